Background: an optimization exercise with open tools, aiming at small area, a short achievable clock period and few clock cycles. Do not read the settings as production practice. At most, simulation tests tie the RTL to the original design; equivalence was not proved. Runs are listed by start time; runs that overlapped did not see each other's results, and the first one shown may already differ from the original design. The series may have gaps, and a smaller design here may also do less where the tests do not look. The RTL of runs 5 and 8 to 10 was laid out without a check of its function. No activity file was given, so power comes from the tool's default toggle rates.

==> design/flow/design.v <==
module alpha_calc_param #(
  parameter int DATA_WIDTH   = 16,
  parameter int MAX_SIZE_LOG = 8,
  parameter int ALPHA_WIDTH  = 10,
  parameter int ALPHA_FRAC   = 9
) (
  input  logic                   clk,
  input  logic                   rst,
  input  logic                   x_valid,
  output logic                   x_ready,
  input  logic [DATA_WIDTH-1:0]  x_data,
  input  logic                   xhat_valid,
  output logic                   xhat_ready,
  input  logic [DATA_WIDTH-1:0]  xhat_data,
  input  logic                   xhat_last_s,
  input  logic                   xmean_valid,
  output logic                   xmean_ready,
  input  logic [DATA_WIDTH-1:0]  xmean_data,
  input  logic                   xhatmean_valid,
  output logic                   xhatmean_ready,
  input  logic [DATA_WIDTH-1:0]  xhatmean_data,
  output logic                   alpha_valid,
  input  logic                   alpha_ready,
  output logic [ALPHA_WIDTH-1:0] alpha_data
);
  localparam int D_W   = DATA_WIDTH + 1;
  localparam int P_W   = 2 * D_W;
  localparam int ACC_W = P_W + MAX_SIZE_LOG;
  localparam int Q_W   = ALPHA_WIDTH;
  localparam int SH_W    = Q_W - ALPHA_WIDTH + ALPHA_FRAC;
  localparam int R_W     = ACC_W + Q_W + 1;
  localparam int DIV_CYC = ALPHA_WIDTH + 2;
  localparam int CNT_W   = $clog2(DIV_CYC);
  localparam logic [CNT_W-1:0] DIV_LAST  = CNT_W'(DIV_CYC - 1);
  localparam logic [CNT_W-1:0] ITER_LAST = CNT_W'(Q_W);
  typedef enum logic [2:0] {S_IDLE, S_ACC, S_DIV, S_RND, S_OUT} state_t;
  typedef enum logic [1:0] {R_DIV, R_ZERO, R_SAT} res_t;
  function automatic logic [ALPHA_WIDTH-1:0] sat_alpha(input res_t mode,
                                                       input logic [ALPHA_WIDTH:0] val);
    logic [ALPHA_WIDTH-1:0] r;
    if (mode == R_ZERO)
      r = '0;
    else if (mode == R_SAT || val[ALPHA_WIDTH])
      r = '1;
    else
      r = val[ALPHA_WIDTH-1:0];
    sat_alpha = r;
  endfunction
  state_t                  state, state_nx;
  logic [DATA_WIDTH-1:0]   xmean_q, xhatmean_q;
  logic signed [ACC_W-1:0] num_acc;
  logic [ACC_W-1:0]        den_acc;
  logic [MAX_SIZE_LOG-1:0] smp_cnt;
  logic [CNT_W-1:0]        div_cnt;
  logic [R_W-1:0]          rem, dsr;
  logic [Q_W-1:0]          quo;
  res_t                    res_mode;
  logic [ALPHA_WIDTH-1:0]  alpha_q;
  logic                    mean_hs, pair_hs, blk_end, div_done;
  logic signed [D_W-1:0]   dx, dh;
  logic signed [P_W-1:0]   prod_xh, prod_hh;
  logic [R_W-1:0]          num_u, den_u;
  logic                    num_pos, is_sat;
  assign mean_hs  = (state == S_IDLE) & xmean_valid & xhatmean_valid;
  assign pair_hs  = (state == S_ACC) & x_valid & xhat_valid;
  assign blk_end  = pair_hs & (xhat_last_s | (&smp_cnt));
  assign div_done = (state == S_DIV) && (div_cnt == DIV_LAST);
  assign dx      = $signed({1'b0, x_data}) - $signed({1'b0, xmean_q});
  assign dh      = $signed({1'b0, xhat_data}) - $signed({1'b0, xhatmean_q});
  assign prod_xh = dh * dx;
  assign prod_hh = dh * dh;
  assign num_u   = {{(R_W-ACC_W){1'b0}}, num_acc};
  assign den_u   = {{(R_W-ACC_W){1'b0}}, den_acc};
  assign num_pos = ~num_acc[ACC_W-1] & (|num_acc);
  assign is_sat  = (num_u << ALPHA_FRAC) >= (den_u << ALPHA_WIDTH);
  assign alpha_valid = (state == S_OUT);
  assign alpha_data  = alpha_q;
  always_comb begin
    x_ready        = 1'b0;
    xhat_ready     = 1'b0;
    xmean_ready    = 1'b0;
    xhatmean_ready = 1'b0;
    if (!rst) begin
      if (state == S_IDLE) begin
        xmean_ready    = 1'b1;
        xhatmean_ready = 1'b1;
      end
      if (state == S_ACC) begin
        x_ready    = x_valid & xhat_valid;
        xhat_ready = x_valid & xhat_valid;
      end
    end
  end
  always_ff @(posedge clk or posedge rst) begin
    if (rst)
      state <= S_IDLE;
    else
      state <= state_nx;
  end
  always_comb begin
    state_nx = state;
    unique case (state)
      S_IDLE: if (mean_hs) state_nx = S_ACC;
      S_ACC:  if (blk_end) state_nx = S_DIV;
      S_DIV: begin
        if (div_done) begin
          state_nx = S_OUT;
        end
      end
      S_RND:  state_nx = S_OUT;
      S_OUT:  if (alpha_ready) state_nx = S_IDLE;
      default: state_nx = S_IDLE;
    endcase
  end
  always_ff @(posedge clk or posedge rst) begin
    if (rst) begin
      xmean_q    <= '0;
      xhatmean_q <= '0;
      num_acc    <= '0;
      den_acc    <= '0;
      smp_cnt    <= '0;
      div_cnt    <= '0;
      rem        <= '0;
      dsr        <= '0;
      quo        <= '0;
      res_mode   <= R_ZERO;
      alpha_q    <= '0;
    end else begin
      if (mean_hs) begin
        xmean_q    <= xmean_data;
        xhatmean_q <= xhatmean_data;
        num_acc    <= '0;
        den_acc    <= '0;
        smp_cnt    <= '0;
      end
      if (pair_hs) begin
        num_acc <= num_acc + $signed({{(ACC_W-P_W){prod_xh[P_W-1]}}, prod_xh});
        den_acc <= den_acc + {{(ACC_W-P_W){1'b0}}, prod_hh};
        smp_cnt <= smp_cnt + MAX_SIZE_LOG'(1);
      end
      if (blk_end)
        div_cnt <= '0;
      if (state == S_DIV) begin
        div_cnt <= div_cnt + CNT_W'(1);
        if (div_cnt == '0) begin
          rem <= num_u << SH_W;
          dsr <= den_u << (Q_W - 1);
          quo <= '0;
          if (den_acc == '0 || !num_pos)
            res_mode <= R_ZERO;
          else if (is_sat)
            res_mode <= R_SAT;
          else
            res_mode <= R_DIV;
        end else if (div_cnt <= ITER_LAST) begin
          if (rem >= dsr) begin
            rem <= rem - dsr;
            quo <= {quo[Q_W-2:0], 1'b1};
          end else begin
            quo <= {quo[Q_W-2:0], 1'b0};
          end
          dsr <= dsr >> 1;
        end
      end
      if (div_done)
        alpha_q <= sat_alpha(res_mode, {1'b0, quo});
    end
  end
endmodule
==> design/flow/run.sh <==
#!/bin/bash
# synth_recipe.tcl (not shown) runs the flow's synth.tcl, then flattens the netlist and writes it again
# the make line also repeats each setting of config.mk as NAME=value (left out here)
make -C /OpenROAD-flow-scripts/flow DESIGN_CONFIG=/design/flow/config.mk WORK_HOME=/design/flow/orfs CLKGATE_MAP_FILE= SYNTH_SCRIPT=/design/flow/synth_recipe.tcl finish
==> design/flow/config.mk <==
export PLATFORM = sky130hd
export DESIGN_NAME = alpha_calc_param
export DESIGN_NICKNAME = alpha_calc_param
export VERILOG_FILES = /design/flow/design.v
export SDC_FILE = /design/flow/constraint.sdc
export NUM_CORES = 4
export LEC_CHECK = 0
export CAP_MARGIN = 20
export CORE_MARGIN = 2
export CORE_UTILIZATION = 40
export SLEW_MARGIN = 20
==> design/flow/constraint.sdc <==
create_clock -name core_clock -period 12.0 [get_ports {clk}]
set_input_delay 2.4000 -clock core_clock [delete_from_list [all_inputs] [get_ports {clk}]]
set_output_delay 2.4000 -clock core_clock [all_outputs]
set_load 0.01 [all_outputs]
==> metrics.cfg, run 1 <==
[worst_setup_path]
cpMostUsedCell = fa_1
slowest_delay_ns = 0.57
startpoint_type = input pin
crit_fanout = 19
reg2regPathDepth = 43
crit_slowest_cell = fa_1
worstPathRequired_ns = 12.55
cp.arrival_ns = 12.07
critPathCaptureType = register
r2r-start = xhatmean_q[1]$_DFFE_PP0P_
worst-r2r-setup-slack_ns = 2.27
worstSetupPathType = input pin to register
r2r-end = den_acc[41]$_DFFE_PP0P_

[global_routing]
grt.total_usage = 0.216
grt_pass1_vias = 32600
grt_start_max_net_pins = 165
antenna_found_initial = 1
gr-total-overflow = 0
grt_first_pass_wirelength_microns = 182000

[timing]
fin_crit_sh = 0.960
setup_viol = 0
final.min_clock_period_ns = 11.52
max-slew-margin-rel = 0.289
max_freq_mhz = 86.8
setup_ws_ns = 0.479
hold_violations = 0
slew_violations = 0
fin_hold_ws_ns = 0.473
worstMarginPinSlew_ns = 1.06
finClkSkew_ns = 0.0232

[route]
drt_iter0_drc = 2051
final_antenna_net_count = 0
firstDrtPassIters = 5
drc_errors = 0
vias = 32100
wl_per_cell_microns = 18.2
wirelength_microns = 113000
viasPerCell = 5.17

[logic_synthesis]
synth_seq_area_share = 0.157
async_flop_share = 1.00
yosys.area.top_type = fa_1
yosys_warnings = 1
synth-seq-cells = 257
yosysUniqueCellTypes = 92
synth.top_cell.area_share = 0.320
yosys_most_used_dff = dfrtp_1
syn_avg_cell_area_sq_um = 8.82
syn_area_sq_um = 41000
synth.area.top_cells = fa_1, dfrtp_1, ha_1, inv_1, nand2_1
synth-edff-count = 0
netlist_instances = 4652

[clock_network]
h-tree-depth = 1
clkSinkCount = 257
cts_max_path_buffers = 3
cts_root_buffer = clkbuf_16
cts_buffers = 31
cts_tree = built
clkTransAtPathRegs_ns = 0.06
clk_latency_ns = 0.63

[placed_design]
dp_hpwl_microns = 91000
port_buffers = 86
place.gp.congestion = 0.880
place_inst = 6145
pre_cts_ws_ns = -0.206

[outcome]
status = complete, no violations

[floorplan]
io_pins = 87
num_rows = 117
chipWidth_microns = 324
die_y_microns = 324
die_area_sq_um = 105000
core_sq_um = 102000
initial_utilization = 0.403

[worst_hold_path]
hold_depth = 2
holdCritStartpoint = alpha_q[3]$_DFFE_PP0P_
hold_class = register to register
holdPathEnd = alpha_q[3]$_DFFE_PP0P_

[cells_and_area]
syn2layout_area_growth_pct = 11.4
drive_gt1_frac = 0.0693
final_cells = 6202
antennaDiodeCount = 0
finalNetCount = 5912

[flow_run]
max_cap_viol_count = 0

synthesized netlist by cell type, drive strengths merged, types with 24 or more instances:
library cell and n:
and3 24, nor2b 27, fa 657, o21ai 282, clkbuf 128, xor2 69, a21o 85, ha 372
nor2 307, a211oi 68, nand2 563, a21oi 220, buf 40, o21bai 24, nand3 64, nand4 39
nand2b 34, nor3 37, and2 42, a31oi 31, inv 910, xnor2 119, nor4 27, dfrtp 256
worst max-delay path, delay by kind of cell:
family	cells	cell delay, ns
buffers and inverters	11	1.67
adder cells (fa/ha/maj)	9	3.84
multiplexers	1	0.20
XOR/XNOR	2	0.23
AO/OA/AOI/OAI	12	2.55
AND/OR/NAND/NOR	8	1.19
cell usage in the layout, fill, tap and decap left out, drive strengths merged, types with 23 or more instances in the layout:
cell type | netlist | layout
a211oi | 68 | 68
a21o | 85 | 85
a21oi | 220 | 220
a31oi | 31 | 31
and2 | 42 | 42
and3 | 24 | 24
buf | 40 | 208
clkbuf | 128 | 42
clkdlybuf4s50 | 0 | 86
dfrtp | 256 | 256
fa | 657 | 657
ha | 372 | 372
inv | 910 | 911
nand2 | 563 | 563
nand2b | 34 | 34
nand3 | 64 | 64
nand4 | 39 | 39
nor2 | 307 | 307
nor2b | 27 | 27
nor3 | 37 | 37
nor4 | 27 | 27
o21a | 23 | 23
o21ai | 282 | 282
o21bai | 24 | 24
xnor2 | 119 | 119
xor2 | 69 | 69
cells by family after synthesis:
| group | after synthesis | share of synthesized area |
|---|---|---|
| AO/OA/AOI/OAI | 864 | 0.133 |
| flip-flops | 257 | 0.157 |
| adder cells (fa/ha/maj) | 1029 | 0.434 |
| buffers and inverters | 1080 | 0.100 |
| multiplexers | 22 | 0.00552 |
| AND/OR/NAND/NOR | 1212 | 0.131 |
| XOR/XNOR | 188 | 0.0403 |
sequential cells by signal, indices dropped and copies added (netlist names):
signal,flops
quo,10
div_cnt,4
rem,53
num_acc,42
res_mode,2
xhatmean_q,16
alpha_q,10
dsr,51
smp_cnt,8
state,3
xmean_q,16
den_acc,42
timing repair:
item,CTS,global route
hold buffers,0,0
resized for setup,0,10
setup buffers,0,1
endpoints found under the setup margin,0,9
area by class of cell:
cell class	count	area, sq um
fill	10000	56000
clock inverter	14	194
sequential	257	6430
clock buffer	42	877
inverter	912	3430
tap	1368	1710
multi-input combinational	3315	30600
timing repair buffer	294	2430
through the flow:
step / cell area [sq um] / util / setup TNS (ns)
floorplan: 41000 / - / 0
global placement: 44600 / 0.438 / -0.230
detailed placement: 44600 / 0.438 / -1.30
CTS: 45700 / 0.449 / 0
global route: 45700 / 0.449 / -0.0860
finish: 45700 / 0.449 / 0
metal layers:
metal,track usage,part of all wire,wire length [microns],vias up
met2,0.342,0.45,50400,897
met1,0.310,0.46,51600,15900
met4,0.0598,0.032,3560,0
li1,-,-,-,15200
met5,0,0,0,-
met3,0.0298,0.062,7040,152
worst max-delay path by stage:
| stage | startpoint | to |
|---|---|---|
| 2_1_floorplan | xhat_data[0] | den_acc[41]$_DFFE_PP0P_ |
| 3_3_place_gp | xhat_data[0] | den_acc[37]$_DFFE_PP0P_ |
| 3_5_place_dp | xhat_data[1] | den_acc[41]$_DFFE_PP0P_ |
| 4_1_cts | xhat_data[1] | den_acc[41]$_DFFE_PP0P_ |
| 5_1_grt | xhat_data[1] | den_acc[37]$_DFFE_PP0P_ |
| 6_report | xhat_data[1] | den_acc[41]$_DFFE_PP0P_ |
Testbench counts, summed over its fixed seeds: cycles 29,038.
Power of run 1 is not shown: default switching activity piles up to over one toggle a cycle in this logic, so the estimate is an artifact.
==> run 2: changes to the inputs <==
==> design/flow/design.v (replaced) <==
module alpha_calc_param #(
  parameter int DATA_WIDTH   = 16,
  parameter int MAX_SIZE_LOG = 8,
  parameter int ALPHA_WIDTH  = 10,
  parameter int ALPHA_FRAC   = 9
) (
  input  logic                   clk,
  input  logic                   rst,
  input  logic                   x_valid,
  output logic                   x_ready,
  input  logic [DATA_WIDTH-1:0]  x_data,
  input  logic                   xhat_valid,
  output logic                   xhat_ready,
  input  logic [DATA_WIDTH-1:0]  xhat_data,
  input  logic                   xhat_last_s,
  input  logic                   xmean_valid,
  output logic                   xmean_ready,
  input  logic [DATA_WIDTH-1:0]  xmean_data,
  input  logic                   xhatmean_valid,
  output logic                   xhatmean_ready,
  input  logic [DATA_WIDTH-1:0]  xhatmean_data,
  output logic                   alpha_valid,
  input  logic                   alpha_ready,
  output logic [ALPHA_WIDTH-1:0] alpha_data
);
  localparam int D_W   = DATA_WIDTH + 1;           
  localparam int P_W   = 2 * D_W;                  
  localparam int ACC_W = 2 * DATA_WIDTH + MAX_SIZE_LOG + 1;   
  localparam int DEN_W = 2 * DATA_WIDTH + MAX_SIZE_LOG;       
  localparam int Q_W   = ALPHA_WIDTH + 1;           
  localparam int SC_W  = $clog2(Q_W + 1);
  logic                    open_q;       
  logic                    pair_rdy_q;   
  logic                    mean_rdy_q;   
  logic [MAX_SIZE_LOG-1:0] cnt_q;        
  logic                    accq_q;       
  logic                    busy_q;       
  logic                    aval_q;       
  logic [SC_W-1:0]         step_q;
  logic                    sat_q, pos_q, lsb_q;
  logic [DATA_WIDTH-1:0]   xmean_q, xhatmean_q;
  logic signed [D_W-1:0]   dx_q, dh_q;
  logic                    first_q, last_q;
  logic signed [ACC_W-1:0] num_q;
  logic [DEN_W-1:0]        den_q;
  logic [ACC_W-1:0]        r_q;
  logic [DEN_W-1:0]        d_q;
  logic [ALPHA_WIDTH-1:0]  q_q;
  logic mean_hs, pair_hs, blk_last, load, step_last, a_hs;
  logic open_nx, accq_nx, busy_nx, aval_nx, idle_nx;
  assign mean_hs  = mean_rdy_q & xmean_valid & xhatmean_valid;
  assign pair_hs  = pair_rdy_q & x_valid & xhat_valid;
  assign blk_last = pair_hs & (xhat_last_s | (&cnt_q));
  assign a_hs     = aval_q & alpha_ready;
  assign load     = accq_q & ~last_q & ~busy_q & ~aval_q;
  assign step_last = busy_q & (step_q == SC_W'(Q_W - 1));
  assign open_nx = mean_hs | (open_q & ~blk_last);
  assign accq_nx = blk_last | (accq_q & ~load);
  assign busy_nx = load | (busy_q & ~step_last);
  assign aval_nx = step_last | (aval_q & ~alpha_ready);
  assign idle_nx = ~busy_nx & ~aval_nx;
  assign x_ready        = pair_rdy_q;
  assign xhat_ready     = pair_rdy_q;
  assign xmean_ready    = mean_rdy_q;
  assign xhatmean_ready = mean_rdy_q;
  assign alpha_valid    = aval_q;
  assign alpha_data     = q_q;
  always_ff @(posedge clk or posedge rst) begin
    if (rst) begin
      open_q     <= 1'b0;
      pair_rdy_q <= 1'b0;
      mean_rdy_q <= 1'b0;
      accq_q     <= 1'b0;
      busy_q     <= 1'b0;
      aval_q     <= 1'b0;
      first_q    <= 1'b0;
      last_q     <= 1'b0;
    end else begin
      open_q     <= open_nx;
      pair_rdy_q <= open_nx;
      mean_rdy_q <= ~open_nx & ~mean_hs & (~accq_nx | idle_nx);
      accq_q     <= accq_nx;
      busy_q     <= busy_nx;
      aval_q     <= aval_nx;
      first_q    <= pair_hs & (cnt_q == '0);
      last_q     <= blk_last;
    end
  end
  logic signed [P_W-1:0] prod_xh, prod_hh;
  assign prod_xh = dx_q * dh_q;
  assign prod_hh = dh_q * dh_q;
  logic [ACC_W:0] sub;
  logic           ge;
  assign sub = {1'b0, r_q} - {2'b0, d_q};
  assign ge  = ~sub[ACC_W];
  always_ff @(posedge clk) begin
    if (mean_hs) begin
      xmean_q    <= xmean_data;
      xhatmean_q <= xhatmean_data;
    end
    if (mean_hs)
      cnt_q <= '0;
    else if (pair_hs)
      cnt_q <= cnt_q + 1'b1;
    if (pair_hs) begin
      dx_q <= $signed({1'b0, x_data}) - $signed({1'b0, xmean_q});
      dh_q <= $signed({1'b0, xhat_data}) - $signed({1'b0, xhatmean_q});
    end else begin
      dx_q <= '0;
      dh_q <= '0;
    end
    num_q <= (first_q ? '0 : num_q) + ACC_W'(prod_xh);
    den_q <= (first_q ? '0 : den_q) + DEN_W'(prod_hh);
    if (load) begin
      r_q    <= {1'b0, num_q[ACC_W-1:1]};
      lsb_q  <= num_q[0];
      d_q    <= den_q;
      pos_q  <= ~num_q[ACC_W-1] & (|num_q);
      sat_q  <= 1'b0;
      step_q <= '0;
    end else if (busy_q) begin
      step_q <= step_q + 1'b1;
      r_q    <= {(ge ? sub[ACC_W-2:0] : r_q[ACC_W-2:0]), (step_q == '0) ? lsb_q : 1'b0};
      if (step_q == '0) sat_q <= ge;
      else q_q <= {q_q[ALPHA_WIDTH-2:0], ge};
      if (step_last)
        q_q <= ~pos_q ? '0 : (sat_q ? '1 : {q_q[ALPHA_WIDTH-2:0], ge});
    end
  end
endmodule
==> run 2 against run 1 <==
Cell count is 18% lower. Clock skew decreased by 0.0099 ns. Area after synthesis fell by 12%. Largest cell class unchanged.
==> metrics.cfg, run 2 <==
[outcome]
status = complete, no violations

[timing]
setup_viol = 0
hold_violations = 0
max_freq_mhz = 106
slew_violations = 0
setup_tns_ns = 0
finClkSkew_ns = 0.0133
final.min_clock_period_ns = 9.43
setup_ws_ns = 2.57
max-slew-margin-rel = 0.266
fin_hold_ws_ns = 0.422
grt_setup_unrepaired = no
worstMarginPinSlew_ns = 1.09
fin_crit_sh = 0.786

[floorplan]
die_y_microns = 304
io_pins = 87
num_rows = 110
die_area_sq_um = 92600
chipWidth_microns = 304
initial_utilization = 0.402
core_sq_um = 89700

[pwr]
irDropWorstVdd_mv = 0.119
p_leak_nw = 19.9
p_sw_mw = 2.80
switching_share = 0.443
power_mw = 6.31
comb_power_share = 0.583
clockPowerShare = 0.150
intPower_mw = 3.51
p_per_area_nw_per_um2 = 161
p_seq_frac = 0.268

[logic_synthesis]
synth_compound_area_frac = 0.104
yosysMostFrequentCell = inv_1
yosys_most_used_dff = dfxtp_1
yosys.area.top_type = fa_1
netlist_instances = 3874
synth_xor_area_frac = 0.0549
synthSimpleGateAreaFrac = 0.138
synth.top_cell.area_share = 0.315
synthAdderAreaFrac = 0.430
syn_area_sq_um = 36100
synthMuxAreaShare = 0.000312
yosysUniqueCellTypes = 76
synth-seq-cells = 260
synth_seq_area_share = 0.180
synth-edff-count = 124
synth.area.top_cells = fa_1, ha_1, edfxtp_1, inv_1, dfxtp_1
synth_comb_area_leader = adder cells
yosys_warnings = 1
syn_avg_cell_area_sq_um = 9.31
ys_top_cells_by_count = inv_1, fa_1, nand2_1
async_flop_share = 0.0269

[worst_setup_path]
slowest_delay_ns = 0.61
crit_slowest_cell = dfxtp_1
critPathCaptureType = register
r2r-start = dh_q[7]$_SDFF_PN0_
path_buf_inv = 7
crit_path_start = dh_q[7]$_SDFF_PN0_
crit_family = adder cells
crit_fanout = 25
startpoint_type = register
cp.arrival_ns = 9.93
worstSetupPathType = register to register
worstPathRequired_ns = 12.50

[cells_and_area]
drive_gt1_frac = 0.0300
syn2layout_area_growth_pct = 8.52
reg_top3 = num_q (41), r_q (41)
layout_common_cells = inv_1, fa_1, nand2_1
finalNetCount = 4875
final_common_cell = inv_1

[clock_network]
clk_latency_ns = 0.58
clkSinkCount = 260
cts_setup_buffers = 0
cts_hold_buf = 0
cts-resized-gates = 0
h-tree-depth = 1
cts_tree = built
clkTransAtPathRegs_ns = 0.07
cts_root_buffer = clkbuf_16
cts_buffers = 29
cts_max_path_buffers = 3

[placed_design]
port_buffers = 86
pre_cts_ws_ns = 2.65
dp_hpwl_microns = 69800
place.gp.congestion = 0.879

[global_routing]
gr-total-overflow = 0
grt.total_usage = 0.196
grt_start_max_net_pins = 77
antenna_found_initial = 1
grt_pass1_vias = 27100
grt_first_pass_wirelength_microns = 145000

[route]
wirelength_microns = 88700
firstDrtPassIters = 5
final_antenna_net_count = 0
viasPerCell = 5.05
drc_errors = 0
drt_iter0_drc = 1343
vias = 25800
wl_per_cell_microns = 17.4

[worst_hold_path]
hold_class = register to register
holdCritStartpoint = den_q[0]$_DFF_P_

[flow_run]
max_cap_viol_count = 0

run 2: worst reg2reg max path: cells and delay by family, from the launching register on:
kind / cells / cell delay (ns)
adders and majority gates: 8 / 3.38
AOI/OAI and AO/OA: 14 / 3.29
and+or+nand+nor: 7 / 1.07
buffers and inverters: 7 / 0.75
DFF: 1 / 0.61
xor gates and xnor gates: 2 / 0.27
run 2: layer usage:
metal	up-vias	track usage	share of wire
li1	12300	-	-
met1	12900	0.266	0.44
met2	514	0.330	0.48
met4	0	0.0492	0.027
met3	130	0.0292	0.052
met5	-	0	0
run 2: layout make-up:
| type | instances | area (sq um) |
|---|---|---|
| Clock buffer | 35 | 758 |
| Antenna cell | 1 | 2.50 |
| Sequential cell | 260 | 6480 |
| Tap cell | 1176 | 1470 |
| Multi-Input combinational cell | 2733 | 26200 |
| Clock inverter | 18 | 219 |
| Fill cell | 8828 | 50600 |
| Timing Repair Buffer | 114 | 1070 |
| Inverter | 769 | 2890 |
run 2: power by group through the flow:
stage	clock [mW]	combinational (mW)	sequential, mW
floorplan	0	2.89	1.54
global placement	0	3.65	1.70
global route	0.998	4.16	1.73
CTS	0.969	3.71	1.69
detailed placement	0	3.68	1.70
finish	0.944	3.68	1.69
run 2: kinds of logic after synthesis:
group           count (synthesis)
compound gates                590
xor+xnor                      221
fa+ha+maj                     898
buf+inv                       881
flops                         260
mux                             1
simple gates                 1023
run 2: final timing paths:
path | to | slack [ns] | depth (start not counted)
worst max-delay path | den_q[37]$_DFF_P_ | 2.57 | 38
worst max register to register | den_q[37]$_DFF_P_ | 2.57 | 38
worst min-delay path | d_q[0]$_DFFE_PP_ | 0.42 | 0
min in group asynchronous | busy_q$_DFF_PP0_ | 2.07 | 2
max in group asynchronous | first_q$_DFF_PP0_ | 9.66 | 2
worst min register to register | d_q[0]$_DFFE_PP_ | 0.42 | 0
run 2: through the flow:
step / cells / utilization / cell area [sq um]
4_1_cts: 5105 / 0.436 / 39100
6_report: 5106 / 0.436 / 39100
2_1_floorplan: 3874 / - / 36100
3_3_place_gp: 5052 / 0.425 / 38100
5_1_grt: 5105 / 0.436 / 39100
3_5_place_dp: 5052 / 0.425 / 38100
Testbench counts for the RTL of run 2, summed over its fixed seeds: cycles 24,527.
==> run 3: changes to the inputs <==
==> design/flow/design.v (replaced) <==
module alpha_calc_param #(
  parameter int DATA_WIDTH   = 16,
  parameter int MAX_SIZE_LOG = 8,
  parameter int ALPHA_WIDTH  = 10,
  parameter int ALPHA_FRAC   = 9
) (
  input  logic                   clk,
  input  logic                   rst,
  input  logic                   x_valid,
  output logic                   x_ready,
  input  logic [DATA_WIDTH-1:0]  x_data,
  input  logic                   xhat_valid,
  output logic                   xhat_ready,
  input  logic [DATA_WIDTH-1:0]  xhat_data,
  input  logic                   xhat_last_s,
  input  logic                   xmean_valid,
  output logic                   xmean_ready,
  input  logic [DATA_WIDTH-1:0]  xmean_data,
  input  logic                   xhatmean_valid,
  output logic                   xhatmean_ready,
  input  logic [DATA_WIDTH-1:0]  xhatmean_data,
  output logic                   alpha_valid,
  input  logic                   alpha_ready,
  output logic [ALPHA_WIDTH-1:0] alpha_data
);
  localparam int D_W   = DATA_WIDTH + 1;           
  localparam int ACC_W = 2 * DATA_WIDTH + MAX_SIZE_LOG + 1;   
  localparam int DEN_W = 2 * DATA_WIDTH + MAX_SIZE_LOG;       
  localparam int Q_W   = ALPHA_WIDTH + 1;           
  localparam int SC_W  = $clog2(Q_W + 1);
  logic                    open_q;       
  logic                    fresh_q;      
  logic                    pair_rdy_q;   
  logic                    mean_rdy_q;   
  logic [MAX_SIZE_LOG-1:0] cnt_q;        
  logic [1:0]              nres_q;       
  logic                    fin_q;        
  logic                    pend_q;       
  logic                    busy_q;       
  logic                    aval_q;       
  logic [SC_W-1:0]         step_q;
  logic                    sat_q, pos_q, lsb_q;
  logic [DATA_WIDTH-1:0]   xmean_q, xhatmean_q;
  logic signed [D_W-1:0]   dx_q, dh_q;
  logic                    first_q, last_q;    
  logic                    first1_q, last1_q;  
  logic signed [ACC_W-1:0] num_q;
  logic [DEN_W-1:0]        den_q;
  logic [ACC_W-1:0]        r_q;
  logic [DEN_W-1:0]        d_q;
  logic [ALPHA_WIDTH-1:0]  q_q;
  logic mean_hs, pair_hs, blk_last, load, step_last;
  logic open_nx, fresh_nx, busy_nx, aval_nx, idle_nx, hold_nx;
  logic [1:0] nres_nx;
  assign mean_hs   = mean_rdy_q & xmean_valid & xhatmean_valid;
  assign pair_hs   = pair_rdy_q & x_valid & xhat_valid;
  assign blk_last  = pair_hs & (xhat_last_s | (&cnt_q));
  assign load      = (fin_q | pend_q) & ~busy_q & ~aval_q;
  assign step_last = busy_q & (step_q == SC_W'(Q_W - 1));
  assign open_nx  = mean_hs | (open_q & ~blk_last);
  assign fresh_nx = mean_hs | (fresh_q & ~pair_hs);
  assign nres_nx  = nres_q + {1'b0, blk_last} - {1'b0, load};
  assign busy_nx  = load | (busy_q & ~step_last);
  assign aval_nx  = step_last | (aval_q & ~alpha_ready);
  assign idle_nx  = ~busy_nx & ~aval_nx;
  assign hold_nx  = fresh_nx & (nres_nx[1] | (nres_nx[0] & ~idle_nx));
  assign x_ready        = pair_rdy_q;
  assign xhat_ready     = pair_rdy_q;
  assign xmean_ready    = mean_rdy_q;
  assign xhatmean_ready = mean_rdy_q;
  assign alpha_valid    = aval_q;
  assign alpha_data     = q_q;
  always_ff @(posedge clk or posedge rst) begin
    if (rst) begin
      open_q     <= 1'b0;
      fresh_q    <= 1'b0;
      pair_rdy_q <= 1'b0;
      mean_rdy_q <= 1'b0;
      nres_q     <= '0;
      fin_q      <= 1'b0;
      pend_q     <= 1'b0;
      busy_q     <= 1'b0;
      aval_q     <= 1'b0;
      first_q    <= 1'b0;
      last_q     <= 1'b0;
      first1_q   <= 1'b0;
      last1_q    <= 1'b0;
    end else begin
      open_q     <= open_nx;
      fresh_q    <= fresh_nx;
      pair_rdy_q <= open_nx & ~hold_nx;
      mean_rdy_q <= ~open_nx;
      nres_q     <= nres_nx;
      fin_q      <= last1_q;
      pend_q     <= (fin_q | pend_q) & ~load;
      busy_q     <= busy_nx;
      aval_q     <= aval_nx;
      first_q    <= pair_hs & (cnt_q == '0);
      last_q     <= blk_last;
      first1_q   <= first_q;
      last1_q    <= last_q;
    end
  end
  logic [34:0]      np_a, np_b;
  logic [31:0]      dp_a, dp_b;
  logic [33:0]      npa_q, npb_q;
  logic             nph_q0, nph_q1;
  logic [31:0]      dpa_q, dpb_q;
  logic [ACC_W-1:0] num_ta, num_tb;
  logic [DEN_W-1:0] den_ta, den_tb;
  wire bo0 = dh_q[0] ^ 1'b0;
  wire bt0 = (dh_q[1] & ~dh_q[0] & ~1'b0) | (~dh_q[1] & dh_q[0] & 1'b0);
  wire bn0 = dh_q[1];
  wire bnn0 = ~dh_q[1];
  wire pp0_0 = ((bo0 & dx_q[0])) ^ bn0;
  wire pp0_1 = ((bo0 & dx_q[1]) | (bt0 & dx_q[0])) ^ bn0;
  wire pp0_2 = ((bo0 & dx_q[2]) | (bt0 & dx_q[1])) ^ bn0;
  wire pp0_3 = ((bo0 & dx_q[3]) | (bt0 & dx_q[2])) ^ bn0;
  wire pp0_4 = ((bo0 & dx_q[4]) | (bt0 & dx_q[3])) ^ bn0;
  wire pp0_5 = ((bo0 & dx_q[5]) | (bt0 & dx_q[4])) ^ bn0;
  wire pp0_6 = ((bo0 & dx_q[6]) | (bt0 & dx_q[5])) ^ bn0;
  wire pp0_7 = ((bo0 & dx_q[7]) | (bt0 & dx_q[6])) ^ bn0;
  wire pp0_8 = ((bo0 & dx_q[8]) | (bt0 & dx_q[7])) ^ bn0;
  wire pp0_9 = ((bo0 & dx_q[9]) | (bt0 & dx_q[8])) ^ bn0;
  wire pp0_10 = ((bo0 & dx_q[10]) | (bt0 & dx_q[9])) ^ bn0;
  wire pp0_11 = ((bo0 & dx_q[11]) | (bt0 & dx_q[10])) ^ bn0;
  wire pp0_12 = ((bo0 & dx_q[12]) | (bt0 & dx_q[11])) ^ bn0;
  wire pp0_13 = ((bo0 & dx_q[13]) | (bt0 & dx_q[12])) ^ bn0;
  wire pp0_14 = ((bo0 & dx_q[14]) | (bt0 & dx_q[13])) ^ bn0;
  wire pp0_15 = ((bo0 & dx_q[15]) | (bt0 & dx_q[14])) ^ bn0;
  wire pp0_16 = ((bo0 & dx_q[16]) | (bt0 & dx_q[15])) ^ bn0;
  wire pp0_17 = ((bo0 & dx_q[16]) | (bt0 & dx_q[16])) ^ bnn0;
  wire bo1 = dh_q[2] ^ dh_q[1];
  wire bt1 = (dh_q[3] & ~dh_q[2] & ~dh_q[1]) | (~dh_q[3] & dh_q[2] & dh_q[1]);
  wire bn1 = dh_q[3];
  wire bnn1 = ~dh_q[3];
  wire pp1_0 = ((bo1 & dx_q[0])) ^ bn1;
  wire pp1_1 = ((bo1 & dx_q[1]) | (bt1 & dx_q[0])) ^ bn1;
  wire pp1_2 = ((bo1 & dx_q[2]) | (bt1 & dx_q[1])) ^ bn1;
  wire pp1_3 = ((bo1 & dx_q[3]) | (bt1 & dx_q[2])) ^ bn1;
  wire pp1_4 = ((bo1 & dx_q[4]) | (bt1 & dx_q[3])) ^ bn1;
  wire pp1_5 = ((bo1 & dx_q[5]) | (bt1 & dx_q[4])) ^ bn1;
  wire pp1_6 = ((bo1 & dx_q[6]) | (bt1 & dx_q[5])) ^ bn1;
  wire pp1_7 = ((bo1 & dx_q[7]) | (bt1 & dx_q[6])) ^ bn1;
  wire pp1_8 = ((bo1 & dx_q[8]) | (bt1 & dx_q[7])) ^ bn1;
  wire pp1_9 = ((bo1 & dx_q[9]) | (bt1 & dx_q[8])) ^ bn1;
  wire pp1_10 = ((bo1 & dx_q[10]) | (bt1 & dx_q[9])) ^ bn1;
  wire pp1_11 = ((bo1 & dx_q[11]) | (bt1 & dx_q[10])) ^ bn1;
  wire pp1_12 = ((bo1 & dx_q[12]) | (bt1 & dx_q[11])) ^ bn1;
  wire pp1_13 = ((bo1 & dx_q[13]) | (bt1 & dx_q[12])) ^ bn1;
  wire pp1_14 = ((bo1 & dx_q[14]) | (bt1 & dx_q[13])) ^ bn1;
  wire pp1_15 = ((bo1 & dx_q[15]) | (bt1 & dx_q[14])) ^ bn1;
  wire pp1_16 = ((bo1 & dx_q[16]) | (bt1 & dx_q[15])) ^ bn1;
  wire pp1_17 = ((bo1 & dx_q[16]) | (bt1 & dx_q[16])) ^ bnn1;
  wire bo2 = dh_q[4] ^ dh_q[3];
  wire bt2 = (dh_q[5] & ~dh_q[4] & ~dh_q[3]) | (~dh_q[5] & dh_q[4] & dh_q[3]);
  wire bn2 = dh_q[5];
  wire bnn2 = ~dh_q[5];
  wire pp2_0 = ((bo2 & dx_q[0])) ^ bn2;
  wire pp2_1 = ((bo2 & dx_q[1]) | (bt2 & dx_q[0])) ^ bn2;
  wire pp2_2 = ((bo2 & dx_q[2]) | (bt2 & dx_q[1])) ^ bn2;
  wire pp2_3 = ((bo2 & dx_q[3]) | (bt2 & dx_q[2])) ^ bn2;
  wire pp2_4 = ((bo2 & dx_q[4]) | (bt2 & dx_q[3])) ^ bn2;
  wire pp2_5 = ((bo2 & dx_q[5]) | (bt2 & dx_q[4])) ^ bn2;
  wire pp2_6 = ((bo2 & dx_q[6]) | (bt2 & dx_q[5])) ^ bn2;
  wire pp2_7 = ((bo2 & dx_q[7]) | (bt2 & dx_q[6])) ^ bn2;
  wire pp2_8 = ((bo2 & dx_q[8]) | (bt2 & dx_q[7])) ^ bn2;
  wire pp2_9 = ((bo2 & dx_q[9]) | (bt2 & dx_q[8])) ^ bn2;
  wire pp2_10 = ((bo2 & dx_q[10]) | (bt2 & dx_q[9])) ^ bn2;
  wire pp2_11 = ((bo2 & dx_q[11]) | (bt2 & dx_q[10])) ^ bn2;
  wire pp2_12 = ((bo2 & dx_q[12]) | (bt2 & dx_q[11])) ^ bn2;
  wire pp2_13 = ((bo2 & dx_q[13]) | (bt2 & dx_q[12])) ^ bn2;
  wire pp2_14 = ((bo2 & dx_q[14]) | (bt2 & dx_q[13])) ^ bn2;
  wire pp2_15 = ((bo2 & dx_q[15]) | (bt2 & dx_q[14])) ^ bn2;
  wire pp2_16 = ((bo2 & dx_q[16]) | (bt2 & dx_q[15])) ^ bn2;
  wire pp2_17 = ((bo2 & dx_q[16]) | (bt2 & dx_q[16])) ^ bnn2;
  wire bo3 = dh_q[6] ^ dh_q[5];
  wire bt3 = (dh_q[7] & ~dh_q[6] & ~dh_q[5]) | (~dh_q[7] & dh_q[6] & dh_q[5]);
  wire bn3 = dh_q[7];
  wire bnn3 = ~dh_q[7];
  wire pp3_0 = ((bo3 & dx_q[0])) ^ bn3;
  wire pp3_1 = ((bo3 & dx_q[1]) | (bt3 & dx_q[0])) ^ bn3;
  wire pp3_2 = ((bo3 & dx_q[2]) | (bt3 & dx_q[1])) ^ bn3;
  wire pp3_3 = ((bo3 & dx_q[3]) | (bt3 & dx_q[2])) ^ bn3;
  wire pp3_4 = ((bo3 & dx_q[4]) | (bt3 & dx_q[3])) ^ bn3;
  wire pp3_5 = ((bo3 & dx_q[5]) | (bt3 & dx_q[4])) ^ bn3;
  wire pp3_6 = ((bo3 & dx_q[6]) | (bt3 & dx_q[5])) ^ bn3;
  wire pp3_7 = ((bo3 & dx_q[7]) | (bt3 & dx_q[6])) ^ bn3;
  wire pp3_8 = ((bo3 & dx_q[8]) | (bt3 & dx_q[7])) ^ bn3;
  wire pp3_9 = ((bo3 & dx_q[9]) | (bt3 & dx_q[8])) ^ bn3;
  wire pp3_10 = ((bo3 & dx_q[10]) | (bt3 & dx_q[9])) ^ bn3;
  wire pp3_11 = ((bo3 & dx_q[11]) | (bt3 & dx_q[10])) ^ bn3;
  wire pp3_12 = ((bo3 & dx_q[12]) | (bt3 & dx_q[11])) ^ bn3;
  wire pp3_13 = ((bo3 & dx_q[13]) | (bt3 & dx_q[12])) ^ bn3;
  wire pp3_14 = ((bo3 & dx_q[14]) | (bt3 & dx_q[13])) ^ bn3;
  wire pp3_15 = ((bo3 & dx_q[15]) | (bt3 & dx_q[14])) ^ bn3;
  wire pp3_16 = ((bo3 & dx_q[16]) | (bt3 & dx_q[15])) ^ bn3;
  wire pp3_17 = ((bo3 & dx_q[16]) | (bt3 & dx_q[16])) ^ bnn3;
  wire bo4 = dh_q[8] ^ dh_q[7];
  wire bt4 = (dh_q[9] & ~dh_q[8] & ~dh_q[7]) | (~dh_q[9] & dh_q[8] & dh_q[7]);
  wire bn4 = dh_q[9];
  wire bnn4 = ~dh_q[9];
  wire pp4_0 = ((bo4 & dx_q[0])) ^ bn4;
  wire pp4_1 = ((bo4 & dx_q[1]) | (bt4 & dx_q[0])) ^ bn4;
  wire pp4_2 = ((bo4 & dx_q[2]) | (bt4 & dx_q[1])) ^ bn4;
  wire pp4_3 = ((bo4 & dx_q[3]) | (bt4 & dx_q[2])) ^ bn4;
  wire pp4_4 = ((bo4 & dx_q[4]) | (bt4 & dx_q[3])) ^ bn4;
  wire pp4_5 = ((bo4 & dx_q[5]) | (bt4 & dx_q[4])) ^ bn4;
  wire pp4_6 = ((bo4 & dx_q[6]) | (bt4 & dx_q[5])) ^ bn4;
  wire pp4_7 = ((bo4 & dx_q[7]) | (bt4 & dx_q[6])) ^ bn4;
  wire pp4_8 = ((bo4 & dx_q[8]) | (bt4 & dx_q[7])) ^ bn4;
  wire pp4_9 = ((bo4 & dx_q[9]) | (bt4 & dx_q[8])) ^ bn4;
  wire pp4_10 = ((bo4 & dx_q[10]) | (bt4 & dx_q[9])) ^ bn4;
  wire pp4_11 = ((bo4 & dx_q[11]) | (bt4 & dx_q[10])) ^ bn4;
  wire pp4_12 = ((bo4 & dx_q[12]) | (bt4 & dx_q[11])) ^ bn4;
  wire pp4_13 = ((bo4 & dx_q[13]) | (bt4 & dx_q[12])) ^ bn4;
  wire pp4_14 = ((bo4 & dx_q[14]) | (bt4 & dx_q[13])) ^ bn4;
  wire pp4_15 = ((bo4 & dx_q[15]) | (bt4 & dx_q[14])) ^ bn4;
  wire pp4_16 = ((bo4 & dx_q[16]) | (bt4 & dx_q[15])) ^ bn4;
  wire pp4_17 = ((bo4 & dx_q[16]) | (bt4 & dx_q[16])) ^ bnn4;
  wire bo5 = dh_q[10] ^ dh_q[9];
  wire bt5 = (dh_q[11] & ~dh_q[10] & ~dh_q[9]) | (~dh_q[11] & dh_q[10] & dh_q[9]);
  wire bn5 = dh_q[11];
  wire bnn5 = ~dh_q[11];
  wire pp5_0 = ((bo5 & dx_q[0])) ^ bn5;
  wire pp5_1 = ((bo5 & dx_q[1]) | (bt5 & dx_q[0])) ^ bn5;
  wire pp5_2 = ((bo5 & dx_q[2]) | (bt5 & dx_q[1])) ^ bn5;
  wire pp5_3 = ((bo5 & dx_q[3]) | (bt5 & dx_q[2])) ^ bn5;
  wire pp5_4 = ((bo5 & dx_q[4]) | (bt5 & dx_q[3])) ^ bn5;
  wire pp5_5 = ((bo5 & dx_q[5]) | (bt5 & dx_q[4])) ^ bn5;
  wire pp5_6 = ((bo5 & dx_q[6]) | (bt5 & dx_q[5])) ^ bn5;
  wire pp5_7 = ((bo5 & dx_q[7]) | (bt5 & dx_q[6])) ^ bn5;
  wire pp5_8 = ((bo5 & dx_q[8]) | (bt5 & dx_q[7])) ^ bn5;
  wire pp5_9 = ((bo5 & dx_q[9]) | (bt5 & dx_q[8])) ^ bn5;
  wire pp5_10 = ((bo5 & dx_q[10]) | (bt5 & dx_q[9])) ^ bn5;
  wire pp5_11 = ((bo5 & dx_q[11]) | (bt5 & dx_q[10])) ^ bn5;
  wire pp5_12 = ((bo5 & dx_q[12]) | (bt5 & dx_q[11])) ^ bn5;
  wire pp5_13 = ((bo5 & dx_q[13]) | (bt5 & dx_q[12])) ^ bn5;
  wire pp5_14 = ((bo5 & dx_q[14]) | (bt5 & dx_q[13])) ^ bn5;
  wire pp5_15 = ((bo5 & dx_q[15]) | (bt5 & dx_q[14])) ^ bn5;
  wire pp5_16 = ((bo5 & dx_q[16]) | (bt5 & dx_q[15])) ^ bn5;
  wire pp5_17 = ((bo5 & dx_q[16]) | (bt5 & dx_q[16])) ^ bnn5;
  wire bo6 = dh_q[12] ^ dh_q[11];
  wire bt6 = (dh_q[13] & ~dh_q[12] & ~dh_q[11]) | (~dh_q[13] & dh_q[12] & dh_q[11]);
  wire bn6 = dh_q[13];
  wire bnn6 = ~dh_q[13];
  wire pp6_0 = ((bo6 & dx_q[0])) ^ bn6;
  wire pp6_1 = ((bo6 & dx_q[1]) | (bt6 & dx_q[0])) ^ bn6;
  wire pp6_2 = ((bo6 & dx_q[2]) | (bt6 & dx_q[1])) ^ bn6;
  wire pp6_3 = ((bo6 & dx_q[3]) | (bt6 & dx_q[2])) ^ bn6;
  wire pp6_4 = ((bo6 & dx_q[4]) | (bt6 & dx_q[3])) ^ bn6;
  wire pp6_5 = ((bo6 & dx_q[5]) | (bt6 & dx_q[4])) ^ bn6;
  wire pp6_6 = ((bo6 & dx_q[6]) | (bt6 & dx_q[5])) ^ bn6;
  wire pp6_7 = ((bo6 & dx_q[7]) | (bt6 & dx_q[6])) ^ bn6;
  wire pp6_8 = ((bo6 & dx_q[8]) | (bt6 & dx_q[7])) ^ bn6;
  wire pp6_9 = ((bo6 & dx_q[9]) | (bt6 & dx_q[8])) ^ bn6;
  wire pp6_10 = ((bo6 & dx_q[10]) | (bt6 & dx_q[9])) ^ bn6;
  wire pp6_11 = ((bo6 & dx_q[11]) | (bt6 & dx_q[10])) ^ bn6;
  wire pp6_12 = ((bo6 & dx_q[12]) | (bt6 & dx_q[11])) ^ bn6;
  wire pp6_13 = ((bo6 & dx_q[13]) | (bt6 & dx_q[12])) ^ bn6;
  wire pp6_14 = ((bo6 & dx_q[14]) | (bt6 & dx_q[13])) ^ bn6;
  wire pp6_15 = ((bo6 & dx_q[15]) | (bt6 & dx_q[14])) ^ bn6;
  wire pp6_16 = ((bo6 & dx_q[16]) | (bt6 & dx_q[15])) ^ bn6;
  wire pp6_17 = ((bo6 & dx_q[16]) | (bt6 & dx_q[16])) ^ bnn6;
  wire bo7 = dh_q[14] ^ dh_q[13];
  wire bt7 = (dh_q[15] & ~dh_q[14] & ~dh_q[13]) | (~dh_q[15] & dh_q[14] & dh_q[13]);
  wire bn7 = dh_q[15];
  wire bnn7 = ~dh_q[15];
  wire pp7_0 = ((bo7 & dx_q[0])) ^ bn7;
  wire pp7_1 = ((bo7 & dx_q[1]) | (bt7 & dx_q[0])) ^ bn7;
  wire pp7_2 = ((bo7 & dx_q[2]) | (bt7 & dx_q[1])) ^ bn7;
  wire pp7_3 = ((bo7 & dx_q[3]) | (bt7 & dx_q[2])) ^ bn7;
  wire pp7_4 = ((bo7 & dx_q[4]) | (bt7 & dx_q[3])) ^ bn7;
  wire pp7_5 = ((bo7 & dx_q[5]) | (bt7 & dx_q[4])) ^ bn7;
  wire pp7_6 = ((bo7 & dx_q[6]) | (bt7 & dx_q[5])) ^ bn7;
  wire pp7_7 = ((bo7 & dx_q[7]) | (bt7 & dx_q[6])) ^ bn7;
  wire pp7_8 = ((bo7 & dx_q[8]) | (bt7 & dx_q[7])) ^ bn7;
  wire pp7_9 = ((bo7 & dx_q[9]) | (bt7 & dx_q[8])) ^ bn7;
  wire pp7_10 = ((bo7 & dx_q[10]) | (bt7 & dx_q[9])) ^ bn7;
  wire pp7_11 = ((bo7 & dx_q[11]) | (bt7 & dx_q[10])) ^ bn7;
  wire pp7_12 = ((bo7 & dx_q[12]) | (bt7 & dx_q[11])) ^ bn7;
  wire pp7_13 = ((bo7 & dx_q[13]) | (bt7 & dx_q[12])) ^ bn7;
  wire pp7_14 = ((bo7 & dx_q[14]) | (bt7 & dx_q[13])) ^ bn7;
  wire pp7_15 = ((bo7 & dx_q[15]) | (bt7 & dx_q[14])) ^ bn7;
  wire pp7_16 = ((bo7 & dx_q[16]) | (bt7 & dx_q[15])) ^ bn7;
  wire pp7_17 = ((bo7 & dx_q[16]) | (bt7 & dx_q[16])) ^ bnn7;
  wire bo8 = dh_q[16] ^ dh_q[15];
  wire bt8 = (dh_q[16] & ~dh_q[16] & ~dh_q[15]) | (~dh_q[16] & dh_q[16] & dh_q[15]);
  wire bn8 = dh_q[16];
  wire bnn8 = ~dh_q[16];
  wire pp8_0 = ((bo8 & dx_q[0])) ^ bn8;
  wire pp8_1 = ((bo8 & dx_q[1]) | (bt8 & dx_q[0])) ^ bn8;
  wire pp8_2 = ((bo8 & dx_q[2]) | (bt8 & dx_q[1])) ^ bn8;
  wire pp8_3 = ((bo8 & dx_q[3]) | (bt8 & dx_q[2])) ^ bn8;
  wire pp8_4 = ((bo8 & dx_q[4]) | (bt8 & dx_q[3])) ^ bn8;
  wire pp8_5 = ((bo8 & dx_q[5]) | (bt8 & dx_q[4])) ^ bn8;
  wire pp8_6 = ((bo8 & dx_q[6]) | (bt8 & dx_q[5])) ^ bn8;
  wire pp8_7 = ((bo8 & dx_q[7]) | (bt8 & dx_q[6])) ^ bn8;
  wire pp8_8 = ((bo8 & dx_q[8]) | (bt8 & dx_q[7])) ^ bn8;
  wire pp8_9 = ((bo8 & dx_q[9]) | (bt8 & dx_q[8])) ^ bn8;
  wire pp8_10 = ((bo8 & dx_q[10]) | (bt8 & dx_q[9])) ^ bn8;
  wire pp8_11 = ((bo8 & dx_q[11]) | (bt8 & dx_q[10])) ^ bn8;
  wire pp8_12 = ((bo8 & dx_q[12]) | (bt8 & dx_q[11])) ^ bn8;
  wire pp8_13 = ((bo8 & dx_q[13]) | (bt8 & dx_q[12])) ^ bn8;
  wire pp8_14 = ((bo8 & dx_q[14]) | (bt8 & dx_q[13])) ^ bn8;
  wire pp8_15 = ((bo8 & dx_q[15]) | (bt8 & dx_q[14])) ^ bn8;
  wire pp8_16 = ((bo8 & dx_q[16]) | (bt8 & dx_q[15])) ^ bn8;
  wire pp8_17 = ((bo8 & dx_q[16]) | (bt8 & dx_q[16])) ^ bnn8;
  wire nt_s0, nt_c0;
  acp_ha u_nt_1(.a(pp0_16), .b(pp1_14), .s(nt_s0), .co(nt_c0));
  wire nt_s1 = ~(pp0_17 ^ pp1_15);
  wire nt_c1 = pp0_17 | pp1_15;
  wire nt_s2 = ~pp1_16;
  wire nt_s3, nt_c3;
  acp_ha u_nt_4(.a(pp0_10), .b(pp1_8), .s(nt_s3), .co(nt_c3));
  wire nt_s4, nt_c4;
  acp_ha u_nt_5(.a(pp0_11), .b(pp1_9), .s(nt_s4), .co(nt_c4));
  wire nt_s5, nt_c5;
  acp_fa u_nt_6(.a(pp0_12), .b(pp1_10), .c(pp2_8), .s(nt_s5), .co(nt_c5));
  wire nt_s6, nt_c6;
  acp_ha u_nt_7(.a(pp3_6), .b(pp4_4), .s(nt_s6), .co(nt_c6));
  wire nt_s7, nt_c7;
  acp_fa u_nt_8(.a(pp0_13), .b(pp1_11), .c(pp2_9), .s(nt_s7), .co(nt_c7));
  wire nt_s8, nt_c8;
  acp_ha u_nt_9(.a(pp3_7), .b(pp4_5), .s(nt_s8), .co(nt_c8));
  wire nt_s9, nt_c9;
  acp_fa u_nt_10(.a(pp0_14), .b(pp1_12), .c(pp2_10), .s(nt_s9), .co(nt_c9));
  wire nt_s10, nt_c10;
  acp_fa u_nt_11(.a(pp3_8), .b(pp4_6), .c(pp5_4), .s(nt_s10), .co(nt_c10));
  wire nt_s11, nt_c11;
  acp_ha u_nt_12(.a(pp6_2), .b(pp7_0), .s(nt_s11), .co(nt_c11));
  wire nt_s12, nt_c12;
  acp_fa u_nt_13(.a(pp0_15), .b(pp1_13), .c(pp2_11), .s(nt_s12), .co(nt_c12));
  wire nt_s13, nt_c13;
  acp_fa u_nt_14(.a(pp3_9), .b(pp4_7), .c(pp5_5), .s(nt_s13), .co(nt_c13));
  wire nt_s14, nt_c14;
  acp_ha u_nt_15(.a(pp6_3), .b(pp7_1), .s(nt_s14), .co(nt_c14));
  wire nt_s15, nt_c15;
  acp_fa u_nt_16(.a(nt_s0), .b(pp2_12), .c(pp3_10), .s(nt_s15), .co(nt_c15));
  wire nt_s16, nt_c16;
  acp_fa u_nt_17(.a(pp4_8), .b(pp5_6), .c(pp6_4), .s(nt_s16), .co(nt_c16));
  wire nt_s17, nt_c17;
  acp_fa u_nt_18(.a(pp7_2), .b(pp8_0), .c(bn8), .s(nt_s17), .co(nt_c17));
  wire nt_s18, nt_c18;
  acp_fa u_nt_19(.a(nt_c0), .b(nt_s1), .c(pp2_13), .s(nt_s18), .co(nt_c18));
  wire nt_s19, nt_c19;
  acp_fa u_nt_20(.a(pp3_11), .b(pp4_9), .c(pp5_7), .s(nt_s19), .co(nt_c19));
  wire nt_s20, nt_c20;
  acp_fa u_nt_21(.a(pp6_5), .b(pp7_3), .c(pp8_1), .s(nt_s20), .co(nt_c20));
  wire nt_s21, nt_c21;
  acp_fa u_nt_22(.a(nt_c1), .b(nt_s2), .c(pp2_14), .s(nt_s21), .co(nt_c21));
  wire nt_s22, nt_c22;
  acp_fa u_nt_23(.a(pp3_12), .b(pp4_10), .c(pp5_8), .s(nt_s22), .co(nt_c22));
  wire nt_s23, nt_c23;
  acp_fa u_nt_24(.a(pp6_6), .b(pp7_4), .c(pp8_2), .s(nt_s23), .co(nt_c23));
  wire nt_s24, nt_c24;
  acp_fa u_nt_25(.a(pp1_16), .b(pp1_17), .c(pp2_15), .s(nt_s24), .co(nt_c24));
  wire nt_s25, nt_c25;
  acp_fa u_nt_26(.a(pp3_13), .b(pp4_11), .c(pp5_9), .s(nt_s25), .co(nt_c25));
  wire nt_s26, nt_c26;
  acp_fa u_nt_27(.a(pp6_7), .b(pp7_5), .c(pp8_3), .s(nt_s26), .co(nt_c26));
  wire nt_s27 = ~(pp2_16 ^ pp3_14);
  wire nt_c27 = pp2_16 | pp3_14;
  wire nt_s28, nt_c28;
  acp_fa u_nt_29(.a(pp4_12), .b(pp5_10), .c(pp6_8), .s(nt_s28), .co(nt_c28));
  wire nt_s29, nt_c29;
  acp_ha u_nt_30(.a(pp7_6), .b(pp8_4), .s(nt_s29), .co(nt_c29));
  wire nt_s30, nt_c30;
  acp_fa u_nt_31(.a(pp2_17), .b(pp3_15), .c(pp4_13), .s(nt_s30), .co(nt_c30));
  wire nt_s31, nt_c31;
  acp_fa u_nt_32(.a(pp5_11), .b(pp6_9), .c(pp7_7), .s(nt_s31), .co(nt_c31));
  wire nt_s32 = ~(pp3_16 ^ pp4_14);
  wire nt_c32 = pp3_16 | pp4_14;
  wire nt_s33, nt_c33;
  acp_ha u_nt_34(.a(pp5_12), .b(pp6_10), .s(nt_s33), .co(nt_c33));
  wire nt_s34, nt_c34;
  acp_fa u_nt_35(.a(pp3_17), .b(pp4_15), .c(pp5_13), .s(nt_s34), .co(nt_c34));
  wire nt_s35 = ~pp4_16;
  wire nt_s36, nt_c36;
  acp_ha u_nt_37(.a(pp0_6), .b(pp1_4), .s(nt_s36), .co(nt_c36));
  wire nt_s37, nt_c37;
  acp_ha u_nt_38(.a(pp0_7), .b(pp1_5), .s(nt_s37), .co(nt_c37));
  wire nt_s38, nt_c38;
  acp_fa u_nt_39(.a(pp0_8), .b(pp1_6), .c(pp2_4), .s(nt_s38), .co(nt_c38));
  wire nt_s39, nt_c39;
  acp_ha u_nt_40(.a(pp3_2), .b(pp4_0), .s(nt_s39), .co(nt_c39));
  wire nt_s40, nt_c40;
  acp_fa u_nt_41(.a(pp0_9), .b(pp1_7), .c(pp2_5), .s(nt_s40), .co(nt_c40));
  wire nt_s41, nt_c41;
  acp_ha u_nt_42(.a(pp3_3), .b(pp4_1), .s(nt_s41), .co(nt_c41));
  wire nt_s42, nt_c42;
  acp_fa u_nt_43(.a(nt_s3), .b(pp2_6), .c(pp3_4), .s(nt_s42), .co(nt_c42));
  wire nt_s43, nt_c43;
  acp_fa u_nt_44(.a(pp4_2), .b(pp5_0), .c(bn5), .s(nt_s43), .co(nt_c43));
  wire nt_s44, nt_c44;
  acp_fa u_nt_45(.a(nt_c3), .b(nt_s4), .c(pp2_7), .s(nt_s44), .co(nt_c44));
  wire nt_s45, nt_c45;
  acp_fa u_nt_46(.a(pp3_5), .b(pp4_3), .c(pp5_1), .s(nt_s45), .co(nt_c45));
  wire nt_s46, nt_c46;
  acp_fa u_nt_47(.a(nt_c4), .b(nt_s5), .c(nt_s6), .s(nt_s46), .co(nt_c46));
  wire nt_s47, nt_c47;
  acp_fa u_nt_48(.a(pp5_2), .b(pp6_0), .c(bn6), .s(nt_s47), .co(nt_c47));
  wire nt_s48, nt_c48;
  acp_fa u_nt_49(.a(nt_c5), .b(nt_c6), .c(nt_s7), .s(nt_s48), .co(nt_c48));
  wire nt_s49, nt_c49;
  acp_fa u_nt_50(.a(nt_s8), .b(pp5_3), .c(pp6_1), .s(nt_s49), .co(nt_c49));
  wire nt_s50, nt_c50;
  acp_fa u_nt_51(.a(nt_c7), .b(nt_c8), .c(nt_s9), .s(nt_s50), .co(nt_c50));
  wire nt_s51, nt_c51;
  acp_fa u_nt_52(.a(nt_s10), .b(nt_s11), .c(bn7), .s(nt_s51), .co(nt_c51));
  wire nt_s52, nt_c52;
  acp_fa u_nt_53(.a(nt_c9), .b(nt_c10), .c(nt_c11), .s(nt_s52), .co(nt_c52));
  wire nt_s53, nt_c53;
  acp_fa u_nt_54(.a(nt_s12), .b(nt_s13), .c(nt_s14), .s(nt_s53), .co(nt_c53));
  wire nt_s54, nt_c54;
  acp_fa u_nt_55(.a(nt_c12), .b(nt_c13), .c(nt_c14), .s(nt_s54), .co(nt_c54));
  wire nt_s55, nt_c55;
  acp_fa u_nt_56(.a(nt_s15), .b(nt_s16), .c(nt_s17), .s(nt_s55), .co(nt_c55));
  wire nt_s56, nt_c56;
  acp_fa u_nt_57(.a(nt_c15), .b(nt_c16), .c(nt_c17), .s(nt_s56), .co(nt_c56));
  wire nt_s57, nt_c57;
  acp_fa u_nt_58(.a(nt_s18), .b(nt_s19), .c(nt_s20), .s(nt_s57), .co(nt_c57));
  wire nt_s58, nt_c58;
  acp_fa u_nt_59(.a(nt_c18), .b(nt_c19), .c(nt_c20), .s(nt_s58), .co(nt_c58));
  wire nt_s59, nt_c59;
  acp_fa u_nt_60(.a(nt_s21), .b(nt_s22), .c(nt_s23), .s(nt_s59), .co(nt_c59));
  wire nt_s60, nt_c60;
  acp_fa u_nt_61(.a(nt_c21), .b(nt_c22), .c(nt_c23), .s(nt_s60), .co(nt_c60));
  wire nt_s61, nt_c61;
  acp_fa u_nt_62(.a(nt_s24), .b(nt_s25), .c(nt_s26), .s(nt_s61), .co(nt_c61));
  wire nt_s62, nt_c62;
  acp_fa u_nt_63(.a(nt_c24), .b(nt_c25), .c(nt_c26), .s(nt_s62), .co(nt_c62));
  wire nt_s63, nt_c63;
  acp_fa u_nt_64(.a(nt_s27), .b(nt_s28), .c(nt_s29), .s(nt_s63), .co(nt_c63));
  wire nt_s64, nt_c64;
  acp_fa u_nt_65(.a(nt_c27), .b(nt_c28), .c(nt_c29), .s(nt_s64), .co(nt_c64));
  wire nt_s65, nt_c65;
  acp_fa u_nt_66(.a(nt_s30), .b(nt_s31), .c(pp8_5), .s(nt_s65), .co(nt_c65));
  wire nt_s66, nt_c66;
  acp_fa u_nt_67(.a(nt_c30), .b(nt_c31), .c(nt_s32), .s(nt_s66), .co(nt_c66));
  wire nt_s67, nt_c67;
  acp_fa u_nt_68(.a(nt_s33), .b(pp7_8), .c(pp8_6), .s(nt_s67), .co(nt_c67));
  wire nt_s68, nt_c68;
  acp_fa u_nt_69(.a(nt_c32), .b(nt_c33), .c(nt_s34), .s(nt_s68), .co(nt_c68));
  wire nt_s69, nt_c69;
  acp_fa u_nt_70(.a(pp6_11), .b(pp7_9), .c(pp8_7), .s(nt_s69), .co(nt_c69));
  wire nt_s70, nt_c70;
  acp_fa u_nt_71(.a(nt_c34), .b(nt_s35), .c(pp5_14), .s(nt_s70), .co(nt_c70));
  wire nt_s71, nt_c71;
  acp_fa u_nt_72(.a(pp6_12), .b(pp7_10), .c(pp8_8), .s(nt_s71), .co(nt_c71));
  wire nt_s72, nt_c72;
  acp_fa u_nt_73(.a(pp4_16), .b(pp4_17), .c(pp5_15), .s(nt_s72), .co(nt_c72));
  wire nt_s73, nt_c73;
  acp_fa u_nt_74(.a(pp6_13), .b(pp7_11), .c(pp8_9), .s(nt_s73), .co(nt_c73));
  wire nt_s74 = ~(pp5_16 ^ pp6_14);
  wire nt_c74 = pp5_16 | pp6_14;
  wire nt_s75, nt_c75;
  acp_ha u_nt_76(.a(pp7_12), .b(pp8_10), .s(nt_s75), .co(nt_c75));
  wire nt_s76, nt_c76;
  acp_fa u_nt_77(.a(pp5_17), .b(pp6_15), .c(pp7_13), .s(nt_s76), .co(nt_c76));
  wire nt_s77 = ~pp6_16;
  wire nt_s78, nt_c78;
  acp_ha u_nt_79(.a(pp0_4), .b(pp1_2), .s(nt_s78), .co(nt_c78));
  wire nt_s79, nt_c79;
  acp_ha u_nt_80(.a(pp0_5), .b(pp1_3), .s(nt_s79), .co(nt_c79));
  wire nt_s80, nt_c80;
  acp_fa u_nt_81(.a(nt_s36), .b(pp2_2), .c(pp3_0), .s(nt_s80), .co(nt_c80));
  wire nt_s81, nt_c81;
  acp_fa u_nt_82(.a(nt_c36), .b(nt_s37), .c(pp2_3), .s(nt_s81), .co(nt_c81));
  wire nt_s82, nt_c82;
  acp_fa u_nt_83(.a(nt_c37), .b(nt_s38), .c(nt_s39), .s(nt_s82), .co(nt_c82));
  wire nt_s83, nt_c83;
  acp_fa u_nt_84(.a(nt_c38), .b(nt_c39), .c(nt_s40), .s(nt_s83), .co(nt_c83));
  wire nt_s84, nt_c84;
  acp_fa u_nt_85(.a(nt_c40), .b(nt_c41), .c(nt_s42), .s(nt_s84), .co(nt_c84));
  wire nt_s85, nt_c85;
  acp_fa u_nt_86(.a(nt_c42), .b(nt_c43), .c(nt_s44), .s(nt_s85), .co(nt_c85));
  wire nt_s86, nt_c86;
  acp_fa u_nt_87(.a(nt_c44), .b(nt_c45), .c(nt_s46), .s(nt_s86), .co(nt_c86));
  wire nt_s87, nt_c87;
  acp_fa u_nt_88(.a(nt_c46), .b(nt_c47), .c(nt_s48), .s(nt_s87), .co(nt_c87));
  wire nt_s88, nt_c88;
  acp_fa u_nt_89(.a(nt_c48), .b(nt_c49), .c(nt_s50), .s(nt_s88), .co(nt_c88));
  wire nt_s89, nt_c89;
  acp_fa u_nt_90(.a(nt_c50), .b(nt_c51), .c(nt_s52), .s(nt_s89), .co(nt_c89));
  wire nt_s90, nt_c90;
  acp_fa u_nt_91(.a(nt_c52), .b(nt_c53), .c(nt_s54), .s(nt_s90), .co(nt_c90));
  wire nt_s91, nt_c91;
  acp_fa u_nt_92(.a(nt_c54), .b(nt_c55), .c(nt_s56), .s(nt_s91), .co(nt_c91));
  wire nt_s92, nt_c92;
  acp_fa u_nt_93(.a(nt_c56), .b(nt_c57), .c(nt_s58), .s(nt_s92), .co(nt_c92));
  wire nt_s93, nt_c93;
  acp_fa u_nt_94(.a(nt_c58), .b(nt_c59), .c(nt_s60), .s(nt_s93), .co(nt_c93));
  wire nt_s94, nt_c94;
  acp_fa u_nt_95(.a(nt_c60), .b(nt_c61), .c(nt_s62), .s(nt_s94), .co(nt_c94));
  wire nt_s95, nt_c95;
  acp_fa u_nt_96(.a(nt_c62), .b(nt_c63), .c(nt_s64), .s(nt_s95), .co(nt_c95));
  wire nt_s96, nt_c96;
  acp_fa u_nt_97(.a(nt_c64), .b(nt_c65), .c(nt_s66), .s(nt_s96), .co(nt_c96));
  wire nt_s97, nt_c97;
  acp_fa u_nt_98(.a(nt_c66), .b(nt_c67), .c(nt_s68), .s(nt_s97), .co(nt_c97));
  wire nt_s98, nt_c98;
  acp_fa u_nt_99(.a(nt_c68), .b(nt_c69), .c(nt_s70), .s(nt_s98), .co(nt_c98));
  wire nt_s99, nt_c99;
  acp_fa u_nt_100(.a(nt_c70), .b(nt_c71), .c(nt_s72), .s(nt_s99), .co(nt_c99));
  wire nt_s100, nt_c100;
  acp_fa u_nt_101(.a(nt_c72), .b(nt_c73), .c(nt_s74), .s(nt_s100), .co(nt_c100));
  wire nt_s101, nt_c101;
  acp_fa u_nt_102(.a(nt_c74), .b(nt_c75), .c(nt_s76), .s(nt_s101), .co(nt_c101));
  wire nt_s102, nt_c102;
  acp_fa u_nt_103(.a(nt_c76), .b(nt_s77), .c(pp7_14), .s(nt_s102), .co(nt_c102));
  wire nt_s103, nt_c103;
  acp_fa u_nt_104(.a(pp6_16), .b(pp6_17), .c(pp7_15), .s(nt_s103), .co(nt_c103));
  wire nt_s104 = ~pp7_16;
  wire nt_s105, nt_c105;
  acp_ha u_nt_106(.a(pp0_2), .b(pp1_0), .s(nt_s105), .co(nt_c105));
  wire nt_s106, nt_c106;
  acp_ha u_nt_107(.a(pp0_3), .b(pp1_1), .s(nt_s106), .co(nt_c106));
  wire nt_s107, nt_c107;
  acp_fa u_nt_108(.a(nt_s78), .b(pp2_0), .c(bn2), .s(nt_s107), .co(nt_c107));
  wire nt_s108, nt_c108;
  acp_fa u_nt_109(.a(nt_c78), .b(nt_s79), .c(pp2_1), .s(nt_s108), .co(nt_c108));
  wire nt_s109, nt_c109;
  acp_fa u_nt_110(.a(nt_c79), .b(nt_s80), .c(bn3), .s(nt_s109), .co(nt_c109));
  wire nt_s110, nt_c110;
  acp_fa u_nt_111(.a(nt_c80), .b(nt_s81), .c(pp3_1), .s(nt_s110), .co(nt_c110));
  wire nt_s111, nt_c111;
  acp_fa u_nt_112(.a(nt_c81), .b(nt_s82), .c(bn4), .s(nt_s111), .co(nt_c111));
  wire nt_s112, nt_c112;
  acp_fa u_nt_113(.a(nt_c82), .b(nt_s83), .c(nt_s41), .s(nt_s112), .co(nt_c112));
  wire nt_s113, nt_c113;
  acp_fa u_nt_114(.a(nt_c83), .b(nt_s84), .c(nt_s43), .s(nt_s113), .co(nt_c113));
  wire nt_s114, nt_c114;
  acp_fa u_nt_115(.a(nt_c84), .b(nt_s85), .c(nt_s45), .s(nt_s114), .co(nt_c114));
  wire nt_s115, nt_c115;
  acp_fa u_nt_116(.a(nt_c85), .b(nt_s86), .c(nt_s47), .s(nt_s115), .co(nt_c115));
  wire nt_s116, nt_c116;
  acp_fa u_nt_117(.a(nt_c86), .b(nt_s87), .c(nt_s49), .s(nt_s116), .co(nt_c116));
  wire nt_s117, nt_c117;
  acp_fa u_nt_118(.a(nt_c87), .b(nt_s88), .c(nt_s51), .s(nt_s117), .co(nt_c117));
  wire nt_s118, nt_c118;
  acp_fa u_nt_119(.a(nt_c88), .b(nt_s89), .c(nt_s53), .s(nt_s118), .co(nt_c118));
  wire nt_s119, nt_c119;
  acp_fa u_nt_120(.a(nt_c89), .b(nt_s90), .c(nt_s55), .s(nt_s119), .co(nt_c119));
  wire nt_s120, nt_c120;
  acp_fa u_nt_121(.a(nt_c90), .b(nt_s91), .c(nt_s57), .s(nt_s120), .co(nt_c120));
  wire nt_s121, nt_c121;
  acp_fa u_nt_122(.a(nt_c91), .b(nt_s92), .c(nt_s59), .s(nt_s121), .co(nt_c121));
  wire nt_s122, nt_c122;
  acp_fa u_nt_123(.a(nt_c92), .b(nt_s93), .c(nt_s61), .s(nt_s122), .co(nt_c122));
  wire nt_s123, nt_c123;
  acp_fa u_nt_124(.a(nt_c93), .b(nt_s94), .c(nt_s63), .s(nt_s123), .co(nt_c123));
  wire nt_s124, nt_c124;
  acp_fa u_nt_125(.a(nt_c94), .b(nt_s95), .c(nt_s65), .s(nt_s124), .co(nt_c124));
  wire nt_s125, nt_c125;
  acp_fa u_nt_126(.a(nt_c95), .b(nt_s96), .c(nt_s67), .s(nt_s125), .co(nt_c125));
  wire nt_s126, nt_c126;
  acp_fa u_nt_127(.a(nt_c96), .b(nt_s97), .c(nt_s69), .s(nt_s126), .co(nt_c126));
  wire nt_s127, nt_c127;
  acp_fa u_nt_128(.a(nt_c97), .b(nt_s98), .c(nt_s71), .s(nt_s127), .co(nt_c127));
  wire nt_s128, nt_c128;
  acp_fa u_nt_129(.a(nt_c98), .b(nt_s99), .c(nt_s73), .s(nt_s128), .co(nt_c128));
  wire nt_s129, nt_c129;
  acp_fa u_nt_130(.a(nt_c99), .b(nt_s100), .c(nt_s75), .s(nt_s129), .co(nt_c129));
  wire nt_s130, nt_c130;
  acp_fa u_nt_131(.a(nt_c100), .b(nt_s101), .c(pp8_11), .s(nt_s130), .co(nt_c130));
  wire nt_s131, nt_c131;
  acp_fa u_nt_132(.a(nt_c101), .b(nt_s102), .c(pp8_12), .s(nt_s131), .co(nt_c131));
  wire nt_s132, nt_c132;
  acp_fa u_nt_133(.a(nt_c102), .b(nt_s103), .c(pp8_13), .s(nt_s132), .co(nt_c132));
  wire nt_s133, nt_c133;
  acp_fa u_nt_134(.a(nt_c103), .b(nt_s104), .c(pp8_14), .s(nt_s133), .co(nt_c133));
  wire nt_s134, nt_c134;
  acp_fa u_nt_135(.a(pp7_16), .b(pp7_17), .c(pp8_15), .s(nt_s134), .co(nt_c134));
  wire nt_s135 = ~pp8_16;
  assign np_a = {1'b0, pp8_16, nt_c134, nt_c133, nt_c132, nt_c131, nt_c130, nt_c129, nt_c128, nt_c127, nt_c126, nt_c125, nt_c124, nt_c123, nt_c122, nt_c121, nt_c120, nt_c119, nt_c118, nt_c117, nt_c116, nt_c115, nt_c114, nt_c113, nt_c112, nt_c111, nt_c110, nt_c109, nt_c108, nt_c107, nt_c106, nt_c105, nt_s105, pp0_1, pp0_0};
  assign np_b = {1'b0, pp8_17, nt_s135, nt_s134, nt_s133, nt_s132, nt_s131, nt_s130, nt_s129, nt_s128, nt_s127, nt_s126, nt_s125, nt_s124, nt_s123, nt_s122, nt_s121, nt_s120, nt_s119, nt_s118, nt_s117, nt_s116, nt_s115, nt_s114, nt_s113, nt_s112, nt_s111, nt_s110, nt_s109, nt_s108, nt_s107, nt_s106, bn1, 1'b0, bn0};
  wire dsg = dh_q[16];
  wire dv0 = dh_q[0] ^ dsg;
  wire dv1 = dh_q[1] ^ dsg;
  wire dv2 = dh_q[2] ^ dsg;
  wire dv3 = dh_q[3] ^ dsg;
  wire dv4 = dh_q[4] ^ dsg;
  wire dv5 = dh_q[5] ^ dsg;
  wire dv6 = dh_q[6] ^ dsg;
  wire dv7 = dh_q[7] ^ dsg;
  wire dv8 = dh_q[8] ^ dsg;
  wire dv9 = dh_q[9] ^ dsg;
  wire dv10 = dh_q[10] ^ dsg;
  wire dv11 = dh_q[11] ^ dsg;
  wire dv12 = dh_q[12] ^ dsg;
  wire dv13 = dh_q[13] ^ dsg;
  wire dv14 = dh_q[14] ^ dsg;
  wire dv15 = dh_q[15] ^ dsg;
  wire dq0_1 = dv0 & dv1;
  wire dq0_2 = dv0 & dv2;
  wire dq0_3 = dv0 & dv3;
  wire dq0_4 = dv0 & dv4;
  wire dq0_5 = dv0 & dv5;
  wire dq0_6 = dv0 & dv6;
  wire dq0_7 = dv0 & dv7;
  wire dq0_8 = dv0 & dv8;
  wire dq0_9 = dv0 & dv9;
  wire dq0_10 = dv0 & dv10;
  wire dq0_11 = dv0 & dv11;
  wire dq0_12 = dv0 & dv12;
  wire dq0_13 = dv0 & dv13;
  wire dq0_14 = dv0 & dv14;
  wire dq0_15 = dv0 & dv15;
  wire ds0 = dv0 & dsg;
  wire dq1_2 = dv1 & dv2;
  wire dq1_3 = dv1 & dv3;
  wire dq1_4 = dv1 & dv4;
  wire dq1_5 = dv1 & dv5;
  wire dq1_6 = dv1 & dv6;
  wire dq1_7 = dv1 & dv7;
  wire dq1_8 = dv1 & dv8;
  wire dq1_9 = dv1 & dv9;
  wire dq1_10 = dv1 & dv10;
  wire dq1_11 = dv1 & dv11;
  wire dq1_12 = dv1 & dv12;
  wire dq1_13 = dv1 & dv13;
  wire dq1_14 = dv1 & dv14;
  wire dq1_15 = dv1 & dv15;
  wire ds1 = dv1 & dsg;
  wire dq2_3 = dv2 & dv3;
  wire dq2_4 = dv2 & dv4;
  wire dq2_5 = dv2 & dv5;
  wire dq2_6 = dv2 & dv6;
  wire dq2_7 = dv2 & dv7;
  wire dq2_8 = dv2 & dv8;
  wire dq2_9 = dv2 & dv9;
  wire dq2_10 = dv2 & dv10;
  wire dq2_11 = dv2 & dv11;
  wire dq2_12 = dv2 & dv12;
  wire dq2_13 = dv2 & dv13;
  wire dq2_14 = dv2 & dv14;
  wire dq2_15 = dv2 & dv15;
  wire ds2 = dv2 & dsg;
  wire dq3_4 = dv3 & dv4;
  wire dq3_5 = dv3 & dv5;
  wire dq3_6 = dv3 & dv6;
  wire dq3_7 = dv3 & dv7;
  wire dq3_8 = dv3 & dv8;
  wire dq3_9 = dv3 & dv9;
  wire dq3_10 = dv3 & dv10;
  wire dq3_11 = dv3 & dv11;
  wire dq3_12 = dv3 & dv12;
  wire dq3_13 = dv3 & dv13;
  wire dq3_14 = dv3 & dv14;
  wire dq3_15 = dv3 & dv15;
  wire ds3 = dv3 & dsg;
  wire dq4_5 = dv4 & dv5;
  wire dq4_6 = dv4 & dv6;
  wire dq4_7 = dv4 & dv7;
  wire dq4_8 = dv4 & dv8;
  wire dq4_9 = dv4 & dv9;
  wire dq4_10 = dv4 & dv10;
  wire dq4_11 = dv4 & dv11;
  wire dq4_12 = dv4 & dv12;
  wire dq4_13 = dv4 & dv13;
  wire dq4_14 = dv4 & dv14;
  wire dq4_15 = dv4 & dv15;
  wire ds4 = dv4 & dsg;
  wire dq5_6 = dv5 & dv6;
  wire dq5_7 = dv5 & dv7;
  wire dq5_8 = dv5 & dv8;
  wire dq5_9 = dv5 & dv9;
  wire dq5_10 = dv5 & dv10;
  wire dq5_11 = dv5 & dv11;
  wire dq5_12 = dv5 & dv12;
  wire dq5_13 = dv5 & dv13;
  wire dq5_14 = dv5 & dv14;
  wire dq5_15 = dv5 & dv15;
  wire ds5 = dv5 & dsg;
  wire dq6_7 = dv6 & dv7;
  wire dq6_8 = dv6 & dv8;
  wire dq6_9 = dv6 & dv9;
  wire dq6_10 = dv6 & dv10;
  wire dq6_11 = dv6 & dv11;
  wire dq6_12 = dv6 & dv12;
  wire dq6_13 = dv6 & dv13;
  wire dq6_14 = dv6 & dv14;
  wire dq6_15 = dv6 & dv15;
  wire ds6 = dv6 & dsg;
  wire dq7_8 = dv7 & dv8;
  wire dq7_9 = dv7 & dv9;
  wire dq7_10 = dv7 & dv10;
  wire dq7_11 = dv7 & dv11;
  wire dq7_12 = dv7 & dv12;
  wire dq7_13 = dv7 & dv13;
  wire dq7_14 = dv7 & dv14;
  wire dq7_15 = dv7 & dv15;
  wire ds7 = dv7 & dsg;
  wire dq8_9 = dv8 & dv9;
  wire dq8_10 = dv8 & dv10;
  wire dq8_11 = dv8 & dv11;
  wire dq8_12 = dv8 & dv12;
  wire dq8_13 = dv8 & dv13;
  wire dq8_14 = dv8 & dv14;
  wire dq8_15 = dv8 & dv15;
  wire ds8 = dv8 & dsg;
  wire dq9_10 = dv9 & dv10;
  wire dq9_11 = dv9 & dv11;
  wire dq9_12 = dv9 & dv12;
  wire dq9_13 = dv9 & dv13;
  wire dq9_14 = dv9 & dv14;
  wire dq9_15 = dv9 & dv15;
  wire ds9 = dv9 & dsg;
  wire dq10_11 = dv10 & dv11;
  wire dq10_12 = dv10 & dv12;
  wire dq10_13 = dv10 & dv13;
  wire dq10_14 = dv10 & dv14;
  wire dq10_15 = dv10 & dv15;
  wire ds10 = dv10 & dsg;
  wire dq11_12 = dv11 & dv12;
  wire dq11_13 = dv11 & dv13;
  wire dq11_14 = dv11 & dv14;
  wire dq11_15 = dv11 & dv15;
  wire ds11 = dv11 & dsg;
  wire dq12_13 = dv12 & dv13;
  wire dq12_14 = dv12 & dv14;
  wire dq12_15 = dv12 & dv15;
  wire ds12 = dv12 & dsg;
  wire dq13_14 = dv13 & dv14;
  wire dq13_15 = dv13 & dv15;
  wire ds13 = dv13 & dsg;
  wire dq14_15 = dv14 & dv15;
  wire ds14 = dv14 & dsg;
  wire ds15 = dv15 & dsg;
  wire dt_s0, dt_c0;
  acp_ha u_dt_1(.a(dq0_15), .b(dq1_14), .s(dt_s0), .co(dt_c0));
  wire dt_s1, dt_c1;
  acp_ha u_dt_2(.a(dq0_9), .b(dq1_8), .s(dt_s1), .co(dt_c1));
  wire dt_s2, dt_c2;
  acp_ha u_dt_3(.a(dq0_10), .b(dq1_9), .s(dt_s2), .co(dt_c2));
  wire dt_s3, dt_c3;
  acp_fa u_dt_4(.a(dq0_11), .b(dq1_10), .c(dq2_9), .s(dt_s3), .co(dt_c3));
  wire dt_s4, dt_c4;
  acp_ha u_dt_5(.a(dq3_8), .b(dq4_7), .s(dt_s4), .co(dt_c4));
  wire dt_s5, dt_c5;
  acp_fa u_dt_6(.a(dq0_12), .b(dq1_11), .c(dq2_10), .s(dt_s5), .co(dt_c5));
  wire dt_s6, dt_c6;
  acp_ha u_dt_7(.a(dq3_9), .b(dq4_8), .s(dt_s6), .co(dt_c6));
  wire dt_s7, dt_c7;
  acp_fa u_dt_8(.a(dq0_13), .b(dq1_12), .c(dq2_11), .s(dt_s7), .co(dt_c7));
  wire dt_s8, dt_c8;
  acp_fa u_dt_9(.a(dq3_10), .b(dq4_9), .c(dq5_8), .s(dt_s8), .co(dt_c8));
  wire dt_s9, dt_c9;
  acp_ha u_dt_10(.a(dq6_7), .b(dv7), .s(dt_s9), .co(dt_c9));
  wire dt_s10, dt_c10;
  acp_fa u_dt_11(.a(dq0_14), .b(dq1_13), .c(dq2_12), .s(dt_s10), .co(dt_c10));
  wire dt_s11, dt_c11;
  acp_fa u_dt_12(.a(dq3_11), .b(dq4_10), .c(dq5_9), .s(dt_s11), .co(dt_c11));
  wire dt_s12, dt_c12;
  acp_ha u_dt_13(.a(dq6_8), .b(ds14), .s(dt_s12), .co(dt_c12));
  wire dt_s13, dt_c13;
  acp_fa u_dt_14(.a(dt_s0), .b(dq2_13), .c(dq3_12), .s(dt_s13), .co(dt_c13));
  wire dt_s14, dt_c14;
  acp_fa u_dt_15(.a(dq4_11), .b(dq5_10), .c(dq6_9), .s(dt_s14), .co(dt_c14));
  wire dt_s15, dt_c15;
  acp_fa u_dt_16(.a(dq7_8), .b(dv8), .c(ds15), .s(dt_s15), .co(dt_c15));
  wire dt_s16, dt_c16;
  acp_fa u_dt_17(.a(dt_c0), .b(dq1_15), .c(dq2_14), .s(dt_s16), .co(dt_c16));
  wire dt_s17, dt_c17;
  acp_fa u_dt_18(.a(dq3_13), .b(dq4_12), .c(dq5_11), .s(dt_s17), .co(dt_c17));
  wire dt_s18, dt_c18;
  acp_ha u_dt_19(.a(dq6_10), .b(dq7_9), .s(dt_s18), .co(dt_c18));
  wire dt_s19, dt_c19;
  acp_fa u_dt_20(.a(dq2_15), .b(dq3_14), .c(dq4_13), .s(dt_s19), .co(dt_c19));
  wire dt_s20, dt_c20;
  acp_fa u_dt_21(.a(dq5_12), .b(dq6_11), .c(dq7_10), .s(dt_s20), .co(dt_c20));
  wire dt_s21, dt_c21;
  acp_ha u_dt_22(.a(dq8_9), .b(dv9), .s(dt_s21), .co(dt_c21));
  wire dt_s22, dt_c22;
  acp_fa u_dt_23(.a(dq3_15), .b(dq4_14), .c(dq5_13), .s(dt_s22), .co(dt_c22));
  wire dt_s23, dt_c23;
  acp_ha u_dt_24(.a(dq6_12), .b(dq7_11), .s(dt_s23), .co(dt_c23));
  wire dt_s24, dt_c24;
  acp_fa u_dt_25(.a(dq4_15), .b(dq5_14), .c(dq6_13), .s(dt_s24), .co(dt_c24));
  wire dt_s25, dt_c25;
  acp_ha u_dt_26(.a(dq7_12), .b(dq8_11), .s(dt_s25), .co(dt_c25));
  wire dt_s26, dt_c26;
  acp_ha u_dt_27(.a(dq5_15), .b(dq6_14), .s(dt_s26), .co(dt_c26));
  wire dt_s27, dt_c27;
  acp_ha u_dt_28(.a(dq6_15), .b(dq7_14), .s(dt_s27), .co(dt_c27));
  wire dt_s28, dt_c28;
  acp_ha u_dt_29(.a(dq0_5), .b(dq1_4), .s(dt_s28), .co(dt_c28));
  wire dt_s29, dt_c29;
  acp_ha u_dt_30(.a(dq0_6), .b(dq1_5), .s(dt_s29), .co(dt_c29));
  wire dt_s30, dt_c30;
  acp_fa u_dt_31(.a(dq0_7), .b(dq1_6), .c(dq2_5), .s(dt_s30), .co(dt_c30));
  wire dt_s31, dt_c31;
  acp_ha u_dt_32(.a(dq3_4), .b(dv4), .s(dt_s31), .co(dt_c31));
  wire dt_s32, dt_c32;
  acp_fa u_dt_33(.a(dq0_8), .b(dq1_7), .c(dq2_6), .s(dt_s32), .co(dt_c32));
  wire dt_s33, dt_c33;
  acp_ha u_dt_34(.a(dq3_5), .b(ds8), .s(dt_s33), .co(dt_c33));
  wire dt_s34, dt_c34;
  acp_fa u_dt_35(.a(dt_s1), .b(dq2_7), .c(dq3_6), .s(dt_s34), .co(dt_c34));
  wire dt_s35, dt_c35;
  acp_fa u_dt_36(.a(dq4_5), .b(dv5), .c(ds9), .s(dt_s35), .co(dt_c35));
  wire dt_s36, dt_c36;
  acp_fa u_dt_37(.a(dt_c1), .b(dt_s2), .c(dq2_8), .s(dt_s36), .co(dt_c36));
  wire dt_s37, dt_c37;
  acp_fa u_dt_38(.a(dq3_7), .b(dq4_6), .c(ds10), .s(dt_s37), .co(dt_c37));
  wire dt_s38, dt_c38;
  acp_fa u_dt_39(.a(dt_c2), .b(dt_s3), .c(dt_s4), .s(dt_s38), .co(dt_c38));
  wire dt_s39, dt_c39;
  acp_fa u_dt_40(.a(dq5_6), .b(dv6), .c(ds11), .s(dt_s39), .co(dt_c39));
  wire dt_s40, dt_c40;
  acp_fa u_dt_41(.a(dt_c3), .b(dt_c4), .c(dt_s5), .s(dt_s40), .co(dt_c40));
  wire dt_s41, dt_c41;
  acp_fa u_dt_42(.a(dt_s6), .b(dq5_7), .c(ds12), .s(dt_s41), .co(dt_c41));
  wire dt_s42, dt_c42;
  acp_fa u_dt_43(.a(dt_c5), .b(dt_c6), .c(dt_s7), .s(dt_s42), .co(dt_c42));
  wire dt_s43, dt_c43;
  acp_fa u_dt_44(.a(dt_s8), .b(dt_s9), .c(ds13), .s(dt_s43), .co(dt_c43));
  wire dt_s44, dt_c44;
  acp_fa u_dt_45(.a(dt_c7), .b(dt_c8), .c(dt_c9), .s(dt_s44), .co(dt_c44));
  wire dt_s45, dt_c45;
  acp_fa u_dt_46(.a(dt_s10), .b(dt_s11), .c(dt_s12), .s(dt_s45), .co(dt_c45));
  wire dt_s46, dt_c46;
  acp_fa u_dt_47(.a(dt_c10), .b(dt_c11), .c(dt_c12), .s(dt_s46), .co(dt_c46));
  wire dt_s47, dt_c47;
  acp_fa u_dt_48(.a(dt_s13), .b(dt_s14), .c(dt_s15), .s(dt_s47), .co(dt_c47));
  wire dt_s48, dt_c48;
  acp_fa u_dt_49(.a(dt_c13), .b(dt_c14), .c(dt_c15), .s(dt_s48), .co(dt_c48));
  wire dt_s49, dt_c49;
  acp_fa u_dt_50(.a(dt_s16), .b(dt_s17), .c(dt_s18), .s(dt_s49), .co(dt_c49));
  wire dt_s50, dt_c50;
  acp_fa u_dt_51(.a(dt_c16), .b(dt_c17), .c(dt_c18), .s(dt_s50), .co(dt_c50));
  wire dt_s51, dt_c51;
  acp_fa u_dt_52(.a(dt_s19), .b(dt_s20), .c(dt_s21), .s(dt_s51), .co(dt_c51));
  wire dt_s52, dt_c52;
  acp_fa u_dt_53(.a(dt_c19), .b(dt_c20), .c(dt_c21), .s(dt_s52), .co(dt_c52));
  wire dt_s53, dt_c53;
  acp_fa u_dt_54(.a(dt_s22), .b(dt_s23), .c(dq8_10), .s(dt_s53), .co(dt_c53));
  wire dt_s54, dt_c54;
  acp_fa u_dt_55(.a(dt_c22), .b(dt_c23), .c(dt_s24), .s(dt_s54), .co(dt_c54));
  wire dt_s55, dt_c55;
  acp_fa u_dt_56(.a(dt_s25), .b(dq9_10), .c(dv10), .s(dt_s55), .co(dt_c55));
  wire dt_s56, dt_c56;
  acp_fa u_dt_57(.a(dt_c24), .b(dt_c25), .c(dt_s26), .s(dt_s56), .co(dt_c56));
  wire dt_s57, dt_c57;
  acp_fa u_dt_58(.a(dq7_13), .b(dq8_12), .c(dq9_11), .s(dt_s57), .co(dt_c57));
  wire dt_s58, dt_c58;
  acp_fa u_dt_59(.a(dt_c26), .b(dt_s27), .c(dq8_13), .s(dt_s58), .co(dt_c58));
  wire dt_s59, dt_c59;
  acp_fa u_dt_60(.a(dq9_12), .b(dq10_11), .c(dv11), .s(dt_s59), .co(dt_c59));
  wire dt_s60, dt_c60;
  acp_fa u_dt_61(.a(dt_c27), .b(dq7_15), .c(dq8_14), .s(dt_s60), .co(dt_c60));
  wire dt_s61, dt_c61;
  acp_ha u_dt_62(.a(dq9_13), .b(dq10_12), .s(dt_s61), .co(dt_c61));
  wire dt_s62, dt_c62;
  acp_fa u_dt_63(.a(dq8_15), .b(dq9_14), .c(dq10_13), .s(dt_s62), .co(dt_c62));
  wire dt_s63, dt_c63;
  acp_ha u_dt_64(.a(dq11_12), .b(dv12), .s(dt_s63), .co(dt_c63));
  wire dt_s64, dt_c64;
  acp_ha u_dt_65(.a(dq9_15), .b(dq10_14), .s(dt_s64), .co(dt_c64));
  wire dt_s65, dt_c65;
  acp_ha u_dt_66(.a(dq10_15), .b(dq11_14), .s(dt_s65), .co(dt_c65));
  wire dt_s66, dt_c66;
  acp_ha u_dt_67(.a(dq0_3), .b(dq1_2), .s(dt_s66), .co(dt_c66));
  wire dt_s67, dt_c67;
  acp_ha u_dt_68(.a(dq0_4), .b(dq1_3), .s(dt_s67), .co(dt_c67));
  wire dt_s68, dt_c68;
  acp_fa u_dt_69(.a(dt_s28), .b(dq2_3), .c(dv3), .s(dt_s68), .co(dt_c68));
  wire dt_s69, dt_c69;
  acp_fa u_dt_70(.a(dt_c28), .b(dt_s29), .c(dq2_4), .s(dt_s69), .co(dt_c69));
  wire dt_s70, dt_c70;
  acp_fa u_dt_71(.a(dt_c29), .b(dt_s30), .c(dt_s31), .s(dt_s70), .co(dt_c70));
  wire dt_s71, dt_c71;
  acp_fa u_dt_72(.a(dt_c30), .b(dt_c31), .c(dt_s32), .s(dt_s71), .co(dt_c71));
  wire dt_s72, dt_c72;
  acp_fa u_dt_73(.a(dt_c32), .b(dt_c33), .c(dt_s34), .s(dt_s72), .co(dt_c72));
  wire dt_s73, dt_c73;
  acp_fa u_dt_74(.a(dt_c34), .b(dt_c35), .c(dt_s36), .s(dt_s73), .co(dt_c73));
  wire dt_s74, dt_c74;
  acp_fa u_dt_75(.a(dt_c36), .b(dt_c37), .c(dt_s38), .s(dt_s74), .co(dt_c74));
  wire dt_s75, dt_c75;
  acp_fa u_dt_76(.a(dt_c38), .b(dt_c39), .c(dt_s40), .s(dt_s75), .co(dt_c75));
  wire dt_s76, dt_c76;
  acp_fa u_dt_77(.a(dt_c40), .b(dt_c41), .c(dt_s42), .s(dt_s76), .co(dt_c76));
  wire dt_s77, dt_c77;
  acp_fa u_dt_78(.a(dt_c42), .b(dt_c43), .c(dt_s44), .s(dt_s77), .co(dt_c77));
  wire dt_s78, dt_c78;
  acp_fa u_dt_79(.a(dt_c44), .b(dt_c45), .c(dt_s46), .s(dt_s78), .co(dt_c78));
  wire dt_s79, dt_c79;
  acp_fa u_dt_80(.a(dt_c46), .b(dt_c47), .c(dt_s48), .s(dt_s79), .co(dt_c79));
  wire dt_s80, dt_c80;
  acp_fa u_dt_81(.a(dt_c48), .b(dt_c49), .c(dt_s50), .s(dt_s80), .co(dt_c80));
  wire dt_s81, dt_c81;
  acp_fa u_dt_82(.a(dt_c50), .b(dt_c51), .c(dt_s52), .s(dt_s81), .co(dt_c81));
  wire dt_s82, dt_c82;
  acp_fa u_dt_83(.a(dt_c52), .b(dt_c53), .c(dt_s54), .s(dt_s82), .co(dt_c82));
  wire dt_s83, dt_c83;
  acp_fa u_dt_84(.a(dt_c54), .b(dt_c55), .c(dt_s56), .s(dt_s83), .co(dt_c83));
  wire dt_s84, dt_c84;
  acp_fa u_dt_85(.a(dt_c56), .b(dt_c57), .c(dt_s58), .s(dt_s84), .co(dt_c84));
  wire dt_s85, dt_c85;
  acp_fa u_dt_86(.a(dt_c58), .b(dt_c59), .c(dt_s60), .s(dt_s85), .co(dt_c85));
  wire dt_s86, dt_c86;
  acp_fa u_dt_87(.a(dt_c60), .b(dt_c61), .c(dt_s62), .s(dt_s86), .co(dt_c86));
  wire dt_s87, dt_c87;
  acp_fa u_dt_88(.a(dt_c62), .b(dt_c63), .c(dt_s64), .s(dt_s87), .co(dt_c87));
  wire dt_s88, dt_c88;
  acp_fa u_dt_89(.a(dt_c64), .b(dt_s65), .c(dq12_13), .s(dt_s88), .co(dt_c88));
  wire dt_s89, dt_c89;
  acp_ha u_dt_90(.a(dt_c65), .b(dq11_15), .s(dt_s89), .co(dt_c89));
  wire dt_s90, dt_c90;
  acp_ha u_dt_91(.a(dq12_15), .b(dq13_14), .s(dt_s90), .co(dt_c90));
  wire dt_s91, dt_c91;
  acp_ha u_dt_92(.a(dq0_1), .b(dv1), .s(dt_s91), .co(dt_c91));
  wire dt_s92, dt_c92;
  acp_ha u_dt_93(.a(dq0_2), .b(ds2), .s(dt_s92), .co(dt_c92));
  wire dt_s93, dt_c93;
  acp_fa u_dt_94(.a(dt_s66), .b(dv2), .c(ds3), .s(dt_s93), .co(dt_c93));
  wire dt_s94, dt_c94;
  acp_fa u_dt_95(.a(dt_c66), .b(dt_s67), .c(ds4), .s(dt_s94), .co(dt_c94));
  wire dt_s95, dt_c95;
  acp_fa u_dt_96(.a(dt_c67), .b(dt_s68), .c(ds5), .s(dt_s95), .co(dt_c95));
  wire dt_s96, dt_c96;
  acp_fa u_dt_97(.a(dt_c68), .b(dt_s69), .c(ds6), .s(dt_s96), .co(dt_c96));
  wire dt_s97, dt_c97;
  acp_fa u_dt_98(.a(dt_c69), .b(dt_s70), .c(ds7), .s(dt_s97), .co(dt_c97));
  wire dt_s98, dt_c98;
  acp_fa u_dt_99(.a(dt_c70), .b(dt_s71), .c(dt_s33), .s(dt_s98), .co(dt_c98));
  wire dt_s99, dt_c99;
  acp_fa u_dt_100(.a(dt_c71), .b(dt_s72), .c(dt_s35), .s(dt_s99), .co(dt_c99));
  wire dt_s100, dt_c100;
  acp_fa u_dt_101(.a(dt_c72), .b(dt_s73), .c(dt_s37), .s(dt_s100), .co(dt_c100));
  wire dt_s101, dt_c101;
  acp_fa u_dt_102(.a(dt_c73), .b(dt_s74), .c(dt_s39), .s(dt_s101), .co(dt_c101));
  wire dt_s102, dt_c102;
  acp_fa u_dt_103(.a(dt_c74), .b(dt_s75), .c(dt_s41), .s(dt_s102), .co(dt_c102));
  wire dt_s103, dt_c103;
  acp_fa u_dt_104(.a(dt_c75), .b(dt_s76), .c(dt_s43), .s(dt_s103), .co(dt_c103));
  wire dt_s104, dt_c104;
  acp_fa u_dt_105(.a(dt_c76), .b(dt_s77), .c(dt_s45), .s(dt_s104), .co(dt_c104));
  wire dt_s105, dt_c105;
  acp_fa u_dt_106(.a(dt_c77), .b(dt_s78), .c(dt_s47), .s(dt_s105), .co(dt_c105));
  wire dt_s106, dt_c106;
  acp_fa u_dt_107(.a(dt_c78), .b(dt_s79), .c(dt_s49), .s(dt_s106), .co(dt_c106));
  wire dt_s107, dt_c107;
  acp_fa u_dt_108(.a(dt_c79), .b(dt_s80), .c(dt_s51), .s(dt_s107), .co(dt_c107));
  wire dt_s108, dt_c108;
  acp_fa u_dt_109(.a(dt_c80), .b(dt_s81), .c(dt_s53), .s(dt_s108), .co(dt_c108));
  wire dt_s109, dt_c109;
  acp_fa u_dt_110(.a(dt_c81), .b(dt_s82), .c(dt_s55), .s(dt_s109), .co(dt_c109));
  wire dt_s110, dt_c110;
  acp_fa u_dt_111(.a(dt_c82), .b(dt_s83), .c(dt_s57), .s(dt_s110), .co(dt_c110));
  wire dt_s111, dt_c111;
  acp_fa u_dt_112(.a(dt_c83), .b(dt_s84), .c(dt_s59), .s(dt_s111), .co(dt_c111));
  wire dt_s112, dt_c112;
  acp_fa u_dt_113(.a(dt_c84), .b(dt_s85), .c(dt_s61), .s(dt_s112), .co(dt_c112));
  wire dt_s113, dt_c113;
  acp_fa u_dt_114(.a(dt_c85), .b(dt_s86), .c(dt_s63), .s(dt_s113), .co(dt_c113));
  wire dt_s114, dt_c114;
  acp_fa u_dt_115(.a(dt_c86), .b(dt_s87), .c(dq11_13), .s(dt_s114), .co(dt_c114));
  wire dt_s115, dt_c115;
  acp_fa u_dt_116(.a(dt_c87), .b(dt_s88), .c(dv13), .s(dt_s115), .co(dt_c115));
  wire dt_s116, dt_c116;
  acp_fa u_dt_117(.a(dt_c88), .b(dt_s89), .c(dq12_14), .s(dt_s116), .co(dt_c116));
  wire dt_s117, dt_c117;
  acp_fa u_dt_118(.a(dt_c89), .b(dt_s90), .c(dv14), .s(dt_s117), .co(dt_c117));
  wire dt_s118, dt_c118;
  acp_ha u_dt_119(.a(dt_c90), .b(dq13_15), .s(dt_s118), .co(dt_c118));
  wire dt_s119, dt_c119;
  acp_ha u_dt_120(.a(dq14_15), .b(dv15), .s(dt_s119), .co(dt_c119));
  assign dp_a = {dt_c119, dt_c118, dt_c117, dt_c116, dt_c115, dt_c114, dt_c113, dt_c112, dt_c111, dt_c110, dt_c109, dt_c108, dt_c107, dt_c106, dt_c105, dt_c104, dt_c103, dt_c102, dt_c101, dt_c100, dt_c99, dt_c98, dt_c97, dt_c96, dt_c95, dt_c94, dt_c93, dt_c92, dt_c91, dt_s91, ds0, dv0};
  assign dp_b = {1'b0, dt_s119, dt_s118, dt_s117, dt_s116, dt_s115, dt_s114, dt_s113, dt_s112, dt_s111, dt_s110, dt_s109, dt_s108, dt_s107, dt_s106, dt_s105, dt_s104, dt_s103, dt_s102, dt_s101, dt_s100, dt_s99, dt_s98, dt_s97, dt_s96, dt_s95, dt_s94, dt_s93, dt_s92, ds1, 1'b0, dsg};
  wire nacc0 = num_q[0] & ~first1_q;
  wire nacc1 = num_q[1] & ~first1_q;
  wire nacc2 = num_q[2] & ~first1_q;
  wire nacc3 = num_q[3] & ~first1_q;
  wire nacc4 = num_q[4] & ~first1_q;
  wire nacc5 = num_q[5] & ~first1_q;
  wire nacc6 = num_q[6] & ~first1_q;
  wire nacc7 = num_q[7] & ~first1_q;
  wire nacc8 = num_q[8] & ~first1_q;
  wire nacc9 = num_q[9] & ~first1_q;
  wire nacc10 = num_q[10] & ~first1_q;
  wire nacc11 = num_q[11] & ~first1_q;
  wire nacc12 = num_q[12] & ~first1_q;
  wire nacc13 = num_q[13] & ~first1_q;
  wire nacc14 = num_q[14] & ~first1_q;
  wire nacc15 = num_q[15] & ~first1_q;
  wire nacc16 = num_q[16] & ~first1_q;
  wire nacc17 = num_q[17] & ~first1_q;
  wire nacc18 = num_q[18] & ~first1_q;
  wire nacc19 = num_q[19] & ~first1_q;
  wire nacc20 = num_q[20] & ~first1_q;
  wire nacc21 = num_q[21] & ~first1_q;
  wire nacc22 = num_q[22] & ~first1_q;
  wire nacc23 = num_q[23] & ~first1_q;
  wire nacc24 = num_q[24] & ~first1_q;
  wire nacc25 = num_q[25] & ~first1_q;
  wire nacc26 = num_q[26] & ~first1_q;
  wire nacc27 = num_q[27] & ~first1_q;
  wire nacc28 = num_q[28] & ~first1_q;
  wire nacc29 = num_q[29] & ~first1_q;
  wire nacc30 = num_q[30] & ~first1_q;
  wire nacc31 = num_q[31] & ~first1_q;
  wire nacc32 = num_q[32] & ~first1_q;
  wire nacc33 = num_q[33] & ~first1_q;
  wire nacc34 = num_q[34] & ~first1_q;
  wire nacc35 = num_q[35] & ~first1_q;
  wire nacc36 = num_q[36] & ~first1_q;
  wire nacc37 = num_q[37] & ~first1_q;
  wire nacc38 = num_q[38] & ~first1_q;
  wire nacc39 = num_q[39] & ~first1_q;
  wire nacc40 = num_q[40] & ~first1_q;
  wire nph_lo = ~(nph_q0 ^ nph_q1);
  wire nph_hi = ~(nph_q0 | nph_q1);
  wire na_s0, na_c0;
  acp_ha u_na_1(.a(nacc0), .b(npa_q[0]), .s(na_s0), .co(na_c0));
  wire na_s1, na_c1;
  acp_fa u_na_2(.a(nacc1), .b(npa_q[1]), .c(npb_q[1]), .s(na_s1), .co(na_c1));
  wire na_s2, na_c2;
  acp_fa u_na_3(.a(nacc2), .b(npa_q[2]), .c(npb_q[2]), .s(na_s2), .co(na_c2));
  wire na_s3, na_c3;
  acp_fa u_na_4(.a(nacc3), .b(npa_q[3]), .c(npb_q[3]), .s(na_s3), .co(na_c3));
  wire na_s4, na_c4;
  acp_fa u_na_5(.a(nacc4), .b(npa_q[4]), .c(npb_q[4]), .s(na_s4), .co(na_c4));
  wire na_s5, na_c5;
  acp_fa u_na_6(.a(nacc5), .b(npa_q[5]), .c(npb_q[5]), .s(na_s5), .co(na_c5));
  wire na_s6, na_c6;
  acp_fa u_na_7(.a(nacc6), .b(npa_q[6]), .c(npb_q[6]), .s(na_s6), .co(na_c6));
  wire na_s7, na_c7;
  acp_fa u_na_8(.a(nacc7), .b(npa_q[7]), .c(npb_q[7]), .s(na_s7), .co(na_c7));
  wire na_s8, na_c8;
  acp_fa u_na_9(.a(nacc8), .b(npa_q[8]), .c(npb_q[8]), .s(na_s8), .co(na_c8));
  wire na_s9, na_c9;
  acp_fa u_na_10(.a(nacc9), .b(npa_q[9]), .c(npb_q[9]), .s(na_s9), .co(na_c9));
  wire na_s10, na_c10;
  acp_fa u_na_11(.a(nacc10), .b(npa_q[10]), .c(npb_q[10]), .s(na_s10), .co(na_c10));
  wire na_s11, na_c11;
  acp_fa u_na_12(.a(nacc11), .b(npa_q[11]), .c(npb_q[11]), .s(na_s11), .co(na_c11));
  wire na_s12, na_c12;
  acp_fa u_na_13(.a(nacc12), .b(npa_q[12]), .c(npb_q[12]), .s(na_s12), .co(na_c12));
  wire na_s13, na_c13;
  acp_fa u_na_14(.a(nacc13), .b(npa_q[13]), .c(npb_q[13]), .s(na_s13), .co(na_c13));
  wire na_s14, na_c14;
  acp_fa u_na_15(.a(nacc14), .b(npa_q[14]), .c(npb_q[14]), .s(na_s14), .co(na_c14));
  wire na_s15, na_c15;
  acp_fa u_na_16(.a(nacc15), .b(npa_q[15]), .c(npb_q[15]), .s(na_s15), .co(na_c15));
  wire na_s16, na_c16;
  acp_fa u_na_17(.a(nacc16), .b(npa_q[16]), .c(npb_q[16]), .s(na_s16), .co(na_c16));
  wire na_s17, na_c17;
  acp_fa u_na_18(.a(nacc17), .b(npa_q[17]), .c(npb_q[17]), .s(na_s17), .co(na_c17));
  wire na_s18, na_c18;
  acp_fa u_na_19(.a(nacc18), .b(npa_q[18]), .c(npb_q[18]), .s(na_s18), .co(na_c18));
  wire na_s19, na_c19;
  acp_fa u_na_20(.a(nacc19), .b(npa_q[19]), .c(npb_q[19]), .s(na_s19), .co(na_c19));
  wire na_s20, na_c20;
  acp_fa u_na_21(.a(nacc20), .b(npa_q[20]), .c(npb_q[20]), .s(na_s20), .co(na_c20));
  wire na_s21, na_c21;
  acp_fa u_na_22(.a(nacc21), .b(npa_q[21]), .c(npb_q[21]), .s(na_s21), .co(na_c21));
  wire na_s22, na_c22;
  acp_fa u_na_23(.a(nacc22), .b(npa_q[22]), .c(npb_q[22]), .s(na_s22), .co(na_c22));
  wire na_s23, na_c23;
  acp_fa u_na_24(.a(nacc23), .b(npa_q[23]), .c(npb_q[23]), .s(na_s23), .co(na_c23));
  wire na_s24, na_c24;
  acp_fa u_na_25(.a(nacc24), .b(npa_q[24]), .c(npb_q[24]), .s(na_s24), .co(na_c24));
  wire na_s25, na_c25;
  acp_fa u_na_26(.a(nacc25), .b(npa_q[25]), .c(npb_q[25]), .s(na_s25), .co(na_c25));
  wire na_s26, na_c26;
  acp_fa u_na_27(.a(nacc26), .b(npa_q[26]), .c(npb_q[26]), .s(na_s26), .co(na_c26));
  wire na_s27, na_c27;
  acp_fa u_na_28(.a(nacc27), .b(npa_q[27]), .c(npb_q[27]), .s(na_s27), .co(na_c27));
  wire na_s28, na_c28;
  acp_fa u_na_29(.a(nacc28), .b(npa_q[28]), .c(npb_q[28]), .s(na_s28), .co(na_c28));
  wire na_s29, na_c29;
  acp_fa u_na_30(.a(nacc29), .b(npa_q[29]), .c(npb_q[29]), .s(na_s29), .co(na_c29));
  wire na_s30, na_c30;
  acp_fa u_na_31(.a(nacc30), .b(npa_q[30]), .c(npb_q[30]), .s(na_s30), .co(na_c30));
  wire na_s31, na_c31;
  acp_fa u_na_32(.a(nacc31), .b(npa_q[31]), .c(npb_q[31]), .s(na_s31), .co(na_c31));
  wire na_s32, na_c32;
  acp_fa u_na_33(.a(nacc32), .b(npa_q[32]), .c(npb_q[32]), .s(na_s32), .co(na_c32));
  wire na_s33, na_c33;
  acp_fa u_na_34(.a(nacc33), .b(npa_q[33]), .c(npb_q[33]), .s(na_s33), .co(na_c33));
  wire na_s34, na_c34;
  acp_ha u_na_35(.a(nacc34), .b(nph_lo), .s(na_s34), .co(na_c34));
  wire na_s35, na_c35;
  acp_ha u_na_36(.a(nacc35), .b(nph_hi), .s(na_s35), .co(na_c35));
  wire na_s36, na_c36;
  acp_ha u_na_37(.a(nacc36), .b(nph_hi), .s(na_s36), .co(na_c36));
  wire na_s37, na_c37;
  acp_ha u_na_38(.a(nacc37), .b(nph_hi), .s(na_s37), .co(na_c37));
  wire na_s38, na_c38;
  acp_ha u_na_39(.a(nacc38), .b(nph_hi), .s(na_s38), .co(na_c38));
  wire na_s39, na_c39;
  acp_ha u_na_40(.a(nacc39), .b(nph_hi), .s(na_s39), .co(na_c39));
  wire na_s40, na_c40;
  acp_ha u_na_41(.a(nacc40), .b(nph_hi), .s(na_s40), .co(na_c40));
  assign num_ta = {na_c39, na_c38, na_c37, na_c36, na_c35, na_c34, na_c33, na_c32, na_c31, na_c30, na_c29, na_c28, na_c27, na_c26, na_c25, na_c24, na_c23, na_c22, na_c21, na_c20, na_c19, na_c18, na_c17, na_c16, na_c15, na_c14, na_c13, na_c12, na_c11, na_c10, na_c9, na_c8, na_c7, na_c6, na_c5, na_c4, na_c3, na_c2, na_c1, na_c0, na_s0};
  assign num_tb = {na_s40, na_s39, na_s38, na_s37, na_s36, na_s35, na_s34, na_s33, na_s32, na_s31, na_s30, na_s29, na_s28, na_s27, na_s26, na_s25, na_s24, na_s23, na_s22, na_s21, na_s20, na_s19, na_s18, na_s17, na_s16, na_s15, na_s14, na_s13, na_s12, na_s11, na_s10, na_s9, na_s8, na_s7, na_s6, na_s5, na_s4, na_s3, na_s2, na_s1, npb_q[0]};
  wire dacc0 = den_q[0] & ~first1_q;
  wire dacc1 = den_q[1] & ~first1_q;
  wire dacc2 = den_q[2] & ~first1_q;
  wire dacc3 = den_q[3] & ~first1_q;
  wire dacc4 = den_q[4] & ~first1_q;
  wire dacc5 = den_q[5] & ~first1_q;
  wire dacc6 = den_q[6] & ~first1_q;
  wire dacc7 = den_q[7] & ~first1_q;
  wire dacc8 = den_q[8] & ~first1_q;
  wire dacc9 = den_q[9] & ~first1_q;
  wire dacc10 = den_q[10] & ~first1_q;
  wire dacc11 = den_q[11] & ~first1_q;
  wire dacc12 = den_q[12] & ~first1_q;
  wire dacc13 = den_q[13] & ~first1_q;
  wire dacc14 = den_q[14] & ~first1_q;
  wire dacc15 = den_q[15] & ~first1_q;
  wire dacc16 = den_q[16] & ~first1_q;
  wire dacc17 = den_q[17] & ~first1_q;
  wire dacc18 = den_q[18] & ~first1_q;
  wire dacc19 = den_q[19] & ~first1_q;
  wire dacc20 = den_q[20] & ~first1_q;
  wire dacc21 = den_q[21] & ~first1_q;
  wire dacc22 = den_q[22] & ~first1_q;
  wire dacc23 = den_q[23] & ~first1_q;
  wire dacc24 = den_q[24] & ~first1_q;
  wire dacc25 = den_q[25] & ~first1_q;
  wire dacc26 = den_q[26] & ~first1_q;
  wire dacc27 = den_q[27] & ~first1_q;
  wire dacc28 = den_q[28] & ~first1_q;
  wire dacc29 = den_q[29] & ~first1_q;
  wire dacc30 = den_q[30] & ~first1_q;
  wire dacc31 = den_q[31] & ~first1_q;
  wire dacc32 = den_q[32] & ~first1_q;
  wire dacc33 = den_q[33] & ~first1_q;
  wire dacc34 = den_q[34] & ~first1_q;
  wire dacc35 = den_q[35] & ~first1_q;
  wire dacc36 = den_q[36] & ~first1_q;
  wire dacc37 = den_q[37] & ~first1_q;
  wire dacc38 = den_q[38] & ~first1_q;
  wire dacc39 = den_q[39] & ~first1_q;
  wire da_s0, da_c0;
  acp_ha u_da_1(.a(dacc0), .b(dpa_q[0]), .s(da_s0), .co(da_c0));
  wire da_s1, da_c1;
  acp_fa u_da_2(.a(dacc1), .b(dpa_q[1]), .c(dpb_q[1]), .s(da_s1), .co(da_c1));
  wire da_s2, da_c2;
  acp_fa u_da_3(.a(dacc2), .b(dpa_q[2]), .c(dpb_q[2]), .s(da_s2), .co(da_c2));
  wire da_s3, da_c3;
  acp_fa u_da_4(.a(dacc3), .b(dpa_q[3]), .c(dpb_q[3]), .s(da_s3), .co(da_c3));
  wire da_s4, da_c4;
  acp_fa u_da_5(.a(dacc4), .b(dpa_q[4]), .c(dpb_q[4]), .s(da_s4), .co(da_c4));
  wire da_s5, da_c5;
  acp_fa u_da_6(.a(dacc5), .b(dpa_q[5]), .c(dpb_q[5]), .s(da_s5), .co(da_c5));
  wire da_s6, da_c6;
  acp_fa u_da_7(.a(dacc6), .b(dpa_q[6]), .c(dpb_q[6]), .s(da_s6), .co(da_c6));
  wire da_s7, da_c7;
  acp_fa u_da_8(.a(dacc7), .b(dpa_q[7]), .c(dpb_q[7]), .s(da_s7), .co(da_c7));
  wire da_s8, da_c8;
  acp_fa u_da_9(.a(dacc8), .b(dpa_q[8]), .c(dpb_q[8]), .s(da_s8), .co(da_c8));
  wire da_s9, da_c9;
  acp_fa u_da_10(.a(dacc9), .b(dpa_q[9]), .c(dpb_q[9]), .s(da_s9), .co(da_c9));
  wire da_s10, da_c10;
  acp_fa u_da_11(.a(dacc10), .b(dpa_q[10]), .c(dpb_q[10]), .s(da_s10), .co(da_c10));
  wire da_s11, da_c11;
  acp_fa u_da_12(.a(dacc11), .b(dpa_q[11]), .c(dpb_q[11]), .s(da_s11), .co(da_c11));
  wire da_s12, da_c12;
  acp_fa u_da_13(.a(dacc12), .b(dpa_q[12]), .c(dpb_q[12]), .s(da_s12), .co(da_c12));
  wire da_s13, da_c13;
  acp_fa u_da_14(.a(dacc13), .b(dpa_q[13]), .c(dpb_q[13]), .s(da_s13), .co(da_c13));
  wire da_s14, da_c14;
  acp_fa u_da_15(.a(dacc14), .b(dpa_q[14]), .c(dpb_q[14]), .s(da_s14), .co(da_c14));
  wire da_s15, da_c15;
  acp_fa u_da_16(.a(dacc15), .b(dpa_q[15]), .c(dpb_q[15]), .s(da_s15), .co(da_c15));
  wire da_s16, da_c16;
  acp_fa u_da_17(.a(dacc16), .b(dpa_q[16]), .c(dpb_q[16]), .s(da_s16), .co(da_c16));
  wire da_s17, da_c17;
  acp_fa u_da_18(.a(dacc17), .b(dpa_q[17]), .c(dpb_q[17]), .s(da_s17), .co(da_c17));
  wire da_s18, da_c18;
  acp_fa u_da_19(.a(dacc18), .b(dpa_q[18]), .c(dpb_q[18]), .s(da_s18), .co(da_c18));
  wire da_s19, da_c19;
  acp_fa u_da_20(.a(dacc19), .b(dpa_q[19]), .c(dpb_q[19]), .s(da_s19), .co(da_c19));
  wire da_s20, da_c20;
  acp_fa u_da_21(.a(dacc20), .b(dpa_q[20]), .c(dpb_q[20]), .s(da_s20), .co(da_c20));
  wire da_s21, da_c21;
  acp_fa u_da_22(.a(dacc21), .b(dpa_q[21]), .c(dpb_q[21]), .s(da_s21), .co(da_c21));
  wire da_s22, da_c22;
  acp_fa u_da_23(.a(dacc22), .b(dpa_q[22]), .c(dpb_q[22]), .s(da_s22), .co(da_c22));
  wire da_s23, da_c23;
  acp_fa u_da_24(.a(dacc23), .b(dpa_q[23]), .c(dpb_q[23]), .s(da_s23), .co(da_c23));
  wire da_s24, da_c24;
  acp_fa u_da_25(.a(dacc24), .b(dpa_q[24]), .c(dpb_q[24]), .s(da_s24), .co(da_c24));
  wire da_s25, da_c25;
  acp_fa u_da_26(.a(dacc25), .b(dpa_q[25]), .c(dpb_q[25]), .s(da_s25), .co(da_c25));
  wire da_s26, da_c26;
  acp_fa u_da_27(.a(dacc26), .b(dpa_q[26]), .c(dpb_q[26]), .s(da_s26), .co(da_c26));
  wire da_s27, da_c27;
  acp_fa u_da_28(.a(dacc27), .b(dpa_q[27]), .c(dpb_q[27]), .s(da_s27), .co(da_c27));
  wire da_s28, da_c28;
  acp_fa u_da_29(.a(dacc28), .b(dpa_q[28]), .c(dpb_q[28]), .s(da_s28), .co(da_c28));
  wire da_s29, da_c29;
  acp_fa u_da_30(.a(dacc29), .b(dpa_q[29]), .c(dpb_q[29]), .s(da_s29), .co(da_c29));
  wire da_s30, da_c30;
  acp_fa u_da_31(.a(dacc30), .b(dpa_q[30]), .c(dpb_q[30]), .s(da_s30), .co(da_c30));
  wire da_s31, da_c31;
  acp_fa u_da_32(.a(dacc31), .b(dpa_q[31]), .c(dpb_q[31]), .s(da_s31), .co(da_c31));
  assign den_ta = {dacc39, dacc38, dacc37, dacc36, dacc35, dacc34, dacc33, da_c31, da_c30, da_c29, da_c28, da_c27, da_c26, da_c25, da_c24, da_c23, da_c22, da_c21, da_c20, da_c19, da_c18, da_c17, da_c16, da_c15, da_c14, da_c13, da_c12, da_c11, da_c10, da_c9, da_c8, da_c7, da_c6, da_c5, da_c4, da_c3, da_c2, da_c1, da_c0, da_s0};
  assign den_tb = {1'b0, 1'b0, 1'b0, 1'b0, 1'b0, 1'b0, 1'b0, dacc32, da_s31, da_s30, da_s29, da_s28, da_s27, da_s26, da_s25, da_s24, da_s23, da_s22, da_s21, da_s20, da_s19, da_s18, da_s17, da_s16, da_s15, da_s14, da_s13, da_s12, da_s11, da_s10, da_s9, da_s8, da_s7, da_s6, da_s5, da_s4, da_s3, da_s2, da_s1, dpb_q[0]};
  logic [ACC_W:0] sub;
  logic           ge;
  assign sub = {1'b0, r_q} - {2'b0, d_q};
  assign ge  = ~sub[ACC_W];
  always_ff @(posedge clk) begin
    if (mean_hs) begin
      xmean_q    <= xmean_data;
      xhatmean_q <= xhatmean_data;
    end
    if (mean_hs)
      cnt_q <= '0;
    else if (pair_hs)
      cnt_q <= cnt_q + 1'b1;
    if (pair_hs) begin
      dx_q <= $signed({1'b0, x_data}) - $signed({1'b0, xmean_q});
      dh_q <= $signed({1'b0, xhat_data}) - $signed({1'b0, xhatmean_q});
    end else begin
      dx_q <= '0;
      dh_q <= '0;
    end
    npa_q  <= np_a[33:0];
    npb_q  <= np_b[33:0];
    nph_q0 <= np_a[34];
    nph_q1 <= np_b[34];
    dpa_q  <= dp_a;
    dpb_q  <= dp_b;
    num_q <= num_ta + num_tb;
    den_q <= den_ta + den_tb;
    if (load) begin
      r_q    <= {1'b0, num_q[ACC_W-1:1]};
      step_q <= '0;
    end else begin
      r_q    <= {(ge ? sub[ACC_W-2:0] : r_q[ACC_W-2:0]), (step_q == '0) & lsb_q};
      step_q <= step_q + 1'b1;
    end
    if (load) begin
      lsb_q  <= num_q[0];
      d_q    <= den_q;
      pos_q  <= ~num_q[ACC_W-1] & (|num_q);
    end
    if (busy_q) begin
      if (step_q == '0) sat_q <= ge;
      if (step_last)
        q_q <= ~pos_q ? '0 : (sat_q ? '1 : {q_q[ALPHA_WIDTH-2:0], ge});
      else
        q_q <= {q_q[ALPHA_WIDTH-2:0], ge};
    end
  end
endmodule
module acp_fa (
  input  logic a,
  input  logic b,
  input  logic c,
  output logic s,
  output logic co
);
  assign s  = a ^ b ^ c;
  assign co = (a & b) | (a & c) | (b & c);
endmodule
module acp_ha (
  input  logic a,
  input  logic b,
  output logic s,
  output logic co
);
  assign s  = a ^ b;
  assign co = a & b;
endmodule
==> design/flow/flow/run.sh (new file) <==
#!/bin/bash
set -euo pipefail
bash standard.sh synth > synth.log 2>&1
bash standard.sh SETUP_SLACK_MARGIN=8.5 finish > layout.log 2>&1
==> design/flow/standard.sh (new file) <==
#!/bin/bash
# synth_recipe.tcl (not shown) runs the flow's synth.tcl, then flattens the netlist and writes it again
# the make line also repeats each setting of config.mk as NAME=value (left out here)
make -C /OpenROAD-flow-scripts/flow DESIGN_CONFIG=/design/flow/config.mk WORK_HOME=/design/flow/orfs CLKGATE_MAP_FILE= SYNTH_SCRIPT=/design/flow/synth_recipe.tcl "${@:-finish}"
--- a/design/flow/config.mk
+++ b/design/flow/config.mk
@@ -9,3 +9,6 @@
 export CORE_MARGIN = 2
 export CORE_UTILIZATION = 40
+export SETUP_SLACK_MARGIN = 5
 export SLEW_MARGIN = 20
+export SYNTH_HIERARCHICAL = 1
+export SYNTH_MINIMUM_KEEP_SIZE = 0
removed: design/flow/run.sh
==> run 3 against run 2 <==
Total power rose by 67%. Utilization rose by 8.5 points. Clock power rose by 58%. Area after synthesis fell by 13%. Cell count fell by 5.0%. Flip-flop and latch count rose by 135. Worst hold slack got worse by 0.076 ns. First-iteration DRC count rose by 110%. Sequential power rose by 32%. Die area fell by 13%. Register-to-register slack improved by 5.4 ns. Routed wire length rose by 11%. Critical endpoint is now dx_q[14]$_SDFF_PN0_. Largest cell class unchanged. Highest routed layer is now met5.
==> metrics.cfg, run 3 <==
[route]
firstDrtPassIters = 6
wirelength_microns = 98400
viasPerCell = 5.71
drc_errors = 0
wl_per_cell_microns = 20.3
final_antenna_net_count = 0
vias = 27700
drt_iter0_drc = 2767

[timing]
hold_violations = 0
setup_viol = 0
max_freq_mhz = 244
grt_setup_unrepaired = yes
setup_tns_ns = 0
max-slew-margin-rel = 0.427
worstMarginPinSlew_ns = 0.860
slew_violations = 0
final.min_clock_period_ns = 4.10
finClkSkew_ns = 0.0457
fin_crit_sh = 0.342

[floorplan]
die_area_sq_um = 80700
initial_utilization = 0.405
die_y_microns = 284
io_pins = 87
core_sq_um = 77600
num_rows = 102
chipWidth_microns = 284

[cells_and_area]
finalNetCount = 4341
layout_common_cells = a21oi_1, nor2_1, dfxtp_1
final_cells = 4851
antennaDiodeCount = 0
syn2layout_area_growth_pct = 28.8
final_common_cell = a21oi_1
finalInstanceArea_sq_um = 40400
reg_top3 = num_q (41), r_q (41)
drive_gt1_frac = 0.215
fin_util = 0.521

[clock_network]
clkSinkCount = 395
cts_tree = built
clk_latency_ns = 0.60
cts_hold_buf = 0
cts_buffers = 47
h-tree-depth = 2
cts_max_path_buffers = 3
cts_root_buffer = clkbuf_16
clkTransAtPathRegs_ns = 0.06

[logic_synthesis]
yosys_warnings = 7
synth.area.top_cells = dfxtp_1, fa_1, ha_1, edfxtp_1, a21oi_1
synth-seq-cells = 395
yosys_most_used_dff = dfxtp_1
yosys.area.top_type = dfxtp_1
syn_area_sq_um = 31400
syn_avg_cell_area_sq_um = 8.73
yosysMostFrequentCell = a21oi_1
synth-edff-count = 85
netlist_instances = 3595
async_flop_share = 0.0354
synth.top_cell.area_share = 0.189
yosysUniqueCellTypes = 82
ys_top_cells_by_count = a21oi_1, nor2_1, dfxtp_1
synth_seq_area_share = 0.281

[placed_design]
placed_area_sq_um = 33200
dp_hpwl_microns = 59700
place_inst = 4486
place.gp.congestion = 0.853
port_buffers = 86

[pwr]
p_leak_nw = 16.8
p_per_area_nw_per_um2 = 260
irDropWorstVdd_mv = 0.224

[worst_setup_path]
worstSetupPathType = input pin to register
critPathCaptureType = register
cp.arrival_ns = 4.59
reg2regPathDepth = 15
startpoint_type = input pin
r2r-start = first1_q$_DFF_PP0_
r2r-end = num_q[40]$_DFF_P_
worst-r2r-setup-slack_ns = 8.01
worstPathRequired_ns = 12.49
crit_fanout = 3

[worst_hold_path]
holdPathEnd = fin_q$_DFF_PP0_
hold_class = register to register
holdCritStartpoint = last1_q$_DFF_PP0_
hold_depth = 0

[global_routing]
antenna_found_initial = 1
grt_start_max_net_pins = 90
grt_pass1_vias = 26300
grt.total_usage = 0.229
gr-total-overflow = 0
grt_first_pass_wirelength_microns = 148000

[flow_run]
max_cap_viol_count = 0

[outcome]
status = complete, no violations

[run 3: cell types whose count changed after synthesis, moves of 104 or more]
cell,change
inv_1,-591
fa_1,-299
a21oi_1,+268
and2_1,-181
dfxtp_1,+167
o21ai_0,+145
clkbuf_1,+139
nor2_1,+137
nand2_1,-104
[run 3: kinds of logic (layout without fill, tap and decap cells)]
group           Yosys count  after routing  share of synthesized area
simple gates            900            900                      0.129
xor+xnor                154            154                     0.0430
fa+ha+maj               503            503                      0.264
compound gates         1144           1144                      0.217
flops                   395            395                      0.281
buf+inv                 473            681                     0.0575
other cells               2             10                   0.000239
mux                      24             24                    0.00773
[run 3: report_power, final]
| part | leakage (nW) | switching, mW | internal (mW) | total [mW] |
|---|---|---|---|---|
| Sequential | 3.43 | 0.335 | 1.89 | 2.23 |
| Combinational | 12.5 | 3.55 | 3.24 | 6.79 |
| Clock | 0.812 | 0.604 | 0.888 | 1.49 |
[run 3: routing by layer]
layer	up-vias	track usage	share of wire
li1	12900	-	-
met1	13300	0.318	0.43
met2	1216	0.352	0.44
met3	253	0.0467	0.090
met4	2	0.0786	0.042
met5	-	0.00714	0.00013
[run 3: per-module statistics from Yosys, one instance, submodules excluded]
| module | cell area [sq um] | flip-flops and latches | times used | cells |
|---|---|---|---|---|
| acp_fa | 20.0 | 0 | 264 | 1 |
| alpha_calc_param | 25400 | 395 | 1 | 3275 |
| acp_ha | 12.5 | 0 | 56 | 1 |
[run 3: worst max-delay path by stage]
stage,from,to,slack [ns]
after floorplan,x_data[0],dx_q[16]$_SDFF_PN0_,7.49
after global placement,x_data[0],dx_q[16]$_SDFF_PN0_,6.57
after detailed placement,x_data[0],dx_q[16]$_SDFF_PN0_,6.59
after CTS,x_data[0],dx_q[14]$_SDFF_PN0_,7.93
after global routing,x_data[0],dx_q[14]$_SDFF_PN0_,7.77
final,x_data[0],dx_q[14]$_SDFF_PN0_,7.90
[run 3: layout make-up]
| class | instances | area, sq um |
|---|---|---|
| clock buffer | 63 | 1390 |
| clock inverter | 25 | 258 |
| fill | 6935 | 37200 |
| inverter | 185 | 850 |
| multi-input combinational | 2735 | 23000 |
| sequential | 395 | 8900 |
| tap | 1040 | 1300 |
| timing repair buffer | 408 | 4760 |
[run 3: what timing repair did]
action / CTS / global route
setup buffers: 158 / 81
setup endpoints to repair: 222 / 165
pin swaps: 127 / 153
gates resized for setup: 476 / 225
cloned: 24 / 14
[run 3: through the flow]
stage | power [mW] | hold slack (ns) | setup WS, ns
2_1_floorplan | 6.12 | 0.331 | 7.49
3_3_place_gp | 7.26 | 0.336 | 6.57
3_5_place_dp | 7.32 | 0.336 | 6.59
4_1_cts | 9.73 | 0.348 | 7.93
5_1_grt | 11.3 | 0.364 | 7.77
6_report | 10.5 | 0.346 | 7.90
[run 3: critical path, cell delays in order]
cell and delay (ns):
buf_8 0.09, inv_12 0.03, ha_4 0.15, fa_2 0.36, nor2b_4 0.14, o21ai_2 0.08
a21boi_2 0.16, o21ai_2 0.09, a21boi_2 0.18, o2111ai_2 0.19, a31oi_2 0.28, a311oi_2 0.14
buf_4 0.16, o21ai_2 0.10, a21oi_1 0.04
Testbench counts for the RTL of run 3, summed over its fixed seeds: cycles 24,535.
==> run 4: changes to the inputs <==
==> design/flow/run.sh (new file) <==
#!/bin/bash
# synth_recipe.tcl (not shown) runs the flow's synth.tcl, then flattens the netlist and writes it again
# the make line also repeats each setting of config.mk as NAME=value (left out here)
make -C /OpenROAD-flow-scripts/flow DESIGN_CONFIG=/design/flow/config.mk WORK_HOME=/design/flow/orfs CLKGATE_MAP_FILE= SYNTH_SCRIPT=/design/flow/synth_recipe.tcl finish
removed: design/flow/flow/run.sh
removed: design/flow/standard.sh
==> run 4 against run 3 <==
Combinational power fell by 25%. Flip-flop and latch count stayed put. Still clean on timing, DRC and antenna. Total power shrank 17%. Register-to-register slack got worse by 1.3 ns. Die area is the same. Routed wire length is 15% lower. Critical endpoint is now den_q[36]$_DFF_P_. Largest power group unchanged. Fmax shrank 22%. Global-route usage down 2.4 points.
==> metrics.cfg, run 4 <==
[clock_network]
cts_buffers = 46
clkTransAtPathRegs_ns = 0.06
h-tree-depth = 2
cts_setup_buffers = 0
clk_latency_ns = 0.59
clkSinkCount = 395
cts_tree = built
cts_root_buffer = clkbuf_16
cts-resized-gates = 0
cts_max_path_buffers = 3
cts_hold_buf = 0

[worst_setup_path]
critPathCaptureType = register
cp.arrival_ns = 5.68
crit_fanout = 82
startpoint_type = register
worstSetupPathType = register to register
reg2regPathDepth = 14
worstPathRequired_ns = 12.43

[cells_and_area]
fin_util = 0.444
final_common_cell = a21oi_1
n_fill_cell = 7676
syn2layout_area_growth_pct = 9.64
finalNetCount = 4067
final_cells = 4575
reg_top3 = num_q (41), r_q (41)
multi_input_area_sq_um = 20800
layout_common_cells = a21oi_1, nor2_1, dfxtp_1
drive_gt1_frac = 0.0456
ff_latch_area_sq_um = 8850

[placed_design]
port_buffers = 86
pre_cts_ws_ns = 6.44
place.gp.congestion = 0.864
dp_hpwl_microns = 59900
place_inst = 4490

[route]
firstDrtPassIters = 6
final_antenna_net_count = 0
drt_iter0_drc = 2144
vias = 25500
wl_per_cell_microns = 18.2
wirelength_microns = 83200
viasPerCell = 5.56
drc_errors = 0

[pwr]
p_sw_mw = 3.79
p_per_area_nw_per_um2 = 252
irDropWorstVdd_mv = 0.151
p_leak_nw = 14.5
intPower_mw = 4.88
comb_power_share = 0.583
clockPowerShare = 0.162
switching_share = 0.437
p_seq_frac = 0.255

[floorplan]
chipWidth_microns = 284
die_y_microns = 284
num_rows = 102
initial_utilization = 0.405
core_sq_um = 77600
io_pins = 87
die_area_sq_um = 80700

[logic_synthesis]
yosys_warnings = 7
synth.top_cell.area_share = 0.189
yosys_most_used_dff = dfxtp_1
yosysMostFrequentCell = a21oi_1
syn_avg_cell_area_sq_um = 8.73
async_flop_share = 0.0354
synth_seq_area_share = 0.281
netlist_instances = 3595
ys_top_cells_by_count = a21oi_1, nor2_1, dfxtp_1
yosys.area.top_type = dfxtp_1
synth.area.top_cells = dfxtp_1, fa_1, ha_1, edfxtp_1, a21oi_1
yosysUniqueCellTypes = 82
synth-edff-count = 85
syn_area_sq_um = 31400
synth-seq-cells = 395

[timing]
slew_violations = 0
max_freq_mhz = 190
worstMarginPinSlew_ns = 1.13
hold_violations = 0
setup_ws_ns = 6.75
finClkSkew_ns = 0.0340
setup_viol = 0
final.min_clock_period_ns = 5.25
fin_crit_sh = 0.438
grt_setup_unrepaired = no
max-slew-margin-rel = 0.248
setup_tns_ns = 0

[global_routing]
grt_start_max_net_pins = 92
grt_pass1_vias = 24300
antenna_found_initial = 3
grt.total_usage = 0.204
gr-total-overflow = 0
grt_first_pass_wirelength_microns = 134000

[outcome]
status = complete, no violations

[worst_hold_path]
hold_depth = 0
hold_class = register to register

[flow_run]
max_cap_viol_count = 0

==> run 4: cell counts after synthesis <==
Identical to the previous run, type by type.
==> run 4: path summary, 6_finish.rpt <==
path / startpoint / end / slack (ns)
max in group asynchronous: rst / first1_q$_DFF_PP0_ / 9.46
setup reg to reg: first1_q$_DFF_PP0_ / den_q[36]$_DFF_P_ / 6.75
min in group asynchronous: rst / open_q$_DFF_PP0_ / 2.15
hold reg to reg: first_q$_DFF_PP0_ / first1_q$_DFF_PP0_ / 0.35
setup / recovery: first1_q$_DFF_PP0_ / den_q[36]$_DFF_P_ / 6.75
hold / removal: first_q$_DFF_PP0_ / first1_q$_DFF_PP0_ / 0.35
==> run 4: layer usage <==
metal | wire length [microns] | vias to the layer above | part of all wire | track usage
met5 | 0 | - | 0 | 0
met4 | 1700 | 0 | 0.020 | 0.0521
met3 | 6010 | 111 | 0.072 | 0.0337
met2 | 36200 | 775 | 0.44 | 0.312
met1 | 39300 | 12200 | 0.47 | 0.299
li1 | - | 12300 | - | -
==> run 4: cell type report <==
class | count | area share
well taps | 1040 | 0.0378
clock buffers | 67 | 0.0390
clock inverters | 17 | 0.00520
flip-flops and latches | 395 | 0.257
multi-input cells | 2735 | 0.605
repair buffers | 135 | 0.0357
diodes | 1 | 0.0000727
inverters | 185 | 0.0202
==> run 4: critical path, stage by stage, from the launching register on <==
cell and delay [ns]:
dfrtp_2 0.34, buf_4 0.68, nor2b_1 0.17, fa_1 0.56
fa_1 0.46, a211oi_1 0.25, nor2_1 0.14, o211ai_1 0.33
a211o_1 0.22, a211oi_1 0.11, o41ai_1 0.79, o21ai_0 0.43
and4_1 0.34, xnor2_1 0.13, nor2_1 0.05
==> run 4: metrics by stage <==
stage	total power [mW]	hold WS, ns	cell area, sq um
after floorplan	6.01	0.331	31400
after global placement	7.19	0.335	32900
after detailed placement	7.25	0.337	32900
after CTS	8.71	0.352	34400
after global routing	9.46	0.358	34400
final	8.67	0.354	34400
==> run 4: power by group through the flow <==
stage | clock, mW | combinational (mW) | sequential, mW
after global routing | 1.50 | 5.70 | 2.26
after detailed placement | 0 | 5.02 | 2.24
after CTS | 1.45 | 5.04 | 2.21
after floorplan | 0 | 3.92 | 2.09
after global placement | 0 | 4.96 | 2.23
final | 1.41 | 5.06 | 2.21
==> run 4: per-module statistics from Yosys, one instance, submodules excluded <==
module            flip-flops and latches  copies in the design
acp_ha                                 0                    56
alpha_calc_param                     395                     1
acp_fa                                 0                   264
==> run 4: cell families (layout without fill, tap and decap cells) <==
group | after synthesis | after routing | synth area share
other cells | 2 | 11 | 0.000239
simple gates | 900 | 900 | 0.129
flops | 395 | 395 | 0.281
buf+inv | 473 | 404 | 0.0575
fa+ha+maj | 503 | 503 | 0.264
mux | 24 | 24 | 0.00773
xor+xnor | 154 | 154 | 0.0430
compound gates | 1144 | 1144 | 0.217
==> run 5: changes to the inputs <==
--- a/design/flow/design.v
+++ b/design/flow/design.v
@@ -43,6 +43,8 @@
   logic [DATA_WIDTH-1:0]   xmean_q, xhatmean_q;
   logic signed [D_W-1:0]   dx_q, dh_q;
-  logic                    first_q, last_q;    
-  logic                    first1_q, last1_q;  
+  logic                    last_q;       
+  logic                    last1_q;      
+  logic                    init_q;       
+  logic                    clr;          
   logic signed [ACC_W-1:0] num_q;
   logic [DEN_W-1:0]        den_q;
@@ -82,7 +84,5 @@
       busy_q     <= 1'b0;
       aval_q     <= 1'b0;
-      first_q    <= 1'b0;
       last_q     <= 1'b0;
-      first1_q   <= 1'b0;
       last1_q    <= 1'b0;
     end else begin
@@ -96,10 +96,15 @@
       busy_q     <= busy_nx;
       aval_q     <= aval_nx;
-      first_q    <= pair_hs & (cnt_q == '0);
       last_q     <= blk_last;
-      first1_q   <= first_q;
       last1_q    <= last_q;
     end
   end
+  always_ff @(posedge clk or posedge rst) begin
+    if (rst)
+      init_q <= 1'b1;
+    else
+      init_q <= 1'b0;
+  end
+  assign clr = load | init_q;
   logic [34:0]      np_a, np_b;
   logic [31:0]      dp_a, dp_b;
@@ -971,237 +976,156 @@
   assign dp_a = {dt_c119, dt_c118, dt_c117, dt_c116, dt_c115, dt_c114, dt_c113, dt_c112, dt_c111, dt_c110, dt_c109, dt_c108, dt_c107, dt_c106, dt_c105, dt_c104, dt_c103, dt_c102, dt_c101, dt_c100, dt_c99, dt_c98, dt_c97, dt_c96, dt_c95, dt_c94, dt_c93, dt_c92, dt_c91, dt_s91, ds0, dv0};
   assign dp_b = {1'b0, dt_s119, dt_s118, dt_s117, dt_s116, dt_s115, dt_s114, dt_s113, dt_s112, dt_s111, dt_s110, dt_s109, dt_s108, dt_s107, dt_s106, dt_s105, dt_s104, dt_s103, dt_s102, dt_s101, dt_s100, dt_s99, dt_s98, dt_s97, dt_s96, dt_s95, dt_s94, dt_s93, dt_s92, ds1, 1'b0, dsg};
-  wire nacc0 = num_q[0] & ~first1_q;
-  wire nacc1 = num_q[1] & ~first1_q;
-  wire nacc2 = num_q[2] & ~first1_q;
-  wire nacc3 = num_q[3] & ~first1_q;
-  wire nacc4 = num_q[4] & ~first1_q;
-  wire nacc5 = num_q[5] & ~first1_q;
-  wire nacc6 = num_q[6] & ~first1_q;
-  wire nacc7 = num_q[7] & ~first1_q;
-  wire nacc8 = num_q[8] & ~first1_q;
-  wire nacc9 = num_q[9] & ~first1_q;
-  wire nacc10 = num_q[10] & ~first1_q;
-  wire nacc11 = num_q[11] & ~first1_q;
-  wire nacc12 = num_q[12] & ~first1_q;
-  wire nacc13 = num_q[13] & ~first1_q;
-  wire nacc14 = num_q[14] & ~first1_q;
-  wire nacc15 = num_q[15] & ~first1_q;
-  wire nacc16 = num_q[16] & ~first1_q;
-  wire nacc17 = num_q[17] & ~first1_q;
-  wire nacc18 = num_q[18] & ~first1_q;
-  wire nacc19 = num_q[19] & ~first1_q;
-  wire nacc20 = num_q[20] & ~first1_q;
-  wire nacc21 = num_q[21] & ~first1_q;
-  wire nacc22 = num_q[22] & ~first1_q;
-  wire nacc23 = num_q[23] & ~first1_q;
-  wire nacc24 = num_q[24] & ~first1_q;
-  wire nacc25 = num_q[25] & ~first1_q;
-  wire nacc26 = num_q[26] & ~first1_q;
-  wire nacc27 = num_q[27] & ~first1_q;
-  wire nacc28 = num_q[28] & ~first1_q;
-  wire nacc29 = num_q[29] & ~first1_q;
-  wire nacc30 = num_q[30] & ~first1_q;
-  wire nacc31 = num_q[31] & ~first1_q;
-  wire nacc32 = num_q[32] & ~first1_q;
-  wire nacc33 = num_q[33] & ~first1_q;
-  wire nacc34 = num_q[34] & ~first1_q;
-  wire nacc35 = num_q[35] & ~first1_q;
-  wire nacc36 = num_q[36] & ~first1_q;
-  wire nacc37 = num_q[37] & ~first1_q;
-  wire nacc38 = num_q[38] & ~first1_q;
-  wire nacc39 = num_q[39] & ~first1_q;
-  wire nacc40 = num_q[40] & ~first1_q;
   wire nph_lo = ~(nph_q0 ^ nph_q1);
   wire nph_hi = ~(nph_q0 | nph_q1);
   wire na_s0, na_c0;
-  acp_ha u_na_1(.a(nacc0), .b(npa_q[0]), .s(na_s0), .co(na_c0));
+  acp_ha u_na_1(.a(num_q[0]), .b(npa_q[0]), .s(na_s0), .co(na_c0));
   wire na_s1, na_c1;
-  acp_fa u_na_2(.a(nacc1), .b(npa_q[1]), .c(npb_q[1]), .s(na_s1), .co(na_c1));
+  acp_fa u_na_2(.a(num_q[1]), .b(npa_q[1]), .c(npb_q[1]), .s(na_s1), .co(na_c1));
   wire na_s2, na_c2;
-  acp_fa u_na_3(.a(nacc2), .b(npa_q[2]), .c(npb_q[2]), .s(na_s2), .co(na_c2));
+  acp_fa u_na_3(.a(num_q[2]), .b(npa_q[2]), .c(npb_q[2]), .s(na_s2), .co(na_c2));
   wire na_s3, na_c3;
-  acp_fa u_na_4(.a(nacc3), .b(npa_q[3]), .c(npb_q[3]), .s(na_s3), .co(na_c3));
+  acp_fa u_na_4(.a(num_q[3]), .b(npa_q[3]), .c(npb_q[3]), .s(na_s3), .co(na_c3));
   wire na_s4, na_c4;
-  acp_fa u_na_5(.a(nacc4), .b(npa_q[4]), .c(npb_q[4]), .s(na_s4), .co(na_c4));
+  acp_fa u_na_5(.a(num_q[4]), .b(npa_q[4]), .c(npb_q[4]), .s(na_s4), .co(na_c4));
   wire na_s5, na_c5;
-  acp_fa u_na_6(.a(nacc5), .b(npa_q[5]), .c(npb_q[5]), .s(na_s5), .co(na_c5));
+  acp_fa u_na_6(.a(num_q[5]), .b(npa_q[5]), .c(npb_q[5]), .s(na_s5), .co(na_c5));
   wire na_s6, na_c6;
-  acp_fa u_na_7(.a(nacc6), .b(npa_q[6]), .c(npb_q[6]), .s(na_s6), .co(na_c6));
+  acp_fa u_na_7(.a(num_q[6]), .b(npa_q[6]), .c(npb_q[6]), .s(na_s6), .co(na_c6));
   wire na_s7, na_c7;
-  acp_fa u_na_8(.a(nacc7), .b(npa_q[7]), .c(npb_q[7]), .s(na_s7), .co(na_c7));
+  acp_fa u_na_8(.a(num_q[7]), .b(npa_q[7]), .c(npb_q[7]), .s(na_s7), .co(na_c7));
   wire na_s8, na_c8;
-  acp_fa u_na_9(.a(nacc8), .b(npa_q[8]), .c(npb_q[8]), .s(na_s8), .co(na_c8));
+  acp_fa u_na_9(.a(num_q[8]), .b(npa_q[8]), .c(npb_q[8]), .s(na_s8), .co(na_c8));
   wire na_s9, na_c9;
-  acp_fa u_na_10(.a(nacc9), .b(npa_q[9]), .c(npb_q[9]), .s(na_s9), .co(na_c9));
+  acp_fa u_na_10(.a(num_q[9]), .b(npa_q[9]), .c(npb_q[9]), .s(na_s9), .co(na_c9));
   wire na_s10, na_c10;
-  acp_fa u_na_11(.a(nacc10), .b(npa_q[10]), .c(npb_q[10]), .s(na_s10), .co(na_c10));
+  acp_fa u_na_11(.a(num_q[10]), .b(npa_q[10]), .c(npb_q[10]), .s(na_s10), .co(na_c10));
   wire na_s11, na_c11;
-  acp_fa u_na_12(.a(nacc11), .b(npa_q[11]), .c(npb_q[11]), .s(na_s11), .co(na_c11));
+  acp_fa u_na_12(.a(num_q[11]), .b(npa_q[11]), .c(npb_q[11]), .s(na_s11), .co(na_c11));
   wire na_s12, na_c12;
-  acp_fa u_na_13(.a(nacc12), .b(npa_q[12]), .c(npb_q[12]), .s(na_s12), .co(na_c12));
+  acp_fa u_na_13(.a(num_q[12]), .b(npa_q[12]), .c(npb_q[12]), .s(na_s12), .co(na_c12));
   wire na_s13, na_c13;
-  acp_fa u_na_14(.a(nacc13), .b(npa_q[13]), .c(npb_q[13]), .s(na_s13), .co(na_c13));
+  acp_fa u_na_14(.a(num_q[13]), .b(npa_q[13]), .c(npb_q[13]), .s(na_s13), .co(na_c13));
   wire na_s14, na_c14;
-  acp_fa u_na_15(.a(nacc14), .b(npa_q[14]), .c(npb_q[14]), .s(na_s14), .co(na_c14));
+  acp_fa u_na_15(.a(num_q[14]), .b(npa_q[14]), .c(npb_q[14]), .s(na_s14), .co(na_c14));
   wire na_s15, na_c15;
-  acp_fa u_na_16(.a(nacc15), .b(npa_q[15]), .c(npb_q[15]), .s(na_s15), .co(na_c15));
+  acp_fa u_na_16(.a(num_q[15]), .b(npa_q[15]), .c(npb_q[15]), .s(na_s15), .co(na_c15));
   wire na_s16, na_c16;
-  acp_fa u_na_17(.a(nacc16), .b(npa_q[16]), .c(npb_q[16]), .s(na_s16), .co(na_c16));
+  acp_fa u_na_17(.a(num_q[16]), .b(npa_q[16]), .c(npb_q[16]), .s(na_s16), .co(na_c16));
   wire na_s17, na_c17;
-  acp_fa u_na_18(.a(nacc17), .b(npa_q[17]), .c(npb_q[17]), .s(na_s17), .co(na_c17));
+  acp_fa u_na_18(.a(num_q[17]), .b(npa_q[17]), .c(npb_q[17]), .s(na_s17), .co(na_c17));
   wire na_s18, na_c18;
-  acp_fa u_na_19(.a(nacc18), .b(npa_q[18]), .c(npb_q[18]), .s(na_s18), .co(na_c18));
+  acp_fa u_na_19(.a(num_q[18]), .b(npa_q[18]), .c(npb_q[18]), .s(na_s18), .co(na_c18));
   wire na_s19, na_c19;
-  acp_fa u_na_20(.a(nacc19), .b(npa_q[19]), .c(npb_q[19]), .s(na_s19), .co(na_c19));
+  acp_fa u_na_20(.a(num_q[19]), .b(npa_q[19]), .c(npb_q[19]), .s(na_s19), .co(na_c19));
   wire na_s20, na_c20;
-  acp_fa u_na_21(.a(nacc20), .b(npa_q[20]), .c(npb_q[20]), .s(na_s20), .co(na_c20));
+  acp_fa u_na_21(.a(num_q[20]), .b(npa_q[20]), .c(npb_q[20]), .s(na_s20), .co(na_c20));
   wire na_s21, na_c21;
-  acp_fa u_na_22(.a(nacc21), .b(npa_q[21]), .c(npb_q[21]), .s(na_s21), .co(na_c21));
+  acp_fa u_na_22(.a(num_q[21]), .b(npa_q[21]), .c(npb_q[21]), .s(na_s21), .co(na_c21));
   wire na_s22, na_c22;
-  acp_fa u_na_23(.a(nacc22), .b(npa_q[22]), .c(npb_q[22]), .s(na_s22), .co(na_c22));
+  acp_fa u_na_23(.a(num_q[22]), .b(npa_q[22]), .c(npb_q[22]), .s(na_s22), .co(na_c22));
   wire na_s23, na_c23;
-  acp_fa u_na_24(.a(nacc23), .b(npa_q[23]), .c(npb_q[23]), .s(na_s23), .co(na_c23));
+  acp_fa u_na_24(.a(num_q[23]), .b(npa_q[23]), .c(npb_q[23]), .s(na_s23), .co(na_c23));
   wire na_s24, na_c24;
-  acp_fa u_na_25(.a(nacc24), .b(npa_q[24]), .c(npb_q[24]), .s(na_s24), .co(na_c24));
+  acp_fa u_na_25(.a(num_q[24]), .b(npa_q[24]), .c(npb_q[24]), .s(na_s24), .co(na_c24));
   wire na_s25, na_c25;
-  acp_fa u_na_26(.a(nacc25), .b(npa_q[25]), .c(npb_q[25]), .s(na_s25), .co(na_c25));
+  acp_fa u_na_26(.a(num_q[25]), .b(npa_q[25]), .c(npb_q[25]), .s(na_s25), .co(na_c25));
   wire na_s26, na_c26;
-  acp_fa u_na_27(.a(nacc26), .b(npa_q[26]), .c(npb_q[26]), .s(na_s26), .co(na_c26));
+  acp_fa u_na_27(.a(num_q[26]), .b(npa_q[26]), .c(npb_q[26]), .s(na_s26), .co(na_c26));
   wire na_s27, na_c27;
-  acp_fa u_na_28(.a(nacc27), .b(npa_q[27]), .c(npb_q[27]), .s(na_s27), .co(na_c27));
+  acp_fa u_na_28(.a(num_q[27]), .b(npa_q[27]), .c(npb_q[27]), .s(na_s27), .co(na_c27));
   wire na_s28, na_c28;
-  acp_fa u_na_29(.a(nacc28), .b(npa_q[28]), .c(npb_q[28]), .s(na_s28), .co(na_c28));
+  acp_fa u_na_29(.a(num_q[28]), .b(npa_q[28]), .c(npb_q[28]), .s(na_s28), .co(na_c28));
   wire na_s29, na_c29;
-  acp_fa u_na_30(.a(nacc29), .b(npa_q[29]), .c(npb_q[29]), .s(na_s29), .co(na_c29));
+  acp_fa u_na_30(.a(num_q[29]), .b(npa_q[29]), .c(npb_q[29]), .s(na_s29), .co(na_c29));
   wire na_s30, na_c30;
-  acp_fa u_na_31(.a(nacc30), .b(npa_q[30]), .c(npb_q[30]), .s(na_s30), .co(na_c30));
+  acp_fa u_na_31(.a(num_q[30]), .b(npa_q[30]), .c(npb_q[30]), .s(na_s30), .co(na_c30));
   wire na_s31, na_c31;
-  acp_fa u_na_32(.a(nacc31), .b(npa_q[31]), .c(npb_q[31]), .s(na_s31), .co(na_c31));
+  acp_fa u_na_32(.a(num_q[31]), .b(npa_q[31]), .c(npb_q[31]), .s(na_s31), .co(na_c31));
   wire na_s32, na_c32;
-  acp_fa u_na_33(.a(nacc32), .b(npa_q[32]), .c(npb_q[32]), .s(na_s32), .co(na_c32));
+  acp_fa u_na_33(.a(num_q[32]), .b(npa_q[32]), .c(npb_q[32]), .s(na_s32), .co(na_c32));
   wire na_s33, na_c33;
-  acp_fa u_na_34(.a(nacc33), .b(npa_q[33]), .c(npb_q[33]), .s(na_s33), .co(na_c33));
+  acp_fa u_na_34(.a(num_q[33]), .b(npa_q[33]), .c(npb_q[33]), .s(na_s33), .co(na_c33));
   wire na_s34, na_c34;
-  acp_ha u_na_35(.a(nacc34), .b(nph_lo), .s(na_s34), .co(na_c34));
+  acp_ha u_na_35(.a(num_q[34]), .b(nph_lo), .s(na_s34), .co(na_c34));
   wire na_s35, na_c35;
-  acp_ha u_na_36(.a(nacc35), .b(nph_hi), .s(na_s35), .co(na_c35));
+  acp_ha u_na_36(.a(num_q[35]), .b(nph_hi), .s(na_s35), .co(na_c35));
   wire na_s36, na_c36;
-  acp_ha u_na_37(.a(nacc36), .b(nph_hi), .s(na_s36), .co(na_c36));
+  acp_ha u_na_37(.a(num_q[36]), .b(nph_hi), .s(na_s36), .co(na_c36));
   wire na_s37, na_c37;
-  acp_ha u_na_38(.a(nacc37), .b(nph_hi), .s(na_s37), .co(na_c37));
+  acp_ha u_na_38(.a(num_q[37]), .b(nph_hi), .s(na_s37), .co(na_c37));
   wire na_s38, na_c38;
-  acp_ha u_na_39(.a(nacc38), .b(nph_hi), .s(na_s38), .co(na_c38));
+  acp_ha u_na_39(.a(num_q[38]), .b(nph_hi), .s(na_s38), .co(na_c38));
   wire na_s39, na_c39;
-  acp_ha u_na_40(.a(nacc39), .b(nph_hi), .s(na_s39), .co(na_c39));
+  acp_ha u_na_40(.a(num_q[39]), .b(nph_hi), .s(na_s39), .co(na_c39));
   wire na_s40, na_c40;
-  acp_ha u_na_41(.a(nacc40), .b(nph_hi), .s(na_s40), .co(na_c40));
+  acp_ha u_na_41(.a(num_q[40]), .b(nph_hi), .s(na_s40), .co(na_c40));
   assign num_ta = {na_c39, na_c38, na_c37, na_c36, na_c35, na_c34, na_c33, na_c32, na_c31, na_c30, na_c29, na_c28, na_c27, na_c26, na_c25, na_c24, na_c23, na_c22, na_c21, na_c20, na_c19, na_c18, na_c17, na_c16, na_c15, na_c14, na_c13, na_c12, na_c11, na_c10, na_c9, na_c8, na_c7, na_c6, na_c5, na_c4, na_c3, na_c2, na_c1, na_c0, na_s0};
   assign num_tb = {na_s40, na_s39, na_s38, na_s37, na_s36, na_s35, na_s34, na_s33, na_s32, na_s31, na_s30, na_s29, na_s28, na_s27, na_s26, na_s25, na_s24, na_s23, na_s22, na_s21, na_s20, na_s19, na_s18, na_s17, na_s16, na_s15, na_s14, na_s13, na_s12, na_s11, na_s10, na_s9, na_s8, na_s7, na_s6, na_s5, na_s4, na_s3, na_s2, na_s1, npb_q[0]};
-  wire dacc0 = den_q[0] & ~first1_q;
-  wire dacc1 = den_q[1] & ~first1_q;
-  wire dacc2 = den_q[2] & ~first1_q;
-  wire dacc3 = den_q[3] & ~first1_q;
-  wire dacc4 = den_q[4] & ~first1_q;
-  wire dacc5 = den_q[5] & ~first1_q;
-  wire dacc6 = den_q[6] & ~first1_q;
-  wire dacc7 = den_q[7] & ~first1_q;
-  wire dacc8 = den_q[8] & ~first1_q;
-  wire dacc9 = den_q[9] & ~first1_q;
-  wire dacc10 = den_q[10] & ~first1_q;
-  wire dacc11 = den_q[11] & ~first1_q;
-  wire dacc12 = den_q[12] & ~first1_q;
-  wire dacc13 = den_q[13] & ~first1_q;
-  wire dacc14 = den_q[14] & ~first1_q;
-  wire dacc15 = den_q[15] & ~first1_q;
-  wire dacc16 = den_q[16] & ~first1_q;
-  wire dacc17 = den_q[17] & ~first1_q;
-  wire dacc18 = den_q[18] & ~first1_q;
-  wire dacc19 = den_q[19] & ~first1_q;
-  wire dacc20 = den_q[20] & ~first1_q;
-  wire dacc21 = den_q[21] & ~first1_q;
-  wire dacc22 = den_q[22] & ~first1_q;
-  wire dacc23 = den_q[23] & ~first1_q;
-  wire dacc24 = den_q[24] & ~first1_q;
-  wire dacc25 = den_q[25] & ~first1_q;
-  wire dacc26 = den_q[26] & ~first1_q;
-  wire dacc27 = den_q[27] & ~first1_q;
-  wire dacc28 = den_q[28] & ~first1_q;
-  wire dacc29 = den_q[29] & ~first1_q;
-  wire dacc30 = den_q[30] & ~first1_q;
-  wire dacc31 = den_q[31] & ~first1_q;
-  wire dacc32 = den_q[32] & ~first1_q;
-  wire dacc33 = den_q[33] & ~first1_q;
-  wire dacc34 = den_q[34] & ~first1_q;
-  wire dacc35 = den_q[35] & ~first1_q;
-  wire dacc36 = den_q[36] & ~first1_q;
-  wire dacc37 = den_q[37] & ~first1_q;
-  wire dacc38 = den_q[38] & ~first1_q;
-  wire dacc39 = den_q[39] & ~first1_q;
   wire da_s0, da_c0;
-  acp_ha u_da_1(.a(dacc0), .b(dpa_q[0]), .s(da_s0), .co(da_c0));
+  acp_ha u_da_1(.a(den_q[0]), .b(dpa_q[0]), .s(da_s0), .co(da_c0));
   wire da_s1, da_c1;
-  acp_fa u_da_2(.a(dacc1), .b(dpa_q[1]), .c(dpb_q[1]), .s(da_s1), .co(da_c1));
+  acp_fa u_da_2(.a(den_q[1]), .b(dpa_q[1]), .c(dpb_q[1]), .s(da_s1), .co(da_c1));
   wire da_s2, da_c2;
-  acp_fa u_da_3(.a(dacc2), .b(dpa_q[2]), .c(dpb_q[2]), .s(da_s2), .co(da_c2));
+  acp_fa u_da_3(.a(den_q[2]), .b(dpa_q[2]), .c(dpb_q[2]), .s(da_s2), .co(da_c2));
   wire da_s3, da_c3;
-  acp_fa u_da_4(.a(dacc3), .b(dpa_q[3]), .c(dpb_q[3]), .s(da_s3), .co(da_c3));
+  acp_fa u_da_4(.a(den_q[3]), .b(dpa_q[3]), .c(dpb_q[3]), .s(da_s3), .co(da_c3));
   wire da_s4, da_c4;
-  acp_fa u_da_5(.a(dacc4), .b(dpa_q[4]), .c(dpb_q[4]), .s(da_s4), .co(da_c4));
+  acp_fa u_da_5(.a(den_q[4]), .b(dpa_q[4]), .c(dpb_q[4]), .s(da_s4), .co(da_c4));
   wire da_s5, da_c5;
-  acp_fa u_da_6(.a(dacc5), .b(dpa_q[5]), .c(dpb_q[5]), .s(da_s5), .co(da_c5));
+  acp_fa u_da_6(.a(den_q[5]), .b(dpa_q[5]), .c(dpb_q[5]), .s(da_s5), .co(da_c5));
   wire da_s6, da_c6;
-  acp_fa u_da_7(.a(dacc6), .b(dpa_q[6]), .c(dpb_q[6]), .s(da_s6), .co(da_c6));
+  acp_fa u_da_7(.a(den_q[6]), .b(dpa_q[6]), .c(dpb_q[6]), .s(da_s6), .co(da_c6));
   wire da_s7, da_c7;
-  acp_fa u_da_8(.a(dacc7), .b(dpa_q[7]), .c(dpb_q[7]), .s(da_s7), .co(da_c7));
+  acp_fa u_da_8(.a(den_q[7]), .b(dpa_q[7]), .c(dpb_q[7]), .s(da_s7), .co(da_c7));
   wire da_s8, da_c8;
-  acp_fa u_da_9(.a(dacc8), .b(dpa_q[8]), .c(dpb_q[8]), .s(da_s8), .co(da_c8));
+  acp_fa u_da_9(.a(den_q[8]), .b(dpa_q[8]), .c(dpb_q[8]), .s(da_s8), .co(da_c8));
   wire da_s9, da_c9;
-  acp_fa u_da_10(.a(dacc9), .b(dpa_q[9]), .c(dpb_q[9]), .s(da_s9), .co(da_c9));
+  acp_fa u_da_10(.a(den_q[9]), .b(dpa_q[9]), .c(dpb_q[9]), .s(da_s9), .co(da_c9));
   wire da_s10, da_c10;
-  acp_fa u_da_11(.a(dacc10), .b(dpa_q[10]), .c(dpb_q[10]), .s(da_s10), .co(da_c10));
+  acp_fa u_da_11(.a(den_q[10]), .b(dpa_q[10]), .c(dpb_q[10]), .s(da_s10), .co(da_c10));
   wire da_s11, da_c11;
-  acp_fa u_da_12(.a(dacc11), .b(dpa_q[11]), .c(dpb_q[11]), .s(da_s11), .co(da_c11));
+  acp_fa u_da_12(.a(den_q[11]), .b(dpa_q[11]), .c(dpb_q[11]), .s(da_s11), .co(da_c11));
   wire da_s12, da_c12;
-  acp_fa u_da_13(.a(dacc12), .b(dpa_q[12]), .c(dpb_q[12]), .s(da_s12), .co(da_c12));
+  acp_fa u_da_13(.a(den_q[12]), .b(dpa_q[12]), .c(dpb_q[12]), .s(da_s12), .co(da_c12));
   wire da_s13, da_c13;
-  acp_fa u_da_14(.a(dacc13), .b(dpa_q[13]), .c(dpb_q[13]), .s(da_s13), .co(da_c13));
+  acp_fa u_da_14(.a(den_q[13]), .b(dpa_q[13]), .c(dpb_q[13]), .s(da_s13), .co(da_c13));
   wire da_s14, da_c14;
-  acp_fa u_da_15(.a(dacc14), .b(dpa_q[14]), .c(dpb_q[14]), .s(da_s14), .co(da_c14));
+  acp_fa u_da_15(.a(den_q[14]), .b(dpa_q[14]), .c(dpb_q[14]), .s(da_s14), .co(da_c14));
   wire da_s15, da_c15;
-  acp_fa u_da_16(.a(dacc15), .b(dpa_q[15]), .c(dpb_q[15]), .s(da_s15), .co(da_c15));
+  acp_fa u_da_16(.a(den_q[15]), .b(dpa_q[15]), .c(dpb_q[15]), .s(da_s15), .co(da_c15));
   wire da_s16, da_c16;
-  acp_fa u_da_17(.a(dacc16), .b(dpa_q[16]), .c(dpb_q[16]), .s(da_s16), .co(da_c16));
+  acp_fa u_da_17(.a(den_q[16]), .b(dpa_q[16]), .c(dpb_q[16]), .s(da_s16), .co(da_c16));
   wire da_s17, da_c17;
-  acp_fa u_da_18(.a(dacc17), .b(dpa_q[17]), .c(dpb_q[17]), .s(da_s17), .co(da_c17));
+  acp_fa u_da_18(.a(den_q[17]), .b(dpa_q[17]), .c(dpb_q[17]), .s(da_s17), .co(da_c17));
   wire da_s18, da_c18;
-  acp_fa u_da_19(.a(dacc18), .b(dpa_q[18]), .c(dpb_q[18]), .s(da_s18), .co(da_c18));
+  acp_fa u_da_19(.a(den_q[18]), .b(dpa_q[18]), .c(dpb_q[18]), .s(da_s18), .co(da_c18));
   wire da_s19, da_c19;
-  acp_fa u_da_20(.a(dacc19), .b(dpa_q[19]), .c(dpb_q[19]), .s(da_s19), .co(da_c19));
+  acp_fa u_da_20(.a(den_q[19]), .b(dpa_q[19]), .c(dpb_q[19]), .s(da_s19), .co(da_c19));
   wire da_s20, da_c20;
-  acp_fa u_da_21(.a(dacc20), .b(dpa_q[20]), .c(dpb_q[20]), .s(da_s20), .co(da_c20));
+  acp_fa u_da_21(.a(den_q[20]), .b(dpa_q[20]), .c(dpb_q[20]), .s(da_s20), .co(da_c20));
   wire da_s21, da_c21;
-  acp_fa u_da_22(.a(dacc21), .b(dpa_q[21]), .c(dpb_q[21]), .s(da_s21), .co(da_c21));
+  acp_fa u_da_22(.a(den_q[21]), .b(dpa_q[21]), .c(dpb_q[21]), .s(da_s21), .co(da_c21));
   wire da_s22, da_c22;
-  acp_fa u_da_23(.a(dacc22), .b(dpa_q[22]), .c(dpb_q[22]), .s(da_s22), .co(da_c22));
+  acp_fa u_da_23(.a(den_q[22]), .b(dpa_q[22]), .c(dpb_q[22]), .s(da_s22), .co(da_c22));
   wire da_s23, da_c23;
-  acp_fa u_da_24(.a(dacc23), .b(dpa_q[23]), .c(dpb_q[23]), .s(da_s23), .co(da_c23));
+  acp_fa u_da_24(.a(den_q[23]), .b(dpa_q[23]), .c(dpb_q[23]), .s(da_s23), .co(da_c23));
   wire da_s24, da_c24;
-  acp_fa u_da_25(.a(dacc24), .b(dpa_q[24]), .c(dpb_q[24]), .s(da_s24), .co(da_c24));
+  acp_fa u_da_25(.a(den_q[24]), .b(dpa_q[24]), .c(dpb_q[24]), .s(da_s24), .co(da_c24));
   wire da_s25, da_c25;
-  acp_fa u_da_26(.a(dacc25), .b(dpa_q[25]), .c(dpb_q[25]), .s(da_s25), .co(da_c25));
+  acp_fa u_da_26(.a(den_q[25]), .b(dpa_q[25]), .c(dpb_q[25]), .s(da_s25), .co(da_c25));
   wire da_s26, da_c26;
-  acp_fa u_da_27(.a(dacc26), .b(dpa_q[26]), .c(dpb_q[26]), .s(da_s26), .co(da_c26));
+  acp_fa u_da_27(.a(den_q[26]), .b(dpa_q[26]), .c(dpb_q[26]), .s(da_s26), .co(da_c26));
   wire da_s27, da_c27;
-  acp_fa u_da_28(.a(dacc27), .b(dpa_q[27]), .c(dpb_q[27]), .s(da_s27), .co(da_c27));
+  acp_fa u_da_28(.a(den_q[27]), .b(dpa_q[27]), .c(dpb_q[27]), .s(da_s27), .co(da_c27));
   wire da_s28, da_c28;
-  acp_fa u_da_29(.a(dacc28), .b(dpa_q[28]), .c(dpb_q[28]), .s(da_s28), .co(da_c28));
+  acp_fa u_da_29(.a(den_q[28]), .b(dpa_q[28]), .c(dpb_q[28]), .s(da_s28), .co(da_c28));
   wire da_s29, da_c29;
-  acp_fa u_da_30(.a(dacc29), .b(dpa_q[29]), .c(dpb_q[29]), .s(da_s29), .co(da_c29));
+  acp_fa u_da_30(.a(den_q[29]), .b(dpa_q[29]), .c(dpb_q[29]), .s(da_s29), .co(da_c29));
   wire da_s30, da_c30;
-  acp_fa u_da_31(.a(dacc30), .b(dpa_q[30]), .c(dpb_q[30]), .s(da_s30), .co(da_c30));
+  acp_fa u_da_31(.a(den_q[30]), .b(dpa_q[30]), .c(dpb_q[30]), .s(da_s30), .co(da_c30));
   wire da_s31, da_c31;
-  acp_fa u_da_32(.a(dacc31), .b(dpa_q[31]), .c(dpb_q[31]), .s(da_s31), .co(da_c31));
-  assign den_ta = {dacc39, dacc38, dacc37, dacc36, dacc35, dacc34, dacc33, da_c31, da_c30, da_c29, da_c28, da_c27, da_c26, da_c25, da_c24, da_c23, da_c22, da_c21, da_c20, da_c19, da_c18, da_c17, da_c16, da_c15, da_c14, da_c13, da_c12, da_c11, da_c10, da_c9, da_c8, da_c7, da_c6, da_c5, da_c4, da_c3, da_c2, da_c1, da_c0, da_s0};
-  assign den_tb = {1'b0, 1'b0, 1'b0, 1'b0, 1'b0, 1'b0, 1'b0, dacc32, da_s31, da_s30, da_s29, da_s28, da_s27, da_s26, da_s25, da_s24, da_s23, da_s22, da_s21, da_s20, da_s19, da_s18, da_s17, da_s16, da_s15, da_s14, da_s13, da_s12, da_s11, da_s10, da_s9, da_s8, da_s7, da_s6, da_s5, da_s4, da_s3, da_s2, da_s1, dpb_q[0]};
+  acp_fa u_da_32(.a(den_q[31]), .b(dpa_q[31]), .c(dpb_q[31]), .s(da_s31), .co(da_c31));
+  assign den_ta = {den_q[39], den_q[38], den_q[37], den_q[36], den_q[35], den_q[34], den_q[33], da_c31, da_c30, da_c29, da_c28, da_c27, da_c26, da_c25, da_c24, da_c23, da_c22, da_c21, da_c20, da_c19, da_c18, da_c17, da_c16, da_c15, da_c14, da_c13, da_c12, da_c11, da_c10, da_c9, da_c8, da_c7, da_c6, da_c5, da_c4, da_c3, da_c2, da_c1, da_c0, da_s0};
+  assign den_tb = {1'b0, 1'b0, 1'b0, 1'b0, 1'b0, 1'b0, 1'b0, den_q[32], da_s31, da_s30, da_s29, da_s28, da_s27, da_s26, da_s25, da_s24, da_s23, da_s22, da_s21, da_s20, da_s19, da_s18, da_s17, da_s16, da_s15, da_s14, da_s13, da_s12, da_s11, da_s10, da_s9, da_s8, da_s7, da_s6, da_s5, da_s4, da_s3, da_s2, da_s1, dpb_q[0]};
   logic [ACC_W:0] sub;
   logic           ge;
@@ -1230,6 +1154,6 @@
     dpa_q  <= dp_a;
     dpb_q  <= dp_b;
-    num_q <= num_ta + num_tb;
-    den_q <= den_ta + den_tb;
+    num_q <= clr ? '0 : num_ta + num_tb;
+    den_q <= clr ? '0 : den_ta + den_tb;
     if (load) begin
       r_q    <= {1'b0, num_q[ACC_W-1:1]};
==> design/flow/flow/run.sh (new file) <==
#!/bin/bash
set -euo pipefail
bash standard.sh synth > synth.log 2>&1
bash standard.sh SETUP_SLACK_MARGIN=8.5 "BUFFER_PORTS_ARGS=-buffer_cell sky130_fd_sc_hd__buf_2" finish > layout.log 2>&1
==> design/flow/standard.sh (new file) <==
#!/bin/bash
# synth_recipe.tcl (not shown) runs the flow's synth.tcl, then flattens the netlist and writes it again
# the make line also repeats each setting of config.mk as NAME=value (left out here)
make -C /OpenROAD-flow-scripts/flow DESIGN_CONFIG=/design/flow/config.mk WORK_HOME=/design/flow/orfs CLKGATE_MAP_FILE= SYNTH_SCRIPT=/design/flow/synth_recipe.tcl "${@:-finish}"
removed: design/flow/run.sh
==> run 5 against run 4 <==
Combinational power down 9.9%. Critical endpoint is now dh_q[14]$_SDFF_PN0_. Area after synthesis down 1.7%. Critical path type is now input pin to register. Clock skew down 0.0037 ns. Largest cell class unchanged. Still clean.
==> metrics.cfg, run 5 <==
[worst_setup_path]
critPathCaptureType = register
cp.arrival_ns = 4.34
startpoint_type = input pin
crit_fanout = 3
worstPathRequired_ns = 12.52
worstSetupPathType = input pin to register

[timing]
setup_viol = 0
grt_setup_unrepaired = yes
max-slew-margin-rel = 0.332
max_freq_mhz = 262
fin_hold_ws_ns = 0.346
hold_violations = 0
final.min_clock_period_ns = 3.82
setup_tns_ns = 0
slew_violations = 0
fin_crit_sh = 0.318
finClkSkew_ns = 0.0303
worstMarginPinSlew_ns = 1.00

[logic_synthesis]
synth_seq_area_share = 0.285
synth_comb_area_leader = adder cells
syn_avg_cell_area_sq_um = 8.67
ys_top_cells_by_count = nor2_1, a21oi_1, dfxtp_1
synth.top_cell.area_share = 0.192
yosys_most_used_dff = dfxtp_1
synth_xor_area_frac = 0.0389
yosysUniqueCellTypes = 73
synthSimpleGateAreaFrac = 0.140
yosys.area.top_type = dfxtp_1
synth.area.top_cells = dfxtp_1, fa_1, ha_1, edfxtp_1, a21oi_1
synthAdderAreaFrac = 0.268
async_flop_share = 0.0330
synth-seq-cells = 394
synthMuxAreaShare = 0.00454
yosysMostFrequentCell = nor2_1
synth-edff-count = 85
yosys_warnings = 7
syn_area_sq_um = 30900
synth_compound_area_frac = 0.207
netlist_instances = 3559

[global_routing]
grt_pass1_vias = 24400
grt_first_pass_wirelength_microns = 138000
grt.total_usage = 0.219
antenna_found_initial = 0
gr-total-overflow = 0
grt_start_max_net_pins = 85

[cells_and_area]
reg_top3 = num_q (41), r_q (41)
syn2layout_area_growth_pct = 18.1
finalNetCount = 4172
drive_gt1_frac = 0.152
layout_common_cells = nor2_1, a21oi_1, dfxtp_1
n_fill_cell = 7183
final_common_cell = nor2_1
antennaDiodeCount = 0

[pwr]
p_seq_frac = 0.262
comb_power_share = 0.555
intPower_mw = 4.63
switching_share = 0.437
p_sw_mw = 3.59
irDropWorstVdd_mv = 0.136
p_leak_nw = 15.5
p_per_area_nw_per_um2 = 225
clockPowerShare = 0.183

[floorplan]
io_pins = 87
chipWidth_microns = 282
core_sq_um = 76200
die_y_microns = 282
initial_utilization = 0.405
num_rows = 101
die_area_sq_um = 79400

[route]
highest_layer = met4
met3_length_microns = 8160
routed-wl-met2_microns = 38800
wl_per_cell_microns = 19.4
viasPerCell = 5.69
firstDrtPassIters = 6
drt-met1-wl_microns = 41100
drc_errors = 0
final_antenna_net_count = 0
wirelength_microns = 90600
vias = 26600
drt_iter0_drc = 2736

[flow_run]
max_cap_viol_count = 0

[clock_network]
h-tree-depth = 2
clkSinkCount = 394
cts_tree = built
clk_latency_ns = 0.62
clkTransAtPathRegs_ns = 0.06
cts_hold_buf = 0
cts_buffers = 47
cts_root_buffer = clkbuf_16
cts_max_path_buffers = 3

[placed_design]
place.gp.congestion = 0.898
dp_hpwl_microns = 61000
port_buffers = 86

[outcome]
status = complete, no violations

[worst_hold_path]
hold_class = register to register

==> run 5: cell count changes in the layout (fill, tap and decap cells not counted), moves of 39 or more <==
cell | before | now
buf_4 | 49 | 115
a21oi_1 | 464 | 380
nor2b_1 | 90 | 11
nor2_1 | 353 | 415
nand2_1 | 227 | 266
clkdlybuf4s50_1 | 86 | 0
buf_2 | 0 | 81
==> run 5: cell type report <==
cell class	count	area, sq um	area share
Tap cell	1030	1290	0.0354
Clock buffer	68	1420	0.0389
Multi-Input combinational cell	2715	21400	0.586
Inverter	186	827	0.0227
Sequential cell	394	8850	0.243
Timing Repair inverter	2	12.5	0.000343
Clock inverter	19	229	0.00628
Timing Repair Buffer	258	2460	0.0675
==> run 5: path summary, 6_finish.rpt <==
check / to / cells past startpoint / startpoint / slack (ns)
setup / recovery: dh_q[14]$_SDFF_PN0_ / 13 / xhat_data[0] / 8.18
hold / removal: fin_q$_DFF_PP0_ / 0 / last1_q$_DFF_PP0_ / 0.35
setup reg to reg: npb_q[18]$_DFF_P_ / 10 / dh_q[10]$_SDFF_PN0_ / 8.35
hold reg to reg: fin_q$_DFF_PP0_ / 0 / last1_q$_DFF_PP0_ / 0.35
max in group asynchronous: pair_rdy_q$_DFF_PP0_ / 2 / rst / 9.80
min in group asynchronous: fin_q$_DFF_PP0_ / 2 / rst / 1.82
==> run 5: cell families (layout without fill, tap and decap cells) <==
group / Yosys count / after routing
XOR/XNOR: 137 / 137
adder cells (fa/ha/maj): 499 / 499
flip-flops: 394 / 394
buffers and inverters: 459 / 533
other: 2 / 11
AO/OA/AOI/OAI: 1065 / 1065
AND/OR/NAND/NOR: 989 / 989
multiplexers: 14 / 14
==> run 5: modules after synthesis, one instance, submodules excluded <==
| module | copies in the design | cells | flops+latches |
|---|---|---|---|
| acp_fa | 264 | 1 | 0 |
| alpha_calc_param | 1 | 3239 | 394 |
| acp_ha | 56 | 1 | 0 |
==> run 5: repair_timing <==
| item | CTS | global route |
|---|---|---|
| setup buffers | 47 | 65 |
| gates cloned | 4 | 14 |
| pin swaps | 45 | 33 |
| resized for setup | 170 | 154 |
| setup endpoints to repair | 176 | 140 |
==> run 5: per-layer routing <==
metal	vias up	track usage
met5	-	0
met4	0	0.0645
met3	163	0.0355
met2	1131	0.325
met1	12800	0.326
li1	12600	-
==> run 5: power by group through the flow <==
stage / sequential [mW] / clock [mW] / combinational (mW)
global route: 2.20 / 1.59 / 5.06
finish: 2.15 / 1.50 / 4.56
CTS: 2.14 / 1.53 / 4.25
detailed placement: 2.17 / 0 / 4.06
global placement: 2.17 / 0 / 4.02
floorplan: 2.02 / 0 / 3.16
==> run 5: stage by stage <==
stage               power [mW]  std cells  instance area, sq um  utilization  setup WS (ns)
detailed placement        6.23       4455                 32100        0.421           7.33
floorplan                 5.18       3568                 31300            -           7.72
global route              8.84       4672                 36500        0.478           8.08
finish                    8.22       4672                 36500        0.478           8.18
global placement          6.18       4455                 32100        0.421           7.32
CTS                       7.92       4593                 34900        0.458           8.13
==> run 5: worst max-delay path, stage by stage <==
cell	delay, ns
buf_8	0.09
inv_12	0.03
ha_4	0.15
fa_2	0.37
nor2b_4	0.15
o21ai_2	0.07
a21boi_2	0.16
o21ai_2	0.08
a21boi_2	0.13
o21ai_2	0.07
a211o_1	0.35
a21o_1	0.17
a21oi_1	0.10
==> run 6: changes to the inputs <==
--- a/design/flow/design.v
+++ b/design/flow/design.v
@@ -1141,11 +1141,9 @@
     else if (pair_hs)
       cnt_q <= cnt_q + 1'b1;
-    if (pair_hs) begin
-      dx_q <= $signed({1'b0, x_data}) - $signed({1'b0, xmean_q});
+    dx_q <= $signed({1'b0, x_data}) - $signed({1'b0, xmean_q});
+    if (pair_hs)
       dh_q <= $signed({1'b0, xhat_data}) - $signed({1'b0, xhatmean_q});
-    end else begin
-      dx_q <= '0;
+    else
       dh_q <= '0;
-    end
     npa_q  <= np_a[33:0];
     npb_q  <= np_b[33:0];
==> design/flow/flow/run.sh (replaced) <==
#!/bin/bash
set -euo pipefail
bash standard.sh synth > synth.log 2>&1
bash standard.sh SETUP_SLACK_MARGIN=8.2 "BUFFER_PORTS_ARGS=-buffer_cell sky130_fd_sc_hd__buf_2" finish > layout.log 2>&1
==> run 6 against run 5 <==
Combinational power up 3%. Via count down 3.6%. Sequential power about the same. Critical endpoint unchanged.
==> metrics.cfg, run 6 <==
[logic_synthesis]
yosys_most_used_dff = dfxtp_1
yosys_warnings = 7
yosys.area.top_type = dfxtp_1
synth-edff-count = 85
synth-seq-cells = 394
syn_area_sq_um = 30900
synth_seq_area_share = 0.285
yosysUniqueCellTypes = 86
syn_avg_cell_area_sq_um = 8.76
synth.top_cell.area_share = 0.192
synth.area.top_cells = dfxtp_1, fa_1, ha_1, edfxtp_1, a21oi_1
async_flop_share = 0.0330
ys_top_cells_by_count = nor2_1, a21oi_1, dfxtp_1
yosysMostFrequentCell = nor2_1
netlist_instances = 3524

[placed_design]
place.gp.congestion = 0.923
port_buffers = 86
placed_area_sq_um = 32100
dp_hpwl_microns = 61100

[global_routing]
gr-total-overflow = 0
grt_pass1_vias = 24100
grt_first_pass_wirelength_microns = 135000
grt_start_max_net_pins = 87
antenna_found_initial = 0
grt.total_usage = 0.215

[clock_network]
cts_tree = built
clk_latency_ns = 0.60
h-tree-depth = 2
cts_buffers = 47
clkSinkCount = 394
cts_hold_buf = 0
cts_root_buffer = clkbuf_16
clkTransAtPathRegs_ns = 0.06
cts_max_path_buffers = 3

[flow_run]
max_cap_viol_count = 0

[route]
highest_layer = met4
final_antenna_net_count = 0
firstDrtPassIters = 6
viasPerCell = 5.65
routed-wl-met2_microns = 37600
wirelength_microns = 86800
drt-met1-wl_microns = 40400
vias = 25600
drt_iter0_drc = 2283
drc_errors = 0
met3_length_microns = 6440
wl_per_cell_microns = 19.1

[cells_and_area]
antennaDiodeCount = 0
finalInstanceArea_sq_um = 34800
layout_common_cells = nor2_1, a21oi_1, dfxtp_1
finalNetCount = 4036
fin_util = 0.457
reg_top3 = num_q (41), r_q (41)
drive_gt1_frac = 0.114
syn2layout_area_growth_pct = 12.7
final_common_cell = nor2_1

[timing]
fin_crit_sh = 0.318
finClkSkew_ns = 0.0230
final.min_clock_period_ns = 3.81
setup_tns_ns = 0
hold_violations = 0
grt_setup_unrepaired = yes
max-slew-margin-rel = 0.370
worstMarginPinSlew_ns = 0.945
max_freq_mhz = 262
fin_hold_ws_ns = 0.353
slew_violations = 0
setup_viol = 0

[worst_setup_path]
worstPathRequired_ns = 12.49
crit_fanout = 2
startpoint_type = input pin
r2r-end = npb_q[15]$_DFF_P_
reg2regPathDepth = 10
r2r-start = dh_q[10]$_SDFF_PN0_
worstSetupPathType = input pin to register
cp.arrival_ns = 4.30
critPathCaptureType = register
worst-r2r-setup-slack_ns = 8.21

[worst_hold_path]
holdPathEnd = last1_q$_DFF_PP0_
holdCritStartpoint = last_q$_DFF_PP0_
hold_depth = 0
hold_class = register to register

[floorplan]
chipWidth_microns = 282
die_y_microns = 282
initial_utilization = 0.405
num_rows = 101
core_sq_um = 76200
io_pins = 87
die_area_sq_um = 79500

[pwr]
power_mw = 8.28
p_leak_nw = 15.1
irDropWorstVdd_mv = 0.128
p_per_area_nw_per_um2 = 238

[outcome]
status = complete, no violations

run 6: cell count changes in the layout (fill, tap and decap cells not counted), sizes merged, moves of 14 or more:
cell    change
buf        -75
nand2      -54
a21o       +35
xnor2      +19
a31oi      -18
a21oi      +17
or3        -17
clkbuf     -14
nor3       -14
run 6: layout make-up:
| cell class | instances | area, sq um |
|---|---|---|
| clock buffer | 66 | 1350 |
| clock inverter | 21 | 239 |
| fill | 7374 | 41400 |
| inverter | 172 | 716 |
| multi-input combinational | 2685 | 21000 |
| sequential | 394 | 8830 |
| tap | 1030 | 1290 |
| timing repair buffer | 168 | 1350 |
run 6: layer usage:
| layer | vias up | GRT usage |
|---|---|---|
| met3 | 148 | 0.0317 |
| met2 | 875 | 0.329 |
| met4 | 0 | 0.0627 |
| li1 | 12200 | - |
| met1 | 12400 | 0.314 |
| met5 | - | 0 |
run 6: cells by family after synthesis:
family / synth area share
DFF: 0.285
AOI/OAI and AO/OA: 0.215
other: 0.000243
and+or+nand+nor: 0.127
buffers and inverters: 0.0566
xor gates and xnor gates: 0.0457
muxes: 0.00328
adders and majority gates: 0.267
run 6: worst max-delay path: stages:
cell and delay [ns]:
buf_8 0.09, inv_12 0.03, ha_4 0.16, fa_2 0.41
nor2b_4 0.14, o21ai_2 0.07, a21boi_2 0.16, o21ai_1 0.08
nand2b_1 0.15, and2_4 0.19, o41ai_4 0.07, o21ai_2 0.16
xnor2_1 0.13, nor2_1 0.05
run 6: what timing repair did:
item | 4_1_cts | 5_1_grt
gates cloned | 0 | 4
pin swaps | 5 | 36
resized for setup | 73 | 103
hold endpoints to repair | 0 | 0
endpoints found under the setup margin | 93 | 100
setup buffers | 5 | 26
run 6: per-module statistics from Yosys, one instance, submodules excluded:
module            cells inside  flops+latches  cell area [sq um]
acp_fa                       1              0               20.0
acp_ha                       1              0               12.5
alpha_calc_param          3204            394              24900
run 6: how the worst max path moves through the flow:
stage                                endpoint  slack, ns  cells past startpoint                start
final                     dh_q[14]$_SDFF_PN0_       8.19                     14         xhat_data[0]
after global routing      dh_q[14]$_SDFF_PN0_       8.10                     14         xhat_data[0]
after CTS                   dpb_q[17]$_DFF_P_       8.21                      8  dh_q[16]$_SDFF_PN0_
after detailed placement    dpb_q[15]$_DFF_P_       6.89                      8   dh_q[3]$_SDFF_PN0_
after global placement      dpb_q[20]$_DFF_P_       6.97                      8   dh_q[3]$_SDFF_PN0_
after floorplan              dx_q[16]$_DFF_P_       7.84                     13            x_data[0]
run 6: where the power goes:
group / switching [mW] / total (mW) / internal [mW]
clock: 0.599 / 1.46 / 0.859
combinational: 2.78 / 4.69 / 1.91
sequential: 0.324 / 2.13 / 1.80
run 6: through the flow:
| step | instances | setup WS (ns) |
|---|---|---|
| detailed placement | 4414 | 6.89 |
| CTS | 4506 | 8.21 |
| global placement | 4414 | 6.97 |
| finish | 4536 | 8.19 |
| floorplan | 3533 | 7.84 |
| global route | 4536 | 8.10 |
Testbench counts for the RTL of run 6, summed over its fixed seeds: cycles 24,535.
==> run 7: changes to the inputs <==
==> design/flow/flow/run.sh (replaced) <==
#!/bin/bash
set -euo pipefail
bash standard.sh synth > synth.log 2>&1
bash standard.sh SETUP_SLACK_MARGIN=8.2 \
  "BUFFER_PORTS_ARGS=-buffer_cell sky130_fd_sc_hd__buf_2" \
  "CTS_ARGS=-sink_clustering_enable -repair_clock_nets -dont_use_dummy_load" \
  finish > layout.log 2>&1
==> run 7 against run 6 <==
Highest routed layer unchanged. Cell count fell by 0.84%. Die area did not move. Utilization fell by 0.48 points. Critical path depth did not move. Area after synthesis did not move. Cell area fell by 1.0%. Fmax fell by 0.84%. Critical path type unchanged. Global-route usage barely moved.
==> metrics.cfg, run 7 <==
[outcome]
status = complete, no violations

[global_routing]
grt.met3_usage = 0.0320
grt_first_pass_wirelength_microns = 135000
busiest_layer = met2
grt_start_max_net_pins = 81
grt_pass1_vias = 24100
met1_usage = 0.313
grt.total_usage = 0.215
gr-total-overflow = 0
use_met2 = 0.331
antenna_found_initial = 0

[worst_setup_path]
r2r-start = dx_q[4]$_DFF_P_
crit_fanout = 2
worstPathRequired_ns = 12.46
critPathCaptureType = register
startpoint_type = input pin
worst-r2r-setup-slack_ns = 8.27
reg2regPathDepth = 9
cp.arrival_ns = 4.30
worstSetupPathType = input pin to register
r2r-end = npb_q[15]$_DFF_P_

[logic_synthesis]
synth.top_cell.area_share = 0.192
yosys_most_used_dff = dfxtp_1
synth-edff-count = 85
ys_top_cells_by_count = nor2_1, a21oi_1, dfxtp_1
synth_seq_area_share = 0.285
async_flop_share = 0.0330
yosys_warnings = 7
yosys.area.top_type = dfxtp_1
synth-seq-cells = 394
netlist_instances = 3524
syn_area_sq_um = 30900
syn_avg_cell_area_sq_um = 8.76
yosysUniqueCellTypes = 86
synth.area.top_cells = dfxtp_1, fa_1, ha_1, edfxtp_1, a21oi_1
yosysMostFrequentCell = nor2_1

[clock_network]
clkSinkCount = 394
cts_max_path_buffers = 3
cts_tree = built
clkTransAtPathRegs_ns = 0.05
cts_root_buffer = clkbuf_16
cts_hold_buf = 0
cts_buffers = 47
clk_latency_ns = 0.60
h-tree-depth = 2

[timing]
hold_violations = 0
max-slew-margin-rel = 0.351
finClkSkew_ns = 0.0605
worstMarginPinSlew_ns = 0.974
slew_violations = 0
final.min_clock_period_ns = 3.84
grt_setup_unrepaired = yes
setup_viol = 0
setup_tns_ns = 0
fin_crit_sh = 0.320
max_freq_mhz = 260
setup_ws_ns = 8.16
fin_hold_ws_ns = 0.353

[floorplan]
io_pins = 87
initial_utilization = 0.405
die_area_sq_um = 79500
die_y_microns = 282
num_rows = 101
core_sq_um = 76200
chipWidth_microns = 282

[cells_and_area]
layout_common_cells = nor2_1, a21oi_1, dfxtp_1
syn2layout_area_growth_pct = 11.5
reg_top3 = num_q (41), r_q (41)
finalNetCount = 4038
drive_gt1_frac = 0.106
antennaDiodeCount = 0
final_common_cell = nor2_1
final_cells = 4498

[placed_design]
place.gp.congestion = 0.923
port_buffers = 86
pre_cts_ws_ns = 6.89
place_inst = 4414
dp_hpwl_microns = 61100

[route]
vias = 25600
final_antenna_net_count = 0
viasPerCell = 5.69
drt_iter0_drc = 2267
firstDrtPassIters = 6
wirelength_microns = 86700
drc_errors = 0
wl_per_cell_microns = 19.3

[pwr]
power_mw = 8.03
switching_share = 0.452
clockPowerShare = 0.150
irDropWorstVdd_mv = 0.123
p_per_area_nw_per_um2 = 233
intPower_mw = 4.40
p_seq_frac = 0.265
p_leak_nw = 15.0
p_sw_mw = 3.63
comb_power_share = 0.586

[worst_hold_path]
hold_class = register to register
holdCritStartpoint = last_q$_DFF_PP0_
holdPathEnd = last1_q$_DFF_PP0_
hold_depth = 0

[flow_run]
max_cap_viol_count = 0

## run 7: per-layer routing
metal / up-vias / share of wire
li1: 12200 / -
met1: 12300 / 0.46
met2: 934 / 0.44
met3: 142 / 0.074
met4: 0 / 0.024
met5: - / 0
## run 7: cell families after synthesis
group	count (synthesis)	synth area share
AO/OA/AOI/OAI	1100	0.215
XOR/XNOR	161	0.0457
adder cells (fa/ha/maj)	499	0.267
buffers and inverters	454	0.0566
flip-flops	394	0.285
multiplexers	10	0.00328
other	2	0.000243
AND/OR/NAND/NOR	904	0.127
## run 7: worst max path at each step
stage                                  start            endpoint  slack, ns
after floorplan                    x_data[0]    dx_q[16]$_DFF_P_       7.84
after global placement    dh_q[3]$_SDFF_PN0_   dpb_q[20]$_DFF_P_       6.97
after detailed placement  dh_q[3]$_SDFF_PN0_   dpb_q[15]$_DFF_P_       6.89
after CTS                       xhat_data[0]  dh_q[8]$_SDFF_PN0_       8.17
after global routing            xhat_data[0]  dh_q[8]$_SDFF_PN0_       8.07
final                           xhat_data[0]  dh_q[8]$_SDFF_PN0_       8.16
## run 7: worst max-delay path: stages
cell      delay, ns
buf_8          0.09
inv_12         0.03
ha_4           0.16
fa_2           0.41
nor2b_4        0.14
o21ai_2        0.07
a21boi_2       0.16
o21ai_1        0.09
nand2b_1       0.14
buf_4          0.14
a21o_1         0.12
a21oi_2        0.06
xor2_1         0.14
nor2_1         0.14
## run 7: cell type report
class	instances	area (sq um)
Tap cell	1030	1290
Sequential cell	394	8830
Fill cell	7394	41800
Timing Repair Buffer	170	1400
Clock buffer	47	1180
Multi-Input combinational cell	2685	21000
Inverter	172	707
## run 7: per-module statistics from Yosys (local to each module, per instance)
module            flops+latches  copies in the design  cells inside
acp_fa                        0                   264             1
alpha_calc_param            394                     1          3204
acp_ha                        0                    56             1
## run 7: through the flow
stage          instance area (sq um)  utilization
6_report                       34400        0.452
2_1_floorplan                  31200            -
3_3_place_gp                   32100        0.422
3_5_place_dp                   32100        0.422
5_1_grt                        34400        0.452
4_1_cts                        33700        0.443
## run 7: timing repair
item                       4_1_cts  5_1_grt
pin swaps                        6       37
cloned                           1        4
setup buffers                    6       26
setup endpoints to repair       94      104
gates resized for setup         77       96
## run 7: power by group through the flow
stage | sequential [mW] | clock [mW] | combinational (mW)
floorplan | 2.03 | 0 | 3.48
global placement | 2.15 | 0 | 4.43
detailed placement | 2.15 | 0 | 4.46
CTS | 2.13 | 1.24 | 4.54
global route | 2.17 | 1.28 | 5.25
finish | 2.12 | 1.20 | 4.70
==> run 8: changes to the inputs <==
--- a/design/flow/design.v
+++ b/design/flow/design.v
@@ -135,5 +135,8 @@
   wire pp0_15 = ((bo0 & dx_q[15]) | (bt0 & dx_q[14])) ^ bn0;
   wire pp0_16 = ((bo0 & dx_q[16]) | (bt0 & dx_q[15])) ^ bn0;
-  wire pp0_17 = ((bo0 & dx_q[16]) | (bt0 & dx_q[16])) ^ bnn0;
+  wire ns0 = ((bo0 & dx_q[16]) | (bt0 & dx_q[16])) ^ bn0;
+  wire nk17 = nc1 ^ ns0;
+  wire nk18 = ~nc1 & ns0;
+  wire nk19 = nc1 | ~ns0;
   wire bo1 = dh_q[2] ^ dh_q[1];
   wire bt1 = (dh_q[3] & ~dh_q[2] & ~dh_q[1]) | (~dh_q[3] & dh_q[2] & dh_q[1]);
@@ -291,294 +294,289 @@
   wire pp7_17 = ((bo7 & dx_q[16]) | (bt7 & dx_q[16])) ^ bnn7;
   wire bo8 = dh_q[16] ^ dh_q[15];
-  wire bt8 = (dh_q[16] & ~dh_q[16] & ~dh_q[15]) | (~dh_q[16] & dh_q[16] & dh_q[15]);
   wire bn8 = dh_q[16];
   wire bnn8 = ~dh_q[16];
-  wire pp8_0 = ((bo8 & dx_q[0])) ^ bn8;
-  wire pp8_1 = ((bo8 & dx_q[1]) | (bt8 & dx_q[0])) ^ bn8;
-  wire pp8_2 = ((bo8 & dx_q[2]) | (bt8 & dx_q[1])) ^ bn8;
-  wire pp8_3 = ((bo8 & dx_q[3]) | (bt8 & dx_q[2])) ^ bn8;
-  wire pp8_4 = ((bo8 & dx_q[4]) | (bt8 & dx_q[3])) ^ bn8;
-  wire pp8_5 = ((bo8 & dx_q[5]) | (bt8 & dx_q[4])) ^ bn8;
-  wire pp8_6 = ((bo8 & dx_q[6]) | (bt8 & dx_q[5])) ^ bn8;
-  wire pp8_7 = ((bo8 & dx_q[7]) | (bt8 & dx_q[6])) ^ bn8;
-  wire pp8_8 = ((bo8 & dx_q[8]) | (bt8 & dx_q[7])) ^ bn8;
-  wire pp8_9 = ((bo8 & dx_q[9]) | (bt8 & dx_q[8])) ^ bn8;
-  wire pp8_10 = ((bo8 & dx_q[10]) | (bt8 & dx_q[9])) ^ bn8;
-  wire pp8_11 = ((bo8 & dx_q[11]) | (bt8 & dx_q[10])) ^ bn8;
-  wire pp8_12 = ((bo8 & dx_q[12]) | (bt8 & dx_q[11])) ^ bn8;
-  wire pp8_13 = ((bo8 & dx_q[13]) | (bt8 & dx_q[12])) ^ bn8;
-  wire pp8_14 = ((bo8 & dx_q[14]) | (bt8 & dx_q[13])) ^ bn8;
-  wire pp8_15 = ((bo8 & dx_q[15]) | (bt8 & dx_q[14])) ^ bn8;
-  wire pp8_16 = ((bo8 & dx_q[16]) | (bt8 & dx_q[15])) ^ bn8;
-  wire pp8_17 = ((bo8 & dx_q[16]) | (bt8 & dx_q[16])) ^ bnn8;
+  wire nc0 = (bo8 & dx_q[0]);
+  wire nc1 = bn8 & ~nc0;
+  wire pp8_1 = ((bo8 & dx_q[1])) ^ bn8;
+  wire pp8_2 = ((bo8 & dx_q[2])) ^ bn8;
+  wire pp8_3 = ((bo8 & dx_q[3])) ^ bn8;
+  wire pp8_4 = ((bo8 & dx_q[4])) ^ bn8;
+  wire pp8_5 = ((bo8 & dx_q[5])) ^ bn8;
+  wire pp8_6 = ((bo8 & dx_q[6])) ^ bn8;
+  wire pp8_7 = ((bo8 & dx_q[7])) ^ bn8;
+  wire pp8_8 = ((bo8 & dx_q[8])) ^ bn8;
+  wire pp8_9 = ((bo8 & dx_q[9])) ^ bn8;
+  wire pp8_10 = ((bo8 & dx_q[10])) ^ bn8;
+  wire pp8_11 = ((bo8 & dx_q[11])) ^ bn8;
+  wire pp8_12 = ((bo8 & dx_q[12])) ^ bn8;
+  wire pp8_13 = ((bo8 & dx_q[13])) ^ bn8;
+  wire pp8_14 = ((bo8 & dx_q[14])) ^ bn8;
+  wire pp8_15 = ((bo8 & dx_q[15])) ^ bn8;
+  wire pp8_16 = ((bo8 & dx_q[16])) ^ bn8;
+  wire pp8_17 = ((bo8 & dx_q[16])) ^ bnn8;
   wire nt_s0, nt_c0;
-  acp_ha u_nt_1(.a(pp0_16), .b(pp1_14), .s(nt_s0), .co(nt_c0));
-  wire nt_s1 = ~(pp0_17 ^ pp1_15);
-  wire nt_c1 = pp0_17 | pp1_15;
-  wire nt_s2 = ~pp1_16;
+  acp_ha u_nt_1(.a(pp0_10), .b(pp1_8), .s(nt_s0), .co(nt_c0));
+  wire nt_s1, nt_c1;
+  acp_ha u_nt_2(.a(pp0_11), .b(pp1_9), .s(nt_s1), .co(nt_c1));
+  wire nt_s2, nt_c2;
+  acp_fa u_nt_3(.a(pp0_12), .b(pp1_10), .c(pp2_8), .s(nt_s2), .co(nt_c2));
   wire nt_s3, nt_c3;
-  acp_ha u_nt_4(.a(pp0_10), .b(pp1_8), .s(nt_s3), .co(nt_c3));
+  acp_ha u_nt_4(.a(pp3_6), .b(pp4_4), .s(nt_s3), .co(nt_c3));
   wire nt_s4, nt_c4;
-  acp_ha u_nt_5(.a(pp0_11), .b(pp1_9), .s(nt_s4), .co(nt_c4));
+  acp_fa u_nt_5(.a(pp0_13), .b(pp1_11), .c(pp2_9), .s(nt_s4), .co(nt_c4));
   wire nt_s5, nt_c5;
-  acp_fa u_nt_6(.a(pp0_12), .b(pp1_10), .c(pp2_8), .s(nt_s5), .co(nt_c5));
+  acp_ha u_nt_6(.a(pp3_7), .b(pp4_5), .s(nt_s5), .co(nt_c5));
   wire nt_s6, nt_c6;
-  acp_ha u_nt_7(.a(pp3_6), .b(pp4_4), .s(nt_s6), .co(nt_c6));
+  acp_fa u_nt_7(.a(pp0_14), .b(pp1_12), .c(pp2_10), .s(nt_s6), .co(nt_c6));
   wire nt_s7, nt_c7;
-  acp_fa u_nt_8(.a(pp0_13), .b(pp1_11), .c(pp2_9), .s(nt_s7), .co(nt_c7));
+  acp_fa u_nt_8(.a(pp3_8), .b(pp4_6), .c(pp5_4), .s(nt_s7), .co(nt_c7));
   wire nt_s8, nt_c8;
-  acp_ha u_nt_9(.a(pp3_7), .b(pp4_5), .s(nt_s8), .co(nt_c8));
+  acp_ha u_nt_9(.a(pp6_2), .b(pp7_0), .s(nt_s8), .co(nt_c8));
   wire nt_s9, nt_c9;
-  acp_fa u_nt_10(.a(pp0_14), .b(pp1_12), .c(pp2_10), .s(nt_s9), .co(nt_c9));
+  acp_fa u_nt_10(.a(pp0_15), .b(pp1_13), .c(pp2_11), .s(nt_s9), .co(nt_c9));
   wire nt_s10, nt_c10;
-  acp_fa u_nt_11(.a(pp3_8), .b(pp4_6), .c(pp5_4), .s(nt_s10), .co(nt_c10));
+  acp_fa u_nt_11(.a(pp3_9), .b(pp4_7), .c(pp5_5), .s(nt_s10), .co(nt_c10));
   wire nt_s11, nt_c11;
-  acp_ha u_nt_12(.a(pp6_2), .b(pp7_0), .s(nt_s11), .co(nt_c11));
+  acp_ha u_nt_12(.a(pp6_3), .b(pp7_1), .s(nt_s11), .co(nt_c11));
   wire nt_s12, nt_c12;
-  acp_fa u_nt_13(.a(pp0_15), .b(pp1_13), .c(pp2_11), .s(nt_s12), .co(nt_c12));
+  acp_fa u_nt_13(.a(pp0_16), .b(pp1_14), .c(pp2_12), .s(nt_s12), .co(nt_c12));
   wire nt_s13, nt_c13;
-  acp_fa u_nt_14(.a(pp3_9), .b(pp4_7), .c(pp5_5), .s(nt_s13), .co(nt_c13));
+  acp_fa u_nt_14(.a(pp3_10), .b(pp4_8), .c(pp5_6), .s(nt_s13), .co(nt_c13));
   wire nt_s14, nt_c14;
-  acp_ha u_nt_15(.a(pp6_3), .b(pp7_1), .s(nt_s14), .co(nt_c14));
+  acp_fa u_nt_15(.a(pp6_4), .b(pp7_2), .c(nc0), .s(nt_s14), .co(nt_c14));
   wire nt_s15, nt_c15;
-  acp_fa u_nt_16(.a(nt_s0), .b(pp2_12), .c(pp3_10), .s(nt_s15), .co(nt_c15));
+  acp_fa u_nt_16(.a(nk17), .b(pp1_15), .c(pp2_13), .s(nt_s15), .co(nt_c15));
   wire nt_s16, nt_c16;
-  acp_fa u_nt_17(.a(pp4_8), .b(pp5_6), .c(pp6_4), .s(nt_s16), .co(nt_c16));
+  acp_fa u_nt_17(.a(pp3_11), .b(pp4_9), .c(pp5_7), .s(nt_s16), .co(nt_c16));
   wire nt_s17, nt_c17;
-  acp_fa u_nt_18(.a(pp7_2), .b(pp8_0), .c(bn8), .s(nt_s17), .co(nt_c17));
+  acp_fa u_nt_18(.a(pp6_5), .b(pp7_3), .c(pp8_1), .s(nt_s17), .co(nt_c17));
   wire nt_s18, nt_c18;
-  acp_fa u_nt_19(.a(nt_c0), .b(nt_s1), .c(pp2_13), .s(nt_s18), .co(nt_c18));
+  acp_fa u_nt_19(.a(nk18), .b(pp1_16), .c(pp2_14), .s(nt_s18), .co(nt_c18));
   wire nt_s19, nt_c19;
-  acp_fa u_nt_20(.a(pp3_11), .b(pp4_9), .c(pp5_7), .s(nt_s19), .co(nt_c19));
+  acp_fa u_nt_20(.a(pp3_12), .b(pp4_10), .c(pp5_8), .s(nt_s19), .co(nt_c19));
   wire nt_s20, nt_c20;
-  acp_fa u_nt_21(.a(pp6_5), .b(pp7_3), .c(pp8_1), .s(nt_s20), .co(nt_c20));
+  acp_fa u_nt_21(.a(pp6_6), .b(pp7_4), .c(pp8_2), .s(nt_s20), .co(nt_c20));
   wire nt_s21, nt_c21;
-  acp_fa u_nt_22(.a(nt_c1), .b(nt_s2), .c(pp2_14), .s(nt_s21), .co(nt_c21));
+  acp_fa u_nt_22(.a(nk19), .b(pp1_17), .c(pp2_15), .s(nt_s21), .co(nt_c21));
   wire nt_s22, nt_c22;
-  acp_fa u_nt_23(.a(pp3_12), .b(pp4_10), .c(pp5_8), .s(nt_s22), .co(nt_c22));
+  acp_fa u_nt_23(.a(pp3_13), .b(pp4_11), .c(pp5_9), .s(nt_s22), .co(nt_c22));
   wire nt_s23, nt_c23;
-  acp_fa u_nt_24(.a(pp6_6), .b(pp7_4), .c(pp8_2), .s(nt_s23), .co(nt_c23));
-  wire nt_s24, nt_c24;
-  acp_fa u_nt_25(.a(pp1_16), .b(pp1_17), .c(pp2_15), .s(nt_s24), .co(nt_c24));
+  acp_fa u_nt_24(.a(pp6_7), .b(pp7_5), .c(pp8_3), .s(nt_s23), .co(nt_c23));
+  wire nt_s24 = ~(pp2_16 ^ pp3_14);
+  wire nt_c24 = pp2_16 | pp3_14;
   wire nt_s25, nt_c25;
-  acp_fa u_nt_26(.a(pp3_13), .b(pp4_11), .c(pp5_9), .s(nt_s25), .co(nt_c25));
+  acp_fa u_nt_26(.a(pp4_12), .b(pp5_10), .c(pp6_8), .s(nt_s25), .co(nt_c25));
   wire nt_s26, nt_c26;
-  acp_fa u_nt_27(.a(pp6_7), .b(pp7_5), .c(pp8_3), .s(nt_s26), .co(nt_c26));
-  wire nt_s27 = ~(pp2_16 ^ pp3_14);
-  wire nt_c27 = pp2_16 | pp3_14;
+  acp_ha u_nt_27(.a(pp7_6), .b(pp8_4), .s(nt_s26), .co(nt_c26));
+  wire nt_s27, nt_c27;
+  acp_fa u_nt_28(.a(pp2_17), .b(pp3_15), .c(pp4_13), .s(nt_s27), .co(nt_c27));
   wire nt_s28, nt_c28;
-  acp_fa u_nt_29(.a(pp4_12), .b(pp5_10), .c(pp6_8), .s(nt_s28), .co(nt_c28));
-  wire nt_s29, nt_c29;
-  acp_ha u_nt_30(.a(pp7_6), .b(pp8_4), .s(nt_s29), .co(nt_c29));
+  acp_fa u_nt_29(.a(pp5_11), .b(pp6_9), .c(pp7_7), .s(nt_s28), .co(nt_c28));
+  wire nt_s29 = ~(pp3_16 ^ pp4_14);
+  wire nt_c29 = pp3_16 | pp4_14;
   wire nt_s30, nt_c30;
-  acp_fa u_nt_31(.a(pp2_17), .b(pp3_15), .c(pp4_13), .s(nt_s30), .co(nt_c30));
+  acp_ha u_nt_31(.a(pp5_12), .b(pp6_10), .s(nt_s30), .co(nt_c30));
   wire nt_s31, nt_c31;
-  acp_fa u_nt_32(.a(pp5_11), .b(pp6_9), .c(pp7_7), .s(nt_s31), .co(nt_c31));
-  wire nt_s32 = ~(pp3_16 ^ pp4_14);
-  wire nt_c32 = pp3_16 | pp4_14;
+  acp_fa u_nt_32(.a(pp3_17), .b(pp4_15), .c(pp5_13), .s(nt_s31), .co(nt_c31));
+  wire nt_s32 = ~pp4_16;
   wire nt_s33, nt_c33;
-  acp_ha u_nt_34(.a(pp5_12), .b(pp6_10), .s(nt_s33), .co(nt_c33));
+  acp_ha u_nt_34(.a(pp0_6), .b(pp1_4), .s(nt_s33), .co(nt_c33));
   wire nt_s34, nt_c34;
-  acp_fa u_nt_35(.a(pp3_17), .b(pp4_15), .c(pp5_13), .s(nt_s34), .co(nt_c34));
-  wire nt_s35 = ~pp4_16;
+  acp_ha u_nt_35(.a(pp0_7), .b(pp1_5), .s(nt_s34), .co(nt_c34));
+  wire nt_s35, nt_c35;
+  acp_fa u_nt_36(.a(pp0_8), .b(pp1_6), .c(pp2_4), .s(nt_s35), .co(nt_c35));
   wire nt_s36, nt_c36;
-  acp_ha u_nt_37(.a(pp0_6), .b(pp1_4), .s(nt_s36), .co(nt_c36));
+  acp_ha u_nt_37(.a(pp3_2), .b(pp4_0), .s(nt_s36), .co(nt_c36));
   wire nt_s37, nt_c37;
-  acp_ha u_nt_38(.a(pp0_7), .b(pp1_5), .s(nt_s37), .co(nt_c37));
+  acp_fa u_nt_38(.a(pp0_9), .b(pp1_7), .c(pp2_5), .s(nt_s37), .co(nt_c37));
   wire nt_s38, nt_c38;
-  acp_fa u_nt_39(.a(pp0_8), .b(pp1_6), .c(pp2_4), .s(nt_s38), .co(nt_c38));
+  acp_ha u_nt_39(.a(pp3_3), .b(pp4_1), .s(nt_s38), .co(nt_c38));
   wire nt_s39, nt_c39;
-  acp_ha u_nt_40(.a(pp3_2), .b(pp4_0), .s(nt_s39), .co(nt_c39));
+  acp_fa u_nt_40(.a(nt_s0), .b(pp2_6), .c(pp3_4), .s(nt_s39), .co(nt_c39));
   wire nt_s40, nt_c40;
-  acp_fa u_nt_41(.a(pp0_9), .b(pp1_7), .c(pp2_5), .s(nt_s40), .co(nt_c40));
+  acp_fa u_nt_41(.a(pp4_2), .b(pp5_0), .c(bn5), .s(nt_s40), .co(nt_c40));
   wire nt_s41, nt_c41;
-  acp_ha u_nt_42(.a(pp3_3), .b(pp4_1), .s(nt_s41), .co(nt_c41));
+  acp_fa u_nt_42(.a(nt_c0), .b(nt_s1), .c(pp2_7), .s(nt_s41), .co(nt_c41));
   wire nt_s42, nt_c42;
-  acp_fa u_nt_43(.a(nt_s3), .b(pp2_6), .c(pp3_4), .s(nt_s42), .co(nt_c42));
+  acp_fa u_nt_43(.a(pp3_5), .b(pp4_3), .c(pp5_1), .s(nt_s42), .co(nt_c42));
   wire nt_s43, nt_c43;
-  acp_fa u_nt_44(.a(pp4_2), .b(pp5_0), .c(bn5), .s(nt_s43), .co(nt_c43));
+  acp_fa u_nt_44(.a(nt_c1), .b(nt_s2), .c(nt_s3), .s(nt_s43), .co(nt_c43));
   wire nt_s44, nt_c44;
-  acp_fa u_nt_45(.a(nt_c3), .b(nt_s4), .c(pp2_7), .s(nt_s44), .co(nt_c44));
+  acp_fa u_nt_45(.a(pp5_2), .b(pp6_0), .c(bn6), .s(nt_s44), .co(nt_c44));
   wire nt_s45, nt_c45;
-  acp_fa u_nt_46(.a(pp3_5), .b(pp4_3), .c(pp5_1), .s(nt_s45), .co(nt_c45));
+  acp_fa u_nt_46(.a(nt_c2), .b(nt_c3), .c(nt_s4), .s(nt_s45), .co(nt_c45));
   wire nt_s46, nt_c46;
-  acp_fa u_nt_47(.a(nt_c4), .b(nt_s5), .c(nt_s6), .s(nt_s46), .co(nt_c46));
+  acp_fa u_nt_47(.a(nt_s5), .b(pp5_3), .c(pp6_1), .s(nt_s46), .co(nt_c46));
   wire nt_s47, nt_c47;
-  acp_fa u_nt_48(.a(pp5_2), .b(pp6_0), .c(bn6), .s(nt_s47), .co(nt_c47));
+  acp_fa u_nt_48(.a(nt_c4), .b(nt_c5), .c(nt_s6), .s(nt_s47), .co(nt_c47));
   wire nt_s48, nt_c48;
-  acp_fa u_nt_49(.a(nt_c5), .b(nt_c6), .c(nt_s7), .s(nt_s48), .co(nt_c48));
+  acp_fa u_nt_49(.a(nt_s7), .b(nt_s8), .c(bn7), .s(nt_s48), .co(nt_c48));
   wire nt_s49, nt_c49;
-  acp_fa u_nt_50(.a(nt_s8), .b(pp5_3), .c(pp6_1), .s(nt_s49), .co(nt_c49));
+  acp_fa u_nt_50(.a(nt_c6), .b(nt_c7), .c(nt_c8), .s(nt_s49), .co(nt_c49));
   wire nt_s50, nt_c50;
-  acp_fa u_nt_51(.a(nt_c7), .b(nt_c8), .c(nt_s9), .s(nt_s50), .co(nt_c50));
+  acp_fa u_nt_51(.a(nt_s9), .b(nt_s10), .c(nt_s11), .s(nt_s50), .co(nt_c50));
   wire nt_s51, nt_c51;
-  acp_fa u_nt_52(.a(nt_s10), .b(nt_s11), .c(bn7), .s(nt_s51), .co(nt_c51));
+  acp_fa u_nt_52(.a(nt_c9), .b(nt_c10), .c(nt_c11), .s(nt_s51), .co(nt_c51));
   wire nt_s52, nt_c52;
-  acp_fa u_nt_53(.a(nt_c9), .b(nt_c10), .c(nt_c11), .s(nt_s52), .co(nt_c52));
+  acp_fa u_nt_53(.a(nt_s12), .b(nt_s13), .c(nt_s14), .s(nt_s52), .co(nt_c52));
   wire nt_s53, nt_c53;
-  acp_fa u_nt_54(.a(nt_s12), .b(nt_s13), .c(nt_s14), .s(nt_s53), .co(nt_c53));
+  acp_fa u_nt_54(.a(nt_c12), .b(nt_c13), .c(nt_c14), .s(nt_s53), .co(nt_c53));
   wire nt_s54, nt_c54;
-  acp_fa u_nt_55(.a(nt_c12), .b(nt_c13), .c(nt_c14), .s(nt_s54), .co(nt_c54));
+  acp_fa u_nt_55(.a(nt_s15), .b(nt_s16), .c(nt_s17), .s(nt_s54), .co(nt_c54));
   wire nt_s55, nt_c55;
-  acp_fa u_nt_56(.a(nt_s15), .b(nt_s16), .c(nt_s17), .s(nt_s55), .co(nt_c55));
+  acp_fa u_nt_56(.a(nt_c15), .b(nt_c16), .c(nt_c17), .s(nt_s55), .co(nt_c55));
   wire nt_s56, nt_c56;
-  acp_fa u_nt_57(.a(nt_c15), .b(nt_c16), .c(nt_c17), .s(nt_s56), .co(nt_c56));
+  acp_fa u_nt_57(.a(nt_s18), .b(nt_s19), .c(nt_s20), .s(nt_s56), .co(nt_c56));
   wire nt_s57, nt_c57;
-  acp_fa u_nt_58(.a(nt_s18), .b(nt_s19), .c(nt_s20), .s(nt_s57), .co(nt_c57));
+  acp_fa u_nt_58(.a(nt_c18), .b(nt_c19), .c(nt_c20), .s(nt_s57), .co(nt_c57));
   wire nt_s58, nt_c58;
-  acp_fa u_nt_59(.a(nt_c18), .b(nt_c19), .c(nt_c20), .s(nt_s58), .co(nt_c58));
+  acp_fa u_nt_59(.a(nt_s21), .b(nt_s22), .c(nt_s23), .s(nt_s58), .co(nt_c58));
   wire nt_s59, nt_c59;
-  acp_fa u_nt_60(.a(nt_s21), .b(nt_s22), .c(nt_s23), .s(nt_s59), .co(nt_c59));
+  acp_fa u_nt_60(.a(nt_c21), .b(nt_c22), .c(nt_c23), .s(nt_s59), .co(nt_c59));
   wire nt_s60, nt_c60;
-  acp_fa u_nt_61(.a(nt_c21), .b(nt_c22), .c(nt_c23), .s(nt_s60), .co(nt_c60));
+  acp_fa u_nt_61(.a(nt_s24), .b(nt_s25), .c(nt_s26), .s(nt_s60), .co(nt_c60));
   wire nt_s61, nt_c61;
-  acp_fa u_nt_62(.a(nt_s24), .b(nt_s25), .c(nt_s26), .s(nt_s61), .co(nt_c61));
+  acp_fa u_nt_62(.a(nt_c24), .b(nt_c25), .c(nt_c26), .s(nt_s61), .co(nt_c61));
   wire nt_s62, nt_c62;
-  acp_fa u_nt_63(.a(nt_c24), .b(nt_c25), .c(nt_c26), .s(nt_s62), .co(nt_c62));
+  acp_fa u_nt_63(.a(nt_s27), .b(nt_s28), .c(pp8_5), .s(nt_s62), .co(nt_c62));
   wire nt_s63, nt_c63;
-  acp_fa u_nt_64(.a(nt_s27), .b(nt_s28), .c(nt_s29), .s(nt_s63), .co(nt_c63));
+  acp_fa u_nt_64(.a(nt_c27), .b(nt_c28), .c(nt_s29), .s(nt_s63), .co(nt_c63));
   wire nt_s64, nt_c64;
-  acp_fa u_nt_65(.a(nt_c27), .b(nt_c28), .c(nt_c29), .s(nt_s64), .co(nt_c64));
+  acp_fa u_nt_65(.a(nt_s30), .b(pp7_8), .c(pp8_6), .s(nt_s64), .co(nt_c64));
   wire nt_s65, nt_c65;
-  acp_fa u_nt_66(.a(nt_s30), .b(nt_s31), .c(pp8_5), .s(nt_s65), .co(nt_c65));
+  acp_fa u_nt_66(.a(nt_c29), .b(nt_c30), .c(nt_s31), .s(nt_s65), .co(nt_c65));
   wire nt_s66, nt_c66;
-  acp_fa u_nt_67(.a(nt_c30), .b(nt_c31), .c(nt_s32), .s(nt_s66), .co(nt_c66));
+  acp_fa u_nt_67(.a(pp6_11), .b(pp7_9), .c(pp8_7), .s(nt_s66), .co(nt_c66));
   wire nt_s67, nt_c67;
-  acp_fa u_nt_68(.a(nt_s33), .b(pp7_8), .c(pp8_6), .s(nt_s67), .co(nt_c67));
+  acp_fa u_nt_68(.a(nt_c31), .b(nt_s32), .c(pp5_14), .s(nt_s67), .co(nt_c67));
   wire nt_s68, nt_c68;
-  acp_fa u_nt_69(.a(nt_c32), .b(nt_c33), .c(nt_s34), .s(nt_s68), .co(nt_c68));
+  acp_fa u_nt_69(.a(pp6_12), .b(pp7_10), .c(pp8_8), .s(nt_s68), .co(nt_c68));
   wire nt_s69, nt_c69;
-  acp_fa u_nt_70(.a(pp6_11), .b(pp7_9), .c(pp8_7), .s(nt_s69), .co(nt_c69));
+  acp_fa u_nt_70(.a(pp4_16), .b(pp4_17), .c(pp5_15), .s(nt_s69), .co(nt_c69));
   wire nt_s70, nt_c70;
-  acp_fa u_nt_71(.a(nt_c34), .b(nt_s35), .c(pp5_14), .s(nt_s70), .co(nt_c70));
-  wire nt_s71, nt_c71;
-  acp_fa u_nt_72(.a(pp6_12), .b(pp7_10), .c(pp8_8), .s(nt_s71), .co(nt_c71));
+  acp_fa u_nt_71(.a(pp6_13), .b(pp7_11), .c(pp8_9), .s(nt_s70), .co(nt_c70));
+  wire nt_s71 = ~(pp5_16 ^ pp6_14);
+  wire nt_c71 = pp5_16 | pp6_14;
   wire nt_s72, nt_c72;
-  acp_fa u_nt_73(.a(pp4_16), .b(pp4_17), .c(pp5_15), .s(nt_s72), .co(nt_c72));
+  acp_ha u_nt_73(.a(pp7_12), .b(pp8_10), .s(nt_s72), .co(nt_c72));
   wire nt_s73, nt_c73;
-  acp_fa u_nt_74(.a(pp6_13), .b(pp7_11), .c(pp8_9), .s(nt_s73), .co(nt_c73));
-  wire nt_s74 = ~(pp5_16 ^ pp6_14);
-  wire nt_c74 = pp5_16 | pp6_14;
+  acp_fa u_nt_74(.a(pp5_17), .b(pp6_15), .c(pp7_13), .s(nt_s73), .co(nt_c73));
+  wire nt_s74 = ~pp6_16;
   wire nt_s75, nt_c75;
-  acp_ha u_nt_76(.a(pp7_12), .b(pp8_10), .s(nt_s75), .co(nt_c75));
+  acp_ha u_nt_76(.a(pp0_4), .b(pp1_2), .s(nt_s75), .co(nt_c75));
   wire nt_s76, nt_c76;
-  acp_fa u_nt_77(.a(pp5_17), .b(pp6_15), .c(pp7_13), .s(nt_s76), .co(nt_c76));
-  wire nt_s77 = ~pp6_16;
+  acp_ha u_nt_77(.a(pp0_5), .b(pp1_3), .s(nt_s76), .co(nt_c76));
+  wire nt_s77, nt_c77;
+  acp_fa u_nt_78(.a(nt_s33), .b(pp2_2), .c(pp3_0), .s(nt_s77), .co(nt_c77));
   wire nt_s78, nt_c78;
-  acp_ha u_nt_79(.a(pp0_4), .b(pp1_2), .s(nt_s78), .co(nt_c78));
+  acp_fa u_nt_79(.a(nt_c33), .b(nt_s34), .c(pp2_3), .s(nt_s78), .co(nt_c78));
   wire nt_s79, nt_c79;
-  acp_ha u_nt_80(.a(pp0_5), .b(pp1_3), .s(nt_s79), .co(nt_c79));
+  acp_fa u_nt_80(.a(nt_c34), .b(nt_s35), .c(nt_s36), .s(nt_s79), .co(nt_c79));
   wire nt_s80, nt_c80;
-  acp_fa u_nt_81(.a(nt_s36), .b(pp2_2), .c(pp3_0), .s(nt_s80), .co(nt_c80));
+  acp_fa u_nt_81(.a(nt_c35), .b(nt_c36), .c(nt_s37), .s(nt_s80), .co(nt_c80));
   wire nt_s81, nt_c81;
-  acp_fa u_nt_82(.a(nt_c36), .b(nt_s37), .c(pp2_3), .s(nt_s81), .co(nt_c81));
+  acp_fa u_nt_82(.a(nt_c37), .b(nt_c38), .c(nt_s39), .s(nt_s81), .co(nt_c81));
   wire nt_s82, nt_c82;
-  acp_fa u_nt_83(.a(nt_c37), .b(nt_s38), .c(nt_s39), .s(nt_s82), .co(nt_c82));
+  acp_fa u_nt_83(.a(nt_c39), .b(nt_c40), .c(nt_s41), .s(nt_s82), .co(nt_c82));
   wire nt_s83, nt_c83;
-  acp_fa u_nt_84(.a(nt_c38), .b(nt_c39), .c(nt_s40), .s(nt_s83), .co(nt_c83));
+  acp_fa u_nt_84(.a(nt_c41), .b(nt_c42), .c(nt_s43), .s(nt_s83), .co(nt_c83));
   wire nt_s84, nt_c84;
-  acp_fa u_nt_85(.a(nt_c40), .b(nt_c41), .c(nt_s42), .s(nt_s84), .co(nt_c84));
+  acp_fa u_nt_85(.a(nt_c43), .b(nt_c44), .c(nt_s45), .s(nt_s84), .co(nt_c84));
   wire nt_s85, nt_c85;
-  acp_fa u_nt_86(.a(nt_c42), .b(nt_c43), .c(nt_s44), .s(nt_s85), .co(nt_c85));
+  acp_fa u_nt_86(.a(nt_c45), .b(nt_c46), .c(nt_s47), .s(nt_s85), .co(nt_c85));
   wire nt_s86, nt_c86;
-  acp_fa u_nt_87(.a(nt_c44), .b(nt_c45), .c(nt_s46), .s(nt_s86), .co(nt_c86));
+  acp_fa u_nt_87(.a(nt_c47), .b(nt_c48), .c(nt_s49), .s(nt_s86), .co(nt_c86));
   wire nt_s87, nt_c87;
-  acp_fa u_nt_88(.a(nt_c46), .b(nt_c47), .c(nt_s48), .s(nt_s87), .co(nt_c87));
+  acp_fa u_nt_88(.a(nt_c49), .b(nt_c50), .c(nt_s51), .s(nt_s87), .co(nt_c87));
   wire nt_s88, nt_c88;
-  acp_fa u_nt_89(.a(nt_c48), .b(nt_c49), .c(nt_s50), .s(nt_s88), .co(nt_c88));
+  acp_fa u_nt_89(.a(nt_c51), .b(nt_c52), .c(nt_s53), .s(nt_s88), .co(nt_c88));
   wire nt_s89, nt_c89;
-  acp_fa u_nt_90(.a(nt_c50), .b(nt_c51), .c(nt_s52), .s(nt_s89), .co(nt_c89));
+  acp_fa u_nt_90(.a(nt_c53), .b(nt_c54), .c(nt_s55), .s(nt_s89), .co(nt_c89));
   wire nt_s90, nt_c90;
-  acp_fa u_nt_91(.a(nt_c52), .b(nt_c53), .c(nt_s54), .s(nt_s90), .co(nt_c90));
+  acp_fa u_nt_91(.a(nt_c55), .b(nt_c56), .c(nt_s57), .s(nt_s90), .co(nt_c90));
   wire nt_s91, nt_c91;
-  acp_fa u_nt_92(.a(nt_c54), .b(nt_c55), .c(nt_s56), .s(nt_s91), .co(nt_c91));
+  acp_fa u_nt_92(.a(nt_c57), .b(nt_c58), .c(nt_s59), .s(nt_s91), .co(nt_c91));
   wire nt_s92, nt_c92;
-  acp_fa u_nt_93(.a(nt_c56), .b(nt_c57), .c(nt_s58), .s(nt_s92), .co(nt_c92));
+  acp_fa u_nt_93(.a(nt_c59), .b(nt_c60), .c(nt_s61), .s(nt_s92), .co(nt_c92));
   wire nt_s93, nt_c93;
-  acp_fa u_nt_94(.a(nt_c58), .b(nt_c59), .c(nt_s60), .s(nt_s93), .co(nt_c93));
+  acp_fa u_nt_94(.a(nt_c61), .b(nt_c62), .c(nt_s63), .s(nt_s93), .co(nt_c93));
   wire nt_s94, nt_c94;
-  acp_fa u_nt_95(.a(nt_c60), .b(nt_c61), .c(nt_s62), .s(nt_s94), .co(nt_c94));
+  acp_fa u_nt_95(.a(nt_c63), .b(nt_c64), .c(nt_s65), .s(nt_s94), .co(nt_c94));
   wire nt_s95, nt_c95;
-  acp_fa u_nt_96(.a(nt_c62), .b(nt_c63), .c(nt_s64), .s(nt_s95), .co(nt_c95));
+  acp_fa u_nt_96(.a(nt_c65), .b(nt_c66), .c(nt_s67), .s(nt_s95), .co(nt_c95));
   wire nt_s96, nt_c96;
-  acp_fa u_nt_97(.a(nt_c64), .b(nt_c65), .c(nt_s66), .s(nt_s96), .co(nt_c96));
+  acp_fa u_nt_97(.a(nt_c67), .b(nt_c68), .c(nt_s69), .s(nt_s96), .co(nt_c96));
   wire nt_s97, nt_c97;
-  acp_fa u_nt_98(.a(nt_c66), .b(nt_c67), .c(nt_s68), .s(nt_s97), .co(nt_c97));
+  acp_fa u_nt_98(.a(nt_c69), .b(nt_c70), .c(nt_s71), .s(nt_s97), .co(nt_c97));
   wire nt_s98, nt_c98;
-  acp_fa u_nt_99(.a(nt_c68), .b(nt_c69), .c(nt_s70), .s(nt_s98), .co(nt_c98));
+  acp_fa u_nt_99(.a(nt_c71), .b(nt_c72), .c(nt_s73), .s(nt_s98), .co(nt_c98));
   wire nt_s99, nt_c99;
-  acp_fa u_nt_100(.a(nt_c70), .b(nt_c71), .c(nt_s72), .s(nt_s99), .co(nt_c99));
+  acp_fa u_nt_100(.a(nt_c73), .b(nt_s74), .c(pp7_14), .s(nt_s99), .co(nt_c99));
   wire nt_s100, nt_c100;
-  acp_fa u_nt_101(.a(nt_c72), .b(nt_c73), .c(nt_s74), .s(nt_s100), .co(nt_c100));
-  wire nt_s101, nt_c101;
-  acp_fa u_nt_102(.a(nt_c74), .b(nt_c75), .c(nt_s76), .s(nt_s101), .co(nt_c101));
+  acp_fa u_nt_101(.a(pp6_16), .b(pp6_17), .c(pp7_15), .s(nt_s100), .co(nt_c100));
+  wire nt_s101 = ~pp7_16;
   wire nt_s102, nt_c102;
-  acp_fa u_nt_103(.a(nt_c76), .b(nt_s77), .c(pp7_14), .s(nt_s102), .co(nt_c102));
+  acp_ha u_nt_103(.a(pp0_2), .b(pp1_0), .s(nt_s102), .co(nt_c102));
   wire nt_s103, nt_c103;
-  acp_fa u_nt_104(.a(pp6_16), .b(pp6_17), .c(pp7_15), .s(nt_s103), .co(nt_c103));
-  wire nt_s104 = ~pp7_16;
+  acp_ha u_nt_104(.a(pp0_3), .b(pp1_1), .s(nt_s103), .co(nt_c103));
+  wire nt_s104, nt_c104;
+  acp_fa u_nt_105(.a(nt_s75), .b(pp2_0), .c(bn2), .s(nt_s104), .co(nt_c104));
   wire nt_s105, nt_c105;
-  acp_ha u_nt_106(.a(pp0_2), .b(pp1_0), .s(nt_s105), .co(nt_c105));
+  acp_fa u_nt_106(.a(nt_c75), .b(nt_s76), .c(pp2_1), .s(nt_s105), .co(nt_c105));
   wire nt_s106, nt_c106;
-  acp_ha u_nt_107(.a(pp0_3), .b(pp1_1), .s(nt_s106), .co(nt_c106));
+  acp_fa u_nt_107(.a(nt_c76), .b(nt_s77), .c(bn3), .s(nt_s106), .co(nt_c106));
   wire nt_s107, nt_c107;
-  acp_fa u_nt_108(.a(nt_s78), .b(pp2_0), .c(bn2), .s(nt_s107), .co(nt_c107));
+  acp_fa u_nt_108(.a(nt_c77), .b(nt_s78), .c(pp3_1), .s(nt_s107), .co(nt_c107));
   wire nt_s108, nt_c108;
-  acp_fa u_nt_109(.a(nt_c78), .b(nt_s79), .c(pp2_1), .s(nt_s108), .co(nt_c108));
+  acp_fa u_nt_109(.a(nt_c78), .b(nt_s79), .c(bn4), .s(nt_s108), .co(nt_c108));
   wire nt_s109, nt_c109;
-  acp_fa u_nt_110(.a(nt_c79), .b(nt_s80), .c(bn3), .s(nt_s109), .co(nt_c109));
+  acp_fa u_nt_110(.a(nt_c79), .b(nt_s80), .c(nt_s38), .s(nt_s109), .co(nt_c109));
   wire nt_s110, nt_c110;
-  acp_fa u_nt_111(.a(nt_c80), .b(nt_s81), .c(pp3_1), .s(nt_s110), .co(nt_c110));
+  acp_fa u_nt_111(.a(nt_c80), .b(nt_s81), .c(nt_s40), .s(nt_s110), .co(nt_c110));
   wire nt_s111, nt_c111;
-  acp_fa u_nt_112(.a(nt_c81), .b(nt_s82), .c(bn4), .s(nt_s111), .co(nt_c111));
+  acp_fa u_nt_112(.a(nt_c81), .b(nt_s82), .c(nt_s42), .s(nt_s111), .co(nt_c111));
   wire nt_s112, nt_c112;
-  acp_fa u_nt_113(.a(nt_c82), .b(nt_s83), .c(nt_s41), .s(nt_s112), .co(nt_c112));
+  acp_fa u_nt_113(.a(nt_c82), .b(nt_s83), .c(nt_s44), .s(nt_s112), .co(nt_c112));
   wire nt_s113, nt_c113;
-  acp_fa u_nt_114(.a(nt_c83), .b(nt_s84), .c(nt_s43), .s(nt_s113), .co(nt_c113));
+  acp_fa u_nt_114(.a(nt_c83), .b(nt_s84), .c(nt_s46), .s(nt_s113), .co(nt_c113));
   wire nt_s114, nt_c114;
-  acp_fa u_nt_115(.a(nt_c84), .b(nt_s85), .c(nt_s45), .s(nt_s114), .co(nt_c114));
+  acp_fa u_nt_115(.a(nt_c84), .b(nt_s85), .c(nt_s48), .s(nt_s114), .co(nt_c114));
   wire nt_s115, nt_c115;
-  acp_fa u_nt_116(.a(nt_c85), .b(nt_s86), .c(nt_s47), .s(nt_s115), .co(nt_c115));
+  acp_fa u_nt_116(.a(nt_c85), .b(nt_s86), .c(nt_s50), .s(nt_s115), .co(nt_c115));
   wire nt_s116, nt_c116;
-  acp_fa u_nt_117(.a(nt_c86), .b(nt_s87), .c(nt_s49), .s(nt_s116), .co(nt_c116));
+  acp_fa u_nt_117(.a(nt_c86), .b(nt_s87), .c(nt_s52), .s(nt_s116), .co(nt_c116));
   wire nt_s117, nt_c117;
-  acp_fa u_nt_118(.a(nt_c87), .b(nt_s88), .c(nt_s51), .s(nt_s117), .co(nt_c117));
+  acp_fa u_nt_118(.a(nt_c87), .b(nt_s88), .c(nt_s54), .s(nt_s117), .co(nt_c117));
   wire nt_s118, nt_c118;
-  acp_fa u_nt_119(.a(nt_c88), .b(nt_s89), .c(nt_s53), .s(nt_s118), .co(nt_c118));
+  acp_fa u_nt_119(.a(nt_c88), .b(nt_s89), .c(nt_s56), .s(nt_s118), .co(nt_c118));
   wire nt_s119, nt_c119;
-  acp_fa u_nt_120(.a(nt_c89), .b(nt_s90), .c(nt_s55), .s(nt_s119), .co(nt_c119));
+  acp_fa u_nt_120(.a(nt_c89), .b(nt_s90), .c(nt_s58), .s(nt_s119), .co(nt_c119));
   wire nt_s120, nt_c120;
-  acp_fa u_nt_121(.a(nt_c90), .b(nt_s91), .c(nt_s57), .s(nt_s120), .co(nt_c120));
+  acp_fa u_nt_121(.a(nt_c90), .b(nt_s91), .c(nt_s60), .s(nt_s120), .co(nt_c120));
   wire nt_s121, nt_c121;
-  acp_fa u_nt_122(.a(nt_c91), .b(nt_s92), .c(nt_s59), .s(nt_s121), .co(nt_c121));
+  acp_fa u_nt_122(.a(nt_c91), .b(nt_s92), .c(nt_s62), .s(nt_s121), .co(nt_c121));
   wire nt_s122, nt_c122;
-  acp_fa u_nt_123(.a(nt_c92), .b(nt_s93), .c(nt_s61), .s(nt_s122), .co(nt_c122));
+  acp_fa u_nt_123(.a(nt_c92), .b(nt_s93), .c(nt_s64), .s(nt_s122), .co(nt_c122));
   wire nt_s123, nt_c123;
-  acp_fa u_nt_124(.a(nt_c93), .b(nt_s94), .c(nt_s63), .s(nt_s123), .co(nt_c123));
+  acp_fa u_nt_124(.a(nt_c93), .b(nt_s94), .c(nt_s66), .s(nt_s123), .co(nt_c123));
   wire nt_s124, nt_c124;
-  acp_fa u_nt_125(.a(nt_c94), .b(nt_s95), .c(nt_s65), .s(nt_s124), .co(nt_c124));
+  acp_fa u_nt_125(.a(nt_c94), .b(nt_s95), .c(nt_s68), .s(nt_s124), .co(nt_c124));
   wire nt_s125, nt_c125;
-  acp_fa u_nt_126(.a(nt_c95), .b(nt_s96), .c(nt_s67), .s(nt_s125), .co(nt_c125));
+  acp_fa u_nt_126(.a(nt_c95), .b(nt_s96), .c(nt_s70), .s(nt_s125), .co(nt_c125));
   wire nt_s126, nt_c126;
-  acp_fa u_nt_127(.a(nt_c96), .b(nt_s97), .c(nt_s69), .s(nt_s126), .co(nt_c126));
+  acp_fa u_nt_127(.a(nt_c96), .b(nt_s97), .c(nt_s72), .s(nt_s126), .co(nt_c126));
   wire nt_s127, nt_c127;
-  acp_fa u_nt_128(.a(nt_c97), .b(nt_s98), .c(nt_s71), .s(nt_s127), .co(nt_c127));
+  acp_fa u_nt_128(.a(nt_c97), .b(nt_s98), .c(pp8_11), .s(nt_s127), .co(nt_c127));
   wire nt_s128, nt_c128;
-  acp_fa u_nt_129(.a(nt_c98), .b(nt_s99), .c(nt_s73), .s(nt_s128), .co(nt_c128));
+  acp_fa u_nt_129(.a(nt_c98), .b(nt_s99), .c(pp8_12), .s(nt_s128), .co(nt_c128));
   wire nt_s129, nt_c129;
-  acp_fa u_nt_130(.a(nt_c99), .b(nt_s100), .c(nt_s75), .s(nt_s129), .co(nt_c129));
+  acp_fa u_nt_130(.a(nt_c99), .b(nt_s100), .c(pp8_13), .s(nt_s129), .co(nt_c129));
   wire nt_s130, nt_c130;
-  acp_fa u_nt_131(.a(nt_c100), .b(nt_s101), .c(pp8_11), .s(nt_s130), .co(nt_c130));
+  acp_fa u_nt_131(.a(nt_c100), .b(nt_s101), .c(pp8_14), .s(nt_s130), .co(nt_c130));
   wire nt_s131, nt_c131;
-  acp_fa u_nt_132(.a(nt_c101), .b(nt_s102), .c(pp8_12), .s(nt_s131), .co(nt_c131));
-  wire nt_s132, nt_c132;
-  acp_fa u_nt_133(.a(nt_c102), .b(nt_s103), .c(pp8_13), .s(nt_s132), .co(nt_c132));
-  wire nt_s133, nt_c133;
-  acp_fa u_nt_134(.a(nt_c103), .b(nt_s104), .c(pp8_14), .s(nt_s133), .co(nt_c133));
-  wire nt_s134, nt_c134;
-  acp_fa u_nt_135(.a(pp7_16), .b(pp7_17), .c(pp8_15), .s(nt_s134), .co(nt_c134));
-  wire nt_s135 = ~pp8_16;
-  assign np_a = {1'b0, pp8_16, nt_c134, nt_c133, nt_c132, nt_c131, nt_c130, nt_c129, nt_c128, nt_c127, nt_c126, nt_c125, nt_c124, nt_c123, nt_c122, nt_c121, nt_c120, nt_c119, nt_c118, nt_c117, nt_c116, nt_c115, nt_c114, nt_c113, nt_c112, nt_c111, nt_c110, nt_c109, nt_c108, nt_c107, nt_c106, nt_c105, nt_s105, pp0_1, pp0_0};
-  assign np_b = {1'b0, pp8_17, nt_s135, nt_s134, nt_s133, nt_s132, nt_s131, nt_s130, nt_s129, nt_s128, nt_s127, nt_s126, nt_s125, nt_s124, nt_s123, nt_s122, nt_s121, nt_s120, nt_s119, nt_s118, nt_s117, nt_s116, nt_s115, nt_s114, nt_s113, nt_s112, nt_s111, nt_s110, nt_s109, nt_s108, nt_s107, nt_s106, bn1, 1'b0, bn0};
+  acp_fa u_nt_132(.a(pp7_16), .b(pp7_17), .c(pp8_15), .s(nt_s131), .co(nt_c131));
+  wire nt_s132 = ~pp8_16;
+  assign np_a = {1'b0, pp8_16, nt_c131, nt_c130, nt_c129, nt_c128, nt_c127, nt_c126, nt_c125, nt_c124, nt_c123, nt_c122, nt_c121, nt_c120, nt_c119, nt_c118, nt_c117, nt_c116, nt_c115, nt_c114, nt_c113, nt_c112, nt_c111, nt_c110, nt_c109, nt_c108, nt_c107, nt_c106, nt_c105, nt_c104, nt_c103, nt_c102, nt_s102, pp0_1, pp0_0};
+  assign np_b = {1'b0, pp8_17, nt_s132, nt_s131, nt_s130, nt_s129, nt_s128, nt_s127, nt_s126, nt_s125, nt_s124, nt_s123, nt_s122, nt_s121, nt_s120, nt_s119, nt_s118, nt_s117, nt_s116, nt_s115, nt_s114, nt_s113, nt_s112, nt_s111, nt_s110, nt_s109, nt_s108, nt_s107, nt_s106, nt_s105, nt_s104, nt_s103, bn1, 1'b0, bn0};
   wire dsg = dh_q[16];
   wire dv0 = dh_q[0] ^ dsg;
@@ -689,5 +687,4 @@
   wire dq6_15 = dv6 & dv15;
   wire ds6 = dv6 & dsg;
-  wire dq7_8 = dv7 & dv8;
   wire dq7_9 = dv7 & dv9;
   wire dq7_10 = dv7 & dv10;
@@ -698,4 +695,6 @@
   wire dq7_15 = dv7 & dv15;
   wire ds7 = dv7 & dsg;
+  wire dm16 = dv8 & ~dv7;
+  wire dm17 = dv8 & dv7;
   wire dq8_9 = dv8 & dv9;
   wire dq8_10 = dv8 & dv10;
@@ -735,245 +734,243 @@
   wire ds15 = dv15 & dsg;
   wire dt_s0, dt_c0;
-  acp_ha u_dt_1(.a(dq0_15), .b(dq1_14), .s(dt_s0), .co(dt_c0));
+  acp_ha u_dt_1(.a(dq0_9), .b(dq1_8), .s(dt_s0), .co(dt_c0));
   wire dt_s1, dt_c1;
-  acp_ha u_dt_2(.a(dq0_9), .b(dq1_8), .s(dt_s1), .co(dt_c1));
+  acp_ha u_dt_2(.a(dq0_10), .b(dq1_9), .s(dt_s1), .co(dt_c1));
   wire dt_s2, dt_c2;
-  acp_ha u_dt_3(.a(dq0_10), .b(dq1_9), .s(dt_s2), .co(dt_c2));
+  acp_fa u_dt_3(.a(dq0_11), .b(dq1_10), .c(dq2_9), .s(dt_s2), .co(dt_c2));
   wire dt_s3, dt_c3;
-  acp_fa u_dt_4(.a(dq0_11), .b(dq1_10), .c(dq2_9), .s(dt_s3), .co(dt_c3));
+  acp_ha u_dt_4(.a(dq3_8), .b(dq4_7), .s(dt_s3), .co(dt_c3));
   wire dt_s4, dt_c4;
-  acp_ha u_dt_5(.a(dq3_8), .b(dq4_7), .s(dt_s4), .co(dt_c4));
+  acp_fa u_dt_5(.a(dq0_12), .b(dq1_11), .c(dq2_10), .s(dt_s4), .co(dt_c4));
   wire dt_s5, dt_c5;
-  acp_fa u_dt_6(.a(dq0_12), .b(dq1_11), .c(dq2_10), .s(dt_s5), .co(dt_c5));
+  acp_ha u_dt_6(.a(dq3_9), .b(dq4_8), .s(dt_s5), .co(dt_c5));
   wire dt_s6, dt_c6;
-  acp_ha u_dt_7(.a(dq3_9), .b(dq4_8), .s(dt_s6), .co(dt_c6));
+  acp_fa u_dt_7(.a(dq0_13), .b(dq1_12), .c(dq2_11), .s(dt_s6), .co(dt_c6));
   wire dt_s7, dt_c7;
-  acp_fa u_dt_8(.a(dq0_13), .b(dq1_12), .c(dq2_11), .s(dt_s7), .co(dt_c7));
+  acp_fa u_dt_8(.a(dq3_10), .b(dq4_9), .c(dq5_8), .s(dt_s7), .co(dt_c7));
   wire dt_s8, dt_c8;
-  acp_fa u_dt_9(.a(dq3_10), .b(dq4_9), .c(dq5_8), .s(dt_s8), .co(dt_c8));
+  acp_ha u_dt_9(.a(dq6_7), .b(dv7), .s(dt_s8), .co(dt_c8));
   wire dt_s9, dt_c9;
-  acp_ha u_dt_10(.a(dq6_7), .b(dv7), .s(dt_s9), .co(dt_c9));
+  acp_fa u_dt_10(.a(dq0_14), .b(dq1_13), .c(dq2_12), .s(dt_s9), .co(dt_c9));
   wire dt_s10, dt_c10;
-  acp_fa u_dt_11(.a(dq0_14), .b(dq1_13), .c(dq2_12), .s(dt_s10), .co(dt_c10));
+  acp_fa u_dt_11(.a(dq3_11), .b(dq4_10), .c(dq5_9), .s(dt_s10), .co(dt_c10));
   wire dt_s11, dt_c11;
-  acp_fa u_dt_12(.a(dq3_11), .b(dq4_10), .c(dq5_9), .s(dt_s11), .co(dt_c11));
+  acp_ha u_dt_12(.a(dq6_8), .b(ds14), .s(dt_s11), .co(dt_c11));
   wire dt_s12, dt_c12;
-  acp_ha u_dt_13(.a(dq6_8), .b(ds14), .s(dt_s12), .co(dt_c12));
+  acp_fa u_dt_13(.a(dq0_15), .b(dq1_14), .c(dq2_13), .s(dt_s12), .co(dt_c12));
   wire dt_s13, dt_c13;
-  acp_fa u_dt_14(.a(dt_s0), .b(dq2_13), .c(dq3_12), .s(dt_s13), .co(dt_c13));
+  acp_fa u_dt_14(.a(dq3_12), .b(dq4_11), .c(dq5_10), .s(dt_s13), .co(dt_c13));
   wire dt_s14, dt_c14;
-  acp_fa u_dt_15(.a(dq4_11), .b(dq5_10), .c(dq6_9), .s(dt_s14), .co(dt_c14));
+  acp_fa u_dt_15(.a(dq6_9), .b(dm16), .c(ds15), .s(dt_s14), .co(dt_c14));
   wire dt_s15, dt_c15;
-  acp_fa u_dt_16(.a(dq7_8), .b(dv8), .c(ds15), .s(dt_s15), .co(dt_c15));
+  acp_fa u_dt_16(.a(dq1_15), .b(dq2_14), .c(dq3_13), .s(dt_s15), .co(dt_c15));
   wire dt_s16, dt_c16;
-  acp_fa u_dt_17(.a(dt_c0), .b(dq1_15), .c(dq2_14), .s(dt_s16), .co(dt_c16));
+  acp_fa u_dt_17(.a(dq4_12), .b(dq5_11), .c(dq6_10), .s(dt_s16), .co(dt_c16));
   wire dt_s17, dt_c17;
-  acp_fa u_dt_18(.a(dq3_13), .b(dq4_12), .c(dq5_11), .s(dt_s17), .co(dt_c17));
+  acp_ha u_dt_18(.a(dq7_9), .b(dm17), .s(dt_s17), .co(dt_c17));
   wire dt_s18, dt_c18;
-  acp_ha u_dt_19(.a(dq6_10), .b(dq7_9), .s(dt_s18), .co(dt_c18));
+  acp_fa u_dt_19(.a(dq2_15), .b(dq3_14), .c(dq4_13), .s(dt_s18), .co(dt_c18));
   wire dt_s19, dt_c19;
-  acp_fa u_dt_20(.a(dq2_15), .b(dq3_14), .c(dq4_13), .s(dt_s19), .co(dt_c19));
+  acp_fa u_dt_20(.a(dq5_12), .b(dq6_11), .c(dq7_10), .s(dt_s19), .co(dt_c19));
   wire dt_s20, dt_c20;
-  acp_fa u_dt_21(.a(dq5_12), .b(dq6_11), .c(dq7_10), .s(dt_s20), .co(dt_c20));
+  acp_ha u_dt_21(.a(dq8_9), .b(dv9), .s(dt_s20), .co(dt_c20));
   wire dt_s21, dt_c21;
-  acp_ha u_dt_22(.a(dq8_9), .b(dv9), .s(dt_s21), .co(dt_c21));
+  acp_fa u_dt_22(.a(dq3_15), .b(dq4_14), .c(dq5_13), .s(dt_s21), .co(dt_c21));
   wire dt_s22, dt_c22;
-  acp_fa u_dt_23(.a(dq3_15), .b(dq4_14), .c(dq5_13), .s(dt_s22), .co(dt_c22));
+  acp_ha u_dt_23(.a(dq6_12), .b(dq7_11), .s(dt_s22), .co(dt_c22));
   wire dt_s23, dt_c23;
-  acp_ha u_dt_24(.a(dq6_12), .b(dq7_11), .s(dt_s23), .co(dt_c23));
+  acp_fa u_dt_24(.a(dq4_15), .b(dq5_14), .c(dq6_13), .s(dt_s23), .co(dt_c23));
   wire dt_s24, dt_c24;
-  acp_fa u_dt_25(.a(dq4_15), .b(dq5_14), .c(dq6_13), .s(dt_s24), .co(dt_c24));
+  acp_ha u_dt_25(.a(dq7_12), .b(dq8_11), .s(dt_s24), .co(dt_c24));
   wire dt_s25, dt_c25;
-  acp_ha u_dt_26(.a(dq7_12), .b(dq8_11), .s(dt_s25), .co(dt_c25));
+  acp_ha u_dt_26(.a(dq5_15), .b(dq6_14), .s(dt_s25), .co(dt_c25));
   wire dt_s26, dt_c26;
-  acp_ha u_dt_27(.a(dq5_15), .b(dq6_14), .s(dt_s26), .co(dt_c26));
+  acp_ha u_dt_27(.a(dq6_15), .b(dq7_14), .s(dt_s26), .co(dt_c26));
   wire dt_s27, dt_c27;
-  acp_ha u_dt_28(.a(dq6_15), .b(dq7_14), .s(dt_s27), .co(dt_c27));
+  acp_ha u_dt_28(.a(dq0_5), .b(dq1_4), .s(dt_s27), .co(dt_c27));
   wire dt_s28, dt_c28;
-  acp_ha u_dt_29(.a(dq0_5), .b(dq1_4), .s(dt_s28), .co(dt_c28));
+  acp_ha u_dt_29(.a(dq0_6), .b(dq1_5), .s(dt_s28), .co(dt_c28));
   wire dt_s29, dt_c29;
-  acp_ha u_dt_30(.a(dq0_6), .b(dq1_5), .s(dt_s29), .co(dt_c29));
+  acp_fa u_dt_30(.a(dq0_7), .b(dq1_6), .c(dq2_5), .s(dt_s29), .co(dt_c29));
   wire dt_s30, dt_c30;
-  acp_fa u_dt_31(.a(dq0_7), .b(dq1_6), .c(dq2_5), .s(dt_s30), .co(dt_c30));
+  acp_ha u_dt_31(.a(dq3_4), .b(dv4), .s(dt_s30), .co(dt_c30));
   wire dt_s31, dt_c31;
-  acp_ha u_dt_32(.a(dq3_4), .b(dv4), .s(dt_s31), .co(dt_c31));
+  acp_fa u_dt_32(.a(dq0_8), .b(dq1_7), .c(dq2_6), .s(dt_s31), .co(dt_c31));
   wire dt_s32, dt_c32;
-  acp_fa u_dt_33(.a(dq0_8), .b(dq1_7), .c(dq2_6), .s(dt_s32), .co(dt_c32));
+  acp_ha u_dt_33(.a(dq3_5), .b(ds8), .s(dt_s32), .co(dt_c32));
   wire dt_s33, dt_c33;
-  acp_ha u_dt_34(.a(dq3_5), .b(ds8), .s(dt_s33), .co(dt_c33));
+  acp_fa u_dt_34(.a(dt_s0), .b(dq2_7), .c(dq3_6), .s(dt_s33), .co(dt_c33));
   wire dt_s34, dt_c34;
-  acp_fa u_dt_35(.a(dt_s1), .b(dq2_7), .c(dq3_6), .s(dt_s34), .co(dt_c34));
+  acp_fa u_dt_35(.a(dq4_5), .b(dv5), .c(ds9), .s(dt_s34), .co(dt_c34));
   wire dt_s35, dt_c35;
-  acp_fa u_dt_36(.a(dq4_5), .b(dv5), .c(ds9), .s(dt_s35), .co(dt_c35));
+  acp_fa u_dt_36(.a(dt_c0), .b(dt_s1), .c(dq2_8), .s(dt_s35), .co(dt_c35));
   wire dt_s36, dt_c36;
-  acp_fa u_dt_37(.a(dt_c1), .b(dt_s2), .c(dq2_8), .s(dt_s36), .co(dt_c36));
+  acp_fa u_dt_37(.a(dq3_7), .b(dq4_6), .c(ds10), .s(dt_s36), .co(dt_c36));
   wire dt_s37, dt_c37;
-  acp_fa u_dt_38(.a(dq3_7), .b(dq4_6), .c(ds10), .s(dt_s37), .co(dt_c37));
+  acp_fa u_dt_38(.a(dt_c1), .b(dt_s2), .c(dt_s3), .s(dt_s37), .co(dt_c37));
   wire dt_s38, dt_c38;
-  acp_fa u_dt_39(.a(dt_c2), .b(dt_s3), .c(dt_s4), .s(dt_s38), .co(dt_c38));
+  acp_fa u_dt_39(.a(dq5_6), .b(dv6), .c(ds11), .s(dt_s38), .co(dt_c38));
   wire dt_s39, dt_c39;
-  acp_fa u_dt_40(.a(dq5_6), .b(dv6), .c(ds11), .s(dt_s39), .co(dt_c39));
+  acp_fa u_dt_40(.a(dt_c2), .b(dt_c3), .c(dt_s4), .s(dt_s39), .co(dt_c39));
   wire dt_s40, dt_c40;
-  acp_fa u_dt_41(.a(dt_c3), .b(dt_c4), .c(dt_s5), .s(dt_s40), .co(dt_c40));
+  acp_fa u_dt_41(.a(dt_s5), .b(dq5_7), .c(ds12), .s(dt_s40), .co(dt_c40));
   wire dt_s41, dt_c41;
-  acp_fa u_dt_42(.a(dt_s6), .b(dq5_7), .c(ds12), .s(dt_s41), .co(dt_c41));
+  acp_fa u_dt_42(.a(dt_c4), .b(dt_c5), .c(dt_s6), .s(dt_s41), .co(dt_c41));
   wire dt_s42, dt_c42;
-  acp_fa u_dt_43(.a(dt_c5), .b(dt_c6), .c(dt_s7), .s(dt_s42), .co(dt_c42));
+  acp_fa u_dt_43(.a(dt_s7), .b(dt_s8), .c(ds13), .s(dt_s42), .co(dt_c42));
   wire dt_s43, dt_c43;
-  acp_fa u_dt_44(.a(dt_s8), .b(dt_s9), .c(ds13), .s(dt_s43), .co(dt_c43));
+  acp_fa u_dt_44(.a(dt_c6), .b(dt_c7), .c(dt_c8), .s(dt_s43), .co(dt_c43));
   wire dt_s44, dt_c44;
-  acp_fa u_dt_45(.a(dt_c7), .b(dt_c8), .c(dt_c9), .s(dt_s44), .co(dt_c44));
+  acp_fa u_dt_45(.a(dt_s9), .b(dt_s10), .c(dt_s11), .s(dt_s44), .co(dt_c44));
   wire dt_s45, dt_c45;
-  acp_fa u_dt_46(.a(dt_s10), .b(dt_s11), .c(dt_s12), .s(dt_s45), .co(dt_c45));
+  acp_fa u_dt_46(.a(dt_c9), .b(dt_c10), .c(dt_c11), .s(dt_s45), .co(dt_c45));
   wire dt_s46, dt_c46;
-  acp_fa u_dt_47(.a(dt_c10), .b(dt_c11), .c(dt_c12), .s(dt_s46), .co(dt_c46));
+  acp_fa u_dt_47(.a(dt_s12), .b(dt_s13), .c(dt_s14), .s(dt_s46), .co(dt_c46));
   wire dt_s47, dt_c47;
-  acp_fa u_dt_48(.a(dt_s13), .b(dt_s14), .c(dt_s15), .s(dt_s47), .co(dt_c47));
+  acp_fa u_dt_48(.a(dt_c12), .b(dt_c13), .c(dt_c14), .s(dt_s47), .co(dt_c47));
   wire dt_s48, dt_c48;
-  acp_fa u_dt_49(.a(dt_c13), .b(dt_c14), .c(dt_c15), .s(dt_s48), .co(dt_c48));
+  acp_fa u_dt_49(.a(dt_s15), .b(dt_s16), .c(dt_s17), .s(dt_s48), .co(dt_c48));
   wire dt_s49, dt_c49;
-  acp_fa u_dt_50(.a(dt_s16), .b(dt_s17), .c(dt_s18), .s(dt_s49), .co(dt_c49));
+  acp_fa u_dt_50(.a(dt_c15), .b(dt_c16), .c(dt_c17), .s(dt_s49), .co(dt_c49));
   wire dt_s50, dt_c50;
-  acp_fa u_dt_51(.a(dt_c16), .b(dt_c17), .c(dt_c18), .s(dt_s50), .co(dt_c50));
+  acp_fa u_dt_51(.a(dt_s18), .b(dt_s19), .c(dt_s20), .s(dt_s50), .co(dt_c50));
   wire dt_s51, dt_c51;
-  acp_fa u_dt_52(.a(dt_s19), .b(dt_s20), .c(dt_s21), .s(dt_s51), .co(dt_c51));
+  acp_fa u_dt_52(.a(dt_c18), .b(dt_c19), .c(dt_c20), .s(dt_s51), .co(dt_c51));
   wire dt_s52, dt_c52;
-  acp_fa u_dt_53(.a(dt_c19), .b(dt_c20), .c(dt_c21), .s(dt_s52), .co(dt_c52));
+  acp_fa u_dt_53(.a(dt_s21), .b(dt_s22), .c(dq8_10), .s(dt_s52), .co(dt_c52));
   wire dt_s53, dt_c53;
-  acp_fa u_dt_54(.a(dt_s22), .b(dt_s23), .c(dq8_10), .s(dt_s53), .co(dt_c53));
+  acp_fa u_dt_54(.a(dt_c21), .b(dt_c22), .c(dt_s23), .s(dt_s53), .co(dt_c53));
   wire dt_s54, dt_c54;
-  acp_fa u_dt_55(.a(dt_c22), .b(dt_c23), .c(dt_s24), .s(dt_s54), .co(dt_c54));
+  acp_fa u_dt_55(.a(dt_s24), .b(dq9_10), .c(dv10), .s(dt_s54), .co(dt_c54));
   wire dt_s55, dt_c55;
-  acp_fa u_dt_56(.a(dt_s25), .b(dq9_10), .c(dv10), .s(dt_s55), .co(dt_c55));
+  acp_fa u_dt_56(.a(dt_c23), .b(dt_c24), .c(dt_s25), .s(dt_s55), .co(dt_c55));
   wire dt_s56, dt_c56;
-  acp_fa u_dt_57(.a(dt_c24), .b(dt_c25), .c(dt_s26), .s(dt_s56), .co(dt_c56));
+  acp_fa u_dt_57(.a(dq7_13), .b(dq8_12), .c(dq9_11), .s(dt_s56), .co(dt_c56));
   wire dt_s57, dt_c57;
-  acp_fa u_dt_58(.a(dq7_13), .b(dq8_12), .c(dq9_11), .s(dt_s57), .co(dt_c57));
+  acp_fa u_dt_58(.a(dt_c25), .b(dt_s26), .c(dq8_13), .s(dt_s57), .co(dt_c57));
   wire dt_s58, dt_c58;
-  acp_fa u_dt_59(.a(dt_c26), .b(dt_s27), .c(dq8_13), .s(dt_s58), .co(dt_c58));
+  acp_fa u_dt_59(.a(dq9_12), .b(dq10_11), .c(dv11), .s(dt_s58), .co(dt_c58));
   wire dt_s59, dt_c59;
-  acp_fa u_dt_60(.a(dq9_12), .b(dq10_11), .c(dv11), .s(dt_s59), .co(dt_c59));
+  acp_fa u_dt_60(.a(dt_c26), .b(dq7_15), .c(dq8_14), .s(dt_s59), .co(dt_c59));
   wire dt_s60, dt_c60;
-  acp_fa u_dt_61(.a(dt_c27), .b(dq7_15), .c(dq8_14), .s(dt_s60), .co(dt_c60));
+  acp_ha u_dt_61(.a(dq9_13), .b(dq10_12), .s(dt_s60), .co(dt_c60));
   wire dt_s61, dt_c61;
-  acp_ha u_dt_62(.a(dq9_13), .b(dq10_12), .s(dt_s61), .co(dt_c61));
+  acp_fa u_dt_62(.a(dq8_15), .b(dq9_14), .c(dq10_13), .s(dt_s61), .co(dt_c61));
   wire dt_s62, dt_c62;
-  acp_fa u_dt_63(.a(dq8_15), .b(dq9_14), .c(dq10_13), .s(dt_s62), .co(dt_c62));
+  acp_ha u_dt_63(.a(dq11_12), .b(dv12), .s(dt_s62), .co(dt_c62));
   wire dt_s63, dt_c63;
-  acp_ha u_dt_64(.a(dq11_12), .b(dv12), .s(dt_s63), .co(dt_c63));
+  acp_ha u_dt_64(.a(dq9_15), .b(dq10_14), .s(dt_s63), .co(dt_c63));
   wire dt_s64, dt_c64;
-  acp_ha u_dt_65(.a(dq9_15), .b(dq10_14), .s(dt_s64), .co(dt_c64));
+  acp_ha u_dt_65(.a(dq10_15), .b(dq11_14), .s(dt_s64), .co(dt_c64));
   wire dt_s65, dt_c65;
-  acp_ha u_dt_66(.a(dq10_15), .b(dq11_14), .s(dt_s65), .co(dt_c65));
+  acp_ha u_dt_66(.a(dq0_3), .b(dq1_2), .s(dt_s65), .co(dt_c65));
   wire dt_s66, dt_c66;
-  acp_ha u_dt_67(.a(dq0_3), .b(dq1_2), .s(dt_s66), .co(dt_c66));
+  acp_ha u_dt_67(.a(dq0_4), .b(dq1_3), .s(dt_s66), .co(dt_c66));
   wire dt_s67, dt_c67;
-  acp_ha u_dt_68(.a(dq0_4), .b(dq1_3), .s(dt_s67), .co(dt_c67));
+  acp_fa u_dt_68(.a(dt_s27), .b(dq2_3), .c(dv3), .s(dt_s67), .co(dt_c67));
   wire dt_s68, dt_c68;
-  acp_fa u_dt_69(.a(dt_s28), .b(dq2_3), .c(dv3), .s(dt_s68), .co(dt_c68));
+  acp_fa u_dt_69(.a(dt_c27), .b(dt_s28), .c(dq2_4), .s(dt_s68), .co(dt_c68));
   wire dt_s69, dt_c69;
-  acp_fa u_dt_70(.a(dt_c28), .b(dt_s29), .c(dq2_4), .s(dt_s69), .co(dt_c69));
+  acp_fa u_dt_70(.a(dt_c28), .b(dt_s29), .c(dt_s30), .s(dt_s69), .co(dt_c69));
   wire dt_s70, dt_c70;
-  acp_fa u_dt_71(.a(dt_c29), .b(dt_s30), .c(dt_s31), .s(dt_s70), .co(dt_c70));
+  acp_fa u_dt_71(.a(dt_c29), .b(dt_c30), .c(dt_s31), .s(dt_s70), .co(dt_c70));
   wire dt_s71, dt_c71;
-  acp_fa u_dt_72(.a(dt_c30), .b(dt_c31), .c(dt_s32), .s(dt_s71), .co(dt_c71));
+  acp_fa u_dt_72(.a(dt_c31), .b(dt_c32), .c(dt_s33), .s(dt_s71), .co(dt_c71));
   wire dt_s72, dt_c72;
-  acp_fa u_dt_73(.a(dt_c32), .b(dt_c33), .c(dt_s34), .s(dt_s72), .co(dt_c72));
+  acp_fa u_dt_73(.a(dt_c33), .b(dt_c34), .c(dt_s35), .s(dt_s72), .co(dt_c72));
   wire dt_s73, dt_c73;
-  acp_fa u_dt_74(.a(dt_c34), .b(dt_c35), .c(dt_s36), .s(dt_s73), .co(dt_c73));
+  acp_fa u_dt_74(.a(dt_c35), .b(dt_c36), .c(dt_s37), .s(dt_s73), .co(dt_c73));
   wire dt_s74, dt_c74;
-  acp_fa u_dt_75(.a(dt_c36), .b(dt_c37), .c(dt_s38), .s(dt_s74), .co(dt_c74));
+  acp_fa u_dt_75(.a(dt_c37), .b(dt_c38), .c(dt_s39), .s(dt_s74), .co(dt_c74));
   wire dt_s75, dt_c75;
-  acp_fa u_dt_76(.a(dt_c38), .b(dt_c39), .c(dt_s40), .s(dt_s75), .co(dt_c75));
+  acp_fa u_dt_76(.a(dt_c39), .b(dt_c40), .c(dt_s41), .s(dt_s75), .co(dt_c75));
   wire dt_s76, dt_c76;
-  acp_fa u_dt_77(.a(dt_c40), .b(dt_c41), .c(dt_s42), .s(dt_s76), .co(dt_c76));
+  acp_fa u_dt_77(.a(dt_c41), .b(dt_c42), .c(dt_s43), .s(dt_s76), .co(dt_c76));
   wire dt_s77, dt_c77;
-  acp_fa u_dt_78(.a(dt_c42), .b(dt_c43), .c(dt_s44), .s(dt_s77), .co(dt_c77));
+  acp_fa u_dt_78(.a(dt_c43), .b(dt_c44), .c(dt_s45), .s(dt_s77), .co(dt_c77));
   wire dt_s78, dt_c78;
-  acp_fa u_dt_79(.a(dt_c44), .b(dt_c45), .c(dt_s46), .s(dt_s78), .co(dt_c78));
+  acp_fa u_dt_79(.a(dt_c45), .b(dt_c46), .c(dt_s47), .s(dt_s78), .co(dt_c78));
   wire dt_s79, dt_c79;
-  acp_fa u_dt_80(.a(dt_c46), .b(dt_c47), .c(dt_s48), .s(dt_s79), .co(dt_c79));
+  acp_fa u_dt_80(.a(dt_c47), .b(dt_c48), .c(dt_s49), .s(dt_s79), .co(dt_c79));
   wire dt_s80, dt_c80;
-  acp_fa u_dt_81(.a(dt_c48), .b(dt_c49), .c(dt_s50), .s(dt_s80), .co(dt_c80));
+  acp_fa u_dt_81(.a(dt_c49), .b(dt_c50), .c(dt_s51), .s(dt_s80), .co(dt_c80));
   wire dt_s81, dt_c81;
-  acp_fa u_dt_82(.a(dt_c50), .b(dt_c51), .c(dt_s52), .s(dt_s81), .co(dt_c81));
+  acp_fa u_dt_82(.a(dt_c51), .b(dt_c52), .c(dt_s53), .s(dt_s81), .co(dt_c81));
   wire dt_s82, dt_c82;
-  acp_fa u_dt_83(.a(dt_c52), .b(dt_c53), .c(dt_s54), .s(dt_s82), .co(dt_c82));
+  acp_fa u_dt_83(.a(dt_c53), .b(dt_c54), .c(dt_s55), .s(dt_s82), .co(dt_c82));
   wire dt_s83, dt_c83;
-  acp_fa u_dt_84(.a(dt_c54), .b(dt_c55), .c(dt_s56), .s(dt_s83), .co(dt_c83));
+  acp_fa u_dt_84(.a(dt_c55), .b(dt_c56), .c(dt_s57), .s(dt_s83), .co(dt_c83));
   wire dt_s84, dt_c84;
-  acp_fa u_dt_85(.a(dt_c56), .b(dt_c57), .c(dt_s58), .s(dt_s84), .co(dt_c84));
+  acp_fa u_dt_85(.a(dt_c57), .b(dt_c58), .c(dt_s59), .s(dt_s84), .co(dt_c84));
   wire dt_s85, dt_c85;
-  acp_fa u_dt_86(.a(dt_c58), .b(dt_c59), .c(dt_s60), .s(dt_s85), .co(dt_c85));
+  acp_fa u_dt_86(.a(dt_c59), .b(dt_c60), .c(dt_s61), .s(dt_s85), .co(dt_c85));
   wire dt_s86, dt_c86;
-  acp_fa u_dt_87(.a(dt_c60), .b(dt_c61), .c(dt_s62), .s(dt_s86), .co(dt_c86));
+  acp_fa u_dt_87(.a(dt_c61), .b(dt_c62), .c(dt_s63), .s(dt_s86), .co(dt_c86));
   wire dt_s87, dt_c87;
-  acp_fa u_dt_88(.a(dt_c62), .b(dt_c63), .c(dt_s64), .s(dt_s87), .co(dt_c87));
+  acp_fa u_dt_88(.a(dt_c63), .b(dt_s64), .c(dq12_13), .s(dt_s87), .co(dt_c87));
   wire dt_s88, dt_c88;
-  acp_fa u_dt_89(.a(dt_c64), .b(dt_s65), .c(dq12_13), .s(dt_s88), .co(dt_c88));
+  acp_ha u_dt_89(.a(dt_c64), .b(dq11_15), .s(dt_s88), .co(dt_c88));
   wire dt_s89, dt_c89;
-  acp_ha u_dt_90(.a(dt_c65), .b(dq11_15), .s(dt_s89), .co(dt_c89));
+  acp_ha u_dt_90(.a(dq12_15), .b(dq13_14), .s(dt_s89), .co(dt_c89));
   wire dt_s90, dt_c90;
-  acp_ha u_dt_91(.a(dq12_15), .b(dq13_14), .s(dt_s90), .co(dt_c90));
+  acp_ha u_dt_91(.a(dq0_1), .b(dv1), .s(dt_s90), .co(dt_c90));
   wire dt_s91, dt_c91;
-  acp_ha u_dt_92(.a(dq0_1), .b(dv1), .s(dt_s91), .co(dt_c91));
+  acp_ha u_dt_92(.a(dq0_2), .b(ds2), .s(dt_s91), .co(dt_c91));
   wire dt_s92, dt_c92;
-  acp_ha u_dt_93(.a(dq0_2), .b(ds2), .s(dt_s92), .co(dt_c92));
+  acp_fa u_dt_93(.a(dt_s65), .b(dv2), .c(ds3), .s(dt_s92), .co(dt_c92));
   wire dt_s93, dt_c93;
-  acp_fa u_dt_94(.a(dt_s66), .b(dv2), .c(ds3), .s(dt_s93), .co(dt_c93));
+  acp_fa u_dt_94(.a(dt_c65), .b(dt_s66), .c(ds4), .s(dt_s93), .co(dt_c93));
   wire dt_s94, dt_c94;
-  acp_fa u_dt_95(.a(dt_c66), .b(dt_s67), .c(ds4), .s(dt_s94), .co(dt_c94));
+  acp_fa u_dt_95(.a(dt_c66), .b(dt_s67), .c(ds5), .s(dt_s94), .co(dt_c94));
   wire dt_s95, dt_c95;
-  acp_fa u_dt_96(.a(dt_c67), .b(dt_s68), .c(ds5), .s(dt_s95), .co(dt_c95));
+  acp_fa u_dt_96(.a(dt_c67), .b(dt_s68), .c(ds6), .s(dt_s95), .co(dt_c95));
   wire dt_s96, dt_c96;
-  acp_fa u_dt_97(.a(dt_c68), .b(dt_s69), .c(ds6), .s(dt_s96), .co(dt_c96));
+  acp_fa u_dt_97(.a(dt_c68), .b(dt_s69), .c(ds7), .s(dt_s96), .co(dt_c96));
   wire dt_s97, dt_c97;
-  acp_fa u_dt_98(.a(dt_c69), .b(dt_s70), .c(ds7), .s(dt_s97), .co(dt_c97));
+  acp_fa u_dt_98(.a(dt_c69), .b(dt_s70), .c(dt_s32), .s(dt_s97), .co(dt_c97));
   wire dt_s98, dt_c98;
-  acp_fa u_dt_99(.a(dt_c70), .b(dt_s71), .c(dt_s33), .s(dt_s98), .co(dt_c98));
+  acp_fa u_dt_99(.a(dt_c70), .b(dt_s71), .c(dt_s34), .s(dt_s98), .co(dt_c98));
   wire dt_s99, dt_c99;
-  acp_fa u_dt_100(.a(dt_c71), .b(dt_s72), .c(dt_s35), .s(dt_s99), .co(dt_c99));
+  acp_fa u_dt_100(.a(dt_c71), .b(dt_s72), .c(dt_s36), .s(dt_s99), .co(dt_c99));
   wire dt_s100, dt_c100;
-  acp_fa u_dt_101(.a(dt_c72), .b(dt_s73), .c(dt_s37), .s(dt_s100), .co(dt_c100));
+  acp_fa u_dt_101(.a(dt_c72), .b(dt_s73), .c(dt_s38), .s(dt_s100), .co(dt_c100));
   wire dt_s101, dt_c101;
-  acp_fa u_dt_102(.a(dt_c73), .b(dt_s74), .c(dt_s39), .s(dt_s101), .co(dt_c101));
+  acp_fa u_dt_102(.a(dt_c73), .b(dt_s74), .c(dt_s40), .s(dt_s101), .co(dt_c101));
   wire dt_s102, dt_c102;
-  acp_fa u_dt_103(.a(dt_c74), .b(dt_s75), .c(dt_s41), .s(dt_s102), .co(dt_c102));
+  acp_fa u_dt_103(.a(dt_c74), .b(dt_s75), .c(dt_s42), .s(dt_s102), .co(dt_c102));
   wire dt_s103, dt_c103;
-  acp_fa u_dt_104(.a(dt_c75), .b(dt_s76), .c(dt_s43), .s(dt_s103), .co(dt_c103));
+  acp_fa u_dt_104(.a(dt_c75), .b(dt_s76), .c(dt_s44), .s(dt_s103), .co(dt_c103));
   wire dt_s104, dt_c104;
-  acp_fa u_dt_105(.a(dt_c76), .b(dt_s77), .c(dt_s45), .s(dt_s104), .co(dt_c104));
+  acp_fa u_dt_105(.a(dt_c76), .b(dt_s77), .c(dt_s46), .s(dt_s104), .co(dt_c104));
   wire dt_s105, dt_c105;
-  acp_fa u_dt_106(.a(dt_c77), .b(dt_s78), .c(dt_s47), .s(dt_s105), .co(dt_c105));
+  acp_fa u_dt_106(.a(dt_c77), .b(dt_s78), .c(dt_s48), .s(dt_s105), .co(dt_c105));
   wire dt_s106, dt_c106;
-  acp_fa u_dt_107(.a(dt_c78), .b(dt_s79), .c(dt_s49), .s(dt_s106), .co(dt_c106));
+  acp_fa u_dt_107(.a(dt_c78), .b(dt_s79), .c(dt_s50), .s(dt_s106), .co(dt_c106));
   wire dt_s107, dt_c107;
-  acp_fa u_dt_108(.a(dt_c79), .b(dt_s80), .c(dt_s51), .s(dt_s107), .co(dt_c107));
+  acp_fa u_dt_108(.a(dt_c79), .b(dt_s80), .c(dt_s52), .s(dt_s107), .co(dt_c107));
   wire dt_s108, dt_c108;
-  acp_fa u_dt_109(.a(dt_c80), .b(dt_s81), .c(dt_s53), .s(dt_s108), .co(dt_c108));
+  acp_fa u_dt_109(.a(dt_c80), .b(dt_s81), .c(dt_s54), .s(dt_s108), .co(dt_c108));
   wire dt_s109, dt_c109;
-  acp_fa u_dt_110(.a(dt_c81), .b(dt_s82), .c(dt_s55), .s(dt_s109), .co(dt_c109));
+  acp_fa u_dt_110(.a(dt_c81), .b(dt_s82), .c(dt_s56), .s(dt_s109), .co(dt_c109));
   wire dt_s110, dt_c110;
-  acp_fa u_dt_111(.a(dt_c82), .b(dt_s83), .c(dt_s57), .s(dt_s110), .co(dt_c110));
+  acp_fa u_dt_111(.a(dt_c82), .b(dt_s83), .c(dt_s58), .s(dt_s110), .co(dt_c110));
   wire dt_s111, dt_c111;
-  acp_fa u_dt_112(.a(dt_c83), .b(dt_s84), .c(dt_s59), .s(dt_s111), .co(dt_c111));
+  acp_fa u_dt_112(.a(dt_c83), .b(dt_s84), .c(dt_s60), .s(dt_s111), .co(dt_c111));
   wire dt_s112, dt_c112;
-  acp_fa u_dt_113(.a(dt_c84), .b(dt_s85), .c(dt_s61), .s(dt_s112), .co(dt_c112));
+  acp_fa u_dt_113(.a(dt_c84), .b(dt_s85), .c(dt_s62), .s(dt_s112), .co(dt_c112));
   wire dt_s113, dt_c113;
-  acp_fa u_dt_114(.a(dt_c85), .b(dt_s86), .c(dt_s63), .s(dt_s113), .co(dt_c113));
+  acp_fa u_dt_114(.a(dt_c85), .b(dt_s86), .c(dq11_13), .s(dt_s113), .co(dt_c113));
   wire dt_s114, dt_c114;
-  acp_fa u_dt_115(.a(dt_c86), .b(dt_s87), .c(dq11_13), .s(dt_s114), .co(dt_c114));
+  acp_fa u_dt_115(.a(dt_c86), .b(dt_s87), .c(dv13), .s(dt_s114), .co(dt_c114));
   wire dt_s115, dt_c115;
-  acp_fa u_dt_116(.a(dt_c87), .b(dt_s88), .c(dv13), .s(dt_s115), .co(dt_c115));
+  acp_fa u_dt_116(.a(dt_c87), .b(dt_s88), .c(dq12_14), .s(dt_s115), .co(dt_c115));
   wire dt_s116, dt_c116;
-  acp_fa u_dt_117(.a(dt_c88), .b(dt_s89), .c(dq12_14), .s(dt_s116), .co(dt_c116));
+  acp_fa u_dt_117(.a(dt_c88), .b(dt_s89), .c(dv14), .s(dt_s116), .co(dt_c116));
   wire dt_s117, dt_c117;
-  acp_fa u_dt_118(.a(dt_c89), .b(dt_s90), .c(dv14), .s(dt_s117), .co(dt_c117));
+  acp_ha u_dt_118(.a(dt_c89), .b(dq13_15), .s(dt_s117), .co(dt_c117));
   wire dt_s118, dt_c118;
-  acp_ha u_dt_119(.a(dt_c90), .b(dq13_15), .s(dt_s118), .co(dt_c118));
-  wire dt_s119, dt_c119;
-  acp_ha u_dt_120(.a(dq14_15), .b(dv15), .s(dt_s119), .co(dt_c119));
-  assign dp_a = {dt_c119, dt_c118, dt_c117, dt_c116, dt_c115, dt_c114, dt_c113, dt_c112, dt_c111, dt_c110, dt_c109, dt_c108, dt_c107, dt_c106, dt_c105, dt_c104, dt_c103, dt_c102, dt_c101, dt_c100, dt_c99, dt_c98, dt_c97, dt_c96, dt_c95, dt_c94, dt_c93, dt_c92, dt_c91, dt_s91, ds0, dv0};
-  assign dp_b = {1'b0, dt_s119, dt_s118, dt_s117, dt_s116, dt_s115, dt_s114, dt_s113, dt_s112, dt_s111, dt_s110, dt_s109, dt_s108, dt_s107, dt_s106, dt_s105, dt_s104, dt_s103, dt_s102, dt_s101, dt_s100, dt_s99, dt_s98, dt_s97, dt_s96, dt_s95, dt_s94, dt_s93, dt_s92, ds1, 1'b0, dsg};
+  acp_ha u_dt_119(.a(dq14_15), .b(dv15), .s(dt_s118), .co(dt_c118));
+  assign dp_a = {dt_c118, dt_c117, dt_c116, dt_c115, dt_c114, dt_c113, dt_c112, dt_c111, dt_c110, dt_c109, dt_c108, dt_c107, dt_c106, dt_c105, dt_c104, dt_c103, dt_c102, dt_c101, dt_c100, dt_c99, dt_c98, dt_c97, dt_c96, dt_c95, dt_c94, dt_c93, dt_c92, dt_c91, dt_c90, dt_s90, ds0, dv0};
+  assign dp_b = {1'b0, dt_s118, dt_s117, dt_s116, dt_s115, dt_s114, dt_s113, dt_s112, dt_s111, dt_s110, dt_s109, dt_s108, dt_s107, dt_s106, dt_s105, dt_s104, dt_s103, dt_s102, dt_s101, dt_s100, dt_s99, dt_s98, dt_s97, dt_s96, dt_s95, dt_s94, dt_s93, dt_s92, dt_s91, ds1, 1'b0, dsg};
   wire nph_lo = ~(nph_q0 ^ nph_q1);
   wire nph_hi = ~(nph_q0 | nph_q1);
==> run 8 against run 7 <==
Still clean. Cell area up 2.1%. Fmax down 3.7%. Non-clock buffer count up 31. Flip-flop and latch count unchanged. Clock skew down 0.011 ns. Total power up 0.62%.
==> metrics.cfg, run 8 <==
[cells_and_area]
reg_top3 = num_q (41), r_q (41)
antennaDiodeCount = 0
syn2layout_area_growth_pct = 11.6
final_common_cell = a21oi_1
drive_gt1_frac = 0.113
multi_input_area_sq_um = 21500
ff_latch_area_sq_um = 8850
layout_common_cells = a21oi_1, nor2_1, dfxtp_1
finalNetCount = 4169
n_fill_cell = 7498
fin_util = 0.452

[logic_synthesis]
async_flop_share = 0.0330
synth_seq_area_share = 0.280
yosys_warnings = 7
ys_top_cells_by_count = a21oi_1, nor2_1, dfxtp_1
syn_avg_cell_area_sq_um = 8.66
netlist_instances = 3637
syn_area_sq_um = 31500
yosysMostFrequentCell = a21oi_1
synth-edff-count = 85
yosysUniqueCellTypes = 81
yosys_most_used_dff = dfxtp_1
synth.area.top_cells = dfxtp_1, fa_1, ha_1, edfxtp_1, a21oi_1
synth-seq-cells = 394
yosys.area.top_type = dfxtp_1
synth.top_cell.area_share = 0.188

[floorplan]
chipWidth_microns = 285
io_pins = 87
num_rows = 102
core_sq_um = 77700
die_area_sq_um = 81000
initial_utilization = 0.405
die_y_microns = 285

[clock_network]
cts_root_buffer = clkbuf_16
clkTransAtPathRegs_ns = 0.06
cts_buffers = 46
clk_latency_ns = 0.59
h-tree-depth = 2
cts_max_path_buffers = 3
cts_tree = built
clkSinkCount = 394

[global_routing]
busiest_layer = met2
met1_usage = 0.309
grt_start_max_net_pins = 87
use_met2 = 0.333
gr-total-overflow = 0
grt.total_usage = 0.213
antenna_found_initial = 0
grt_pass1_vias = 25000
grt.met3_usage = 0.0292
grt_first_pass_wirelength_microns = 139000

[worst_setup_path]
startpoint_type = input pin
worstSetupPathType = input pin to register
r2r-start = num_q[1]$_SDFF_PP0_
cp.arrival_ns = 4.40
crit_slowest_cell = fa_2
critPathCaptureType = register
crit_path_start = xhat_data[0]
cp_cell_sequence = buf_8 > inv_8 > ha_4 > fa_2 > nor2b_2 > o21ai_2 > a21boi_2 > o21ai_2 > a21oi_2 > a41oi_2 > a21oi_2 > a31o_2 > a21o_1 > a211oi_1
crit_fanout = 2
worstPathRequired_ns = 12.41
slowest_delay_ns = 0.35

[timing]
final.min_clock_period_ns = 3.99
finClkSkew_ns = 0.0498
hold_violations = 0
setup_viol = 0
max_freq_mhz = 250
setup_tns_ns = 0
fin_hold_ws_ns = 0.338
fin_crit_sh = 0.333
slew_violations = 0
max-slew-margin-rel = 0.384
grt_setup_unrepaired = yes
worstMarginPinSlew_ns = 0.923

[outcome]
status = complete, no violations

[worst_hold_path]
hold_class = register to register
holdCritStartpoint = last_q$_DFF_PP0_

[flow_run]
max_cap_viol_count = 0

[placed_design]
place.gp.congestion = 0.916
port_buffers = 86
dp_hpwl_microns = 61500

[pwr]
power_mw = 8.08
p_per_area_nw_per_um2 = 230
irDropWorstVdd_mv = 0.127
p_leak_nw = 15.2

[route]
wirelength_microns = 89000
final_antenna_net_count = 0
viasPerCell = 5.68
wl_per_cell_microns = 19.2
drt_iter0_drc = 2482
drc_errors = 0
vias = 26400
firstDrtPassIters = 5

[run 8: area by class of cell]
cell class | count | area share
clock buffer | 46 | 0.0327
inverter | 181 | 0.0219
multi-input combinational | 2778 | 0.611
sequential | 394 | 0.252
tap | 1040 | 0.0370
timing repair buffer | 201 | 0.0454
timing repair inverter | 1 | 0.000214
[run 8: final timing paths]
path / to / slack (ns) / cells past startpoint
setup reg to reg: num_q[40]$_SDFF_PP0_ / 8.27 / 12
hold reg to reg: last1_q$_DFF_PP0_ / 0.34 / 0
hold / removal: last1_q$_DFF_PP0_ / 0.34 / 0
setup / recovery: dh_q[16]$_SDFF_PN0_ / 8.01 / 14
max in group asynchronous: init_q$_DFF_PP1_ / 9.80 / 2
min in group asynchronous: aval_q$_DFF_PP0_ / 1.84 / 2
[run 8: cell families (layout without fill, tap and decap cells)]
logic type / Yosys count / count (layout) / synth area share
buf+inv: 474 / 429 / 0.0581
xor+xnor: 154 / 154 / 0.0428
fa+ha+maj: 497 / 497 / 0.261
mux: 26 / 26 / 0.00894
other cells: 2 / 11 / 0.000238
compound gates: 1177 / 1177 / 0.222
flops: 394 / 394 / 0.280
simple gates: 913 / 913 / 0.127
[run 8: where the power goes]
part | total (mW) | internal, mW | switching (mW)
clock | 1.19 | 0.667 | 0.518
combinational | 4.71 | 1.95 | 2.76
sequential | 2.18 | 1.80 | 0.376
total | 8.08 | 4.42 | 3.66
[run 8: routing by layer]
layer	share of wire	wire length, microns	vias up
met4	0.022	1980	0
li1	-	-	12700
met5	0	0	-
met1	0.46	40700	12600
met3	0.074	6570	135
met2	0.45	39700	946
[run 8: repair_timing]
| action | 4_1_cts | 5_1_grt |
|---|---|---|
| pin swaps | 25 | 26 |
| endpoints found under the hold margin | 0 | 0 |
| cloned | 1 | 3 |
| resized for setup | 89 | 93 |
| setup buffers | 32 | 37 |
| setup endpoints to repair | 102 | 94 |
| hold buffers | 0 | 0 |
[run 8: per-stage QoR]
| stage | cell area, sq um | std cells | setup slack (ns) |
|---|---|---|---|
| finish | 35200 | 4641 | 8.01 |
| global route | 35200 | 4641 | 7.90 |
| CTS | 34400 | 4600 | 8.03 |
| detailed placement | 32600 | 4521 | 7.07 |
| global placement | 32600 | 4521 | 7.11 |
| floorplan | 31700 | 3646 | 7.60 |
[run 8: per-module statistics from Yosys (local to each module, per instance)]
module            flops+latches  cells inside
acp_fa                        0             1
acp_ha                        0             1
alpha_calc_param            394          3319
[run 8: critical path: cells and delay by family]
kind,cells,cell delay (ns)
buf+inv,2,0.10
compound gates,9,1.25
simple gates,1,0.15
fa+ha+maj,2,0.49
--- run 9: outline of the changes from run 8 ---
design/flow/design.v: 1192 -> 1195 lines; modules unchanged: 2
  alpha_calc_param: edited, 1173 -> 1176 lines, shown in part
==> module alpha_calc_param, changes in run 9, first 42 of 874 lines <==
@@ -41,5 +41,5 @@
   logic [SC_W-1:0]         step_q;
   logic                    sat_q, pos_q, lsb_q;
-  logic [DATA_WIDTH-1:0]   xmean_q, xhatmean_q;
+  logic signed [D_W-1:0]   nxmean_q, nxhatmean_q;   
   logic signed [D_W-1:0]   dx_q, dh_q;
   logic                    last_q;       
@@ -135,8 +135,5 @@
   wire pp0_15 = ((bo0 & dx_q[15]) | (bt0 & dx_q[14])) ^ bn0;
   wire pp0_16 = ((bo0 & dx_q[16]) | (bt0 & dx_q[15])) ^ bn0;
-  wire ns0 = ((bo0 & dx_q[16]) | (bt0 & dx_q[16])) ^ bn0;
-  wire nk17 = nc1 ^ ns0;
-  wire nk18 = ~nc1 & ns0;
-  wire nk19 = nc1 | ~ns0;
+  wire pp0_17 = ((bo0 & dx_q[16]) | (bt0 & dx_q[16])) ^ bnn0;
   wire bo1 = dh_q[2] ^ dh_q[1];
   wire bt1 = (dh_q[3] & ~dh_q[2] & ~dh_q[1]) | (~dh_q[3] & dh_q[2] & dh_q[1]);
@@ -294,289 +291,294 @@
   wire pp7_17 = ((bo7 & dx_q[16]) | (bt7 & dx_q[16])) ^ bnn7;
   wire bo8 = dh_q[16] ^ dh_q[15];
+  wire bt8 = (dh_q[16] & ~dh_q[16] & ~dh_q[15]) | (~dh_q[16] & dh_q[16] & dh_q[15]);
   wire bn8 = dh_q[16];
   wire bnn8 = ~dh_q[16];
-  wire nc0 = (bo8 & dx_q[0]);
-  wire nc1 = bn8 & ~nc0;
-  wire pp8_1 = ((bo8 & dx_q[1])) ^ bn8;
-  wire pp8_2 = ((bo8 & dx_q[2])) ^ bn8;
-  wire pp8_3 = ((bo8 & dx_q[3])) ^ bn8;
-  wire pp8_4 = ((bo8 & dx_q[4])) ^ bn8;
-  wire pp8_5 = ((bo8 & dx_q[5])) ^ bn8;
-  wire pp8_6 = ((bo8 & dx_q[6])) ^ bn8;
-  wire pp8_7 = ((bo8 & dx_q[7])) ^ bn8;
-  wire pp8_8 = ((bo8 & dx_q[8])) ^ bn8;
-  wire pp8_9 = ((bo8 & dx_q[9])) ^ bn8;
-  wire pp8_10 = ((bo8 & dx_q[10])) ^ bn8;
-  wire pp8_11 = ((bo8 & dx_q[11])) ^ bn8;
-  wire pp8_12 = ((bo8 & dx_q[12])) ^ bn8;
-  wire pp8_13 = ((bo8 & dx_q[13])) ^ bn8;
-  wire pp8_14 = ((bo8 & dx_q[14])) ^ bn8;
-  wire pp8_15 = ((bo8 & dx_q[15])) ^ bn8;
-  wire pp8_16 = ((bo8 & dx_q[16])) ^ bn8;
-  wire pp8_17 = ((bo8 & dx_q[16])) ^ bnn8;
==> run 9 against run 8 <==
Global-route usage grew 0.31 points. Largest cell class unchanged. Highest routed layer unchanged. Area after synthesis shrank 0.62%. Critical endpoint is now dh_q[15]$_SDFF_PN0_. Sequential share of layout area grew 0.17 points. Synthesized cell count shrank 1.6%. Sequential power shrank 2%. Via count shrank 0.90%. Clock power is essentially flat. Flip-flop and latch count grew 2.
==> metrics.cfg, run 9 <==
[outcome]
status = complete, no violations

[clock_network]
clkSinkCount = 396
cts_buffers = 47
clk_latency_ns = 0.59
cts_hold_buf = 0
clkTransAtPathRegs_ns = 0.05
cts_max_path_buffers = 3
cts_tree = built
h-tree-depth = 2
cts_root_buffer = clkbuf_16

[cells_and_area]
reg_top3 = num_q (41), r_q (41)
layout_common_cells = a21oi_1, nor2_1, dfxtp_1
drive_gt1_frac = 0.112
finalNetCount = 4119
syn2layout_area_growth_pct = 12.1
final_common_cell = a21oi_1

[logic_synthesis]
syn_avg_cell_area_sq_um = 8.75
yosysMostFrequentCell = a21oi_1
synth_seq_area_share = 0.283
synth-edff-count = 87
netlist_instances = 3579
async_flop_share = 0.0328
synth.area.top_cells = dfxtp_1, fa_1, ha_1, edfxtp_1, a21oi_1
yosys.area.top_type = dfxtp_1
yosys_warnings = 7
synth-seq-cells = 396
synth.top_cell.area_share = 0.189
yosys_most_used_dff = dfxtp_1
syn_area_sq_um = 31300
yosysUniqueCellTypes = 87
ys_top_cells_by_count = a21oi_1, nor2_1, dfxtp_1

[placed_design]
pre_cts_ws_ns = 7.37
dp_hpwl_microns = 61900
place.gp.congestion = 0.873
port_buffers = 86

[route]
drc_errors = 0
drt_iter0_drc = 2461
wl_per_cell_microns = 19.6
vias = 26100
wirelength_microns = 89700
firstDrtPassIters = 6
final_antenna_net_count = 0
viasPerCell = 5.69

[timing]
slew_violations = 0
setup_tns_ns = 0
final.min_clock_period_ns = 3.96
fin_crit_sh = 0.330
max_freq_mhz = 253
setup_ws_ns = 8.04
worstMarginPinSlew_ns = 0.957
finClkSkew_ns = 0.0500
setup_viol = 0
hold_violations = 0
max-slew-margin-rel = 0.360
grt_setup_unrepaired = yes

[floorplan]
initial_utilization = 0.404
chipWidth_microns = 284
core_sq_um = 77500
die_y_microns = 284
die_area_sq_um = 80500
num_rows = 102
io_pins = 87

[worst_setup_path]
worstSetupPathType = input pin to register
cp.arrival_ns = 4.38
worstPathRequired_ns = 12.42
startpoint_type = input pin
critPathCaptureType = register
crit_fanout = 2

[flow_run]
max_cap_viol_count = 0

[pwr]
irDropWorstVdd_mv = 0.125
p_leak_nw = 15.0
p_per_area_nw_per_um2 = 231

[global_routing]
grt_pass1_vias = 24900
antenna_found_initial = 2
grt_first_pass_wirelength_microns = 140000
gr-total-overflow = 0
grt_start_max_net_pins = 81
grt.total_usage = 0.216

[worst_hold_path]
hold_class = register to register

## run 9: worst paths after layout
kind / from / end / slack, ns / depth (start not counted)
worst max-delay path: xhat_data[1] / dh_q[15]$_SDFF_PN0_ / 8.04 / 12
worst min-delay path: last1_q$_DFF_PP0_ / fin_q$_DFF_PP0_ / 0.35 / 0
worst max register to register: dh_q[10]$_SDFF_PN0_ / npb_q[15]$_DFF_P_ / 8.24 / 11
worst min register to register: last1_q$_DFF_PP0_ / fin_q$_DFF_PP0_ / 0.35 / 0
max in group asynchronous: rst / init_q$_DFF_PP1_ / 9.83 / 2
min in group asynchronous: rst / busy_q$_DFF_PP0_ / 1.82 / 2
## run 9: cell type report
cell class,count,area [sq um]
fillers,7451,42400
diodes,1,2.50
clock buffers,47,1180
flip-flops and latches,396,8890
repair buffers,195,1670
inverters,159,649
multi-input cells,2750,21400
well taps,1040,1300
## run 9: logic make-up after synthesis
family | Yosys count | share of synthesized area
AOI/OAI and AO/OA | 1111 | 0.212
and+or+nand+nor | 922 | 0.128
adders and majority gates | 502 | 0.265
buffers and inverters | 442 | 0.0534
DFF | 396 | 0.283
xor gates and xnor gates | 182 | 0.0509
muxes | 22 | 0.00712
other | 2 | 0.000240
## run 9: per-layer routing
metal  vias up  global-route usage  wire, microns
li1      12500                   -              -
met1     12600               0.310          41100
met2       932               0.337          39100
met3       131              0.0368           7280
met4         0              0.0577           2230
met5         -                   0              0
## run 9: where the power goes
group / internal, mW / switching (mW) / total [mW]
Sequential: 1.82 / 0.321 / 2.14
Clock: 0.682 / 0.524 / 1.21
Combinational: 1.96 / 2.80 / 4.76
## run 9: Yosys stat by module (local to each module, per instance)
module            flops+latches  area (sq um)  copies in the design
acp_fa                        0          20.0                   264
alpha_calc_param            396         25300                     1
acp_ha                        0          12.5                    56
## run 9: metrics by stage
stage          hold WS (ns)  utilization  instances  power, mW  cell area, sq um
2_1_floorplan         0.331            -       3588       5.48             31600
3_3_place_gp          0.334        0.421       4484       6.58             32600
3_5_place_dp          0.335        0.421       4484       6.64             32600
4_1_cts               0.349        0.442       4549       7.95             34200
5_1_grt               0.362        0.453       4587       8.81             35100
6_report              0.346        0.453       4588       8.11             35100
## run 9: timing repair
action                                  CTS  global route
setup buffers                            18            32
cloned                                    0             6
resized for setup                        71           109
pin swaps                                25            39
endpoints found under the setup margin   96           105
## run 9: critical path, cell delays in order
cell      delay [ns]
buf_8           0.10
ha_4            0.19
a21o_1          0.16
a21oi_2         0.16
o21bai_1        0.10
a31o_2          0.27
a311o_1         0.35
a31oi_2         0.17
o21ai_1         0.09
a21oi_1         0.17
xor2_1          0.15
nor2_1          0.05
==> run 10: changes to the inputs <==
==> design/flow/flow/run.sh (replaced) <==
#!/bin/bash
set -euo pipefail
bash standard.sh synth > synth.log 2>&1
bash standard.sh SETUP_SLACK_MARGIN=8.4 \
  "BUFFER_PORTS_ARGS=-buffer_cell sky130_fd_sc_hd__buf_2" \
  "CTS_ARGS=-sink_clustering_enable -repair_clock_nets -dont_use_dummy_load" \
  finish > layout.log 2>&1
==> run 10 against run 9 <==
Largest power group unchanged. Worst hold slack better by 0.0017 ns. Cell area up 5.7%. Highest routed layer is now met5. Clock power about the same.
==> metrics.cfg, run 10 <==
[outcome]
status = complete, no violations

[logic_synthesis]
yosysMostFrequentCell = a21oi_1
syn_avg_cell_area_sq_um = 8.75
synthSimpleGateAreaFrac = 0.128
synth.area.top_cells = dfxtp_1, fa_1, ha_1, edfxtp_1, a21oi_1
yosys_most_used_dff = dfxtp_1
synthMuxAreaShare = 0.00712
synthAdderAreaFrac = 0.265
synth_xor_area_frac = 0.0509
yosys.area.top_type = dfxtp_1
ys_top_cells_by_count = a21oi_1, nor2_1, dfxtp_1
netlist_instances = 3579
synth-seq-cells = 396
synth-edff-count = 87
synth_comb_area_leader = adder cells
async_flop_share = 0.0328
syn_area_sq_um = 31300
synth.top_cell.area_share = 0.189
synth_seq_area_share = 0.283
yosysUniqueCellTypes = 87
yosys_warnings = 7
synth_compound_area_frac = 0.212

[timing]
setup_tns_ns = 0
fin_hold_ws_ns = 0.348
setup_viol = 0
worstMarginPinSlew_ns = 0.841
max_freq_mhz = 256
hold_violations = 0
slew_violations = 0
grt_setup_unrepaired = yes
finClkSkew_ns = 0.0574
max-slew-margin-rel = 0.439
final.min_clock_period_ns = 3.91
fin_crit_sh = 0.326

[worst_setup_path]
crit_end = dh_q[15]$_SDFF_PN0_
cp.arrival_ns = 4.40
critPathCaptureType = register
r2r-end = num_q[35]$_SDFF_PP0_
crit_path_start = xhat_data[1]
r2r-start = npb_q[4]$_DFF_P_
reg2regPathDepth = 13
worstSetupPathType = input pin to register
worst-r2r-setup-slack_ns = 8.33
worstPathRequired_ns = 12.49
crit_fanout = 2
startpoint_type = input pin

[pwr]
p_leak_nw = 15.8
irDropWorstVdd_mv = 0.138
p_per_area_nw_per_um2 = 229
power_mw = 8.50

[floorplan]
die_y_microns = 284
io_pins = 87
initial_utilization = 0.404
core_sq_um = 77500
num_rows = 102
die_area_sq_um = 80500
chipWidth_microns = 284

[flow_run]
max_cap_viol_count = 0

[global_routing]
grt_pass1_vias = 25100
gr-total-overflow = 0
grt_first_pass_wirelength_microns = 143000
grt.total_usage = 0.222
grt_start_max_net_pins = 81
antenna_found_initial = 1

[placed_design]
place.gp.congestion = 0.893
place_inst = 4481
port_buffers = 86
dp_hpwl_microns = 62300

[route]
firstDrtPassIters = 9
final_antenna_net_count = 0
viasPerCell = 5.77
wirelength_microns = 96700
drc_errors = 0
vias = 27100
drt_iter0_drc = 2865
wl_per_cell_microns = 20.6

[cells_and_area]
final_common_cell = a21oi_1
finalNetCount = 4224
drive_gt1_frac = 0.167
final_cells = 4692
layout_common_cells = a21oi_1, nor2_1, dfxtp_1
reg_top3 = num_q (41), r_q (41)
antennaDiodeCount = 0
syn2layout_area_growth_pct = 18.6

[clock_network]
cts_max_path_buffers = 3
clkSinkCount = 396
clkTransAtPathRegs_ns = 0.06
cts_buffers = 48
cts_tree = built
cts_root_buffer = clkbuf_16
clk_latency_ns = 0.60
h-tree-depth = 2
cts_hold_buf = 0

[worst_hold_path]
hold_class = register to register

run 10: cell counts after synthesis:
Identical to the previous run, type by type.
run 10: cell type report:
class,count,area [sq um]
repair buffers,299,2990
well taps,1040,1300
inverters,159,662
multi-input cells,2750,22000
clock buffers,48,1200
flip-flops and latches,396,8930
fillers,7209,40400
run 10: per-layer routing:
metal | vias to the layer above | global-route usage | wire length (microns)
met5 | - | 0 | 13
met4 | 2 | 0.0646 | 3330
met3 | 254 | 0.0408 | 9210
met2 | 1296 | 0.343 | 41900
met1 | 12800 | 0.316 | 42200
li1 | 12700 | - | -
run 10: how the worst min path moves through the flow:
stage,start,slack (ns),depth (start not counted),end
after floorplan,last1_q$_DFF_PP0_,0.33,0,fin_q$_DFF_PP0_
after global placement,last1_q$_DFF_PP0_,0.34,0,fin_q$_DFF_PP0_
after detailed placement,last1_q$_DFF_PP0_,0.34,0,fin_q$_DFF_PP0_
after CTS,last1_q$_DFF_PP0_,0.35,0,fin_q$_DFF_PP0_
after global routing,last1_q$_DFF_PP0_,0.35,0,fin_q$_DFF_PP0_
final,last1_q$_DFF_PP0_,0.35,0,fin_q$_DFF_PP0_
run 10: per-stage QoR:
stage | util | area, sq um | setup WS, ns
6_report | 0.479 | 37100 | 8.09
5_1_grt | 0.479 | 37100 | 7.99
4_1_cts | 0.454 | 35200 | 8.09
3_5_place_dp | 0.421 | 32600 | 7.40
3_3_place_gp | 0.421 | 32600 | 7.40
2_1_floorplan | - | 31700 | 7.72
run 10: per-module statistics from Yosys, one instance, submodules excluded:
| module | flip-flops and latches | cell area [sq um] |
|---|---|---|
| alpha_calc_param | 396 | 25300 |
| acp_ha | 0 | 12.5 |
| acp_fa | 0 | 20.0 |
run 10: where the power goes:
part / leakage (nW) / internal [mW] / switching [mW] / total, mW
Combinational: 11.7 / 2.18 / 2.92 / 5.10
Clock: 0.592 / 0.695 / 0.531 / 1.23
Sequential: 3.42 / 1.82 / 0.344 / 2.17
run 10: cell families after synthesis:
logic type	count (synthesis)
and+or+nand+nor	922
buffers and inverters	442
xor gates and xnor gates	182
AOI/OAI and AO/OA	1111
other	2
adders and majority gates	502
DFF	396
muxes	22
run 10: timing repair:
action                                  in CTS  in global routing
pin swaps                                   45                 77
setup buffers                               57                 79
gates cloned                                 6                 21
resized for setup                          152                195
endpoints found under the setup margin     142                114
run 10: worst max-delay path, cell delays in order:
cell and delay, ns:
buf_6 0.10, ha_4 0.19, a21o_1 0.16, a21oi_2 0.16, o21bai_1 0.10, a31o_2 0.26
a311o_1 0.35, a31oi_2 0.17, o21ai_1 0.09, a21oi_1 0.18, xor2_1 0.17, nor2_1 0.06

-- re-timing with driven ports --
Ports are ideal in the flow. The routed layouts listed here were re-timed in OpenROAD. Step 1 assumes that a clkbuf_16 drives the clock port and a buf_2 every other input. Step 2 times the ports against the registers' clock, not the clock port: input delays grow and output delays shrink by t, the midpoint of the rising clock arrivals with the driver on. a / b / c = ideal ports / drivers / drivers and shift; a / b = the first two.
run	t (ns)	setup slack, ns	pins driven straight from the clock port
run 1	0.695	0.479 / 0.528 / -0.167	1
run 2	0.624	2.574 / 2.574 / 2.574	1
run 3	0.643	7.899 / 7.909 / 7.266	1
run 4	0.638	6.747 / 6.747 / 6.376	1
run 5	0.664	8.179 / 8.194 / 7.530	1
run 6	0.654	8.187 / 8.200 / 7.546	1
run 7	0.632	8.155 / 8.168 / 7.536	1
run 8	0.632	8.005 / 8.017 / 7.385	1
run 9	0.625	8.044 / 8.069 / 7.443	1
run 10	0.638	8.090 / 8.111 / 7.473	1
Met with ideal ports but missed after step 2: setup timing in run 1. For run 5, which loses most, drivers alone change the setup slack by +0.015 ns; drivers and shift together by -0.649 ns.
